Background: an optimization exercise with open tools, aiming at small area, a short achievable clock period and few clock cycles per item. Do not read the settings as production practice. Function was checked by simulation only, so behaviour that the tests miss may differ from the original. The runs stand in the order in which they began. Some may have run side by side, so a run need not build on the results above it, and the first need not be the original design. Not every run is shown, and edits may drop behaviour that the tests do not exercise.

--- constraint.sdc ---
create_clock -name core_clock -period 11.0 [get_ports {clk}]
set_input_delay 2.2000 -clock core_clock [delete_from_list [all_inputs] [get_ports {clk}]]
set_output_delay 2.2000 -clock core_clock [all_outputs]
set_load 0.01 [all_outputs]
--- config.mk ---
export PLATFORM = sky130hd
export DESIGN_NAME = wrapped_angle_slew_tracker
export DESIGN_NICKNAME = wrapped_angle_slew_tracker
export VERILOG_FILES = /design/flow/design.v
export SDC_FILE = /design/flow/constraint.sdc
export NUM_CORES = 4
export LEC_CHECK = 0
export CAP_MARGIN = 20
export CORE_MARGIN = 2
export CORE_UTILIZATION = 40
export SLEW_MARGIN = 20
--- design.v ---
`default_nettype none
package wast_pkg;
	localparam int ANGLE_W = 16;
	localparam int TIME_W  = 16;
	localparam int SLEW_W  = 20;
	localparam int GAIN_W  = 16;
	localparam int CMD_W   = 2;
	localparam int CFG_IDX_W = 1;
	localparam int CFG_DATA_W = 32;
	localparam logic [ANGLE_W-1:0] FULL_TURN = 16'd46080;
	localparam logic [ANGLE_W-1:0] HALF_TURN = 16'd23040;
	localparam logic [ANGLE_W-1:0] MIN_STEP  = 16'd13;
	localparam logic [SLEW_W-1:0] RESET_SLEW = 20'd89600;
	localparam logic [GAIN_W-1:0] RESET_GAIN = 16'd1920;
	localparam logic [CFG_IDX_W-1:0] REG_MAX_SLEW = 1'd0;
	localparam logic [CFG_IDX_W-1:0] REG_GAIN     = 1'd1;
	localparam logic [CMD_W-1:0] CMD_TICK       = 2'd0;
	localparam logic [CMD_W-1:0] CMD_SET_TARGET = 2'd1;
	localparam logic [CMD_W-1:0] CMD_SET_CUR    = 2'd2;
	localparam logic [CMD_W-1:0] CMD_SNAP       = 2'd3;
endpackage
`default_nettype wire
`default_nettype none
module wrapped_angle_slew_tracker
(
	input  wire logic                  clk,
	input  wire logic                  arst_n,
	input  wire logic                  cfg_valid,
	output      logic                  cfg_ready,
	input  wire logic [wast_pkg::CFG_IDX_W-1:0]  cfg_index,
	input  wire logic [wast_pkg::CFG_DATA_W-1:0] cfg_data,
	input  wire logic                  in_valid,
	output      logic                  in_ready,
	input  wire logic [wast_pkg::CMD_W-1:0]      cmd,
	input  wire logic [wast_pkg::ANGLE_W-1:0]    angle_in,
	input  wire logic [wast_pkg::TIME_W-1:0]     elapsed_time,
	output      logic                  out_valid,
	input  wire logic                  out_ready,
	output      logic [wast_pkg::ANGLE_W-1:0]    current_angle,
	output      logic [wast_pkg::ANGLE_W-1:0]    target_angle
);
	localparam logic [2:0] ST_IDLE = 3'd0;
	localparam logic [2:0] ST_MUL1 = 3'd1;
	localparam logic [2:0] ST_MUL2 = 3'd2;
	localparam logic [2:0] ST_MUL3 = 3'd3;
	localparam logic [2:0] ST_UPD  = 3'd4;
	localparam logic [2:0] ST_WR   = 3'd5;
	localparam int MUL_A_W = 32;
	localparam int PROD_W  = MUL_A_W + wast_pkg::TIME_W;
	localparam int STEP_W  = 24;
	logic [2:0]         state_q;
	logic [wast_pkg::SLEW_W-1:0]  slew_q;
	logic [wast_pkg::GAIN_W-1:0]  gain_q;
	logic [wast_pkg::ANGLE_W-1:0] cur_q;
	logic [wast_pkg::ANGLE_W-1:0] goal_q;
	logic [wast_pkg::TIME_W-1:0]  dt_q;
	logic [wast_pkg::ANGLE_W-1:0] dmag_q;
	logic               dneg_q;
	logic [PROD_W-1:0]  prod_q;
	logic [STEP_W-1:0]  step_q;
	logic [wast_pkg::SLEW_W-1:0]  lim_q;
	logic               out_valid_q;
	logic               in_fire;
	logic               out_free;
	logic [wast_pkg::ANGLE_W-1:0] angle_wr;
	logic signed [17:0] diff_raw;
	logic signed [17:0] diff_w;
	logic [wast_pkg::ANGLE_W-1:0] dmag;
	logic [MUL_A_W-1:0] mul_a;
	logic [wast_pkg::TIME_W-1:0]  mul_b;
	logic [PROD_W-1:0]  mul_p;
	logic [STEP_W-1:0]  step_mag;
	logic               step_neg;
	logic [STEP_W-1:0]  lim_x;
	logic [STEP_W-1:0]  step_c;
	logic signed [17:0] cur_sum;
	logic signed [17:0] cur_wrap;
	logic [wast_pkg::ANGLE_W-1:0] cur_next;
	assign cfg_ready = 1'b1;
	assign in_ready  = (state_q == ST_IDLE);
	assign in_fire   = in_valid && in_ready;
	assign out_valid = out_valid_q;
	assign out_free  = !out_valid_q || out_ready;
	assign angle_wr = (angle_in >= wast_pkg::FULL_TURN) ? angle_in - wast_pkg::FULL_TURN : angle_in;
	always_comb begin
		diff_raw = $signed({2'b00, goal_q}) - $signed({2'b00, cur_q});
		if (diff_raw > $signed({2'b00, wast_pkg::HALF_TURN}))
			diff_w = diff_raw - $signed({2'b00, wast_pkg::FULL_TURN});
		else if (diff_raw < -$signed({2'b00, wast_pkg::HALF_TURN}))
			diff_w = diff_raw + $signed({2'b00, wast_pkg::FULL_TURN});
		else
			diff_w = diff_raw;
		dmag = diff_w[17] ? wast_pkg::ANGLE_W'(-diff_w) : diff_w[wast_pkg::ANGLE_W-1:0];
	end
	always_comb begin
		case (state_q)
			ST_MUL1: begin
				mul_a = MUL_A_W'(dmag);
				mul_b = gain_q;
			end
			ST_MUL2: begin
				mul_a = prod_q[MUL_A_W-1:0];
				mul_b = dt_q;
			end
			ST_MUL3: begin
				mul_a = MUL_A_W'(slew_q);
				mul_b = dt_q;
			end
			default: begin
				mul_a = '0;
				mul_b = '0;
			end
		endcase
		mul_p = mul_a * mul_b;
	end
	assign step_mag = prod_q[PROD_W-1:24] + STEP_W'(dneg_q && (prod_q[23:0] != '0));
	always_comb begin
		step_neg = dneg_q && (step_q != '0);
		lim_x    = STEP_W'(lim_q);
		if (step_neg) begin
			if (step_q > lim_x)
				step_c = lim_x;
			else if (step_q < STEP_W'(wast_pkg::MIN_STEP))
				step_c = STEP_W'(wast_pkg::MIN_STEP);
			else
				step_c = step_q;
		end else begin
			if (step_q < STEP_W'(wast_pkg::MIN_STEP))
				step_c = STEP_W'(wast_pkg::MIN_STEP);
			else if (step_q > lim_x)
				step_c = lim_x;
			else
				step_c = step_q;
		end
	end
	always_comb begin
		if (step_neg)
			cur_sum = $signed({2'b00, cur_q}) - $signed({2'b00, step_c[wast_pkg::ANGLE_W-1:0]});
		else
			cur_sum = $signed({2'b00, cur_q}) + $signed({2'b00, step_c[wast_pkg::ANGLE_W-1:0]});
		if (cur_sum >= $signed({2'b00, wast_pkg::FULL_TURN}))
			cur_wrap = cur_sum - $signed({2'b00, wast_pkg::FULL_TURN});
		else if (cur_sum < 18'sd0)
			cur_wrap = cur_sum + $signed({2'b00, wast_pkg::FULL_TURN});
		else
			cur_wrap = cur_sum;
		if (step_c <= STEP_W'(dmag_q))
			cur_next = cur_wrap[wast_pkg::ANGLE_W-1:0];
		else
			cur_next = goal_q;
	end
	always_ff @(posedge clk or negedge arst_n) begin
		if (!arst_n) begin
			slew_q <= wast_pkg::RESET_SLEW;
			gain_q <= wast_pkg::RESET_GAIN;
		end else if (cfg_valid && cfg_ready) begin
			case (cfg_index)
				wast_pkg::REG_MAX_SLEW: slew_q <= cfg_data[wast_pkg::SLEW_W-1:0];
				wast_pkg::REG_GAIN:     gain_q <= cfg_data[wast_pkg::GAIN_W-1:0];
				default: ;
			endcase
		end
	end
	always_ff @(posedge clk or negedge arst_n) begin
		if (!arst_n) begin
			state_q     <= ST_IDLE;
			cur_q       <= '0;
			goal_q      <= '0;
			out_valid_q <= 1'b0;
		end else begin
			case (state_q)
				ST_IDLE: begin
					if (in_fire) begin
						case (cmd)
							wast_pkg::CMD_TICK:       state_q <= ST_MUL1;
							wast_pkg::CMD_SET_TARGET: begin
								goal_q  <= angle_wr;
								state_q <= ST_WR;
							end
							wast_pkg::CMD_SET_CUR: begin
								cur_q   <= angle_wr;
								state_q <= ST_WR;
							end
							default: begin
								cur_q   <= goal_q;
								state_q <= ST_WR;
							end
						endcase
					end
				end
				ST_MUL1: state_q <= ST_MUL2;
				ST_MUL2: state_q <= ST_MUL3;
				ST_MUL3: state_q <= ST_UPD;
				ST_UPD: begin
					cur_q   <= cur_next;
					state_q <= ST_WR;
				end
				ST_WR: begin
					if (out_free)
						state_q <= ST_IDLE;
				end
				default: state_q <= ST_IDLE;
			endcase
			if (state_q == ST_WR && out_free)
				out_valid_q <= 1'b1;
			else if (out_ready)
				out_valid_q <= 1'b0;
		end
	end
	always_ff @(posedge clk) begin
		if (in_fire)
			dt_q <= elapsed_time;
		case (state_q)
			ST_MUL1: begin
				dmag_q <= dmag;
				dneg_q <= diff_w[17];
				prod_q <= mul_p;
			end
			ST_MUL2: prod_q <= mul_p;
			ST_MUL3: begin
				step_q <= step_mag;
				lim_q  <= mul_p[wast_pkg::SLEW_W+15:16];
			end
			default: ;
		endcase
		if (state_q == ST_WR && out_free) begin
			current_angle <= cur_q;
			target_angle  <= goal_q;
		end
	end
endmodule
`default_nettype wire
--- run.sh ---
#!/bin/bash
# synth_recipe.tcl (not shown) runs the flow's synth.tcl, then flattens the netlist and writes it again
# the make line also repeats each setting of config.mk as NAME=value (left out here)
make -C /OpenROAD-flow-scripts/flow DESIGN_CONFIG=/design/flow/config.mk WORK_HOME=/design/flow/orfs CLKGATE_MAP_FILE= SYNTH_SCRIPT=/design/flow/synth_recipe.tcl finish
==> results.json, run 1 <==
{
  "num_rows": 100,
  "hold_slack_ns": 0.508,
  "insertion_delay_ns": 0.59,
  "cts_htree_levels": 1,
  "cp_slowest_cell": "fa_1",
  "synth_seq_cells": 229,
  "hp-class": "register to register",
  "end_kind": "register",
  "portBuffers": 93,
  "drt-total-wl_um": 92300,
  "crit_path_frequent_cell": "fa_1",
  "clkTransAtPathRegs_ns": 0.06,
  "wl_met2_um": 41100,
  "async_reset_ff_share_pct": 31.4,
  "coreArea_um2": 74400,
  "met3_length_um": 8440,
  "drc": 0,
  "hold_buffers": 0,
  "fin_worst_skew_ns": 0.0174,
  "ff_latch_area_um2": 6530,
  "crit_family": "adder cells",
  "drt_pass1_iterations": 8,
  "mostFrequentLayoutCells": "568 x inv_1, 476 x nand2_1, 421 x fa_1, 215 x ha_1, 207 x nor2_1",
  "r2r_start": "goal_q[0]$_DFFE_PN0P_",
  "grt_overflow": 0,
  "grt_max_degree": 73,
  "fin_cells": 4390,
  "fp.dieArea_um2": 77400,
  "fmaxAchievable_mhz": 93.7,
  "stdcell_area_um2": 33900,
  "area_growth_pct": 12.9,
  "gp_congestion": 0.971,
  "period_needed_ns": 10.68,
  "synth_area_leaders": "fa_1 28%, edfxtp_1 16%, ha_1 8.9%",
  "synth_top_cell_by_area": "fa_1",
  "cts_tree": "done",
  "grt_pass1_wl_um": 142000,
  "hp-start": "slew_q[4]$_DFFE_PN0P_",
  "placed_cells": 4329,
  "critical-path-max-stage-delay_ns": 0.54,
  "critical_path_class": "register to register",
  "final_core_util_pct": 45.6,
  "worstMarginPinSlew_ns": 1.23,
  "finalHoldViolations": 0,
  "cts_buffers": 29,
  "top_layer_used": "met5",
  "synth_top_area_share_pct": 28.0,
  "dpl_cell_area_um2": 32800,
  "path_max_fanout": 8,
  "via_per_inst": 5.48,
  "worstPathRequired_ns": 11.37,
  "ant_nets": 0,
  "wl_per_cell_um": 21.0,
  "drtIter0Drc": 1995,
  "synth_edf_count": 157,
  "fp.dieW_um": 278,
  "pin_count": 107,
  "ys_seq_area_share_pct": 21.7,
  "max_cap_viol_count": 0,
  "vias": 24000,
  "fillers": 7196,
  "synth-main-ff-cell": "edfxtp_1",
  "cts.path.max_buffers": 3,
  "synth_area_um2": 30100,
  "grt.total_usage_pct": 24.1,
  "final_nets": 4104,
  "grt_setup_unrepaired": "true",
  "yosysWarningCount": 1,
  "synth_nets": 3967,
  "slew_headroom_pct": 18.2,
  "setup_viol": 0,
  "outcome": "finished clean",
  "cts-root-buf": "clkbuf_16",
  "grt_pass1_vias": 24200,
  "ys_types": 96,
  "drive_gt1_share_pct": 9.10,
  "cp-startpoint": "goal_q[0]$_DFFE_PN0P_",
  "avgSynthCellArea_um2": 9.23,
  "startpoint_type": "register",
  "die_y_um": 278,
  "initial_core_util_pct": 40.4,
  "wl_met1_um": 38700,
  "drv_slew": 0,
  "syn_inst": 3259,
  "cts_sinks": 229,
  "multiInputGateArea_um2": 21100,
  "fin_crit_sh_pct": 97.0,
  "path_buf_inv": 9,
  "mostFrequentLayoutCell": "inv_1",
  "arrival_ns": 11.05,
  "antenna_found_initial": 4,
  "place.detailed.hpwl_um": 74300
}
[final timing paths]
check                      slack [ns]                endpoint  cells past startpoint
setup reg to reg                 0.32    prod_q[42]$_DFFE_PP_                     41
setup / recovery                 0.32    prod_q[42]$_DFFE_PP_                     41
max in group asynchronous        8.56   gain_q[2]$_DFFE_PN0P_                      1
hold reg to reg                  0.51   slew_q[4]$_DFFE_PN0P_                      1
hold / removal                   0.51   slew_q[4]$_DFFE_PN0P_                      1
min in group asynchronous        1.77  goal_q[11]$_DFFE_PN0P_                      1
[through the flow]
step	worst slack (ns)	setup TNS, ns
detailed placement	-0.0395	-0.0480
CTS	0.00268	0
finish	0.325	0
floorplan	1.22	0
global placement	0.0184	0
global route	-0.0468	-0.0657
[synth_stat cells, types with 42 or more instances]
cell,count
o21ai_0,103
a21o_1,48
nor2_1,211
mux2_2,55
nand2_1,476
inv_1,568
dfrtp_1,62
nand3_1,42
ha_1,215
xnor2_1,79
and2_1,45
fa_1,421
clkbuf_1,106
a21oi_1,126
edfxtp_1,157
[registers in the layout, summed over array words and instances (netlist names)]
name	cells
current_angle	16
slew_q	20
dneg_q	1
target_angle	16
dt_q	16
gain_q	16
goal_q	16
dmag_q	16
state_q	3
lim_q	20
cur_q	16
step_q	24
prod_q	48
out_valid_q	1
[worst register-to-register path, delay by kind of cell, from the launching register on]
family,cells,cell delay [ns]
fa+ha+maj,9,3.90
compound gates,15,3.58
simple gates,6,1.31
buf+inv,9,1.00
flops,1,0.41
mux,2,0.27
[timing repair]
action | CTS | global route
gates resized for setup | 1 | 26
endpoints found under the hold margin | 0 | 0
setup buffers | 0 | 4
pin swaps | 0 | 7
setup endpoints to repair | 2 | 18
[final cells by class]
cell class | instances | area share (%)
multi-input combinational | 2330 | 62.1
sequential | 229 | 19.2
inverter | 571 | 6.32
timing repair buffer | 235 | 6.02
tap | 969 | 3.57
clock buffer | 38 | 2.24
clock inverter | 15 | 0.509
antenna | 3 | 0.0221
[cell families (layout without fill, tap and decap cells)]
family | after synthesis | in the layout | synth area share (%)
and+or+nand+nor | 968 | 968 | 14.3
buffers and inverters | 700 | 859 | 8.86
adders and majority gates | 636 | 636 | 37.0
AOI/OAI and AO/OA | 545 | 545 | 12.3
DFF | 229 | 229 | 21.7
xor gates and xnor gates | 109 | 109 | 3.22
muxes | 70 | 70 | 2.56
other | 2 | 5 | 0.0250
[per-layer routing]
metal / up-vias / track usage (%)
li1: 10900 / -
met1: 11900 / 32.5
met2: 995 / 38.0
met3: 192 / 5.15
met4: 6 / 9.24
met5: - / 0
Testbench counts, summed over its fixed seeds: cycles 12,552, items 2,400.
Power of run 1 is not shown: default switching activity piles up to over one toggle a cycle in this logic, so the estimate is an artifact.
## Run 2: large edit since run 1, in outline
design.v: 232 -> 4752 lines; modules unchanged: 0
  wrapped_angle_slew_tracker: edited, 208 -> 200 lines
  wast_mul_g: new, 1175 lines, not shown
  wast_mul_l: new, 1423 lines, not shown
  wast_mul_d: new, 1930 lines, shown in part
==> module wrapped_angle_slew_tracker as of run 2 <==
module wrapped_angle_slew_tracker
(
	input  wire logic                  clk,
	input  wire logic                  arst_n,
	input  wire logic                  cfg_valid,
	output      logic                  cfg_ready,
	input  wire logic [wast_pkg::CFG_IDX_W-1:0]  cfg_index,
	input  wire logic [wast_pkg::CFG_DATA_W-1:0] cfg_data,
	input  wire logic                  in_valid,
	output      logic                  in_ready,
	input  wire logic [wast_pkg::CMD_W-1:0]      cmd,
	input  wire logic [wast_pkg::ANGLE_W-1:0]    angle_in,
	input  wire logic [wast_pkg::TIME_W-1:0]     elapsed_time,
	output      logic                  out_valid,
	input  wire logic                  out_ready,
	output      logic [wast_pkg::ANGLE_W-1:0]    current_angle,
	output      logic [wast_pkg::ANGLE_W-1:0]    target_angle
);
	localparam logic [16:0] FULL17 = 17'd46080;
	localparam logic [16:0] HALF17 = 17'd23040;
	logic [wast_pkg::SLEW_W-1:0]  slew_q;
	logic [wast_pkg::GAIN_W-1:0]  gain_q;
	logic        v1_q;
	logic [1:0]  c1_q;
	logic [31:0] g1_q;
	logic [15:0] l1_q;
	logic        gz1_q;
	logic [15:0] goal_q;
	logic [14:0] dmag_q;
	logic        dneg_q;
	logic        out_valid_q;
	logic        adv;
	logic [15:0] angle_f;
	logic [31:0] gd_s, gd_c;
	logic [35:0] sd_s, sd_c;
	logic [31:0] gd;
	logic [35:0] sd;
	logic [15:0] lim_sat;
	logic [15:0] cur_c;
	assign cfg_ready = 1'b1;
	assign adv       = v1_q && (!out_valid_q || out_ready);
	assign in_ready  = !v1_q || !out_valid_q || out_ready;
	assign out_valid = out_valid_q;
	always_ff @(posedge clk or negedge arst_n) begin
		if (!arst_n) begin
			slew_q <= wast_pkg::RESET_SLEW;
			gain_q <= wast_pkg::RESET_GAIN;
		end else if (cfg_valid) begin
			case (cfg_index)
				wast_pkg::REG_MAX_SLEW: slew_q <= cfg_data[wast_pkg::SLEW_W-1:0];
				wast_pkg::REG_GAIN:     gain_q <= cfg_data[wast_pkg::GAIN_W-1:0];
				default: ;
			endcase
		end
	end
	assign angle_f = (angle_in >= wast_pkg::FULL_TURN) ? angle_in - wast_pkg::FULL_TURN : angle_in;
	wast_mul_g u_mul_g (.x(gain_q), .y(elapsed_time), .s(gd_s), .c(gd_c));
	wast_mul_l u_mul_l (.x(slew_q), .y(elapsed_time), .s(sd_s), .c(sd_c));
	assign gd = gd_s + gd_c;
	assign sd = sd_s + sd_c;
	assign lim_sat = (sd[35:31] != '0) ? 16'h8000 : {1'b0, sd[30:16]};
	always_ff @(posedge clk or negedge arst_n) begin
		if (!arst_n) begin
			v1_q        <= 1'b0;
			out_valid_q <= 1'b0;
		end else begin
			if (in_ready)
				v1_q <= in_valid;
			if (adv)
				out_valid_q <= 1'b1;
			else if (out_ready)
				out_valid_q <= 1'b0;
		end
	end
	always_ff @(posedge clk) begin
		if (in_ready) begin
			c1_q  <= cmd;
			g1_q  <= gd;
			l1_q  <= (cmd == wast_pkg::CMD_TICK) ? lim_sat : angle_f;
			gz1_q <= (gain_q == '0) || (elapsed_time == '0);
		end
	end
	always_comb begin
		logic [16:0] t;
		if (dneg_q) begin
			t = {1'b0, goal_q} + {2'b00, dmag_q};
			cur_c = (t >= FULL17) ? 16'(t - FULL17) : t[15:0];
		end else begin
			t = {1'b0, goal_q} - {2'b00, dmag_q};
			cur_c = t[16] ? 16'(t + FULL17) : t[15:0];
		end
	end
	assign current_angle = cur_c;
	assign target_angle  = goal_q;
	logic [14:0] zmask;
	logic        rnd;
	logic [46:0] q_s, q_c, q;
	logic [15:0] msat;
	logic [15:0] l1;
	logic        sneg;
	logic        lo, hi;
	logic [16:0] r_m, r_l, r_13;
	logic [16:0] rem;
	logic [14:0] tk_mag;
	logic        tk_neg;
	logic [15:0] gz_t;
	logic [23:0] lor;
	always_comb begin
		lor[0] = g1_q[0];
		for (int k = 1; k < 24; k++)
			lor[k] = lor[k-1] | g1_q[k];
		for (int i = 0; i < 15; i++)
			zmask[i] = lor[23-i];
	end
	assign rnd = dneg_q && ((dmag_q & zmask) != '0);
	wast_mul_d u_mul_d (.x(g1_q), .y(dmag_q), .e(rnd), .s(q_s), .c(q_c));
	assign q = q_s + q_c;
	always_comb begin
		l1   = l1_q;
		msat = (q[46:39] != '0) ? 16'h8000 : {1'b0, q[38:24]};
		sneg = dneg_q && !gz1_q && (dmag_q != '0);
		lo   = msat < 16'd13;
		hi   = msat > l1;
		r_m  = {2'b00, dmag_q} - {1'b0, msat};
		r_l  = {2'b00, dmag_q} - {1'b0, l1};
		r_13 = {2'b00, dmag_q} - 17'd13;
		if (sneg)
			rem = hi ? r_l : lo ? r_13 : r_m;
		else
			rem = lo ? r_13 : hi ? r_l : r_m;
		gz_t = {1'b0, dmag_q} + 16'd13;
		if (rem[16]) begin
			tk_mag = '0;
			tk_neg = 1'b0;
		end else if (dneg_q && gz1_q) begin
			if ({1'b0, gz_t} > HALF17) begin
				tk_mag = 15'(FULL17 - {1'b0, gz_t});
				tk_neg = 1'b0;
			end else if ({1'b0, gz_t} == HALF17) begin
				tk_mag = 15'(HALF17);
				tk_neg = (goal_q < wast_pkg::HALF_TURN);
			end else begin
				tk_mag = gz_t[14:0];
				tk_neg = 1'b1;
			end
		end else begin
			tk_mag = rem[14:0];
			tk_neg = dneg_q;
		end
	end
	logic [15:0] wx, wy;
	logic [16:0] wraw, wdiff;
	logic [14:0] w_mag;
	logic        w_neg;
	always_comb begin
		if (c1_q == wast_pkg::CMD_SET_TARGET) begin
			wx = l1_q;
			wy = cur_c;
		end else begin
			wx = goal_q;
			wy = l1_q;
		end
		wraw = {1'b0, wx} - {1'b0, wy};
		if (!wraw[16] && wraw > HALF17)
			wdiff = wraw - FULL17;
		else if (wraw[16] && (17'(-wraw) > HALF17))
			wdiff = wraw + FULL17;
		else
			wdiff = wraw;
		w_neg = wdiff[16];
		w_mag = w_neg ? 15'(-wdiff) : wdiff[14:0];
	end
	always_ff @(posedge clk or negedge arst_n) begin
		if (!arst_n) begin
			goal_q <= '0;
			dmag_q <= '0;
			dneg_q <= 1'b0;
		end else if (adv) begin
			case (c1_q)
				wast_pkg::CMD_TICK: begin
					dmag_q <= tk_mag;
					dneg_q <= tk_neg;
				end
				wast_pkg::CMD_SET_TARGET: begin
					goal_q <= l1_q;
					dmag_q <= w_mag;
					dneg_q <= w_neg;
				end
				wast_pkg::CMD_SET_CUR: begin
					dmag_q <= w_mag;
					dneg_q <= w_neg;
				end
				default: begin
					dmag_q <= '0;
					dneg_q <= 1'b0;
				end
			endcase
		end
	end
endmodule
==> module wast_mul_d as of run 2, first 84 of 1930 lines <==
module wast_mul_d (
	input  wire logic [31:0] x,
	input  wire logic [14:0] y,
	input  wire logic e,
	output logic [46:0] s,
	output logic [46:0] c
);
	logic t_0;
	assign t_0 = y[0] ^ 1'b0;
	logic t_1;
	assign t_1 = (y[1] & ~y[0] & ~1'b0) | (~y[1] & y[0] & 1'b0);
	logic t_2;
	assign t_2 = y[1] & ~(y[0] & 1'b0);
	logic t_3;
	assign t_3 = x[0] ^ t_2;
	logic t_4;
	assign t_4 = x[1] ^ t_2;
	logic t_5;
	assign t_5 = x[2] ^ t_2;
	logic t_6;
	assign t_6 = x[3] ^ t_2;
	logic t_7;
	assign t_7 = x[4] ^ t_2;
	logic t_8;
	assign t_8 = x[5] ^ t_2;
	logic t_9;
	assign t_9 = x[6] ^ t_2;
	logic t_10;
	assign t_10 = x[7] ^ t_2;
	logic t_11;
	assign t_11 = x[8] ^ t_2;
	logic t_12;
	assign t_12 = x[9] ^ t_2;
	logic t_13;
	assign t_13 = x[10] ^ t_2;
	logic t_14;
	assign t_14 = x[11] ^ t_2;
	logic t_15;
	assign t_15 = x[12] ^ t_2;
	logic t_16;
	assign t_16 = x[13] ^ t_2;
	logic t_17;
	assign t_17 = x[14] ^ t_2;
	logic t_18;
	assign t_18 = x[15] ^ t_2;
	logic t_19;
	assign t_19 = x[16] ^ t_2;
	logic t_20;
	assign t_20 = x[17] ^ t_2;
	logic t_21;
	assign t_21 = x[18] ^ t_2;
	logic t_22;
	assign t_22 = x[19] ^ t_2;
	logic t_23;
	assign t_23 = x[20] ^ t_2;
	logic t_24;
	assign t_24 = x[21] ^ t_2;
	logic t_25;
	assign t_25 = x[22] ^ t_2;
	logic t_26;
	assign t_26 = x[23] ^ t_2;
	logic t_27;
	assign t_27 = x[24] ^ t_2;
	logic t_28;
	assign t_28 = x[25] ^ t_2;
	logic t_29;
	assign t_29 = x[26] ^ t_2;
	logic t_30;
	assign t_30 = x[27] ^ t_2;
	logic t_31;
	assign t_31 = x[28] ^ t_2;
	logic t_32;
	assign t_32 = x[29] ^ t_2;
	logic t_33;
	assign t_33 = x[30] ^ t_2;
	logic t_34;
	assign t_34 = x[31] ^ t_2;
	logic t_35;
	assign t_35 = (t_0 & t_3) | (t_1 & t_2);
	logic t_36;
	assign t_36 = (t_0 & t_4) | (t_1 & t_3);
	logic t_37;
	assign t_37 = (t_0 & t_5) | (t_1 & t_4);
	logic t_38;
==> run 2 against run 1 <==
Compared with the run above: synthesized area is 29% higher; highest routed layer is now met4; still clean; hold slack better by 0.044 ns; fmax rose by 3.1%; critical path type unchanged; critical endpoint is now dmag_q[14]$_DFFE_PN0P_; non-clock buffer count up 30; core utilization fell by 1.8 points.
==> results.json, run 2 <==
{
  "yosysWarningCount": 1,
  "netlist_top_cells_count": "602 x inv_1, 488 x xnor2_1, 438 x fa_1",
  "worstMarginPinSlew_ns": 1.11,
  "final_core_util_pct": 43.8,
  "synth_edf_count": 51,
  "grt.total_usage_pct": 25.7,
  "fp.dieArea_um2": 99700,
  "worst-path-stages": 43,
  "max_cap_viol_count": 0,
  "critical-path-max-stage-delay_ns": 0.48,
  "ys_types": 103,
  "drt-total-wl_um": 128000,
  "synth_area_leaders": "fa_1 23%, xnor2_1 11%, ha_1 10%",
  "synth_comb_area_leader": "adder cells",
  "drv_slew": 0,
  "slew_headroom_pct": 25.6,
  "finalHoldViolations": 0,
  "crit_path_frequent_cell": "fa_1",
  "fmaxAchievable_mhz": 96.5,
  "grt_overflow": 0,
  "drc": 0,
  "ant_nets": 0,
  "ys_seq_area_share_pct": 8.48,
  "path_max_fanout": 13,
  "drtIter0Drc": 2776,
  "setup_viol": 0,
  "synth_top_cell_by_area": "fa_1",
  "period_needed_ns": 10.36,
  "synth_fa_ha_area_share_pct": 32.6,
  "cts_htree_levels": 4,
  "async_reset_ff_share_pct": 57.9,
  "mostFrequentLayoutCell": "inv_1",
  "gp_congestion": 0.981,
  "cts-root-buf": "clkbuf_16",
  "reg.largest.list": "g1_q: 32 flops, slew_q: 20 flops",
  "r2r_start": "dmag_q[3]$_DFFE_PN0P_",
  "synth-main-ff-cell": "dfrtp_1",
  "synth_area_um2": 38900,
  "portBuffers": 93,
  "syn_inst": 4685,
  "end_kind": "register",
  "synth_top_area_share_pct": 22.6,
  "critical_path_class": "register to register",
  "fin_setup_tns_ns": 0,
  "place.detailed.hpwl_um": 104000,
  "fp.dieW_um": 316,
  "outcome": "finished clean",
  "cts_sinks": 121,
  "pin_count": 107,
  "wl_per_cell_um": 21.5,
  "r2r_end": "dmag_q[14]$_DFFE_PN0P_",
  "dpl_cell_area_um2": 41600,
  "hold_buffers": 0,
  "cp-startpoint": "dmag_q[3]$_DFFE_PN0P_",
  "hold_slack_ns": 0.552,
  "fillers": 9697,
  "r2r_cells": 43,
  "startpoint_type": "register",
  "clkTransAtPathRegs_ns": 0.07,
  "avgSynthCellArea_um2": 8.30,
  "grt_setup_unrepaired": "false",
  "cts.path.max_buffers": 2,
  "area_growth_pct": 8.78,
  "antenna_found_initial": 1,
  "arrival_ns": 10.72,
  "initial_core_util_pct": 40.3,
  "yosys.cell_count.top_type": "inv_1",
  "regMostFlops": "g1_q",
  "worstPathRequired_ns": 11.36,
  "grt_pass1_vias": 33900,
  "num_rows": 114,
  "final_nets": 5488,
  "synth_nets": 5506,
  "synth_mux_area_share_pct": 2.35,
  "hp-class": "register to register",
  "r2r_slack_ns": 0.64,
  "coreArea_um2": 96600,
  "cp_slowest_cell": "dfrtp_1",
  "crit_family": "compound AO/OA/AOI/OAI gates",
  "synth-xor-area-share_pct": 15.4,
  "fin_crit_sh_pct": 94.2,
  "synth_seq_cells": 121,
  "drive_gt1_share_pct": 7.91,
  "drt_pass1_iterations": 5,
  "via_per_inst": 5.72,
  "die_y_um": 316,
  "largest_register_ffs": 32,
  "grt_max_degree": 53,
  "crit_path_end": "dmag_q[14]$_DFFE_PN0P_",
  "fin_worst_skew_ns": 0.0145,
  "multiInputGateArea_um2": 32200,
  "insertion_delay_ns": 0.50,
  "grt_pass1_wl_um": 199000,
  "ff_latch_area_um2": 3300,
  "path_buf_inv": 7,
  "cts_tree": "done",
  "cts_buffers": 17,
  "vias": 34100,
  "synth_compound_area_share_pct": 21.0,
  "stdcell_area_um2": 42300,
  "yosys.area_share.simple_pct": 11.2,
  "mostFrequentLayoutCells": "602 x inv_1, 488 x xnor2_1, 438 x fa_1, 308 x ha_1, 262 x nand2_1"
}
==> run 2: per-layer routing <==
layer | track usage (%) | routed length (um)
met5 | 0 | 0
met4 | 9.36 | 4880
met3 | 3.42 | 8220
met2 | 41.3 | 58000
met1 | 35.3 | 56900
==> run 2: logic make-up (layout without fill, tap and decap cells) <==
group,Yosys count,after routing
other cells,1,2
fa+ha+maj,749,749
mux,84,84
flops,121,121
xor+xnor,682,682
compound gates,1229,1229
simple gates,899,899
buf+inv,920,915
==> run 2: worst min-delay path by stage <==
stage	startpoint	to	slack, ns	cells past startpoint
floorplan	v1_q$_DFFE_PN0P_	out_valid_q$_DFFE_PN0P_	0.48	1
global placement	v1_q$_DFFE_PN0P_	out_valid_q$_DFFE_PN0P_	0.53	1
detailed placement	v1_q$_DFFE_PN0P_	out_valid_q$_DFFE_PN0P_	0.54	1
CTS	v1_q$_DFFE_PN0P_	out_valid_q$_DFFE_PN0P_	0.55	1
global route	v1_q$_DFFE_PN0P_	out_valid_q$_DFFE_PN0P_	0.58	1
finish	v1_q$_DFFE_PN0P_	out_valid_q$_DFFE_PN0P_	0.55	1
==> run 2: per-stage QoR <==
stage	instances	worst slack (ns)
after floorplan	4685	1.33
after global placement	5922	0.457
after detailed placement	5923	0.373
after CTS	5955	0.317
after global routing	5957	0.00930
final	5957	0.642
==> run 2: timing repair <==
| action | in CTS | in global routing |
|---|---|---|
| gates resized for setup | 0 | 15 |
| setup buffers | 0 | 1 |
| endpoints found under the setup margin | 0 | 16 |
| endpoints found under the hold margin | 0 | 0 |
==> run 2: cell type report <==
type,instances,area share (%)
diodes,1,0.00592
clock inverters,11,0.296
flip-flops and latches,121,7.80
inverters,618,5.49
clock buffers,21,1.07
multi-input cells,3644,76.2
well taps,1276,3.78
repair buffers,265,5.40
Testbench counts for the RTL of run 2, summed over its fixed seeds: cycles 2,416, items 2,400.
Power of run 2 is left out for the same reason.
## Run 3: large edit since run 2, in outline
design.v: 4752 -> 3562 lines; modules unchanged: 0
  wrapped_angle_slew_tracker: edited, 200 -> 220 lines
  wast_mul_g: edited, 1175 -> 730 lines
  wast_mul_l: edited, 1423 -> 890 lines, not shown
  wast_mul_d: edited, 1930 -> 1698 lines, shown in part
==> module wrapped_angle_slew_tracker, changes in run 3 <==
@@ -24,3 +24,3 @@
 	logic [1:0]  c1_q;
-	logic [31:0] g1_q;
+	logic [27:0] g1_q;
 	logic [15:0] l1_q;
@@ -56,4 +56,8 @@
 	assign angle_f = (angle_in >= wast_pkg::FULL_TURN) ? angle_in - wast_pkg::FULL_TURN : angle_in;
-	wast_mul_g u_mul_g (.x(gain_q), .y(elapsed_time), .s(gd_s), .c(gd_c));
-	wast_mul_l u_mul_l (.x(slew_q), .y(elapsed_time), .s(sd_s), .c(sd_c));
+	logic [17:0] gain3;
+	logic [21:0] slew3;
+	assign gain3 = {2'b00, gain_q} + {1'b0, gain_q, 1'b0};
+	assign slew3 = {2'b00, slew_q} + {1'b0, slew_q, 1'b0};
+	wast_mul_g u_mul_g (.x(gain_q), .x3(gain3), .y(elapsed_time), .s(gd_s), .c(gd_c));
+	wast_mul_l u_mul_l (.x(slew_q), .x3(slew3), .y(elapsed_time), .s(sd_s), .c(sd_c));
 	assign gd = gd_s + gd_c;
@@ -77,3 +81,3 @@
 			c1_q  <= cmd;
-			g1_q  <= gd;
+			g1_q  <= {(gd[31:28] != '0) ? 4'hF : gd[27:24], gd[23:0]};
 			l1_q  <= (cmd == wast_pkg::CMD_TICK) ? lim_sat : angle_f;
@@ -95,9 +99,14 @@
 	logic [14:0] zmask;
+	logic [23:0] lor;
 	logic        rnd;
-	logic [46:0] q_s, q_c, q;
-	logic [15:0] msat;
-	logic [15:0] l1;
+	logic [43:0] q_s, q_c;
+	logic [19:0] sh, ch;
+	logic [24:0] q_lo;
+	logic        cin;
+	logic [19:0] ad, al, a12;
+	logic [19:0] sd1, cd1, sl1, cl1, s121, c121;
+	logic [20:0] yd, yl, y12;
 	logic        sneg;
 	logic        lo, hi;
-	logic [16:0] r_m, r_l, r_13;
+	logic [16:0] r_l, r_13;
 	logic [16:0] rem;
@@ -106,3 +115,2 @@
 	logic [15:0] gz_t;
-	logic [23:0] lor;
 	always_comb begin
@@ -116,16 +124,28 @@
 	wast_mul_d u_mul_d (.x(g1_q), .y(dmag_q), .e(rnd), .s(q_s), .c(q_c));
-	assign q = q_s + q_c;
-	always_comb begin
-		l1   = l1_q;
-		msat = (q[46:39] != '0) ? 16'h8000 : {1'b0, q[38:24]};
+	assign sh   = ~q_s[43:24];
+	assign ch   = ~q_c[43:24];
+	assign q_lo = {1'b0, q_s[23:0]} + {1'b0, q_c[23:0]};
+	assign cin  = ~q_lo[24];
+	assign ad   = {5'b0, dmag_q};
+	assign al   = {4'b0, l1_q};
+	assign a12  = 20'd12;
+	assign sd1  = ad ^ sh ^ ch;
+	assign cd1  = (ad & sh) | (ad & ch) | (sh & ch);
+	assign sl1  = al ^ sh ^ ch;
+	assign cl1  = (al & sh) | (al & ch) | (sh & ch);
+	assign s121 = a12 ^ sh ^ ch;
+	assign c121 = (a12 & sh) | (a12 & ch) | (sh & ch);
+	assign yd   = 21'({sd1, 1'b1} + {cd1[18:0], 1'b1, cin}) ;
+	assign yl   = 21'({sl1, 1'b1} + {cl1[18:0], 1'b1, cin}) ;
+	assign y12  = 21'({s121, 1'b1} + {c121[18:0], 1'b1, cin}) ;
+	always_comb begin
+		hi   = yl[20];
+		lo   = !y12[20];
 		sneg = dneg_q && !gz1_q && (dmag_q != '0);
-		lo   = msat < 16'd13;
-		hi   = msat > l1;
-		r_m  = {2'b00, dmag_q} - {1'b0, msat};
-		r_l  = {2'b00, dmag_q} - {1'b0, l1};
+		r_l  = {2'b00, dmag_q} - {1'b0, l1_q};
 		r_13 = {2'b00, dmag_q} - 17'd13;
 		if (sneg)
-			rem = hi ? r_l : lo ? r_13 : r_m;
+			rem = hi ? r_l : lo ? r_13 : {yd[20], yd[16:1]};
 		else
-			rem = lo ? r_13 : hi ? r_l : r_m;
+			rem = lo ? r_13 : hi ? r_l : {yd[20], yd[16:1]};
 		gz_t = {1'b0, dmag_q} + 16'd13;
==> module wast_mul_g as of run 3 <==
module wast_mul_g (
	input  wire logic [15:0] x,
	input  wire logic [17:0] x3,
	input  wire logic [15:0] y,
	output logic [31:0] s,
	output logic [31:0] c
);
	logic t_0;
	assign t_0 = y[0] & ~y[1];
	logic t_1;
	assign t_1 = ~y[0] & y[1];
	logic t_2;
	assign t_2 = y[0] & y[1];
	logic t_3;
	assign t_3 = (t_0 & x[0]) | (t_2 & x3[0]);
	logic t_4;
	assign t_4 = (t_0 & x[1]) | (t_1 & x[0]) | (t_2 & x3[1]);
	logic t_5;
	assign t_5 = (t_0 & x[2]) | (t_1 & x[1]) | (t_2 & x3[2]);
	logic t_6;
	assign t_6 = (t_0 & x[3]) | (t_1 & x[2]) | (t_2 & x3[3]);
	logic t_7;
	assign t_7 = (t_0 & x[4]) | (t_1 & x[3]) | (t_2 & x3[4]);
	logic t_8;
	assign t_8 = (t_0 & x[5]) | (t_1 & x[4]) | (t_2 & x3[5]);
	logic t_9;
	assign t_9 = (t_0 & x[6]) | (t_1 & x[5]) | (t_2 & x3[6]);
	logic t_10;
	assign t_10 = (t_0 & x[7]) | (t_1 & x[6]) | (t_2 & x3[7]);
	logic t_11;
	assign t_11 = (t_0 & x[8]) | (t_1 & x[7]) | (t_2 & x3[8]);
	logic t_12;
	assign t_12 = (t_0 & x[9]) | (t_1 & x[8]) | (t_2 & x3[9]);
	logic t_13;
	assign t_13 = (t_0 & x[10]) | (t_1 & x[9]) | (t_2 & x3[10]);
	logic t_14;
	assign t_14 = (t_0 & x[11]) | (t_1 & x[10]) | (t_2 & x3[11]);
	logic t_15;
	assign t_15 = (t_0 & x[12]) | (t_1 & x[11]) | (t_2 & x3[12]);
	logic t_16;
	assign t_16 = (t_0 & x[13]) | (t_1 & x[12]) | (t_2 & x3[13]);
	logic t_17;
	assign t_17 = (t_0 & x[14]) | (t_1 & x[13]) | (t_2 & x3[14]);
	logic t_18;
	assign t_18 = (t_0 & x[15]) | (t_1 & x[14]) | (t_2 & x3[15]);
	logic t_19;
	assign t_19 = (t_1 & x[15]) | (t_2 & x3[16]);
	logic t_20;
	assign t_20 = (t_2 & x3[17]);
	logic t_21;
	assign t_21 = y[2] & ~y[3];
	logic t_22;
	assign t_22 = ~y[2] & y[3];
	logic t_23;
	assign t_23 = y[2] & y[3];
	logic t_24;
	assign t_24 = (t_21 & x[0]) | (t_23 & x3[0]);
	logic t_25;
	assign t_25 = (t_21 & x[1]) | (t_22 & x[0]) | (t_23 & x3[1]);
	logic t_26;
	assign t_26 = (t_21 & x[2]) | (t_22 & x[1]) | (t_23 & x3[2]);
	logic t_27;
	assign t_27 = (t_21 & x[3]) | (t_22 & x[2]) | (t_23 & x3[3]);
	logic t_28;
	assign t_28 = (t_21 & x[4]) | (t_22 & x[3]) | (t_23 & x3[4]);
	logic t_29;
	assign t_29 = (t_21 & x[5]) | (t_22 & x[4]) | (t_23 & x3[5]);
	logic t_30;
	assign t_30 = (t_21 & x[6]) | (t_22 & x[5]) | (t_23 & x3[6]);
	logic t_31;
	assign t_31 = (t_21 & x[7]) | (t_22 & x[6]) | (t_23 & x3[7]);
	logic t_32;
	assign t_32 = (t_21 & x[8]) | (t_22 & x[7]) | (t_23 & x3[8]);
	logic t_33;
	assign t_33 = (t_21 & x[9]) | (t_22 & x[8]) | (t_23 & x3[9]);
	logic t_34;
	assign t_34 = (t_21 & x[10]) | (t_22 & x[9]) | (t_23 & x3[10]);
	logic t_35;
	assign t_35 = (t_21 & x[11]) | (t_22 & x[10]) | (t_23 & x3[11]);
	logic t_36;
	assign t_36 = (t_21 & x[12]) | (t_22 & x[11]) | (t_23 & x3[12]);
	logic t_37;
	assign t_37 = (t_21 & x[13]) | (t_22 & x[12]) | (t_23 & x3[13]);
	logic t_38;
	assign t_38 = (t_21 & x[14]) | (t_22 & x[13]) | (t_23 & x3[14]);
	logic t_39;
	assign t_39 = (t_21 & x[15]) | (t_22 & x[14]) | (t_23 & x3[15]);
	logic t_40;
	assign t_40 = (t_22 & x[15]) | (t_23 & x3[16]);
	logic t_41;
	assign t_41 = (t_23 & x3[17]);
	logic t_42;
	assign t_42 = y[4] & ~y[5];
	logic t_43;
	assign t_43 = ~y[4] & y[5];
	logic t_44;
	assign t_44 = y[4] & y[5];
	logic t_45;
	assign t_45 = (t_42 & x[0]) | (t_44 & x3[0]);
	logic t_46;
	assign t_46 = (t_42 & x[1]) | (t_43 & x[0]) | (t_44 & x3[1]);
	logic t_47;
	assign t_47 = (t_42 & x[2]) | (t_43 & x[1]) | (t_44 & x3[2]);
	logic t_48;
	assign t_48 = (t_42 & x[3]) | (t_43 & x[2]) | (t_44 & x3[3]);
	logic t_49;
	assign t_49 = (t_42 & x[4]) | (t_43 & x[3]) | (t_44 & x3[4]);
	logic t_50;
	assign t_50 = (t_42 & x[5]) | (t_43 & x[4]) | (t_44 & x3[5]);
	logic t_51;
	assign t_51 = (t_42 & x[6]) | (t_43 & x[5]) | (t_44 & x3[6]);
	logic t_52;
	assign t_52 = (t_42 & x[7]) | (t_43 & x[6]) | (t_44 & x3[7]);
	logic t_53;
	assign t_53 = (t_42 & x[8]) | (t_43 & x[7]) | (t_44 & x3[8]);
	logic t_54;
	assign t_54 = (t_42 & x[9]) | (t_43 & x[8]) | (t_44 & x3[9]);
	logic t_55;
	assign t_55 = (t_42 & x[10]) | (t_43 & x[9]) | (t_44 & x3[10]);
	logic t_56;
	assign t_56 = (t_42 & x[11]) | (t_43 & x[10]) | (t_44 & x3[11]);
	logic t_57;
	assign t_57 = (t_42 & x[12]) | (t_43 & x[11]) | (t_44 & x3[12]);
	logic t_58;
	assign t_58 = (t_42 & x[13]) | (t_43 & x[12]) | (t_44 & x3[13]);
	logic t_59;
	assign t_59 = (t_42 & x[14]) | (t_43 & x[13]) | (t_44 & x3[14]);
	logic t_60;
	assign t_60 = (t_42 & x[15]) | (t_43 & x[14]) | (t_44 & x3[15]);
	logic t_61;
	assign t_61 = (t_43 & x[15]) | (t_44 & x3[16]);
	logic t_62;
	assign t_62 = (t_44 & x3[17]);
	logic t_63;
	assign t_63 = y[6] & ~y[7];
	logic t_64;
	assign t_64 = ~y[6] & y[7];
	logic t_65;
	assign t_65 = y[6] & y[7];
	logic t_66;
	assign t_66 = (t_63 & x[0]) | (t_65 & x3[0]);
	logic t_67;
	assign t_67 = (t_63 & x[1]) | (t_64 & x[0]) | (t_65 & x3[1]);
	logic t_68;
	assign t_68 = (t_63 & x[2]) | (t_64 & x[1]) | (t_65 & x3[2]);
	logic t_69;
	assign t_69 = (t_63 & x[3]) | (t_64 & x[2]) | (t_65 & x3[3]);
	logic t_70;
	assign t_70 = (t_63 & x[4]) | (t_64 & x[3]) | (t_65 & x3[4]);
	logic t_71;
	assign t_71 = (t_63 & x[5]) | (t_64 & x[4]) | (t_65 & x3[5]);
	logic t_72;
	assign t_72 = (t_63 & x[6]) | (t_64 & x[5]) | (t_65 & x3[6]);
	logic t_73;
	assign t_73 = (t_63 & x[7]) | (t_64 & x[6]) | (t_65 & x3[7]);
	logic t_74;
	assign t_74 = (t_63 & x[8]) | (t_64 & x[7]) | (t_65 & x3[8]);
	logic t_75;
	assign t_75 = (t_63 & x[9]) | (t_64 & x[8]) | (t_65 & x3[9]);
	logic t_76;
	assign t_76 = (t_63 & x[10]) | (t_64 & x[9]) | (t_65 & x3[10]);
	logic t_77;
	assign t_77 = (t_63 & x[11]) | (t_64 & x[10]) | (t_65 & x3[11]);
	logic t_78;
	assign t_78 = (t_63 & x[12]) | (t_64 & x[11]) | (t_65 & x3[12]);
	logic t_79;
	assign t_79 = (t_63 & x[13]) | (t_64 & x[12]) | (t_65 & x3[13]);
	logic t_80;
	assign t_80 = (t_63 & x[14]) | (t_64 & x[13]) | (t_65 & x3[14]);
	logic t_81;
	assign t_81 = (t_63 & x[15]) | (t_64 & x[14]) | (t_65 & x3[15]);
	logic t_82;
	assign t_82 = (t_64 & x[15]) | (t_65 & x3[16]);
	logic t_83;
	assign t_83 = (t_65 & x3[17]);
	logic t_84;
	assign t_84 = y[8] & ~y[9];
	logic t_85;
	assign t_85 = ~y[8] & y[9];
	logic t_86;
	assign t_86 = y[8] & y[9];
	logic t_87;
	assign t_87 = (t_84 & x[0]) | (t_86 & x3[0]);
	logic t_88;
	assign t_88 = (t_84 & x[1]) | (t_85 & x[0]) | (t_86 & x3[1]);
	logic t_89;
	assign t_89 = (t_84 & x[2]) | (t_85 & x[1]) | (t_86 & x3[2]);
	logic t_90;
	assign t_90 = (t_84 & x[3]) | (t_85 & x[2]) | (t_86 & x3[3]);
	logic t_91;
	assign t_91 = (t_84 & x[4]) | (t_85 & x[3]) | (t_86 & x3[4]);
	logic t_92;
	assign t_92 = (t_84 & x[5]) | (t_85 & x[4]) | (t_86 & x3[5]);
	logic t_93;
	assign t_93 = (t_84 & x[6]) | (t_85 & x[5]) | (t_86 & x3[6]);
	logic t_94;
	assign t_94 = (t_84 & x[7]) | (t_85 & x[6]) | (t_86 & x3[7]);
	logic t_95;
	assign t_95 = (t_84 & x[8]) | (t_85 & x[7]) | (t_86 & x3[8]);
	logic t_96;
	assign t_96 = (t_84 & x[9]) | (t_85 & x[8]) | (t_86 & x3[9]);
	logic t_97;
	assign t_97 = (t_84 & x[10]) | (t_85 & x[9]) | (t_86 & x3[10]);
	logic t_98;
	assign t_98 = (t_84 & x[11]) | (t_85 & x[10]) | (t_86 & x3[11]);
	logic t_99;
	assign t_99 = (t_84 & x[12]) | (t_85 & x[11]) | (t_86 & x3[12]);
	logic t_100;
	assign t_100 = (t_84 & x[13]) | (t_85 & x[12]) | (t_86 & x3[13]);
	logic t_101;
	assign t_101 = (t_84 & x[14]) | (t_85 & x[13]) | (t_86 & x3[14]);
	logic t_102;
	assign t_102 = (t_84 & x[15]) | (t_85 & x[14]) | (t_86 & x3[15]);
	logic t_103;
	assign t_103 = (t_85 & x[15]) | (t_86 & x3[16]);
	logic t_104;
	assign t_104 = (t_86 & x3[17]);
	logic t_105;
	assign t_105 = y[10] & ~y[11];
	logic t_106;
	assign t_106 = ~y[10] & y[11];
	logic t_107;
	assign t_107 = y[10] & y[11];
	logic t_108;
	assign t_108 = (t_105 & x[0]) | (t_107 & x3[0]);
	logic t_109;
	assign t_109 = (t_105 & x[1]) | (t_106 & x[0]) | (t_107 & x3[1]);
	logic t_110;
	assign t_110 = (t_105 & x[2]) | (t_106 & x[1]) | (t_107 & x3[2]);
	logic t_111;
	assign t_111 = (t_105 & x[3]) | (t_106 & x[2]) | (t_107 & x3[3]);
	logic t_112;
	assign t_112 = (t_105 & x[4]) | (t_106 & x[3]) | (t_107 & x3[4]);
	logic t_113;
	assign t_113 = (t_105 & x[5]) | (t_106 & x[4]) | (t_107 & x3[5]);
	logic t_114;
	assign t_114 = (t_105 & x[6]) | (t_106 & x[5]) | (t_107 & x3[6]);
	logic t_115;
	assign t_115 = (t_105 & x[7]) | (t_106 & x[6]) | (t_107 & x3[7]);
	logic t_116;
	assign t_116 = (t_105 & x[8]) | (t_106 & x[7]) | (t_107 & x3[8]);
	logic t_117;
	assign t_117 = (t_105 & x[9]) | (t_106 & x[8]) | (t_107 & x3[9]);
	logic t_118;
	assign t_118 = (t_105 & x[10]) | (t_106 & x[9]) | (t_107 & x3[10]);
	logic t_119;
	assign t_119 = (t_105 & x[11]) | (t_106 & x[10]) | (t_107 & x3[11]);
	logic t_120;
	assign t_120 = (t_105 & x[12]) | (t_106 & x[11]) | (t_107 & x3[12]);
	logic t_121;
	assign t_121 = (t_105 & x[13]) | (t_106 & x[12]) | (t_107 & x3[13]);
	logic t_122;
	assign t_122 = (t_105 & x[14]) | (t_106 & x[13]) | (t_107 & x3[14]);
	logic t_123;
	assign t_123 = (t_105 & x[15]) | (t_106 & x[14]) | (t_107 & x3[15]);
	logic t_124;
	assign t_124 = (t_106 & x[15]) | (t_107 & x3[16]);
	logic t_125;
	assign t_125 = (t_107 & x3[17]);
	logic t_126;
	assign t_126 = y[12] & ~y[13];
	logic t_127;
	assign t_127 = ~y[12] & y[13];
	logic t_128;
	assign t_128 = y[12] & y[13];
	logic t_129;
	assign t_129 = (t_126 & x[0]) | (t_128 & x3[0]);
	logic t_130;
	assign t_130 = (t_126 & x[1]) | (t_127 & x[0]) | (t_128 & x3[1]);
	logic t_131;
	assign t_131 = (t_126 & x[2]) | (t_127 & x[1]) | (t_128 & x3[2]);
	logic t_132;
	assign t_132 = (t_126 & x[3]) | (t_127 & x[2]) | (t_128 & x3[3]);
	logic t_133;
	assign t_133 = (t_126 & x[4]) | (t_127 & x[3]) | (t_128 & x3[4]);
	logic t_134;
	assign t_134 = (t_126 & x[5]) | (t_127 & x[4]) | (t_128 & x3[5]);
	logic t_135;
	assign t_135 = (t_126 & x[6]) | (t_127 & x[5]) | (t_128 & x3[6]);
	logic t_136;
	assign t_136 = (t_126 & x[7]) | (t_127 & x[6]) | (t_128 & x3[7]);
	logic t_137;
	assign t_137 = (t_126 & x[8]) | (t_127 & x[7]) | (t_128 & x3[8]);
	logic t_138;
	assign t_138 = (t_126 & x[9]) | (t_127 & x[8]) | (t_128 & x3[9]);
	logic t_139;
	assign t_139 = (t_126 & x[10]) | (t_127 & x[9]) | (t_128 & x3[10]);
	logic t_140;
	assign t_140 = (t_126 & x[11]) | (t_127 & x[10]) | (t_128 & x3[11]);
	logic t_141;
	assign t_141 = (t_126 & x[12]) | (t_127 & x[11]) | (t_128 & x3[12]);
	logic t_142;
	assign t_142 = (t_126 & x[13]) | (t_127 & x[12]) | (t_128 & x3[13]);
	logic t_143;
	assign t_143 = (t_126 & x[14]) | (t_127 & x[13]) | (t_128 & x3[14]);
	logic t_144;
	assign t_144 = (t_126 & x[15]) | (t_127 & x[14]) | (t_128 & x3[15]);
	logic t_145;
	assign t_145 = (t_127 & x[15]) | (t_128 & x3[16]);
	logic t_146;
	assign t_146 = (t_128 & x3[17]);
	logic t_147;
	assign t_147 = y[14] & ~y[15];
	logic t_148;
	assign t_148 = ~y[14] & y[15];
	logic t_149;
	assign t_149 = y[14] & y[15];
	logic t_150;
	assign t_150 = (t_147 & x[0]) | (t_149 & x3[0]);
	logic t_151;
	assign t_151 = (t_147 & x[1]) | (t_148 & x[0]) | (t_149 & x3[1]);
	logic t_152;
	assign t_152 = (t_147 & x[2]) | (t_148 & x[1]) | (t_149 & x3[2]);
	logic t_153;
	assign t_153 = (t_147 & x[3]) | (t_148 & x[2]) | (t_149 & x3[3]);
	logic t_154;
	assign t_154 = (t_147 & x[4]) | (t_148 & x[3]) | (t_149 & x3[4]);
	logic t_155;
	assign t_155 = (t_147 & x[5]) | (t_148 & x[4]) | (t_149 & x3[5]);
	logic t_156;
	assign t_156 = (t_147 & x[6]) | (t_148 & x[5]) | (t_149 & x3[6]);
	logic t_157;
	assign t_157 = (t_147 & x[7]) | (t_148 & x[6]) | (t_149 & x3[7]);
	logic t_158;
	assign t_158 = (t_147 & x[8]) | (t_148 & x[7]) | (t_149 & x3[8]);
	logic t_159;
	assign t_159 = (t_147 & x[9]) | (t_148 & x[8]) | (t_149 & x3[9]);
	logic t_160;
	assign t_160 = (t_147 & x[10]) | (t_148 & x[9]) | (t_149 & x3[10]);
	logic t_161;
	assign t_161 = (t_147 & x[11]) | (t_148 & x[10]) | (t_149 & x3[11]);
	logic t_162;
	assign t_162 = (t_147 & x[12]) | (t_148 & x[11]) | (t_149 & x3[12]);
	logic t_163;
	assign t_163 = (t_147 & x[13]) | (t_148 & x[12]) | (t_149 & x3[13]);
	logic t_164;
	assign t_164 = (t_147 & x[14]) | (t_148 & x[13]) | (t_149 & x3[14]);
	logic t_165;
	assign t_165 = (t_147 & x[15]) | (t_148 & x[14]) | (t_149 & x3[15]);
	logic t_166;
	assign t_166 = (t_148 & x[15]) | (t_149 & x3[16]);
	logic t_167;
	assign t_167 = (t_149 & x3[17]);
	logic t_168;
	assign t_168 = t_15 ^ t_34;
	logic t_169;
	assign t_169 = t_15 & t_34;
	logic t_170;
	logic t_171;
	assign t_170 = t_16 ^ t_35 ^ t_54;
	assign t_171 = (t_16 & t_35) | (t_16 & t_54) | (t_35 & t_54);
	logic t_172;
	logic t_173;
	assign t_172 = t_17 ^ t_36 ^ t_55;
	assign t_173 = (t_17 & t_36) | (t_17 & t_55) | (t_36 & t_55);
	logic t_174;
	assign t_174 = t_74 ^ t_93;
	logic t_175;
	assign t_175 = t_74 & t_93;
	logic t_176;
	logic t_177;
	assign t_176 = t_18 ^ t_37 ^ t_56;
	assign t_177 = (t_18 & t_37) | (t_18 & t_56) | (t_37 & t_56);
	logic t_178;
	logic t_179;
	assign t_178 = t_75 ^ t_94 ^ t_113;
	assign t_179 = (t_75 & t_94) | (t_75 & t_113) | (t_94 & t_113);
	logic t_180;
	logic t_181;
	assign t_180 = t_19 ^ t_38 ^ t_57;
	assign t_181 = (t_19 & t_38) | (t_19 & t_57) | (t_38 & t_57);
	logic t_182;
	logic t_183;
	assign t_182 = t_76 ^ t_95 ^ t_114;
	assign t_183 = (t_76 & t_95) | (t_76 & t_114) | (t_95 & t_114);
	logic t_184;
	logic t_185;
	assign t_184 = t_20 ^ t_39 ^ t_58;
	assign t_185 = (t_20 & t_39) | (t_20 & t_58) | (t_39 & t_58);
	logic t_186;
	logic t_187;
	assign t_186 = t_77 ^ t_96 ^ t_115;
	assign t_187 = (t_77 & t_96) | (t_77 & t_115) | (t_96 & t_115);
	logic t_188;
	logic t_189;
	assign t_188 = t_40 ^ t_59 ^ t_78;
	assign t_189 = (t_40 & t_59) | (t_40 & t_78) | (t_59 & t_78);
	logic t_190;
	assign t_190 = t_97 ^ t_116;
	logic t_191;
	assign t_191 = t_97 & t_116;
	logic t_192;
	logic t_193;
	assign t_192 = t_41 ^ t_60 ^ t_79;
	assign t_193 = (t_41 & t_60) | (t_41 & t_79) | (t_60 & t_79);
	logic t_194;
	assign t_194 = t_98 ^ t_117;
	logic t_195;
	assign t_195 = t_98 & t_117;
	logic t_196;
	logic t_197;
	assign t_196 = t_61 ^ t_80 ^ t_99;
	assign t_197 = (t_61 & t_80) | (t_61 & t_99) | (t_80 & t_99);
	logic t_198;
	assign t_198 = t_62 ^ t_81;
	logic t_199;
	assign t_199 = t_62 & t_81;
	logic t_200;
	assign t_200 = t_11 ^ t_30;
	logic t_201;
	assign t_201 = t_11 & t_30;
	logic t_202;
	logic t_203;
	assign t_202 = t_12 ^ t_31 ^ t_50;
	assign t_203 = (t_12 & t_31) | (t_12 & t_50) | (t_31 & t_50);
	logic t_204;
	logic t_205;
	assign t_204 = t_13 ^ t_32 ^ t_51;
	assign t_205 = (t_13 & t_32) | (t_13 & t_51) | (t_32 & t_51);
	logic t_206;
	assign t_206 = t_70 ^ t_89;
	logic t_207;
	assign t_207 = t_70 & t_89;
	logic t_208;
	logic t_209;
	assign t_208 = t_14 ^ t_33 ^ t_52;
	assign t_209 = (t_14 & t_33) | (t_14 & t_52) | (t_33 & t_52);
	logic t_210;
	logic t_211;
	assign t_210 = t_71 ^ t_90 ^ t_109;
	assign t_211 = (t_71 & t_90) | (t_71 & t_109) | (t_90 & t_109);
	logic t_212;
	logic t_213;
	assign t_212 = t_53 ^ t_72 ^ t_91;
	assign t_213 = (t_53 & t_72) | (t_53 & t_91) | (t_72 & t_91);
	logic t_214;
	logic t_215;
	assign t_214 = t_110 ^ t_129 ^ t_168;
	assign t_215 = (t_110 & t_129) | (t_110 & t_168) | (t_129 & t_168);
	logic t_216;
	logic t_217;
	assign t_216 = t_73 ^ t_92 ^ t_111;
	assign t_217 = (t_73 & t_92) | (t_73 & t_111) | (t_92 & t_111);
	logic t_218;
	logic t_219;
	assign t_218 = t_130 ^ t_169 ^ t_170;
	assign t_219 = (t_130 & t_169) | (t_130 & t_170) | (t_169 & t_170);
	logic t_220;
	logic t_221;
	assign t_220 = t_112 ^ t_131 ^ t_150;
	assign t_221 = (t_112 & t_131) | (t_112 & t_150) | (t_131 & t_150);
	logic t_222;
	logic t_223;
	assign t_222 = t_174 ^ t_171 ^ t_172;
	assign t_223 = (t_174 & t_171) | (t_174 & t_172) | (t_171 & t_172);
	logic t_224;
	logic t_225;
	assign t_224 = t_132 ^ t_151 ^ t_175;
	assign t_225 = (t_132 & t_151) | (t_132 & t_175) | (t_151 & t_175);
	logic t_226;
	logic t_227;
	assign t_226 = t_173 ^ t_176 ^ t_178;
	assign t_227 = (t_173 & t_176) | (t_173 & t_178) | (t_176 & t_178);
	logic t_228;
	logic t_229;
	assign t_228 = t_133 ^ t_152 ^ t_177;
	assign t_229 = (t_133 & t_152) | (t_133 & t_177) | (t_152 & t_177);
	logic t_230;
	logic t_231;
	assign t_230 = t_179 ^ t_180 ^ t_182;
	assign t_231 = (t_179 & t_180) | (t_179 & t_182) | (t_180 & t_182);
	logic t_232;
	logic t_233;
	assign t_232 = t_134 ^ t_153 ^ t_181;
	assign t_233 = (t_134 & t_153) | (t_134 & t_181) | (t_153 & t_181);
	logic t_234;
	logic t_235;
	assign t_234 = t_183 ^ t_184 ^ t_186;
	assign t_235 = (t_183 & t_184) | (t_183 & t_186) | (t_184 & t_186);
	logic t_236;
	logic t_237;
	assign t_236 = t_135 ^ t_154 ^ t_190;
	assign t_237 = (t_135 & t_154) | (t_135 & t_190) | (t_154 & t_190);
	logic t_238;
	logic t_239;
	assign t_238 = t_185 ^ t_187 ^ t_188;
	assign t_239 = (t_185 & t_187) | (t_185 & t_188) | (t_187 & t_188);
	logic t_240;
	logic t_241;
	assign t_240 = t_136 ^ t_155 ^ t_191;
	assign t_241 = (t_136 & t_155) | (t_136 & t_191) | (t_155 & t_191);
	logic t_242;
	logic t_243;
	assign t_242 = t_194 ^ t_189 ^ t_192;
	assign t_243 = (t_194 & t_189) | (t_194 & t_192) | (t_189 & t_192);
	logic t_244;
	logic t_245;
	assign t_244 = t_118 ^ t_137 ^ t_156;
	assign t_245 = (t_118 & t_137) | (t_118 & t_156) | (t_137 & t_156);
	logic t_246;
	logic t_247;
	assign t_246 = t_195 ^ t_193 ^ t_196;
	assign t_247 = (t_195 & t_193) | (t_195 & t_196) | (t_193 & t_196);
	logic t_248;
	logic t_249;
	assign t_248 = t_100 ^ t_119 ^ t_138;
	assign t_249 = (t_100 & t_119) | (t_100 & t_138) | (t_119 & t_138);
	logic t_250;
	logic t_251;
	assign t_250 = t_157 ^ t_198 ^ t_197;
	assign t_251 = (t_157 & t_198) | (t_157 & t_197) | (t_198 & t_197);
	logic t_252;
	logic t_253;
	assign t_252 = t_82 ^ t_101 ^ t_120;
	assign t_253 = (t_82 & t_101) | (t_82 & t_120) | (t_101 & t_120);
	logic t_254;
	logic t_255;
	assign t_254 = t_139 ^ t_158 ^ t_199;
	assign t_255 = (t_139 & t_158) | (t_139 & t_199) | (t_158 & t_199);
	logic t_256;
	logic t_257;
	assign t_256 = t_83 ^ t_102 ^ t_121;
	assign t_257 = (t_83 & t_102) | (t_83 & t_121) | (t_102 & t_121);
	logic t_258;
	assign t_258 = t_140 ^ t_159;
	logic t_259;
	assign t_259 = t_140 & t_159;
	logic t_260;
	logic t_261;
	assign t_260 = t_103 ^ t_122 ^ t_141;
	assign t_261 = (t_103 & t_122) | (t_103 & t_141) | (t_122 & t_141);
	logic t_262;
	assign t_262 = t_104 ^ t_123;
	logic t_263;
	assign t_263 = t_104 & t_123;
	logic t_264;
	assign t_264 = t_9 ^ t_28;
	logic t_265;
	assign t_265 = t_9 & t_28;
	logic t_266;
	logic t_267;
	assign t_266 = t_10 ^ t_29 ^ t_48;
	assign t_267 = (t_10 & t_29) | (t_10 & t_48) | (t_29 & t_48);
	logic t_268;
	logic t_269;
	assign t_268 = t_49 ^ t_68 ^ t_87;
	assign t_269 = (t_49 & t_68) | (t_49 & t_87) | (t_68 & t_87);
	logic t_270;
	logic t_271;
	assign t_270 = t_69 ^ t_88 ^ t_201;
	assign t_271 = (t_69 & t_88) | (t_69 & t_201) | (t_88 & t_201);
	logic t_272;
	logic t_273;
	assign t_272 = t_108 ^ t_206 ^ t_203;
	assign t_273 = (t_108 & t_206) | (t_108 & t_203) | (t_206 & t_203);
	logic t_274;
	logic t_275;
	assign t_274 = t_207 ^ t_205 ^ t_208;
	assign t_275 = (t_207 & t_205) | (t_207 & t_208) | (t_205 & t_208);
	logic t_276;
	logic t_277;
	assign t_276 = t_209 ^ t_211 ^ t_212;
	assign t_277 = (t_209 & t_211) | (t_209 & t_212) | (t_211 & t_212);
	logic t_278;
	logic t_279;
	assign t_278 = t_213 ^ t_216 ^ t_215;
	assign t_279 = (t_213 & t_216) | (t_213 & t_215) | (t_216 & t_215);
	logic t_280;
	logic t_281;
	assign t_280 = t_217 ^ t_220 ^ t_219;
	assign t_281 = (t_217 & t_220) | (t_217 & t_219) | (t_220 & t_219);
	logic t_282;
	logic t_283;
	assign t_282 = t_221 ^ t_224 ^ t_223;
	assign t_283 = (t_221 & t_224) | (t_221 & t_223) | (t_224 & t_223);
	logic t_284;
	logic t_285;
	assign t_284 = t_225 ^ t_227 ^ t_228;
	assign t_285 = (t_225 & t_227) | (t_225 & t_228) | (t_227 & t_228);
	logic t_286;
	logic t_287;
	assign t_286 = t_229 ^ t_231 ^ t_232;
	assign t_287 = (t_229 & t_231) | (t_229 & t_232) | (t_231 & t_232);
	logic t_288;
	logic t_289;
	assign t_288 = t_233 ^ t_236 ^ t_235;
	assign t_289 = (t_233 & t_236) | (t_233 & t_235) | (t_236 & t_235);
	logic t_290;
	logic t_291;
	assign t_290 = t_237 ^ t_240 ^ t_239;
	assign t_291 = (t_237 & t_240) | (t_237 & t_239) | (t_240 & t_239);
	logic t_292;
	logic t_293;
	assign t_292 = t_244 ^ t_241 ^ t_243;
	assign t_293 = (t_244 & t_241) | (t_244 & t_243) | (t_241 & t_243);
	logic t_294;
	logic t_295;
	assign t_294 = t_245 ^ t_248 ^ t_247;
	assign t_295 = (t_245 & t_248) | (t_245 & t_247) | (t_248 & t_247);
	logic t_296;
	logic t_297;
	assign t_296 = t_249 ^ t_252 ^ t_254;
	assign t_297 = (t_249 & t_252) | (t_249 & t_254) | (t_252 & t_254);
	logic t_298;
	logic t_299;
	assign t_298 = t_258 ^ t_253 ^ t_256;
	assign t_299 = (t_258 & t_253) | (t_258 & t_256) | (t_253 & t_256);
	logic t_300;
	logic t_301;
	assign t_300 = t_160 ^ t_259 ^ t_257;
	assign t_301 = (t_160 & t_259) | (t_160 & t_257) | (t_259 & t_257);
	logic t_302;
	logic t_303;
	assign t_302 = t_142 ^ t_161 ^ t_262;
	assign t_303 = (t_142 & t_161) | (t_142 & t_262) | (t_161 & t_262);
	logic t_304;
	logic t_305;
	assign t_304 = t_124 ^ t_143 ^ t_162;
	assign t_305 = (t_124 & t_143) | (t_124 & t_162) | (t_143 & t_162);
	logic t_306;
	assign t_306 = t_125 ^ t_144;
	logic t_307;
	assign t_307 = t_125 & t_144;
	logic t_308;
	assign t_308 = t_7 ^ t_26;
	logic t_309;
	assign t_309 = t_7 & t_26;
	logic t_310;
	logic t_311;
	assign t_310 = t_8 ^ t_27 ^ t_46;
	assign t_311 = (t_8 & t_27) | (t_8 & t_46) | (t_27 & t_46);
	logic t_312;
	logic t_313;
	assign t_312 = t_47 ^ t_66 ^ t_264;
	assign t_313 = (t_47 & t_66) | (t_47 & t_264) | (t_66 & t_264);
	logic t_314;
	logic t_315;
	assign t_314 = t_67 ^ t_265 ^ t_266;
	assign t_315 = (t_67 & t_265) | (t_67 & t_266) | (t_265 & t_266);
	logic t_316;
	logic t_317;
	assign t_316 = t_200 ^ t_267 ^ t_268;
	assign t_317 = (t_200 & t_267) | (t_200 & t_268) | (t_267 & t_268);
	logic t_318;
	logic t_319;
	assign t_318 = t_269 ^ t_202 ^ t_270;
	assign t_319 = (t_269 & t_202) | (t_269 & t_270) | (t_202 & t_270);
	logic t_320;
	logic t_321;
	assign t_320 = t_204 ^ t_271 ^ t_272;
	assign t_321 = (t_204 & t_271) | (t_204 & t_272) | (t_271 & t_272);
	logic t_322;
	logic t_323;
	assign t_322 = t_210 ^ t_273 ^ t_274;
	assign t_323 = (t_210 & t_273) | (t_210 & t_274) | (t_273 & t_274);
	logic t_324;
	logic t_325;
	assign t_324 = t_214 ^ t_275 ^ t_276;
	assign t_325 = (t_214 & t_275) | (t_214 & t_276) | (t_275 & t_276);
	logic t_326;
	logic t_327;
	assign t_326 = t_277 ^ t_218 ^ t_278;
	assign t_327 = (t_277 & t_218) | (t_277 & t_278) | (t_218 & t_278);
	logic t_328;
	logic t_329;
	assign t_328 = t_222 ^ t_279 ^ t_280;
	assign t_329 = (t_222 & t_279) | (t_222 & t_280) | (t_279 & t_280);
	logic t_330;
	logic t_331;
	assign t_330 = t_226 ^ t_281 ^ t_282;
	assign t_331 = (t_226 & t_281) | (t_226 & t_282) | (t_281 & t_282);
	logic t_332;
	logic t_333;
	assign t_332 = t_230 ^ t_283 ^ t_284;
	assign t_333 = (t_230 & t_283) | (t_230 & t_284) | (t_283 & t_284);
	logic t_334;
	logic t_335;
	assign t_334 = t_234 ^ t_285 ^ t_286;
	assign t_335 = (t_234 & t_285) | (t_234 & t_286) | (t_285 & t_286);
	logic t_336;
	logic t_337;
	assign t_336 = t_238 ^ t_287 ^ t_288;
	assign t_337 = (t_238 & t_287) | (t_238 & t_288) | (t_287 & t_288);
	logic t_338;
	logic t_339;
	assign t_338 = t_242 ^ t_289 ^ t_290;
	assign t_339 = (t_242 & t_289) | (t_242 & t_290) | (t_289 & t_290);
	logic t_340;
	logic t_341;
	assign t_340 = t_246 ^ t_291 ^ t_292;
	assign t_341 = (t_246 & t_291) | (t_246 & t_292) | (t_291 & t_292);
	logic t_342;
	logic t_343;
	assign t_342 = t_250 ^ t_293 ^ t_294;
	assign t_343 = (t_250 & t_293) | (t_250 & t_294) | (t_293 & t_294);
	logic t_344;
	logic t_345;
	assign t_344 = t_251 ^ t_296 ^ t_295;
	assign t_345 = (t_251 & t_296) | (t_251 & t_295) | (t_296 & t_295);
	logic t_346;
	logic t_347;
	assign t_346 = t_255 ^ t_298 ^ t_297;
	assign t_347 = (t_255 & t_298) | (t_255 & t_297) | (t_298 & t_297);
	logic t_348;
	logic t_349;
	assign t_348 = t_260 ^ t_299 ^ t_300;
	assign t_349 = (t_260 & t_299) | (t_260 & t_300) | (t_299 & t_300);
	logic t_350;
	logic t_351;
	assign t_350 = t_261 ^ t_301 ^ t_302;
	assign t_351 = (t_261 & t_301) | (t_261 & t_302) | (t_301 & t_302);
	logic t_352;
	logic t_353;
	assign t_352 = t_263 ^ t_304 ^ t_303;
	assign t_353 = (t_263 & t_304) | (t_263 & t_303) | (t_304 & t_303);
	logic t_354;
	logic t_355;
	assign t_354 = t_163 ^ t_306 ^ t_305;
	assign t_355 = (t_163 & t_306) | (t_163 & t_305) | (t_306 & t_305);
	logic t_356;
	logic t_357;
	assign t_356 = t_145 ^ t_164 ^ t_307;
	assign t_357 = (t_145 & t_164) | (t_145 & t_307) | (t_164 & t_307);
	logic t_358;
	assign t_358 = t_146 ^ t_165;
	logic t_359;
	assign t_359 = t_146 & t_165;
	assign s = {t_167, t_166, t_358, t_356, t_354, t_351, t_349, t_348, t_346, t_343, t_341, t_339, t_337, t_335, t_333, t_331, t_329, t_327, t_325, t_323, t_321, t_319, t_317, t_315, t_313, t_311, t_309, t_45, t_6, t_5, t_4, t_3};
	assign c = {1'b0, t_359, t_357, t_355, t_353, t_352, t_350, t_347, t_345, t_344, t_342, t_340, t_338, t_336, t_334, t_332, t_330, t_328, t_326, t_324, t_322, t_320, t_318, t_316, t_314, t_312, t_310, t_308, t_25, t_24, 1'b0, 1'b0};
endmodule
==> module wast_mul_d, changes in run 3, first 58 of 2688 lines <==
@@ -1,7 +1,7 @@
 module wast_mul_d (
-	input  wire logic [31:0] x,
+	input  wire logic [27:0] x,
 	input  wire logic [14:0] y,
 	input  wire logic e,
-	output logic [46:0] s,
-	output logic [46:0] c
+	output logic [43:0] s,
+	output logic [43:0] c
 );
@@ -70,1861 +70,1629 @@
 	logic t_31;
-	assign t_31 = x[28] ^ t_2;
+	assign t_31 = (t_0 & t_3) | (t_1 & t_2);
 	logic t_32;
-	assign t_32 = x[29] ^ t_2;
+	assign t_32 = (t_0 & t_4) | (t_1 & t_3);
 	logic t_33;
-	assign t_33 = x[30] ^ t_2;
+	assign t_33 = (t_0 & t_5) | (t_1 & t_4);
 	logic t_34;
-	assign t_34 = x[31] ^ t_2;
+	assign t_34 = (t_0 & t_6) | (t_1 & t_5);
 	logic t_35;
-	assign t_35 = (t_0 & t_3) | (t_1 & t_2);
+	assign t_35 = (t_0 & t_7) | (t_1 & t_6);
 	logic t_36;
-	assign t_36 = (t_0 & t_4) | (t_1 & t_3);
+	assign t_36 = (t_0 & t_8) | (t_1 & t_7);
 	logic t_37;
-	assign t_37 = (t_0 & t_5) | (t_1 & t_4);
+	assign t_37 = (t_0 & t_9) | (t_1 & t_8);
 	logic t_38;
-	assign t_38 = (t_0 & t_6) | (t_1 & t_5);
+	assign t_38 = (t_0 & t_10) | (t_1 & t_9);
 	logic t_39;
-	assign t_39 = (t_0 & t_7) | (t_1 & t_6);
+	assign t_39 = (t_0 & t_11) | (t_1 & t_10);
 	logic t_40;
-	assign t_40 = (t_0 & t_8) | (t_1 & t_7);
+	assign t_40 = (t_0 & t_12) | (t_1 & t_11);
 	logic t_41;
-	assign t_41 = (t_0 & t_9) | (t_1 & t_8);
+	assign t_41 = (t_0 & t_13) | (t_1 & t_12);
 	logic t_42;
-	assign t_42 = (t_0 & t_10) | (t_1 & t_9);
+	assign t_42 = (t_0 & t_14) | (t_1 & t_13);
 	logic t_43;
-	assign t_43 = (t_0 & t_11) | (t_1 & t_10);
+	assign t_43 = (t_0 & t_15) | (t_1 & t_14);
 	logic t_44;
-	assign t_44 = (t_0 & t_12) | (t_1 & t_11);
+	assign t_44 = (t_0 & t_16) | (t_1 & t_15);
 	logic t_45;
-	assign t_45 = (t_0 & t_13) | (t_1 & t_12);
+	assign t_45 = (t_0 & t_17) | (t_1 & t_16);
 	logic t_46;
==> run 3 against run 2 <==
Compared with the run above: wire length is 7.4% lower; clock skew is 0.0028 ns higher; count of clock-buffer cells in the layout is 3 higher; still clean on timing, DRC and antenna; highest routed layer unchanged; critical path depth is 6 lower.
==> results.json, run 3 <==
{
  "multiInputGateArea_um2": 30400,
  "synth_seq_cells": 117,
  "worstMarginPinSlew_ns": 1.23,
  "period_needed_ns": 9.73,
  "drtIter0Drc": 2899,
  "initial_core_util_pct": 40.3,
  "synth_comb_area_leader": "adder cells",
  "ant_nets": 0,
  "ys_seq_area_share_pct": 8.60,
  "pin_count": 107,
  "area_growth_pct": 7.09,
  "cts_sinks": 117,
  "r2r_cells": 37,
  "cts_htree_levels": 4,
  "drt_pass1_iterations": 6,
  "cts_tree": "done",
  "postCtsResizedCells": 0,
  "async_reset_ff_share_pct": 59.8,
  "grt_overflow": 0,
  "synth_mux_area_share_pct": 6.94,
  "grt_pass1_vias": 32200,
  "largest_register_ffs": 28,
  "avgSynthCellArea_um2": 8.37,
  "fp.dieW_um": 308,
  "coreArea_um2": 91500,
  "hold_buffers": 0,
  "place.detailed.hpwl_um": 92000,
  "drv_slew": 0,
  "regMostFlops": "g1_q",
  "cts_buffers": 17,
  "diodes": 0,
  "via_per_inst": 5.86,
  "synth_fa_ha_area_share_pct": 33.0,
  "fillers": 9186,
  "synth-xor-area-share_pct": 9.65,
  "drive_gt1_share_pct": 8.85,
  "num_rows": 111,
  "clkTransAtPathRegs_ns": 0.06,
  "synth_top_area_share_pct": 21.3,
  "crit_family": "compound AO/OA/AOI/OAI gates",
  "yosys.cell_count.top_type": "inv_1",
  "end_kind": "register",
  "fin_setup_tns_ns": 0,
  "portBuffers": 93,
  "antenna_found_initial": 0,
  "gp_congestion": 0.923,
  "die_y_um": 308,
  "path_buf_inv": 5,
  "mostFrequentLayoutCells": "582 x inv_1, 393 x fa_1, 345 x ha_1, 313 x nand2_1, 244 x xnor2_1",
  "vias": 32300,
  "insertion_delay_ns": 0.48,
  "worst-path-stages": 37,
  "synth_top_cell_by_area": "fa_1",
  "ff_latch_area_um2": 3180,
  "syn_inst": 4411,
  "setup_viol": 0,
  "fin_worst_skew_ns": 0.0172,
  "mostFrequentLayoutCell": "inv_1",
  "wl_per_cell_um": 21.5,
  "path_max_fanout": 16,
  "final_nets": 5127,
  "drt-total-wl_um": 119000,
  "drc": 0,
  "worstPathRequired_ns": 11.22,
  "cp_slowest_cell": "dfrtp_1",
  "netlist_top_cells_count": "582 x inv_1, 393 x fa_1, 345 x ha_1",
  "grt_pass1_wl_um": 186000,
  "critical_path_class": "register to register",
  "slew_headroom_pct": 17.6,
  "fin_crit_sh_pct": 88.5,
  "synth_nets": 5221,
  "grt_max_degree": 56,
  "max_cap_viol_count": 0,
  "outcome": "finished clean",
  "synth_compound_area_share_pct": 22.3,
  "cts.path.max_buffers": 2,
  "fp.dieArea_um2": 94700,
  "grt.total_usage_pct": 25.0,
  "grt_setup_unrepaired": "false",
  "synth_area_leaders": "fa_1 21%, ha_1 12%, inv_1 5.9%",
  "yosys.area_share.simple_pct": 10.4,
  "arrival_ns": 9.96,
  "critical-path-max-stage-delay_ns": 0.73,
  "finalHoldViolations": 0,
  "yosysWarningCount": 1,
  "fmaxAchievable_mhz": 103,
  "hold_path_depth": 1,
  "ys_types": 96,
  "synth-main-ff-cell": "dfrtp_1",
  "hp-class": "register to register",
  "startpoint_type": "register",
  "synth_edf_count": 47,
  "cts-root-buf": "clkbuf_16",
  "post_cts_buffers": 0,
  "synth_area_um2": 36900,
  "reg.largest.list": "g1_q: 28 flops, slew_q: 20 flops"
}
## run 3: changes by cell type after synthesis, sizes merged, moves of 38 or more
cell and change:
o22ai -141, buf -38, xnor2 -245, mux2 +123, a22o +97, fa -45, nor2 -57, a22oi +40
nand2 +52
## run 3: worst paths after layout
kind	from	endpoint	slack, ns
max	gain_q[2]$_DFFE_PN0P_	g1_q[27]$_SDFFCE_PP1P_	1.27
min	v1_q$_DFFE_PN0P_	out_valid_q$_DFFE_PN0P_	0.54
max reg2reg	gain_q[2]$_DFFE_PN0P_	g1_q[27]$_SDFFCE_PP1P_	1.27
min reg2reg	v1_q$_DFFE_PN0P_	out_valid_q$_DFFE_PN0P_	0.54
max in group asynchronous	arst_n	dmag_q[1]$_DFFE_PN0P_	8.25
min in group asynchronous	arst_n	slew_q[13]$_DFFE_PN0P_	1.63
## run 3: cells by family after synthesis
family | after synthesis
xor gates and xnor gates | 405
AOI/OAI and AO/OA | 1204
muxes | 233
buffers and inverters | 891
DFF | 117
and+or+nand+nor | 822
adders and majority gates | 738
other | 1
## run 3: layout make-up
type / instances / area share, %
inverter: 590 / 5.60
multi-input combinational: 3403 / 77.0
tap: 1186 / 3.75
timing repair buffer: 188 / 4.00
clock inverter: 8 / 0.364
clock buffer: 24 / 1.27
sequential: 117 / 8.04
## run 3: per-layer routing
metal	vias up	global-route usage [%]	wire length, um
met2	1268	40.0	53600
met1	15900	34.7	53100
li1	15000	-	-
met3	226	3.37	8040
met5	-	0	0
met4	0	8.68	3870
## run 3: metrics by stage
stage	std cells	setup slack (ns)	hold WS (ns)	util [%]	cell area, um2
finish	5516	1.27	0.539	43.2	39500
global route	5516	0.595	0.562	43.2	39500
CTS	5516	1.29	0.547	43.2	39500
detailed placement	5484	1.29	0.533	42.5	38900
global placement	5484	1.41	0.532	42.5	38900
floorplan	4411	2.66	0.471	-	36900
## run 3: worst register-to-register path: cells and delay by family, from the launching register on
| family | cells | cell delay [ns] |
|---|---|---|
| fa+ha+maj | 6 | 2.57 |
| xor+xnor | 2 | 0.79 |
| mux | 1 | 0.28 |
| buf+inv | 5 | 0.55 |
| flops | 1 | 0.73 |
| simple gates | 6 | 1.00 |
| compound gates | 17 | 3.58 |
Testbench counts for the RTL of run 3, summed over its fixed seeds: cycles 2,416, items 2,400.
Power of run 3 is left out for the same reason.
==> run 4, diff against run 3 <==
--- a/config.mk
+++ b/config.mk
@@ -7,5 +7,6 @@
 export LEC_CHECK = 0
+export ABC_AREA = 1
 export CAP_MARGIN = 20
 export CORE_MARGIN = 2
-export CORE_UTILIZATION = 40
+export CORE_UTILIZATION = 50
 export SLEW_MARGIN = 20
==> run 4 against run 3 <==
Compared with the run above: largest cell class unchanged; highest routed layer unchanged; critical path type unchanged; clock skew decreased by 0.0077 ns; count of clock-buffer cells in the layout decreased by 4; synthesized area decreased by 0.44%.
==> results.json, run 4 <==
{
  "outcome": "finished clean",
  "synth_top_area_share_pct": 21.4,
  "drive_gt1_share_pct": 4.19,
  "antenna_found_initial": 0,
  "fp.dieW_um": 275,
  "slew_headroom_pct": 28.6,
  "fmaxAchievable_mhz": 108,
  "ant_nets": 0,
  "mostFrequentLayoutCell": "inv_1",
  "worstMarginPinSlew_ns": 1.06,
  "cts_htree_levels": 4,
  "synth_edf_count": 47,
  "initial_core_util_pct": 50.5,
  "final_nets": 5904,
  "r2r_start": "dmag_q[4]$_DFFE_PN0P_",
  "wl_per_cell_um": 20.8,
  "place.detailed.hpwl_um": 99900,
  "num_rows": 99,
  "mostFrequentLayoutCells": "1057 x inv_1, 961 x nand2_1, 393 x fa_1, 345 x ha_1, 275 x xor2_1",
  "via_per_inst": 5.83,
  "synth_area_um2": 36800,
  "use_met2_pct": 54.3,
  "netlist_top_cells_count": "1057 x inv_1, 962 x nand2_1, 393 x fa_1",
  "crit_path_frequent_cell": "nand2_1",
  "critical-path-max-stage-delay_ns": 0.72,
  "r2r_end": "dmag_q[3]$_DFFE_PN0P_",
  "vias": 35400,
  "max_cap_viol_count": 0,
  "worstPathRequired_ns": 11.37,
  "drt-total-wl_um": 126000,
  "clkTransAtPathRegs_ns": 0.06,
  "ys_seq_area_share_pct": 8.64,
  "r2r_cells": 40,
  "hp-class": "register to register",
  "grt.total_usage_pct": 33.6,
  "postCtsResizedCells": 0,
  "synth_nets": 5950,
  "fin_worst_skew_ns": 0.00952,
  "grt_busiest_layer": "met2",
  "fp.dieArea_um2": 75700,
  "reg.largest.list": "g1_q: 28 flops, slew_q: 20 flops",
  "cts-root-buf": "clkbuf_16",
  "drc": 0,
  "drt_pass1_iterations": 6,
  "cp-startpoint": "dmag_q[4]$_DFFE_PN0P_",
  "drtIter0Drc": 3504,
  "cts_sinks": 117,
  "gp_congestion": 0.975,
  "grt_pass1_wl_um": 197000,
  "area_growth_pct": 6.36,
  "arrival_ns": 9.60,
  "synth_top_cell_by_area": "fa_1",
  "diodes": 0,
  "die_y_um": 275,
  "fin_crit_sh_pct": 84.0,
  "cts_tree": "done",
  "startpoint_type": "register",
  "regMostFlops": "g1_q",
  "period_needed_ns": 9.24,
  "coreArea_um2": 72800,
  "syn_inst": 5140,
  "cp_slowest_cell": "inv_1",
  "fin_setup_tns_ns": 0,
  "grt_max_degree": 61,
  "grt_pass1_vias": 34800,
  "grt_setup_unrepaired": "false",
  "synth_seq_cells": 117,
  "pin_count": 107,
  "crit_path_end": "dmag_q[3]$_DFFE_PN0P_",
  "ys_types": 68,
  "end_kind": "register",
  "critical_path_class": "register to register",
  "r2r_slack_ns": 1.76,
  "path_max_fanout": 29,
  "yosysWarningCount": 1,
  "finalHoldViolations": 0,
  "portBuffers": 93,
  "grt_overflow": 0,
  "yosys.cell_count.top_type": "inv_1",
  "setup_viol": 0,
  "async_reset_ff_share_pct": 59.8,
  "insertion_delay_ns": 0.48,
  "grt_use_met1_pct": 44.9,
  "synth-main-ff-cell": "dfrtp_1",
  "hold_buffers": 0,
  "synth_area_leaders": "fa_1 21%, ha_1 12%, inv_1 11%",
  "gr-usage-met3_pct": 5.62,
  "post_cts_buffers": 0,
  "avgSynthCellArea_um2": 7.15,
  "cts.path.max_buffers": 2,
  "largest_register_ffs": 28,
  "cts_buffers": 17,
  "drv_slew": 0
}
run 4: logic make-up after synthesis:
logic type      after synthesis  synth area share [%]
mux                           1                0.0272
compound gates             1092                  19.1
fa+ha+maj                   738                  33.2
buf+inv                    1343                  13.8
simple gates               1507                  17.2
xor+xnor                    341                  8.15
flops                       117                  8.64
other cells                   1                0.0102
run 4: final cells by class:
cell class                      count  area, um2
Sequential cell                   117       3180
Clock buffer                       20        467
Inverter                         1128       4230
Timing Repair Buffer              150       1360
Clock inverter                     12       95.1
Tap cell                          959       1200
Multi-Input combinational cell   3680      28600
Fill cell                        7420      33700
run 4: routing by layer:
layer | vias up | wire [um]
met5 | - | 0
met4 | 0 | 4900
met3 | 265 | 10200
met2 | 1546 | 57700
met1 | 16800 | 53200
li1 | 16800 | -
run 4: worst max-delay path, delay by kind of cell (launching register included):
family / cells / cell delay (ns)
adder cells (fa/ha/maj): 6 / 2.44
AND/OR/NAND/NOR: 19 / 2.27
AO/OA/AOI/OAI: 10 / 2.24
buffers and inverters: 5 / 1.45
flip-flops: 1 / 0.71
run 4: stage by stage:
stage	hold WS (ns)	setup WS [ns]	instance area [um2]	instances	utilization [%]
2_1_floorplan	0.489	3.81	36800	5140	-
6_report	0.516	1.76	39100	6066	53.7
3_3_place_gp	0.505	1.97	38500	6034	52.9
3_5_place_dp	0.511	1.98	38500	6034	52.9
5_1_grt	0.534	1.07	39100	6066	53.7
4_1_cts	0.521	1.95	39100	6066	53.7
run 4: worst min path at each step:
stage                           start                      to  slack, ns  depth (start not counted)
2_1_floorplan  slew_q[10]$_DFFE_PN1P_  slew_q[10]$_DFFE_PN1P_       0.49                          2
4_1_cts        slew_q[11]$_DFFE_PN1P_  slew_q[11]$_DFFE_PN1P_       0.52                          2
6_report       slew_q[14]$_DFFE_PN1P_  slew_q[14]$_DFFE_PN1P_       0.52                          2
3_5_place_dp   slew_q[11]$_DFFE_PN1P_  slew_q[11]$_DFFE_PN1P_       0.51                          2
3_3_place_gp   slew_q[12]$_DFFE_PN1P_  slew_q[12]$_DFFE_PN1P_       0.50                          2
5_1_grt        slew_q[14]$_DFFE_PN1P_  slew_q[14]$_DFFE_PN1P_       0.53                          2
Power of run 4 is left out for the same reason.
==> run 5, diff against run 4 <==
--- a/design.v
+++ b/design.v
@@ -45,2 +45,7 @@
 	logic [wast_pkg::GAIN_W-1:0]  gain_q;
+	logic        v0_q;
+	logic [1:0]  c0_q;
+	logic [15:0] a0_q;
+	logic [15:0] t0_q;
+	logic        s1_load;
 	logic        v1_q;
@@ -64,3 +69,4 @@
 	assign adv       = v1_q && (!out_valid_q || out_ready);
-	assign in_ready  = !v1_q || !out_valid_q || out_ready;
+	assign s1_load   = !v1_q || !out_valid_q || out_ready;
+	assign in_ready  = !v0_q || s1_load;
 	assign out_valid = out_valid_q;
@@ -81,6 +87,8 @@
 	logic [21:0] slew3;
-	assign gain3 = {2'b00, gain_q} + {1'b0, gain_q, 1'b0};
-	assign slew3 = {2'b00, slew_q} + {1'b0, slew_q, 1'b0};
-	wast_mul_g u_mul_g (.x(gain_q), .x3(gain3), .y(elapsed_time), .s(gd_s), .c(gd_c));
-	wast_mul_l u_mul_l (.x(slew_q), .x3(slew3), .y(elapsed_time), .s(sd_s), .c(sd_c));
+	always_ff @(posedge clk) begin
+		gain3 <= {2'b00, gain_q} + {1'b0, gain_q, 1'b0};
+		slew3 <= {2'b00, slew_q} + {1'b0, slew_q, 1'b0};
+	end
+	wast_mul_g u_mul_g (.x(gain_q), .x3(gain3), .y(t0_q), .s(gd_s), .c(gd_c));
+	wast_mul_l u_mul_l (.x(slew_q), .x3(slew3), .y(t0_q), .s(sd_s), .c(sd_c));
 	assign gd = gd_s + gd_c;
@@ -90,2 +98,3 @@
 		if (!arst_n) begin
+			v0_q        <= 1'b0;
 			v1_q        <= 1'b0;
@@ -94,3 +103,5 @@
 			if (in_ready)
-				v1_q <= in_valid;
+				v0_q <= in_valid;
+			if (s1_load)
+				v1_q <= v0_q;
 			if (adv)
@@ -103,6 +114,11 @@
 		if (in_ready) begin
-			c1_q  <= cmd;
+			c0_q <= cmd;
+			a0_q <= angle_f;
+			t0_q <= elapsed_time;
+		end
+		if (s1_load) begin
+			c1_q  <= c0_q;
 			g1_q  <= {(gd[31:28] != '0) ? 4'hF : gd[27:24], gd[23:0]};
-			l1_q  <= (cmd == wast_pkg::CMD_TICK) ? lim_sat : angle_f;
-			gz1_q <= (gain_q == '0) || (elapsed_time == '0);
+			l1_q  <= (c0_q == wast_pkg::CMD_TICK) ? lim_sat : a0_q;
+			gz1_q <= (gain_q == '0) || (t0_q == '0);
 		end
@@ -126,3 +142,3 @@
 	logic [19:0] sh, ch;
-	logic [24:0] q_lo;
+	logic        q_lo_co;
 	logic        cin;
@@ -130,3 +146,3 @@
 	logic [19:0] sd1, cd1, sl1, cl1, s121, c121;
-	logic [20:0] yd, yl, y12;
+	logic [19:0] yd, yl, y12;
 	logic        sneg;
@@ -134,3 +150,2 @@
 	logic [16:0] r_l, r_13;
-	logic [16:0] rem;
 	logic [14:0] tk_mag;
@@ -138,6 +153,11 @@
 	logic [15:0] gz_t;
+	logic        use_m;
+	logic [14:0] v_m;
+	logic [5:0][23:0] lp;
 	always_comb begin
-		lor[0] = g1_q[0];
-		for (int k = 1; k < 24; k++)
-			lor[k] = lor[k-1] | g1_q[k];
+		lp[0] = g1_q[23:0];
+		for (int l = 0; l < 5; l++)
+			for (int i = 0; i < 24; i++)
+				lp[l+1][i] = ((i >> l) & 1) ? (lp[l][i] | lp[l][((i >> l) << l) - 1]) : lp[l][i];
+		lor = lp[5];
 		for (int i = 0; i < 15; i++)
@@ -149,4 +169,4 @@
 	assign ch   = ~q_c[43:24];
-	assign q_lo = {1'b0, q_s[23:0]} + {1'b0, q_c[23:0]};
-	assign cin  = ~q_lo[24];
+	wast_add24 u_add_lo (.a(q_s[23:0]), .b(q_c[23:0]), .s(), .co(q_lo_co));
+	assign cin  = ~q_lo_co;
 	assign ad   = {5'b0, dmag_q};
@@ -160,8 +180,10 @@
 	assign c121 = (a12 & sh) | (a12 & ch) | (sh & ch);
-	assign yd   = 21'({sd1, 1'b1} + {cd1[18:0], 1'b1, cin}) ;
-	assign yl   = 21'({sl1, 1'b1} + {cl1[18:0], 1'b1, cin}) ;
-	assign y12  = 21'({s121, 1'b1} + {c121[18:0], 1'b1, cin}) ;
+	wast_add20 u_add_d  (.a(sd1),  .b({cd1[18:0], 1'b1}),  .ci(cin), .s(yd),  .co());
+	wast_add20 u_add_l  (.a(sl1),  .b({cl1[18:0], 1'b1}),  .ci(cin), .s(yl),  .co());
+	wast_add20 u_add_12 (.a(s121), .b({c121[18:0], 1'b1}), .ci(cin), .s(y12), .co());
 	always_comb begin
-		hi   = yl[20];
-		lo   = !y12[20];
+		logic sel_m, sel_l;
+		logic [14:0] v_m, v_l, v_13;
+		hi   = yl[19];
+		lo   = !y12[19];
 		sneg = dneg_q && !gz1_q && (dmag_q != '0);
@@ -169,11 +191,8 @@
 		r_13 = {2'b00, dmag_q} - 17'd13;
-		if (sneg)
-			rem = hi ? r_l : lo ? r_13 : {yd[20], yd[16:1]};
-		else
-			rem = lo ? r_13 : hi ? r_l : {yd[20], yd[16:1]};
+		sel_m = !hi && !lo;
+		sel_l = hi && (sneg || !lo);
+		v_l  = r_l[16]  ? 15'd0 : r_l[14:0];
+		v_13 = r_13[16] ? 15'd0 : r_13[14:0];
 		gz_t = {1'b0, dmag_q} + 16'd13;
-		if (rem[16]) begin
-			tk_mag = '0;
-			tk_neg = 1'b0;
-		end else if (dneg_q && gz1_q) begin
+		if (dneg_q && gz1_q && !r_13[16]) begin
 			if ({1'b0, gz_t} > HALF17) begin
@@ -188,5 +207,7 @@
 			end
+			use_m = 1'b0;
 		end else begin
-			tk_mag = rem[14:0];
+			tk_mag = sel_l ? v_l : v_13;
 			tk_neg = dneg_q;
+			use_m  = sel_m;
 		end
@@ -215,2 +236,21 @@
 	end
+	logic [14:0] nx_mag;
+	logic        nx_neg;
+	always_comb begin
+		case (c1_q)
+			wast_pkg::CMD_TICK: begin
+				nx_mag = tk_mag;
+				nx_neg = tk_neg;
+			end
+			wast_pkg::CMD_SET_TARGET, wast_pkg::CMD_SET_CUR: begin
+				nx_mag = w_mag;
+				nx_neg = w_neg;
+			end
+			default: begin
+				nx_mag = '0;
+				nx_neg = 1'b0;
+			end
+		endcase
+	end
+	assign v_m = yd[19] ? 15'd0 : yd[14:0];
 	always_ff @(posedge clk or negedge arst_n) begin
@@ -221,21 +261,11 @@
 		end else if (adv) begin
-			case (c1_q)
-				wast_pkg::CMD_TICK: begin
-					dmag_q <= tk_mag;
-					dneg_q <= tk_neg;
-				end
-				wast_pkg::CMD_SET_TARGET: begin
-					goal_q <= l1_q;
-					dmag_q <= w_mag;
-					dneg_q <= w_neg;
-				end
-				wast_pkg::CMD_SET_CUR: begin
-					dmag_q <= w_mag;
-					dneg_q <= w_neg;
-				end
-				default: begin
-					dmag_q <= '0;
-					dneg_q <= 1'b0;
-				end
-			endcase
+			if (c1_q == wast_pkg::CMD_SET_TARGET)
+				goal_q <= l1_q;
+			if (c1_q == wast_pkg::CMD_TICK && use_m) begin
+				dmag_q <= v_m;
+				dneg_q <= dneg_q;
+			end else begin
+				dmag_q <= nx_mag;
+				dneg_q <= nx_neg;
+			end
 		end
@@ -3561,2 +3591,481 @@
 endmodule
+module wast_add20 (
+	input  wire logic [19:0] a,
+	input  wire logic [19:0] b,
+	input  wire logic ci,
+	output logic [19:0] s,
+	output logic co
+);
+	logic g0_0, p0_0;
+	assign g0_0 = a[0] & b[0];
+	assign p0_0 = a[0] ^ b[0];
+	logic g0_1, p0_1;
+	assign g0_1 = a[1] & b[1];
+	assign p0_1 = a[1] ^ b[1];
+	logic g0_2, p0_2;
+	assign g0_2 = a[2] & b[2];
+	assign p0_2 = a[2] ^ b[2];
+	logic g0_3, p0_3;
+	assign g0_3 = a[3] & b[3];
+	assign p0_3 = a[3] ^ b[3];
+	logic g0_4, p0_4;
+	assign g0_4 = a[4] & b[4];
+	assign p0_4 = a[4] ^ b[4];
+	logic g0_5, p0_5;
+	assign g0_5 = a[5] & b[5];
+	assign p0_5 = a[5] ^ b[5];
+	logic g0_6, p0_6;
+	assign g0_6 = a[6] & b[6];
+	assign p0_6 = a[6] ^ b[6];
+	logic g0_7, p0_7;
+	assign g0_7 = a[7] & b[7];
+	assign p0_7 = a[7] ^ b[7];
+	logic g0_8, p0_8;
+	assign g0_8 = a[8] & b[8];
+	assign p0_8 = a[8] ^ b[8];
+	logic g0_9, p0_9;
+	assign g0_9 = a[9] & b[9];
+	assign p0_9 = a[9] ^ b[9];
+	logic g0_10, p0_10;
+	assign g0_10 = a[10] & b[10];
+	assign p0_10 = a[10] ^ b[10];
+	logic g0_11, p0_11;
+	assign g0_11 = a[11] & b[11];
+	assign p0_11 = a[11] ^ b[11];
+	logic g0_12, p0_12;
+	assign g0_12 = a[12] & b[12];
+	assign p0_12 = a[12] ^ b[12];
+	logic g0_13, p0_13;
+	assign g0_13 = a[13] & b[13];
+	assign p0_13 = a[13] ^ b[13];
+	logic g0_14, p0_14;
+	assign g0_14 = a[14] & b[14];
+	assign p0_14 = a[14] ^ b[14];
+	logic g0_15, p0_15;
+	assign g0_15 = a[15] & b[15];
+	assign p0_15 = a[15] ^ b[15];
+	logic g0_16, p0_16;
+	assign g0_16 = a[16] & b[16];
+	assign p0_16 = a[16] ^ b[16];
+	logic g0_17, p0_17;
+	assign g0_17 = a[17] & b[17];
+	assign p0_17 = a[17] ^ b[17];
+	logic g0_18, p0_18;
+	assign g0_18 = a[18] & b[18];
+	assign p0_18 = a[18] ^ b[18];
+	logic g0_19, p0_19;
+	assign g0_19 = a[19] & b[19];
+	assign p0_19 = a[19] ^ b[19];
+	logic G1_1, P1_1;
+	assign G1_1 = g0_1 | (p0_1 & g0_0);
+	assign P1_1 = p0_1 & p0_0;
+	logic G1_3, P1_3;
+	assign G1_3 = g0_3 | (p0_3 & g0_2);
+	assign P1_3 = p0_3 & p0_2;
+	logic G1_5, P1_5;
+	assign G1_5 = g0_5 | (p0_5 & g0_4);
+	assign P1_5 = p0_5 & p0_4;
+	logic G1_7, P1_7;
+	assign G1_7 = g0_7 | (p0_7 & g0_6);
+	assign P1_7 = p0_7 & p0_6;
+	logic G1_9, P1_9;
+	assign G1_9 = g0_9 | (p0_9 & g0_8);
+	assign P1_9 = p0_9 & p0_8;
+	logic G1_11, P1_11;
+	assign G1_11 = g0_11 | (p0_11 & g0_10);
+	assign P1_11 = p0_11 & p0_10;
+	logic G1_13, P1_13;
+	assign G1_13 = g0_13 | (p0_13 & g0_12);
+	assign P1_13 = p0_13 & p0_12;
+	logic G1_15, P1_15;
+	assign G1_15 = g0_15 | (p0_15 & g0_14);
+	assign P1_15 = p0_15 & p0_14;
+	logic G1_17, P1_17;
+	assign G1_17 = g0_17 | (p0_17 & g0_16);
+	assign P1_17 = p0_17 & p0_16;
+	logic G1_19, P1_19;
+	assign G1_19 = g0_19 | (p0_19 & g0_18);
+	assign P1_19 = p0_19 & p0_18;
+	logic G2_2, P2_2;
+	assign G2_2 = g0_2 | (p0_2 & G1_1);
+	assign P2_2 = p0_2 & P1_1;
+	logic G2_3, P2_3;
+	assign G2_3 = G1_3 | (P1_3 & G1_1);
+	assign P2_3 = P1_3 & P1_1;
+	logic G2_6, P2_6;
+	assign G2_6 = g0_6 | (p0_6 & G1_5);
+	assign P2_6 = p0_6 & P1_5;
+	logic G2_7, P2_7;
+	assign G2_7 = G1_7 | (P1_7 & G1_5);
+	assign P2_7 = P1_7 & P1_5;
+	logic G2_10, P2_10;
+	assign G2_10 = g0_10 | (p0_10 & G1_9);
+	assign P2_10 = p0_10 & P1_9;
+	logic G2_11, P2_11;
+	assign G2_11 = G1_11 | (P1_11 & G1_9);
+	assign P2_11 = P1_11 & P1_9;
+	logic G2_14, P2_14;
+	assign G2_14 = g0_14 | (p0_14 & G1_13);
+	assign P2_14 = p0_14 & P1_13;
+	logic G2_15, P2_15;
+	assign G2_15 = G1_15 | (P1_15 & G1_13);
+	assign P2_15 = P1_15 & P1_13;
+	logic G2_18, P2_18;
+	assign G2_18 = g0_18 | (p0_18 & G1_17);
+	assign P2_18 = p0_18 & P1_17;
+	logic G2_19, P2_19;
+	assign G2_19 = G1_19 | (P1_19 & G1_17);
+	assign P2_19 = P1_19 & P1_17;
+	logic G3_4, P3_4;
+	assign G3_4 = g0_4 | (p0_4 & G2_3);
+	assign P3_4 = p0_4 & P2_3;
+	logic G3_5, P3_5;
+	assign G3_5 = G1_5 | (P1_5 & G2_3);
+	assign P3_5 = P1_5 & P2_3;
+	logic G3_6, P3_6;
+	assign G3_6 = G2_6 | (P2_6 & G2_3);
+	assign P3_6 = P2_6 & P2_3;
+	logic G3_7, P3_7;
+	assign G3_7 = G2_7 | (P2_7 & G2_3);
+	assign P3_7 = P2_7 & P2_3;
+	logic G3_12, P3_12;
+	assign G3_12 = g0_12 | (p0_12 & G2_11);
+	assign P3_12 = p0_12 & P2_11;
+	logic G3_13, P3_13;
+	assign G3_13 = G1_13 | (P1_13 & G2_11);
+	assign P3_13 = P1_13 & P2_11;
+	logic G3_14, P3_14;
+	assign G3_14 = G2_14 | (P2_14 & G2_11);
+	assign P3_14 = P2_14 & P2_11;
+	logic G3_15, P3_15;
+	assign G3_15 = G2_15 | (P2_15 & G2_11);
+	assign P3_15 = P2_15 & P2_11;
+	logic G4_8, P4_8;
+	assign G4_8 = g0_8 | (p0_8 & G3_7);
+	assign P4_8 = p0_8 & P3_7;
+	logic G4_9, P4_9;
+	assign G4_9 = G1_9 | (P1_9 & G3_7);
+	assign P4_9 = P1_9 & P3_7;
+	logic G4_10, P4_10;
+	assign G4_10 = G2_10 | (P2_10 & G3_7);
+	assign P4_10 = P2_10 & P3_7;
+	logic G4_11, P4_11;
+	assign G4_11 = G2_11 | (P2_11 & G3_7);
+	assign P4_11 = P2_11 & P3_7;
+	logic G4_12, P4_12;
+	assign G4_12 = G3_12 | (P3_12 & G3_7);
+	assign P4_12 = P3_12 & P3_7;
+	logic G4_13, P4_13;
+	assign G4_13 = G3_13 | (P3_13 & G3_7);
+	assign P4_13 = P3_13 & P3_7;
+	logic G4_14, P4_14;
+	assign G4_14 = G3_14 | (P3_14 & G3_7);
+	assign P4_14 = P3_14 & P3_7;
+	logic G4_15, P4_15;
+	assign G4_15 = G3_15 | (P3_15 & G3_7);
+	assign P4_15 = P3_15 & P3_7;
+	logic G5_16, P5_16;
+	assign G5_16 = g0_16 | (p0_16 & G4_15);
+	assign P5_16 = p0_16 & P4_15;
+	logic G5_17, P5_17;
+	assign G5_17 = G1_17 | (P1_17 & G4_15);
+	assign P5_17 = P1_17 & P4_15;
+	logic G5_18, P5_18;
+	assign G5_18 = G2_18 | (P2_18 & G4_15);
+	assign P5_18 = P2_18 & P4_15;
+	logic G5_19, P5_19;
+	assign G5_19 = G2_19 | (P2_19 & G4_15);
+	assign P5_19 = P2_19 & P4_15;
+	assign s = {p0_19 ^ (G5_18 | (P5_18 & ci)), p0_18 ^ (G5_17 | (P5_17 & ci)), p0_17 ^ (G5_16 | (P5_16 & ci)), p0_16 ^ (G4_15 | (P4_15 & ci)), p0_15 ^ (G4_14 | (P4_14 & ci)), p0_14 ^ (G4_13 | (P4_13 & ci)), p0_13 ^ (G4_12 | (P4_12 & ci)), p0_12 ^ (G4_11 | (P4_11 & ci)), p0_11 ^ (G4_10 | (P4_10 & ci)), p0_10 ^ (G4_9 | (P4_9 & ci)), p0_9 ^ (G4_8 | (P4_8 & ci)), p0_8 ^ (G3_7 | (P3_7 & ci)), p0_7 ^ (G3_6 | (P3_6 & ci)), p0_6 ^ (G3_5 | (P3_5 & ci)), p0_5 ^ (G3_4 | (P3_4 & ci)), p0_4 ^ (G2_3 | (P2_3 & ci)), p0_3 ^ (G2_2 | (P2_2 & ci)), p0_2 ^ (G1_1 | (P1_1 & ci)), p0_1 ^ (g0_0 | (p0_0 & ci)), p0_0 ^ ci};
+	assign co = G5_19 | (P5_19 & ci);
+endmodule
+module wast_add24 (
+	input  wire logic [23:0] a,
+	input  wire logic [23:0] b,
+	output logic [23:0] s,
+	output logic co
+);
+	logic g0_0, p0_0;
+	assign g0_0 = a[0] & b[0];
+	assign p0_0 = a[0] ^ b[0];
+	logic g0_1, p0_1;
+	assign g0_1 = a[1] & b[1];
+	assign p0_1 = a[1] ^ b[1];
+	logic g0_2, p0_2;
+	assign g0_2 = a[2] & b[2];
+	assign p0_2 = a[2] ^ b[2];
+	logic g0_3, p0_3;
+	assign g0_3 = a[3] & b[3];
+	assign p0_3 = a[3] ^ b[3];
+	logic g0_4, p0_4;
+	assign g0_4 = a[4] & b[4];
+	assign p0_4 = a[4] ^ b[4];
+	logic g0_5, p0_5;
+	assign g0_5 = a[5] & b[5];
+	assign p0_5 = a[5] ^ b[5];
+	logic g0_6, p0_6;
+	assign g0_6 = a[6] & b[6];
+	assign p0_6 = a[6] ^ b[6];
+	logic g0_7, p0_7;
+	assign g0_7 = a[7] & b[7];
+	assign p0_7 = a[7] ^ b[7];
+	logic g0_8, p0_8;
+	assign g0_8 = a[8] & b[8];
+	assign p0_8 = a[8] ^ b[8];
+	logic g0_9, p0_9;
+	assign g0_9 = a[9] & b[9];
+	assign p0_9 = a[9] ^ b[9];
+	logic g0_10, p0_10;
+	assign g0_10 = a[10] & b[10];
+	assign p0_10 = a[10] ^ b[10];
+	logic g0_11, p0_11;
+	assign g0_11 = a[11] & b[11];
+	assign p0_11 = a[11] ^ b[11];
+	logic g0_12, p0_12;
+	assign g0_12 = a[12] & b[12];
+	assign p0_12 = a[12] ^ b[12];
+	logic g0_13, p0_13;
+	assign g0_13 = a[13] & b[13];
+	assign p0_13 = a[13] ^ b[13];
+	logic g0_14, p0_14;
+	assign g0_14 = a[14] & b[14];
+	assign p0_14 = a[14] ^ b[14];
+	logic g0_15, p0_15;
+	assign g0_15 = a[15] & b[15];
+	assign p0_15 = a[15] ^ b[15];
+	logic g0_16, p0_16;
+	assign g0_16 = a[16] & b[16];
+	assign p0_16 = a[16] ^ b[16];
+	logic g0_17, p0_17;
+	assign g0_17 = a[17] & b[17];
+	assign p0_17 = a[17] ^ b[17];
+	logic g0_18, p0_18;
+	assign g0_18 = a[18] & b[18];
+	assign p0_18 = a[18] ^ b[18];
+	logic g0_19, p0_19;
+	assign g0_19 = a[19] & b[19];
+	assign p0_19 = a[19] ^ b[19];
+	logic g0_20, p0_20;
+	assign g0_20 = a[20] & b[20];
+	assign p0_20 = a[20] ^ b[20];
+	logic g0_21, p0_21;
+	assign g0_21 = a[21] & b[21];
+	assign p0_21 = a[21] ^ b[21];
+	logic g0_22, p0_22;
+	assign g0_22 = a[22] & b[22];
+	assign p0_22 = a[22] ^ b[22];
+	logic g0_23, p0_23;
+	assign g0_23 = a[23] & b[23];
+	assign p0_23 = a[23] ^ b[23];
+	logic G1_1;
+	assign G1_1 = g0_1 | (p0_1 & g0_0);
+	logic P1_1;
+	assign P1_1 = p0_1 & p0_0;
+	logic G1_3;
+	assign G1_3 = g0_3 | (p0_3 & g0_2);
+	logic P1_3;
+	assign P1_3 = p0_3 & p0_2;
+	logic G1_5;
+	assign G1_5 = g0_5 | (p0_5 & g0_4);
+	logic P1_5;
+	assign P1_5 = p0_5 & p0_4;
+	logic G1_7;
+	assign G1_7 = g0_7 | (p0_7 & g0_6);
+	logic P1_7;
+	assign P1_7 = p0_7 & p0_6;
+	logic G1_9;
+	assign G1_9 = g0_9 | (p0_9 & g0_8);
+	logic P1_9;
+	assign P1_9 = p0_9 & p0_8;
+	logic G1_11;
+	assign G1_11 = g0_11 | (p0_11 & g0_10);
+	logic P1_11;
+	assign P1_11 = p0_11 & p0_10;
+	logic G1_13;
+	assign G1_13 = g0_13 | (p0_13 & g0_12);
+	logic P1_13;
+	assign P1_13 = p0_13 & p0_12;
+	logic G1_15;
+	assign G1_15 = g0_15 | (p0_15 & g0_14);
+	logic P1_15;
+	assign P1_15 = p0_15 & p0_14;
+	logic G1_17;
+	assign G1_17 = g0_17 | (p0_17 & g0_16);
+	logic P1_17;
+	assign P1_17 = p0_17 & p0_16;
+	logic G1_19;
+	assign G1_19 = g0_19 | (p0_19 & g0_18);
+	logic P1_19;
+	assign P1_19 = p0_19 & p0_18;
+	logic G1_21;
+	assign G1_21 = g0_21 | (p0_21 & g0_20);
+	logic P1_21;
+	assign P1_21 = p0_21 & p0_20;
+	logic G1_23;
+	assign G1_23 = g0_23 | (p0_23 & g0_22);
+	logic P1_23;
+	assign P1_23 = p0_23 & p0_22;
+	logic G2_2;
+	assign G2_2 = g0_2 | (p0_2 & G1_1);
+	logic P2_2;
+	assign P2_2 = p0_2 & P1_1;
+	logic G2_3;
+	assign G2_3 = G1_3 | (P1_3 & G1_1);
+	logic P2_3;
+	assign P2_3 = P1_3 & P1_1;
+	logic G2_6;
+	assign G2_6 = g0_6 | (p0_6 & G1_5);
+	logic P2_6;
+	assign P2_6 = p0_6 & P1_5;
+	logic G2_7;
+	assign G2_7 = G1_7 | (P1_7 & G1_5);
+	logic P2_7;
+	assign P2_7 = P1_7 & P1_5;
+	logic G2_10;
+	assign G2_10 = g0_10 | (p0_10 & G1_9);
+	logic P2_10;
+	assign P2_10 = p0_10 & P1_9;
+	logic G2_11;
+	assign G2_11 = G1_11 | (P1_11 & G1_9);
+	logic P2_11;
+	assign P2_11 = P1_11 & P1_9;
+	logic G2_14;
+	assign G2_14 = g0_14 | (p0_14 & G1_13);
+	logic P2_14;
+	assign P2_14 = p0_14 & P1_13;
+	logic G2_15;
+	assign G2_15 = G1_15 | (P1_15 & G1_13);
+	logic P2_15;
+	assign P2_15 = P1_15 & P1_13;
+	logic G2_18;
+	assign G2_18 = g0_18 | (p0_18 & G1_17);
+	logic P2_18;
+	assign P2_18 = p0_18 & P1_17;
+	logic G2_19;
+	assign G2_19 = G1_19 | (P1_19 & G1_17);
+	logic P2_19;
+	assign P2_19 = P1_19 & P1_17;
+	logic G2_22;
+	assign G2_22 = g0_22 | (p0_22 & G1_21);
+	logic P2_22;
+	assign P2_22 = p0_22 & P1_21;
+	logic G2_23;
+	assign G2_23 = G1_23 | (P1_23 & G1_21);
+	logic P2_23;
+	assign P2_23 = P1_23 & P1_21;
+	logic G3_4;
+	assign G3_4 = g0_4 | (p0_4 & G2_3);
+	logic P3_4;
+	assign P3_4 = p0_4 & P2_3;
+	logic G3_5;
+	assign G3_5 = G1_5 | (P1_5 & G2_3);
+	logic P3_5;
+	assign P3_5 = P1_5 & P2_3;
+	logic G3_6;
+	assign G3_6 = G2_6 | (P2_6 & G2_3);
+	logic P3_6;
+	assign P3_6 = P2_6 & P2_3;
+	logic G3_7;
+	assign G3_7 = G2_7 | (P2_7 & G2_3);
+	logic P3_7;
+	assign P3_7 = P2_7 & P2_3;
+	logic G3_12;
+	assign G3_12 = g0_12 | (p0_12 & G2_11);
+	logic P3_12;
+	assign P3_12 = p0_12 & P2_11;
+	logic G3_13;
+	assign G3_13 = G1_13 | (P1_13 & G2_11);
+	logic P3_13;
+	assign P3_13 = P1_13 & P2_11;
+	logic G3_14;
+	assign G3_14 = G2_14 | (P2_14 & G2_11);
+	logic P3_14;
+	assign P3_14 = P2_14 & P2_11;
+	logic G3_15;
+	assign G3_15 = G2_15 | (P2_15 & G2_11);
+	logic P3_15;
+	assign P3_15 = P2_15 & P2_11;
+	logic G3_20;
+	assign G3_20 = g0_20 | (p0_20 & G2_19);
+	logic P3_20;
+	assign P3_20 = p0_20 & P2_19;
+	logic G3_21;
+	assign G3_21 = G1_21 | (P1_21 & G2_19);
+	logic P3_21;
+	assign P3_21 = P1_21 & P2_19;
+	logic G3_22;
+	assign G3_22 = G2_22 | (P2_22 & G2_19);
+	logic P3_22;
+	assign P3_22 = P2_22 & P2_19;
+	logic G3_23;
+	assign G3_23 = G2_23 | (P2_23 & G2_19);
+	logic P3_23;
+	assign P3_23 = P2_23 & P2_19;
+	logic G4_8;
+	assign G4_8 = g0_8 | (p0_8 & G3_7);
+	logic P4_8;
+	assign P4_8 = p0_8 & P3_7;
+	logic G4_9;
+	assign G4_9 = G1_9 | (P1_9 & G3_7);
+	logic P4_9;
+	assign P4_9 = P1_9 & P3_7;
+	logic G4_10;
+	assign G4_10 = G2_10 | (P2_10 & G3_7);
+	logic P4_10;
+	assign P4_10 = P2_10 & P3_7;
+	logic G4_11;
+	assign G4_11 = G2_11 | (P2_11 & G3_7);
+	logic P4_11;
+	assign P4_11 = P2_11 & P3_7;
+	logic G4_12;
+	assign G4_12 = G3_12 | (P3_12 & G3_7);
+	logic P4_12;
+	assign P4_12 = P3_12 & P3_7;
+	logic G4_13;
+	assign G4_13 = G3_13 | (P3_13 & G3_7);
+	logic P4_13;
+	assign P4_13 = P3_13 & P3_7;
+	logic G4_14;
+	assign G4_14 = G3_14 | (P3_14 & G3_7);
+	logic P4_14;
+	assign P4_14 = P3_14 & P3_7;
+	logic G4_15;
+	assign G4_15 = G3_15 | (P3_15 & G3_7);
+	logic P4_15;
+	assign P4_15 = P3_15 & P3_7;
+	logic G5_16;
+	assign G5_16 = g0_16 | (p0_16 & G4_15);
+	logic P5_16;
+	assign P5_16 = p0_16 & P4_15;
+	logic G5_17;
+	assign G5_17 = G1_17 | (P1_17 & G4_15);
+	logic P5_17;
+	assign P5_17 = P1_17 & P4_15;
+	logic G5_18;
+	assign G5_18 = G2_18 | (P2_18 & G4_15);
+	logic P5_18;
+	assign P5_18 = P2_18 & P4_15;
+	logic G5_19;
+	assign G5_19 = G2_19 | (P2_19 & G4_15);
+	logic P5_19;
+	assign P5_19 = P2_19 & P4_15;
+	logic G5_20;
+	assign G5_20 = G3_20 | (P3_20 & G4_15);
+	logic P5_20;
+	assign P5_20 = P3_20 & P4_15;
+	logic G5_21;
+	assign G5_21 = G3_21 | (P3_21 & G4_15);
+	logic P5_21;
+	assign P5_21 = P3_21 & P4_15;
+	logic G5_22;
+	assign G5_22 = G3_22 | (P3_22 & G4_15);
+	logic P5_22;
+	assign P5_22 = P3_22 & P4_15;
+	logic G5_23;
+	assign G5_23 = G3_23 | (P3_23 & G4_15);
+	logic P5_23;
+	assign P5_23 = P3_23 & P4_15;
+	assign s = {p0_23 ^ G5_22, p0_22 ^ G5_21, p0_21 ^ G5_20, p0_20 ^ G5_19, p0_19 ^ G5_18, p0_18 ^ G5_17, p0_17 ^ G5_16, p0_16 ^ G4_15, p0_15 ^ G4_14, p0_14 ^ G4_13, p0_13 ^ G4_12, p0_12 ^ G4_11, p0_11 ^ G4_10, p0_10 ^ G4_9, p0_9 ^ G4_8, p0_8 ^ G3_7, p0_7 ^ G3_6, p0_6 ^ G3_5, p0_5 ^ G3_4, p0_4 ^ G2_3, p0_3 ^ G2_2, p0_2 ^ G1_1, p0_1 ^ g0_0, p0_0 ^ 1'b0};
+	assign co = G5_23;
+endmodule
 `default_nettype wire
--- a/config.mk
+++ b/config.mk
@@ -11,2 +11,3 @@
 export CORE_UTILIZATION = 50
+export SETUP_SLACK_MARGIN = 4
 export SLEW_MARGIN = 20
==> run 5 against run 4 <==
Compared with the run above: clock skew grew 0.020 ns; non-clock buffer count rose by 68; first-iteration DRC count is 5.3% higher; count of clock-buffer cells in the layout decreased by 2; synthesized area up 3.9%; core utilization grew 1.4 points; critical path depth decreased by 5; synthesized cell count fell by 1.2%; final area is 6.9% higher; global-route usage is 1.2 points higher.
==> results.json, run 5 <==
{
  "outcome": "finished clean",
  "critical_path_class": "register to register",
  "ys_types": 78,
  "drv_slew": 0,
  "slew_headroom_pct": 31.0,
  "drc": 0,
  "synth_top_cell_by_area": "fa_1",
  "yosysWarningCount": 1,
  "r2r_slack_ns": 3.57,
  "synth_area_um2": 38200,
  "final_nets": 5910,
  "cts_htree_levels": 4,
  "gp_congestion": 0.983,
  "path_max_fanout": 6,
  "grt_overflow": 0,
  "mostFrequentLayoutCells": "967 x inv_1, 740 x nand2_1, 389 x fa_1, 372 x o22ai_1, 349 x a21oi_1",
  "fmaxAchievable_mhz": 135,
  "cts-root-buf": "clkbuf_16",
  "coreArea_um2": 75800,
  "wl_per_cell_um": 22.4,
  "arrival_ns": 7.86,
  "num_rows": 101,
  "reg.largest.list": "g1_q: 28 flops, slew3: 22 flops, slew_q: 20 flops",
  "crit_path_frequent_cell": "a21oi_2",
  "synth_area_leaders": "fa_1 21%, ha_1 11%, inv_1 9.6%",
  "fp.dieArea_um2": 78600,
  "cts_tree": "done",
  "placed_cells": 5980,
  "drt_pass1_iterations": 7,
  "drtIter0Drc": 3691,
  "place.detailed.hpwl_um": 104000,
  "grt_setup_unrepaired": "true",
  "grt_pass1_wl_um": 208000,
  "ys_seq_area_share_pct": 13.2,
  "r2r_cells": 35,
  "end_kind": "register",
  "die_y_um": 280,
  "final_core_util_pct": 55.1,
  "synth_seq_cells": 192,
  "cts.path.max_buffers": 2,
  "grt_max_degree": 65,
  "startpoint_type": "register",
  "portBuffers": 93,
  "fp.dieW_um": 280,
  "worstMarginPinSlew_ns": 1.02,
  "drt-total-wl_um": 137000,
  "synth_top_area_share_pct": 20.6,
  "fin_cells": 6090,
  "initial_core_util_pct": 50.4,
  "async_reset_ff_share_pct": 37.0,
  "pin_count": 107,
  "ant_nets": 0,
  "synth_edf_count": 81,
  "diodes": 0,
  "fin_crit_sh_pct": 67.5,
  "r2r_start": "g1_q[0]$_DFFE_PP_",
  "insertion_delay_ns": 0.52,
  "cts_buffers": 17,
  "worstPathRequired_ns": 11.43,
  "synth-main-ff-cell": "edfxtp_1",
  "area_growth_pct": 9.39,
  "max_cap_viol_count": 0,
  "finalHoldViolations": 0,
  "yosys.cell_count.top_type": "inv_1",
  "hold_path_depth": 2,
  "synth_nets": 5889,
  "cp_slowest_cell": "edfxtp_1",
  "mostFrequentLayoutCell": "inv_1",
  "grt.total_usage_pct": 34.7,
  "avgSynthCellArea_um2": 7.52,
  "regMostFlops": "g1_q",
  "antenna_found_initial": 2,
  "hp-start": "v1_q$_DFFE_PN0P_",
  "grt_pass1_vias": 35300,
  "r2r_end": "dmag_q[6]$_DFFE_PN0P_",
  "netlist_top_cells_count": "977 x inv_1, 754 x nand2_1, 393 x fa_1",
  "hold-path-endpoint": "out_valid_q$_DFFE_PN0P_",
  "syn_inst": 5078,
  "hp-class": "register to register",
  "critical-path-max-stage-delay_ns": 0.51,
  "setup_viol": 0,
  "cts_sinks": 192,
  "via_per_inst": 5.92,
  "period_needed_ns": 7.43,
  "vias": 36100,
  "fin_setup_tns_ns": 0,
  "largest_register_ffs": 28,
  "drive_gt1_share_pct": 8.37,
  "fin_worst_skew_ns": 0.0299,
  "clkTransAtPathRegs_ns": 0.08
}
## run 5: cell count changes in the layout (fill, tap and decap cells not counted), sizes merged, moves of 6 or more
cell | previous run | this run
dfxtp | 0 | 40
o22ai | 265 | 372
a21oi | 261 | 362
inv | 1105 | 1036
nor2 | 210 | 245
o221ai | 250 | 151
or2 | 14 | 6
clkinvlp | 0 | 6
nand3 | 203 | 165
buf | 58 | 126
edfxtp | 47 | 81
nand2 | 979 | 779
## run 5: cells by family (layout without fill, tap and decap cells)
family	Yosys count	count (layout)	share of synthesized area (%)
and+or+nand+nor	1291	1296	14.4
buffers and inverters	1281	1310	12.7
AOI/OAI and AO/OA	1236	1236	19.9
adders and majority gates	739	739	31.9
xor gates and xnor gates	338	338	7.86
DFF	192	192	13.2
other	1	1	0.00982
## run 5: layer usage
layer / track usage (%) / wire [um]
met5: 0 / 30
met4: 16.8 / 7430
met3: 5.84 / 12000
met2: 56.0 / 61600
met1: 45.3 / 55600
## run 5: repair_timing
item | 4_1_cts | 5_1_grt
hold endpoints to repair | 0 | 0
hold buffers | 0 | 0
pin swaps | 37 | 41
gates cloned | 7 | 1
setup buffers | 35 | 35
endpoints found under the setup margin | 25 | 38
gates resized for setup | 115 | 52
## run 5: how the worst max path moves through the flow
| stage | startpoint | endpoint | slack (ns) |
|---|---|---|---|
| after floorplan | dmag_q[0]$_DFFE_PN0P_ | dmag_q[12]$_DFFE_PN0P_ | 4.40 |
| after detailed placement | g1_q[0]$_DFFE_PP_ | dmag_q[11]$_DFFE_PN0P_ | 2.12 |
| after global routing | g1_q[0]$_DFFE_PP_ | dmag_q[6]$_DFFE_PN0P_ | 3.24 |
| after global placement | g1_q[0]$_DFFE_PP_ | dmag_q[11]$_DFFE_PN0P_ | 2.27 |
| final | g1_q[0]$_DFFE_PP_ | dmag_q[6]$_DFFE_PN0P_ | 3.57 |
| after CTS | g1_q[0]$_DFFE_PP_ | dmag_q[6]$_DFFE_PN0P_ | 3.78 |
## run 5: worst max-delay path: cells and delay by family (launching register included)
kind / cells / cell delay [ns]
simple gates: 13 / 1.96
flops: 1 / 0.51
compound gates: 12 / 2.27
buf+inv: 5 / 0.47
fa+ha+maj: 5 / 2.10
## run 5: cell type report
class | instances | area (um2)
clock buffers | 18 | 450
clock inverters | 14 | 180
fillers | 7397 | 34100
inverters | 1058 | 4040
multi-input cells | 3610 | 28900
flip-flops and latches | 192 | 5040
well taps | 978 | 1220
repair buffers | 218 | 1970
repair inverters | 2 | 12.5
## run 5: per-stage QoR
step	area, um2	setup slack [ns]	hold slack, ns
2_1_floorplan	38200	4.40	0.427
3_3_place_gp	39900	2.27	0.453
3_5_place_dp	39900	2.12	0.476
4_1_cts	41300	3.78	0.494
5_1_grt	41800	3.24	0.509
6_report	41800	3.57	0.489
Testbench counts for the RTL of run 5, summed over its fixed seeds: cycles 2,424, items 2,400.
Power of run 5 is left out for the same reason.
==> run 6, diff against run 5 <==
--- a/design.v
+++ b/design.v
@@ -47,3 +47,2 @@
 	logic [1:0]  c0_q;
-	logic [15:0] a0_q;
 	logic [15:0] t0_q;
@@ -115,4 +114,3 @@
 			c0_q <= cmd;
-			a0_q <= angle_f;
-			t0_q <= elapsed_time;
+			t0_q <= (cmd == wast_pkg::CMD_TICK) ? elapsed_time : angle_f;
 		end
@@ -121,3 +119,3 @@
 			g1_q  <= {(gd[31:28] != '0) ? 4'hF : gd[27:24], gd[23:0]};
-			l1_q  <= (c0_q == wast_pkg::CMD_TICK) ? lim_sat : a0_q;
+			l1_q  <= (c0_q == wast_pkg::CMD_TICK) ? lim_sat : t0_q;
 			gz1_q <= (gain_q == '0) || (t0_q == '0);
--- a/config.mk
+++ b/config.mk
@@ -10,4 +10,4 @@
 export CORE_MARGIN = 2
-export CORE_UTILIZATION = 50
-export SETUP_SLACK_MARGIN = 4
+export CORE_UTILIZATION = 65
+export SETUP_SLACK_MARGIN = 5
 export SLEW_MARGIN = 20
==> run 6 against run 5 <==
Compared with the run above: wire length grew 5.0%; count of clock-buffer cells in the layout grew 3; fmax grew 6.9%; via count grew 8.6%; critical path depth grew 3; non-clock buffer count grew 107; still clean; global-route usage grew 12 points; largest cell class unchanged.
==> results.json, run 6 <==
{
  "vias": 39200,
  "syn_inst": 5141,
  "async_reset_ff_share_pct": 40.3,
  "num_rows": 88,
  "area_growth_pct": 14.8,
  "pin_count": 107,
  "clkTransAtPathRegs_ns": 0.08,
  "cts-root-buf": "clkbuf_16",
  "grt_pass1_wl_um": 215000,
  "worstPathRequired_ns": 11.39,
  "fillers": 4472,
  "synth_area_um2": 38000,
  "synth_nets": 5952,
  "cts_htree_levels": 4,
  "regMostFlops": "g1_q",
  "reg.largest.list": "g1_q: 28 flops, slew3: 22 flops, slew_q: 20 flops",
  "grt_overflow": 0,
  "ys_seq_area_share_pct": 12.0,
  "ys_types": 74,
  "end_kind": "register",
  "drv_slew": 0,
  "netlist_top_cells_count": "996 x inv_1, 815 x nand2_1, 393 x fa_1",
  "setup_viol": 0,
  "initial_core_util_pct": 65.8,
  "fin_crit_sh_pct": 63.1,
  "avgSynthCellArea_um2": 7.39,
  "outcome": "finished clean",
  "yosys.cell_count.top_type": "inv_1",
  "hp-class": "register to register",
  "critical-path-max-stage-delay_ns": 0.62,
  "startpoint_type": "register",
  "critical_path_class": "register to register",
  "grt_pass1_vias": 37900,
  "gp_congestion": 1.00,
  "cts_tree": "done",
  "max_cap_viol_count": 0,
  "wl_per_cell_um": 23.7,
  "hold_buffers": 0,
  "largest_register_ffs": 28,
  "grt.total_usage_pct": 46.4,
  "coreArea_um2": 57700,
  "insertion_delay_ns": 0.50,
  "arrival_ns": 7.34,
  "synth-main-ff-cell": "edfxtp_1",
  "fmaxAchievable_mhz": 144,
  "fp.dieArea_um2": 60400,
  "diodes": 0,
  "finalHoldViolations": 0,
  "synth_top_area_share_pct": 20.7,
  "grt_setup_unrepaired": "true",
  "yosysWarningCount": 1,
  "slew_headroom_pct": 26.5,
  "synth_area_leaders": "fa_1 21%, ha_1 11%, inv_1 9.8%",
  "worstMarginPinSlew_ns": 1.10,
  "cp_slowest_cell": "o41ai_4",
  "synth_edf_count": 65,
  "cts_buffers": 17,
  "drive_gt1_share_pct": 13.3,
  "drt_pass1_iterations": 9,
  "drt-total-wl_um": 143000,
  "fp.dieW_um": 246,
  "mostFrequentLayoutCells": "961 x inv_1, 762 x nand2_1, 383 x fa_1, 373 x o22ai_1, 329 x a21oi_1",
  "crit_path_frequent_cell": "nand2_1",
  "grt_max_degree": 52,
  "fin_setup_tns_ns": 0,
  "fin_worst_skew_ns": 0.0231,
  "path_max_fanout": 8,
  "antenna_found_initial": 1,
  "die_y_um": 246,
  "mostFrequentLayoutCell": "inv_1",
  "place.detailed.hpwl_um": 102000,
  "cts_sinks": 176,
  "via_per_inst": 6.48,
  "portBuffers": 93,
  "synth_top_cell_by_area": "fa_1",
  "drtIter0Drc": 5230,
  "drc": 0,
  "cts.path.max_buffers": 2,
  "final_nets": 6079,
  "period_needed_ns": 6.95,
  "synth_seq_cells": 176,
  "ant_nets": 0
}
-- run 6: cell types whose count changed in the layout (fill, tap and decap cells not counted), moves of 19 or more --
cell / previous run / this run
nand2_2: 30 / 50
buf_6: 5 / 26
buf_12: 3 / 22
nand2_1: 740 / 762
clkinvlp_4: 5 / 24
a21oi_1: 349 / 329
a21oi_2: 12 / 35
o21ai_0: 193 / 168
buf_4: 114 / 176
-- run 6: per-stage QoR --
step / instances / hold slack, ns / setup WS, ns / cell area [um2] / utilization, %
floorplan: 5141 / 0.427 / 4.92 / 38200 / -
global placement: 5837 / 0.432 / 3.04 / 39600 / 68.7
detailed placement: 5837 / 0.451 / 2.84 / 39600 / 68.7
CTS: 5989 / 0.468 / 4.25 / 42500 / 73.7
global route: 6046 / 0.492 / 3.87 / 43600 / 75.6
finish: 6046 / 0.487 / 4.05 / 43600 / 75.6
-- run 6: layout make-up --
cell class	instances	area (um2)	area share [%]
repair inverters	3	21.3	0.0488
multi-input cells	3670	30000	68.8
inverters	1075	4220	9.68
clock inverters	11	149	0.341
well taps	765	957	2.19
clock buffers	21	504	1.16
flip-flops and latches	176	4580	10.5
repair buffers	325	3170	7.27
-- run 6: path summary, 6_finish.rpt --
path	startpoint	endpoint	slack, ns	depth (start not counted)
setup reg to reg	g1_q[2]$_DFFE_PP_	dmag_q[1]$_DFFE_PN0P_	4.05	38
hold / removal	c0_q[0]$_DFFE_PP_	c1_q[0]$_DFFE_PP_	0.49	0
max in group asynchronous	arst_n	dmag_q[3]$_DFFE_PN0P_	8.34	2
setup / recovery	g1_q[2]$_DFFE_PP_	dmag_q[1]$_DFFE_PN0P_	4.05	38
hold reg to reg	c0_q[0]$_DFFE_PP_	c1_q[0]$_DFFE_PP_	0.49	0
min in group asynchronous	arst_n	slew_q[15]$_DFFE_PN0P_	1.56	1
-- run 6: layer usage --
metal	part of all wire (%)	wire (um)	track usage, %
met1	35	49700	54.5
met2	44	63400	72.9
met3	12	16800	11.6
met4	9.4	13500	36.0
met5	0.0077	11	0
-- run 6: kinds of logic (layout without fill, tap and decap cells) --
| kind of cell | after synthesis | count (layout) | share of synthesized area (%) |
|---|---|---|---|
| adder cells (fa/ha/maj) | 739 | 739 | 32.1 |
| multiplexers | 1 | 1 | 0.0264 |
| XOR/XNOR | 345 | 345 | 8.06 |
| flip-flops | 176 | 176 | 12.0 |
| other | 1 | 1 | 0.00987 |
| AO/OA/AOI/OAI | 1231 | 1231 | 19.9 |
| AND/OR/NAND/NOR | 1350 | 1353 | 15.0 |
| buffers and inverters | 1298 | 1435 | 13.0 |
-- run 6: critical path: cells and delay by family (launching register included) --
kind                       cells  cell delay, ns
buffers and inverters          7            0.57
adders and majority gates      5            2.17
AOI/OAI and AO/OA              8            1.71
and+or+nand+nor               18            1.92
DFF                            1            0.44
-- run 6: what timing repair did --
action | in CTS | in global routing
gates cloned | 10 | 2
pin swaps | 111 | 72
gates resized for setup | 324 | 153
setup buffers | 110 | 54
endpoints found under the setup margin | 48 | 45
Testbench counts for the RTL of run 6, summed over its fixed seeds: cycles 2,424, items 2,400.
Power of run 6 is left out for the same reason.
==> run 7, diff against run 6 <==
--- a/design.v
+++ b/design.v
@@ -45,6 +45,2 @@
 	logic [wast_pkg::GAIN_W-1:0]  gain_q;
-	logic        v0_q;
-	logic [1:0]  c0_q;
-	logic [15:0] t0_q;
-	logic        s1_load;
 	logic        v1_q;
@@ -68,4 +64,3 @@
 	assign adv       = v1_q && (!out_valid_q || out_ready);
-	assign s1_load   = !v1_q || !out_valid_q || out_ready;
-	assign in_ready  = !v0_q || s1_load;
+	assign in_ready  = !v1_q || !out_valid_q || out_ready;
 	assign out_valid = out_valid_q;
@@ -86,8 +81,6 @@
 	logic [21:0] slew3;
-	always_ff @(posedge clk) begin
-		gain3 <= {2'b00, gain_q} + {1'b0, gain_q, 1'b0};
-		slew3 <= {2'b00, slew_q} + {1'b0, slew_q, 1'b0};
-	end
-	wast_mul_g u_mul_g (.x(gain_q), .x3(gain3), .y(t0_q), .s(gd_s), .c(gd_c));
-	wast_mul_l u_mul_l (.x(slew_q), .x3(slew3), .y(t0_q), .s(sd_s), .c(sd_c));
+	wast_add18 u_gain3 (.a({2'b00, gain_q}), .b({1'b0, gain_q, 1'b0}), .s(gain3), .co());
+	wast_add22 u_slew3 (.a({2'b00, slew_q}), .b({1'b0, slew_q, 1'b0}), .s(slew3), .co());
+	wast_mul_g u_mul_g (.x(gain_q), .x3(gain3), .y(elapsed_time), .s(gd_s), .c(gd_c));
+	wast_mul_l u_mul_l (.x(slew_q), .x3(slew3), .y(elapsed_time), .s(sd_s), .c(sd_c));
 	assign gd = gd_s + gd_c;
@@ -97,3 +90,2 @@
 		if (!arst_n) begin
-			v0_q        <= 1'b0;
 			v1_q        <= 1'b0;
@@ -102,5 +94,3 @@
 			if (in_ready)
-				v0_q <= in_valid;
-			if (s1_load)
-				v1_q <= v0_q;
+				v1_q <= in_valid;
 			if (adv)
@@ -113,10 +103,6 @@
 		if (in_ready) begin
-			c0_q <= cmd;
-			t0_q <= (cmd == wast_pkg::CMD_TICK) ? elapsed_time : angle_f;
-		end
-		if (s1_load) begin
-			c1_q  <= c0_q;
+			c1_q  <= cmd;
 			g1_q  <= {(gd[31:28] != '0) ? 4'hF : gd[27:24], gd[23:0]};
-			l1_q  <= (c0_q == wast_pkg::CMD_TICK) ? lim_sat : t0_q;
-			gz1_q <= (gain_q == '0) || (t0_q == '0);
+			l1_q  <= (cmd == wast_pkg::CMD_TICK) ? lim_sat : angle_f;
+			gz1_q <= (gain_q == '0) || (elapsed_time == '0);
 		end
@@ -151,11 +137,6 @@
 	logic [15:0] gz_t;
-	logic        use_m;
-	logic [14:0] v_m;
-	logic [5:0][23:0] lp;
 	always_comb begin
-		lp[0] = g1_q[23:0];
-		for (int l = 0; l < 5; l++)
-			for (int i = 0; i < 24; i++)
-				lp[l+1][i] = ((i >> l) & 1) ? (lp[l][i] | lp[l][((i >> l) << l) - 1]) : lp[l][i];
-		lor = lp[5];
+		lor[0] = g1_q[0];
+		for (int k = 1; k < 24; k++)
+			lor[k] = lor[k-1] | g1_q[k];
 		for (int i = 0; i < 15; i++)
@@ -191,2 +172,3 @@
 		sel_l = hi && (sneg || !lo);
+		v_m  = yd[19]   ? 15'd0 : yd[14:0];
 		v_l  = r_l[16]  ? 15'd0 : r_l[14:0];
@@ -205,7 +187,5 @@
 			end
-			use_m = 1'b0;
 		end else begin
-			tk_mag = sel_l ? v_l : v_13;
+			tk_mag = sel_m ? v_m : sel_l ? v_l : v_13;
 			tk_neg = dneg_q;
-			use_m  = sel_m;
 		end
@@ -234,21 +214,2 @@
 	end
-	logic [14:0] nx_mag;
-	logic        nx_neg;
-	always_comb begin
-		case (c1_q)
-			wast_pkg::CMD_TICK: begin
-				nx_mag = tk_mag;
-				nx_neg = tk_neg;
-			end
-			wast_pkg::CMD_SET_TARGET, wast_pkg::CMD_SET_CUR: begin
-				nx_mag = w_mag;
-				nx_neg = w_neg;
-			end
-			default: begin
-				nx_mag = '0;
-				nx_neg = 1'b0;
-			end
-		endcase
-	end
-	assign v_m = yd[19] ? 15'd0 : yd[14:0];
 	always_ff @(posedge clk or negedge arst_n) begin
@@ -259,11 +220,21 @@
 		end else if (adv) begin
-			if (c1_q == wast_pkg::CMD_SET_TARGET)
-				goal_q <= l1_q;
-			if (c1_q == wast_pkg::CMD_TICK && use_m) begin
-				dmag_q <= v_m;
-				dneg_q <= dneg_q;
-			end else begin
-				dmag_q <= nx_mag;
-				dneg_q <= nx_neg;
-			end
+			case (c1_q)
+				wast_pkg::CMD_TICK: begin
+					dmag_q <= tk_mag;
+					dneg_q <= tk_neg;
+				end
+				wast_pkg::CMD_SET_TARGET: begin
+					goal_q <= l1_q;
+					dmag_q <= w_mag;
+					dneg_q <= w_neg;
+				end
+				wast_pkg::CMD_SET_CUR: begin
+					dmag_q <= w_mag;
+					dneg_q <= w_neg;
+				end
+				default: begin
+					dmag_q <= '0;
+					dneg_q <= 1'b0;
+				end
+			endcase
 		end
@@ -3656,129 +3627,629 @@
 	assign p0_19 = a[19] ^ b[19];
-	logic G1_1, P1_1;
+	logic G1_1;
+	assign G1_1 = g0_0 | (p0_0 & ci);
+	logic G1_3;
+	assign G1_3 = g0_2 | (p0_2 & g0_1);
+	logic P1_3;
+	assign P1_3 = p0_2 & p0_1;
+	logic G1_5;
+	assign G1_5 = g0_4 | (p0_4 & g0_3);
+	logic P1_5;
+	assign P1_5 = p0_4 & p0_3;
+	logic G1_7;
+	assign G1_7 = g0_6 | (p0_6 & g0_5);
+	logic P1_7;
+	assign P1_7 = p0_6 & p0_5;
+	logic G1_9;
+	assign G1_9 = g0_8 | (p0_8 & g0_7);
+	logic P1_9;
+	assign P1_9 = p0_8 & p0_7;
+	logic G1_11;
+	assign G1_11 = g0_10 | (p0_10 & g0_9);
+	logic P1_11;
+	assign P1_11 = p0_10 & p0_9;
+	logic G1_13;
+	assign G1_13 = g0_12 | (p0_12 & g0_11);
+	logic P1_13;
+	assign P1_13 = p0_12 & p0_11;
+	logic G1_15;
+	assign G1_15 = g0_14 | (p0_14 & g0_13);
+	logic P1_15;
+	assign P1_15 = p0_14 & p0_13;
+	logic G1_17;
+	assign G1_17 = g0_16 | (p0_16 & g0_15);
+	logic P1_17;
+	assign P1_17 = p0_16 & p0_15;
+	logic G1_19;
+	assign G1_19 = g0_18 | (p0_18 & g0_17);
+	logic P1_19;
+	assign P1_19 = p0_18 & p0_17;
+	logic G2_2;
+	assign G2_2 = g0_1 | (p0_1 & G1_1);
+	logic G2_3;
+	assign G2_3 = G1_3 | (P1_3 & G1_1);
+	logic G2_6;
+	assign G2_6 = g0_5 | (p0_5 & G1_5);
+	logic P2_6;
+	assign P2_6 = p0_5 & P1_5;
+	logic G2_7;
+	assign G2_7 = G1_7 | (P1_7 & G1_5);
+	logic P2_7;
+	assign P2_7 = P1_7 & P1_5;
+	logic G2_10;
+	assign G2_10 = g0_9 | (p0_9 & G1_9);
+	logic P2_10;
+	assign P2_10 = p0_9 & P1_9;
+	logic G2_11;
+	assign G2_11 = G1_11 | (P1_11 & G1_9);
+	logic P2_11;
+	assign P2_11 = P1_11 & P1_9;
+	logic G2_14;
+	assign G2_14 = g0_13 | (p0_13 & G1_13);
+	logic P2_14;
+	assign P2_14 = p0_13 & P1_13;
+	logic G2_15;
+	assign G2_15 = G1_15 | (P1_15 & G1_13);
+	logic P2_15;
+	assign P2_15 = P1_15 & P1_13;
+	logic G2_18;
+	assign G2_18 = g0_17 | (p0_17 & G1_17);
+	logic P2_18;
+	assign P2_18 = p0_17 & P1_17;
+	logic G2_19;
+	assign G2_19 = G1_19 | (P1_19 & G1_17);
+	logic P2_19;
+	assign P2_19 = P1_19 & P1_17;
+	logic G3_4;
+	assign G3_4 = g0_3 | (p0_3 & G2_3);
+	logic G3_5;
+	assign G3_5 = G1_5 | (P1_5 & G2_3);
+	logic G3_6;
+	assign G3_6 = G2_6 | (P2_6 & G2_3);
+	logic G3_7;
+	assign G3_7 = G2_7 | (P2_7 & G2_3);
+	logic G3_12;
+	assign G3_12 = g0_11 | (p0_11 & G2_11);
+	logic P3_12;
+	assign P3_12 = p0_11 & P2_11;
+	logic G3_13;
+	assign G3_13 = G1_13 | (P1_13 & G2_11);
+	logic P3_13;
+	assign P3_13 = P1_13 & P2_11;
+	logic G3_14;
+	assign G3_14 = G2_14 | (P2_14 & G2_11);
+	logic P3_14;
+	assign P3_14 = P2_14 & P2_11;
+	logic G3_15;
+	assign G3_15 = G2_15 | (P2_15 & G2_11);
+	logic P3_15;
+	assign P3_15 = P2_15 & P2_11;
+	logic G3_20;
+	assign G3_20 = g0_19 | (p0_19 & G2_19);
+	logic P3_20;
+	assign P3_20 = p0_19 & P2_19;
+	logic G4_8;
+	assign G4_8 = g0_7 | (p0_7 & G3_7);
+	logic G4_9;
+	assign G4_9 = G1_9 | (P1_9 & G3_7);
+	logic G4_10;
+	assign G4_10 = G2_10 | (P2_10 & G3_7);
+	logic G4_11;
+	assign G4_11 = G2_11 | (P2_11 & G3_7);
+	logic G4_12;
+	assign G4_12 = G3_12 | (P3_12 & G3_7);
+	logic G4_13;
+	assign G4_13 = G3_13 | (P3_13 & G3_7);
+	logic G4_14;
+	assign G4_14 = G3_14 | (P3_14 & G3_7);
+	logic G4_15;
+	assign G4_15 = G3_15 | (P3_15 & G3_7);
+	logic G5_16;
+	assign G5_16 = g0_15 | (p0_15 & G4_15);
+	logic G5_17;
+	assign G5_17 = G1_17 | (P1_17 & G4_15);
+	logic G5_18;
+	assign G5_18 = G2_18 | (P2_18 & G4_15);
+	logic G5_19;
+	assign G5_19 = G2_19 | (P2_19 & G4_15);
+	logic G5_20;
+	assign G5_20 = G3_20 | (P3_20 & G4_15);
+	assign s = {p0_19 ^ G5_19, p0_18 ^ G5_18, p0_17 ^ G5_17, p0_16 ^ G5_16, p0_15 ^ G4_15, p0_14 ^ G4_14, p0_13 ^ G4_13, p0_12 ^ G4_12, p0_11 ^ G4_11, p0_10 ^ G4_10, p0_9 ^ G4_9, p0_8 ^ G4_8, p0_7 ^ G3_7, p0_6 ^ G3_6, p0_5 ^ G3_5, p0_4 ^ G3_4, p0_3 ^ G2_3, p0_2 ^ G2_2, p0_1 ^ G1_1, p0_0 ^ ci};
+	assign co = G5_20;
+endmodule
+module wast_add24 (
+	input  wire logic [23:0] a,
+	input  wire logic [23:0] b,
+	output logic [23:0] s,
+	output logic co
+);
+	logic g0_0, p0_0;
+	assign g0_0 = a[0] & b[0];
+	assign p0_0 = a[0] ^ b[0];
+	logic g0_1, p0_1;
+	assign g0_1 = a[1] & b[1];
+	assign p0_1 = a[1] ^ b[1];
+	logic g0_2, p0_2;
+	assign g0_2 = a[2] & b[2];
+	assign p0_2 = a[2] ^ b[2];
+	logic g0_3, p0_3;
+	assign g0_3 = a[3] & b[3];
+	assign p0_3 = a[3] ^ b[3];
+	logic g0_4, p0_4;
+	assign g0_4 = a[4] & b[4];
+	assign p0_4 = a[4] ^ b[4];
+	logic g0_5, p0_5;
+	assign g0_5 = a[5] & b[5];
+	assign p0_5 = a[5] ^ b[5];
+	logic g0_6, p0_6;
+	assign g0_6 = a[6] & b[6];
+	assign p0_6 = a[6] ^ b[6];
+	logic g0_7, p0_7;
+	assign g0_7 = a[7] & b[7];
+	assign p0_7 = a[7] ^ b[7];
+	logic g0_8, p0_8;
+	assign g0_8 = a[8] & b[8];
+	assign p0_8 = a[8] ^ b[8];
+	logic g0_9, p0_9;
+	assign g0_9 = a[9] & b[9];
+	assign p0_9 = a[9] ^ b[9];
+	logic g0_10, p0_10;
+	assign g0_10 = a[10] & b[10];
+	assign p0_10 = a[10] ^ b[10];
+	logic g0_11, p0_11;
+	assign g0_11 = a[11] & b[11];
+	assign p0_11 = a[11] ^ b[11];
+	logic g0_12, p0_12;
+	assign g0_12 = a[12] & b[12];
+	assign p0_12 = a[12] ^ b[12];
+	logic g0_13, p0_13;
+	assign g0_13 = a[13] & b[13];
+	assign p0_13 = a[13] ^ b[13];
+	logic g0_14, p0_14;
+	assign g0_14 = a[14] & b[14];
+	assign p0_14 = a[14] ^ b[14];
+	logic g0_15, p0_15;
+	assign g0_15 = a[15] & b[15];
+	assign p0_15 = a[15] ^ b[15];
+	logic g0_16, p0_16;
+	assign g0_16 = a[16] & b[16];
+	assign p0_16 = a[16] ^ b[16];
+	logic g0_17, p0_17;
+	assign g0_17 = a[17] & b[17];
+	assign p0_17 = a[17] ^ b[17];
+	logic g0_18, p0_18;
+	assign g0_18 = a[18] & b[18];
+	assign p0_18 = a[18] ^ b[18];
+	logic g0_19, p0_19;
+	assign g0_19 = a[19] & b[19];
+	assign p0_19 = a[19] ^ b[19];
+	logic g0_20, p0_20;
+	assign g0_20 = a[20] & b[20];
+	assign p0_20 = a[20] ^ b[20];
+	logic g0_21, p0_21;
+	assign g0_21 = a[21] & b[21];
+	assign p0_21 = a[21] ^ b[21];
+	logic g0_22, p0_22;
+	assign g0_22 = a[22] & b[22];
+	assign p0_22 = a[22] ^ b[22];
+	logic g0_23, p0_23;
+	assign g0_23 = a[23] & b[23];
+	assign p0_23 = a[23] ^ b[23];
+	logic G1_1;
 	assign G1_1 = g0_1 | (p0_1 & g0_0);
+	logic P1_1;
 	assign P1_1 = p0_1 & p0_0;
-	logic G1_3, P1_3;
+	logic G1_3;
 	assign G1_3 = g0_3 | (p0_3 & g0_2);
+	logic P1_3;
 	assign P1_3 = p0_3 & p0_2;
-	logic G1_5, P1_5;
+	logic G1_5;
 	assign G1_5 = g0_5 | (p0_5 & g0_4);
+	logic P1_5;
 	assign P1_5 = p0_5 & p0_4;
-	logic G1_7, P1_7;
+	logic G1_7;
 	assign G1_7 = g0_7 | (p0_7 & g0_6);
+	logic P1_7;
 	assign P1_7 = p0_7 & p0_6;
-	logic G1_9, P1_9;
+	logic G1_9;
 	assign G1_9 = g0_9 | (p0_9 & g0_8);
+	logic P1_9;
 	assign P1_9 = p0_9 & p0_8;
-	logic G1_11, P1_11;
+	logic G1_11;
 	assign G1_11 = g0_11 | (p0_11 & g0_10);
+	logic P1_11;
 	assign P1_11 = p0_11 & p0_10;
-	logic G1_13, P1_13;
+	logic G1_13;
 	assign G1_13 = g0_13 | (p0_13 & g0_12);
+	logic P1_13;
 	assign P1_13 = p0_13 & p0_12;
-	logic G1_15, P1_15;
+	logic G1_15;
 	assign G1_15 = g0_15 | (p0_15 & g0_14);
+	logic P1_15;
 	assign P1_15 = p0_15 & p0_14;
-	logic G1_17, P1_17;
+	logic G1_17;
 	assign G1_17 = g0_17 | (p0_17 & g0_16);
+	logic P1_17;
 	assign P1_17 = p0_17 & p0_16;
-	logic G1_19, P1_19;
+	logic G1_19;
 	assign G1_19 = g0_19 | (p0_19 & g0_18);
+	logic P1_19;
 	assign P1_19 = p0_19 & p0_18;
-	logic G2_2, P2_2;
+	logic G1_21;
+	assign G1_21 = g0_21 | (p0_21 & g0_20);
+	logic P1_21;
+	assign P1_21 = p0_21 & p0_20;
+	logic G1_23;
+	assign G1_23 = g0_23 | (p0_23 & g0_22);
+	logic P1_23;
+	assign P1_23 = p0_23 & p0_22;
+	logic G2_2;
 	assign G2_2 = g0_2 | (p0_2 & G1_1);
+	logic P2_2;
 	assign P2_2 = p0_2 & P1_1;
-	logic G2_3, P2_3;
+	logic G2_3;
 	assign G2_3 = G1_3 | (P1_3 & G1_1);
+	logic P2_3;
 	assign P2_3 = P1_3 & P1_1;
-	logic G2_6, P2_6;
+	logic G2_6;
 	assign G2_6 = g0_6 | (p0_6 & G1_5);
+	logic P2_6;
 	assign P2_6 = p0_6 & P1_5;
-	logic G2_7, P2_7;
+	logic G2_7;
 	assign G2_7 = G1_7 | (P1_7 & G1_5);
+	logic P2_7;
 	assign P2_7 = P1_7 & P1_5;
-	logic G2_10, P2_10;
+	logic G2_10;
 	assign G2_10 = g0_10 | (p0_10 & G1_9);
+	logic P2_10;
 	assign P2_10 = p0_10 & P1_9;
-	logic G2_11, P2_11;
+	logic G2_11;
 	assign G2_11 = G1_11 | (P1_11 & G1_9);
+	logic P2_11;
 	assign P2_11 = P1_11 & P1_9;
-	logic G2_14, P2_14;
+	logic G2_14;
 	assign G2_14 = g0_14 | (p0_14 & G1_13);
+	logic P2_14;
 	assign P2_14 = p0_14 & P1_13;
-	logic G2_15, P2_15;
+	logic G2_15;
 	assign G2_15 = G1_15 | (P1_15 & G1_13);
+	logic P2_15;
 	assign P2_15 = P1_15 & P1_13;
-	logic G2_18, P2_18;
+	logic G2_18;
 	assign G2_18 = g0_18 | (p0_18 & G1_17);
+	logic P2_18;
 	assign P2_18 = p0_18 & P1_17;
-	logic G2_19, P2_19;
+	logic G2_19;
 	assign G2_19 = G1_19 | (P1_19 & G1_17);
+	logic P2_19;
 	assign P2_19 = P1_19 & P1_17;
-	logic G3_4, P3_4;
+	logic G2_22;
+	assign G2_22 = g0_22 | (p0_22 & G1_21);
+	logic P2_22;
+	assign P2_22 = p0_22 & P1_21;
+	logic G2_23;
+	assign G2_23 = G1_23 | (P1_23 & G1_21);
+	logic P2_23;
+	assign P2_23 = P1_23 & P1_21;
+	logic G3_4;
 	assign G3_4 = g0_4 | (p0_4 & G2_3);
+	logic P3_4;
 	assign P3_4 = p0_4 & P2_3;
-	logic G3_5, P3_5;
+	logic G3_5;
 	assign G3_5 = G1_5 | (P1_5 & G2_3);
+	logic P3_5;
 	assign P3_5 = P1_5 & P2_3;
-	logic G3_6, P3_6;
+	logic G3_6;
 	assign G3_6 = G2_6 | (P2_6 & G2_3);
+	logic P3_6;
 	assign P3_6 = P2_6 & P2_3;
-	logic G3_7, P3_7;
+	logic G3_7;
 	assign G3_7 = G2_7 | (P2_7 & G2_3);
+	logic P3_7;
 	assign P3_7 = P2_7 & P2_3;
-	logic G3_12, P3_12;
+	logic G3_12;
 	assign G3_12 = g0_12 | (p0_12 & G2_11);
+	logic P3_12;
 	assign P3_12 = p0_12 & P2_11;
-	logic G3_13, P3_13;
+	logic G3_13;
 	assign G3_13 = G1_13 | (P1_13 & G2_11);
+	logic P3_13;
 	assign P3_13 = P1_13 & P2_11;
-	logic G3_14, P3_14;
+	logic G3_14;
 	assign G3_14 = G2_14 | (P2_14 & G2_11);
+	logic P3_14;
 	assign P3_14 = P2_14 & P2_11;
-	logic G3_15, P3_15;
+	logic G3_15;
 	assign G3_15 = G2_15 | (P2_15 & G2_11);
+	logic P3_15;
 	assign P3_15 = P2_15 & P2_11;
-	logic G4_8, P4_8;
+	logic G3_20;
+	assign G3_20 = g0_20 | (p0_20 & G2_19);
+	logic P3_20;
+	assign P3_20 = p0_20 & P2_19;
+	logic G3_21;
+	assign G3_21 = G1_21 | (P1_21 & G2_19);
+	logic P3_21;
+	assign P3_21 = P1_21 & P2_19;
+	logic G3_22;
+	assign G3_22 = G2_22 | (P2_22 & G2_19);
+	logic P3_22;
+	assign P3_22 = P2_22 & P2_19;
+	logic G3_23;
+	assign G3_23 = G2_23 | (P2_23 & G2_19);
+	logic P3_23;
+	assign P3_23 = P2_23 & P2_19;
+	logic G4_8;
 	assign G4_8 = g0_8 | (p0_8 & G3_7);
+	logic P4_8;
 	assign P4_8 = p0_8 & P3_7;
-	logic G4_9, P4_9;
+	logic G4_9;
 	assign G4_9 = G1_9 | (P1_9 & G3_7);
+	logic P4_9;
 	assign P4_9 = P1_9 & P3_7;
-	logic G4_10, P4_10;
+	logic G4_10;
 	assign G4_10 = G2_10 | (P2_10 & G3_7);
+	logic P4_10;
 	assign P4_10 = P2_10 & P3_7;
-	logic G4_11, P4_11;
+	logic G4_11;
 	assign G4_11 = G2_11 | (P2_11 & G3_7);
+	logic P4_11;
 	assign P4_11 = P2_11 & P3_7;
-	logic G4_12, P4_12;
+	logic G4_12;
 	assign G4_12 = G3_12 | (P3_12 & G3_7);
+	logic P4_12;
 	assign P4_12 = P3_12 & P3_7;
-	logic G4_13, P4_13;
+	logic G4_13;
 	assign G4_13 = G3_13 | (P3_13 & G3_7);
+	logic P4_13;
 	assign P4_13 = P3_13 & P3_7;
-	logic G4_14, P4_14;
+	logic G4_14;
 	assign G4_14 = G3_14 | (P3_14 & G3_7);
+	logic P4_14;
 	assign P4_14 = P3_14 & P3_7;
-	logic G4_15, P4_15;
+	logic G4_15;
 	assign G4_15 = G3_15 | (P3_15 & G3_7);
+	logic P4_15;
 	assign P4_15 = P3_15 & P3_7;
-	logic G5_16, P5_16;
+	logic G5_16;
 	assign G5_16 = g0_16 | (p0_16 & G4_15);
+	logic P5_16;
 	assign P5_16 = p0_16 & P4_15;
-	logic G5_17, P5_17;
+	logic G5_17;
 	assign G5_17 = G1_17 | (P1_17 & G4_15);
+	logic P5_17;
 	assign P5_17 = P1_17 & P4_15;
-	logic G5_18, P5_18;
+	logic G5_18;
 	assign G5_18 = G2_18 | (P2_18 & G4_15);
+	logic P5_18;
 	assign P5_18 = P2_18 & P4_15;
-	logic G5_19, P5_19;
+	logic G5_19;
 	assign G5_19 = G2_19 | (P2_19 & G4_15);
+	logic P5_19;
 	assign P5_19 = P2_19 & P4_15;
-	assign s = {p0_19 ^ (G5_18 | (P5_18 & ci)), p0_18 ^ (G5_17 | (P5_17 & ci)), p0_17 ^ (G5_16 | (P5_16 & ci)), p0_16 ^ (G4_15 | (P4_15 & ci)), p0_15 ^ (G4_14 | (P4_14 & ci)), p0_14 ^ (G4_13 | (P4_13 & ci)), p0_13 ^ (G4_12 | (P4_12 & ci)), p0_12 ^ (G4_11 | (P4_11 & ci)), p0_11 ^ (G4_10 | (P4_10 & ci)), p0_10 ^ (G4_9 | (P4_9 & ci)), p0_9 ^ (G4_8 | (P4_8 & ci)), p0_8 ^ (G3_7 | (P3_7 & ci)), p0_7 ^ (G3_6 | (P3_6 & ci)), p0_6 ^ (G3_5 | (P3_5 & ci)), p0_5 ^ (G3_4 | (P3_4 & ci)), p0_4 ^ (G2_3 | (P2_3 & ci)), p0_3 ^ (G2_2 | (P2_2 & ci)), p0_2 ^ (G1_1 | (P1_1 & ci)), p0_1 ^ (g0_0 | (p0_0 & ci)), p0_0 ^ ci};
-	assign co = G5_19 | (P5_19 & ci);
+	logic G5_20;
+	assign G5_20 = G3_20 | (P3_20 & G4_15);
+	logic P5_20;
+	assign P5_20 = P3_20 & P4_15;
+	logic G5_21;
+	assign G5_21 = G3_21 | (P3_21 & G4_15);
+	logic P5_21;
+	assign P5_21 = P3_21 & P4_15;
+	logic G5_22;
+	assign G5_22 = G3_22 | (P3_22 & G4_15);
+	logic P5_22;
+	assign P5_22 = P3_22 & P4_15;
+	logic G5_23;
+	assign G5_23 = G3_23 | (P3_23 & G4_15);
+	logic P5_23;
+	assign P5_23 = P3_23 & P4_15;
+	assign s = {p0_23 ^ G5_22, p0_22 ^ G5_21, p0_21 ^ G5_20, p0_20 ^ G5_19, p0_19 ^ G5_18, p0_18 ^ G5_17, p0_17 ^ G5_16, p0_16 ^ G4_15, p0_15 ^ G4_14, p0_14 ^ G4_13, p0_13 ^ G4_12, p0_12 ^ G4_11, p0_11 ^ G4_10, p0_10 ^ G4_9, p0_9 ^ G4_8, p0_8 ^ G3_7, p0_7 ^ G3_6, p0_6 ^ G3_5, p0_5 ^ G3_4, p0_4 ^ G2_3, p0_3 ^ G2_2, p0_2 ^ G1_1, p0_1 ^ g0_0, p0_0 ^ 1'b0};
+	assign co = G5_23;
 endmodule
-module wast_add24 (
-	input  wire logic [23:0] a,
-	input  wire logic [23:0] b,
-	output logic [23:0] s,
+module wast_add18 (
+	input  wire logic [17:0] a,
+	input  wire logic [17:0] b,
+	output logic [17:0] s,
+	output logic co
+);
+	logic g0_0, p0_0;
+	assign g0_0 = a[0] & b[0];
+	assign p0_0 = a[0] ^ b[0];
+	logic g0_1, p0_1;
+	assign g0_1 = a[1] & b[1];
+	assign p0_1 = a[1] ^ b[1];
+	logic g0_2, p0_2;
+	assign g0_2 = a[2] & b[2];
+	assign p0_2 = a[2] ^ b[2];
+	logic g0_3, p0_3;
+	assign g0_3 = a[3] & b[3];
+	assign p0_3 = a[3] ^ b[3];
+	logic g0_4, p0_4;
+	assign g0_4 = a[4] & b[4];
+	assign p0_4 = a[4] ^ b[4];
+	logic g0_5, p0_5;
+	assign g0_5 = a[5] & b[5];
+	assign p0_5 = a[5] ^ b[5];
+	logic g0_6, p0_6;
+	assign g0_6 = a[6] & b[6];
+	assign p0_6 = a[6] ^ b[6];
+	logic g0_7, p0_7;
+	assign g0_7 = a[7] & b[7];
+	assign p0_7 = a[7] ^ b[7];
+	logic g0_8, p0_8;
+	assign g0_8 = a[8] & b[8];
+	assign p0_8 = a[8] ^ b[8];
+	logic g0_9, p0_9;
+	assign g0_9 = a[9] & b[9];
+	assign p0_9 = a[9] ^ b[9];
+	logic g0_10, p0_10;
+	assign g0_10 = a[10] & b[10];
+	assign p0_10 = a[10] ^ b[10];
+	logic g0_11, p0_11;
+	assign g0_11 = a[11] & b[11];
+	assign p0_11 = a[11] ^ b[11];
+	logic g0_12, p0_12;
+	assign g0_12 = a[12] & b[12];
+	assign p0_12 = a[12] ^ b[12];
+	logic g0_13, p0_13;
+	assign g0_13 = a[13] & b[13];
+	assign p0_13 = a[13] ^ b[13];
+	logic g0_14, p0_14;
+	assign g0_14 = a[14] & b[14];
+	assign p0_14 = a[14] ^ b[14];
+	logic g0_15, p0_15;
+	assign g0_15 = a[15] & b[15];
+	assign p0_15 = a[15] ^ b[15];
+	logic g0_16, p0_16;
+	assign g0_16 = a[16] & b[16];
+	assign p0_16 = a[16] ^ b[16];
+	logic g0_17, p0_17;
+	assign g0_17 = a[17] & b[17];
+	assign p0_17 = a[17] ^ b[17];
+	logic G1_1;
+	assign G1_1 = g0_1 | (p0_1 & g0_0);
+	logic P1_1;
+	assign P1_1 = p0_1 & p0_0;
+	logic G1_3;
+	assign G1_3 = g0_3 | (p0_3 & g0_2);
+	logic P1_3;
+	assign P1_3 = p0_3 & p0_2;
+	logic G1_5;
+	assign G1_5 = g0_5 | (p0_5 & g0_4);
+	logic P1_5;
+	assign P1_5 = p0_5 & p0_4;
+	logic G1_7;
+	assign G1_7 = g0_7 | (p0_7 & g0_6);
+	logic P1_7;
+	assign P1_7 = p0_7 & p0_6;
+	logic G1_9;
+	assign G1_9 = g0_9 | (p0_9 & g0_8);
+	logic P1_9;
+	assign P1_9 = p0_9 & p0_8;
+	logic G1_11;
+	assign G1_11 = g0_11 | (p0_11 & g0_10);
+	logic P1_11;
+	assign P1_11 = p0_11 & p0_10;
+	logic G1_13;
+	assign G1_13 = g0_13 | (p0_13 & g0_12);
+	logic P1_13;
+	assign P1_13 = p0_13 & p0_12;
+	logic G1_15;
+	assign G1_15 = g0_15 | (p0_15 & g0_14);
+	logic P1_15;
+	assign P1_15 = p0_15 & p0_14;
+	logic G1_17;
+	assign G1_17 = g0_17 | (p0_17 & g0_16);
+	logic P1_17;
+	assign P1_17 = p0_17 & p0_16;
+	logic G2_2;
+	assign G2_2 = g0_2 | (p0_2 & G1_1);
+	logic P2_2;
+	assign P2_2 = p0_2 & P1_1;
+	logic G2_3;
+	assign G2_3 = G1_3 | (P1_3 & G1_1);
+	logic P2_3;
+	assign P2_3 = P1_3 & P1_1;
+	logic G2_6;
+	assign G2_6 = g0_6 | (p0_6 & G1_5);
+	logic P2_6;
+	assign P2_6 = p0_6 & P1_5;
+	logic G2_7;
+	assign G2_7 = G1_7 | (P1_7 & G1_5);
+	logic P2_7;
+	assign P2_7 = P1_7 & P1_5;
+	logic G2_10;
+	assign G2_10 = g0_10 | (p0_10 & G1_9);
+	logic P2_10;
+	assign P2_10 = p0_10 & P1_9;
+	logic G2_11;
+	assign G2_11 = G1_11 | (P1_11 & G1_9);
+	logic P2_11;
+	assign P2_11 = P1_11 & P1_9;
+	logic G2_14;
+	assign G2_14 = g0_14 | (p0_14 & G1_13);
+	logic P2_14;
+	assign P2_14 = p0_14 & P1_13;
+	logic G2_15;
+	assign G2_15 = G1_15 | (P1_15 & G1_13);
+	logic P2_15;
+	assign P2_15 = P1_15 & P1_13;
+	logic G3_4;
+	assign G3_4 = g0_4 | (p0_4 & G2_3);
+	logic P3_4;
+	assign P3_4 = p0_4 & P2_3;
+	logic G3_5;
+	assign G3_5 = G1_5 | (P1_5 & G2_3);
+	logic P3_5;
+	assign P3_5 = P1_5 & P2_3;
+	logic G3_6;
+	assign G3_6 = G2_6 | (P2_6 & G2_3);
+	logic P3_6;
+	assign P3_6 = P2_6 & P2_3;
+	logic G3_7;
+	assign G3_7 = G2_7 | (P2_7 & G2_3);
+	logic P3_7;
+	assign P3_7 = P2_7 & P2_3;
+	logic G3_12;
+	assign G3_12 = g0_12 | (p0_12 & G2_11);
+	logic P3_12;
+	assign P3_12 = p0_12 & P2_11;
+	logic G3_13;
+	assign G3_13 = G1_13 | (P1_13 & G2_11);
+	logic P3_13;
+	assign P3_13 = P1_13 & P2_11;
+	logic G3_14;
+	assign G3_14 = G2_14 | (P2_14 & G2_11);
+	logic P3_14;
+	assign P3_14 = P2_14 & P2_11;
+	logic G3_15;
+	assign G3_15 = G2_15 | (P2_15 & G2_11);
+	logic P3_15;
+	assign P3_15 = P2_15 & P2_11;
+	logic G4_8;
+	assign G4_8 = g0_8 | (p0_8 & G3_7);
+	logic P4_8;
+	assign P4_8 = p0_8 & P3_7;
+	logic G4_9;
+	assign G4_9 = G1_9 | (P1_9 & G3_7);
+	logic P4_9;
+	assign P4_9 = P1_9 & P3_7;
+	logic G4_10;
+	assign G4_10 = G2_10 | (P2_10 & G3_7);
+	logic P4_10;
+	assign P4_10 = P2_10 & P3_7;
+	logic G4_11;
+	assign G4_11 = G2_11 | (P2_11 & G3_7);
+	logic P4_11;
+	assign P4_11 = P2_11 & P3_7;
+	logic G4_12;
+	assign G4_12 = G3_12 | (P3_12 & G3_7);
+	logic P4_12;
+	assign P4_12 = P3_12 & P3_7;
+	logic G4_13;
+	assign G4_13 = G3_13 | (P3_13 & G3_7);
+	logic P4_13;
+	assign P4_13 = P3_13 & P3_7;
+	logic G4_14;
+	assign G4_14 = G3_14 | (P3_14 & G3_7);
+	logic P4_14;
+	assign P4_14 = P3_14 & P3_7;
+	logic G4_15;
+	assign G4_15 = G3_15 | (P3_15 & G3_7);
+	logic P4_15;
+	assign P4_15 = P3_15 & P3_7;
+	logic G5_16;
+	assign G5_16 = g0_16 | (p0_16 & G4_15);
+	logic P5_16;
+	assign P5_16 = p0_16 & P4_15;
+	logic G5_17;
+	assign G5_17 = G1_17 | (P1_17 & G4_15);
+	logic P5_17;
+	assign P5_17 = P1_17 & P4_15;
+	assign s = {p0_17 ^ G5_16, p0_16 ^ G4_15, p0_15 ^ G4_14, p0_14 ^ G4_13, p0_13 ^ G4_12, p0_12 ^ G4_11, p0_11 ^ G4_10, p0_10 ^ G4_9, p0_9 ^ G4_8, p0_8 ^ G3_7, p0_7 ^ G3_6, p0_6 ^ G3_5, p0_5 ^ G3_4, p0_4 ^ G2_3, p0_3 ^ G2_2, p0_2 ^ G1_1, p0_1 ^ g0_0, p0_0 ^ 1'b0};
+	assign co = G5_17;
+endmodule
+module wast_add22 (
+	input  wire logic [21:0] a,
+	input  wire logic [21:0] b,
+	output logic [21:0] s,
 	output logic co
@@ -3851,8 +4322,2 @@
 	assign p0_21 = a[21] ^ b[21];
-	logic g0_22, p0_22;
-	assign g0_22 = a[22] & b[22];
-	assign p0_22 = a[22] ^ b[22];
-	logic g0_23, p0_23;
-	assign g0_23 = a[23] & b[23];
-	assign p0_23 = a[23] ^ b[23];
 	logic G1_1;
@@ -3901,6 +4366,2 @@
 	assign P1_21 = p0_21 & p0_20;
-	logic G1_23;
-	assign G1_23 = g0_23 | (p0_23 & g0_22);
-	logic P1_23;
-	assign P1_23 = p0_23 & p0_22;
 	logic G2_2;
@@ -3945,10 +4406,2 @@
 	assign P2_19 = P1_19 & P1_17;
-	logic G2_22;
-	assign G2_22 = g0_22 | (p0_22 & G1_21);
-	logic P2_22;
-	assign P2_22 = p0_22 & P1_21;
-	logic G2_23;
-	assign G2_23 = G1_23 | (P1_23 & G1_21);
-	logic P2_23;
-	assign P2_23 = P1_23 & P1_21;
 	logic G3_4;
@@ -3993,10 +4446,2 @@
 	assign P3_21 = P1_21 & P2_19;
-	logic G3_22;
-	assign G3_22 = G2_22 | (P2_22 & G2_19);
-	logic P3_22;
-	assign P3_22 = P2_22 & P2_19;
-	logic G3_23;
-	assign G3_23 = G2_23 | (P2_23 & G2_19);
-	logic P3_23;
-	assign P3_23 = P2_23 & P2_19;
 	logic G4_8;
@@ -4057,12 +4502,4 @@
 	assign P5_21 = P3_21 & P4_15;
-	logic G5_22;
-	assign G5_22 = G3_22 | (P3_22 & G4_15);
-	logic P5_22;
-	assign P5_22 = P3_22 & P4_15;
-	logic G5_23;
-	assign G5_23 = G3_23 | (P3_23 & G4_15);
-	logic P5_23;
-	assign P5_23 = P3_23 & P4_15;
-	assign s = {p0_23 ^ G5_22, p0_22 ^ G5_21, p0_21 ^ G5_20, p0_20 ^ G5_19, p0_19 ^ G5_18, p0_18 ^ G5_17, p0_17 ^ G5_16, p0_16 ^ G4_15, p0_15 ^ G4_14, p0_14 ^ G4_13, p0_13 ^ G4_12, p0_12 ^ G4_11, p0_11 ^ G4_10, p0_10 ^ G4_9, p0_9 ^ G4_8, p0_8 ^ G3_7, p0_7 ^ G3_6, p0_6 ^ G3_5, p0_5 ^ G3_4, p0_4 ^ G2_3, p0_3 ^ G2_2, p0_2 ^ G1_1, p0_1 ^ g0_0, p0_0 ^ 1'b0};
-	assign co = G5_23;
+	assign s = {p0_21 ^ G5_20, p0_20 ^ G5_19, p0_19 ^ G5_18, p0_18 ^ G5_17, p0_17 ^ G5_16, p0_16 ^ G4_15, p0_15 ^ G4_14, p0_14 ^ G4_13, p0_13 ^ G4_12, p0_12 ^ G4_11, p0_11 ^ G4_10, p0_10 ^ G4_9, p0_9 ^ G4_8, p0_8 ^ G3_7, p0_7 ^ G3_6, p0_6 ^ G3_5, p0_5 ^ G3_4, p0_4 ^ G2_3, p0_3 ^ G2_2, p0_2 ^ G1_1, p0_1 ^ g0_0, p0_0 ^ 1'b0};
+	assign co = G5_21;
 endmodule
--- a/config.mk
+++ b/config.mk
@@ -10,4 +10,4 @@
 export CORE_MARGIN = 2
-export CORE_UTILIZATION = 65
-export SETUP_SLACK_MARGIN = 5
+export CORE_UTILIZATION = 50
+export SETUP_SLACK_MARGIN = 3
 export SLEW_MARGIN = 20
==> run 7 against run 6 <==
Compared with the run above: synthesized cell count fell by 0.51%; global-route usage fell by 13 points; count of clock-buffer cells in the layout is 1 lower; cell count increased by 1.5%; core utilization is 20 points lower; flip-flop and latch count down 59; sequential share of layout area decreased by 2.5 points; non-clock buffer count is 86 lower; fmax is 10% lower; critical path depth is 15 lower; hold slack gained 0.027 ns; still clean on timing, DRC and antenna; highest routed layer is now met4.
==> results.json, run 7 <==
{
  "ys_seq_area_share_pct": 8.69,
  "cts_tree": "done",
  "synth_seq_cells": 117,
  "fin_setup_tns_ns": 0,
  "synth_area_um2": 36500,
  "cts_buffers": 17,
  "r2r_slack_ns": 3.39,
  "via_per_inst": 5.86,
  "drv_slew": 0,
  "worstPathRequired_ns": 11.24,
  "coreArea_um2": 72700,
  "num_rows": 99,
  "yosys.cell_count.top_type": "inv_1",
  "cp-startpoint": "elapsed_time[1]",
  "max_cap_viol_count": 0,
  "initial_core_util_pct": 50.2,
  "cts_htree_levels": 4,
  "worstPathCellList": "clkdlybuf4s50_1 -> nor2_2 -> buf_6 -> clkinvlp_4 -> buf_6 -> o221ai_1 -> fa_1 -> fa_1 -> fa_1 -> inv_1 -> fa_1 -> inv_1 -> ha_1 -> nand2_1 -> o21ai_0 -> a21oi_2 -> o31ai_2 -> a21oi_2 -> o21ai_0 -> nor3_1 -> nor4b_1 -> and3_2 -> nand2_1",
  "syn_inst": 5115,
  "grt_setup_unrepaired": "true",
  "drt_pass1_iterations": 6,
  "worstMarginPinSlew_ns": 1.06,
  "grt_max_degree": 49,
  "diodes": 0,
  "fin_worst_skew_ns": 0.0168,
  "slew_headroom_pct": 29.4,
  "hold_buffers": 0,
  "final_nets": 5984,
  "hp-class": "register to register",
  "outcome": "finished clean",
  "startpoint_type": "primary input",
  "fmaxAchievable_mhz": 130,
  "mostFrequentLayoutCell": "inv_1",
  "r2r_start": "g1_q[7]$_DFFE_PP_",
  "period_needed_ns": 7.72,
  "grt_pass1_wl_um": 198000,
  "path_max_fanout": 23,
  "setup_viol": 0,
  "critical_path_class": "primary input to register",
  "reg.largest.list": "g1_q: 28 flops, slew_q: 20 flops",
  "insertion_delay_ns": 0.50,
  "synth_area_leaders": "fa_1 22%, ha_1 12%, inv_1 11%",
  "grt_pass1_vias": 34700,
  "netlist_top_cells_count": "1048 x inv_1, 921 x nand2_1, 401 x fa_1",
  "critical-path-max-stage-delay_ns": 0.59,
  "synth_top_cell_by_area": "fa_1",
  "cp_slowest_cell": "fa_1",
  "crit_path_frequent_cell": "fa_1",
  "pin_count": 107,
  "r2r_cells": 43,
  "crit_path_end": "g1_q[24]$_SDFFCE_PP1P_",
  "cts_sinks": 117,
  "drive_gt1_share_pct": 7.57,
  "area_growth_pct": 9.89,
  "clkTransAtPathRegs_ns": 0.07,
  "synth_edf_count": 47,
  "grt_overflow": 0,
  "vias": 36000,
  "die_y_um": 274,
  "arrival_ns": 7.96,
  "antenna_found_initial": 1,
  "drc": 0,
  "ant_nets": 0,
  "gp_congestion": 0.987,
  "fp.dieArea_um2": 75300,
  "finalHoldViolations": 0,
  "cts-root-buf": "clkbuf_16",
  "drtIter0Drc": 3644,
  "mostFrequentLayoutCells": "1028 x inv_1, 913 x nand2_1, 401 x fa_1, 348 x ha_1, 305 x o22ai_1",
  "largest_register_ffs": 28,
  "fp.dieW_um": 274,
  "place.detailed.hpwl_um": 97800,
  "yosysWarningCount": 1,
  "drt-total-wl_um": 126000,
  "async_reset_ff_share_pct": 59.8,
  "synth_nets": 5937,
  "cts.path.max_buffers": 2,
  "grt.total_usage_pct": 33.9,
  "ys_types": 62,
  "fillers": 7249,
  "wl_per_cell_um": 20.6,
  "r2r_end": "dmag_q[13]$_DFFE_PN0P_",
  "avgSynthCellArea_um2": 7.14,
  "synth-main-ff-cell": "dfrtp_1",
  "fin_crit_sh_pct": 70.2,
  "synth_top_area_share_pct": 22.0,
  "portBuffers": 93,
  "regMostFlops": "g1_q",
  "end_kind": "register"
}
## run 7: area by class of cell
| type | count | area (um2) | area share, % |
|---|---|---|---|
| inverter | 1124 | 4370 | 10.9 |
| clock buffer | 20 | 458 | 1.14 |
| timing repair buffer | 239 | 2160 | 5.37 |
| clock inverter | 12 | 128 | 0.318 |
| timing repair inverter | 3 | 15.0 | 0.0374 |
| multi-input combinational | 3660 | 28600 | 71.3 |
| sequential | 117 | 3200 | 7.97 |
| tap | 959 | 1200 | 2.99 |
## run 7: how the worst min path moves through the flow
stage                                 startpoint                     end  cells past startpoint  slack, ns
after floorplan           slew_q[10]$_DFFE_PN1P_  slew_q[10]$_DFFE_PN1P_                      2       0.49
after CTS                 slew_q[14]$_DFFE_PN1P_  slew_q[14]$_DFFE_PN1P_                      2       0.52
after global placement    slew_q[14]$_DFFE_PN1P_  slew_q[14]$_DFFE_PN1P_                      2       0.50
final                     slew_q[14]$_DFFE_PN1P_  slew_q[14]$_DFFE_PN1P_                      2       0.51
after global routing      slew_q[12]$_DFFE_PN1P_  slew_q[12]$_DFFE_PN1P_                      2       0.53
after detailed placement  slew_q[14]$_DFFE_PN1P_  slew_q[14]$_DFFE_PN1P_                      2       0.51
## run 7: critical path, delay by kind of cell
family                     cells  cell delay, ns
and+or+nand+nor                6            0.91
buffers and inverters          6            1.10
adders and majority gates      5            2.46
AOI/OAI and AO/OA              6            1.26
## run 7: through the flow
stage / util, % / std cells / hold slack, ns / area (um2) / worst slack (ns)
floorplan: - / 5115 / 0.489 / 36500 / 3.62
global placement: 52.8 / 6013 / 0.504 / 38400 / 1.88
detailed placement: 52.8 / 6013 / 0.508 / 38400 / 1.77
CTS: 54.1 / 6078 / 0.518 / 39400 / 3.00
global route: 55.2 / 6134 / 0.529 / 40100 / 2.94
finish: 55.2 / 6134 / 0.515 / 40100 / 3.28
## run 7: cell families after synthesis
logic type      Yosys count  synth area share, %
flops                   117                 8.69
simple gates           1446                 16.4
other cells               1               0.0103
buf+inv                1339                 13.8
fa+ha+maj               750                 33.9
compound gates         1155                 19.8
xor+xnor                307                 7.36
## run 7: per-layer routing
layer	share of wire, %	up-vias	track usage, %
li1	-	16900	-
met1	42	17000	45.0
met2	45	1746	54.0
met3	8.7	387	5.89
met4	4.8	0	15.6
met5	0	-	0
## run 7: repair_timing
action | CTS | global route
cloned | 3 | 1
setup buffers | 30 | 55
gates resized for setup | 42 | 121
pin swaps | 6 | 13
setup endpoints to repair | 35 | 36
Testbench counts for the RTL of run 7, summed over its fixed seeds: cycles 2,416, items 2,400.
Power of run 7 is left out for the same reason.
==> run 8, diff against run 7 <==
==> design.v: back to that of run 6 <==
==> flow/run.sh (new file) <==
#!/bin/bash
# Standard layout, with one netlist clean-up between synthesis and floorplan:
# flow/faopt.py removes inverters around full adders by flipping the polarity
# of full adders (a full adder is self-dual), without changing the logic.
set -euo pipefail
R="$PWD/orfs/results/${FLOW_PLATFORM}/wrapped_angle_slew_tracker/base"
bash standard.sh synth > synth.log 2>&1
python3 flow/faopt.py "$R/1_2_yosys.v" "$R/1_2_yosys.faopt.v" > faopt.log 2>&1
grep -c "sky130_fd_sc_hd__inv" "$R/1_2_yosys.v" "$R/1_2_yosys.faopt.v" >> faopt.log 2>&1 || true
cp "$R/1_2_yosys.v" "$R/1_2_yosys.standard.v"
mv "$R/1_2_yosys.faopt.v" "$R/1_2_yosys.v"
bash standard.sh > layout.log 2>&1
==> flow/faopt.py (new file) <==
#!/usr/bin/env python3
"""Polarity clean-up of a mapped sky130 netlist: a full adder is self-dual,
FA(~a, ~b, ~c) = ~FA(a, b, c) for both outputs, so a full adder whose inputs
arrive through inverters can take the inverters' inputs instead and hand its
outputs on inverted. Each flip is kept only when it removes more inverters
than it adds. The logic function of the netlist is unchanged.

usage: faopt.py IN.v OUT.v
"""
import re
import sys

INV = re.compile(r"sky130_fd_sc_hd__(clk)?inv_\d+$")
FA = re.compile(r"sky130_fd_sc_hd__fa_\d+$")
OUTP = {"X", "Y", "Q", "Q_N", "SUM", "COUT", "HI", "LO"}
CELL = re.compile(r"^(\s*)(sky130_fd_sc_hd__\w+)\s+(\S+)\s*\((.*?)\);", re.S | re.M)
PIN = re.compile(r"\.(\w+)\(\s*((?:\\\S+\s*(?:\[\d+\])?)|[^()\s]+)\s*\)")


def norm(s):
    return " ".join(s.split())


def main():
    src = open(sys.argv[1]).read()
    mod_end = src.rindex("endmodule")
    cells = {}
    order = []
    for m in CELL.finditer(src):
        typ, name, body = m.group(2), m.group(3), m.group(4)
        pins = {p: norm(n) for p, n in PIN.findall(body)}
        cells[name] = [typ, pins]
        order.append(name)
    if "assign " in src[: mod_end]:
        # aliases would need net merging; leave such netlists alone
        open(sys.argv[2], "w").write(src)
        return

    drv = {}
    loads = {}

    def rebuild():
        drv.clear()
        loads.clear()
        for name, (typ, pins) in cells.items():
            for p, n in pins.items():
                if p in OUTP:
                    drv[n] = (name, p)
                else:
                    loads.setdefault(n, []).append((name, p))

    rebuild()
    ports = set(re.findall(r"^\s*(?:input|output)\s+(?:wire\s+)?(?:\[[^\]]*\]\s*)?(\S+?)\s*;", src, re.M))
    # nets that are (bits of) module ports are never rewired away
    def is_port(n):
        base = n.split("[")[0].strip().lstrip("\\")
        return base in ports or n in ports

    newwires = []
    counter = [0]

    def inv_src(n):
        """If net n is driven by an inverter, the inverter's input net."""
        d = drv.get(n)
        if d and INV.match(cells[d[0]][0]):
            return cells[d[0]][1]["A"]
        return None

    def inv_of(n):
        """An existing inverter output for net n, or None."""
        for (c, p) in loads.get(n, []):
            if INV.match(cells[c][0]) and p == "A":
                return cells[c][1]["Y"]
        return None

    def new_inv(n):
        counter[0] += 1
        name = f"_faopt_inv_{counter[0]}_"
        out = f"_faopt_n_{counter[0]}_"
        newwires.append(out)
        cells[name] = ["sky130_fd_sc_hd__inv_1", {"A": n, "Y": out}]
        order.append(name)
        drv[out] = (name, "Y")
        loads.setdefault(n, []).append((name, "A"))
        return out

    def gain(fa):
        """Inverters saved by flipping fa (positive is better)."""
        typ, pins = cells[fa]
        g = 0
        for p in ("A", "B", "CIN"):
            n = pins[p]
            if inv_src(n) is not None:
                # this load leaves the inverter; the inverter dies if it was its only load
                if len(loads.get(n, [])) == 1 and not is_port(n):
                    g += 1
            else:
                if inv_of(n) is None:
                    g -= 1
        for p in ("SUM", "COUT"):
            n = pins[p]
            if is_port(n):
                return -99
            ls = loads.get(n, [])
            invs = [c for c, q in ls if INV.match(cells[c][0]) and not is_port(cells[c][1]["Y"])]
            others = [c for c, q in ls if c not in invs]
            g += len(invs)
            if others:
                g -= 1
        return g

    def flip(fa):
        typ, pins = cells[fa]
        for p in ("A", "B", "CIN"):
            n = pins[p]
            loads[n].remove((fa, p))
            s = inv_src(n)
            if s is not None:
                pins[p] = s
                if not loads[n] and not is_port(n):
                    dead = drv[n][0]
                    loads[cells[dead][1]["A"]].remove((dead, "A"))
                    del drv[n]
                    del cells[dead]
            else:
                y = inv_of(n) or new_inv(n)
                pins[p] = y
            loads.setdefault(pins[p], []).append((fa, p))
        for p in ("SUM", "COUT"):
            n = pins[p]
            ls = list(loads.get(n, []))
            invs = [c for c, q in ls if INV.match(cells[c][0]) and not is_port(cells[c][1]["Y"])]
            others = [(c, q) for c, q in ls if c not in invs]
            # n now carries the complement; inverters on n become wires
            for c in invs:
                y = cells[c][1]["Y"]
                for (lc, lp) in loads.get(y, []):
                    cells[lc][1][lp] = n
                    loads.setdefault(n, []).append((lc, lp))
                loads.pop(y, None)
                drv.pop(y, None)
                loads[n].remove((c, "A"))
                del cells[c]
            if others:
                y = new_inv(n)
                for (lc, lp) in others:
                    cells[lc][1][lp] = y
                    loads[n].remove((lc, lp))
                    loads.setdefault(y, []).append((lc, lp))

    for _ in range(6):
        changed = 0
        for name in list(order):
            if name in cells and FA.match(cells[name][0]):
                if gain(name) > 0:
                    flip(name)
                    changed += 1
        if not changed:
            break

    # write the module back: header and declarations, then cells
    head = src[: CELL.search(src).start()]
    decl = "".join(f"  wire {w};\n" for w in newwires)
    body = []
    for name in order:
        if name not in cells:
            continue
        typ, pins = cells[name]
        conns = ",\n".join(f"    .{p}({n} )" if n.startswith("\\") else f"    .{p}({n})" for p, n in pins.items())
        body.append(f"  {typ} {name} (\n{conns}\n  );\n")
    tail = src[mod_end:]
    open(sys.argv[2], "w").write(head + decl + "".join(body) + tail)


if __name__ == "__main__":
    main()
==> standard.sh (new file) <==
#!/bin/bash
# synth_recipe.tcl (not shown) runs the flow's synth.tcl, then flattens the netlist and writes it again
# the make line also repeats each setting of config.mk as NAME=value (left out here)
make -C /OpenROAD-flow-scripts/flow DESIGN_CONFIG=/design/flow/config.mk WORK_HOME=/design/flow/orfs CLKGATE_MAP_FILE= SYNTH_SCRIPT=/design/flow/synth_recipe.tcl "${@:-finish}"
--- a/config.mk
+++ b/config.mk
@@ -10,4 +10,4 @@
 export CORE_MARGIN = 2
-export CORE_UTILIZATION = 50
-export SETUP_SLACK_MARGIN = 3
+export CORE_UTILIZATION = 65
+export SETUP_SLACK_MARGIN = 5
 export SLEW_MARGIN = 20
removed: run.sh
==> run 8 against run 7 <==
Compared with the run above: via count rose by 1.3%; die area fell by 23%; critical path type is now register to register; worst setup slack improved by 0.90 ns; global-route usage rose by 9.3 points; flip-flop and latch count rose by 59; sequential share of layout area rose by 3.0 points; highest routed layer unchanged.
==> results.json, run 8 <==
{
  "hp-class": "register to register",
  "diodes": 0,
  "grt_max_degree": 58,
  "synth_nets": 5517,
  "syn_inst": 4706,
  "setup_viol": 0,
  "wl_per_cell_um": 22.9,
  "fp.dieW_um": 240,
  "period_needed_ns": 6.82,
  "vias": 36400,
  "startpoint_type": "register",
  "die_y_um": 240,
  "hold_buffers": 0,
  "cts_htree_levels": 4,
  "outcome": "finished clean",
  "num_rows": 86,
  "slew_headroom_pct": 29.6,
  "clkTransAtPathRegs_ns": 0.08,
  "avgSynthCellArea_um2": 7.72,
  "antenna_found_initial": 0,
  "max_cap_viol_count": 0,
  "ant_nets": 0,
  "drt_pass1_iterations": 9,
  "fin_setup_tns_ns": 0,
  "cp-startpoint": "dmag_q[11]$_DFFE_PN0P_",
  "grt.total_usage_pct": 43.2,
  "grt_pass1_vias": 34500,
  "final_core_util_pct": 75.2,
  "grt_overflow": 0,
  "crit_path_frequent_cell": "fa_1",
  "coreArea_um2": 55200,
  "worstMarginPinSlew_ns": 1.06,
  "drc": 0,
  "initial_core_util_pct": 65.9,
  "critical_path_class": "register to register",
  "grt_setup_unrepaired": "true",
  "end_kind": "register",
  "area_growth_pct": 14.3,
  "synth_area_um2": 36400,
  "hp-start": "v0_q$_DFFE_PN0P_",
  "mostFrequentLayoutCell": "nand2_1",
  "reg.largest.list": "g1_q: 28 flops, slew3: 22 flops, slew_q: 20 flops",
  "final_nets": 5638,
  "grt_pass1_wl_um": 192000,
  "cts_tree": "done",
  "drv_slew": 0,
  "cts-root-buf": "clkbuf_16",
  "worstPathRequired_ns": 11.44,
  "portBuffers": 93,
  "r2r_start": "dmag_q[11]$_DFFE_PN0P_",
  "drt-total-wl_um": 128000,
  "pre_cts_slack_ns": 2.91,
  "fmaxAchievable_mhz": 147,
  "drive_gt1_share_pct": 13.7,
  "worst_slack_ns": 4.18,
  "fp.dieArea_um2": 57800,
  "drtIter0Drc": 4801,
  "cts_buffers": 17,
  "finalHoldViolations": 0,
  "fin_crit_sh_pct": 62.0,
  "yosysWarningCount": 1,
  "insertion_delay_ns": 0.53,
  "cp_slowest_cell": "nor2_4",
  "hold_slack_ns": 0.481,
  "cts_sinks": 176,
  "via_per_inst": 6.52,
  "path_max_fanout": 16,
  "fin_worst_skew_ns": 0.0227,
  "arrival_ns": 7.26,
  "gp_congestion": 1.02,
  "cts.path.max_buffers": 2,
  "regMostFlops": "g1_q",
  "largest_register_ffs": 28,
  "critical-path-max-stage-delay_ns": 0.58,
  "pin_count": 107,
  "place.detailed.hpwl_um": 90300,
  "mostFrequentLayoutCells": "777 x nand2_1, 525 x inv_1, 383 x fa_1, 379 x o22ai_1, 331 x a21oi_1"
}
-- run 8: stage by stage --
step | instances | instance area [um2]
after floorplan | 4706 | 36500
after global placement | 5372 | 37900
after detailed placement | 5372 | 37900
after CTS | 5496 | 39900
after global routing | 5588 | 41500
final | 5588 | 41500
-- run 8: final cells by class --
cell class	instances	area, um2
fillers	4348	13700
multi-input cells	3674	29900
clock inverters	14	153
clock buffers	18	430
repair inverters	5	38.8
flip-flops and latches	176	4560
repair buffers	313	2980
inverters	640	2570
well taps	748	936
-- run 8: critical path: cells and delay by family, from the launching register on --
| kind | cells | cell delay (ns) |
|---|---|---|
| xor gates and xnor gates | 1 | 0.29 |
| DFF | 1 | 0.37 |
| and+or+nand+nor | 9 | 1.48 |
| adders and majority gates | 7 | 3.05 |
| buffers and inverters | 5 | 0.62 |
| AOI/OAI and AO/OA | 6 | 0.93 |
-- run 8: path summary, 6_finish.rpt --
check | endpoint | slack (ns) | cells after the start
max in group asynchronous | dmag_q[3]$_DFFE_PN0P_ | 8.35 | 2
max reg2reg | dmag_q[5]$_DFFE_PN0P_ | 4.18 | 28
min in group asynchronous | slew_q[19]$_DFFE_PN0P_ | 1.64 | 1
max | dmag_q[5]$_DFFE_PN0P_ | 4.18 | 28
min reg2reg | v1_q$_DFFE_PN0P_ | 0.48 | 1
min | v1_q$_DFFE_PN0P_ | 0.48 | 1
-- run 8: metal layers --
| layer | share of wire [%] | up-vias | GRT usage [%] |
|---|---|---|---|
| li1 | - | 16400 | - |
| met5 | 0 | - | 0 |
| met3 | 12 | 620 | 11.8 |
| met4 | 7.4 | 0 | 24.2 |
| met2 | 43 | 2592 | 64.9 |
| met1 | 38 | 16800 | 56.2 |
-- run 8: what timing repair did --
item,4_1_cts,5_1_grt
resized for setup,202,214
setup buffers,82,86
cloned,10,6
pin swaps,98,105
setup endpoints to repair,43,43
Testbench counts for the RTL of run 8, summed over its fixed seeds: cycles 2,424, items 2,400.
Power of run 8 is left out for the same reason.
==> run 9, diff against run 8 <==
--- a/design.v
+++ b/design.v
@@ -164,3 +164,3 @@
 	assign rnd = dneg_q && ((dmag_q & zmask) != '0);
-	wast_mul_d u_mul_d (.x(g1_q), .y(dmag_q), .e(rnd), .s(q_s), .c(q_c));
+	wast_mul_d u_mul_d (.x(g1_q), .y(dmag_q), .s(q_s), .c(q_c));
 	assign sh   = ~q_s[43:24];
@@ -178,5 +178,5 @@
 	assign c121 = (a12 & sh) | (a12 & ch) | (sh & ch);
-	wast_add20 u_add_d  (.a(sd1),  .b({cd1[18:0], 1'b1}),  .ci(cin), .s(yd),  .co());
-	wast_add20 u_add_l  (.a(sl1),  .b({cl1[18:0], 1'b1}),  .ci(cin), .s(yl),  .co());
-	wast_add20 u_add_12 (.a(s121), .b({c121[18:0], 1'b1}), .ci(cin), .s(y12), .co());
+	wast_add20 u_add_d  (.a(sd1),  .b({cd1[18:0], ~rnd}),  .ci(cin), .s(yd),  .co());
+	wast_add20 u_add_l  (.a(sl1),  .b({cl1[18:0], ~rnd}),  .ci(cin), .s(yl),  .co());
+	wast_add20 u_add_12 (.a(s121), .b({c121[18:0], ~rnd}), .ci(cin), .s(y12), .co());
 	always_comb begin
@@ -1894,3 +1894,2 @@
 	input  wire logic [14:0] y,
-	input  wire logic e,
 	output logic [43:0] s,
@@ -2927,663 +2926,643 @@
 	logic t_514;
-	assign t_514 = t_409 ^ t_439;
 	logic t_515;
-	assign t_515 = t_409 & t_439;
+	assign t_514 = t_56 ^ t_115 ^ t_174;
+	assign t_515 = (t_56 & t_115) | (t_56 & t_174) | (t_115 & t_174);
 	logic t_516;
 	logic t_517;
-	assign t_516 = t_56 ^ t_115 ^ t_174;
-	assign t_517 = (t_56 & t_115) | (t_56 & t_174) | (t_115 & t_174);
+	assign t_516 = t_233 ^ t_292 ^ t_351;
+	assign t_517 = (t_233 & t_292) | (t_233 & t_351) | (t_292 & t_351);
 	logic t_518;
 	logic t_519;
-	assign t_518 = t_233 ^ t_292 ^ t_351;
-	assign t_519 = (t_233 & t_292) | (t_233 & t_351) | (t_292 & t_351);
+	assign t_518 = t_57 ^ t_116 ^ t_175;
+	assign t_519 = (t_57 & t_116) | (t_57 & t_175) | (t_116 & t_175);
 	logic t_520;
-	assign t_520 = t_410 ^ t_440;
 	logic t_521;
-	assign t_521 = t_410 & t_440;
+	assign t_520 = t_234 ^ t_293 ^ t_352;
+	assign t_521 = (t_234 & t_293) | (t_234 & t_352) | (t_293 & t_352);
 	logic t_522;
 	logic t_523;
-	assign t_522 = t_57 ^ t_116 ^ t_175;
-	assign t_523 = (t_57 & t_116) | (t_57 & t_175) | (t_116 & t_175);
+	assign t_522 = t_58 ^ t_117 ^ t_176;
+	assign t_523 = (t_58 & t_117) | (t_58 & t_176) | (t_117 & t_176);
 	logic t_524;
 	logic t_525;
-	assign t_524 = t_234 ^ t_293 ^ t_352;
-	assign t_525 = (t_234 & t_293) | (t_234 & t_352) | (t_293 & t_352);
+	assign t_524 = t_235 ^ t_294 ^ t_353;
+	assign t_525 = (t_235 & t_294) | (t_235 & t_353) | (t_294 & t_353);
 	logic t_526;
-	assign t_526 = t_411 ^ t_441;
 	logic t_527;
-	assign t_527 = t_411 & t_441;
+	assign t_526 = t_59 ^ t_118 ^ t_177;
+	assign t_527 = (t_59 & t_118) | (t_59 & t_177) | (t_118 & t_177);
 	logic t_528;
 	logic t_529;
-	assign t_528 = t_58 ^ t_117 ^ t_176;
-	assign t_529 = (t_58 & t_117) | (t_58 & t_176) | (t_117 & t_176);
+	assign t_528 = t_236 ^ t_295 ^ t_354;
+	assign t_529 = (t_236 & t_295) | (t_236 & t_354) | (t_295 & t_354);
 	logic t_530;
 	logic t_531;
-	assign t_530 = t_235 ^ t_294 ^ t_353;
-	assign t_531 = (t_235 & t_294) | (t_235 & t_353) | (t_294 & t_353);
+	assign t_530 = 1'b1 ^ t_60 ^ t_119;
+	assign t_531 = (1'b1 & t_60) | (1'b1 & t_119) | (t_60 & t_119);
 	logic t_532;
-	assign t_532 = t_412 ^ t_442;
 	logic t_533;
-	assign t_533 = t_412 & t_442;
+	assign t_532 = t_178 ^ t_237 ^ t_296;
+	assign t_533 = (t_178 & t_237) | (t_178 & t_296) | (t_237 & t_296);
 	logic t_534;
+	assign t_534 = t_355 ^ t_414;
 	logic t_535;
-	assign t_534 = t_59 ^ t_118 ^ t_177;
-	assign t_535 = (t_59 & t_118) | (t_59 & t_177) | (t_118 & t_177);
+	assign t_535 = t_355 & t_414;
 	logic t_536;
 	logic t_537;
-	assign t_536 = t_236 ^ t_295 ^ t_354;
-	assign t_537 = (t_236 & t_295) | (t_236 & t_354) | (t_295 & t_354);
+	assign t_536 = 1'b1 ^ t_120 ^ t_179;
+	assign t_537 = (1'b1 & t_120) | (1'b1 & t_179) | (t_120 & t_179);
 	logic t_538;
-	assign t_538 = t_413 ^ t_443;
 	logic t_539;
-	assign t_539 = t_413 & t_443;
+	assign t_538 = t_238 ^ t_297 ^ t_356;
+	assign t_539 = (t_238 & t_297) | (t_238 & t_356) | (t_297 & t_356);
 	logic t_540;
+	assign t_540 = t_415 ^ t_445;
 	logic t_541;
-	assign t_540 = 1'b1 ^ t_60 ^ t_119;
-	assign t_541 = (1'b1 & t_60) | (1'b1 & t_119) | (t_60 & t_119);
+	assign t_541 = t_415 & t_445;
 	logic t_542;
 	logic t_543;
-	assign t_542 = t_178 ^ t_237 ^ t_296;
-	assign t_543 = (t_178 & t_237) | (t_178 & t_296) | (t_237 & t_296);
+	assign t_542 = t_121 ^ t_180 ^ t_239;
+	assign t_543 = (t_121 & t_180) | (t_121 & t_239) | (t_180 & t_239);
 	logic t_544;
 	logic t_545;
-	assign t_544 = t_355 ^ t_414 ^ t_444;
-	assign t_545 = (t_355 & t_414) | (t_355 & t_444) | (t_414 & t_444);
+	assign t_544 = t_298 ^ t_357 ^ t_416;
+	assign t_545 = (t_298 & t_357) | (t_298 & t_416) | (t_357 & t_416);
 	logic t_546;
 	logic t_547;
-	assign t_546 = 1'b1 ^ t_120 ^ t_179;
-	assign t_547 = (1'b1 & t_120) | (1'b1 & t_179) | (t_120 & t_179);
+	assign t_546 = 1'b1 ^ t_181 ^ t_240;
+	assign t_547 = (1'b1 & t_181) | (1'b1 & t_240) | (t_181 & t_240);
 	logic t_548;
+	assign t_548 = t_299 ^ t_358;
 	logic t_549;
-	assign t_548 = t_238 ^ t_297 ^ t_356;
-	assign t_549 = (t_238 & t_297) | (t_238 & t_356) | (t_297 & t_356);
+	assign t_549 = t_299 & t_358;
 	logic t_550;
-	assign t_550 = t_415 ^ t_445;
 	logic t_551;
-	assign t_551 = t_415 & t_445;
+	assign t_550 = t_182 ^ t_241 ^ t_300;
+	assign t_551 = (t_182 & t_241) | (t_182 & t_300) | (t_241 & t_300);
 	logic t_552;
+	assign t_552 = 1'b1 ^ t_242;
 	logic t_553;
-	assign t_552 = t_121 ^ t_180 ^ t_239;
-	assign t_553 = (t_121 & t_180) | (t_121 & t_239) | (t_180 & t_239);
+	assign t_553 = 1'b1 & t_242;
 	logic t_554;
+	assign t_554 = t_185 ^ t_37;
 	logic t_555;
-	assign t_554 = t_298 ^ t_357 ^ t_416;
-	assign t_555 = (t_298 & t_357) | (t_298 & t_416) | (t_357 & t_416);
+	assign t_555 = t_185 & t_37;
 	logic t_556;
+	assign t_556 = t_38 ^ t_97;
 	logic t_557;
-	assign t_556 = 1'b1 ^ t_181 ^ t_240;
-	assign t_557 = (1'b1 & t_181) | (1'b1 & t_240) | (t_181 & t_240);
+	assign t_557 = t_38 & t_97;
 	logic t_558;
-	assign t_558 = t_299 ^ t_358;
 	logic t_559;
-	assign t_559 = t_299 & t_358;
+	assign t_558 = t_246 ^ t_39 ^ t_98;
+	assign t_559 = (t_246 & t_39) | (t_246 & t_98) | (t_39 & t_98);
 	logic t_560;
+	assign t_560 = t_157 ^ t_216;
 	logic t_561;
-	assign t_560 = t_182 ^ t_241 ^ t_300;
-	assign t_561 = (t_182 & t_241) | (t_182 & t_300) | (t_241 & t_300);
+	assign t_561 = t_157 & t_216;
 	logic t_562;
-	assign t_562 = 1'b1 ^ t_242;
 	logic t_563;
-	assign t_563 = 1'b1 & t_242;
+	assign t_562 = t_40 ^ t_99 ^ t_158;
+	assign t_563 = (t_40 & t_99) | (t_40 & t_158) | (t_99 & t_158);
 	logic t_564;
-	assign t_564 = t_185 ^ t_37;
+	assign t_564 = t_217 ^ t_276;
 	logic t_565;
-	assign t_565 = t_185 & t_37;
+	assign t_565 = t_217 & t_276;
 	logic t_566;
-	assign t_566 = t_38 ^ t_97;
 	logic t_567;
-	assign t_567 = t_38 & t_97;
+	assign t_566 = t_100 ^ t_159 ^ t_218;
+	assign t_567 = (t_100 & t_159) | (t_100 & t_218) | (t_159 & t_218);
 	logic t_568;
 	logic t_569;
-	assign t_568 = t_246 ^ t_39 ^ t_98;
-	assign t_569 = (t_246 & t_39) | (t_246 & t_98) | (t_39 & t_98);
+	assign t_568 = t_277 ^ t_336 ^ t_458;
+	assign t_569 = (t_277 & t_336) | (t_277 & t_458) | (t_336 & t_458);
 	logic t_570;
-	assign t_570 = t_157 ^ t_216;
 	logic t_571;
-	assign t_571 = t_157 & t_216;
+	assign t_570 = t_160 ^ t_219 ^ t_278;
+	assign t_571 = (t_160 & t_219) | (t_160 & t_278) | (t_219 & t_278);
 	logic t_572;
 	logic t_573;
-	assign t_572 = t_40 ^ t_99 ^ t_158;
-	assign t_573 = (t_40 & t_99) | (t_40 & t_158) | (t_99 & t_158);
+	assign t_572 = t_337 ^ t_459 ^ t_460;
+	assign t_573 = (t_337 & t_459) | (t_337 & t_460) | (t_459 & t_460);
 	logic t_574;
-	assign t_574 = t_217 ^ t_276;
 	logic t_575;
-	assign t_575 = t_217 & t_276;
+	assign t_574 = t_279 ^ t_338 ^ t_397;
+	assign t_575 = (t_279 & t_338) | (t_279 & t_397) | (t_338 & t_397);
 	logic t_576;
 	logic t_577;
-	assign t_576 = t_100 ^ t_159 ^ t_218;
-	assign t_577 = (t_100 & t_159) | (t_100 & t_218) | (t_159 & t_218);
+	assign t_576 = t_461 ^ t_464 ^ t_462;
+	assign t_577 = (t_461 & t_464) | (t_461 & t_462) | (t_464 & t_462);
 	logic t_578;
 	logic t_579;
-	assign t_578 = t_277 ^ t_336 ^ t_458;
-	assign t_579 = (t_277 & t_336) | (t_277 & t_458) | (t_336 & t_458);
+	assign t_578 = t_339 ^ t_398 ^ t_465;
+	assign t_579 = (t_339 & t_398) | (t_339 & t_465) | (t_398 & t_465);
 	logic t_580;
 	logic t_581;
-	assign t_580 = t_160 ^ t_219 ^ t_278;
-	assign t_581 = (t_160 & t_219) | (t_160 & t_278) | (t_219 & t_278);
+	assign t_580 = t_468 ^ t_463 ^ t_466;
+	assign t_581 = (t_468 & t_463) | (t_468 & t_466) | (t_463 & t_466);
 	logic t_582;
 	logic t_583;
-	assign t_582 = t_337 ^ t_459 ^ t_460;
-	assign t_583 = (t_337 & t_459) | (t_337 & t_460) | (t_459 & t_460);
+	assign t_582 = t_399 ^ t_429 ^ t_469;
+	assign t_583 = (t_399 & t_429) | (t_399 & t_469) | (t_429 & t_469);
 	logic t_584;
 	logic t_585;
-	assign t_584 = t_279 ^ t_338 ^ t_397;
-	assign t_585 = (t_279 & t_338) | (t_279 & t_397) | (t_338 & t_397);
+	assign t_584 = t_467 ^ t_470 ^ t_472;
+	assign t_585 = (t_467 & t_470) | (t_467 & t_472) | (t_470 & t_472);
 	logic t_586;
 	logic t_587;
-	assign t_586 = t_461 ^ t_464 ^ t_462;
-	assign t_587 = (t_461 & t_464) | (t_461 & t_462) | (t_464 & t_462);
+	assign t_586 = t_400 ^ t_430 ^ t_471;
+	assign t_587 = (t_400 & t_430) | (t_400 & t_471) | (t_430 & t_471);
 	logic t_588;
 	logic t_589;
-	assign t_588 = t_339 ^ t_398 ^ t_465;
-	assign t_589 = (t_339 & t_398) | (t_339 & t_465) | (t_398 & t_465);
+	assign t_588 = t_473 ^ t_474 ^ t_476;
+	assign t_589 = (t_473 & t_474) | (t_473 & t_476) | (t_474 & t_476);
 	logic t_590;
 	logic t_591;
-	assign t_590 = t_468 ^ t_463 ^ t_466;
-	assign t_591 = (t_468 & t_463) | (t_468 & t_466) | (t_463 & t_466);
+	assign t_590 = t_401 ^ t_431 ^ t_475;
+	assign t_591 = (t_401 & t_431) | (t_401 & t_475) | (t_431 & t_475);
 	logic t_592;
 	logic t_593;
-	assign t_592 = t_399 ^ t_429 ^ t_469;
-	assign t_593 = (t_399 & t_429) | (t_399 & t_469) | (t_429 & t_469);
+	assign t_592 = t_477 ^ t_478 ^ t_480;
+	assign t_593 = (t_477 & t_478) | (t_477 & t_480) | (t_478 & t_480);
 	logic t_594;
 	logic t_595;
-	assign t_594 = t_467 ^ t_470 ^ t_472;
-	assign t_595 = (t_467 & t_470) | (t_467 & t_472) | (t_470 & t_472);
+	assign t_594 = t_402 ^ t_432 ^ t_479;
+	assign t_595 = (t_402 & t_432) | (t_402 & t_479) | (t_432 & t_479);
 	logic t_596;
 	logic t_597;
-	assign t_596 = t_400 ^ t_430 ^ t_471;
-	assign t_597 = (t_400 & t_430) | (t_400 & t_471) | (t_430 & t_471);
+	assign t_596 = t_481 ^ t_482 ^ t_484;
+	assign t_597 = (t_481 & t_482) | (t_481 & t_484) | (t_482 & t_484);
 	logic t_598;
 	logic t_599;
-	assign t_598 = t_473 ^ t_474 ^ t_476;
-	assign t_599 = (t_473 & t_474) | (t_473 & t_476) | (t_474 & t_476);
+	assign t_598 = t_403 ^ t_433 ^ t_483;
+	assign t_599 = (t_403 & t_433) | (t_403 & t_483) | (t_433 & t_483);
 	logic t_600;
 	logic t_601;
-	assign t_600 = t_401 ^ t_431 ^ t_475;
-	assign t_601 = (t_401 & t_431) | (t_401 & t_475) | (t_431 & t_475);
+	assign t_600 = t_485 ^ t_486 ^ t_488;
+	assign t_601 = (t_485 & t_486) | (t_485 & t_488) | (t_486 & t_488);
 	logic t_602;
 	logic t_603;
-	assign t_602 = t_477 ^ t_478 ^ t_480;
-	assign t_603 = (t_477 & t_478) | (t_477 & t_480) | (t_478 & t_480);
+	assign t_602 = t_404 ^ t_434 ^ t_487;
+	assign t_603 = (t_404 & t_434) | (t_404 & t_487) | (t_434 & t_487);
 	logic t_604;
 	logic t_605;
-	assign t_604 = t_402 ^ t_432 ^ t_479;
-	assign t_605 = (t_402 & t_432) | (t_402 & t_479) | (t_432 & t_479);
+	assign t_604 = t_489 ^ t_490 ^ t_492;
+	assign t_605 = (t_489 & t_490) | (t_489 & t_492) | (t_490 & t_492);
 	logic t_606;
 	logic t_607;
-	assign t_606 = t_481 ^ t_482 ^ t_484;
-	assign t_607 = (t_481 & t_482) | (t_481 & t_484) | (t_482 & t_484);
+	assign t_606 = t_405 ^ t_435 ^ t_491;
+	assign t_607 = (t_405 & t_435) | (t_405 & t_491) | (t_435 & t_491);
 	logic t_608;
 	logic t_609;
-	assign t_608 = t_403 ^ t_433 ^ t_483;
-	assign t_609 = (t_403 & t_433) | (t_403 & t_483) | (t_433 & t_483);
+	assign t_608 = t_493 ^ t_494 ^ t_496;
+	assign t_609 = (t_493 & t_494) | (t_493 & t_496) | (t_494 & t_496);
 	logic t_610;
 	logic t_611;
-	assign t_610 = t_485 ^ t_486 ^ t_488;
-	assign t_611 = (t_485 & t_486) | (t_485 & t_488) | (t_486 & t_488);
+	assign t_610 = t_406 ^ t_436 ^ t_495;
+	assign t_611 = (t_406 & t_436) | (t_406 & t_495) | (t_436 & t_495);
 	logic t_612;
 	logic t_613;
-	assign t_612 = t_404 ^ t_434 ^ t_487;
-	assign t_613 = (t_404 & t_434) | (t_404 & t_487) | (t_434 & t_487);
+	assign t_612 = t_497 ^ t_498 ^ t_500;
+	assign t_613 = (t_497 & t_498) | (t_497 & t_500) | (t_498 & t_500);
 	logic t_614;
 	logic t_615;
-	assign t_614 = t_489 ^ t_490 ^ t_492;
-	assign t_615 = (t_489 & t_490) | (t_489 & t_492) | (t_490 & t_492);
+	assign t_614 = t_407 ^ t_437 ^ t_499;
+	assign t_615 = (t_407 & t_437) | (t_407 & t_499) | (t_437 & t_499);
 	logic t_616;
 	logic t_617;
-	assign t_616 = t_405 ^ t_435 ^ t_491;
-	assign t_617 = (t_405 & t_435) | (t_405 & t_491) | (t_435 & t_491);
+	assign t_616 = t_501 ^ t_502 ^ t_504;
+	assign t_617 = (t_501 & t_502) | (t_501 & t_504) | (t_502 & t_504);
 	logic t_618;
 	logic t_619;
-	assign t_618 = t_493 ^ t_494 ^ t_496;
-	assign t_619 = (t_493 & t_494) | (t_493 & t_496) | (t_494 & t_496);
+	assign t_618 = t_408 ^ t_438 ^ t_503;
+	assign t_619 = (t_408 & t_438) | (t_408 & t_503) | (t_438 & t_503);
 	logic t_620;
 	logic t_621;
-	assign t_620 = t_406 ^ t_436 ^ t_495;
-	assign t_621 = (t_406 & t_436) | (t_406 & t_495) | (t_436 & t_495);
+	assign t_620 = t_505 ^ t_506 ^ t_508;
+	assign t_621 = (t_505 & t_506) | (t_505 & t_508) | (t_506 & t_508);
 	logic t_622;
 	logic t_623;
-	assign t_622 = t_497 ^ t_498 ^ t_500;
-	assign t_623 = (t_497 & t_498) | (t_497 & t_500) | (t_498 & t_500);
+	assign t_622 = t_409 ^ t_439 ^ t_507;
+	assign t_623 = (t_409 & t_439) | (t_409 & t_507) | (t_439 & t_507);
 	logic t_624;
 	logic t_625;
-	assign t_624 = t_407 ^ t_437 ^ t_499;
-	assign t_625 = (t_407 & t_437) | (t_407 & t_499) | (t_437 & t_499);
+	assign t_624 = t_509 ^ t_510 ^ t_512;
+	assign t_625 = (t_509 & t_510) | (t_509 & t_512) | (t_510 & t_512);
 	logic t_626;
 	logic t_627;
-	assign t_626 = t_501 ^ t_502 ^ t_504;
-	assign t_627 = (t_501 & t_502) | (t_501 & t_504) | (t_502 & t_504);
+	assign t_626 = t_410 ^ t_440 ^ t_511;
+	assign t_627 = (t_410 & t_440) | (t_410 & t_511) | (t_440 & t_511);
 	logic t_628;
 	logic t_629;
-	assign t_628 = t_408 ^ t_438 ^ t_503;
-	assign t_629 = (t_408 & t_438) | (t_408 & t_503) | (t_438 & t_503);
+	assign t_628 = t_513 ^ t_514 ^ t_516;
+	assign t_629 = (t_513 & t_514) | (t_513 & t_516) | (t_514 & t_516);
 	logic t_630;
 	logic t_631;
-	assign t_630 = t_505 ^ t_506 ^ t_508;
-	assign t_631 = (t_505 & t_506) | (t_505 & t_508) | (t_506 & t_508);
+	assign t_630 = t_411 ^ t_441 ^ t_515;
+	assign t_631 = (t_411 & t_441) | (t_411 & t_515) | (t_441 & t_515);
 	logic t_632;
 	logic t_633;
-	assign t_632 = e ^ t_514 ^ t_507;
-	assign t_633 = (e & t_514) | (e & t_507) | (t_514 & t_507);
+	assign t_632 = t_517 ^ t_518 ^ t_520;
+	assign t_633 = (t_517 & t_518) | (t_517 & t_520) | (t_518 & t_520);
 	logic t_634;
 	logic t_635;
-	assign t_634 = t_509 ^ t_510 ^ t_512;
-	assign t_635 = (t_509 & t_510) | (t_509 & t_512) | (t_510 & t_512);
+	assign t_634 = t_412 ^ t_442 ^ t_519;
+	assign t_635 = (t_412 & t_442) | (t_412 & t_519) | (t_442 & t_519);
 	logic t_636;
 	logic t_637;
-	assign t_636 = t_515 ^ t_520 ^ t_511;
-	assign t_637 = (t_515 & t_520) | (t_515 & t_511) | (t_520 & t_511);
+	assign t_636 = t_521 ^ t_522 ^ t_524;
+	assign t_637 = (t_521 & t_522) | (t_521 & t_524) | (t_522 & t_524);
 	logic t_638;
 	logic t_639;
-	assign t_638 = t_513 ^ t_516 ^ t_518;
-	assign t_639 = (t_513 & t_516) | (t_513 & t_518) | (t_516 & t_518);
+	assign t_638 = t_413 ^ t_443 ^ t_523;
+	assign t_639 = (t_413 & t_443) | (t_413 & t_523) | (t_443 & t_523);
 	logic t_640;
 	logic t_641;
-	assign t_640 = t_521 ^ t_526 ^ t_517;
-	assign t_641 = (t_521 & t_526) | (t_521 & t_517) | (t_526 & t_517);
+	assign t_640 = t_525 ^ t_526 ^ t_528;
+	assign t_641 = (t_525 & t_526) | (t_525 & t_528) | (t_526 & t_528);
 	logic t_642;
 	logic t_643;
-	assign t_642 = t_519 ^ t_522 ^ t_524;
-	assign t_643 = (t_519 & t_522) | (t_519 & t_524) | (t_522 & t_524);
+	assign t_642 = t_444 ^ t_534 ^ t_527;
+	assign t_643 = (t_444 & t_534) | (t_444 & t_527) | (t_534 & t_527);
 	logic t_644;
 	logic t_645;
-	assign t_644 = t_527 ^ t_532 ^ t_523;
-	assign t_645 = (t_527 & t_532) | (t_527 & t_523) | (t_532 & t_523);
+	assign t_644 = t_529 ^ t_530 ^ t_532;
+	assign t_645 = (t_529 & t_530) | (t_529 & t_532) | (t_530 & t_532);
 	logic t_646;
 	logic t_647;
-	assign t_646 = t_525 ^ t_528 ^ t_530;
-	assign t_647 = (t_525 & t_528) | (t_525 & t_530) | (t_528 & t_530);
+	assign t_646 = t_535 ^ t_540 ^ t_531;
+	assign t_647 = (t_535 & t_540) | (t_535 & t_531) | (t_540 & t_531);
 	logic t_648;
 	logic t_649;
-	assign t_648 = t_533 ^ t_538 ^ t_529;
-	assign t_649 = (t_533 & t_538) | (t_533 & t_529) | (t_538 & t_529);
+	assign t_648 = t_533 ^ t_536 ^ t_538;
+	assign t_649 = (t_533 & t_536) | (t_533 & t_538) | (t_536 & t_538);
 	logic t_650;
 	logic t_651;
-	assign t_650 = t_531 ^ t_534 ^ t_536;
-	assign t_651 = (t_531 & t_534) | (t_531 & t_536) | (t_534 & t_536);
+	assign t_650 = t_446 ^ t_541 ^ t_537;
+	assign t_651 = (t_446 & t_541) | (t_446 & t_537) | (t_541 & t_537);
 	logic t_652;
 	logic t_653;
-	assign t_652 = t_539 ^ t_535 ^ t_537;
-	assign t_653 = (t_539 & t_535) | (t_539 & t_537) | (t_535 & t_537);
+	assign t_652 = t_539 ^ t_542 ^ t_544;
+	assign t_653 = (t_539 & t_542) | (t_539 & t_544) | (t_542 & t_544);
 	logic t_654;
 	logic t_655;
-	assign t_654 = t_540 ^ t_542 ^ t_544;
-	assign t_655 = (t_540 & t_542) | (t_540 & t_544) | (t_542 & t_544);
+	assign t_654 = t_417 ^ t_447 ^ t_548;
+	assign t_655 = (t_417 & t_447) | (t_417 & t_548) | (t_447 & t_548);
 	logic t_656;
 	logic t_657;
-	assign t_656 = t_550 ^ t_541 ^ t_543;
-	assign t_657 = (t_550 & t_541) | (t_550 & t_543) | (t_541 & t_543);
+	assign t_656 = t_543 ^ t_545 ^ t_546;
+	assign t_657 = (t_543 & t_545) | (t_543 & t_546) | (t_545 & t_546);
 	logic t_658;
 	logic t_659;
-	assign t_658 = t_545 ^ t_546 ^ t_548;
-	assign t_659 = (t_545 & t_546) | (t_545 & t_548) | (t_546 & t_548);
+	assign t_658 = t_359 ^ t_418 ^ t_448;
+	assign t_659 = (t_359 & t_418) | (t_359 & t_448) | (t_418 & t_448);
 	logic t_660;
 	logic t_661;
-	assign t_660 = t_446 ^ t_551 ^ t_547;
-	assign t_661 = (t_446 & t_551) | (t_446 & t_547) | (t_551 & t_547);
+	assign t_660 = t_549 ^ t_547 ^ t_550;
+	assign t_661 = (t_549 & t_547) | (t_549 & t_550) | (t_547 & t_550);
 	logic t_662;
 	logic t_663;
-	assign t_662 = t_549 ^ t_552 ^ t_554;
-	assign t_663 = (t_549 & t_552) | (t_549 & t_554) | (t_552 & t_554);
+	assign t_662 = t_301 ^ t_360 ^ t_419;
+	assign t_663 = (t_301 & t_360) | (t_301 & t_419) | (t_360 & t_419);
 	logic t_664;
 	logic t_665;
-	assign t_664 = t_417 ^ t_447 ^ t_558;
-	assign t_665 = (t_417 & t_447) | (t_417 & t_558) | (t_447 & t_558);
+	assign t_664 = t_449 ^ t_552 ^ t_551;
+	assign t_665 = (t_449 & t_552) | (t_449 & t_551) | (t_552 & t_551);
 	logic t_666;
 	logic t_667;
-	assign t_666 = t_553 ^ t_555 ^ t_556;
-	assign t_667 = (t_553 & t_555) | (t_553 & t_556) | (t_555 & t_556);
+	assign t_666 = t_243 ^ t_302 ^ t_361;
+	assign t_667 = (t_243 & t_302) | (t_243 & t_361) | (t_302 & t_361);
 	logic t_668;
 	logic t_669;
-	assign t_668 = t_359 ^ t_418 ^ t_448;
-	assign t_669 = (t_359 & t_418) | (t_359 & t_448) | (t_418 & t_448);
+	assign t_668 = t_420 ^ t_450 ^ t_553;
+	assign t_669 = (t_420 & t_450) | (t_420 & t_553) | (t_450 & t_553);
 	logic t_670;
 	logic t_671;
-	assign t_670 = t_559 ^ t_557 ^ t_560;
-	assign t_671 = (t_559 & t_557) | (t_559 & t_560) | (t_557 & t_560);
+	assign t_670 = 1'b1 ^ t_303 ^ t_362;
+	assign t_671 = (1'b1 & t_303) | (1'b1 & t_362) | (t_303 & t_362);
 	logic t_672;
+	assign t_672 = t_421 ^ t_451;
 	logic t_673;
-	assign t_672 = t_301 ^ t_360 ^ t_419;
-	assign t_673 = (t_301 & t_360) | (t_301 & t_419) | (t_360 & t_419);
+	assign t_673 = t_421 & t_451;
 	logic t_674;
 	logic t_675;
-	assign t_674 = t_449 ^ t_562 ^ t_561;
-	assign t_675 = (t_449 & t_562) | (t_449 & t_561) | (t_562 & t_561);
+	assign t_674 = t_304 ^ t_363 ^ t_422;
+	assign t_675 = (t_304 & t_363) | (t_304 & t_422) | (t_363 & t_422);
 	logic t_676;
+	assign t_676 = 1'b1 ^ t_364;
 	logic t_677;
-	assign t_676 = t_243 ^ t_302 ^ t_361;
-	assign t_677 = (t_243 & t_302) | (t_243 & t_361) | (t_302 & t_361);
+	assign t_677 = 1'b1 & t_364;
 	logic t_678;
+	assign t_678 = t_124 ^ t_35;
 	logic t_679;
-	assign t_678 = t_420 ^ t_450 ^ t_563;
-	assign t_679 = (t_420 & t_450) | (t_420 & t_563) | (t_450 & t_563);
+	assign t_679 = t_124 & t_35;
 	logic t_680;
+	assign t_680 = t_36 ^ t_95;
 	logic t_681;
-	assign t_680 = 1'b1 ^ t_303 ^ t_362;
-	assign t_681 = (1'b1 & t_303) | (1'b1 & t_362) | (t_303 & t_362);
+	assign t_681 = t_36 & t_95;
 	logic t_682;
-	assign t_682 = t_421 ^ t_451;
 	logic t_683;
-	assign t_683 = t_421 & t_451;
+	assign t_682 = t_96 ^ t_155 ^ t_214;
+	assign t_683 = (t_96 & t_155) | (t_96 & t_214) | (t_155 & t_214);
 	logic t_684;
 	logic t_685;
-	assign t_684 = t_304 ^ t_363 ^ t_422;
-	assign t_685 = (t_304 & t_363) | (t_304 & t_422) | (t_363 & t_422);
+	assign t_684 = t_156 ^ t_215 ^ t_555;
+	assign t_685 = (t_156 & t_215) | (t_156 & t_555) | (t_215 & t_555);
 	logic t_686;
-	assign t_686 = 1'b1 ^ t_364;
 	logic t_687;
-	assign t_687 = 1'b1 & t_364;
+	assign t_686 = t_275 ^ t_557 ^ t_560;
+	assign t_687 = (t_275 & t_557) | (t_275 & t_560) | (t_557 & t_560);
 	logic t_688;
-	assign t_688 = t_124 ^ t_35;
 	logic t_689;
-	assign t_689 = t_124 & t_35;
+	assign t_688 = t_561 ^ t_564 ^ t_559;
+	assign t_689 = (t_561 & t_564) | (t_561 & t_559) | (t_564 & t_559);
 	logic t_690;
-	assign t_690 = t_36 ^ t_95;
 	logic t_691;
-	assign t_691 = t_36 & t_95;
+	assign t_690 = t_565 ^ t_563 ^ t_566;
+	assign t_691 = (t_565 & t_563) | (t_565 & t_566) | (t_563 & t_566);
 	logic t_692;
 	logic t_693;
-	assign t_692 = t_96 ^ t_155 ^ t_214;
-	assign t_693 = (t_96 & t_155) | (t_96 & t_214) | (t_155 & t_214);
+	assign t_692 = t_567 ^ t_570 ^ t_569;
+	assign t_693 = (t_567 & t_570) | (t_567 & t_569) | (t_570 & t_569);
 	logic t_694;
 	logic t_695;
-	assign t_694 = t_156 ^ t_215 ^ t_565;
-	assign t_695 = (t_156 & t_215) | (t_156 & t_565) | (t_215 & t_565);
+	assign t_694 = t_571 ^ t_574 ^ t_573;
+	assign t_695 = (t_571 & t_574) | (t_571 & t_573) | (t_574 & t_573);
 	logic t_696;
 	logic t_697;
-	assign t_696 = t_275 ^ t_567 ^ t_570;
-	assign t_697 = (t_275 & t_567) | (t_275 & t_570) | (t_567 & t_570);
+	assign t_696 = t_575 ^ t_578 ^ t_577;
+	assign t_697 = (t_575 & t_578) | (t_575 & t_577) | (t_578 & t_577);
 	logic t_698;
 	logic t_699;
-	assign t_698 = t_571 ^ t_574 ^ t_569;
-	assign t_699 = (t_571 & t_574) | (t_571 & t_569) | (t_574 & t_569);
+	assign t_698 = t_579 ^ t_582 ^ t_581;
+	assign t_699 = (t_579 & t_582) | (t_579 & t_581) | (t_582 & t_581);
 	logic t_700;
 	logic t_701;
-	assign t_700 = t_575 ^ t_573 ^ t_576;
-	assign t_701 = (t_575 & t_573) | (t_575 & t_576) | (t_573 & t_576);
+	assign t_700 = t_583 ^ t_585 ^ t_586;
+	assign t_701 = (t_583 & t_585) | (t_583 & t_586) | (t_585 & t_586);
 	logic t_702;
 	logic t_703;
-	assign t_702 = t_577 ^ t_580 ^ t_579;
-	assign t_703 = (t_577 & t_580) | (t_577 & t_579) | (t_580 & t_579);
+	assign t_702 = t_587 ^ t_589 ^ t_590;
+	assign t_703 = (t_587 & t_589) | (t_587 & t_590) | (t_589 & t_590);
 	logic t_704;
 	logic t_705;
-	assign t_704 = t_581 ^ t_584 ^ t_583;
-	assign t_705 = (t_581 & t_584) | (t_581 & t_583) | (t_584 & t_583);
+	assign t_704 = t_591 ^ t_593 ^ t_594;
+	assign t_705 = (t_591 & t_593) | (t_591 & t_594) | (t_593 & t_594);
 	logic t_706;
 	logic t_707;
-	assign t_706 = t_585 ^ t_588 ^ t_587;
-	assign t_707 = (t_585 & t_588) | (t_585 & t_587) | (t_588 & t_587);
+	assign t_706 = t_595 ^ t_597 ^ t_598;
+	assign t_707 = (t_595 & t_597) | (t_595 & t_598) | (t_597 & t_598);
 	logic t_708;
 	logic t_709;
-	assign t_708 = t_589 ^ t_592 ^ t_591;
-	assign t_709 = (t_589 & t_592) | (t_589 & t_591) | (t_592 & t_591);
+	assign t_708 = t_599 ^ t_601 ^ t_602;
+	assign t_709 = (t_599 & t_601) | (t_599 & t_602) | (t_601 & t_602);
 	logic t_710;
 	logic t_711;
-	assign t_710 = t_593 ^ t_595 ^ t_596;
-	assign t_711 = (t_593 & t_595) | (t_593 & t_596) | (t_595 & t_596);
+	assign t_710 = t_603 ^ t_605 ^ t_606;
+	assign t_711 = (t_603 & t_605) | (t_603 & t_606) | (t_605 & t_606);
 	logic t_712;
 	logic t_713;
-	assign t_712 = t_597 ^ t_599 ^ t_600;
-	assign t_713 = (t_597 & t_599) | (t_597 & t_600) | (t_599 & t_600);
+	assign t_712 = t_607 ^ t_609 ^ t_610;
+	assign t_713 = (t_607 & t_609) | (t_607 & t_610) | (t_609 & t_610);
 	logic t_714;
 	logic t_715;
-	assign t_714 = t_601 ^ t_603 ^ t_604;
-	assign t_715 = (t_601 & t_603) | (t_601 & t_604) | (t_603 & t_604);
+	assign t_714 = t_611 ^ t_613 ^ t_614;
+	assign t_715 = (t_611 & t_613) | (t_611 & t_614) | (t_613 & t_614);
 	logic t_716;
 	logic t_717;
-	assign t_716 = t_605 ^ t_607 ^ t_608;
-	assign t_717 = (t_605 & t_607) | (t_605 & t_608) | (t_607 & t_608);
+	assign t_716 = t_615 ^ t_617 ^ t_618;
+	assign t_717 = (t_615 & t_617) | (t_615 & t_618) | (t_617 & t_618);
 	logic t_718;
 	logic t_719;
-	assign t_718 = t_609 ^ t_611 ^ t_612;
-	assign t_719 = (t_609 & t_611) | (t_609 & t_612) | (t_611 & t_612);
+	assign t_718 = t_619 ^ t_621 ^ t_622;
+	assign t_719 = (t_619 & t_621) | (t_619 & t_622) | (t_621 & t_622);
 	logic t_720;
 	logic t_721;
-	assign t_720 = t_613 ^ t_615 ^ t_616;
-	assign t_721 = (t_613 & t_615) | (t_613 & t_616) | (t_615 & t_616);
+	assign t_720 = t_623 ^ t_625 ^ t_626;
+	assign t_721 = (t_623 & t_625) | (t_623 & t_626) | (t_625 & t_626);
 	logic t_722;
 	logic t_723;
-	assign t_722 = t_617 ^ t_619 ^ t_620;
-	assign t_723 = (t_617 & t_619) | (t_617 & t_620) | (t_619 & t_620);
+	assign t_722 = t_627 ^ t_629 ^ t_630;
+	assign t_723 = (t_627 & t_629) | (t_627 & t_630) | (t_629 & t_630);
 	logic t_724;
 	logic t_725;
-	assign t_724 = t_621 ^ t_623 ^ t_624;
-	assign t_725 = (t_621 & t_623) | (t_621 & t_624) | (t_623 & t_624);
+	assign t_724 = t_631 ^ t_633 ^ t_634;
+	assign t_725 = (t_631 & t_633) | (t_631 & t_634) | (t_633 & t_634);
 	logic t_726;
 	logic t_727;
-	assign t_726 = t_625 ^ t_627 ^ t_628;
-	assign t_727 = (t_625 & t_627) | (t_625 & t_628) | (t_627 & t_628);
+	assign t_726 = t_635 ^ t_637 ^ t_638;
+	assign t_727 = (t_635 & t_637) | (t_635 & t_638) | (t_637 & t_638);
 	logic t_728;
 	logic t_729;
-	assign t_728 = t_629 ^ t_631 ^ t_632;
-	assign t_729 = (t_629 & t_631) | (t_629 & t_632) | (t_631 & t_632);
+	assign t_728 = t_639 ^ t_641 ^ t_642;
+	assign t_729 = (t_639 & t_641) | (t_639 & t_642) | (t_641 & t_642);
 	logic t_730;
 	logic t_731;
-	assign t_730 = t_633 ^ t_635 ^ t_636;
-	assign t_731 = (t_633 & t_635) | (t_633 & t_636) | (t_635 & t_636);
+	assign t_730 = t_643 ^ t_645 ^ t_646;
+	assign t_731 = (t_643 & t_645) | (t_643 & t_646) | (t_645 & t_646);
 	logic t_732;
 	logic t_733;
-	assign t_732 = t_637 ^ t_639 ^ t_640;
-	assign t_733 = (t_637 & t_639) | (t_637 & t_640) | (t_639 & t_640);
+	assign t_732 = t_647 ^ t_649 ^ t_650;
+	assign t_733 = (t_647 & t_649) | (t_647 & t_650) | (t_649 & t_650);
 	logic t_734;
 	logic t_735;
-	assign t_734 = t_641 ^ t_643 ^ t_644;
-	assign t_735 = (t_641 & t_643) | (t_641 & t_644) | (t_643 & t_644);
+	assign t_734 = t_651 ^ t_654 ^ t_653;
+	assign t_735 = (t_651 & t_654) | (t_651 & t_653) | (t_654 & t_653);
 	logic t_736;
 	logic t_737;
-	assign t_736 = t_645 ^ t_647 ^ t_648;
-	assign t_737 = (t_645 & t_647) | (t_645 & t_648) | (t_647 & t_648);
+	assign t_736 = t_658 ^ t_655 ^ t_657;
+	assign t_737 = (t_658 & t_655) | (t_658 & t_657) | (t_655 & t_657);
 	logic t_738;
 	logic t_739;
-	assign t_738 = t_649 ^ t_651 ^ t_652;
-	assign t_739 = (t_649 & t_651) | (t_649 & t_652) | (t_651 & t_652);
+	assign t_738 = t_659 ^ t_662 ^ t_661;
+	assign t_739 = (t_659 & t_662) | (t_659 & t_661) | (t_662 & t_661);
 	logic t_740;
 	logic t_741;
-	assign t_740 = t_653 ^ t_655 ^ t_656;
-	assign t_741 = (t_653 & t_655) | (t_653 & t_656) | (t_655 & t_656);
+	assign t_740 = t_663 ^ t_666 ^ t_668;
+	assign t_741 = (t_663 & t_666) | (t_663 & t_668) | (t_666 & t_668);
 	logic t_742;
 	logic t_743;
-	assign t_742 = t_657 ^ t_659 ^ t_660;
-	assign t_743 = (t_657 & t_659) | (t_657 & t_660) | (t_659 & t_660);
+	assign t_742 = t_672 ^ t_667 ^ t_670;
+	assign t_743 = (t_672 & t_667) | (t_672 & t_670) | (t_667 & t_670);
 	logic t_744;
 	logic t_745;
-	assign t_744 = t_661 ^ t_664 ^ t_663;
-	assign t_745 = (t_661 & t_664) | (t_661 & t_663) | (t_664 & t_663);
+	assign t_744 = t_452 ^ t_673 ^ t_671;
+	assign t_745 = (t_452 & t_673) | (t_452 & t_671) | (t_673 & t_671);
 	logic t_746;
 	logic t_747;
-	assign t_746 = t_668 ^ t_665 ^ t_667;
-	assign t_747 = (t_668 & t_665) | (t_668 & t_667) | (t_665 & t_667);
+	assign t_746 = t_423 ^ t_453 ^ t_676;
+	assign t_747 = (t_423 & t_453) | (t_423 & t_676) | (t_453 & t_676);
 	logic t_748;
 	logic t_749;
-	assign t_748 = t_669 ^ t_672 ^ t_671;
-	assign t_749 = (t_669 & t_672) | (t_669 & t_671) | (t_672 & t_671);
+	assign t_748 = t_365 ^ t_424 ^ t_454;
+	assign t_749 = (t_365 & t_424) | (t_365 & t_454) | (t_424 & t_454);
 	logic t_750;
+	assign t_750 = 1'b1 ^ t_425;
 	logic t_751;
-	assign t_750 = t_673 ^ t_676 ^ t_678;
-	assign t_751 = (t_673 & t_676) | (t_673 & t_678) | (t_676 & t_678);
+	assign t_751 = 1'b1 & t_425;
 	logic t_752;
+	assign t_752 = t_63 ^ t_33;
 	logic t_753;
-	assign t_752 = t_682 ^ t_677 ^ t_680;
-	assign t_753 = (t_682 & t_677) | (t_682 & t_680) | (t_677 & t_680);
+	assign t_753 = t_63 & t_33;
 	logic t_754;
+	assign t_754 = t_34 ^ t_93;
 	logic t_755;
-	assign t_754 = t_452 ^ t_683 ^ t_681;
-	assign t_755 = (t_452 & t_683) | (t_452 & t_681) | (t_683 & t_681);
+	assign t_755 = t_34 & t_93;
 	logic t_756;
 	logic t_757;
-	assign t_756 = t_423 ^ t_453 ^ t_686;
-	assign t_757 = (t_423 & t_453) | (t_423 & t_686) | (t_453 & t_686);
+	assign t_756 = t_94 ^ t_153 ^ t_678;
+	assign t_757 = (t_94 & t_153) | (t_94 & t_678) | (t_153 & t_678);
 	logic t_758;
 	logic t_759;
-	assign t_758 = t_365 ^ t_424 ^ t_454;
-	assign t_759 = (t_365 & t_424) | (t_365 & t_454) | (t_424 & t_454);
+	assign t_758 = t_154 ^ t_679 ^ t_680;
+	assign t_759 = (t_154 & t_679) | (t_154 & t_680) | (t_679 & t_680);
 	logic t_760;
-	assign t_760 = 1'b1 ^ t_425;
 	logic t_761;
-	assign t_761 = 1'b1 & t_425;
+	assign t_760 = t_681 ^ t_554 ^ t_682;
+	assign t_761 = (t_681 & t_554) | (t_681 & t_682) | (t_554 & t_682);
 	logic t_762;
-	assign t_762 = t_63 ^ t_33;
 	logic t_763;
-	assign t_763 = t_63 & t_33;
+	assign t_762 = t_556 ^ t_683 ^ t_684;
+	assign t_763 = (t_556 & t_683) | (t_556 & t_684) | (t_683 & t_684);
 	logic t_764;
-	assign t_764 = t_34 ^ t_93;
 	logic t_765;
-	assign t_765 = t_34 & t_93;
+	assign t_764 = t_558 ^ t_685 ^ t_686;
+	assign t_765 = (t_558 & t_685) | (t_558 & t_686) | (t_685 & t_686);
 	logic t_766;
 	logic t_767;
-	assign t_766 = t_94 ^ t_153 ^ t_688;
-	assign t_767 = (t_94 & t_153) | (t_94 & t_688) | (t_153 & t_688);
+	assign t_766 = t_562 ^ t_687 ^ t_688;
+	assign t_767 = (t_562 & t_687) | (t_562 & t_688) | (t_687 & t_688);
 	logic t_768;
 	logic t_769;
-	assign t_768 = t_154 ^ t_689 ^ t_690;
-	assign t_769 = (t_154 & t_689) | (t_154 & t_690) | (t_689 & t_690);
+	assign t_768 = t_689 ^ t_568 ^ t_690;
+	assign t_769 = (t_689 & t_568) | (t_689 & t_690) | (t_568 & t_690);
 	logic t_770;
 	logic t_771;
-	assign t_770 = t_691 ^ t_564 ^ t_692;
-	assign t_771 = (t_691 & t_564) | (t_691 & t_692) | (t_564 & t_692);
+	assign t_770 = t_572 ^ t_691 ^ t_692;
+	assign t_771 = (t_572 & t_691) | (t_572 & t_692) | (t_691 & t_692);
 	logic t_772;
 	logic t_773;
-	assign t_772 = t_566 ^ t_693 ^ t_694;
-	assign t_773 = (t_566 & t_693) | (t_566 & t_694) | (t_693 & t_694);
+	assign t_772 = t_576 ^ t_693 ^ t_694;
+	assign t_773 = (t_576 & t_693) | (t_576 & t_694) | (t_693 & t_694);
 	logic t_774;
 	logic t_775;
-	assign t_774 = t_568 ^ t_695 ^ t_696;
-	assign t_775 = (t_568 & t_695) | (t_568 & t_696) | (t_695 & t_696);
+	assign t_774 = t_580 ^ t_695 ^ t_696;
+	assign t_775 = (t_580 & t_695) | (t_580 & t_696) | (t_695 & t_696);
 	logic t_776;
 	logic t_777;
-	assign t_776 = t_572 ^ t_697 ^ t_698;
-	assign t_777 = (t_572 & t_697) | (t_572 & t_698) | (t_697 & t_698);
+	assign t_776 = t_584 ^ t_697 ^ t_698;
+	assign t_777 = (t_584 & t_697) | (t_584 & t_698) | (t_697 & t_698);
 	logic t_778;
 	logic t_779;
-	assign t_778 = t_699 ^ t_578 ^ t_700;
-	assign t_779 = (t_699 & t_578) | (t_699 & t_700) | (t_578 & t_700);
+	assign t_778 = t_588 ^ t_699 ^ t_700;
+	assign t_779 = (t_588 & t_699) | (t_588 & t_700) | (t_699 & t_700);
 	logic t_780;
 	logic t_781;
-	assign t_780 = t_582 ^ t_701 ^ t_702;
-	assign t_781 = (t_582 & t_701) | (t_582 & t_702) | (t_701 & t_702);
+	assign t_780 = t_592 ^ t_701 ^ t_702;
+	assign t_781 = (t_592 & t_701) | (t_592 & t_702) | (t_701 & t_702);
 	logic t_782;
 	logic t_783;
-	assign t_782 = t_586 ^ t_703 ^ t_704;
-	assign t_783 = (t_586 & t_703) | (t_586 & t_704) | (t_703 & t_704);
+	assign t_782 = t_596 ^ t_703 ^ t_704;
+	assign t_783 = (t_596 & t_703) | (t_596 & t_704) | (t_703 & t_704);
 	logic t_784;
 	logic t_785;
-	assign t_784 = t_590 ^ t_705 ^ t_706;
-	assign t_785 = (t_590 & t_705) | (t_590 & t_706) | (t_705 & t_706);
+	assign t_784 = t_600 ^ t_705 ^ t_706;
+	assign t_785 = (t_600 & t_705) | (t_600 & t_706) | (t_705 & t_706);
 	logic t_786;
 	logic t_787;
-	assign t_786 = t_594 ^ t_707 ^ t_708;
-	assign t_787 = (t_594 & t_707) | (t_594 & t_708) | (t_707 & t_708);
+	assign t_786 = t_604 ^ t_707 ^ t_708;
+	assign t_787 = (t_604 & t_707) | (t_604 & t_708) | (t_707 & t_708);
 	logic t_788;
 	logic t_789;
-	assign t_788 = t_598 ^ t_709 ^ t_710;
-	assign t_789 = (t_598 & t_709) | (t_598 & t_710) | (t_709 & t_710);
+	assign t_788 = t_608 ^ t_709 ^ t_710;
+	assign t_789 = (t_608 & t_709) | (t_608 & t_710) | (t_709 & t_710);
 	logic t_790;
 	logic t_791;
-	assign t_790 = t_602 ^ t_711 ^ t_712;
-	assign t_791 = (t_602 & t_711) | (t_602 & t_712) | (t_711 & t_712);
+	assign t_790 = t_612 ^ t_711 ^ t_712;
+	assign t_791 = (t_612 & t_711) | (t_612 & t_712) | (t_711 & t_712);
 	logic t_792;
 	logic t_793;
-	assign t_792 = t_606 ^ t_713 ^ t_714;
-	assign t_793 = (t_606 & t_713) | (t_606 & t_714) | (t_713 & t_714);
+	assign t_792 = t_616 ^ t_713 ^ t_714;
+	assign t_793 = (t_616 & t_713) | (t_616 & t_714) | (t_713 & t_714);
 	logic t_794;
 	logic t_795;
-	assign t_794 = t_610 ^ t_715 ^ t_716;
-	assign t_795 = (t_610 & t_715) | (t_610 & t_716) | (t_715 & t_716);
+	assign t_794 = t_620 ^ t_715 ^ t_716;
+	assign t_795 = (t_620 & t_715) | (t_620 & t_716) | (t_715 & t_716);
 	logic t_796;
 	logic t_797;
-	assign t_796 = t_614 ^ t_717 ^ t_718;
-	assign t_797 = (t_614 & t_717) | (t_614 & t_718) | (t_717 & t_718);
+	assign t_796 = t_624 ^ t_717 ^ t_718;
+	assign t_797 = (t_624 & t_717) | (t_624 & t_718) | (t_717 & t_718);
 	logic t_798;
 	logic t_799;
-	assign t_798 = t_618 ^ t_719 ^ t_720;
-	assign t_799 = (t_618 & t_719) | (t_618 & t_720) | (t_719 & t_720);
+	assign t_798 = t_628 ^ t_719 ^ t_720;
+	assign t_799 = (t_628 & t_719) | (t_628 & t_720) | (t_719 & t_720);
 	logic t_800;
 	logic t_801;
-	assign t_800 = t_622 ^ t_721 ^ t_722;
-	assign t_801 = (t_622 & t_721) | (t_622 & t_722) | (t_721 & t_722);
+	assign t_800 = t_632 ^ t_721 ^ t_722;
+	assign t_801 = (t_632 & t_721) | (t_632 & t_722) | (t_721 & t_722);
 	logic t_802;
 	logic t_803;
-	assign t_802 = t_626 ^ t_723 ^ t_724;
-	assign t_803 = (t_626 & t_723) | (t_626 & t_724) | (t_723 & t_724);
+	assign t_802 = t_636 ^ t_723 ^ t_724;
+	assign t_803 = (t_636 & t_723) | (t_636 & t_724) | (t_723 & t_724);
 	logic t_804;
 	logic t_805;
-	assign t_804 = t_630 ^ t_725 ^ t_726;
-	assign t_805 = (t_630 & t_725) | (t_630 & t_726) | (t_725 & t_726);
+	assign t_804 = t_640 ^ t_725 ^ t_726;
+	assign t_805 = (t_640 & t_725) | (t_640 & t_726) | (t_725 & t_726);
 	logic t_806;
 	logic t_807;
-	assign t_806 = t_634 ^ t_727 ^ t_728;
-	assign t_807 = (t_634 & t_727) | (t_634 & t_728) | (t_727 & t_728);
+	assign t_806 = t_644 ^ t_727 ^ t_728;
+	assign t_807 = (t_644 & t_727) | (t_644 & t_728) | (t_727 & t_728);
 	logic t_808;
 	logic t_809;
-	assign t_808 = t_638 ^ t_729 ^ t_730;
-	assign t_809 = (t_638 & t_729) | (t_638 & t_730) | (t_729 & t_730);
+	assign t_808 = t_648 ^ t_729 ^ t_730;
+	assign t_809 = (t_648 & t_729) | (t_648 & t_730) | (t_729 & t_730);
 	logic t_810;
 	logic t_811;
-	assign t_810 = t_642 ^ t_731 ^ t_732;
-	assign t_811 = (t_642 & t_731) | (t_642 & t_732) | (t_731 & t_732);
+	assign t_810 = t_652 ^ t_731 ^ t_732;
+	assign t_811 = (t_652 & t_731) | (t_652 & t_732) | (t_731 & t_732);
 	logic t_812;
 	logic t_813;
-	assign t_812 = t_646 ^ t_733 ^ t_734;
-	assign t_813 = (t_646 & t_733) | (t_646 & t_734) | (t_733 & t_734);
+	assign t_812 = t_656 ^ t_733 ^ t_734;
+	assign t_813 = (t_656 & t_733) | (t_656 & t_734) | (t_733 & t_734);
 	logic t_814;
 	logic t_815;
-	assign t_814 = t_650 ^ t_735 ^ t_736;
-	assign t_815 = (t_650 & t_735) | (t_650 & t_736) | (t_735 & t_736);
+	assign t_814 = t_660 ^ t_735 ^ t_736;
+	assign t_815 = (t_660 & t_735) | (t_660 & t_736) | (t_735 & t_736);
 	logic t_816;
 	logic t_817;
-	assign t_816 = t_654 ^ t_737 ^ t_738;
-	assign t_817 = (t_654 & t_737) | (t_654 & t_738) | (t_737 & t_738);
+	assign t_816 = t_664 ^ t_737 ^ t_738;
+	assign t_817 = (t_664 & t_737) | (t_664 & t_738) | (t_737 & t_738);
 	logic t_818;
 	logic t_819;
-	assign t_818 = t_658 ^ t_739 ^ t_740;
-	assign t_819 = (t_658 & t_739) | (t_658 & t_740) | (t_739 & t_740);
+	assign t_818 = t_665 ^ t_740 ^ t_739;
+	assign t_819 = (t_665 & t_740) | (t_665 & t_739) | (t_740 & t_739);
 	logic t_820;
 	logic t_821;
-	assign t_820 = t_662 ^ t_741 ^ t_742;
-	assign t_821 = (t_662 & t_741) | (t_662 & t_742) | (t_741 & t_742);
+	assign t_820 = t_669 ^ t_742 ^ t_741;
+	assign t_821 = (t_669 & t_742) | (t_669 & t_741) | (t_742 & t_741);
 	logic t_822;
 	logic t_823;
-	assign t_822 = t_666 ^ t_743 ^ t_744;
-	assign t_823 = (t_666 & t_743) | (t_666 & t_744) | (t_743 & t_744);
+	assign t_822 = t_674 ^ t_743 ^ t_744;
+	assign t_823 = (t_674 & t_743) | (t_674 & t_744) | (t_743 & t_744);
 	logic t_824;
 	logic t_825;
-	assign t_824 = t_670 ^ t_745 ^ t_746;
-	assign t_825 = (t_670 & t_745) | (t_670 & t_746) | (t_745 & t_746);
+	assign t_824 = t_675 ^ t_745 ^ t_746;
+	assign t_825 = (t_675 & t_745) | (t_675 & t_746) | (t_745 & t_746);
 	logic t_826;
 	logic t_827;
-	assign t_826 = t_674 ^ t_747 ^ t_748;
-	assign t_827 = (t_674 & t_747) | (t_674 & t_748) | (t_747 & t_748);
+	assign t_826 = t_677 ^ t_748 ^ t_747;
+	assign t_827 = (t_677 & t_748) | (t_677 & t_747) | (t_748 & t_747);
 	logic t_828;
 	logic t_829;
-	assign t_828 = t_675 ^ t_750 ^ t_749;
-	assign t_829 = (t_675 & t_750) | (t_675 & t_749) | (t_750 & t_749);
+	assign t_828 = t_455 ^ t_750 ^ t_749;
+	assign t_829 = (t_455 & t_750) | (t_455 & t_749) | (t_750 & t_749);
 	logic t_830;
 	logic t_831;
-	assign t_830 = t_679 ^ t_752 ^ t_751;
-	assign t_831 = (t_679 & t_752) | (t_679 & t_751) | (t_752 & t_751);
+	assign t_830 = t_426 ^ t_456 ^ t_751;
+	assign t_831 = (t_426 & t_456) | (t_426 & t_751) | (t_456 & t_751);
 	logic t_832;
+	assign t_832 = 1'b1 ^ t_457;
 	logic t_833;
-	assign t_832 = t_684 ^ t_753 ^ t_754;
-	assign t_833 = (t_684 & t_753) | (t_684 & t_754) | (t_753 & t_754);
-	logic t_834;
-	logic t_835;
-	assign t_834 = t_685 ^ t_755 ^ t_756;
-	assign t_835 = (t_685 & t_755) | (t_685 & t_756) | (t_755 & t_756);
-	logic t_836;
-	logic t_837;
-	assign t_836 = t_687 ^ t_758 ^ t_757;
-	assign t_837 = (t_687 & t_758) | (t_687 & t_757) | (t_758 & t_757);
-	logic t_838;
-	logic t_839;
-	assign t_838 = t_455 ^ t_760 ^ t_759;
-	assign t_839 = (t_455 & t_760) | (t_455 & t_759) | (t_760 & t_759);
-	logic t_840;
-	logic t_841;
-	assign t_840 = t_426 ^ t_456 ^ t_761;
-	assign t_841 = (t_426 & t_456) | (t_426 & t_761) | (t_456 & t_761);
-	logic t_842;
-	assign t_842 = 1'b1 ^ t_457;
-	logic t_843;
-	assign t_843 = 1'b1 & t_457;
-	assign s = {1'b1, t_842, t_840, t_838, t_835, t_833, t_832, t_830, t_827, t_825, t_823, t_821, t_819, t_817, t_815, t_813, t_811, t_809, t_807, t_805, t_803, t_801, t_799, t_797, t_795, t_793, t_791, t_789, t_787, t_785, t_783, t_781, t_779, t_777, t_775, t_773, t_771, t_769, t_767, t_765, t_763, t_92, t_32, t_2};
-	assign c = {t_843, t_841, t_839, t_837, t_836, t_834, t_831, t_829, t_828, t_826, t_824, t_822, t_820, t_818, t_816, t_814, t_812, t_810, t_808, t_806, t_804, t_802, t_800, t_798, t_796, t_794, t_792, t_790, t_788, t_786, t_784, t_782, t_780, t_778, t_776, t_774, t_772, t_770, t_768, t_766, t_764, t_762, 1'b0, t_31};
+	assign t_833 = 1'b1 & t_457;
+	assign s = {1'b1, t_832, t_830, t_828, t_825, t_823, t_822, t_820, t_817, t_815, t_813, t_811, t_809, t_807, t_805, t_803, t_801, t_799, t_797, t_795, t_793, t_791, t_789, t_787, t_785, t_783, t_781, t_779, t_777, t_775, t_773, t_771, t_769, t_767, t_765, t_763, t_761, t_759, t_757, t_755, t_753, t_92, t_32, t_2};
+	assign c = {t_833, t_831, t_829, t_827, t_826, t_824, t_821, t_819, t_818, t_816, t_814, t_812, t_810, t_808, t_806, t_804, t_802, t_800, t_798, t_796, t_794, t_792, t_790, t_788, t_786, t_784, t_782, t_780, t_778, t_776, t_774, t_772, t_770, t_768, t_766, t_764, t_762, t_760, t_758, t_756, t_754, t_752, 1'b0, t_31};
 endmodule
--- a/config.mk
+++ b/config.mk
@@ -10,3 +10,3 @@
 export CORE_MARGIN = 2
-export CORE_UTILIZATION = 65
+export CORE_UTILIZATION = 58
 export SETUP_SLACK_MARGIN = 5
==> run 9 against run 8 <==
Compared with the run above: critical endpoint is now dmag_q[1]$_DFFE_PN0P_; largest cell class unchanged; global-route usage is 1.5 points lower; fmax grew 5.4%; wire length grew 8.0%; critical path depth is 1 lower; first-iteration DRC count is 12% lower; flip-flop and latch count unchanged.
==> results.json, run 9 <==
{
  "outcome": "finished clean",
  "antenna_found_initial": 0,
  "syn_inst": 4664,
  "drive_gt1_share_pct": 16.6,
  "yosysWarningCount": 1,
  "cts_tree": "done",
  "grt.total_usage_pct": 41.7,
  "regMostFlops": "g1_q",
  "cts_buffers": 17,
  "arrival_ns": 6.89,
  "drt_pass1_iterations": 9,
  "ff_latch_area_um2": 4570,
  "reg.largest.list": "g1_q: 28 flops, slew3: 22 flops, slew_q: 20 flops",
  "grt_pass1_vias": 34700,
  "wl_per_cell_um": 24.4,
  "fp.dieArea_um2": 64800,
  "grt_pass1_wl_um": 205000,
  "clkTransAtPathRegs_ns": 0.08,
  "critical_path_class": "register to register",
  "cp-startpoint": "dmag_q[3]$_DFFE_PN0P_",
  "initial_core_util_pct": 58.8,
  "fin_crit_sh_pct": 58.8,
  "cts_sinks": 176,
  "place.detailed.hpwl_um": 95700,
  "path_max_fanout": 7,
  "dpl_cell_area_um2": 37900,
  "insertion_delay_ns": 0.52,
  "cts_htree_levels": 4,
  "pin_count": 107,
  "coreArea_um2": 61900,
  "mostFrequentLayoutCells": "711 x nand2_1, 501 x inv_1, 368 x fa_1, 355 x o22ai_1, 329 x a21oi_1",
  "gp_congestion": 0.991,
  "synth_nets": 5473,
  "worstMarginPinSlew_ns": 1.05,
  "drt-total-wl_um": 138000,
  "largest_register_ffs": 28,
  "die_y_um": 255,
  "stdcell_area_um2": 42400,
  "worst_slack_ns": 4.53,
  "r2r_slack_ns": 4.53,
  "worstPathRequired_ns": 11.42,
  "fp.dieW_um": 255,
  "ant_nets": 0,
  "avgSynthCellArea_um2": 7.81,
  "drtIter0Drc": 4243,
  "cts.path.max_buffers": 2,
  "synth_area_um2": 36400,
  "fin_worst_skew_ns": 0.0306,
  "grt_max_degree": 59,
  "finalHoldViolations": 0,
  "area_growth_pct": 16.5,
  "period_needed_ns": 6.47,
  "mostFrequentLayoutCell": "nand2_1",
  "final_nets": 5617,
  "r2r_start": "dmag_q[3]$_DFFE_PN0P_",
  "pre_cts_slack_ns": 2.83,
  "max_cap_viol_count": 0,
  "portBuffers": 93,
  "fmaxAchievable_mhz": 155,
  "drv_slew": 0,
  "startpoint_type": "register",
  "end_kind": "register",
  "setup_viol": 0,
  "fin_setup_tns_ns": 0,
  "grt_setup_unrepaired": "true",
  "vias": 36300,
  "cts-root-buf": "clkbuf_16",
  "grt_overflow": 0,
  "hold_buffers": 0,
  "fillers": 5255,
  "hp-start": "v1_q$_DFFE_PN0P_",
  "multiInputGateArea_um2": 30300,
  "num_rows": 91,
  "slew_headroom_pct": 29.7,
  "hp-class": "register to register",
  "drc": 0,
  "via_per_inst": 6.42
}
run 9: path summary, 6_finish.rpt:
path / endpoint / depth (start not counted)
setup / recovery: dmag_q[1]$_DFFE_PN0P_ / 27
hold / removal: out_valid_q$_DFFE_PN0P_ / 2
setup reg to reg: dmag_q[1]$_DFFE_PN0P_ / 27
hold reg to reg: out_valid_q$_DFFE_PN0P_ / 2
max in group asynchronous: dmag_q[0]$_DFFE_PN0P_ / 2
min in group asynchronous: goal_q[15]$_DFFE_PN0P_ / 1
run 9: metrics by stage:
stage / utilization [%] / hold slack [ns] / std cells
floorplan: - / 0.427 / 4664
global placement: 61.3 / 0.455 / 5419
detailed placement: 61.3 / 0.454 / 5419
CTS: 66.3 / 0.519 / 5594
global route: 68.5 / 0.539 / 5658
finish: 68.5 / 0.521 / 5659
run 9: per-layer routing:
| layer | part of all wire, % | wire [um] | GRT usage (%) |
|---|---|---|---|
| met5 | 0 | 0 | 0 |
| met4 | 7.7 | 10600 | 25.6 |
| met3 | 11 | 15500 | 10.3 |
| met2 | 43 | 59900 | 64.3 |
| met1 | 38 | 51900 | 52.9 |
run 9: layout make-up:
| cell class | instances | share of cell area (%) |
|---|---|---|
| clock inverters | 15 | 0.442 |
| repair inverters | 8 | 0.118 |
| inverters | 633 | 6.06 |
| repair buffers | 341 | 7.79 |
| flip-flops and latches | 176 | 10.8 |
| well taps | 837 | 2.47 |
| multi-input cells | 3631 | 71.3 |
| clock buffers | 17 | 1.00 |
| diodes | 1 | 0.00590 |
run 9: what timing repair did:
action | 4_1_cts | 5_1_grt
setup buffers | 125 | 60
cloned | 18 | 4
endpoints found under the setup margin | 49 | 44
resized for setup | 339 | 188
pin swaps | 82 | 98
run 9: critical path, cell delays in order, from the launching register on:
cell and delay (ns):
dfrtp_2 0.48, buf_4 0.18, ha_4 0.17, nor2_4 0.14, buf_12 0.17, xor2_1 0.28, o22ai_1 0.15, fa_2 0.37
fa_2 0.54, fa_2 0.44, fa_2 0.58, inv_2 0.07, fa_1 0.37, ha_1 0.32, a21oi_2 0.14, o31a_1 0.18
o221ai_2 0.14, nand2_1 0.10, o2111ai_2 0.11, a21oi_2 0.17, nand2_2 0.10, xor2_4 0.19, buf_6 0.14, nor2_4 0.23
nand3_4 0.23, o21ai_2 0.20, inv_2 0.06, a21oi_2 0.11
Testbench counts for the RTL of run 9, summed over its fixed seeds: cycles 2,424, items 2,400.
Power of run 9 is left out for the same reason.
==> run 10, diff against run 9 <==
--- a/design.v
+++ b/design.v
@@ -151,2 +151,4 @@
 	logic [15:0] gz_t;
+	logic [14:0] gz_w;
+	logic        d_lt13;
 	logic        use_m;
@@ -192,9 +194,11 @@
 		v_l  = r_l[16]  ? 15'd0 : r_l[14:0];
-		v_13 = r_13[16] ? 15'd0 : r_13[14:0];
+		d_lt13 = (dmag_q < 15'd13);
+		v_13 = d_lt13 ? 15'd0 : r_13[14:0];
 		gz_t = {1'b0, dmag_q} + 16'd13;
-		if (dneg_q && gz1_q && !r_13[16]) begin
-			if ({1'b0, gz_t} > HALF17) begin
-				tk_mag = 15'(FULL17 - {1'b0, gz_t});
+		gz_w = 15'(16'd46067 - {1'b0, dmag_q});
+		if (dneg_q && gz1_q && !d_lt13) begin
+			if (dmag_q > 15'd23027) begin
+				tk_mag = gz_w;
 				tk_neg = 1'b0;
-			end else if ({1'b0, gz_t} == HALF17) begin
+			end else if (dmag_q == 15'd23027) begin
 				tk_mag = 15'(HALF17);
--- a/config.mk
+++ b/config.mk
@@ -10,3 +10,3 @@
 export CORE_MARGIN = 2
-export CORE_UTILIZATION = 58
+export CORE_UTILIZATION = 65
 export SETUP_SLACK_MARGIN = 5
==> run 10 against run 9 <==
Compared with the run above: still clean; fmax down 7.6%; critical path depth grew 5; cell count is 0.34% higher; register-to-register slack lost 0.53 ns; die area down 11%; hold slack worse by 0.060 ns; worst setup slack lost 0.53 ns; count of clock-buffer cells in the layout is 1 higher; first-iteration DRC count is 32% higher; final area up 2.0%; critical path type unchanged; largest cell class unchanged.
==> results.json, run 10 <==
{
  "fmaxAchievable_mhz": 143,
  "cp_slowest_cell": "fa_2",
  "grt_max_degree": 50,
  "vias": 38100,
  "diodes": 0,
  "drive_gt1_share_pct": 17.6,
  "grt_pass1_vias": 35500,
  "period_needed_ns": 7.00,
  "die_y_um": 240,
  "worstPathRequired_ns": 11.41,
  "r2r_end": "dmag_q[7]$_DFFE_PN0P_",
  "grt_pass1_wl_um": 197000,
  "drtIter0Drc": 5599,
  "multiInputGateArea_um2": 30700,
  "cts_buffers": 17,
  "area_growth_pct": 19.2,
  "placed_cells": 5388,
  "grt_setup_unrepaired": "true",
  "dpl_cell_area_um2": 37800,
  "cts_sinks": 176,
  "cts.path.max_buffers": 2,
  "avgSynthCellArea_um2": 7.69,
  "setup_viol": 0,
  "drt-total-wl_um": 138000,
  "path_max_fanout": 7,
  "pin_count": 107,
  "drc": 0,
  "r2r_cells": 32,
  "syn_inst": 4722,
  "synth_area_um2": 36300,
  "critical-path-max-stage-delay_ns": 0.59,
  "critical_path_class": "register to register",
  "outcome": "finished clean",
  "fin_crit_sh_pct": 63.6,
  "fp.dieW_um": 240,
  "antenna_found_initial": 2,
  "cp-startpoint": "dmag_q[1]$_DFFE_PN0P_",
  "fin_worst_skew_ns": 0.0228,
  "final_nets": 5733,
  "arrival_ns": 7.41,
  "finalHoldViolations": 0,
  "clkTransAtPathRegs_ns": 0.08,
  "worstMarginPinSlew_ns": 1.08,
  "gp_congestion": 1.01,
  "cts_htree_levels": 4,
  "synth_nets": 5538,
  "grt_overflow": 0,
  "ant_nets": 0,
  "crit_path_end": "dmag_q[7]$_DFFE_PN0P_",
  "mostFrequentLayoutCell": "nand2_1",
  "drv_slew": 0,
  "hp-class": "register to register",
  "cts_tree": "done",
  "fp.dieArea_um2": 57800,
  "slew_headroom_pct": 28.3,
  "grt.total_usage_pct": 44.4,
  "max_cap_viol_count": 0,
  "portBuffers": 93,
  "coreArea_um2": 55200,
  "insertion_delay_ns": 0.50,
  "wl_per_cell_um": 24.4,
  "regMostFlops": "g1_q",
  "mostFrequentLayoutCells": "774 x nand2_1, 532 x inv_1, 360 x fa_1, 348 x o22ai_1, 326 x a21oi_1",
  "end_kind": "register",
  "fillers": 3908,
  "fin_setup_tns_ns": 0,
  "fin_cells": 5678,
  "initial_core_util_pct": 65.8,
  "crit_path_frequent_cell": "nand2_1",
  "yosysWarningCount": 1,
  "ff_latch_area_um2": 4580,
  "place.detailed.hpwl_um": 90100,
  "largest_register_ffs": 28,
  "r2r_slack_ns": 4.00,
  "hold_buffers": 0,
  "reg.largest.list": "g1_q: 28 flops, slew3: 22 flops, slew_q: 20 flops",
  "drt_pass1_iterations": 10,
  "r2r_start": "dmag_q[1]$_DFFE_PN0P_",
  "via_per_inst": 6.72,
  "stdcell_area_um2": 43300,
  "cts-root-buf": "clkbuf_16",
  "startpoint_type": "register",
  "num_rows": 86
}
==> run 10: through the flow <==
stage / setup WS, ns / hold WS (ns) / util, %
after global routing: 3.89 / 0.488 / 78.4
after CTS: 4.61 / 0.468 / 74.5
after detailed placement: 2.67 / 0.451 / 68.4
after global placement: 2.69 / 0.443 / 68.4
after floorplan: 5.00 / 0.417 / -
final: 4.00 / 0.462 / 78.4
==> run 10: timing repair <==
item	CTS	global route
setup endpoints to repair	47	44
pin swaps	101	141
cloned	16	5
setup buffers	151	86
gates resized for setup	347	306
==> run 10: layout make-up <==
cell class | count | area share, %
Clock buffer | 18 | 1.01
Clock inverter | 14 | 0.390
Inverter | 651 | 6.06
Multi-Input combinational cell | 3672 | 70.9
Sequential cell | 176 | 10.6
Tap cell | 748 | 2.16
Timing Repair Buffer | 392 | 8.80
Timing Repair inverter | 7 | 0.101
==> run 10: metal layers <==
metal / vias to the layer above / global-route usage (%) / share of wire, %
li1: 16500 / - / -
met1: 17500 / 55.2 / 35
met2: 3157 / 66.7 / 41
met3: 921 / 12.4 / 14
met4: 6 / 31.3 / 9.6
met5: - / 0 / 0.061
==> run 10: critical path: cells and delay by family, from the launching register on <==
kind            cells  cell delay [ns]
fa+ha+maj           7             2.97
simple gates       11             1.38
compound gates      6             0.96
buf+inv             7             0.86
flops               1             0.43
xor+xnor            1             0.25
==> run 10: worst min path at each step <==
stage / startpoint / to / slack, ns / cells past startpoint
finish: v1_q$_DFFE_PN0P_ / out_valid_q$_DFFE_PN0P_ / 0.46 / 2
global route: v0_q$_DFFE_PN0P_ / v1_q$_DFFE_PN0P_ / 0.49 / 1
CTS: v0_q$_DFFE_PN0P_ / v1_q$_DFFE_PN0P_ / 0.47 / 1
detailed placement: v0_q$_DFFE_PN0P_ / v1_q$_DFFE_PN0P_ / 0.45 / 1
global placement: v0_q$_DFFE_PN0P_ / v1_q$_DFFE_PN0P_ / 0.44 / 1
floorplan: c0_q[0]$_DFFE_PP_ / c1_q[0]$_DFFE_PP_ / 0.42 / 0
Testbench counts for the RTL of run 10, summed over its fixed seeds: cycles 2,424, items 2,400.
Power of run 10 is left out for the same reason.
==> run 11, diff against run 10 <==
--- a/design.v
+++ b/design.v
@@ -151,4 +151,2 @@
 	logic [15:0] gz_t;
-	logic [14:0] gz_w;
-	logic        d_lt13;
 	logic        use_m;
@@ -194,11 +192,9 @@
 		v_l  = r_l[16]  ? 15'd0 : r_l[14:0];
-		d_lt13 = (dmag_q < 15'd13);
-		v_13 = d_lt13 ? 15'd0 : r_13[14:0];
+		v_13 = r_13[16] ? 15'd0 : r_13[14:0];
 		gz_t = {1'b0, dmag_q} + 16'd13;
-		gz_w = 15'(16'd46067 - {1'b0, dmag_q});
-		if (dneg_q && gz1_q && !d_lt13) begin
-			if (dmag_q > 15'd23027) begin
-				tk_mag = gz_w;
+		if (dneg_q && gz1_q && !r_13[16]) begin
+			if ({1'b0, gz_t} > HALF17) begin
+				tk_mag = 15'(FULL17 - {1'b0, gz_t});
 				tk_neg = 1'b0;
-			end else if (dmag_q == 15'd23027) begin
+			end else if ({1'b0, gz_t} == HALF17) begin
 				tk_mag = 15'(HALF17);
--- a/config.mk
+++ b/config.mk
@@ -10,3 +10,4 @@
 export CORE_MARGIN = 2
-export CORE_UTILIZATION = 65
+export CORE_UTILIZATION = 58
+export PLACE_DENSITY = 0.75
 export SETUP_SLACK_MARGIN = 5
==> run 11 against run 10 <==
Compared with the run above: fmax rose by 2.1%; hold slack improved by 0.022 ns; synthesized cell count fell by 1.2%; sequential share of layout area fell by 0.076 points; synthesized area rose by 0.35%; first-iteration DRC count fell by 1.4%; global-route usage fell by 2.6 points; highest routed layer unchanged; die area rose by 12%.
==> results.json, run 11 <==
{
  "outcome": "finished clean",
  "grt_pass1_wl_um": 207000,
  "cts_buffers": 17,
  "end_kind": "register",
  "drt_pass1_iterations": 10,
  "r2r_start": "dmag_q[1]$_DFFE_PN0P_",
  "via_per_inst": 6.67,
  "final_nets": 5646,
  "grt_overflow": 0,
  "cts_tree": "done",
  "clkTransAtPathRegs_ns": 0.08,
  "place.detailed.hpwl_um": 95000,
  "grt.total_usage_pct": 41.8,
  "grt_setup_unrepaired": "true",
  "fmaxAchievable_mhz": 146,
  "synth_nets": 5473,
  "gp_congestion": 1.00,
  "fin_setup_tns_ns": 0,
  "fin_worst_skew_ns": 0.0227,
  "r2r_end": "dmag_q[1]$_DFFE_PN0P_",
  "critical_path_class": "register to register",
  "path_buf_inv": 7,
  "slew_headroom_pct": 29.0,
  "startpoint_type": "register",
  "drtIter0Drc": 5521,
  "drv_slew": 0,
  "antenna_found_initial": 1,
  "path_max_fanout": 8,
  "drc": 0,
  "worstMarginPinSlew_ns": 1.06,
  "area_growth_pct": 19.3,
  "ant_nets": 0,
  "cts-root-buf": "clkbuf_16",
  "max_cap_viol_count": 0,
  "finalHoldViolations": 0,
  "syn_inst": 4664,
  "die_y_um": 255,
  "cts.path.max_buffers": 2,
  "r2r_slack_ns": 4.14,
  "fillers": 4900,
  "hp-class": "register to register",
  "setup_viol": 0,
  "diodes": 0,
  "num_rows": 91,
  "r2r_cells": 30,
  "grt_pass1_vias": 36200,
  "fp.dieArea_um2": 64800,
  "hold_buffers": 0,
  "arrival_ns": 7.27,
  "hold_path_depth": 1,
  "regMostFlops": "g1_q",
  "fin_crit_sh_pct": 62.3,
  "period_needed_ns": 6.86,
  "worstPathRequired_ns": 11.42,
  "initial_core_util_pct": 58.8,
  "drive_gt1_share_pct": 19.0,
  "cts_htree_levels": 4,
  "coreArea_um2": 61900,
  "cp_slowest_cell": "o22ai_1",
  "fp.dieW_um": 255,
  "largest_register_ffs": 28,
  "yosysWarningCount": 1,
  "reg.largest.list": "g1_q: 28 flops, slew3: 22 flops, slew_q: 20 flops",
  "mostFrequentLayoutCell": "nand2_1",
  "crit_family": "adder cells",
  "critical-path-max-stage-delay_ns": 0.68,
  "wl_per_cell_um": 25.1,
  "hp-start": "v0_q$_DFFE_PN0P_",
  "mostFrequentLayoutCells": "699 x nand2_1, 497 x inv_1, 357 x fa_1, 346 x o22ai_1, 326 x a21oi_1",
  "avgSynthCellArea_um2": 7.81,
  "drt-total-wl_um": 143000,
  "pin_count": 107,
  "portBuffers": 93,
  "synth_area_um2": 36400,
  "vias": 37900,
  "hold-path-endpoint": "v1_q$_DFFE_PN0P_",
  "grt_max_degree": 53,
  "cts_sinks": 176,
  "insertion_delay_ns": 0.51
}
run 11: worst max-delay path by stage:
stage / to / cells past startpoint / start / slack, ns
2_1_floorplan: dmag_q[4]$_DFFE_PN0P_ / 31 / dmag_q[0]$_DFFE_PN0P_ / 5.00
3_3_place_gp: dmag_q[12]$_DFFE_PN0P_ / 27 / dmag_q[7]$_DFFE_PN0P_ / 3.23
3_5_place_dp: dmag_q[13]$_DFFE_PN0P_ / 45 / dmag_q[2]$_DFFE_PN0P_ / 3.15
4_1_cts: dmag_q[1]$_DFFE_PN0P_ / 29 / dmag_q[7]$_DFFE_PN0P_ / 4.66
5_1_grt: dmag_q[0]$_DFFE_PN0P_ / 30 / dmag_q[1]$_DFFE_PN0P_ / 4.07
6_report: dmag_q[1]$_DFFE_PN0P_ / 30 / dmag_q[1]$_DFFE_PN0P_ / 4.14
run 11: cell type report:
class                      count  area (um2)  area share, %
multi-input combinational   3626       30800           71.0
sequential                   176        4560           10.5
timing repair buffer         375        3730           8.59
inverter                     633        2590           5.97
tap                          837        1050           2.41
clock buffer                  17         425          0.979
clock inverter                15         190          0.438
timing repair inverter         8        51.3          0.118
run 11: layer usage:
| metal | routed length, um | track usage, % | share of wire, % | vias up |
|---|---|---|---|---|
| li1 | - | - | - | 16300 |
| met1 | 49600 | 50.8 | 35 | 17600 |
| met2 | 62900 | 66.4 | 44 | 3043 |
| met3 | 17300 | 10.4 | 12 | 942 |
| met4 | 12900 | 26.9 | 9.0 | 2 |
| met5 | 63 | 0 | 0.044 | - |
run 11: what timing repair did:
item	in CTS	in global routing
resized for setup	336	309
gates cloned	16	5
setup endpoints to repair	51	43
pin swaps	76	138
setup buffers	114	98
run 11: stage by stage:
stage                     utilization [%]  instances  hold slack, ns  instance area [um2]  setup WS [ns]
after floorplan                         -       4664           0.427                36600           5.00
after global placement               61.3       5422           0.458                38000           3.23
after detailed placement             61.3       5422           0.464                38000           3.15
after CTS                            66.5       5584           0.485                41200           4.66
after global routing                 70.2       5687           0.510                43500           4.07
final                                70.2       5687           0.484                43500           4.14
Testbench counts for the RTL of run 11, summed over its fixed seeds: cycles 2,424, items 2,400.
Power of run 11 is left out for the same reason.
==> run 12, diff against run 11 <==
--- a/design.v
+++ b/design.v
@@ -124,10 +124,13 @@
 	always_comb begin
-		logic [16:0] t;
-		if (dneg_q) begin
-			t = {1'b0, goal_q} + {2'b00, dmag_q};
-			cur_c = (t >= FULL17) ? 16'(t - FULL17) : t[15:0];
-		end else begin
-			t = {1'b0, goal_q} - {2'b00, dmag_q};
-			cur_c = t[16] ? 16'(t + FULL17) : t[15:0];
-		end
+		logic signed [17:0] g, d, p, pw, q, qw;
+		g  = $signed({2'b00, goal_q});
+		d  = $signed({3'b000, dmag_q});
+		p  = g + d;
+		pw = g + d - $signed({1'b0, FULL17});
+		q  = g - d;
+		qw = g - d + $signed({1'b0, FULL17});
+		if (dneg_q)
+			cur_c = pw[17] ? p[15:0] : pw[15:0];
+		else
+			cur_c = q[17] ? qw[15:0] : q[15:0];
 	end
@@ -151,2 +154,4 @@
 	logic [15:0] gz_t;
+	logic [14:0] gz_w;
+	logic        d_lt13;
 	logic        use_m;
@@ -192,9 +197,11 @@
 		v_l  = r_l[16]  ? 15'd0 : r_l[14:0];
-		v_13 = r_13[16] ? 15'd0 : r_13[14:0];
+		d_lt13 = (dmag_q < 15'd13);
+		v_13 = d_lt13 ? 15'd0 : r_13[14:0];
 		gz_t = {1'b0, dmag_q} + 16'd13;
-		if (dneg_q && gz1_q && !r_13[16]) begin
-			if ({1'b0, gz_t} > HALF17) begin
-				tk_mag = 15'(FULL17 - {1'b0, gz_t});
+		gz_w = 15'(16'd46067 - {1'b0, dmag_q});
+		if (dneg_q && gz1_q && !d_lt13) begin
+			if (dmag_q > 15'd23027) begin
+				tk_mag = gz_w;
 				tk_neg = 1'b0;
-			end else if ({1'b0, gz_t} == HALF17) begin
+			end else if (dmag_q == 15'd23027) begin
 				tk_mag = 15'(HALF17);
--- a/config.mk
+++ b/config.mk
@@ -11,3 +11,2 @@
 export CORE_UTILIZATION = 58
-export PLACE_DENSITY = 0.75
 export SETUP_SLACK_MARGIN = 5
==> run 12 against run 11 <==
Compared with the run above: still clean on timing, DRC and antenna; via count is 5.1% lower; synthesized area shrank 1.8%; largest cell class unchanged; critical path type unchanged; die area fell by 1.8%; register-to-register slack better by 0.43 ns; critical endpoint is now dmag_q[11]$_DFFE_PN0P_; worst setup slack improved by 0.43 ns; count of clock-buffer cells in the layout up 1; critical path depth increased by 1.
==> results.json, run 12 <==
{
  "hold_buffers": 0,
  "clkTransAtPathRegs_ns": 0.08,
  "wl_per_cell_um": 23.7,
  "fin_cells": 5561,
  "hp-class": "register to register",
  "grt_overflow": 0,
  "coreArea_um2": 61400,
  "reg.largest.list": "g1_q: 28 flops, slew3: 22 flops, slew_q: 20 flops",
  "grt_pass1_wl_um": 198000,
  "cts_buffers": 17,
  "arrival_ns": 6.86,
  "drv_slew": 0,
  "drt-total-wl_um": 132000,
  "drc": 0,
  "initial_core_util_pct": 58.3,
  "insertion_delay_ns": 0.51,
  "synth_nets": 5416,
  "grt_pass1_vias": 34200,
  "finalHoldViolations": 0,
  "fmaxAchievable_mhz": 156,
  "critical_path_class": "register to register",
  "area_growth_pct": 18.7,
  "worstMarginPinSlew_ns": 0.974,
  "portBuffers": 93,
  "cts.path.max_buffers": 2,
  "fp.dieW_um": 252,
  "avgSynthCellArea_um2": 7.78,
  "num_rows": 91,
  "cts_tree": "done",
  "antenna_found_initial": 0,
  "ant_nets": 0,
  "diodes": 0,
  "grt_setup_unrepaired": "true",
  "outcome": "finished clean",
  "pin_count": 107,
  "setup_viol": 0,
  "cp_slowest_cell": "fa_2",
  "startpoint_type": "register",
  "syn_inst": 4600,
  "cts_htree_levels": 4,
  "drtIter0Drc": 4717,
  "fp.dieArea_um2": 63700,
  "max_cap_viol_count": 0,
  "fin_setup_tns_ns": 0,
  "mostFrequentLayoutCells": "713 x nand2_1, 478 x inv_1, 342 x fa_1, 338 x o22ai_1",
  "fin_worst_skew_ns": 0.0157,
  "crit_family": "adder cells",
  "drive_gt1_share_pct": 17.5,
  "yosysWarningCount": 1,
  "final_nets": 5574,
  "cts-root-buf": "clkbuf_16",
  "mostFrequentLayoutCell": "nand2_1",
  "grt.total_usage_pct": 40.4,
  "path_buf_inv": 11,
  "die_y_um": 252,
  "drt_pass1_iterations": 8,
  "grt_max_degree": 53,
  "crit_path_frequent_cell": "buf_6",
  "regMostFlops": "g1_q",
  "worstPathRequired_ns": 11.43,
  "fin_crit_sh_pct": 58.4,
  "path_max_fanout": 7,
  "fillers": 5042,
  "end_kind": "register",
  "critical-path-max-stage-delay_ns": 0.55,
  "largest_register_ffs": 28,
  "placed_cells": 5295,
  "gp_congestion": 0.974,
  "slew_headroom_pct": 35.0,
  "place.detailed.hpwl_um": 91300,
  "period_needed_ns": 6.43,
  "synth_area_um2": 35800,
  "vias": 36000,
  "via_per_inst": 6.47,
  "cts_sinks": 176
}
run 12: worst paths after layout:
path | start | end | slack (ns) | depth (start not counted)
max | dmag_q[3]$_DFFE_PN0P_ | dmag_q[11]$_DFFE_PN0P_ | 4.57 | 31
min | c0_q[0]$_DFFE_PP_ | c1_q[0]$_DFFE_PP_ | 0.46 | 0
max reg2reg | dmag_q[3]$_DFFE_PN0P_ | dmag_q[11]$_DFFE_PN0P_ | 4.57 | 31
min reg2reg | c0_q[0]$_DFFE_PP_ | c1_q[0]$_DFFE_PP_ | 0.46 | 0
max in group asynchronous | arst_n | dmag_q[5]$_DFFE_PN0P_ | 8.26 | 2
min in group asynchronous | arst_n | dmag_q[12]$_DFFE_PN0P_ | 1.59 | 1
run 12: final cells by class:
type | instances | area [um2] | area share, %
flip-flops and latches | 176 | 4570 | 10.8
inverters | 600 | 2450 | 5.77
well taps | 790 | 988 | 2.33
clock buffers | 18 | 429 | 1.01
multi-input cells | 3602 | 30300 | 71.3
repair buffers | 356 | 3560 | 8.39
clock inverters | 14 | 171 | 0.404
repair inverters | 5 | 31.3 | 0.0737
run 12: timing repair:
item                                    4_1_cts  5_1_grt
gates cloned                                 15        2
pin swaps                                   116      104
resized for setup                           421      237
endpoints found under the setup margin       49       44
setup buffers                               165       52
run 12: metal layers:
metal  routed length [um]  track usage, %  vias to the layer above  share of wire [%]
met5                    0               0                        -                  0
met4                 9180            22.1                        0                7.0
met3                14500            8.61                      593                 11
met2                57900            62.6                     2497                 44
met1                50300            52.9                    16800                 38
li1                     -               -                    16100                  -
run 12: per-stage QoR:
step	hold WS [ns]	util, %	area (um2)	setup WS (ns)
2_1_floorplan	0.427	-	35900	5.00
3_3_place_gp	0.431	60.6	37200	2.93
3_5_place_dp	0.438	60.6	37200	2.88
4_1_cts	0.457	66.8	41000	4.73
5_1_grt	0.476	69.2	42500	4.39
6_report	0.456	69.2	42500	4.57
run 12: worst register-to-register path: cells and delay by family (launching register included):
family	cells	cell delay [ns]
AOI/OAI and AO/OA	6	0.92
DFF	1	0.44
adders and majority gates	6	2.44
xor gates and xnor gates	1	0.10
buffers and inverters	11	1.52
and+or+nand+nor	7	0.93
Testbench counts for the RTL of run 12, summed over its fixed seeds: cycles 2,424, items 2,400.
Power of run 12 is left out for the same reason.
==> run 13, diff against run 12 <==
--- a/config.mk
+++ b/config.mk
@@ -10,3 +10,3 @@
 export CORE_MARGIN = 2
-export CORE_UTILIZATION = 58
+export CORE_UTILIZATION = 52
 export SETUP_SLACK_MARGIN = 5
==> run 13 against run 12 <==
Compared with the run above: synthesized cell count is the same; global-route usage is 3.4 points lower; critical path depth down 4; wire length up 1.1%; sequential share of layout area about the same; register-to-register slack barely moved; clock skew up 0.0057 ns; via count fell by 2.2%; cell count is 1.6% higher; count of clock-buffer cells in the layout increased by 2; first-iteration DRC count decreased by 12%.
==> results.json, run 13 <==
{
  "vias": 35200,
  "worstMarginPinSlew_ns": 1.05,
  "num_rows": 96,
  "worstPathRequired_ns": 11.43,
  "grt_setup_unrepaired": "true",
  "synth_nets": 5416,
  "fp.dieArea_um2": 70900,
  "grt_overflow": 0,
  "drtIter0Drc": 4143,
  "fin_crit_sh_pct": 58.3,
  "yosysWarningCount": 1,
  "mostFrequentLayoutCells": "709 x nand2_1, 487 x inv_1, 363 x fa_1, 341 x o22ai_1, 324 x ha_1",
  "gp_congestion": 0.950,
  "cts.path.max_buffers": 2,
  "syn_inst": 4600,
  "hp-class": "register to register",
  "critical_path_class": "register to register",
  "reg.largest.list": "g1_q: 28 flops, slew3: 22 flops, slew_q: 20 flops",
  "pin_count": 107,
  "r2r_end": "dmag_q[7]$_DFFE_PN0P_",
  "insertion_delay_ns": 0.52,
  "r2r_slack_ns": 4.58,
  "cts-root-buf": "clkbuf_16",
  "max_cap_viol_count": 0,
  "drc": 0,
  "fin_setup_tns_ns": 0,
  "arrival_ns": 6.85,
  "ant_nets": 0,
  "cts_buffers": 17,
  "r2r_cells": 27,
  "largest_register_ffs": 28,
  "period_needed_ns": 6.42,
  "coreArea_um2": 68300,
  "cts_sinks": 176,
  "fp.dieW_um": 266,
  "grt_max_degree": 55,
  "hold_path_depth": 0,
  "regMostFlops": "g1_q",
  "antenna_found_initial": 0,
  "end_kind": "register",
  "wl_per_cell_um": 23.6,
  "cts_tree": "done",
  "drive_gt1_share_pct": 17.0,
  "grt.total_usage_pct": 37.0,
  "drt_pass1_iterations": 7,
  "fmaxAchievable_mhz": 156,
  "synth_area_um2": 35800,
  "grt_pass1_wl_um": 201000,
  "hp-start": "c0_q[0]$_DFFE_PP_",
  "startpoint_type": "register",
  "path_max_fanout": 8,
  "area_growth_pct": 18.4,
  "cts_htree_levels": 4,
  "setup_viol": 0,
  "portBuffers": 93,
  "initial_core_util_pct": 52.4,
  "die_y_um": 266,
  "avgSynthCellArea_um2": 7.78,
  "place.detailed.hpwl_um": 94200,
  "hold_buffers": 0,
  "grt_pass1_vias": 33700,
  "finalHoldViolations": 0,
  "clkTransAtPathRegs_ns": 0.07,
  "drv_slew": 0,
  "slew_headroom_pct": 29.4,
  "hold-path-endpoint": "c1_q[0]$_DFFE_PP_",
  "drt-total-wl_um": 133000,
  "via_per_inst": 6.23,
  "mostFrequentLayoutCell": "nand2_1",
  "diodes": 0,
  "outcome": "finished clean",
  "fillers": 6140,
  "final_nets": 5573,
  "fin_worst_skew_ns": 0.0214,
  "r2r_start": "dmag_q[3]$_DFFE_PN0P_"
}
[run 13: critical path, stage by stage, from the launching register on]
cell,delay (ns)
dfrtp_2,0.45
clkinvlp_4,0.17
buf_12,0.18
nor2_4,0.12
buf_12,0.17
buf_4,0.16
xor2_2,0.18
o22ai_2,0.10
fa_1,0.50
fa_1,0.42
fa_1,0.47
fa_1,0.54
inv_1,0.10
fa_1,0.45
ha_1,0.29
nand4_1,0.13
buf_4,0.16
nor2_2,0.20
nand4_1,0.13
o21ai_1,0.23
xor2_1,0.12
buf_6,0.16
nor3_4,0.25
buf_6,0.16
nand3_4,0.14
o21ai_2,0.20
a21oi_2,0.05
nor2_1,0.10
[run 13: area by class of cell]
cell class / instances / area, um2 / area share [%]
Clock buffer: 20 / 468 / 1.10
Clock inverter: 12 / 95.1 / 0.224
Inverter: 600 / 2440 / 5.76
Multi-Input combinational cell: 3602 / 30200 / 71.2
Sequential cell: 176 / 4570 / 10.8
Tap cell: 882 / 1100 / 2.60
Timing Repair Buffer: 354 / 3470 / 8.20
Timing Repair inverter: 6 / 37.5 / 0.0886
[run 13: worst max path at each step]
| stage | slack, ns | cells past startpoint | startpoint | endpoint |
|---|---|---|---|---|
| after floorplan | 5.00 | 30 | dmag_q[0]$_DFFE_PN0P_ | dmag_q[8]$_DFFE_PN0P_ |
| after global placement | 2.78 | 24 | dmag_q[9]$_DFFE_PN0P_ | dmag_q[0]$_DFFE_PN0P_ |
| after detailed placement | 2.84 | 23 | dmag_q[13]$_DFFE_PN0P_ | dmag_q[0]$_DFFE_PN0P_ |
| after CTS | 4.66 | 50 | dmag_q[0]$_DFFE_PN0P_ | dmag_q[5]$_DFFE_PN0P_ |
| after global routing | 4.39 | 45 | dmag_q[0]$_DFFE_PN0P_ | dmag_q[5]$_DFFE_PN0P_ |
| final | 4.58 | 27 | dmag_q[3]$_DFFE_PN0P_ | dmag_q[7]$_DFFE_PN0P_ |
[run 13: per-layer routing]
layer	GRT usage, %	share of wire, %	up-vias
met5	0	0	-
met4	17.9	5.2	0
met3	6.52	9.0	365
met2	57.9	45	1963
met1	49.7	41	16800
li1	-	-	16100
[run 13: what timing repair did]
item,in CTS,in global routing
gates cloned,13,2
endpoints found under the setup margin,46,44
gates resized for setup,367,270
pin swaps,88,119
setup buffers,157,59
[run 13: through the flow]
step / instances / instance area [um2] / util [%] / hold slack (ns) / setup slack (ns)
floorplan: 4600 / 35900 / - / 0.427 / 5.00
global placement: 5389 / 37300 / 54.6 / 0.445 / 2.78
detailed placement: 5389 / 37300 / 54.6 / 0.446 / 2.84
CTS: 5591 / 40800 / 59.7 / 0.466 / 4.66
global route: 5652 / 42400 / 62.0 / 0.476 / 4.39
finish: 5652 / 42400 / 62.0 / 0.462 / 4.58
Power of run 13 is left out for the same reason.
==> run 14, diff against run 13 <==
--- a/config.mk
+++ b/config.mk
@@ -10,4 +10,4 @@
 export CORE_MARGIN = 2
-export CORE_UTILIZATION = 52
-export SETUP_SLACK_MARGIN = 5
+export CORE_UTILIZATION = 58
+export SETUP_SLACK_MARGIN = 4.5
 export SLEW_MARGIN = 20
==> run 14 against run 13 <==
Compared with the run above: global-route usage increased by 1.6 points; wire length decreased by 4.9%; hold slack lost 0.0051 ns; first-iteration DRC count is 13% higher; cell count fell by 2.8%; critical path depth is 1 lower; via count is 0.16% higher; flip-flop and latch count unchanged; sequential share of layout area rose by 0.39 points; core utilization is 4.6 points higher; highest routed layer is now met5.
==> results.json, run 14 <==
{
  "regMostFlops": "g1_q",
  "fp.dieArea_um2": 63700,
  "insertion_delay_ns": 0.51,
  "mostFrequentLayoutCell": "nand2_1",
  "r2r_slack_ns": 4.51,
  "yosysWarningCount": 1,
  "hp-class": "register to register",
  "fin_crit_sh_pct": 59.0,
  "gp_congestion": 0.963,
  "ant_nets": 0,
  "path_max_fanout": 13,
  "via_per_inst": 6.42,
  "drive_gt1_share_pct": 12.9,
  "finalHoldViolations": 0,
  "drc": 0,
  "drv_slew": 0,
  "antenna_found_initial": 1,
  "fp.dieW_um": 252,
  "hold_path_depth": 0,
  "mostFrequentLayoutCells": "735 x nand2_1, 493 x inv_1, 375 x fa_1, 349 x o22ai_1, 331 x ha_1",
  "cts_tree": "done",
  "hold-path-endpoint": "c1_q[0]$_DFFE_PP_",
  "syn_inst": 4600,
  "final_nets": 5505,
  "pin_count": 107,
  "clkTransAtPathRegs_ns": 0.08,
  "cts_sinks": 176,
  "drtIter0Drc": 4682,
  "stdcell_area_um2": 40900,
  "fin_setup_tns_ns": 0,
  "slew_headroom_pct": 35.2,
  "die_y_um": 252,
  "grt_max_degree": 53,
  "area_growth_pct": 14.2,
  "period_needed_ns": 6.49,
  "portBuffers": 93,
  "dpl_cell_area_um2": 37200,
  "avgSynthCellArea_um2": 7.78,
  "grt_pass1_wl_um": 190000,
  "coreArea_um2": 61400,
  "vias": 35300,
  "fmaxAchievable_mhz": 154,
  "initial_core_util_pct": 58.3,
  "reg.largest.list": "g1_q: 28 flops, slew3: 22 flops, slew_q: 20 flops",
  "r2r_start": "dmag_q[5]$_DFFE_PN0P_",
  "cts-root-buf": "clkbuf_16",
  "setup_viol": 0,
  "critical_path_class": "register to register",
  "outcome": "finished clean",
  "r2r_cells": 26,
  "wl_per_cell_um": 23.1,
  "num_rows": 91,
  "cts_htree_levels": 4,
  "cts_buffers": 17,
  "largest_register_ffs": 28,
  "grt.total_usage_pct": 38.6,
  "worstPathRequired_ns": 11.43,
  "worstMarginPinSlew_ns": 0.972,
  "arrival_ns": 6.92,
  "drt_pass1_iterations": 7,
  "hp-start": "c0_q[0]$_DFFE_PP_",
  "grt_setup_unrepaired": "true",
  "max_cap_viol_count": 0,
  "drt-total-wl_um": 127000,
  "synth_nets": 5416,
  "placed_cells": 5300,
  "grt_overflow": 0,
  "r2r_end": "dmag_q[1]$_DFFE_PN0P_",
  "startpoint_type": "register",
  "end_kind": "register",
  "synth_area_um2": 35800,
  "fin_worst_skew_ns": 0.0181,
  "place.detailed.hpwl_um": 91400,
  "grt_pass1_vias": 32800,
  "cts.path.max_buffers": 2,
  "fin_cells": 5493,
  "hold_buffers": 0
}
[run 14: metrics by stage]
| step | hold WS [ns] | utilization, % | setup slack (ns) |
|---|---|---|---|
| final | 0.457 | 66.6 | 4.51 |
| after global routing | 0.472 | 66.6 | 4.31 |
| after CTS | 0.458 | 63.7 | 4.48 |
| after detailed placement | 0.443 | 60.7 | 2.10 |
| after global placement | 0.443 | 60.7 | 2.11 |
| after floorplan | 0.427 | - | 4.52 |
[run 14: worst max path at each step]
stage                           from                     end  depth (start not counted)
2_1_floorplan  dmag_q[9]$_DFFE_PN0P_   dmag_q[7]$_DFFE_PN0P_                         29
3_3_place_gp   dmag_q[9]$_DFFE_PN0P_   dmag_q[0]$_DFFE_PN0P_                         23
3_5_place_dp   dmag_q[9]$_DFFE_PN0P_  dmag_q[12]$_DFFE_PN0P_                         26
4_1_cts        dmag_q[5]$_DFFE_PN0P_   dmag_q[0]$_DFFE_PN0P_                         28
5_1_grt        dmag_q[2]$_DFFE_PN0P_   dmag_q[7]$_DFFE_PN0P_                         34
6_report       dmag_q[5]$_DFFE_PN0P_   dmag_q[1]$_DFFE_PN0P_                         26
[run 14: repair_timing]
item	in CTS	in global routing
cloned	10	7
resized for setup	159	259
setup buffers	75	68
setup endpoints to repair	23	42
pin swaps	36	75
[run 14: area by class of cell]
cell class              instances  area, um2
diodes                          1       2.50
clock buffers                  18        429
clock inverters                14        141
fillers                      5350      20500
inverters                     600       2380
multi-input cells            3603      29600
flip-flops and latches        176       4570
well taps                     790        988
repair buffers                286       2750
repair inverters                5       36.3
[run 14: worst max-delay path: stages (launching register included)]
cell,delay (ns)
dfrtp_2,0.44
buf_12,0.17
ha_4,0.21
nor2_4,0.21
clkbuf_16,0.22
xor2_2,0.22
o22ai_1,0.13
fa_1,0.56
fa_1,0.41
fa_1,0.51
fa_1,0.53
inv_2,0.06
fa_1,0.44
ha_1,0.31
nand4_1,0.14
nor2_1,0.28
nand4_1,0.16
o21ai_2,0.21
xor2_2,0.17
buf_6,0.19
nor3_4,0.05
buf_6,0.14
buf_6,0.12
nor2_4,0.15
clkbuf_16,0.21
a21oi_4,0.06
nor2_1,0.09
[run 14: per-layer routing]
metal	wire length (um)	vias to the layer above	track usage, %
li1	-	16000	-
met1	49600	16500	51.1
met2	55600	2243	59.8
met3	13400	510	8.03
met4	8100	2	19.7
met5	40	-	0.463
Power of run 14 is left out for the same reason.
==> run 15, diff against run 14 <==
--- a/config.mk
+++ b/config.mk
@@ -10,4 +10,4 @@
 export CORE_MARGIN = 2
-export CORE_UTILIZATION = 58
-export SETUP_SLACK_MARGIN = 4.5
+export CORE_UTILIZATION = 52
+export SETUP_SLACK_MARGIN = 4
 export SLEW_MARGIN = 20
==> run 15 against run 14 <==
Compared with the run above: cell count up 0.66%; first-iteration DRC count is 10% lower; count of clock-buffer cells in the layout shrank 1; register-to-register slack got worse by 0.32 ns; worst setup slack worse by 0.32 ns; via count shrank 2.6%; synthesized area stayed put; hold slack improved by 0.0064 ns; critical path depth is 1 higher; sequential share of layout area rose by 0.38 points.
==> results.json, run 15 <==
{
  "outcome": "finished clean",
  "dpl_cell_area_um2": 37400,
  "final_nets": 5450,
  "drt_pass1_iterations": 6,
  "avgSynthCellArea_um2": 7.78,
  "fin_crit_sh_pct": 61.9,
  "num_rows": 96,
  "pin_count": 107,
  "setup_viol": 0,
  "worstMarginPinSlew_ns": 0.990,
  "coreArea_um2": 68300,
  "slew_headroom_pct": 33.9,
  "period_needed_ns": 6.80,
  "syn_inst": 4600,
  "end_kind": "register",
  "arrival_ns": 7.19,
  "cts-root-buf": "clkbuf_16",
  "regMostFlops": "g1_q",
  "fp.dieW_um": 266,
  "hold_slack_ns": 0.463,
  "cts_tree": "done",
  "cts_htree_levels": 4,
  "fin_worst_skew_ns": 0.0327,
  "initial_core_util_pct": 52.4,
  "drive_gt1_share_pct": 8.65,
  "fin_setup_tns_ns": 0,
  "drt-total-wl_um": 127000,
  "portBuffers": 93,
  "finalHoldViolations": 0,
  "fmaxAchievable_mhz": 147,
  "yosysWarningCount": 1,
  "mostFrequentLayoutCell": "nand2_1",
  "grt_pass1_vias": 32600,
  "antenna_found_initial": 0,
  "diodes": 0,
  "hp-class": "register to register",
  "worst_slack_ns": 4.20,
  "hold_path_depth": 1,
  "grt_overflow": 0,
  "synth_nets": 5416,
  "worstPathRequired_ns": 11.39,
  "cts_buffers": 17,
  "fp.dieArea_um2": 70900,
  "place.detailed.hpwl_um": 94500,
  "clkTransAtPathRegs_ns": 0.08,
  "grt_pass1_wl_um": 194000,
  "cts.path.max_buffers": 2,
  "drc": 0,
  "via_per_inst": 6.21,
  "critical_path_class": "register to register",
  "reg.largest.list": "g1_q: 28 flops, slew3: 22 flops, slew_q: 20 flops",
  "cts_sinks": 176,
  "grt.total_usage_pct": 35.6,
  "drv_slew": 0,
  "insertion_delay_ns": 0.52,
  "pre_cts_slack_ns": 2.20,
  "largest_register_ffs": 28,
  "area_growth_pct": 10.3,
  "gp_congestion": 0.968,
  "vias": 34400,
  "grt_setup_unrepaired": "false",
  "startpoint_type": "register",
  "path_max_fanout": 28,
  "ant_nets": 0,
  "wl_per_cell_um": 23.0,
  "die_y_um": 266,
  "mostFrequentLayoutCells": "743 x nand2_1, 516 x inv_1, 392 x fa_1, 365 x o22ai_1, 352 x a21oi_1",
  "grt_max_degree": 52,
  "drtIter0Drc": 4194,
  "synth_area_um2": 35800,
  "stdcell_area_um2": 39500,
  "r2r_cells": 27,
  "max_cap_viol_count": 0
}
## run 15: critical path: stages (launching register included)
cell and delay (ns):
dfrtp_2 0.57, inv_1 0.26, ha_1 0.48, inv_6 0.15
o22ai_1 0.24, fa_1 0.48, fa_1 0.41, fa_1 0.54
fa_1 0.45, inv_1 0.16, fa_1 0.46, ha_1 0.34
nand2_1 0.06, o21a_1 0.21, o221ai_2 0.26, nand2_1 0.10
a31oi_1 0.15, nor2_1 0.07, o21ai_2 0.09, xor2_2 0.12
buf_4 0.17, nor3_4 0.21, buf_12 0.15, buf_4 0.12
nor2_4 0.04, buf_12 0.15, a21oi_1 0.17, nor2_1 0.06
## run 15: layer usage
metal / up-vias / wire length (um) / GRT usage [%]
li1: 15900 / - / -
met1: 16200 / 52300 / 48.2
met2: 1903 / 57100 / 55.5
met3: 341 / 11900 / 6.65
met4: 0 / 6030 / 15.6
met5: - / 0 / 0
## run 15: metrics by stage
stage / instances / utilization, %
after floorplan: 4600 / -
after global placement: 5395 / 54.7
after detailed placement: 5395 / 54.7
after CTS: 5467 / 56.4
after global routing: 5529 / 57.8
final: 5529 / 57.8
## run 15: worst paths after layout
check                                         end  slack [ns]                   start
min in group asynchronous  goal_q[15]$_DFFE_PN0P_        1.59                  arst_n
min                              v1_q$_DFFE_PN0P_        0.46        v0_q$_DFFE_PN0P_
min reg2reg                      v1_q$_DFFE_PN0P_        0.46        v0_q$_DFFE_PN0P_
max in group asynchronous   dmag_q[4]$_DFFE_PN0P_        8.27                  arst_n
max reg2reg                 dmag_q[0]$_DFFE_PN0P_        4.20  dmag_q[10]$_DFFE_PN0P_
max                         dmag_q[0]$_DFFE_PN0P_        4.20  dmag_q[10]$_DFFE_PN0P_
## run 15: area by class of cell
cell class	instances	area, um2
Sequential cell	176	4560
Timing Repair Buffer	235	2180
Inverter	600	2340
Multi-Input combinational cell	3601	28700
Timing Repair inverter	3	23.8
Clock inverter	15	169
Fill cell	6554	28900
Clock buffer	17	425
Tap cell	882	1100
## run 15: timing repair
| action | CTS | global route |
|---|---|---|
| endpoints found under the setup margin | 22 | 38 |
| setup buffers | 34 | 59 |
| resized for setup | 66 | 113 |
| hold endpoints to repair | 0 | 0 |
| hold buffers | 0 | 0 |
| cloned | 6 | 3 |
| pin swaps | 12 | 44 |
Power of run 15 is left out for the same reason.
==> run 16, diff against run 15 <==
--- a/config.mk
+++ b/config.mk
@@ -10,3 +10,3 @@
 export CORE_MARGIN = 2
-export CORE_UTILIZATION = 52
+export CORE_UTILIZATION = 58
 export SETUP_SLACK_MARGIN = 4
==> run 16 against run 15 <==
Compared with the run above: critical path type unchanged; global-route usage rose by 3.1 points; highest routed layer unchanged; still clean; synthesized cell count did not move; non-clock buffer count fell by 33; cell count fell by 2.2%.
==> results.json, run 16 <==
{
  "outcome": "finished clean",
  "cts_htree_levels": 4,
  "largest_register_ffs": 28,
  "hold_slack_ns": 0.455,
  "num_rows": 91,
  "cts-root-buf": "clkbuf_16",
  "die_y_um": 252,
  "portBuffers": 93,
  "critical_path_class": "register to register",
  "grt_busiest_layer": "met2",
  "clkTransAtPathRegs_ns": 0.07,
  "mostFrequentLayoutCell": "nand2_1",
  "grt_pass1_wl_um": 190000,
  "syn_inst": 4600,
  "fp.dieW_um": 252,
  "r2r_start": "dmag_q[4]$_DFFE_PN0P_",
  "grt_setup_unrepaired": "true",
  "worstPathRequired_ns": 11.39,
  "cp_slowest_cell": "fa_1",
  "fin_setup_tns_ns": 0,
  "gr-usage-met3_pct": 7.72,
  "insertion_delay_ns": 0.51,
  "pin_count": 107,
  "via_per_inst": 6.37,
  "slew_headroom_pct": 26.2,
  "arrival_ns": 7.25,
  "cts_tree": "done",
  "use_met2_pct": 59.6,
  "critical-path-max-stage-delay_ns": 0.56,
  "period_needed_ns": 6.86,
  "avgSynthCellArea_um2": 7.78,
  "grt_overflow": 0,
  "drive_gt1_share_pct": 7.61,
  "grt_max_degree": 56,
  "fin_worst_skew_ns": 0.0195,
  "drt-total-wl_um": 123000,
  "fp.dieArea_um2": 63700,
  "coreArea_um2": 61400,
  "reg.largest.list": "g1_q: 28 flops, slew3: 22 flops, slew_q: 20 flops",
  "drtIter0Drc": 4161,
  "initial_core_util_pct": 58.3,
  "vias": 34400,
  "r2r_cells": 29,
  "hold-path-endpoint": "c1_q[1]$_DFFE_PP_",
  "end_kind": "register",
  "fmaxAchievable_mhz": 146,
  "max_cap_viol_count": 0,
  "drt_pass1_iterations": 7,
  "grt_pass1_vias": 33100,
  "placed_cells": 5298,
  "fin_cells": 5406,
  "path_max_fanout": 13,
  "drv_slew": 0,
  "place.detailed.hpwl_um": 91900,
  "final_nets": 5418,
  "mostFrequentLayoutCells": "752 x nand2_1, 515 x inv_1, 391 x fa_1, 367 x o22ai_1, 352 x a21oi_1",
  "wl_per_cell_um": 22.8,
  "synth_area_um2": 35800,
  "setup_viol": 0,
  "r2r_end": "dmag_q[0]$_DFFE_PN0P_",
  "ant_nets": 0,
  "drc": 0,
  "cts_sinks": 176,
  "crit_path_frequent_cell": "fa_1",
  "finalHoldViolations": 0,
  "yosysWarningCount": 1,
  "synth_nets": 5416,
  "worstMarginPinSlew_ns": 1.11,
  "startpoint_type": "register",
  "r2r_slack_ns": 4.14,
  "cts.path.max_buffers": 2,
  "fin_crit_sh_pct": 62.3,
  "regMostFlops": "g1_q",
  "gp_congestion": 0.972,
  "antenna_found_initial": 1,
  "cts_buffers": 17,
  "grt_use_met1_pct": 51.6,
  "hold_path_depth": 0,
  "grt.total_usage_pct": 38.7,
  "area_growth_pct": 8.78,
  "hp-class": "register to register",
  "hp-start": "c0_q[1]$_DFFE_PP_"
}
run 16: final cells by class:
| type | instances | area (um2) |
|---|---|---|
| repair inverters | 4 | 25.0 |
| clock inverters | 14 | 171 |
| diodes | 1 | 2.50 |
| fillers | 5676 | 22400 |
| well taps | 790 | 988 |
| repair buffers | 202 | 1850 |
| flip-flops and latches | 176 | 4570 |
| inverters | 600 | 2340 |
| multi-input cells | 3601 | 28600 |
| clock buffers | 18 | 429 |
run 16: repair_timing:
item,in CTS,in global routing
hold buffers,0,0
setup buffers,42,24
pin swaps,15,24
cloned,6,3
resized for setup,63,84
setup endpoints to repair,22,40
run 16: worst max-delay path by stage:
stage                          start                     end  cells past startpoint
2_1_floorplan  dmag_q[0]$_DFFE_PN0P_   dmag_q[7]$_DFFE_PN0P_                     30
3_3_place_gp   dmag_q[9]$_DFFE_PN0P_   dmag_q[0]$_DFFE_PN0P_                     23
3_5_place_dp   dmag_q[9]$_DFFE_PN0P_   dmag_q[0]$_DFFE_PN0P_                     23
4_1_cts        dmag_q[2]$_DFFE_PN0P_  dmag_q[12]$_DFFE_PN0P_                     30
5_1_grt        dmag_q[2]$_DFFE_PN0P_   dmag_q[8]$_DFFE_PN0P_                     46
6_report       dmag_q[4]$_DFFE_PN0P_   dmag_q[0]$_DFFE_PN0P_                     29
run 16: through the flow:
stage | cell area [um2] | util, % | setup WS (ns)
final | 38900 | 63.4 | 4.14
after global routing | 38900 | 63.4 | 3.96
after CTS | 38400 | 62.6 | 4.00
after detailed placement | 37200 | 60.6 | 2.19
after global placement | 37200 | 60.6 | 2.13
after floorplan | 35800 | - | 4.48
run 16: per-layer routing:
metal | share of wire [%] | wire length [um] | up-vias
li1 | - | - | 15800
met1 | 40 | 49700 | 16100
met2 | 43 | 53600 | 2071
met3 | 10 | 12500 | 451
met4 | 6.2 | 7620 | 0
met5 | 0 | 0 | -
run 16: critical path: cells and delay by family (launching register included):
kind                     cells  cell delay, ns
adder cells (fa/ha/maj)      7            3.12
buffers and inverters        7            1.08
AO/OA/AOI/OAI                7            0.93
AND/OR/NAND/NOR              6            0.67
flip-flops                   1            0.53
XOR/XNOR                     2            0.38
Power of run 16 is left out for the same reason.
==> run 17, diff against run 16 <==
--- a/config.mk
+++ b/config.mk
@@ -10,4 +10,4 @@
 export CORE_MARGIN = 2
-export CORE_UTILIZATION = 58
-export SETUP_SLACK_MARGIN = 4
+export CORE_UTILIZATION = 62
+export SETUP_SLACK_MARGIN = 4.5
 export SLEW_MARGIN = 20
==> run 17 against run 16 <==
Compared with the run above: die area is 6.4% lower; cell count is 1.5% higher; via count is 4.9% higher; flip-flop and latch count stayed put; critical path depth is 3 lower; final area is 5.2% higher; sequential share of layout area is 0.58 points lower; hold slack better by 0.0064 ns; still clean on timing, DRC and antenna; register-to-register slack better by 0.34 ns; critical endpoint is now dmag_q[10]$_DFFE_PN0P_; clock skew is 0.0056 ns lower; worst setup slack better by 0.34 ns.
==> results.json, run 17 <==
{
  "outcome": "finished clean",
  "hp-start": "c0_q[0]$_DFFE_PP_",
  "wl_met1_um": 48200,
  "hold-path-endpoint": "c1_q[0]$_DFFE_PP_",
  "cts_htree_levels": 4,
  "cts_sinks": 176,
  "yosysWarningCount": 1,
  "drv_slew": 0,
  "worstMarginPinSlew_ns": 1.06,
  "wl_per_cell_um": 23.5,
  "drtIter0Drc": 5079,
  "via_per_inst": 6.58,
  "fmaxAchievable_mhz": 153,
  "wl_met2_um": 56000,
  "largest_register_ffs": 28,
  "clkTransAtPathRegs_ns": 0.08,
  "fin_setup_tns_ns": 0,
  "regMostFlops": "g1_q",
  "fp.dieArea_um2": 59700,
  "synth_nets": 5416,
  "ant_nets": 0,
  "slew_headroom_pct": 28.9,
  "fin_cells": 5487,
  "pre_cts_slack_ns": 2.16,
  "r2r_end": "dmag_q[10]$_DFFE_PN0P_",
  "multiInputGateArea_um2": 29700,
  "grt.total_usage_pct": 41.4,
  "avgSynthCellArea_um2": 7.78,
  "cts_buffers": 17,
  "cts-root-buf": "clkbuf_16",
  "cp_slowest_cell": "fa_1",
  "grt_overflow": 0,
  "r2r_cells": 26,
  "coreArea_um2": 57400,
  "insertion_delay_ns": 0.52,
  "vias": 36100,
  "die_y_um": 244,
  "drt_pass1_iterations": 8,
  "hold_buffers": 0,
  "path_buf_inv": 5,
  "fp.dieW_um": 244,
  "drc": 0,
  "syn_inst": 4600,
  "grt_max_degree": 52,
  "mostFrequentLayoutCells": "724 x nand2_1, 492 x inv_1, 366 x fa_1, 352 x o22ai_1, 332 x a21oi_1",
  "num_rows": 88,
  "pin_count": 107,
  "fin_crit_sh_pct": 59.2,
  "drt-total-wl_um": 129000,
  "period_needed_ns": 6.52,
  "final_core_util_pct": 71.4,
  "critical_path_class": "register to register",
  "diodes": 0,
  "max_cap_viol_count": 0,
  "fillers": 4618,
  "drive_gt1_share_pct": 13.8,
  "placed_cells": 5271,
  "place.detailed.hpwl_um": 90900,
  "worst_slack_ns": 4.48,
  "finalHoldViolations": 0,
  "met3_length_um": 15200,
  "path_max_fanout": 8,
  "crit_path_frequent_cell": "fa_1",
  "fin_worst_skew_ns": 0.0139,
  "portBuffers": 93,
  "r2r_slack_ns": 4.48,
  "hp-class": "register to register",
  "setup_viol": 0,
  "final_nets": 5525,
  "cts.path.max_buffers": 2,
  "top_layer_used": "met5",
  "startpoint_type": "register",
  "cts_tree": "done",
  "grt_setup_unrepaired": "true",
  "end_kind": "register",
  "crit_family": "adder cells",
  "initial_core_util_pct": 62.4,
  "gp_congestion": 0.983,
  "hold_path_depth": 0,
  "r2r_start": "dmag_q[12]$_DFFE_PN0P_",
  "mostFrequentLayoutCell": "nand2_1",
  "arrival_ns": 6.97,
  "grt_pass1_wl_um": 192000,
  "synth_area_um2": 35800,
  "antenna_found_initial": 1,
  "reg.largest.list": "g1_q: 28 flops, slew3: 22 flops, slew_q: 20 flops",
  "worstPathRequired_ns": 11.45,
  "area_growth_pct": 14.5,
  "ff_latch_area_um2": 4570,
  "critical-path-max-stage-delay_ns": 0.55,
  "grt_pass1_vias": 34400
}
-- run 17: cell type report --
class                           count  area share [%]
Clock buffer                       18            1.05
Clock inverter                     14           0.345
Inverter                          600            5.81
Multi-Input combinational cell   3607            72.5
Sequential cell                   176            11.2
Tap cell                          765            2.34
Timing Repair Buffer              298            6.67
Timing Repair inverter              9           0.147
-- run 17: metrics by stage --
| stage | cell area, um2 | hold WS (ns) |
|---|---|---|
| after floorplan | 35800 | 0.427 |
| after global placement | 37200 | 0.441 |
| after detailed placement | 37200 | 0.446 |
| after CTS | 39100 | 0.465 |
| after global routing | 41000 | 0.477 |
| final | 41000 | 0.461 |
-- run 17: timing repair --
action / in CTS / in global routing
pin swaps: 55 / 110
gates resized for setup: 170 / 275
setup buffers: 81 / 83
setup endpoints to repair: 38 / 42
cloned: 14 / 6
-- run 17: worst max-delay path by stage --
stage | slack, ns | end | depth (start not counted) | startpoint
floorplan | 4.52 | dmag_q[7]$_DFFE_PN0P_ | 29 | dmag_q[9]$_DFFE_PN0P_
finish | 4.48 | dmag_q[10]$_DFFE_PN0P_ | 26 | dmag_q[12]$_DFFE_PN0P_
global placement | 2.21 | dmag_q[0]$_DFFE_PN0P_ | 23 | dmag_q[5]$_DFFE_PN0P_
global route | 4.28 | dmag_q[10]$_DFFE_PN0P_ | 27 | dmag_q[3]$_DFFE_PN0P_
detailed placement | 2.16 | dmag_q[0]$_DFFE_PN0P_ | 23 | dmag_q[5]$_DFFE_PN0P_
CTS | 4.50 | current_angle[11] | 21 | dmag_q[0]$_DFFE_PN0P_
-- run 17: per-layer routing --
metal  vias to the layer above  global-route usage (%)
met5                         -                       0
met4                         2                    25.2
met3                       713                    9.86
met2                      2655                    63.3
met1                     16700                    53.3
li1                      16000                       -
Power of run 17 is left out for the same reason.
==> run 18, diff against run 17 <==
--- a/config.mk
+++ b/config.mk
@@ -10,3 +10,3 @@
 export CORE_MARGIN = 2
-export CORE_UTILIZATION = 62
+export CORE_UTILIZATION = 55
 export SETUP_SLACK_MARGIN = 4.5
==> run 18 against run 17 <==
Compared with the run above: critical endpoint is now dmag_q[12]$_DFFE_PN0P_; cell count is 2.0% higher; clock skew is 0.013 ns higher; synthesized area stayed put; count of clock-buffer cells in the layout is 1 lower; core utilization is 6.7 points lower; flip-flop and latch count stayed put; still clean on timing, DRC and antenna; critical path type unchanged.
==> results.json, run 18 <==
{
  "fin_crit_sh_pct": 59.6,
  "slew_headroom_pct": 35.8,
  "path_max_fanout": 7,
  "cp-startpoint": "dmag_q[9]$_DFFE_PN0P_",
  "outcome": "finished clean",
  "cts.path.max_buffers": 2,
  "hp-class": "register to register",
  "grt_pass1_vias": 33400,
  "stdcell_area_um2": 41600,
  "cts-root-buf": "clkbuf_16",
  "avgSynthCellArea_um2": 7.78,
  "coreArea_um2": 64300,
  "insertion_delay_ns": 0.52,
  "mostFrequentLayoutCell": "nand2_1",
  "mostFrequentLayoutCells": "724 x nand2_1, 497 x inv_1, 371 x fa_1, 344 x o22ai_1, 332 x a21oi_1",
  "vias": 35600,
  "synth_nets": 5416,
  "cts_htree_levels": 4,
  "drt-total-wl_um": 132000,
  "synth_area_um2": 35800,
  "pin_count": 107,
  "syn_inst": 4600,
  "regMostFlops": "g1_q",
  "placed_cells": 5364,
  "hp-start": "c0_q[0]$_DFFE_PP_",
  "crit_family": "adder cells",
  "cts_sinks": 176,
  "fp.dieW_um": 259,
  "grt_overflow": 0,
  "cts_tree": "done",
  "hold_buffers": 0,
  "arrival_ns": 6.99,
  "startpoint_type": "register",
  "largest_register_ffs": 28,
  "yosysWarningCount": 1,
  "diodes": 0,
  "path_buf_inv": 7,
  "drtIter0Drc": 4480,
  "portBuffers": 93,
  "fin_cells": 5596,
  "ant_nets": 0,
  "gp_congestion": 0.964,
  "cts_buffers": 17,
  "num_rows": 93,
  "area_growth_pct": 16.3,
  "worstMarginPinSlew_ns": 0.963,
  "fin_worst_skew_ns": 0.0265,
  "drt_pass1_iterations": 6,
  "end_kind": "register",
  "place.detailed.hpwl_um": 92800,
  "grt_setup_unrepaired": "true",
  "fin_setup_tns_ns": 0,
  "setup_viol": 0,
  "via_per_inst": 6.35,
  "grt_pass1_wl_um": 196000,
  "critical_path_class": "register to register",
  "finalHoldViolations": 0,
  "critical-path-max-stage-delay_ns": 0.57,
  "max_cap_viol_count": 0,
  "fp.dieArea_um2": 67100,
  "drive_gt1_share_pct": 14.1,
  "initial_core_util_pct": 55.6,
  "worstPathRequired_ns": 11.44,
  "r2r_start": "dmag_q[9]$_DFFE_PN0P_",
  "grt.total_usage_pct": 37.9,
  "antenna_found_initial": 0,
  "grt_max_degree": 53,
  "final_nets": 5544,
  "period_needed_ns": 6.55,
  "wl_per_cell_um": 23.5,
  "drc": 0,
  "reg.largest.list": "g1_q: 28 flops, slew3: 22 flops, slew_q: 20 flops",
  "cp_slowest_cell": "dfrtp_4",
  "dpl_cell_area_um2": 37300,
  "die_y_um": 259,
  "clkTransAtPathRegs_ns": 0.08,
  "drv_slew": 0,
  "fmaxAchievable_mhz": 153
}
-- run 18: metal layers --
metal	global-route usage, %	wire length [um]	vias up
met5	0	0	-
met2	59.4	58100	2218
li1	-	-	16000
met1	50.5	52400	16800
met4	17.5	7940	0
met3	7.50	13100	511
-- run 18: path summary, 6_finish.rpt --
| check | to | slack, ns | cells after the start |
|---|---|---|---|
| hold / removal | c1_q[0]$_DFFE_PP_ | 0.46 | 0 |
| min in group asynchronous | goal_q[15]$_DFFE_PN0P_ | 1.59 | 1 |
| setup / recovery | dmag_q[12]$_DFFE_PN0P_ | 4.45 | 28 |
| hold reg to reg | c1_q[0]$_DFFE_PP_ | 0.46 | 0 |
| setup reg to reg | dmag_q[12]$_DFFE_PN0P_ | 4.45 | 28 |
| max in group asynchronous | dmag_q[4]$_DFFE_PN0P_ | 8.29 | 2 |
-- run 18: layout make-up --
cell class	count	area, um2
fillers	5659	22700
clock inverters	15	194
repair inverters	3	18.8
flip-flops and latches	176	4560
clock buffers	17	425
inverters	600	2380
repair buffers	328	3260
multi-input cells	3602	29700
well taps	855	1070
-- run 18: worst register-to-register path, delay by kind of cell, from the launching register on --
kind | cells | cell delay, ns
adder cells (fa/ha/maj) | 7 | 2.90
buffers and inverters | 7 | 0.99
AND/OR/NAND/NOR | 7 | 0.68
AO/OA/AOI/OAI | 5 | 0.80
flip-flops | 1 | 0.57
XOR/XNOR | 2 | 0.54
-- run 18: repair_timing --
item / in CTS / in global routing
setup buffers: 86 / 97
resized for setup: 161 / 288
cloned: 10 / 7
setup endpoints to repair: 38 / 42
pin swaps: 33 / 111
-- run 18: per-stage QoR --
step	utilization (%)	setup WS, ns	hold WS [ns]
final	64.7	4.45	0.457
after global routing	64.7	4.28	0.473
after CTS	61.3	4.38	0.460
after detailed placement	58.0	2.61	0.442
after global placement	58.0	2.68	0.440
after floorplan	-	4.52	0.427
Power of run 18 is left out for the same reason.

==> port drivers added, routing unchanged <==
No port has a modelled driver above. Below, the same layouts with a new extraction and two added sets of constraints. Step 1, drivers: a clkbuf_16 drives clk and a buf_2 each remaining input, both assumed. Step 2, shift: input delay + t, output delay - t, t = (earliest + latest rising clock arrival at the registers) / 2. This alone moves slack from input paths to output paths. a / b / c = ideal / step 1 / step 2; a / b = the first two.
run | t, ns | slack for setup (ns) | worst hold slack (ns) | latest minus earliest clock arrival (ns) | worst data-port slew with drivers (ns)
run 1 | 0.641 | 0.325 / 0.325 / 0.325 | 0.508 / 0.508 / 0.508 | 0.021 / 0.021 | 0.14
run 2 | 0.547 | 0.642 / 0.642 / 0.642 | 0.552 / 0.552 / 0.552 | 0.017 / 0.016 | 0.15
run 3 | 0.534 | 1.268 / 1.267 / 1.206 | 0.539 / 0.539 / 0.539 | 0.021 / 0.021 | 0.04
run 4 | 0.540 | 1.763 / 1.763 / 1.763 | 0.516 / 0.516 / 0.516 | 0.011 / 0.011 | 0.04
run 5 | 0.574 | 3.572 / 3.572 / 3.572 | 0.489 / 0.489 / 0.489 | 0.030 / 0.030 | 0.10
run 6 | 0.559 | 4.055 / 4.055 / 4.055 | 0.487 / 0.487 / 0.487 | 0.023 / 0.024 | 0.07
run 7 | 0.557 | 3.280 / 3.320 / 2.762 | 0.515 / 0.515 / 0.515 | 0.020 / 0.021 | 0.05
run 8 | 0.579 | 4.181 / 4.181 / 4.181 | 0.481 / 0.481 / 0.481 | 0.023 / 0.022 | 0.05
run 9 | 0.568 | 4.530 / 4.530 / 4.530 | 0.521 / 0.521 / 0.521 | 0.032 / 0.031 | 0.06
run 10 | 0.556 | 4.001 / 4.001 / 4.001 | 0.462 / 0.462 / 0.462 | 0.027 / 0.026 | 0.05
run 11 | 0.566 | 4.144 / 4.144 / 4.144 | 0.484 / 0.484 / 0.484 | 0.023 / 0.023 | 0.05
run 12 | 0.573 | 4.574 / 4.574 / 4.574 | 0.456 / 0.456 / 0.456 | 0.018 / 0.017 | 0.04
run 13 | 0.572 | 4.582 / 4.582 / 4.582 | 0.462 / 0.462 / 0.462 | 0.022 / 0.021 | 0.05
run 14 | 0.564 | 4.513 / 4.513 / 4.513 | 0.457 / 0.457 / 0.457 | 0.022 / 0.021 | 0.04
run 15 | 0.575 | 4.196 / 4.196 / 4.196 | 0.463 / 0.463 / 0.463 | 0.033 / 0.033 | 0.05
run 16 | 0.571 | 4.143 / 4.143 / 4.143 | 0.455 / 0.455 / 0.455 | 0.021 / 0.021 | 0.05
run 17 | 0.581 | 4.483 / 4.483 / 4.483 | 0.461 / 0.461 / 0.461 | 0.014 / 0.015 | 0.05
run 18 | 0.573 | 4.448 / 4.448 / 4.448 | 0.457 / 0.457 / 0.457 | 0.026 / 0.026 | 0.04
After both steps every run listed still meets setup and hold. The setup slack of run 7, which loses most, moves by +0.040 ns with the drivers and by -0.518 ns with both steps.
